This design comes from an exercise in tuning for small area, a short achievable clock period and few clock cycles per item on the open sky130 flow, not from production work.
Where RTL was checked, it was by simulation tests only, not by an equivalence proof against the original.
The runs stand in the order in which they began. Some may have run side by side, so a run need not build on the results above it, and the first need not be the original design.
Some runs may be left out. An edit can pass the tests and still lose a function that they never use.
The RTL of runs 3 to 8, 13 and 18 was laid out without a check of its function.
No activity file was given, so power comes from the tool's default toggle rates.

==> flow/design.v <==
`default_nettype none
package fc_pkg;
    localparam int BYTE_W    = 8;
    localparam int WORD_W    = 32;
    localparam int IN_COUNT  = 8;
    localparam int OUT_COUNT = 4;
    localparam int ACC_W     = 20;
    localparam int FEATURE_W = IN_COUNT * BYTE_W;
    localparam int FRAME_WORDS = (FEATURE_W + OUT_COUNT * FEATURE_W
                                  + OUT_COUNT * BYTE_W) / WORD_W;
    localparam int STEP_W = 4;
    typedef enum logic {
        LOAD_RECEIVE,
        LOAD_COMPUTE
    } loader_state_t;
    typedef enum logic [1:0] {
        LANE_IDLE,
        LANE_ACCUMULATE,
        LANE_BIAS_ADD,
        LANE_DONE
    } lane_state_t;
endpackage
`default_nettype wire
`timescale 1ns/1ns
`default_nettype none
import fc_pkg::*;
module fc_frame_loader (
    input  wire logic                                clk,
    input  wire logic                                rstn,
    input  wire logic                                in_valid,
    input  wire logic [WORD_W-1:0]                   in_data,
    input  wire logic                                out_valid,
    output logic      [FEATURE_W-1:0]                features,
    output logic      [OUT_COUNT-1:0][FEATURE_W-1:0] weights,
    output logic      [OUT_COUNT-1:0][BYTE_W-1:0]    biases,
    output logic                                     start
);
    localparam int CNT_W      = $clog2(FRAME_WORDS);
    localparam int FEAT_WORDS = FEATURE_W / WORD_W;
    localparam int BIAS_WORD  = FRAME_WORDS - 1;
    fc_pkg::loader_state_t    state;
    logic [CNT_W-1:0] word_cnt;
    logic [CNT_W-1:0] widx;
    logic             accept;
    logic             last_word;
    assign accept    = in_valid && (state == LOAD_RECEIVE);
    assign last_word = (word_cnt == CNT_W'(BIAS_WORD));
    assign widx      = word_cnt - CNT_W'(FEAT_WORDS);
    always_ff @(posedge clk or negedge rstn) begin
        if (!rstn) begin
            state    <= LOAD_RECEIVE;
            word_cnt <= '0;
            start    <= 1'b0;
        end else begin
            start <= 1'b0;
            case (state)
                LOAD_RECEIVE: begin
                    if (accept) begin
                        if (last_word) begin
                            word_cnt <= '0;
                            state    <= LOAD_COMPUTE;
                            start    <= 1'b1;
                        end else begin
                            word_cnt <= word_cnt + 1'b1;
                        end
                    end
                end
                LOAD_COMPUTE: begin
                    if (out_valid) begin
                        state <= LOAD_RECEIVE;
                    end
                end
                default: state <= LOAD_RECEIVE;
            endcase
        end
    end
    always_ff @(posedge clk) begin
        if (accept) begin
            if (word_cnt < CNT_W'(FEAT_WORDS)) begin
                features[word_cnt * WORD_W +: WORD_W] <= in_data;
            end else if (last_word) begin
                biases <= in_data;
            end else begin
                weights[widx[2:1]][widx[0] * WORD_W +: WORD_W] <= in_data;
            end
        end
    end
endmodule
`default_nettype wire
`timescale 1ns/1ns
`default_nettype none
import fc_pkg::*;
module fc_neuron_lane (
    input  wire logic                 clk,
    input  wire logic                 rstn,
    input  wire logic                 start,
    input  wire logic [FEATURE_W-1:0] features,
    input  wire logic [FEATURE_W-1:0] weights,
    input  wire logic [BYTE_W-1:0]    bias,
    output logic      [ACC_W-1:0]     sum,
    output logic                      done
);
    fc_pkg::lane_state_t               state;
    logic [STEP_W-1:0]         step;
    logic [ACC_W-1:0]          acc;
    logic signed [BYTE_W-1:0]   feat_byte;
    logic signed [BYTE_W-1:0]   wgt_byte;
    logic signed [2*BYTE_W-1:0] product;
    logic        [ACC_W-1:0]    product_ext;
    logic        [ACC_W-1:0]    bias_ext;
    assign feat_byte = features[step * BYTE_W +: BYTE_W];
    assign wgt_byte  = weights[step * BYTE_W +: BYTE_W];
    assign product   = feat_byte * wgt_byte;
    assign product_ext = {{(ACC_W - 2 * BYTE_W){product[2*BYTE_W-1]}}, product};
    assign bias_ext    = {{(ACC_W - BYTE_W){bias[BYTE_W-1]}}, bias};
    always_ff @(posedge clk) begin
        case (state)
            LANE_IDLE:       if (start) acc <= '0;
            LANE_ACCUMULATE: acc <= acc + product_ext;
            LANE_BIAS_ADD:   acc <= acc + bias_ext;
            default:         acc <= acc;
        endcase
    end
    always_ff @(posedge clk or negedge rstn) begin
        if (!rstn) begin
            state <= LANE_IDLE;
            step  <= '0;
        end else begin
            case (state)
                LANE_IDLE: begin
                    step <= '0;
                    if (start) state <= LANE_ACCUMULATE;
                end
                LANE_ACCUMULATE: begin
                    if (step == STEP_W'(IN_COUNT - 1)) begin
                        state <= LANE_BIAS_ADD;
                    end
                    step <= step + 1'b1;
                end
                LANE_BIAS_ADD: state <= LANE_DONE;
                LANE_DONE:     state <= LANE_IDLE;
                default:       state <= LANE_IDLE;
            endcase
        end
    end
    assign sum  = acc;
    assign done = (state == LANE_DONE);
endmodule
`default_nettype wire
`timescale 1ns/1ns
`default_nettype none
import fc_pkg::*;
module fc_output_packer (
    input  wire logic                            clk,
    input  wire logic                            rstn,
    input  wire logic [OUT_COUNT-1:0][ACC_W-1:0] sums,
    input  wire logic [OUT_COUNT-1:0]            lane_done,
    output logic                                 out_valid,
    output logic      [WORD_W-1:0]               out_data
);
    localparam int Q_LSB = BYTE_W;
    localparam int Q_MSB = Q_LSB + BYTE_W - 1;
    logic [OUT_COUNT-1:0][BYTE_W-1:0] packed_q;
    logic                             all_done;
    function automatic logic [BYTE_W-1:0] quantize(input logic [ACC_W-1:0] s);
        logic [ACC_W-Q_MSB-1:0] top;
        top = s[ACC_W-1:Q_MSB];
        if ((top == '0) || (top == '1)) begin
            quantize = {s[ACC_W-1], s[Q_MSB-1:Q_LSB]};
        end else begin
            quantize = s[ACC_W-1] ? {1'b1, {(BYTE_W-1){1'b0}}} : {1'b0, {(BYTE_W-1){1'b1}}};
        end
    endfunction
    always_comb begin
        for (int j = 0; j < OUT_COUNT; j++) begin
            packed_q[j] = quantize(sums[j]);
        end
    end
    assign all_done = &lane_done;
    always_ff @(posedge clk or negedge rstn) begin
        if (!rstn) begin
            out_valid <= 1'b0;
            out_data  <= '0;
        end else begin
            out_valid <= all_done;
            if (all_done) out_data <= packed_q;
        end
    end
endmodule
`default_nettype wire
`timescale 1ns/1ns
`default_nettype none
import fc_pkg::*;
module fc_layer_top (
    input  wire logic              clk,
    input  wire logic              rstn,
    input  wire logic              in_valid,
    input  wire logic [WORD_W-1:0] in_data,
    output logic                   out_valid,
    output logic      [WORD_W-1:0] out_data
);
    logic [FEATURE_W-1:0]                features;
    logic [OUT_COUNT-1:0][FEATURE_W-1:0] weights;
    logic [OUT_COUNT-1:0][BYTE_W-1:0]    biases;
    logic                                start;
    logic [OUT_COUNT-1:0][ACC_W-1:0]     sums;
    logic [OUT_COUNT-1:0]                lane_done;
    fc_frame_loader u_loader (
        .clk       (clk),
        .rstn      (rstn),
        .in_valid  (in_valid),
        .in_data   (in_data),
        .out_valid (out_valid),
        .features  (features),
        .weights   (weights),
        .biases    (biases),
        .start     (start)
    );
    for (genvar j = 0; j < OUT_COUNT; j++) begin : g_lane
        fc_neuron_lane u_lane (
            .clk      (clk),
            .rstn     (rstn),
            .start    (start),
            .features (features),
            .weights  (weights[j]),
            .bias     (biases[j]),
            .sum      (sums[j]),
            .done     (lane_done[j])
        );
    end
    fc_output_packer u_packer (
        .clk       (clk),
        .rstn      (rstn),
        .sums      (sums),
        .lane_done (lane_done),
        .out_valid (out_valid),
        .out_data  (out_data)
    );
endmodule
`default_nettype wire
==> flow/run.sh <==
#!/bin/bash
# synth_recipe.tcl (not shown) runs the flow's synth.tcl, then flattens the netlist and writes it again
# the make line also repeats each setting of config.mk as NAME=value (left out here)
make -C /OpenROAD-flow-scripts/flow DESIGN_CONFIG=/design/flow/config.mk WORK_HOME=/design/flow/orfs CLKGATE_MAP_FILE= SYNTH_SCRIPT=/design/flow/synth_recipe.tcl finish
==> flow/config.mk <==
export PLATFORM = sky130hd
export DESIGN_NAME = fc_layer_top
export DESIGN_NICKNAME = fc_layer_top
export VERILOG_FILES = /design/flow/design.v
export SDC_FILE = /design/flow/constraint.sdc
export NUM_CORES = 4
export LEC_CHECK = 0
export CAP_MARGIN = 20
export CORE_MARGIN = 2
export CORE_UTILIZATION = 40
export SLEW_MARGIN = 20
==> flow/constraint.sdc <==
create_clock -name core_clock -period 9.0 [get_ports {clk}]
set_input_delay 1.8000 -clock core_clock [delete_from_list [all_inputs] [get_ports {clk}]]
set_output_delay 1.8000 -clock core_clock [all_outputs]
set_load 0.01 [all_outputs]
==> results of run 1 <==
## where the power goes
group / leakage, nW / switching [mW] / internal (mW)
combinational: 11.2 / 0.0818 / 0.0276
sequential: 3.70 / 0 / 2.47
clock: 0.878 / 0.986 / 1.32
## cell families after synthesis
family	Yosys count	share of synthesized area (%)
flip-flops	495	37.7
multiplexers	273	11.5
buffers and inverters	578	5.84
adder cells (fa/ha/maj)	461	19.4
XOR/XNOR	116	2.63
AO/OA/AOI/OAI	694	12.3
AND/OR/NAND/NOR	847	10.6
## worst max path at each step
stage	start	end	slack, ps
after detailed placement	g_lane[3].u_lane.step[1]	g_lane[3].u_lane.acc[19]	840
after global placement	g_lane[3].u_lane.step[1]	g_lane[3].u_lane.acc[19]	950
after global routing	g_lane[3].u_lane.step[1]	g_lane[3].u_lane.acc[19]	150
final	g_lane[3].u_lane.step[1]	g_lane[3].u_lane.acc[19]	800
after CTS	g_lane[3].u_lane.step[1]	g_lane[3].u_lane.acc[19]	830
after floorplan	in_valid	u_loader.features[0]	260
## cells in the final DEF (no fill, tap or decap), types with 11 or more instances in the layout
| cell type | Yosys | final |
|---|---|---|
| a211oi_1 | 18 | 18 |
| mux4_2 | 128 | 128 |
| a21oi_1 | 124 | 123 |
| a21o_1 | 45 | 45 |
| edfxtp_1 | 432 | 432 |
| and2_1 | 47 | 47 |
| nand2_1 | 195 | 194 |
| inv_1 | 385 | 385 |
| o21bai_1 | 17 | 17 |
| mux2i_1 | 58 | 58 |
| clkinv_2 | 0 | 12 |
| nand3_1 | 31 | 31 |
| nor2_1 | 271 | 266 |
| nand2b_1 | 60 | 60 |
| clkbuf_16 | 0 | 57 |
| or2_2 | 90 | 90 |
| fa_1 | 228 | 228 |
| nor2b_1 | 59 | 59 |
| ha_1 | 233 | 232 |
| nor3_1 | 33 | 30 |
| o21a_1 | 14 | 14 |
| o21ai_0 | 173 | 173 |
| o31ai_1 | 11 | 11 |
| a22o_1 | 203 | 203 |
| o21ai_1 | 20 | 20 |
| mux2_2 | 84 | 84 |
| and3_1 | 12 | 12 |
| xnor2_1 | 81 | 81 |
| xor2_1 | 35 | 35 |
| clkdlybuf4s50_1 | 0 | 65 |
| dfrtp_1 | 63 | 59 |
| buf_4 | 14 | 54 |
## registers in the layout, summed over array words and instances, names as in the netlist
signal and count:
g_lane.u_lane.acc 80, g_lane.u_lane.state 8, g_lane.u_lane.step 16, u_loader.biases 32
u_loader.features 64, u_loader.start 1, u_loader.state 1, u_loader.weights 256
u_loader.word_cnt 4, u_packer.out_data 32, u_packer.out_valid 1
## through the flow
step	setup WS, ps	power, mW	hold WS (ps)
3_5_place_dp	843	2.62	463
3_3_place_gp	947	2.63	460
6_report	797	4.88	471
5_1_grt	145	4.99	506
4_1_cts	826	4.92	478
2_1_floorplan	261	2.55	511
## routing by layer
layer / vias up / GRT usage [%] / part of all wire, %
met2: 889 / 33.1 / 46
met5: - / 0 / 0
met3: 128 / 2.93 / 7.3
li1: 12200 / - / -
met4: 0 / 5.56 / 3.0
met1: 13500 / 30.4 / 44
## critical path, delay by kind of cell (launching register included)
family | cells | cell delay (ps)
buffers and inverters | 3 | 140
muxes | 1 | 410
AOI/OAI and AO/OA | 9 | 1940
DFF | 1 | 950
adders and majority gates | 6 | 2890
xor gates and xnor gates | 2 | 470
and+or+nand+nor | 6 | 1140
## synth_stat cells (31+ instances only)
cell type | n | share of area (%)
nor2_1 | 271 | 2.6
nand3_1 | 31 | 0.40
mux4_2 | 128 | 7.5
xnor2_1 | 81 | 1.8
xor2_1 | 35 | 0.79
mux2i_1 | 58 | 1.5
clkbuf_1 | 127 | 1.2
ha_1 | 233 | 7.6
mux2_2 | 84 | 2.5
nand2_1 | 195 | 1.9
a21oi_1 | 124 | 1.6
dfrtp_1 | 63 | 4.1
nand2b_1 | 60 | 0.97
nor2b_1 | 59 | 0.96
o21ai_0 | 173 | 2.2
and2_1 | 47 | 0.76
nor3_1 | 33 | 0.43
fa_1 | 228 | 12
or2_2 | 90 | 1.5
inv_1 | 385 | 3.7
edfxtp_1 | 432 | 34
a21o_1 | 45 | 0.88
a22o_1 | 203 | 4.6
## cell type report
cell class	count	area, um2
inverter	385	1450
sequential	495	14600
clock buffer	70	1510
timing repair buffer	125	1150
antenna	1	2.50
tap	1265	1580
clock inverter	30	285
multi-input combinational	2391	21900
fill	8946	52900
==> flow_metrics.py, run 1 <==
metrics = {
    "global_route": {
        "grt_pass1_vias": 26300,
        "grt_start_max_net_pins": 182,
        "grt_overflow": 0,
        "grt_pass1_wl_mm": 161,
        "grtUsageTotal_pct": 21.0,
        "antenna_found_initial": 5,
    },
    "hold_path": {
        "whs_path_depth": 2,
        "hold_class": "register to register",
        "min_from": "u_packer.out_data[15]",
        "worst_hold_path.endpoint": "u_packer.out_data[15]",
    },
    "die": {
        "core-area_um2": 95300,
        "io_pins": 68,
        "die_area_um2": 99000,
        "die_w_um": 315,
        "initial_core_util_pct": 40.5,
        "die-height_um": 315,
        "placementRows": 113,
    },
    "critical_path": {
        "slowest_delay_ps": 950,
        "cp_max_fo": 19,
        "cp_slowest_cell": "dfrtp_1",
        "cp-start-kind": "register",
        "critPathCaptureType": "register",
        "reg2reg_depth": 27,
        "regToRegEndpoint": "g_lane[3].u_lane.acc[19]",
        "path_class": "register to register",
        "r2r-start": "g_lane[3].u_lane.step[1]",
        "critPathArrivalTime_ps": 8580,
        "crit_required_ps": 9370,
        "r2r_slack_ps": 800,
    },
    "placement": {
        "gp_congestion": 0.859,
        "io_buffers": 67,
        "placed_area_um2": 40600,
        "post-place-cells": 4661,
        "hpwlAfterDp_mm": 73.9,
    },
    "clock_network": {
        "cts_buffer_depth": 3,
        "cts.sinks": 495,
        "path_clk_slew_ps": 60,
        "post_cts_buffers": 0,
        "htreeDepth": 2,
        "cts-buffers-inserted": 54,
        "clkLatencyLatePin_ps": 620,
        "cts_hold_buf": 0,
        "post_cts_resized": 0,
        "clockRootBuffer": "clkbuf_16",
        "cts_tree": "built",
    },
    "sta": {
        "fin_skew_ps": 15.6,
        "final.min_clock_period_ps": 8200,
        "finalCritPeriodShare_pct": 91.1,
        "slew_viol_final": 0,
        "worst_pin_slew_ps": 1190,
        "slew-limit-headroom_pct": 20.2,
        "hold_violations": 0,
        "setup_tns_ps": 0,
        "setup_viol": 0,
        "clock.fmax_mhz": 122,
        "rsz0062_at_grt": "no",
    },
    "finish": {
        "nNetsFinal": 3948,
        "drive_gt1_share_pct": 13.8,
        "postLayoutCoreUtil_pct": 44.5,
        "fin_area_um2": 42400,
        "fin_cells": 4762,
        "area.growth.synth_to_final_pct": 9.89,
    },
    "yosys": {
        "synth_nets": 3960,
        "synth_ff_type": "edfxtp_1",
        "seq_area_frac_synth_pct": 37.7,
        "syn_area_per_cell_um2": 11.1,
        "synth_cells": 3464,
        "synth_area_um2": 38600,
        "async_reset_ff_share_pct": 12.7,
        "synth_seq_cells": 495,
        "yosysWarnings": 3,
        "synth-edff-count": 432,
        "ys_types": 74,
    },
    "drt": {
        "drcViolationCount": 0,
        "dr.pass1.iters": 5,
        "first_iter_violations": 2643,
        "wl_per_cell_um": 21.7,
        "vias": 26700,
        "wl_mm": 103,
        "viasPerCell": 5.62,
        "ant_nets": 0,
    },
    "power_and_ir_drop": {
        "vdd_drop_max_uv": 175,
        "total_leakage_power_nw": 15.8,
        "powerDensity_nw_per_um2": 115,
    },
    "flow_run": {
        "maxCapViolCount": 0,
    },
    "status": {
        "outcome": "no timing/DRC/antenna violations",
    },
}
Testbench counts, summed over its fixed seeds: cycles 8,832, frames 384.
==> inputs of run 2 (changes only) <==
==> flow/design.v (replaced) <==
`default_nettype none
package fc_pkg;
    localparam int BYTE_W    = 8;
    localparam int WORD_W    = 32;
    localparam int IN_COUNT  = 8;
    localparam int OUT_COUNT = 4;
    localparam int ACC_W     = 20;
    localparam int FEATURE_W = IN_COUNT * BYTE_W;
    localparam int FRAME_WORDS = (FEATURE_W + OUT_COUNT * FEATURE_W
                                  + OUT_COUNT * BYTE_W) / WORD_W;
    localparam int STEP_W = 4;
    typedef enum logic {
        LOAD_RECEIVE,
        LOAD_COMPUTE
    } loader_state_t;
    typedef enum logic [1:0] {
        LANE_IDLE,
        LANE_ACCUMULATE,
        LANE_BIAS_ADD,
        LANE_DONE
    } lane_state_t;
endpackage
`default_nettype wire
`default_nettype none
module fc_dot4_cs (
    input  wire [31:0] f,
    input  wire [31:0] w,
    output wire [18:0] s,
    output wire [18:0] c
);
wire one_0_0;
wire two_0_0;
wire neg_0_0;
wire x1;
wire x2;
wire x3;
wire x4;
wire x5;
wire x6;
wire x7;
wire x8;
wire x9;
wire nx10;
wire one_0_1;
wire two_0_1;
wire neg_0_1;
wire x11;
wire x12;
wire x13;
wire x14;
wire x15;
wire x16;
wire x17;
wire x18;
wire x19;
wire nx20;
wire one_0_2;
wire two_0_2;
wire neg_0_2;
wire x21;
wire x22;
wire x23;
wire x24;
wire x25;
wire x26;
wire x27;
wire x28;
wire x29;
wire nx30;
wire one_0_3;
wire two_0_3;
wire neg_0_3;
wire x31;
wire x32;
wire x33;
wire x34;
wire x35;
wire x36;
wire x37;
wire x38;
wire x39;
wire nx40;
wire one_1_0;
wire two_1_0;
wire neg_1_0;
wire x41;
wire x42;
wire x43;
wire x44;
wire x45;
wire x46;
wire x47;
wire x48;
wire x49;
wire nx50;
wire one_1_1;
wire two_1_1;
wire neg_1_1;
wire x51;
wire x52;
wire x53;
wire x54;
wire x55;
wire x56;
wire x57;
wire x58;
wire x59;
wire nx60;
wire one_1_2;
wire two_1_2;
wire neg_1_2;
wire x61;
wire x62;
wire x63;
wire x64;
wire x65;
wire x66;
wire x67;
wire x68;
wire x69;
wire nx70;
wire one_1_3;
wire two_1_3;
wire neg_1_3;
wire x71;
wire x72;
wire x73;
wire x74;
wire x75;
wire x76;
wire x77;
wire x78;
wire x79;
wire nx80;
wire one_2_0;
wire two_2_0;
wire neg_2_0;
wire x81;
wire x82;
wire x83;
wire x84;
wire x85;
wire x86;
wire x87;
wire x88;
wire x89;
wire nx90;
wire one_2_1;
wire two_2_1;
wire neg_2_1;
wire x91;
wire x92;
wire x93;
wire x94;
wire x95;
wire x96;
wire x97;
wire x98;
wire x99;
wire nx100;
wire one_2_2;
wire two_2_2;
wire neg_2_2;
wire x101;
wire x102;
wire x103;
wire x104;
wire x105;
wire x106;
wire x107;
wire x108;
wire x109;
wire nx110;
wire one_2_3;
wire two_2_3;
wire neg_2_3;
wire x111;
wire x112;
wire x113;
wire x114;
wire x115;
wire x116;
wire x117;
wire x118;
wire x119;
wire nx120;
wire one_3_0;
wire two_3_0;
wire neg_3_0;
wire x121;
wire x122;
wire x123;
wire x124;
wire x125;
wire x126;
wire x127;
wire x128;
wire x129;
wire nx130;
wire one_3_1;
wire two_3_1;
wire neg_3_1;
wire x131;
wire x132;
wire x133;
wire x134;
wire x135;
wire x136;
wire x137;
wire x138;
wire x139;
wire nx140;
wire one_3_2;
wire two_3_2;
wire neg_3_2;
wire x141;
wire x142;
wire x143;
wire x144;
wire x145;
wire x146;
wire x147;
wire x148;
wire x149;
wire nx150;
wire one_3_3;
wire two_3_3;
wire neg_3_3;
wire x151;
wire x152;
wire x153;
wire x154;
wire x155;
wire x156;
wire x157;
wire x158;
wire x159;
wire nx160;
wire s161;
wire c162;
wire s163;
wire c164;
wire s165;
wire c166;
wire s167;
wire c168;
wire s169;
wire c170;
wire s171;
wire c172;
wire s173;
wire c174;
wire s175;
wire c176;
wire s177;
wire c178;
wire s179;
wire c180;
wire s181;
wire c182;
wire s183;
wire c184;
wire s185;
wire c186;
wire s187;
wire c188;
wire s189;
wire c190;
wire s191;
wire c192;
wire s193;
wire c194;
wire s195;
wire c196;
wire s197;
wire c198;
wire s199;
wire c200;
wire s201;
wire c202;
wire s203;
wire c204;
wire s205;
wire c206;
wire s207;
wire c208;
wire s209;
wire c210;
wire s211;
wire c212;
wire s213;
wire c214;
wire s215;
wire c216;
wire s217;
wire c218;
wire s219;
wire c220;
wire s221;
wire c222;
wire s223;
wire c224;
wire s225;
wire c226;
wire s227;
wire c228;
wire s229;
wire c230;
wire s231;
wire c232;
wire s233;
wire c234;
wire s235;
wire c236;
wire s237;
wire c238;
wire s239;
wire c240;
wire s241;
wire c242;
wire s243;
wire c244;
wire s245;
wire c246;
wire s247;
wire c248;
wire s249;
wire c250;
wire s251;
wire c252;
wire s253;
wire c254;
wire s255;
wire c256;
wire s257;
wire c258;
wire s259;
wire c260;
wire s261;
wire c262;
wire s263;
wire c264;
wire s265;
wire c266;
wire s267;
wire c268;
wire s269;
wire c270;
wire s271;
wire c272;
wire s273;
wire c274;
wire s275;
wire c276;
wire s277;
wire c278;
wire s279;
wire c280;
wire s281;
wire c282;
wire s283;
wire c284;
wire s285;
wire c286;
wire s287;
wire c288;
wire s289;
wire c290;
wire s291;
wire c292;
wire s293;
wire c294;
wire s295;
wire c296;
wire s297;
wire c298;
wire s299;
wire c300;
wire s301;
wire c302;
wire s303;
wire c304;
wire s305;
wire c306;
wire s307;
wire c308;
wire s309;
wire c310;
wire s311;
wire c312;
wire s313;
wire c314;
wire s315;
wire c316;
wire s317;
wire c318;
wire s319;
wire c320;
wire s321;
wire c322;
wire s323;
wire c324;
wire s325;
wire c326;
wire s327;
wire c328;
wire s329;
wire c330;
wire s331;
wire c332;
wire s333;
wire c334;
wire s335;
wire c336;
wire s337;
wire c338;
wire s339;
wire c340;
wire s341;
wire c342;
wire s343;
wire c344;
wire s345;
wire c346;
wire s347;
wire c348;
wire s349;
wire c350;
wire s351;
wire c352;
wire s353;
wire c354;
wire s355;
wire c356;
wire s357;
wire c358;
wire s359;
wire c360;
wire s361;
wire c362;
wire s363;
wire c364;
wire s365;
wire c366;
wire s367;
wire c368;
wire s369;
wire c370;
wire s371;
wire c372;
wire s373;
wire c374;
wire s375;
wire c376;
wire s377;
wire c378;
wire s379;
wire c380;
wire s381;
wire c382;
wire s383;
wire c384;
wire s385;
wire c386;
wire s387;
wire c388;
wire s389;
wire c390;
wire s391;
wire c392;
wire s393;
wire c394;
wire s395;
wire c396;
wire s397;
wire c398;
wire s399;
wire c400;
wire s401;
wire c402;
wire s403;
wire c404;
wire s405;
wire c406;
wire s407;
wire c408;
wire s409;
wire c410;
wire s411;
wire c412;
wire s413;
wire c414;
wire s415;
wire c416;
wire s417;
wire c418;
wire s419;
wire c420;
wire s421;
wire c422;
wire s423;
wire c424;
wire s425;
wire c426;
wire s427;
wire c428;
wire s429;
wire c430;
wire s431;
wire c432;
wire s433;
wire c434;
wire s435;
wire c436;
wire s437;
wire c438;
wire s439;
wire c440;
wire s441;
wire c442;
wire s443;
wire c444;
wire s445;
wire c446;
wire s447;
wire c448;
wire s449;
wire c450;
wire s451;
wire c452;
wire s453;
wire c454;
wire s455;
wire c456;
assign one_0_0 = f[0] ^ 1'b0;
assign two_0_0 = (f[1] & ~f[0] & ~1'b0) | (~f[1] & f[0] & 1'b0);
assign neg_0_0 = f[1];
assign x1 = ((one_0_0 & w[0]) | (two_0_0 & 1'b0)) ^ neg_0_0;
assign x2 = ((one_0_0 & w[1]) | (two_0_0 & w[0])) ^ neg_0_0;
assign x3 = ((one_0_0 & w[2]) | (two_0_0 & w[1])) ^ neg_0_0;
assign x4 = ((one_0_0 & w[3]) | (two_0_0 & w[2])) ^ neg_0_0;
assign x5 = ((one_0_0 & w[4]) | (two_0_0 & w[3])) ^ neg_0_0;
assign x6 = ((one_0_0 & w[5]) | (two_0_0 & w[4])) ^ neg_0_0;
assign x7 = ((one_0_0 & w[6]) | (two_0_0 & w[5])) ^ neg_0_0;
assign x8 = ((one_0_0 & w[7]) | (two_0_0 & w[6])) ^ neg_0_0;
assign x9 = ((one_0_0 & w[7]) | (two_0_0 & w[7])) ^ neg_0_0;
assign nx10 = ~x9;
assign one_0_1 = f[2] ^ f[1];
assign two_0_1 = (f[3] & ~f[2] & ~f[1]) | (~f[3] & f[2] & f[1]);
assign neg_0_1 = f[3];
assign x11 = ((one_0_1 & w[0]) | (two_0_1 & 1'b0)) ^ neg_0_1;
assign x12 = ((one_0_1 & w[1]) | (two_0_1 & w[0])) ^ neg_0_1;
assign x13 = ((one_0_1 & w[2]) | (two_0_1 & w[1])) ^ neg_0_1;
assign x14 = ((one_0_1 & w[3]) | (two_0_1 & w[2])) ^ neg_0_1;
assign x15 = ((one_0_1 & w[4]) | (two_0_1 & w[3])) ^ neg_0_1;
assign x16 = ((one_0_1 & w[5]) | (two_0_1 & w[4])) ^ neg_0_1;
assign x17 = ((one_0_1 & w[6]) | (two_0_1 & w[5])) ^ neg_0_1;
assign x18 = ((one_0_1 & w[7]) | (two_0_1 & w[6])) ^ neg_0_1;
assign x19 = ((one_0_1 & w[7]) | (two_0_1 & w[7])) ^ neg_0_1;
assign nx20 = ~x19;
assign one_0_2 = f[4] ^ f[3];
assign two_0_2 = (f[5] & ~f[4] & ~f[3]) | (~f[5] & f[4] & f[3]);
assign neg_0_2 = f[5];
assign x21 = ((one_0_2 & w[0]) | (two_0_2 & 1'b0)) ^ neg_0_2;
assign x22 = ((one_0_2 & w[1]) | (two_0_2 & w[0])) ^ neg_0_2;
assign x23 = ((one_0_2 & w[2]) | (two_0_2 & w[1])) ^ neg_0_2;
assign x24 = ((one_0_2 & w[3]) | (two_0_2 & w[2])) ^ neg_0_2;
assign x25 = ((one_0_2 & w[4]) | (two_0_2 & w[3])) ^ neg_0_2;
assign x26 = ((one_0_2 & w[5]) | (two_0_2 & w[4])) ^ neg_0_2;
assign x27 = ((one_0_2 & w[6]) | (two_0_2 & w[5])) ^ neg_0_2;
assign x28 = ((one_0_2 & w[7]) | (two_0_2 & w[6])) ^ neg_0_2;
assign x29 = ((one_0_2 & w[7]) | (two_0_2 & w[7])) ^ neg_0_2;
assign nx30 = ~x29;
assign one_0_3 = f[6] ^ f[5];
assign two_0_3 = (f[7] & ~f[6] & ~f[5]) | (~f[7] & f[6] & f[5]);
assign neg_0_3 = f[7];
assign x31 = ((one_0_3 & w[0]) | (two_0_3 & 1'b0)) ^ neg_0_3;
assign x32 = ((one_0_3 & w[1]) | (two_0_3 & w[0])) ^ neg_0_3;
assign x33 = ((one_0_3 & w[2]) | (two_0_3 & w[1])) ^ neg_0_3;
assign x34 = ((one_0_3 & w[3]) | (two_0_3 & w[2])) ^ neg_0_3;
assign x35 = ((one_0_3 & w[4]) | (two_0_3 & w[3])) ^ neg_0_3;
assign x36 = ((one_0_3 & w[5]) | (two_0_3 & w[4])) ^ neg_0_3;
assign x37 = ((one_0_3 & w[6]) | (two_0_3 & w[5])) ^ neg_0_3;
assign x38 = ((one_0_3 & w[7]) | (two_0_3 & w[6])) ^ neg_0_3;
assign x39 = ((one_0_3 & w[7]) | (two_0_3 & w[7])) ^ neg_0_3;
assign nx40 = ~x39;
assign one_1_0 = f[8] ^ 1'b0;
assign two_1_0 = (f[9] & ~f[8] & ~1'b0) | (~f[9] & f[8] & 1'b0);
assign neg_1_0 = f[9];
assign x41 = ((one_1_0 & w[8]) | (two_1_0 & 1'b0)) ^ neg_1_0;
assign x42 = ((one_1_0 & w[9]) | (two_1_0 & w[8])) ^ neg_1_0;
assign x43 = ((one_1_0 & w[10]) | (two_1_0 & w[9])) ^ neg_1_0;
assign x44 = ((one_1_0 & w[11]) | (two_1_0 & w[10])) ^ neg_1_0;
assign x45 = ((one_1_0 & w[12]) | (two_1_0 & w[11])) ^ neg_1_0;
assign x46 = ((one_1_0 & w[13]) | (two_1_0 & w[12])) ^ neg_1_0;
assign x47 = ((one_1_0 & w[14]) | (two_1_0 & w[13])) ^ neg_1_0;
assign x48 = ((one_1_0 & w[15]) | (two_1_0 & w[14])) ^ neg_1_0;
assign x49 = ((one_1_0 & w[15]) | (two_1_0 & w[15])) ^ neg_1_0;
assign nx50 = ~x49;
assign one_1_1 = f[10] ^ f[9];
assign two_1_1 = (f[11] & ~f[10] & ~f[9]) | (~f[11] & f[10] & f[9]);
assign neg_1_1 = f[11];
assign x51 = ((one_1_1 & w[8]) | (two_1_1 & 1'b0)) ^ neg_1_1;
assign x52 = ((one_1_1 & w[9]) | (two_1_1 & w[8])) ^ neg_1_1;
assign x53 = ((one_1_1 & w[10]) | (two_1_1 & w[9])) ^ neg_1_1;
assign x54 = ((one_1_1 & w[11]) | (two_1_1 & w[10])) ^ neg_1_1;
assign x55 = ((one_1_1 & w[12]) | (two_1_1 & w[11])) ^ neg_1_1;
assign x56 = ((one_1_1 & w[13]) | (two_1_1 & w[12])) ^ neg_1_1;
assign x57 = ((one_1_1 & w[14]) | (two_1_1 & w[13])) ^ neg_1_1;
assign x58 = ((one_1_1 & w[15]) | (two_1_1 & w[14])) ^ neg_1_1;
assign x59 = ((one_1_1 & w[15]) | (two_1_1 & w[15])) ^ neg_1_1;
assign nx60 = ~x59;
assign one_1_2 = f[12] ^ f[11];
assign two_1_2 = (f[13] & ~f[12] & ~f[11]) | (~f[13] & f[12] & f[11]);
assign neg_1_2 = f[13];
assign x61 = ((one_1_2 & w[8]) | (two_1_2 & 1'b0)) ^ neg_1_2;
assign x62 = ((one_1_2 & w[9]) | (two_1_2 & w[8])) ^ neg_1_2;
assign x63 = ((one_1_2 & w[10]) | (two_1_2 & w[9])) ^ neg_1_2;
assign x64 = ((one_1_2 & w[11]) | (two_1_2 & w[10])) ^ neg_1_2;
assign x65 = ((one_1_2 & w[12]) | (two_1_2 & w[11])) ^ neg_1_2;
assign x66 = ((one_1_2 & w[13]) | (two_1_2 & w[12])) ^ neg_1_2;
assign x67 = ((one_1_2 & w[14]) | (two_1_2 & w[13])) ^ neg_1_2;
assign x68 = ((one_1_2 & w[15]) | (two_1_2 & w[14])) ^ neg_1_2;
assign x69 = ((one_1_2 & w[15]) | (two_1_2 & w[15])) ^ neg_1_2;
assign nx70 = ~x69;
assign one_1_3 = f[14] ^ f[13];
assign two_1_3 = (f[15] & ~f[14] & ~f[13]) | (~f[15] & f[14] & f[13]);
assign neg_1_3 = f[15];
assign x71 = ((one_1_3 & w[8]) | (two_1_3 & 1'b0)) ^ neg_1_3;
assign x72 = ((one_1_3 & w[9]) | (two_1_3 & w[8])) ^ neg_1_3;
assign x73 = ((one_1_3 & w[10]) | (two_1_3 & w[9])) ^ neg_1_3;
assign x74 = ((one_1_3 & w[11]) | (two_1_3 & w[10])) ^ neg_1_3;
assign x75 = ((one_1_3 & w[12]) | (two_1_3 & w[11])) ^ neg_1_3;
assign x76 = ((one_1_3 & w[13]) | (two_1_3 & w[12])) ^ neg_1_3;
assign x77 = ((one_1_3 & w[14]) | (two_1_3 & w[13])) ^ neg_1_3;
assign x78 = ((one_1_3 & w[15]) | (two_1_3 & w[14])) ^ neg_1_3;
assign x79 = ((one_1_3 & w[15]) | (two_1_3 & w[15])) ^ neg_1_3;
assign nx80 = ~x79;
assign one_2_0 = f[16] ^ 1'b0;
assign two_2_0 = (f[17] & ~f[16] & ~1'b0) | (~f[17] & f[16] & 1'b0);
assign neg_2_0 = f[17];
assign x81 = ((one_2_0 & w[16]) | (two_2_0 & 1'b0)) ^ neg_2_0;
assign x82 = ((one_2_0 & w[17]) | (two_2_0 & w[16])) ^ neg_2_0;
assign x83 = ((one_2_0 & w[18]) | (two_2_0 & w[17])) ^ neg_2_0;
assign x84 = ((one_2_0 & w[19]) | (two_2_0 & w[18])) ^ neg_2_0;
assign x85 = ((one_2_0 & w[20]) | (two_2_0 & w[19])) ^ neg_2_0;
assign x86 = ((one_2_0 & w[21]) | (two_2_0 & w[20])) ^ neg_2_0;
assign x87 = ((one_2_0 & w[22]) | (two_2_0 & w[21])) ^ neg_2_0;
assign x88 = ((one_2_0 & w[23]) | (two_2_0 & w[22])) ^ neg_2_0;
assign x89 = ((one_2_0 & w[23]) | (two_2_0 & w[23])) ^ neg_2_0;
assign nx90 = ~x89;
assign one_2_1 = f[18] ^ f[17];
assign two_2_1 = (f[19] & ~f[18] & ~f[17]) | (~f[19] & f[18] & f[17]);
assign neg_2_1 = f[19];
assign x91 = ((one_2_1 & w[16]) | (two_2_1 & 1'b0)) ^ neg_2_1;
assign x92 = ((one_2_1 & w[17]) | (two_2_1 & w[16])) ^ neg_2_1;
assign x93 = ((one_2_1 & w[18]) | (two_2_1 & w[17])) ^ neg_2_1;
assign x94 = ((one_2_1 & w[19]) | (two_2_1 & w[18])) ^ neg_2_1;
assign x95 = ((one_2_1 & w[20]) | (two_2_1 & w[19])) ^ neg_2_1;
assign x96 = ((one_2_1 & w[21]) | (two_2_1 & w[20])) ^ neg_2_1;
assign x97 = ((one_2_1 & w[22]) | (two_2_1 & w[21])) ^ neg_2_1;
assign x98 = ((one_2_1 & w[23]) | (two_2_1 & w[22])) ^ neg_2_1;
assign x99 = ((one_2_1 & w[23]) | (two_2_1 & w[23])) ^ neg_2_1;
assign nx100 = ~x99;
assign one_2_2 = f[20] ^ f[19];
assign two_2_2 = (f[21] & ~f[20] & ~f[19]) | (~f[21] & f[20] & f[19]);
assign neg_2_2 = f[21];
assign x101 = ((one_2_2 & w[16]) | (two_2_2 & 1'b0)) ^ neg_2_2;
assign x102 = ((one_2_2 & w[17]) | (two_2_2 & w[16])) ^ neg_2_2;
assign x103 = ((one_2_2 & w[18]) | (two_2_2 & w[17])) ^ neg_2_2;
assign x104 = ((one_2_2 & w[19]) | (two_2_2 & w[18])) ^ neg_2_2;
assign x105 = ((one_2_2 & w[20]) | (two_2_2 & w[19])) ^ neg_2_2;
assign x106 = ((one_2_2 & w[21]) | (two_2_2 & w[20])) ^ neg_2_2;
assign x107 = ((one_2_2 & w[22]) | (two_2_2 & w[21])) ^ neg_2_2;
assign x108 = ((one_2_2 & w[23]) | (two_2_2 & w[22])) ^ neg_2_2;
assign x109 = ((one_2_2 & w[23]) | (two_2_2 & w[23])) ^ neg_2_2;
assign nx110 = ~x109;
assign one_2_3 = f[22] ^ f[21];
assign two_2_3 = (f[23] & ~f[22] & ~f[21]) | (~f[23] & f[22] & f[21]);
assign neg_2_3 = f[23];
assign x111 = ((one_2_3 & w[16]) | (two_2_3 & 1'b0)) ^ neg_2_3;
assign x112 = ((one_2_3 & w[17]) | (two_2_3 & w[16])) ^ neg_2_3;
assign x113 = ((one_2_3 & w[18]) | (two_2_3 & w[17])) ^ neg_2_3;
assign x114 = ((one_2_3 & w[19]) | (two_2_3 & w[18])) ^ neg_2_3;
assign x115 = ((one_2_3 & w[20]) | (two_2_3 & w[19])) ^ neg_2_3;
assign x116 = ((one_2_3 & w[21]) | (two_2_3 & w[20])) ^ neg_2_3;
assign x117 = ((one_2_3 & w[22]) | (two_2_3 & w[21])) ^ neg_2_3;
assign x118 = ((one_2_3 & w[23]) | (two_2_3 & w[22])) ^ neg_2_3;
assign x119 = ((one_2_3 & w[23]) | (two_2_3 & w[23])) ^ neg_2_3;
assign nx120 = ~x119;
assign one_3_0 = f[24] ^ 1'b0;
assign two_3_0 = (f[25] & ~f[24] & ~1'b0) | (~f[25] & f[24] & 1'b0);
assign neg_3_0 = f[25];
assign x121 = ((one_3_0 & w[24]) | (two_3_0 & 1'b0)) ^ neg_3_0;
assign x122 = ((one_3_0 & w[25]) | (two_3_0 & w[24])) ^ neg_3_0;
assign x123 = ((one_3_0 & w[26]) | (two_3_0 & w[25])) ^ neg_3_0;
assign x124 = ((one_3_0 & w[27]) | (two_3_0 & w[26])) ^ neg_3_0;
assign x125 = ((one_3_0 & w[28]) | (two_3_0 & w[27])) ^ neg_3_0;
assign x126 = ((one_3_0 & w[29]) | (two_3_0 & w[28])) ^ neg_3_0;
assign x127 = ((one_3_0 & w[30]) | (two_3_0 & w[29])) ^ neg_3_0;
assign x128 = ((one_3_0 & w[31]) | (two_3_0 & w[30])) ^ neg_3_0;
assign x129 = ((one_3_0 & w[31]) | (two_3_0 & w[31])) ^ neg_3_0;
assign nx130 = ~x129;
assign one_3_1 = f[26] ^ f[25];
assign two_3_1 = (f[27] & ~f[26] & ~f[25]) | (~f[27] & f[26] & f[25]);
assign neg_3_1 = f[27];
assign x131 = ((one_3_1 & w[24]) | (two_3_1 & 1'b0)) ^ neg_3_1;
assign x132 = ((one_3_1 & w[25]) | (two_3_1 & w[24])) ^ neg_3_1;
assign x133 = ((one_3_1 & w[26]) | (two_3_1 & w[25])) ^ neg_3_1;
assign x134 = ((one_3_1 & w[27]) | (two_3_1 & w[26])) ^ neg_3_1;
assign x135 = ((one_3_1 & w[28]) | (two_3_1 & w[27])) ^ neg_3_1;
assign x136 = ((one_3_1 & w[29]) | (two_3_1 & w[28])) ^ neg_3_1;
assign x137 = ((one_3_1 & w[30]) | (two_3_1 & w[29])) ^ neg_3_1;
assign x138 = ((one_3_1 & w[31]) | (two_3_1 & w[30])) ^ neg_3_1;
assign x139 = ((one_3_1 & w[31]) | (two_3_1 & w[31])) ^ neg_3_1;
assign nx140 = ~x139;
assign one_3_2 = f[28] ^ f[27];
assign two_3_2 = (f[29] & ~f[28] & ~f[27]) | (~f[29] & f[28] & f[27]);
assign neg_3_2 = f[29];
assign x141 = ((one_3_2 & w[24]) | (two_3_2 & 1'b0)) ^ neg_3_2;
assign x142 = ((one_3_2 & w[25]) | (two_3_2 & w[24])) ^ neg_3_2;
assign x143 = ((one_3_2 & w[26]) | (two_3_2 & w[25])) ^ neg_3_2;
assign x144 = ((one_3_2 & w[27]) | (two_3_2 & w[26])) ^ neg_3_2;
assign x145 = ((one_3_2 & w[28]) | (two_3_2 & w[27])) ^ neg_3_2;
assign x146 = ((one_3_2 & w[29]) | (two_3_2 & w[28])) ^ neg_3_2;
assign x147 = ((one_3_2 & w[30]) | (two_3_2 & w[29])) ^ neg_3_2;
assign x148 = ((one_3_2 & w[31]) | (two_3_2 & w[30])) ^ neg_3_2;
assign x149 = ((one_3_2 & w[31]) | (two_3_2 & w[31])) ^ neg_3_2;
assign nx150 = ~x149;
assign one_3_3 = f[30] ^ f[29];
assign two_3_3 = (f[31] & ~f[30] & ~f[29]) | (~f[31] & f[30] & f[29]);
assign neg_3_3 = f[31];
assign x151 = ((one_3_3 & w[24]) | (two_3_3 & 1'b0)) ^ neg_3_3;
assign x152 = ((one_3_3 & w[25]) | (two_3_3 & w[24])) ^ neg_3_3;
assign x153 = ((one_3_3 & w[26]) | (two_3_3 & w[25])) ^ neg_3_3;
assign x154 = ((one_3_3 & w[27]) | (two_3_3 & w[26])) ^ neg_3_3;
assign x155 = ((one_3_3 & w[28]) | (two_3_3 & w[27])) ^ neg_3_3;
assign x156 = ((one_3_3 & w[29]) | (two_3_3 & w[28])) ^ neg_3_3;
assign x157 = ((one_3_3 & w[30]) | (two_3_3 & w[29])) ^ neg_3_3;
assign x158 = ((one_3_3 & w[31]) | (two_3_3 & w[30])) ^ neg_3_3;
assign x159 = ((one_3_3 & w[31]) | (two_3_3 & w[31])) ^ neg_3_3;
assign nx160 = ~x159;
assign s161 = x7 ^ x15;
assign c162 = x7 & x15;
assign s163 = x5 ^ x13 ^ x21;
assign c164 = (x5 & x13) | (x5 & x21) | (x13 & x21);
assign s165 = neg_0_2 ^ x45;
assign c166 = neg_0_2 & x45;
assign s167 = x6 ^ x14;
assign c168 = x6 & x14;
assign s169 = x23 ^ x31 ^ neg_0_3;
assign c170 = (x23 & x31) | (x23 & neg_0_3) | (x31 & neg_0_3);
assign s171 = x47 ^ x55 ^ x63;
assign c172 = (x47 & x55) | (x47 & x63) | (x55 & x63);
assign s173 = x71 ^ neg_1_3 ^ x87;
assign c174 = (x71 & neg_1_3) | (x71 & x87) | (neg_1_3 & x87);
assign s175 = x95 ^ x103;
assign c176 = x95 & x103;
assign s177 = x8 ^ x16 ^ x24;
assign c178 = (x8 & x16) | (x8 & x24) | (x16 & x24);
assign s179 = x32 ^ x48 ^ x56;
assign c180 = (x32 & x48) | (x32 & x56) | (x48 & x56);
assign s181 = x64 ^ x72 ^ x88;
assign c182 = (x64 & x72) | (x64 & x88) | (x72 & x88);
assign s183 = x96 ^ x104 ^ x112;
assign c184 = (x96 & x104) | (x96 & x112) | (x104 & x112);
assign s185 = nx10 ^ x17 ^ x25;
assign c186 = (nx10 & x17) | (nx10 & x25) | (x17 & x25);
assign s187 = x33 ^ nx50 ^ x57;
assign c188 = (x33 & nx50) | (x33 & x57) | (nx50 & x57);
assign s189 = x65 ^ x73 ^ nx90;
assign c190 = (x65 & x73) | (x65 & nx90) | (x73 & nx90);
assign s191 = x97 ^ x105;
assign c192 = x97 & x105;
assign s193 = x18 ^ x26 ^ x34;
assign c194 = (x18 & x26) | (x18 & x34) | (x26 & x34);
assign s195 = x58 ^ x66;
assign c196 = x58 & x66;
assign s197 = nx20 ^ x27 ^ x35;
assign c198 = (nx20 & x27) | (nx20 & x35) | (x27 & x35);
assign s199 = x3 ^ x11 ^ neg_0_1;
assign c200 = (x3 & x11) | (x3 & neg_0_1) | (x11 & neg_0_1);
assign s201 = x43 ^ x51;
assign c202 = x43 & x51;
assign s203 = x4 ^ x12;
assign c204 = x4 & x12;
assign s205 = x53 ^ x61 ^ neg_1_2;
assign c206 = (x53 & x61) | (x53 & neg_1_2) | (x61 & neg_1_2);
assign s207 = x85 ^ x93 ^ x101;
assign c208 = (x85 & x93) | (x85 & x101) | (x93 & x101);
assign s209 = neg_2_2 ^ x125;
assign c210 = neg_2_2 & x125;
assign s211 = x22 ^ x46 ^ x54;
assign c212 = (x22 & x46) | (x22 & x54) | (x46 & x54);
assign s213 = x62 ^ x86 ^ x94;
assign c214 = (x62 & x86) | (x62 & x94) | (x86 & x94);
assign s215 = x102 ^ x126 ^ x134;
assign c216 = (x102 & x126) | (x102 & x134) | (x126 & x134);
assign s217 = x142 ^ s167;
assign c218 = x142 & s167;
assign s219 = x111 ^ neg_2_3 ^ x127;
assign c220 = (x111 & neg_2_3) | (x111 & x127) | (neg_2_3 & x127);
assign s221 = x135 ^ x143 ^ x151;
assign c222 = (x135 & x143) | (x135 & x151) | (x143 & x151);
assign s223 = neg_3_3 ^ s161 ^ s169;
assign c224 = (neg_3_3 & s161) | (neg_3_3 & s169) | (s161 & s169);
assign s225 = s171 ^ s173 ^ s175;
assign c226 = (s171 & s173) | (s171 & s175) | (s173 & s175);
assign s227 = x128 ^ x136 ^ x144;
assign c228 = (x128 & x136) | (x128 & x144) | (x136 & x144);
assign s229 = x152 ^ c162 ^ s177;
assign c230 = (x152 & c162) | (x152 & s177) | (c162 & s177);
assign s231 = s179 ^ s181 ^ s183;
assign c232 = (s179 & s181) | (s179 & s183) | (s181 & s183);
assign s233 = c170 ^ c172 ^ c174;
assign c234 = (c170 & c172) | (c170 & c174) | (c172 & c174);
assign s235 = x113 ^ nx130 ^ x137;
assign c236 = (x113 & nx130) | (x113 & x137) | (nx130 & x137);
assign s237 = x145 ^ x153 ^ s185;
assign c238 = (x145 & x153) | (x145 & s185) | (x153 & s185);
assign s239 = s187 ^ s189 ^ s191;
assign c240 = (s187 & s189) | (s187 & s191) | (s189 & s191);
assign s241 = c178 ^ c180 ^ c182;
assign c242 = (c178 & c180) | (c178 & c182) | (c180 & c182);
assign s243 = x74 ^ x98 ^ x106;
assign c244 = (x74 & x98) | (x74 & x106) | (x98 & x106);
assign s245 = x114 ^ x138 ^ x146;
assign c246 = (x114 & x138) | (x114 & x146) | (x138 & x146);
assign s247 = x154 ^ s193 ^ s195;
assign c248 = (x154 & s193) | (x154 & s195) | (s193 & s195);
assign s249 = c186 ^ c188 ^ c190;
assign c250 = (c186 & c188) | (c186 & c190) | (c188 & c190);
assign s251 = nx60 ^ x67 ^ x75;
assign c252 = (nx60 & x67) | (nx60 & x75) | (x67 & x75);
assign s253 = nx100 ^ x107 ^ x115;
assign c254 = (nx100 & x107) | (nx100 & x115) | (x107 & x115);
assign s255 = nx140 ^ x147 ^ x155;
assign c256 = (nx140 & x147) | (nx140 & x155) | (x147 & x155);
assign s257 = s197 ^ c194 ^ c196;
assign c258 = (s197 & c194) | (s197 & c196) | (c194 & c196);
assign s259 = x28 ^ x36 ^ x68;
assign c260 = (x28 & x36) | (x28 & x68) | (x36 & x68);
assign s261 = x76 ^ x108 ^ x116;
assign c262 = (x76 & x108) | (x76 & x116) | (x108 & x116);
assign s263 = x148 ^ x156;
assign c264 = x148 & x156;
assign s265 = nx30 ^ x37 ^ nx70;
assign c266 = (nx30 & x37) | (nx30 & nx70) | (x37 & nx70);
assign s267 = x1 ^ neg_0_0 ^ x41;
assign c268 = (x1 & neg_0_0) | (x1 & x41) | (neg_0_0 & x41);
assign s269 = neg_1_1 ^ x83 ^ x91;
assign c270 = (neg_1_1 & x83) | (neg_1_1 & x91) | (x83 & x91);
assign s271 = neg_2_1 ^ x123;
assign c272 = neg_2_1 & x123;
assign s273 = x44 ^ x52 ^ x84;
assign c274 = (x44 & x52) | (x44 & x84) | (x52 & x84);
assign s275 = x92 ^ x124 ^ x132;
assign c276 = (x92 & x124) | (x92 & x132) | (x124 & x132);
assign s277 = s203 ^ c200;
assign c278 = s203 & c200;
assign s279 = x133 ^ x141 ^ neg_3_2;
assign c280 = (x133 & x141) | (x133 & neg_3_2) | (x141 & neg_3_2);
assign s281 = s163 ^ s165 ^ s205;
assign c282 = (s163 & s165) | (s163 & s205) | (s165 & s205);
assign s283 = s207 ^ s209 ^ c204;
assign c284 = (s207 & s209) | (s207 & c204) | (s209 & c204);
assign s285 = c164 ^ c166 ^ s211;
assign c286 = (c164 & c166) | (c164 & s211) | (c166 & s211);
assign s287 = s213 ^ s215 ^ s217;
assign c288 = (s213 & s215) | (s213 & s217) | (s215 & s217);
assign s289 = c206 ^ c208 ^ c210;
assign c290 = (c206 & c208) | (c206 & c210) | (c208 & c210);
assign s291 = c168 ^ s219 ^ s221;
assign c292 = (c168 & s219) | (c168 & s221) | (s219 & s221);
assign s293 = s223 ^ s225 ^ c212;
assign c294 = (s223 & s225) | (s223 & c212) | (s225 & c212);
assign s295 = c214 ^ c216 ^ c218;
assign c296 = (c214 & c216) | (c214 & c218) | (c216 & c218);
assign s297 = c176 ^ s227 ^ s229;
assign c298 = (c176 & s227) | (c176 & s229) | (s227 & s229);
assign s299 = s231 ^ s233 ^ c220;
assign c300 = (s231 & s233) | (s231 & c220) | (s233 & c220);
assign s301 = c222 ^ c224 ^ c226;
assign c302 = (c222 & c224) | (c222 & c226) | (c224 & c226);
assign s303 = c184 ^ s235 ^ s237;
assign c304 = (c184 & s235) | (c184 & s237) | (s235 & s237);
assign s305 = s239 ^ s241 ^ c228;
assign c306 = (s239 & s241) | (s239 & c228) | (s241 & c228);
assign s307 = c230 ^ c232 ^ c234;
assign c308 = (c230 & c232) | (c230 & c234) | (c232 & c234);
assign s309 = c192 ^ s243 ^ s245;
assign c310 = (c192 & s243) | (c192 & s245) | (s243 & s245);
assign s311 = s247 ^ s249 ^ c236;
assign c312 = (s247 & s249) | (s247 & c236) | (s249 & c236);
assign s313 = c238 ^ c240 ^ c242;
assign c314 = (c238 & c240) | (c238 & c242) | (c240 & c242);
assign s315 = s251 ^ s253 ^ s255;
assign c316 = (s251 & s253) | (s251 & s255) | (s253 & s255);
assign s317 = s257 ^ c244 ^ c246;
assign c318 = (s257 & c244) | (s257 & c246) | (c244 & c246);
assign s319 = c248 ^ c250 ^ 1'b1;
assign c320 = (c248 & c250) | (c248 & 1'b1) | (c250 & 1'b1);
assign s321 = c198 ^ s259 ^ s261;
assign c322 = (c198 & s259) | (c198 & s261) | (s259 & s261);
assign s323 = s263 ^ c252 ^ c254;
assign c324 = (s263 & c252) | (s263 & c254) | (c252 & c254);
assign s325 = c256 ^ c258 ^ 1'b1;
assign c326 = (c256 & c258) | (c256 & 1'b1) | (c258 & 1'b1);
assign s327 = x77 ^ nx110 ^ x117;
assign c328 = (x77 & nx110) | (x77 & x117) | (nx110 & x117);
assign s329 = nx150 ^ x157 ^ s265;
assign c330 = (nx150 & x157) | (nx150 & s265) | (x157 & s265);
assign s331 = c260 ^ c262 ^ c264;
assign c332 = (c260 & c262) | (c260 & c264) | (c262 & c264);
assign s333 = x38 ^ x78 ^ x118;
assign c334 = (x38 & x78) | (x38 & x118) | (x78 & x118);
assign s335 = x158 ^ c266;
assign c336 = x158 & c266;
assign s337 = neg_1_0 ^ x81 ^ neg_2_0;
assign c338 = (neg_1_0 & x81) | (neg_1_0 & neg_2_0) | (x81 & neg_2_0);
assign s339 = x2 ^ x42 ^ x82;
assign c340 = (x2 & x42) | (x2 & x82) | (x42 & x82);
assign s341 = x131 ^ neg_3_1 ^ s199;
assign c342 = (x131 & neg_3_1) | (x131 & s199) | (neg_3_1 & s199);
assign s343 = s201 ^ s269;
assign c344 = s201 & s269;
assign s345 = c202 ^ s273 ^ s275;
assign c346 = (c202 & s273) | (c202 & s275) | (s273 & s275);
assign s347 = s277 ^ c270 ^ c272;
assign c348 = (s277 & c270) | (s277 & c272) | (c270 & c272);
assign s349 = s279 ^ s281 ^ s283;
assign c350 = (s279 & s281) | (s279 & s283) | (s281 & s283);
assign s351 = c274 ^ c276 ^ c278;
assign c352 = (c274 & c276) | (c274 & c278) | (c276 & c278);
assign s353 = s285 ^ s287 ^ s289;
assign c354 = (s285 & s287) | (s285 & s289) | (s287 & s289);
assign s355 = c280 ^ c282 ^ c284;
assign c356 = (c280 & c282) | (c280 & c284) | (c282 & c284);
assign s357 = s291 ^ s293 ^ s295;
assign c358 = (s291 & s293) | (s291 & s295) | (s293 & s295);
assign s359 = c286 ^ c288 ^ c290;
assign c360 = (c286 & c288) | (c286 & c290) | (c288 & c290);
assign s361 = s297 ^ s299 ^ s301;
assign c362 = (s297 & s299) | (s297 & s301) | (s299 & s301);
assign s363 = c292 ^ c294 ^ c296;
assign c364 = (c292 & c294) | (c292 & c296) | (c294 & c296);
assign s365 = s303 ^ s305 ^ s307;
assign c366 = (s303 & s305) | (s303 & s307) | (s305 & s307);
assign s367 = c298 ^ c300 ^ c302;
assign c368 = (c298 & c300) | (c298 & c302) | (c300 & c302);
assign s369 = s309 ^ s311 ^ s313;
assign c370 = (s309 & s311) | (s309 & s313) | (s311 & s313);
assign s371 = c304 ^ c306 ^ c308;
assign c372 = (c304 & c306) | (c304 & c308) | (c306 & c308);
assign s373 = s315 ^ s317 ^ s319;
assign c374 = (s315 & s317) | (s315 & s319) | (s317 & s319);
assign s375 = c310 ^ c312 ^ c314;
assign c376 = (c310 & c312) | (c310 & c314) | (c312 & c314);
assign s377 = s321 ^ s323 ^ s325;
assign c378 = (s321 & s323) | (s321 & s325) | (s323 & s325);
assign s379 = c316 ^ c318 ^ c320;
assign c380 = (c316 & c318) | (c316 & c320) | (c318 & c320);
assign s381 = s327 ^ s329 ^ s331;
assign c382 = (s327 & s329) | (s327 & s331) | (s329 & s331);
assign s383 = c322 ^ c324 ^ c326;
assign c384 = (c322 & c324) | (c322 & c326) | (c324 & c326);
assign s385 = s333 ^ s335 ^ c328;
assign c386 = (s333 & s335) | (s333 & c328) | (s335 & c328);
assign s387 = c330 ^ c332 ^ 1'b1;
assign c388 = (c330 & c332) | (c330 & 1'b1) | (c332 & 1'b1);
assign s389 = nx40 ^ nx80 ^ nx120;
assign c390 = (nx40 & nx80) | (nx40 & nx120) | (nx80 & nx120);
assign s391 = nx160 ^ c334 ^ c336;
assign c392 = (nx160 & c334) | (nx160 & c336) | (c334 & c336);
assign s393 = x121 ^ neg_3_0;
assign c394 = x121 & neg_3_0;
assign s395 = x122 ^ c268 ^ s339;
assign c396 = (x122 & c268) | (x122 & s339) | (c268 & s339);
assign s397 = s271 ^ s341 ^ s343;
assign c398 = (s271 & s341) | (s271 & s343) | (s341 & s343);
assign s399 = s345 ^ s347 ^ c342;
assign c400 = (s345 & s347) | (s345 & c342) | (s347 & c342);
assign s401 = s349 ^ s351 ^ c346;
assign c402 = (s349 & s351) | (s349 & c346) | (s351 & c346);
assign s403 = s353 ^ s355 ^ c350;
assign c404 = (s353 & s355) | (s353 & c350) | (s355 & c350);
assign s405 = s357 ^ s359 ^ c354;
assign c406 = (s357 & s359) | (s357 & c354) | (s359 & c354);
assign s407 = s361 ^ s363 ^ c358;
assign c408 = (s361 & s363) | (s361 & c358) | (s363 & c358);
assign s409 = s365 ^ s367 ^ c362;
assign c410 = (s365 & s367) | (s365 & c362) | (s367 & c362);
assign s411 = s369 ^ s371 ^ c366;
assign c412 = (s369 & s371) | (s369 & c366) | (s371 & c366);
assign s413 = s373 ^ s375 ^ c370;
assign c414 = (s373 & s375) | (s373 & c370) | (s375 & c370);
assign s415 = s377 ^ s379 ^ c374;
assign c416 = (s377 & s379) | (s377 & c374) | (s379 & c374);
assign s417 = s381 ^ s383 ^ c378;
assign c418 = (s381 & s383) | (s381 & c378) | (s383 & c378);
assign s419 = s385 ^ s387 ^ c382;
assign c420 = (s385 & s387) | (s385 & c382) | (s387 & c382);
assign s421 = s389 ^ s391 ^ c386;
assign c422 = (s389 & s391) | (s389 & c386) | (s391 & c386);
assign s423 = c390 ^ c392;
assign c424 = c390 & c392;
assign s425 = s267 ^ s337;
assign c426 = s267 & s337;
assign s427 = c338 ^ s395 ^ c394;
assign c428 = (c338 & s395) | (c338 & c394) | (s395 & c394);
assign s429 = c340 ^ s397 ^ c396;
assign c430 = (c340 & s397) | (c340 & c396) | (s397 & c396);
assign s431 = c344 ^ s399 ^ c398;
assign c432 = (c344 & s399) | (c344 & c398) | (s399 & c398);
assign s433 = c348 ^ s401 ^ c400;
assign c434 = (c348 & s401) | (c348 & c400) | (s401 & c400);
assign s435 = c352 ^ s403 ^ c402;
assign c436 = (c352 & s403) | (c352 & c402) | (s403 & c402);
assign s437 = c356 ^ s405 ^ c404;
assign c438 = (c356 & s405) | (c356 & c404) | (s405 & c404);
assign s439 = c360 ^ s407 ^ c406;
assign c440 = (c360 & s407) | (c360 & c406) | (s407 & c406);
assign s441 = c364 ^ s409 ^ c408;
assign c442 = (c364 & s409) | (c364 & c408) | (s409 & c408);
assign s443 = c368 ^ s411 ^ c410;
assign c444 = (c368 & s411) | (c368 & c410) | (s411 & c410);
assign s445 = c372 ^ s413 ^ c412;
assign c446 = (c372 & s413) | (c372 & c412) | (s413 & c412);
assign s447 = c376 ^ s415 ^ c414;
assign c448 = (c376 & s415) | (c376 & c414) | (s415 & c414);
assign s449 = c380 ^ s417 ^ c416;
assign c450 = (c380 & s417) | (c380 & c416) | (s417 & c416);
assign s451 = c384 ^ s419 ^ c418;
assign c452 = (c384 & s419) | (c384 & c418) | (s419 & c418);
assign s453 = c388 ^ s421 ^ c420;
assign c454 = (c388 & s421) | (c388 & c420) | (s421 & c420);
assign s455 = s423 ^ c422 ^ 1'b1;
assign c456 = (s423 & c422) | (s423 & 1'b1) | (c422 & 1'b1);
assign s = {1'b1, 1'b1, c424, s455, s453, s451, s449, s447, s445, s443, s441, s439, s437, s435, s433, s431, s429, s427, s393};
assign c = {1'b0, 1'b0, c456, c454, c452, c450, c448, c446, c444, c442, c440, c438, c436, c434, c432, c430, c428, c426, s425};
endmodule
`default_nettype wire
`timescale 1ns/1ns
`default_nettype none
import fc_pkg::*;
module fc_layer_top (
    input  wire logic              clk,
    input  wire logic              rstn,
    input  wire logic              in_valid,
    input  wire logic [WORD_W-1:0] in_data,
    output logic                   out_valid,
    output logic      [WORD_W-1:0] out_data
);
    localparam int SW = 19;
    function automatic logic [7:0] quant(input logic [SW-1:0] x);
        if ((x[SW-1:15] == '0) || (x[SW-1:15] == '1)) quant = x[15:8];
        else quant = x[SW-1] ? 8'h80 : 8'h7F;
    endfunction
    logic        vq;
    logic [31:0] dq;
    logic [3:0]  cnt;       
    logic [3:0]  nidx;      
    logic        ldq, wtq, finq;
    assign nidx = !vq ? cnt : (cnt == 4'd10) ? 4'd0 : cnt + 4'd1;
    always_ff @(posedge clk) dq <= in_valid ? in_data : '0;
    always_ff @(posedge clk or negedge rstn) begin
        if (!rstn) begin
            vq   <= 1'b0;
            cnt  <= '0;
            ldq  <= 1'b0;
            wtq  <= 1'b0;
            finq <= 1'b0;
        end else begin
            vq   <= in_valid;
            cnt  <= nidx;
            ldq  <= in_valid && (nidx < 4'd2);
            wtq  <= in_valid && (nidx >= 4'd2) && (nidx <= 4'd9);
            finq <= in_valid && (nidx == 4'd10);
        end
    end
    logic [31:0] fhi, flo;
    always_ff @(posedge clk) begin
        if (ldq || wtq) begin
            flo <= fhi;
            fhi <= ldq ? dq : flo;
        end
    end
    logic [SW-1:0] s_d, c_d, cs_s, cs_c;
    fc_dot4_cs u_dot (
        .f (flo),
        .w (dq),
        .s (s_d),
        .c (c_d)
    );
    always_ff @(posedge clk) begin
        cs_s <= s_d;
        cs_c <= c_d;
    end
    logic e_even, e_r0, e_r1, e_r2, e_a3;
    always_ff @(posedge clk or negedge rstn) begin
        if (!rstn) begin
            e_even <= 1'b0;
            e_r0   <= 1'b0;
            e_r1   <= 1'b0;
            e_r2   <= 1'b0;
            e_a3   <= 1'b0;
        end else begin
            e_even <= wtq && !cnt[0];
            e_r0   <= wtq && (cnt == 4'd3);
            e_r1   <= wtq && (cnt == 4'd5);
            e_r2   <= wtq && (cnt == 4'd7);
            e_a3   <= wtq && (cnt == 4'd9);
        end
    end
    logic [SW-1:0] acc, r0, r1, r2;
    logic [SW-1:0] sum;
    logic [7:0]    b3;
    assign b3  = finq ? dq[31:24] : 8'h00;
    assign sum = (e_even ? '0 : acc) + cs_s + cs_c + {{(SW-8){b3[7]}}, b3};
    always_ff @(posedge clk) begin
        if (e_even || e_a3 || finq) acc <= sum;
        if (e_r0 || finq) r0 <= e_r0 ? sum : r0 + {{(SW-8){dq[7]}},  dq[7:0]};
        if (e_r1 || finq) r1 <= e_r1 ? sum : r1 + {{(SW-8){dq[15]}}, dq[15:8]};
        if (e_r2 || finq) r2 <= e_r2 ? sum : r2 + {{(SW-8){dq[23]}}, dq[23:16]};
    end
    always_ff @(posedge clk or negedge rstn) begin
        if (!rstn) out_valid <= 1'b0;
        else       out_valid <= finq;
    end
    assign out_data = {quant(acc), quant(r2), quant(r1), quant(r0)};
endmodule
`default_nettype wire
--- a/flow/config.mk
+++ b/flow/config.mk
@@ -8,4 +8,6 @@
 export CAP_MARGIN = 20
 export CORE_MARGIN = 2
 export CORE_UTILIZATION = 40
+export PLACE_DENSITY = 0.5
+export SETUP_SLACK_MARGIN = 4
 export SLEW_MARGIN = 20
==> flow_metrics.py, run 2 <==
metrics = {
    "finish": {
        "regArea_um2": 5880,
        "layout.cells.most_common_list": "178 x a21oi_1, 167 x nand2_1, 157 x inv_1",
        "final_common_cell": "a21oi_1",
        "nNetsFinal": 2344,
        "area.growth.synth_to_final_pct": 11.6,
        "postLayoutCoreUtil_pct": 45.0,
        "nFillCells": 4639,
        "antennaDiodeCount": 0,
        "drive_gt1_share_pct": 8.32,
        "fin_area_um2": 21400,
        "multi_input_area_um2": 12100,
    },
    "critical_path": {
        "r2r-start": "flo[4]",
        "r2r_slack_ps": 4160,
        "crit_required_ps": 9460,
        "regToRegEndpoint": "cs_s[10]",
        "path_class": "register to register",
        "critPathArrivalTime_ps": 5310,
        "cp-start-kind": "register",
        "cp_max_fo": 11,
        "reg2reg_depth": 11,
        "critPathCaptureType": "register",
    },
    "yosys": {
        "synth.most_common_cell": "a21oi_1",
        "synth-edff-count": 140,
        "ys_top_cells_by_area": "edfxtp_1 22%, fa_1 16%, dfxtp_1 6.9%",
        "synth_cells": 2078,
        "synthTopCellsByCount": "178 x a21oi_1, 168 x nand2_1, 162 x nor2_1, 157 x inv_1, 154 x fa_1",
        "seq_area_frac_synth_pct": 30.6,
        "synth_ff_type": "edfxtp_1",
        "synth_top_area_share_pct": 21.9,
        "synth_area_um2": 19200,
        "yosysTopAreaCell": "edfxtp_1",
        "syn_area_per_cell_um2": 9.23,
        "ys_types": 67,
        "synth_nets": 2363,
        "synth_seq_cells": 220,
        "yosysWarnings": 1,
        "async_reset_ff_share_pct": 6.36,
    },
    "global_route": {
        "antenna_found_initial": 1,
        "grt_start_max_net_pins": 65,
        "grtUsageTotal_pct": 22.2,
        "grt_overflow": 0,
        "grt_pass1_wl_mm": 85.5,
        "grt_pass1_vias": 14400,
    },
    "drt": {
        "ant_nets": 0,
        "drcViolationCount": 0,
        "first_iter_violations": 1167,
        "wl_per_cell_um": 20.5,
        "vias": 15000,
        "dr.pass1.iters": 5,
        "wl_mm": 55.3,
        "viasPerCell": 5.58,
    },
    "die": {
        "initial_core_util_pct": 40.3,
        "core-area_um2": 47500,
        "die-height_um": 223,
        "die_w_um": 223,
        "io_pins": 68,
        "die_area_um2": 49700,
        "placementRows": 80,
    },
    "status": {
        "outcome": "no timing/DRC/antenna violations",
    },
    "sta": {
        "setup_viol": 0,
        "fin_skew_ps": 19.6,
        "slew-limit-headroom_pct": 34.9,
        "rsz0062_at_grt": "yes",
        "setup_tns_ps": 0,
        "worst_pin_slew_ps": 977,
        "clock.fmax_mhz": 207,
        "slew_viol_final": 0,
        "final.min_clock_period_ps": 4840,
        "hold_violations": 0,
        "finalCritPeriodShare_pct": 53.8,
    },
    "placement": {
        "io_buffers": 67,
        "hpwlAfterDp_mm": 41.0,
        "gp_congestion": 0.890,
        "placed_area_um2": 20200,
    },
    "clock_network": {
        "cts-buffers-inserted": 27,
        "clkLatencyLatePin_ps": 590,
        "cts_hold_buf": 0,
        "htreeDepth": 1,
        "path_clk_slew_ps": 60,
        "cts_tree": "built",
        "cts_buffer_depth": 3,
        "clockRootBuffer": "clkbuf_16",
        "cts.sinks": 220,
    },
    "hold_path": {
        "whs_path_depth": 0,
        "worst_hold_path.endpoint": "flo[14]",
        "min_from": "fhi[14]",
        "hold_class": "register to register",
    },
    "flow_run": {
        "maxCapViolCount": 0,
    },
}
-- run 2: changes by cell type in the layout (fill, tap and decap cells not counted), moves of 50 or more --
| cell | before | now |
|---|---|---|
| a21oi_1 | 123 | 178 |
| a22o_1 | 203 | 14 |
| a22oi_1 | 0 | 56 |
| dfxtp_1 | 0 | 60 |
| edfxtp_1 | 432 | 140 |
| fa_1 | 228 | 154 |
| ha_1 | 232 | 96 |
| inv_1 | 385 | 157 |
| mux4_2 | 128 | 0 |
| nor2_1 | 266 | 156 |
| o22ai_1 | 2 | 52 |
| or2_2 | 90 | 9 |
-- run 2: cell type report --
| type | count | share of cell area (%) |
|---|---|---|
| clock buffer | 37 | 3.77 |
| clock inverter | 13 | 0.883 |
| inverter | 159 | 2.79 |
| multi-input combinational | 1536 | 56.6 |
| sequential | 220 | 27.5 |
| tap | 615 | 3.60 |
| timing repair buffer | 115 | 4.85 |
-- run 2: routing by layer --
metal	global-route usage [%]	wire length (um)	vias to the layer above
met5	0	0	-
met4	5.13	1270	0
met3	2.38	2470	65
met2	38.5	27000	363
met1	29.7	24500	7352
li1	-	-	7253
-- run 2: how the worst max path moves through the flow --
| stage | endpoint | startpoint | slack, ps | depth (start not counted) |
|---|---|---|---|---|
| after floorplan | cs_s[7] | flo[19] | 4390 | 13 |
| after global placement | cs_s[6] | flo[11] | 3870 | 11 |
| after detailed placement | cs_s[10] | flo[3] | 3800 | 12 |
| after CTS | cs_s[10] | flo[1] | 4000 | 11 |
| after global routing | cs_s[10] | flo[4] | 3950 | 11 |
| final | cs_s[10] | flo[4] | 4160 | 11 |
-- run 2: cells by family (layout without fill, tap and decap cells) --
group | count (synthesis) | after routing | synth area share (%)
xor gates and xnor gates | 90 | 90 | 4.11
AOI/OAI and AO/OA | 572 | 572 | 18.7
and+or+nand+nor | 533 | 533 | 12.8
buffers and inverters | 322 | 324 | 6.31
adders and majority gates | 255 | 255 | 22.6
muxes | 86 | 86 | 4.78
DFF | 220 | 220 | 30.6
-- run 2: per-stage QoR --
step	cells	hold slack, ps	setup WS [ps]
2_1_floorplan	2078	387	4390
3_3_place_gp	2621	401	3870
3_5_place_dp	2621	405	3800
4_1_cts	2679	418	4000
5_1_grt	2695	425	3950
6_report	2695	417	4160
-- run 2: timing repair --
action	in CTS	in global routing
hold endpoints to repair	0	0
setup buffers	8	16
resized for setup	1	12
endpoints found under the setup margin	12	23
-- run 2: critical path, cell delays in order (launching register included) --
cell and delay, ps:
edfxtp_1 570, xor2_1 240, and2_1 250, a221oi_1 430
fa_1 570, fa_1 570, inv_1 60, fa_1 560
fa_1 450, fa_1 540, inv_1 50, fa_1 430
Testbench counts for the RTL of run 2, summed over its fixed seeds: cycles 4,992, frames 384.
Power of run 2 is not shown: default switching activity piles up to over one toggle a cycle in this logic, so the estimate is an artifact.
==> inputs of run 3 (changes only) <==
--- a/flow/design.v
+++ b/flow/design.v
@@ -23,14 +23,11 @@
 `default_nettype wire
 `default_nettype none
 module fc_dot4_cs (
-    input  wire [31:0] f,
+    input  wire [47:0] bd,    
     input  wire [31:0] w,
     output wire [18:0] s,
     output wire [18:0] c
 );
-wire one_0_0;
-wire two_0_0;
-wire neg_0_0;
 wire x1;
 wire x2;
 wire x3;
@@ -41,9 +38,6 @@
 wire x8;
 wire x9;
 wire nx10;
-wire one_0_1;
-wire two_0_1;
-wire neg_0_1;
 wire x11;
 wire x12;
 wire x13;
@@ -54,9 +48,6 @@
 wire x18;
 wire x19;
 wire nx20;
-wire one_0_2;
-wire two_0_2;
-wire neg_0_2;
 wire x21;
 wire x22;
 wire x23;
@@ -67,9 +58,6 @@
 wire x28;
 wire x29;
 wire nx30;
-wire one_0_3;
-wire two_0_3;
-wire neg_0_3;
 wire x31;
 wire x32;
 wire x33;
@@ -80,9 +68,6 @@
 wire x38;
 wire x39;
 wire nx40;
-wire one_1_0;
-wire two_1_0;
-wire neg_1_0;
 wire x41;
 wire x42;
 wire x43;
@@ -93,9 +78,6 @@
 wire x48;
 wire x49;
 wire nx50;
-wire one_1_1;
-wire two_1_1;
-wire neg_1_1;
 wire x51;
 wire x52;
 wire x53;
@@ -106,9 +88,6 @@
 wire x58;
 wire x59;
 wire nx60;
-wire one_1_2;
-wire two_1_2;
-wire neg_1_2;
 wire x61;
 wire x62;
 wire x63;
@@ -119,9 +98,6 @@
 wire x68;
 wire x69;
 wire nx70;
-wire one_1_3;
-wire two_1_3;
-wire neg_1_3;
 wire x71;
 wire x72;
 wire x73;
@@ -132,9 +108,6 @@
 wire x78;
 wire x79;
 wire nx80;
-wire one_2_0;
-wire two_2_0;
-wire neg_2_0;
 wire x81;
 wire x82;
 wire x83;
@@ -145,9 +118,6 @@
 wire x88;
 wire x89;
 wire nx90;
-wire one_2_1;
-wire two_2_1;
-wire neg_2_1;
 wire x91;
 wire x92;
 wire x93;
@@ -158,9 +128,6 @@
 wire x98;
 wire x99;
 wire nx100;
-wire one_2_2;
-wire two_2_2;
-wire neg_2_2;
 wire x101;
 wire x102;
 wire x103;
@@ -171,9 +138,6 @@
 wire x108;
 wire x109;
 wire nx110;
-wire one_2_3;
-wire two_2_3;
-wire neg_2_3;
 wire x111;
 wire x112;
 wire x113;
@@ -184,9 +148,6 @@
 wire x118;
 wire x119;
 wire nx120;
-wire one_3_0;
-wire two_3_0;
-wire neg_3_0;
 wire x121;
 wire x122;
 wire x123;
@@ -197,9 +158,6 @@
 wire x128;
 wire x129;
 wire nx130;
-wire one_3_1;
-wire two_3_1;
-wire neg_3_1;
 wire x131;
 wire x132;
 wire x133;
@@ -210,9 +168,6 @@
 wire x138;
 wire x139;
 wire nx140;
-wire one_3_2;
-wire two_3_2;
-wire neg_3_2;
 wire x141;
 wire x142;
 wire x143;
@@ -223,9 +178,6 @@
 wire x148;
 wire x149;
 wire nx150;
-wire one_3_3;
-wire two_3_3;
-wire neg_3_3;
 wire x151;
 wire x152;
 wire x153;
@@ -532,228 +484,180 @@
 wire c454;
 wire s455;
 wire c456;
-assign one_0_0 = f[0] ^ 1'b0;
-assign two_0_0 = (f[1] & ~f[0] & ~1'b0) | (~f[1] & f[0] & 1'b0);
-assign neg_0_0 = f[1];
-assign x1 = ((one_0_0 & w[0]) | (two_0_0 & 1'b0)) ^ neg_0_0;
-assign x2 = ((one_0_0 & w[1]) | (two_0_0 & w[0])) ^ neg_0_0;
-assign x3 = ((one_0_0 & w[2]) | (two_0_0 & w[1])) ^ neg_0_0;
-assign x4 = ((one_0_0 & w[3]) | (two_0_0 & w[2])) ^ neg_0_0;
-assign x5 = ((one_0_0 & w[4]) | (two_0_0 & w[3])) ^ neg_0_0;
-assign x6 = ((one_0_0 & w[5]) | (two_0_0 & w[4])) ^ neg_0_0;
-assign x7 = ((one_0_0 & w[6]) | (two_0_0 & w[5])) ^ neg_0_0;
-assign x8 = ((one_0_0 & w[7]) | (two_0_0 & w[6])) ^ neg_0_0;
-assign x9 = ((one_0_0 & w[7]) | (two_0_0 & w[7])) ^ neg_0_0;
+assign x1 = ((bd[0] & w[0]) | (bd[1] & 1'b0)) ^ bd[2];
+assign x2 = ((bd[0] & w[1]) | (bd[1] & w[0])) ^ bd[2];
+assign x3 = ((bd[0] & w[2]) | (bd[1] & w[1])) ^ bd[2];
+assign x4 = ((bd[0] & w[3]) | (bd[1] & w[2])) ^ bd[2];
+assign x5 = ((bd[0] & w[4]) | (bd[1] & w[3])) ^ bd[2];
+assign x6 = ((bd[0] & w[5]) | (bd[1] & w[4])) ^ bd[2];
+assign x7 = ((bd[0] & w[6]) | (bd[1] & w[5])) ^ bd[2];
+assign x8 = ((bd[0] & w[7]) | (bd[1] & w[6])) ^ bd[2];
+assign x9 = ((bd[0] & w[7]) | (bd[1] & w[7])) ^ bd[2];
 assign nx10 = ~x9;
-assign one_0_1 = f[2] ^ f[1];
-assign two_0_1 = (f[3] & ~f[2] & ~f[1]) | (~f[3] & f[2] & f[1]);
-assign neg_0_1 = f[3];
-assign x11 = ((one_0_1 & w[0]) | (two_0_1 & 1'b0)) ^ neg_0_1;
-assign x12 = ((one_0_1 & w[1]) | (two_0_1 & w[0])) ^ neg_0_1;
-assign x13 = ((one_0_1 & w[2]) | (two_0_1 & w[1])) ^ neg_0_1;
-assign x14 = ((one_0_1 & w[3]) | (two_0_1 & w[2])) ^ neg_0_1;
-assign x15 = ((one_0_1 & w[4]) | (two_0_1 & w[3])) ^ neg_0_1;
-assign x16 = ((one_0_1 & w[5]) | (two_0_1 & w[4])) ^ neg_0_1;
-assign x17 = ((one_0_1 & w[6]) | (two_0_1 & w[5])) ^ neg_0_1;
-assign x18 = ((one_0_1 & w[7]) | (two_0_1 & w[6])) ^ neg_0_1;
-assign x19 = ((one_0_1 & w[7]) | (two_0_1 & w[7])) ^ neg_0_1;
+assign x11 = ((bd[3] & w[0]) | (bd[4] & 1'b0)) ^ bd[5];
+assign x12 = ((bd[3] & w[1]) | (bd[4] & w[0])) ^ bd[5];
+assign x13 = ((bd[3] & w[2]) | (bd[4] & w[1])) ^ bd[5];
+assign x14 = ((bd[3] & w[3]) | (bd[4] & w[2])) ^ bd[5];
+assign x15 = ((bd[3] & w[4]) | (bd[4] & w[3])) ^ bd[5];
+assign x16 = ((bd[3] & w[5]) | (bd[4] & w[4])) ^ bd[5];
+assign x17 = ((bd[3] & w[6]) | (bd[4] & w[5])) ^ bd[5];
+assign x18 = ((bd[3] & w[7]) | (bd[4] & w[6])) ^ bd[5];
+assign x19 = ((bd[3] & w[7]) | (bd[4] & w[7])) ^ bd[5];
 assign nx20 = ~x19;
-assign one_0_2 = f[4] ^ f[3];
-assign two_0_2 = (f[5] & ~f[4] & ~f[3]) | (~f[5] & f[4] & f[3]);
-assign neg_0_2 = f[5];
-assign x21 = ((one_0_2 & w[0]) | (two_0_2 & 1'b0)) ^ neg_0_2;
-assign x22 = ((one_0_2 & w[1]) | (two_0_2 & w[0])) ^ neg_0_2;
-assign x23 = ((one_0_2 & w[2]) | (two_0_2 & w[1])) ^ neg_0_2;
-assign x24 = ((one_0_2 & w[3]) | (two_0_2 & w[2])) ^ neg_0_2;
-assign x25 = ((one_0_2 & w[4]) | (two_0_2 & w[3])) ^ neg_0_2;
-assign x26 = ((one_0_2 & w[5]) | (two_0_2 & w[4])) ^ neg_0_2;
-assign x27 = ((one_0_2 & w[6]) | (two_0_2 & w[5])) ^ neg_0_2;
-assign x28 = ((one_0_2 & w[7]) | (two_0_2 & w[6])) ^ neg_0_2;
-assign x29 = ((one_0_2 & w[7]) | (two_0_2 & w[7])) ^ neg_0_2;
+assign x21 = ((bd[6] & w[0]) | (bd[7] & 1'b0)) ^ bd[8];
+assign x22 = ((bd[6] & w[1]) | (bd[7] & w[0])) ^ bd[8];
+assign x23 = ((bd[6] & w[2]) | (bd[7] & w[1])) ^ bd[8];
+assign x24 = ((bd[6] & w[3]) | (bd[7] & w[2])) ^ bd[8];
+assign x25 = ((bd[6] & w[4]) | (bd[7] & w[3])) ^ bd[8];
+assign x26 = ((bd[6] & w[5]) | (bd[7] & w[4])) ^ bd[8];
+assign x27 = ((bd[6] & w[6]) | (bd[7] & w[5])) ^ bd[8];
+assign x28 = ((bd[6] & w[7]) | (bd[7] & w[6])) ^ bd[8];
+assign x29 = ((bd[6] & w[7]) | (bd[7] & w[7])) ^ bd[8];
 assign nx30 = ~x29;
-assign one_0_3 = f[6] ^ f[5];
-assign two_0_3 = (f[7] & ~f[6] & ~f[5]) | (~f[7] & f[6] & f[5]);
-assign neg_0_3 = f[7];
-assign x31 = ((one_0_3 & w[0]) | (two_0_3 & 1'b0)) ^ neg_0_3;
-assign x32 = ((one_0_3 & w[1]) | (two_0_3 & w[0])) ^ neg_0_3;
-assign x33 = ((one_0_3 & w[2]) | (two_0_3 & w[1])) ^ neg_0_3;
-assign x34 = ((one_0_3 & w[3]) | (two_0_3 & w[2])) ^ neg_0_3;
-assign x35 = ((one_0_3 & w[4]) | (two_0_3 & w[3])) ^ neg_0_3;
-assign x36 = ((one_0_3 & w[5]) | (two_0_3 & w[4])) ^ neg_0_3;
-assign x37 = ((one_0_3 & w[6]) | (two_0_3 & w[5])) ^ neg_0_3;
-assign x38 = ((one_0_3 & w[7]) | (two_0_3 & w[6])) ^ neg_0_3;
-assign x39 = ((one_0_3 & w[7]) | (two_0_3 & w[7])) ^ neg_0_3;
+assign x31 = ((bd[9] & w[0]) | (bd[10] & 1'b0)) ^ bd[11];
+assign x32 = ((bd[9] & w[1]) | (bd[10] & w[0])) ^ bd[11];
+assign x33 = ((bd[9] & w[2]) | (bd[10] & w[1])) ^ bd[11];
+assign x34 = ((bd[9] & w[3]) | (bd[10] & w[2])) ^ bd[11];
+assign x35 = ((bd[9] & w[4]) | (bd[10] & w[3])) ^ bd[11];
+assign x36 = ((bd[9] & w[5]) | (bd[10] & w[4])) ^ bd[11];
+assign x37 = ((bd[9] & w[6]) | (bd[10] & w[5])) ^ bd[11];
+assign x38 = ((bd[9] & w[7]) | (bd[10] & w[6])) ^ bd[11];
+assign x39 = ((bd[9] & w[7]) | (bd[10] & w[7])) ^ bd[11];
 assign nx40 = ~x39;
-assign one_1_0 = f[8] ^ 1'b0;
-assign two_1_0 = (f[9] & ~f[8] & ~1'b0) | (~f[9] & f[8] & 1'b0);
-assign neg_1_0 = f[9];
-assign x41 = ((one_1_0 & w[8]) | (two_1_0 & 1'b0)) ^ neg_1_0;
-assign x42 = ((one_1_0 & w[9]) | (two_1_0 & w[8])) ^ neg_1_0;
-assign x43 = ((one_1_0 & w[10]) | (two_1_0 & w[9])) ^ neg_1_0;
-assign x44 = ((one_1_0 & w[11]) | (two_1_0 & w[10])) ^ neg_1_0;
-assign x45 = ((one_1_0 & w[12]) | (two_1_0 & w[11])) ^ neg_1_0;
-assign x46 = ((one_1_0 & w[13]) | (two_1_0 & w[12])) ^ neg_1_0;
-assign x47 = ((one_1_0 & w[14]) | (two_1_0 & w[13])) ^ neg_1_0;
-assign x48 = ((one_1_0 & w[15]) | (two_1_0 & w[14])) ^ neg_1_0;
-assign x49 = ((one_1_0 & w[15]) | (two_1_0 & w[15])) ^ neg_1_0;
+assign x41 = ((bd[12] & w[8]) | (bd[13] & 1'b0)) ^ bd[14];
+assign x42 = ((bd[12] & w[9]) | (bd[13] & w[8])) ^ bd[14];
+assign x43 = ((bd[12] & w[10]) | (bd[13] & w[9])) ^ bd[14];
+assign x44 = ((bd[12] & w[11]) | (bd[13] & w[10])) ^ bd[14];
+assign x45 = ((bd[12] & w[12]) | (bd[13] & w[11])) ^ bd[14];
+assign x46 = ((bd[12] & w[13]) | (bd[13] & w[12])) ^ bd[14];
+assign x47 = ((bd[12] & w[14]) | (bd[13] & w[13])) ^ bd[14];
+assign x48 = ((bd[12] & w[15]) | (bd[13] & w[14])) ^ bd[14];
+assign x49 = ((bd[12] & w[15]) | (bd[13] & w[15])) ^ bd[14];
 assign nx50 = ~x49;
-assign one_1_1 = f[10] ^ f[9];
-assign two_1_1 = (f[11] & ~f[10] & ~f[9]) | (~f[11] & f[10] & f[9]);
-assign neg_1_1 = f[11];
-assign x51 = ((one_1_1 & w[8]) | (two_1_1 & 1'b0)) ^ neg_1_1;
-assign x52 = ((one_1_1 & w[9]) | (two_1_1 & w[8])) ^ neg_1_1;
-assign x53 = ((one_1_1 & w[10]) | (two_1_1 & w[9])) ^ neg_1_1;
-assign x54 = ((one_1_1 & w[11]) | (two_1_1 & w[10])) ^ neg_1_1;
-assign x55 = ((one_1_1 & w[12]) | (two_1_1 & w[11])) ^ neg_1_1;
-assign x56 = ((one_1_1 & w[13]) | (two_1_1 & w[12])) ^ neg_1_1;
-assign x57 = ((one_1_1 & w[14]) | (two_1_1 & w[13])) ^ neg_1_1;
-assign x58 = ((one_1_1 & w[15]) | (two_1_1 & w[14])) ^ neg_1_1;
-assign x59 = ((one_1_1 & w[15]) | (two_1_1 & w[15])) ^ neg_1_1;
+assign x51 = ((bd[15] & w[8]) | (bd[16] & 1'b0)) ^ bd[17];
+assign x52 = ((bd[15] & w[9]) | (bd[16] & w[8])) ^ bd[17];
+assign x53 = ((bd[15] & w[10]) | (bd[16] & w[9])) ^ bd[17];
+assign x54 = ((bd[15] & w[11]) | (bd[16] & w[10])) ^ bd[17];
+assign x55 = ((bd[15] & w[12]) | (bd[16] & w[11])) ^ bd[17];
+assign x56 = ((bd[15] & w[13]) | (bd[16] & w[12])) ^ bd[17];
+assign x57 = ((bd[15] & w[14]) | (bd[16] & w[13])) ^ bd[17];
+assign x58 = ((bd[15] & w[15]) | (bd[16] & w[14])) ^ bd[17];
+assign x59 = ((bd[15] & w[15]) | (bd[16] & w[15])) ^ bd[17];
 assign nx60 = ~x59;
-assign one_1_2 = f[12] ^ f[11];
-assign two_1_2 = (f[13] & ~f[12] & ~f[11]) | (~f[13] & f[12] & f[11]);
-assign neg_1_2 = f[13];
-assign x61 = ((one_1_2 & w[8]) | (two_1_2 & 1'b0)) ^ neg_1_2;
-assign x62 = ((one_1_2 & w[9]) | (two_1_2 & w[8])) ^ neg_1_2;
-assign x63 = ((one_1_2 & w[10]) | (two_1_2 & w[9])) ^ neg_1_2;
-assign x64 = ((one_1_2 & w[11]) | (two_1_2 & w[10])) ^ neg_1_2;
-assign x65 = ((one_1_2 & w[12]) | (two_1_2 & w[11])) ^ neg_1_2;
-assign x66 = ((one_1_2 & w[13]) | (two_1_2 & w[12])) ^ neg_1_2;
-assign x67 = ((one_1_2 & w[14]) | (two_1_2 & w[13])) ^ neg_1_2;
-assign x68 = ((one_1_2 & w[15]) | (two_1_2 & w[14])) ^ neg_1_2;
-assign x69 = ((one_1_2 & w[15]) | (two_1_2 & w[15])) ^ neg_1_2;
+assign x61 = ((bd[18] & w[8]) | (bd[19] & 1'b0)) ^ bd[20];
+assign x62 = ((bd[18] & w[9]) | (bd[19] & w[8])) ^ bd[20];
+assign x63 = ((bd[18] & w[10]) | (bd[19] & w[9])) ^ bd[20];
+assign x64 = ((bd[18] & w[11]) | (bd[19] & w[10])) ^ bd[20];
+assign x65 = ((bd[18] & w[12]) | (bd[19] & w[11])) ^ bd[20];
+assign x66 = ((bd[18] & w[13]) | (bd[19] & w[12])) ^ bd[20];
+assign x67 = ((bd[18] & w[14]) | (bd[19] & w[13])) ^ bd[20];
+assign x68 = ((bd[18] & w[15]) | (bd[19] & w[14])) ^ bd[20];
+assign x69 = ((bd[18] & w[15]) | (bd[19] & w[15])) ^ bd[20];
 assign nx70 = ~x69;
-assign one_1_3 = f[14] ^ f[13];
-assign two_1_3 = (f[15] & ~f[14] & ~f[13]) | (~f[15] & f[14] & f[13]);
-assign neg_1_3 = f[15];
-assign x71 = ((one_1_3 & w[8]) | (two_1_3 & 1'b0)) ^ neg_1_3;
-assign x72 = ((one_1_3 & w[9]) | (two_1_3 & w[8])) ^ neg_1_3;
-assign x73 = ((one_1_3 & w[10]) | (two_1_3 & w[9])) ^ neg_1_3;
-assign x74 = ((one_1_3 & w[11]) | (two_1_3 & w[10])) ^ neg_1_3;
-assign x75 = ((one_1_3 & w[12]) | (two_1_3 & w[11])) ^ neg_1_3;
-assign x76 = ((one_1_3 & w[13]) | (two_1_3 & w[12])) ^ neg_1_3;
-assign x77 = ((one_1_3 & w[14]) | (two_1_3 & w[13])) ^ neg_1_3;
-assign x78 = ((one_1_3 & w[15]) | (two_1_3 & w[14])) ^ neg_1_3;
-assign x79 = ((one_1_3 & w[15]) | (two_1_3 & w[15])) ^ neg_1_3;
+assign x71 = ((bd[21] & w[8]) | (bd[22] & 1'b0)) ^ bd[23];
+assign x72 = ((bd[21] & w[9]) | (bd[22] & w[8])) ^ bd[23];
+assign x73 = ((bd[21] & w[10]) | (bd[22] & w[9])) ^ bd[23];
+assign x74 = ((bd[21] & w[11]) | (bd[22] & w[10])) ^ bd[23];
+assign x75 = ((bd[21] & w[12]) | (bd[22] & w[11])) ^ bd[23];
+assign x76 = ((bd[21] & w[13]) | (bd[22] & w[12])) ^ bd[23];
+assign x77 = ((bd[21] & w[14]) | (bd[22] & w[13])) ^ bd[23];
+assign x78 = ((bd[21] & w[15]) | (bd[22] & w[14])) ^ bd[23];
+assign x79 = ((bd[21] & w[15]) | (bd[22] & w[15])) ^ bd[23];
 assign nx80 = ~x79;
-assign one_2_0 = f[16] ^ 1'b0;
-assign two_2_0 = (f[17] & ~f[16] & ~1'b0) | (~f[17] & f[16] & 1'b0);
-assign neg_2_0 = f[17];
-assign x81 = ((one_2_0 & w[16]) | (two_2_0 & 1'b0)) ^ neg_2_0;
-assign x82 = ((one_2_0 & w[17]) | (two_2_0 & w[16])) ^ neg_2_0;
-assign x83 = ((one_2_0 & w[18]) | (two_2_0 & w[17])) ^ neg_2_0;
-assign x84 = ((one_2_0 & w[19]) | (two_2_0 & w[18])) ^ neg_2_0;
-assign x85 = ((one_2_0 & w[20]) | (two_2_0 & w[19])) ^ neg_2_0;
-assign x86 = ((one_2_0 & w[21]) | (two_2_0 & w[20])) ^ neg_2_0;
-assign x87 = ((one_2_0 & w[22]) | (two_2_0 & w[21])) ^ neg_2_0;
-assign x88 = ((one_2_0 & w[23]) | (two_2_0 & w[22])) ^ neg_2_0;
-assign x89 = ((one_2_0 & w[23]) | (two_2_0 & w[23])) ^ neg_2_0;
+assign x81 = ((bd[24] & w[16]) | (bd[25] & 1'b0)) ^ bd[26];
+assign x82 = ((bd[24] & w[17]) | (bd[25] & w[16])) ^ bd[26];
+assign x83 = ((bd[24] & w[18]) | (bd[25] & w[17])) ^ bd[26];
+assign x84 = ((bd[24] & w[19]) | (bd[25] & w[18])) ^ bd[26];
+assign x85 = ((bd[24] & w[20]) | (bd[25] & w[19])) ^ bd[26];
+assign x86 = ((bd[24] & w[21]) | (bd[25] & w[20])) ^ bd[26];
+assign x87 = ((bd[24] & w[22]) | (bd[25] & w[21])) ^ bd[26];
+assign x88 = ((bd[24] & w[23]) | (bd[25] & w[22])) ^ bd[26];
+assign x89 = ((bd[24] & w[23]) | (bd[25] & w[23])) ^ bd[26];
 assign nx90 = ~x89;
-assign one_2_1 = f[18] ^ f[17];
-assign two_2_1 = (f[19] & ~f[18] & ~f[17]) | (~f[19] & f[18] & f[17]);
-assign neg_2_1 = f[19];
-assign x91 = ((one_2_1 & w[16]) | (two_2_1 & 1'b0)) ^ neg_2_1;
-assign x92 = ((one_2_1 & w[17]) | (two_2_1 & w[16])) ^ neg_2_1;
-assign x93 = ((one_2_1 & w[18]) | (two_2_1 & w[17])) ^ neg_2_1;
-assign x94 = ((one_2_1 & w[19]) | (two_2_1 & w[18])) ^ neg_2_1;
-assign x95 = ((one_2_1 & w[20]) | (two_2_1 & w[19])) ^ neg_2_1;
-assign x96 = ((one_2_1 & w[21]) | (two_2_1 & w[20])) ^ neg_2_1;
-assign x97 = ((one_2_1 & w[22]) | (two_2_1 & w[21])) ^ neg_2_1;
-assign x98 = ((one_2_1 & w[23]) | (two_2_1 & w[22])) ^ neg_2_1;
-assign x99 = ((one_2_1 & w[23]) | (two_2_1 & w[23])) ^ neg_2_1;
+assign x91 = ((bd[27] & w[16]) | (bd[28] & 1'b0)) ^ bd[29];
+assign x92 = ((bd[27] & w[17]) | (bd[28] & w[16])) ^ bd[29];
+assign x93 = ((bd[27] & w[18]) | (bd[28] & w[17])) ^ bd[29];
+assign x94 = ((bd[27] & w[19]) | (bd[28] & w[18])) ^ bd[29];
+assign x95 = ((bd[27] & w[20]) | (bd[28] & w[19])) ^ bd[29];
+assign x96 = ((bd[27] & w[21]) | (bd[28] & w[20])) ^ bd[29];
+assign x97 = ((bd[27] & w[22]) | (bd[28] & w[21])) ^ bd[29];
+assign x98 = ((bd[27] & w[23]) | (bd[28] & w[22])) ^ bd[29];
+assign x99 = ((bd[27] & w[23]) | (bd[28] & w[23])) ^ bd[29];
 assign nx100 = ~x99;
-assign one_2_2 = f[20] ^ f[19];
-assign two_2_2 = (f[21] & ~f[20] & ~f[19]) | (~f[21] & f[20] & f[19]);
-assign neg_2_2 = f[21];
-assign x101 = ((one_2_2 & w[16]) | (two_2_2 & 1'b0)) ^ neg_2_2;
-assign x102 = ((one_2_2 & w[17]) | (two_2_2 & w[16])) ^ neg_2_2;
-assign x103 = ((one_2_2 & w[18]) | (two_2_2 & w[17])) ^ neg_2_2;
-assign x104 = ((one_2_2 & w[19]) | (two_2_2 & w[18])) ^ neg_2_2;
-assign x105 = ((one_2_2 & w[20]) | (two_2_2 & w[19])) ^ neg_2_2;
-assign x106 = ((one_2_2 & w[21]) | (two_2_2 & w[20])) ^ neg_2_2;
-assign x107 = ((one_2_2 & w[22]) | (two_2_2 & w[21])) ^ neg_2_2;
-assign x108 = ((one_2_2 & w[23]) | (two_2_2 & w[22])) ^ neg_2_2;
-assign x109 = ((one_2_2 & w[23]) | (two_2_2 & w[23])) ^ neg_2_2;
+assign x101 = ((bd[30] & w[16]) | (bd[31] & 1'b0)) ^ bd[32];
+assign x102 = ((bd[30] & w[17]) | (bd[31] & w[16])) ^ bd[32];
+assign x103 = ((bd[30] & w[18]) | (bd[31] & w[17])) ^ bd[32];
+assign x104 = ((bd[30] & w[19]) | (bd[31] & w[18])) ^ bd[32];
+assign x105 = ((bd[30] & w[20]) | (bd[31] & w[19])) ^ bd[32];
+assign x106 = ((bd[30] & w[21]) | (bd[31] & w[20])) ^ bd[32];
+assign x107 = ((bd[30] & w[22]) | (bd[31] & w[21])) ^ bd[32];
+assign x108 = ((bd[30] & w[23]) | (bd[31] & w[22])) ^ bd[32];
+assign x109 = ((bd[30] & w[23]) | (bd[31] & w[23])) ^ bd[32];
 assign nx110 = ~x109;
-assign one_2_3 = f[22] ^ f[21];
-assign two_2_3 = (f[23] & ~f[22] & ~f[21]) | (~f[23] & f[22] & f[21]);
-assign neg_2_3 = f[23];
-assign x111 = ((one_2_3 & w[16]) | (two_2_3 & 1'b0)) ^ neg_2_3;
-assign x112 = ((one_2_3 & w[17]) | (two_2_3 & w[16])) ^ neg_2_3;
-assign x113 = ((one_2_3 & w[18]) | (two_2_3 & w[17])) ^ neg_2_3;
-assign x114 = ((one_2_3 & w[19]) | (two_2_3 & w[18])) ^ neg_2_3;
-assign x115 = ((one_2_3 & w[20]) | (two_2_3 & w[19])) ^ neg_2_3;
-assign x116 = ((one_2_3 & w[21]) | (two_2_3 & w[20])) ^ neg_2_3;
-assign x117 = ((one_2_3 & w[22]) | (two_2_3 & w[21])) ^ neg_2_3;
-assign x118 = ((one_2_3 & w[23]) | (two_2_3 & w[22])) ^ neg_2_3;
-assign x119 = ((one_2_3 & w[23]) | (two_2_3 & w[23])) ^ neg_2_3;
+assign x111 = ((bd[33] & w[16]) | (bd[34] & 1'b0)) ^ bd[35];
+assign x112 = ((bd[33] & w[17]) | (bd[34] & w[16])) ^ bd[35];
+assign x113 = ((bd[33] & w[18]) | (bd[34] & w[17])) ^ bd[35];
+assign x114 = ((bd[33] & w[19]) | (bd[34] & w[18])) ^ bd[35];
+assign x115 = ((bd[33] & w[20]) | (bd[34] & w[19])) ^ bd[35];
+assign x116 = ((bd[33] & w[21]) | (bd[34] & w[20])) ^ bd[35];
+assign x117 = ((bd[33] & w[22]) | (bd[34] & w[21])) ^ bd[35];
+assign x118 = ((bd[33] & w[23]) | (bd[34] & w[22])) ^ bd[35];
+assign x119 = ((bd[33] & w[23]) | (bd[34] & w[23])) ^ bd[35];
 assign nx120 = ~x119;
-assign one_3_0 = f[24] ^ 1'b0;
-assign two_3_0 = (f[25] & ~f[24] & ~1'b0) | (~f[25] & f[24] & 1'b0);
-assign neg_3_0 = f[25];
-assign x121 = ((one_3_0 & w[24]) | (two_3_0 & 1'b0)) ^ neg_3_0;
-assign x122 = ((one_3_0 & w[25]) | (two_3_0 & w[24])) ^ neg_3_0;
-assign x123 = ((one_3_0 & w[26]) | (two_3_0 & w[25])) ^ neg_3_0;
-assign x124 = ((one_3_0 & w[27]) | (two_3_0 & w[26])) ^ neg_3_0;
-assign x125 = ((one_3_0 & w[28]) | (two_3_0 & w[27])) ^ neg_3_0;
-assign x126 = ((one_3_0 & w[29]) | (two_3_0 & w[28])) ^ neg_3_0;
-assign x127 = ((one_3_0 & w[30]) | (two_3_0 & w[29])) ^ neg_3_0;
-assign x128 = ((one_3_0 & w[31]) | (two_3_0 & w[30])) ^ neg_3_0;
-assign x129 = ((one_3_0 & w[31]) | (two_3_0 & w[31])) ^ neg_3_0;
+assign x121 = ((bd[36] & w[24]) | (bd[37] & 1'b0)) ^ bd[38];
+assign x122 = ((bd[36] & w[25]) | (bd[37] & w[24])) ^ bd[38];
+assign x123 = ((bd[36] & w[26]) | (bd[37] & w[25])) ^ bd[38];
+assign x124 = ((bd[36] & w[27]) | (bd[37] & w[26])) ^ bd[38];
+assign x125 = ((bd[36] & w[28]) | (bd[37] & w[27])) ^ bd[38];
+assign x126 = ((bd[36] & w[29]) | (bd[37] & w[28])) ^ bd[38];
+assign x127 = ((bd[36] & w[30]) | (bd[37] & w[29])) ^ bd[38];
+assign x128 = ((bd[36] & w[31]) | (bd[37] & w[30])) ^ bd[38];
+assign x129 = ((bd[36] & w[31]) | (bd[37] & w[31])) ^ bd[38];
 assign nx130 = ~x129;
-assign one_3_1 = f[26] ^ f[25];
-assign two_3_1 = (f[27] & ~f[26] & ~f[25]) | (~f[27] & f[26] & f[25]);
-assign neg_3_1 = f[27];
-assign x131 = ((one_3_1 & w[24]) | (two_3_1 & 1'b0)) ^ neg_3_1;
-assign x132 = ((one_3_1 & w[25]) | (two_3_1 & w[24])) ^ neg_3_1;
-assign x133 = ((one_3_1 & w[26]) | (two_3_1 & w[25])) ^ neg_3_1;
-assign x134 = ((one_3_1 & w[27]) | (two_3_1 & w[26])) ^ neg_3_1;
-assign x135 = ((one_3_1 & w[28]) | (two_3_1 & w[27])) ^ neg_3_1;
-assign x136 = ((one_3_1 & w[29]) | (two_3_1 & w[28])) ^ neg_3_1;
-assign x137 = ((one_3_1 & w[30]) | (two_3_1 & w[29])) ^ neg_3_1;
-assign x138 = ((one_3_1 & w[31]) | (two_3_1 & w[30])) ^ neg_3_1;
-assign x139 = ((one_3_1 & w[31]) | (two_3_1 & w[31])) ^ neg_3_1;
+assign x131 = ((bd[39] & w[24]) | (bd[40] & 1'b0)) ^ bd[41];
+assign x132 = ((bd[39] & w[25]) | (bd[40] & w[24])) ^ bd[41];
+assign x133 = ((bd[39] & w[26]) | (bd[40] & w[25])) ^ bd[41];
+assign x134 = ((bd[39] & w[27]) | (bd[40] & w[26])) ^ bd[41];
+assign x135 = ((bd[39] & w[28]) | (bd[40] & w[27])) ^ bd[41];
+assign x136 = ((bd[39] & w[29]) | (bd[40] & w[28])) ^ bd[41];
+assign x137 = ((bd[39] & w[30]) | (bd[40] & w[29])) ^ bd[41];
+assign x138 = ((bd[39] & w[31]) | (bd[40] & w[30])) ^ bd[41];
+assign x139 = ((bd[39] & w[31]) | (bd[40] & w[31])) ^ bd[41];
 assign nx140 = ~x139;
-assign one_3_2 = f[28] ^ f[27];
-assign two_3_2 = (f[29] & ~f[28] & ~f[27]) | (~f[29] & f[28] & f[27]);
-assign neg_3_2 = f[29];
-assign x141 = ((one_3_2 & w[24]) | (two_3_2 & 1'b0)) ^ neg_3_2;
-assign x142 = ((one_3_2 & w[25]) | (two_3_2 & w[24])) ^ neg_3_2;
-assign x143 = ((one_3_2 & w[26]) | (two_3_2 & w[25])) ^ neg_3_2;
-assign x144 = ((one_3_2 & w[27]) | (two_3_2 & w[26])) ^ neg_3_2;
-assign x145 = ((one_3_2 & w[28]) | (two_3_2 & w[27])) ^ neg_3_2;
-assign x146 = ((one_3_2 & w[29]) | (two_3_2 & w[28])) ^ neg_3_2;
-assign x147 = ((one_3_2 & w[30]) | (two_3_2 & w[29])) ^ neg_3_2;
-assign x148 = ((one_3_2 & w[31]) | (two_3_2 & w[30])) ^ neg_3_2;
-assign x149 = ((one_3_2 & w[31]) | (two_3_2 & w[31])) ^ neg_3_2;
+assign x141 = ((bd[42] & w[24]) | (bd[43] & 1'b0)) ^ bd[44];
+assign x142 = ((bd[42] & w[25]) | (bd[43] & w[24])) ^ bd[44];
+assign x143 = ((bd[42] & w[26]) | (bd[43] & w[25])) ^ bd[44];
+assign x144 = ((bd[42] & w[27]) | (bd[43] & w[26])) ^ bd[44];
+assign x145 = ((bd[42] & w[28]) | (bd[43] & w[27])) ^ bd[44];
+assign x146 = ((bd[42] & w[29]) | (bd[43] & w[28])) ^ bd[44];
+assign x147 = ((bd[42] & w[30]) | (bd[43] & w[29])) ^ bd[44];
+assign x148 = ((bd[42] & w[31]) | (bd[43] & w[30])) ^ bd[44];
+assign x149 = ((bd[42] & w[31]) | (bd[43] & w[31])) ^ bd[44];
 assign nx150 = ~x149;
-assign one_3_3 = f[30] ^ f[29];
-assign two_3_3 = (f[31] & ~f[30] & ~f[29]) | (~f[31] & f[30] & f[29]);
-assign neg_3_3 = f[31];
-assign x151 = ((one_3_3 & w[24]) | (two_3_3 & 1'b0)) ^ neg_3_3;
-assign x152 = ((one_3_3 & w[25]) | (two_3_3 & w[24])) ^ neg_3_3;
-assign x153 = ((one_3_3 & w[26]) | (two_3_3 & w[25])) ^ neg_3_3;
-assign x154 = ((one_3_3 & w[27]) | (two_3_3 & w[26])) ^ neg_3_3;
-assign x155 = ((one_3_3 & w[28]) | (two_3_3 & w[27])) ^ neg_3_3;
-assign x156 = ((one_3_3 & w[29]) | (two_3_3 & w[28])) ^ neg_3_3;
-assign x157 = ((one_3_3 & w[30]) | (two_3_3 & w[29])) ^ neg_3_3;
-assign x158 = ((one_3_3 & w[31]) | (two_3_3 & w[30])) ^ neg_3_3;
-assign x159 = ((one_3_3 & w[31]) | (two_3_3 & w[31])) ^ neg_3_3;
+assign x151 = ((bd[45] & w[24]) | (bd[46] & 1'b0)) ^ bd[47];
+assign x152 = ((bd[45] & w[25]) | (bd[46] & w[24])) ^ bd[47];
+assign x153 = ((bd[45] & w[26]) | (bd[46] & w[25])) ^ bd[47];
+assign x154 = ((bd[45] & w[27]) | (bd[46] & w[26])) ^ bd[47];
+assign x155 = ((bd[45] & w[28]) | (bd[46] & w[27])) ^ bd[47];
+assign x156 = ((bd[45] & w[29]) | (bd[46] & w[28])) ^ bd[47];
+assign x157 = ((bd[45] & w[30]) | (bd[46] & w[29])) ^ bd[47];
+assign x158 = ((bd[45] & w[31]) | (bd[46] & w[30])) ^ bd[47];
+assign x159 = ((bd[45] & w[31]) | (bd[46] & w[31])) ^ bd[47];
 assign nx160 = ~x159;
 assign s161 = x7 ^ x15;
 assign c162 = x7 & x15;
 assign s163 = x5 ^ x13 ^ x21;
 assign c164 = (x5 & x13) | (x5 & x21) | (x13 & x21);
-assign s165 = neg_0_2 ^ x45;
-assign c166 = neg_0_2 & x45;
+assign s165 = bd[8] ^ x45;
+assign c166 = bd[8] & x45;
 assign s167 = x6 ^ x14;
 assign c168 = x6 & x14;
-assign s169 = x23 ^ x31 ^ neg_0_3;
-assign c170 = (x23 & x31) | (x23 & neg_0_3) | (x31 & neg_0_3);
+assign s169 = x23 ^ x31 ^ bd[11];
+assign c170 = (x23 & x31) | (x23 & bd[11]) | (x31 & bd[11]);
 assign s171 = x47 ^ x55 ^ x63;
 assign c172 = (x47 & x55) | (x47 & x63) | (x55 & x63);
-assign s173 = x71 ^ neg_1_3 ^ x87;
-assign c174 = (x71 & neg_1_3) | (x71 & x87) | (neg_1_3 & x87);
+assign s173 = x71 ^ bd[23] ^ x87;
+assign c174 = (x71 & bd[23]) | (x71 & x87) | (bd[23] & x87);
 assign s175 = x95 ^ x103;
 assign c176 = x95 & x103;
 assign s177 = x8 ^ x16 ^ x24;
@@ -778,18 +682,18 @@
 assign c196 = x58 & x66;
 assign s197 = nx20 ^ x27 ^ x35;
 assign c198 = (nx20 & x27) | (nx20 & x35) | (x27 & x35);
-assign s199 = x3 ^ x11 ^ neg_0_1;
-assign c200 = (x3 & x11) | (x3 & neg_0_1) | (x11 & neg_0_1);
+assign s199 = x3 ^ x11 ^ bd[5];
+assign c200 = (x3 & x11) | (x3 & bd[5]) | (x11 & bd[5]);
 assign s201 = x43 ^ x51;
 assign c202 = x43 & x51;
 assign s203 = x4 ^ x12;
 assign c204 = x4 & x12;
-assign s205 = x53 ^ x61 ^ neg_1_2;
-assign c206 = (x53 & x61) | (x53 & neg_1_2) | (x61 & neg_1_2);
+assign s205 = x53 ^ x61 ^ bd[20];
+assign c206 = (x53 & x61) | (x53 & bd[20]) | (x61 & bd[20]);
 assign s207 = x85 ^ x93 ^ x101;
 assign c208 = (x85 & x93) | (x85 & x101) | (x93 & x101);
-assign s209 = neg_2_2 ^ x125;
-assign c210 = neg_2_2 & x125;
+assign s209 = bd[32] ^ x125;
+assign c210 = bd[32] & x125;
 assign s211 = x22 ^ x46 ^ x54;
 assign c212 = (x22 & x46) | (x22 & x54) | (x46 & x54);
 assign s213 = x62 ^ x86 ^ x94;
@@ -798,12 +702,12 @@
 assign c216 = (x102 & x126) | (x102 & x134) | (x126 & x134);
 assign s217 = x142 ^ s167;
 assign c218 = x142 & s167;
-assign s219 = x111 ^ neg_2_3 ^ x127;
-assign c220 = (x111 & neg_2_3) | (x111 & x127) | (neg_2_3 & x127);
+assign s219 = x111 ^ bd[35] ^ x127;
+assign c220 = (x111 & bd[35]) | (x111 & x127) | (bd[35] & x127);
 assign s221 = x135 ^ x143 ^ x151;
 assign c222 = (x135 & x143) | (x135 & x151) | (x143 & x151);
-assign s223 = neg_3_3 ^ s161 ^ s169;
-assign c224 = (neg_3_3 & s161) | (neg_3_3 & s169) | (s161 & s169);
+assign s223 = bd[47] ^ s161 ^ s169;
+assign c224 = (bd[47] & s161) | (bd[47] & s169) | (s161 & s169);
 assign s225 = s171 ^ s173 ^ s175;
 assign c226 = (s171 & s173) | (s171 & s175) | (s173 & s175);
 assign s227 = x128 ^ x136 ^ x144;
@@ -846,20 +750,20 @@
 assign c264 = x148 & x156;
 assign s265 = nx30 ^ x37 ^ nx70;
 assign c266 = (nx30 & x37) | (nx30 & nx70) | (x37 & nx70);
-assign s267 = x1 ^ neg_0_0 ^ x41;
-assign c268 = (x1 & neg_0_0) | (x1 & x41) | (neg_0_0 & x41);
-assign s269 = neg_1_1 ^ x83 ^ x91;
-assign c270 = (neg_1_1 & x83) | (neg_1_1 & x91) | (x83 & x91);
-assign s271 = neg_2_1 ^ x123;
-assign c272 = neg_2_1 & x123;
+assign s267 = x1 ^ bd[2] ^ x41;
+assign c268 = (x1 & bd[2]) | (x1 & x41) | (bd[2] & x41);
+assign s269 = bd[17] ^ x83 ^ x91;
+assign c270 = (bd[17] & x83) | (bd[17] & x91) | (x83 & x91);
+assign s271 = bd[29] ^ x123;
+assign c272 = bd[29] & x123;
 assign s273 = x44 ^ x52 ^ x84;
 assign c274 = (x44 & x52) | (x44 & x84) | (x52 & x84);
 assign s275 = x92 ^ x124 ^ x132;
 assign c276 = (x92 & x124) | (x92 & x132) | (x124 & x132);
 assign s277 = s203 ^ c200;
 assign c278 = s203 & c200;
-assign s279 = x133 ^ x141 ^ neg_3_2;
-assign c280 = (x133 & x141) | (x133 & neg_3_2) | (x141 & neg_3_2);
+assign s279 = x133 ^ x141 ^ bd[44];
+assign c280 = (x133 & x141) | (x133 & bd[44]) | (x141 & bd[44]);
 assign s281 = s163 ^ s165 ^ s205;
 assign c282 = (s163 & s165) | (s163 & s205) | (s165 & s205);
 assign s283 = s207 ^ s209 ^ c204;
@@ -916,12 +820,12 @@
 assign c334 = (x38 & x78) | (x38 & x118) | (x78 & x118);
 assign s335 = x158 ^ c266;
 assign c336 = x158 & c266;
-assign s337 = neg_1_0 ^ x81 ^ neg_2_0;
-assign c338 = (neg_1_0 & x81) | (neg_1_0 & neg_2_0) | (x81 & neg_2_0);
+assign s337 = bd[14] ^ x81 ^ bd[26];
+assign c338 = (bd[14] & x81) | (bd[14] & bd[26]) | (x81 & bd[26]);
 assign s339 = x2 ^ x42 ^ x82;
 assign c340 = (x2 & x42) | (x2 & x82) | (x42 & x82);
-assign s341 = x131 ^ neg_3_1 ^ s199;
-assign c342 = (x131 & neg_3_1) | (x131 & s199) | (neg_3_1 & s199);
+assign s341 = x131 ^ bd[41] ^ s199;
+assign c342 = (x131 & bd[41]) | (x131 & s199) | (bd[41] & s199);
 assign s343 = s201 ^ s269;
 assign c344 = s201 & s269;
 assign s345 = c202 ^ s273 ^ s275;
@@ -972,8 +876,8 @@
 assign c390 = (nx40 & nx80) | (nx40 & nx120) | (nx80 & nx120);
 assign s391 = nx160 ^ c334 ^ c336;
 assign c392 = (nx160 & c334) | (nx160 & c336) | (c334 & c336);
-assign s393 = x121 ^ neg_3_0;
-assign c394 = x121 & neg_3_0;
+assign s393 = x121 ^ bd[38];
+assign c394 = x121 & bd[38];
 assign s395 = x122 ^ c268 ^ s339;
 assign c396 = (x122 & c268) | (x122 & s339) | (c268 & s339);
 assign s397 = s271 ^ s341 ^ s343;
@@ -1078,19 +982,35 @@
             finq <= in_valid && (nidx == 4'd10);
         end
     end
-    logic [31:0] fhi, flo;
+    logic [31:0] fhi, fhi_d;
+    logic [47:0] flo, flo_d;
+    always_comb begin
+        for (int b = 0; b < 4; b++) begin
+            for (int i = 0; i < 4; i++) begin
+                logic f2, f1, f0;
+                f2 = fhi[8*b+2*i+1];
+                f1 = fhi[8*b+2*i];
+                f0 = (i == 0) ? 1'b0 : fhi[8*b+2*i-1];
+                flo_d[12*b+3*i]   = f1 ^ f0;
+                flo_d[12*b+3*i+1] = (f2 & !f1 & !f0) | (!f2 & f1 & f0);
+                flo_d[12*b+3*i+2] = f2;
+                fhi_d[8*b+2*i+1] = flo[12*b+3*i+2];
+                fhi_d[8*b+2*i]   = flo[12*b+3*i] ^ ((i == 0) ? 1'b0 : flo[12*b+3*i-1]);
+            end
+        end
+    end
     always_ff @(posedge clk) begin
         if (ldq || wtq) begin
-            flo <= fhi;
-            fhi <= ldq ? dq : flo;
+            flo <= flo_d;
+            fhi <= ldq ? dq : fhi_d;
         end
     end
     logic [SW-1:0] s_d, c_d, cs_s, cs_c;
     fc_dot4_cs u_dot (
-        .f (flo),
-        .w (dq),
-        .s (s_d),
-        .c (c_d)
+        .bd (flo),
+        .w  (dq),
+        .s  (s_d),
+        .c  (c_d)
     );
     always_ff @(posedge clk) begin
         cs_s <= s_d;
--- a/flow/config.mk
+++ b/flow/config.mk
@@ -9,5 +9,5 @@
 export CORE_MARGIN = 2
 export CORE_UTILIZATION = 40
 export PLACE_DENSITY = 0.5
-export SETUP_SLACK_MARGIN = 4
+export SETUP_SLACK_MARGIN = 5
 export SLEW_MARGIN = 20
==> flow_metrics.py, run 3 <==
metrics = {
    "yosys": {
        "synth-compound-area-share_pct": 13.5,
        "async_reset_ff_share_pct": 5.93,
        "synth_ff_type": "edfxtp_1",
        "ys_top_cells_by_area": "edfxtp_1 25%, fa_1 17%, dfxtp_1 7.1%",
        "syn_area_per_cell_um2": 10.2,
        "synthMuxAreaShare_pct": 2.78,
        "yosysTopAreaCell": "edfxtp_1",
        "yosysWarnings": 1,
        "synth_cells": 1834,
        "synth_comb_area_leader": "adder cells",
        "synthTopCellsByCount": "195 x inv_1, 156 x edfxtp_1, 154 x fa_1, 139 x nand2_1, 131 x xnor2_1",
        "synth_nets": 2119,
        "synth_adder_area_share_pct": 22.9,
        "synth_area_um2": 18700,
        "yosys.area_share.simple_pct": 9.53,
        "synth_xor_xnor_area_share_pct": 10.9,
        "synth_top_area_share_pct": 25.1,
        "synth.most_common_cell": "inv_1",
        "ys_types": 57,
        "synth-edff-count": 156,
        "seq_area_frac_synth_pct": 34.0,
        "synth_seq_cells": 236,
    },
    "sta": {
        "setup_viol": 0,
        "hold_violations": 0,
        "worst_pin_slew_ps": 1000,
        "clock.fmax_mhz": 240,
        "slew-limit-headroom_pct": 33.0,
        "slew_viol_final": 0,
        "finalCritPeriodShare_pct": 46.3,
        "setup_tns_ps": 0,
        "fin_skew_ps": 14.1,
        "rsz0062_at_grt": "yes",
        "final.min_clock_period_ps": 4160,
    },
    "hold_path": {
        "whs_path_depth": 0,
        "hold_class": "register to register",
        "min_from": "fhi[16]",
    },
    "global_route": {
        "antenna_found_initial": 0,
        "grtUsageTotal_pct": 22.5,
        "grtUsageMet1_pct": 31.0,
        "grt_pass1_vias": 13500,
        "grt_pass1_wl_mm": 81.8,
        "met2_usage_pct": 36.6,
        "grt_start_max_net_pins": 72,
        "use_met3_pct": 2.69,
        "grt_overflow": 0,
        "top_usage_layer": "met2",
    },
    "drt": {
        "dr.pass1.iters": 5,
        "drcViolationCount": 0,
        "viasPerCell": 5.26,
        "ant_nets": 0,
        "wl_mm": 53.2,
        "vias": 13500,
        "first_iter_violations": 907,
        "wl_per_cell_um": 20.8,
    },
    "clock_network": {
        "cts_hold_buf": 0,
        "cts_tree": "built",
        "cts-buffers-inserted": 30,
        "clockRootBuffer": "clkbuf_16",
        "cts.sinks": 236,
        "clkLatencyLatePin_ps": 580,
        "path_clk_slew_ps": 70,
        "cts_buffer_depth": 3,
        "htreeDepth": 1,
    },
    "die": {
        "die_area_um2": 48400,
        "io_pins": 68,
        "initial_core_util_pct": 40.3,
        "placementRows": 79,
        "die-height_um": 220,
        "die_w_um": 220,
        "core-area_um2": 46400,
    },
    "finish": {
        "fin_area_um2": 22200,
        "largest_reg_flops": 48,
        "final_common_cell": "inv_1",
        "antennaDiodeCount": 0,
        "area.growth.synth_to_final_pct": 18.8,
        "nNetsFinal": 2214,
        "layout.cells.most_common_list": "184 x inv_1, 156 x edfxtp_1, 138 x nand2_1",
        "postLayoutCoreUtil_pct": 47.9,
        "drive_gt1_share_pct": 16.6,
    },
    "critical_path": {
        "regToRegEndpoint": "cs_s[7]",
        "r2r_slack_ps": 4840,
        "critPathCaptureType": "register",
        "cp-start-kind": "register",
        "r2r-start": "flo[10]",
        "critPathArrivalTime_ps": 4690,
        "crit_required_ps": 9520,
        "cp_max_fo": 5,
        "reg2reg_depth": 10,
        "path_class": "register to register",
        "worstSetupStartpoint": "flo[10]",
        "crit_path_end": "cs_s[7]",
    },
    "placement": {
        "gp_congestion": 0.892,
        "io_buffers": 67,
        "placed_area_um2": 19800,
        "hpwlAfterDp_mm": 39.0,
    },
    "status": {
        "outcome": "no timing/DRC/antenna violations",
    },
    "flow_run": {
        "maxCapViolCount": 0,
    },
}
run 3: cell type report:
cell class | instances | area (um2)
clock buffers | 46 | 946
clock inverters | 10 | 150
fillers | 4337 | 24200
inverters | 195 | 732
multi-input cells | 1286 | 11600
flip-flops and latches | 236 | 6410
well taps | 607 | 759
repair buffers | 180 | 1580
run 3: metrics by stage:
step | worst slack [ps] | instances | hold slack, ps
floorplan | 4970 | 1834 | 386
global placement | 4370 | 2397 | 436
detailed placement | 4380 | 2397 | 440
CTS | 4850 | 2529 | 457
global route | 4700 | 2560 | 477
finish | 4840 | 2560 | 461
run 3: cells by family (layout without fill, tap and decap cells):
group | after synthesis | in the layout
muxes | 48 | 48
buffers and inverters | 313 | 431
xor gates and xnor gates | 233 | 233
and+or+nand+nor | 359 | 360
AOI/OAI and AO/OA | 395 | 395
adders and majority gates | 250 | 250
DFF | 236 | 236
run 3: repair_timing:
action | CTS | global route
setup endpoints to repair | 85 | 59
setup buffers | 76 | 30
pin swaps | 42 | 51
gates cloned | 0 | 1
endpoints found under the hold margin | 0 | 0
resized for setup | 87 | 76
run 3: layer usage:
metal	wire length, um	share of wire [%]	vias up
met5	0	0	-
met3	2330	4.4	84
li1	-	-	6405
met4	1870	3.5	0
met1	24200	45	6669
met2	24800	47	298
run 3: worst max-delay path: stages (launching register included):
cell	delay, ps
edfxtp_1	480
buf_4	190
a22oi_2	180
xor2_2	230
fa_1	490
fa_1	490
fa_2	570
fa_1	430
fa_1	510
inv_2	40
fa_2	510
run 3: worst min path at each step:
stage | end | slack, ps
after floorplan | out_valid | 390
after CTS | flo[12] | 460
final | flo[24] | 460
after global routing | flo[0] | 480
after detailed placement | flo[24] | 440
after global placement | flo[24] | 440
Power of run 3 is left out for the same reason.
==> inputs of run 4 (changes only) <==
--- a/flow/design.v
+++ b/flow/design.v
@@ -25,6 +25,9 @@
 module fc_dot4_cs (
     input  wire [47:0] bd,    
     input  wire [31:0] w,
+    input  wire [8:0]  nq,    
+    input  wire [18:0] a1,
+    input  wire [18:0] a2,
     output wire [18:0] s,
     output wire [18:0] c
 );
@@ -484,6 +487,54 @@
 wire c454;
 wire s455;
 wire c456;
+wire s457;
+wire c458;
+wire s459;
+wire c460;
+wire s461;
+wire c462;
+wire s463;
+wire c464;
+wire s465;
+wire c466;
+wire s467;
+wire c468;
+wire s469;
+wire c470;
+wire s471;
+wire c472;
+wire s473;
+wire c474;
+wire s475;
+wire c476;
+wire s477;
+wire c478;
+wire s479;
+wire c480;
+wire s481;
+wire c482;
+wire s483;
+wire c484;
+wire s485;
+wire c486;
+wire s487;
+wire c488;
+wire s489;
+wire c490;
+wire s491;
+wire c492;
+wire s493;
+wire c494;
+wire s495;
+wire c496;
+wire s497;
+wire c498;
+wire s499;
+wire c500;
+wire s501;
+wire c502;
+wire s503;
+wire c504;
 assign x1 = ((bd[0] & w[0]) | (bd[1] & 1'b0)) ^ bd[2];
 assign x2 = ((bd[0] & w[1]) | (bd[1] & w[0])) ^ bd[2];
 assign x3 = ((bd[0] & w[2]) | (bd[1] & w[1])) ^ bd[2];
@@ -644,304 +695,352 @@
 assign x158 = ((bd[45] & w[31]) | (bd[46] & w[30])) ^ bd[47];
 assign x159 = ((bd[45] & w[31]) | (bd[46] & w[31])) ^ bd[47];
 assign nx160 = ~x159;
-assign s161 = x7 ^ x15;
-assign c162 = x7 & x15;
-assign s163 = x5 ^ x13 ^ x21;
-assign c164 = (x5 & x13) | (x5 & x21) | (x13 & x21);
-assign s165 = bd[8] ^ x45;
-assign c166 = bd[8] & x45;
-assign s167 = x6 ^ x14;
-assign c168 = x6 & x14;
-assign s169 = x23 ^ x31 ^ bd[11];
-assign c170 = (x23 & x31) | (x23 & bd[11]) | (x31 & bd[11]);
-assign s171 = x47 ^ x55 ^ x63;
-assign c172 = (x47 & x55) | (x47 & x63) | (x55 & x63);
-assign s173 = x71 ^ bd[23] ^ x87;
-assign c174 = (x71 & bd[23]) | (x71 & x87) | (bd[23] & x87);
-assign s175 = x95 ^ x103;
-assign c176 = x95 & x103;
-assign s177 = x8 ^ x16 ^ x24;
-assign c178 = (x8 & x16) | (x8 & x24) | (x16 & x24);
-assign s179 = x32 ^ x48 ^ x56;
-assign c180 = (x32 & x48) | (x32 & x56) | (x48 & x56);
-assign s181 = x64 ^ x72 ^ x88;
-assign c182 = (x64 & x72) | (x64 & x88) | (x72 & x88);
-assign s183 = x96 ^ x104 ^ x112;
-assign c184 = (x96 & x104) | (x96 & x112) | (x104 & x112);
+assign s161 = x5 ^ x13 ^ x21;
+assign c162 = (x5 & x13) | (x5 & x21) | (x13 & x21);
+assign s163 = x6 ^ x14 ^ x22;
+assign c164 = (x6 & x14) | (x6 & x22) | (x14 & x22);
+assign s165 = x46 ^ x54;
+assign c166 = x46 & x54;
+assign s167 = x7 ^ x15 ^ x23;
+assign c168 = (x7 & x15) | (x7 & x23) | (x15 & x23);
+assign s169 = x31 ^ x47 ^ x55;
+assign c170 = (x31 & x47) | (x31 & x55) | (x47 & x55);
+assign s171 = x63 ^ x71 ^ x87;
+assign c172 = (x63 & x71) | (x63 & x87) | (x71 & x87);
+assign s173 = x95 ^ x103 ^ x111;
+assign c174 = (x95 & x103) | (x95 & x111) | (x103 & x111);
+assign s175 = x8 ^ x16 ^ x24;
+assign c176 = (x8 & x16) | (x8 & x24) | (x16 & x24);
+assign s177 = x32 ^ x48 ^ x56;
+assign c178 = (x32 & x48) | (x32 & x56) | (x48 & x56);
+assign s179 = x64 ^ x72 ^ x88;
+assign c180 = (x64 & x72) | (x64 & x88) | (x72 & x88);
+assign s181 = x96 ^ x104 ^ x112;
+assign c182 = (x96 & x104) | (x96 & x112) | (x104 & x112);
+assign s183 = x128 ^ x136 ^ x144;
+assign c184 = (x128 & x136) | (x128 & x144) | (x136 & x144);
 assign s185 = nx10 ^ x17 ^ x25;
 assign c186 = (nx10 & x17) | (nx10 & x25) | (x17 & x25);
 assign s187 = x33 ^ nx50 ^ x57;
 assign c188 = (x33 & nx50) | (x33 & x57) | (nx50 & x57);
 assign s189 = x65 ^ x73 ^ nx90;
 assign c190 = (x65 & x73) | (x65 & nx90) | (x73 & nx90);
-assign s191 = x97 ^ x105;
-assign c192 = x97 & x105;
-assign s193 = x18 ^ x26 ^ x34;
-assign c194 = (x18 & x26) | (x18 & x34) | (x26 & x34);
-assign s195 = x58 ^ x66;
-assign c196 = x58 & x66;
-assign s197 = nx20 ^ x27 ^ x35;
-assign c198 = (nx20 & x27) | (nx20 & x35) | (x27 & x35);
-assign s199 = x3 ^ x11 ^ bd[5];
-assign c200 = (x3 & x11) | (x3 & bd[5]) | (x11 & bd[5]);
-assign s201 = x43 ^ x51;
-assign c202 = x43 & x51;
-assign s203 = x4 ^ x12;
-assign c204 = x4 & x12;
-assign s205 = x53 ^ x61 ^ bd[20];
-assign c206 = (x53 & x61) | (x53 & bd[20]) | (x61 & bd[20]);
-assign s207 = x85 ^ x93 ^ x101;
-assign c208 = (x85 & x93) | (x85 & x101) | (x93 & x101);
-assign s209 = bd[32] ^ x125;
-assign c210 = bd[32] & x125;
-assign s211 = x22 ^ x46 ^ x54;
-assign c212 = (x22 & x46) | (x22 & x54) | (x46 & x54);
-assign s213 = x62 ^ x86 ^ x94;
-assign c214 = (x62 & x86) | (x62 & x94) | (x86 & x94);
-assign s215 = x102 ^ x126 ^ x134;
-assign c216 = (x102 & x126) | (x102 & x134) | (x126 & x134);
-assign s217 = x142 ^ s167;
-assign c218 = x142 & s167;
-assign s219 = x111 ^ bd[35] ^ x127;
-assign c220 = (x111 & bd[35]) | (x111 & x127) | (bd[35] & x127);
-assign s221 = x135 ^ x143 ^ x151;
-assign c222 = (x135 & x143) | (x135 & x151) | (x143 & x151);
-assign s223 = bd[47] ^ s161 ^ s169;
-assign c224 = (bd[47] & s161) | (bd[47] & s169) | (s161 & s169);
-assign s225 = s171 ^ s173 ^ s175;
-assign c226 = (s171 & s173) | (s171 & s175) | (s173 & s175);
-assign s227 = x128 ^ x136 ^ x144;
-assign c228 = (x128 & x136) | (x128 & x144) | (x136 & x144);
-assign s229 = x152 ^ c162 ^ s177;
-assign c230 = (x152 & c162) | (x152 & s177) | (c162 & s177);
-assign s231 = s179 ^ s181 ^ s183;
-assign c232 = (s179 & s181) | (s179 & s183) | (s181 & s183);
-assign s233 = c170 ^ c172 ^ c174;
-assign c234 = (c170 & c172) | (c170 & c174) | (c172 & c174);
-assign s235 = x113 ^ nx130 ^ x137;
-assign c236 = (x113 & nx130) | (x113 & x137) | (nx130 & x137);
-assign s237 = x145 ^ x153 ^ s185;
-assign c238 = (x145 & x153) | (x145 & s185) | (x153 & s185);
-assign s239 = s187 ^ s189 ^ s191;
-assign c240 = (s187 & s189) | (s187 & s191) | (s189 & s191);
-assign s241 = c178 ^ c180 ^ c182;
-assign c242 = (c178 & c180) | (c178 & c182) | (c180 & c182);
-assign s243 = x74 ^ x98 ^ x106;
-assign c244 = (x74 & x98) | (x74 & x106) | (x98 & x106);
-assign s245 = x114 ^ x138 ^ x146;
-assign c246 = (x114 & x138) | (x114 & x146) | (x138 & x146);
-assign s247 = x154 ^ s193 ^ s195;
-assign c248 = (x154 & s193) | (x154 & s195) | (s193 & s195);
-assign s249 = c186 ^ c188 ^ c190;
-assign c250 = (c186 & c188) | (c186 & c190) | (c188 & c190);
-assign s251 = nx60 ^ x67 ^ x75;
-assign c252 = (nx60 & x67) | (nx60 & x75) | (x67 & x75);
-assign s253 = nx100 ^ x107 ^ x115;
-assign c254 = (nx100 & x107) | (nx100 & x115) | (x107 & x115);
-assign s255 = nx140 ^ x147 ^ x155;
-assign c256 = (nx140 & x147) | (nx140 & x155) | (x147 & x155);
-assign s257 = s197 ^ c194 ^ c196;
-assign c258 = (s197 & c194) | (s197 & c196) | (c194 & c196);
-assign s259 = x28 ^ x36 ^ x68;
-assign c260 = (x28 & x36) | (x28 & x68) | (x36 & x68);
-assign s261 = x76 ^ x108 ^ x116;
-assign c262 = (x76 & x108) | (x76 & x116) | (x108 & x116);
-assign s263 = x148 ^ x156;
-assign c264 = x148 & x156;
-assign s265 = nx30 ^ x37 ^ nx70;
-assign c266 = (nx30 & x37) | (nx30 & nx70) | (x37 & nx70);
-assign s267 = x1 ^ bd[2] ^ x41;
-assign c268 = (x1 & bd[2]) | (x1 & x41) | (bd[2] & x41);
-assign s269 = bd[17] ^ x83 ^ x91;
-assign c270 = (bd[17] & x83) | (bd[17] & x91) | (x83 & x91);
-assign s271 = bd[29] ^ x123;
-assign c272 = bd[29] & x123;
-assign s273 = x44 ^ x52 ^ x84;
-assign c274 = (x44 & x52) | (x44 & x84) | (x52 & x84);
-assign s275 = x92 ^ x124 ^ x132;
-assign c276 = (x92 & x124) | (x92 & x132) | (x124 & x132);
-assign s277 = s203 ^ c200;
-assign c278 = s203 & c200;
-assign s279 = x133 ^ x141 ^ bd[44];
-assign c280 = (x133 & x141) | (x133 & bd[44]) | (x141 & bd[44]);
-assign s281 = s163 ^ s165 ^ s205;
-assign c282 = (s163 & s165) | (s163 & s205) | (s165 & s205);
-assign s283 = s207 ^ s209 ^ c204;
-assign c284 = (s207 & s209) | (s207 & c204) | (s209 & c204);
-assign s285 = c164 ^ c166 ^ s211;
-assign c286 = (c164 & c166) | (c164 & s211) | (c166 & s211);
-assign s287 = s213 ^ s215 ^ s217;
-assign c288 = (s213 & s215) | (s213 & s217) | (s215 & s217);
-assign s289 = c206 ^ c208 ^ c210;
-assign c290 = (c206 & c208) | (c206 & c210) | (c208 & c210);
-assign s291 = c168 ^ s219 ^ s221;
-assign c292 = (c168 & s219) | (c168 & s221) | (s219 & s221);
-assign s293 = s223 ^ s225 ^ c212;
-assign c294 = (s223 & s225) | (s223 & c212) | (s225 & c212);
-assign s295 = c214 ^ c216 ^ c218;
-assign c296 = (c214 & c216) | (c214 & c218) | (c216 & c218);
-assign s297 = c176 ^ s227 ^ s229;
-assign c298 = (c176 & s227) | (c176 & s229) | (s227 & s229);
-assign s299 = s231 ^ s233 ^ c220;
-assign c300 = (s231 & s233) | (s231 & c220) | (s233 & c220);
-assign s301 = c222 ^ c224 ^ c226;
-assign c302 = (c222 & c224) | (c222 & c226) | (c224 & c226);
-assign s303 = c184 ^ s235 ^ s237;
-assign c304 = (c184 & s235) | (c184 & s237) | (s235 & s237);
-assign s305 = s239 ^ s241 ^ c228;
-assign c306 = (s239 & s241) | (s239 & c228) | (s241 & c228);
-assign s307 = c230 ^ c232 ^ c234;
-assign c308 = (c230 & c232) | (c230 & c234) | (c232 & c234);
-assign s309 = c192 ^ s243 ^ s245;
-assign c310 = (c192 & s243) | (c192 & s245) | (s243 & s245);
-assign s311 = s247 ^ s249 ^ c236;
-assign c312 = (s247 & s249) | (s247 & c236) | (s249 & c236);
-assign s313 = c238 ^ c240 ^ c242;
-assign c314 = (c238 & c240) | (c238 & c242) | (c240 & c242);
-assign s315 = s251 ^ s253 ^ s255;
-assign c316 = (s251 & s253) | (s251 & s255) | (s253 & s255);
-assign s317 = s257 ^ c244 ^ c246;
-assign c318 = (s257 & c244) | (s257 & c246) | (c244 & c246);
-assign s319 = c248 ^ c250 ^ 1'b1;
-assign c320 = (c248 & c250) | (c248 & 1'b1) | (c250 & 1'b1);
-assign s321 = c198 ^ s259 ^ s261;
-assign c322 = (c198 & s259) | (c198 & s261) | (s259 & s261);
-assign s323 = s263 ^ c252 ^ c254;
-assign c324 = (s263 & c252) | (s263 & c254) | (c252 & c254);
-assign s325 = c256 ^ c258 ^ 1'b1;
-assign c326 = (c256 & c258) | (c256 & 1'b1) | (c258 & 1'b1);
-assign s327 = x77 ^ nx110 ^ x117;
-assign c328 = (x77 & nx110) | (x77 & x117) | (nx110 & x117);
-assign s329 = nx150 ^ x157 ^ s265;
-assign c330 = (nx150 & x157) | (nx150 & s265) | (x157 & s265);
-assign s331 = c260 ^ c262 ^ c264;
-assign c332 = (c260 & c262) | (c260 & c264) | (c262 & c264);
-assign s333 = x38 ^ x78 ^ x118;
-assign c334 = (x38 & x78) | (x38 & x118) | (x78 & x118);
-assign s335 = x158 ^ c266;
-assign c336 = x158 & c266;
-assign s337 = bd[14] ^ x81 ^ bd[26];
-assign c338 = (bd[14] & x81) | (bd[14] & bd[26]) | (x81 & bd[26]);
-assign s339 = x2 ^ x42 ^ x82;
-assign c340 = (x2 & x42) | (x2 & x82) | (x42 & x82);
-assign s341 = x131 ^ bd[41] ^ s199;
-assign c342 = (x131 & bd[41]) | (x131 & s199) | (bd[41] & s199);
-assign s343 = s201 ^ s269;
-assign c344 = s201 & s269;
-assign s345 = c202 ^ s273 ^ s275;
-assign c346 = (c202 & s273) | (c202 & s275) | (s273 & s275);
-assign s347 = s277 ^ c270 ^ c272;
-assign c348 = (s277 & c270) | (s277 & c272) | (c270 & c272);
-assign s349 = s279 ^ s281 ^ s283;
-assign c350 = (s279 & s281) | (s279 & s283) | (s281 & s283);
-assign s351 = c274 ^ c276 ^ c278;
-assign c352 = (c274 & c276) | (c274 & c278) | (c276 & c278);
-assign s353 = s285 ^ s287 ^ s289;
-assign c354 = (s285 & s287) | (s285 & s289) | (s287 & s289);
-assign s355 = c280 ^ c282 ^ c284;
-assign c356 = (c280 & c282) | (c280 & c284) | (c282 & c284);
-assign s357 = s291 ^ s293 ^ s295;
-assign c358 = (s291 & s293) | (s291 & s295) | (s293 & s295);
-assign s359 = c286 ^ c288 ^ c290;
-assign c360 = (c286 & c288) | (c286 & c290) | (c288 & c290);
-assign s361 = s297 ^ s299 ^ s301;
-assign c362 = (s297 & s299) | (s297 & s301) | (s299 & s301);
-assign s363 = c292 ^ c294 ^ c296;
-assign c364 = (c292 & c294) | (c292 & c296) | (c294 & c296);
-assign s365 = s303 ^ s305 ^ s307;
-assign c366 = (s303 & s305) | (s303 & s307) | (s305 & s307);
-assign s367 = c298 ^ c300 ^ c302;
-assign c368 = (c298 & c300) | (c298 & c302) | (c300 & c302);
-assign s369 = s309 ^ s311 ^ s313;
-assign c370 = (s309 & s311) | (s309 & s313) | (s311 & s313);
-assign s371 = c304 ^ c306 ^ c308;
-assign c372 = (c304 & c306) | (c304 & c308) | (c306 & c308);
-assign s373 = s315 ^ s317 ^ s319;
-assign c374 = (s315 & s317) | (s315 & s319) | (s317 & s319);
-assign s375 = c310 ^ c312 ^ c314;
-assign c376 = (c310 & c312) | (c310 & c314) | (c312 & c314);
-assign s377 = s321 ^ s323 ^ s325;
-assign c378 = (s321 & s323) | (s321 & s325) | (s323 & s325);
-assign s379 = c316 ^ c318 ^ c320;
-assign c380 = (c316 & c318) | (c316 & c320) | (c318 & c320);
-assign s381 = s327 ^ s329 ^ s331;
-assign c382 = (s327 & s329) | (s327 & s331) | (s329 & s331);
-assign s383 = c322 ^ c324 ^ c326;
-assign c384 = (c322 & c324) | (c322 & c326) | (c324 & c326);
-assign s385 = s333 ^ s335 ^ c328;
-assign c386 = (s333 & s335) | (s333 & c328) | (s335 & c328);
-assign s387 = c330 ^ c332 ^ 1'b1;
-assign c388 = (c330 & c332) | (c330 & 1'b1) | (c332 & 1'b1);
-assign s389 = nx40 ^ nx80 ^ nx120;
-assign c390 = (nx40 & nx80) | (nx40 & nx120) | (nx80 & nx120);
-assign s391 = nx160 ^ c334 ^ c336;
-assign c392 = (nx160 & c334) | (nx160 & c336) | (c334 & c336);
-assign s393 = x121 ^ bd[38];
-assign c394 = x121 & bd[38];
-assign s395 = x122 ^ c268 ^ s339;
-assign c396 = (x122 & c268) | (x122 & s339) | (c268 & s339);
-assign s397 = s271 ^ s341 ^ s343;
-assign c398 = (s271 & s341) | (s271 & s343) | (s341 & s343);
-assign s399 = s345 ^ s347 ^ c342;
-assign c400 = (s345 & s347) | (s345 & c342) | (s347 & c342);
-assign s401 = s349 ^ s351 ^ c346;
-assign c402 = (s349 & s351) | (s349 & c346) | (s351 & c346);
-assign s403 = s353 ^ s355 ^ c350;
-assign c404 = (s353 & s355) | (s353 & c350) | (s355 & c350);
-assign s405 = s357 ^ s359 ^ c354;
-assign c406 = (s357 & s359) | (s357 & c354) | (s359 & c354);
-assign s407 = s361 ^ s363 ^ c358;
-assign c408 = (s361 & s363) | (s361 & c358) | (s363 & c358);
-assign s409 = s365 ^ s367 ^ c362;
-assign c410 = (s365 & s367) | (s365 & c362) | (s367 & c362);
-assign s411 = s369 ^ s371 ^ c366;
-assign c412 = (s369 & s371) | (s369 & c366) | (s371 & c366);
-assign s413 = s373 ^ s375 ^ c370;
-assign c414 = (s373 & s375) | (s373 & c370) | (s375 & c370);
-assign s415 = s377 ^ s379 ^ c374;
-assign c416 = (s377 & s379) | (s377 & c374) | (s379 & c374);
-assign s417 = s381 ^ s383 ^ c378;
-assign c418 = (s381 & s383) | (s381 & c378) | (s383 & c378);
-assign s419 = s385 ^ s387 ^ c382;
-assign c420 = (s385 & s387) | (s385 & c382) | (s387 & c382);
-assign s421 = s389 ^ s391 ^ c386;
-assign c422 = (s389 & s391) | (s389 & c386) | (s391 & c386);
-assign s423 = c390 ^ c392;
-assign c424 = c390 & c392;
-assign s425 = s267 ^ s337;
-assign c426 = s267 & s337;
-assign s427 = c338 ^ s395 ^ c394;
-assign c428 = (c338 & s395) | (c338 & c394) | (s395 & c394);
-assign s429 = c340 ^ s397 ^ c396;
-assign c430 = (c340 & s397) | (c340 & c396) | (s397 & c396);
-assign s431 = c344 ^ s399 ^ c398;
-assign c432 = (c344 & s399) | (c344 & c398) | (s399 & c398);
-assign s433 = c348 ^ s401 ^ c400;
-assign c434 = (c348 & s401) | (c348 & c400) | (s401 & c400);
-assign s435 = c352 ^ s403 ^ c402;
-assign c436 = (c352 & s403) | (c352 & c402) | (s403 & c402);
-assign s437 = c356 ^ s405 ^ c404;
-assign c438 = (c356 & s405) | (c356 & c404) | (s405 & c404);
-assign s439 = c360 ^ s407 ^ c406;
-assign c440 = (c360 & s407) | (c360 & c406) | (s407 & c406);
-assign s441 = c364 ^ s409 ^ c408;
-assign c442 = (c364 & s409) | (c364 & c408) | (s409 & c408);
-assign s443 = c368 ^ s411 ^ c410;
-assign c444 = (c368 & s411) | (c368 & c410) | (s411 & c410);
-assign s445 = c372 ^ s413 ^ c412;
-assign c446 = (c372 & s413) | (c372 & c412) | (s413 & c412);
-assign s447 = c376 ^ s415 ^ c414;
-assign c448 = (c376 & s415) | (c376 & c414) | (s415 & c414);
-assign s449 = c380 ^ s417 ^ c416;
-assign c450 = (c380 & s417) | (c380 & c416) | (s417 & c416);
-assign s451 = c384 ^ s419 ^ c418;
-assign c452 = (c384 & s419) | (c384 & c418) | (s419 & c418);
-assign s453 = c388 ^ s421 ^ c420;
-assign c454 = (c388 & s421) | (c388 & c420) | (s421 & c420);
-assign s455 = s423 ^ c422 ^ 1'b1;
-assign c456 = (s423 & c422) | (s423 & 1'b1) | (c422 & 1'b1);
-assign s = {1'b1, 1'b1, c424, s455, s453, s451, s449, s447, s445, s443, s441, s439, s437, s435, s433, s431, s429, s427, s393};
-assign c = {1'b0, 1'b0, c456, c454, c452, c450, c448, c446, c444, c442, c440, c438, c436, c434, c432, c430, c428, c426, s425};
+assign s191 = x97 ^ x105 ^ x113;
+assign c192 = (x97 & x105) | (x97 & x113) | (x105 & x113);
+assign s193 = nx130 ^ x137 ^ x145;
+assign c194 = (nx130 & x137) | (nx130 & x145) | (x137 & x145);
+assign s195 = x153 ^ nq[8];
+assign c196 = x153 & nq[8];
+assign s197 = x18 ^ x26 ^ x34;
+assign c198 = (x18 & x26) | (x18 & x34) | (x26 & x34);
+assign s199 = x58 ^ x66 ^ x74;
+assign c200 = (x58 & x66) | (x58 & x74) | (x66 & x74);
+assign s201 = x98 ^ x106 ^ x114;
+assign c202 = (x98 & x106) | (x98 & x114) | (x106 & x114);
+assign s203 = x138 ^ x146;
+assign c204 = x138 & x146;
+assign s205 = nx20 ^ x27 ^ x35;
+assign c206 = (nx20 & x27) | (nx20 & x35) | (x27 & x35);
+assign s207 = nx60 ^ x67 ^ x75;
+assign c208 = (nx60 & x67) | (nx60 & x75) | (x67 & x75);
+assign s209 = nx100 ^ x107 ^ x115;
+assign c210 = (nx100 & x107) | (nx100 & x115) | (x107 & x115);
+assign s211 = x28 ^ x36;
+assign c212 = x28 & x36;
+assign s213 = x3 ^ x11 ^ x43;
+assign c214 = (x3 & x11) | (x3 & x43) | (x11 & x43);
+assign s215 = x4 ^ x12 ^ x44;
+assign c216 = (x4 & x12) | (x4 & x44) | (x12 & x44);
+assign s217 = x52 ^ x84;
+assign c218 = x52 & x84;
+assign s219 = x45 ^ x53 ^ x61;
+assign c220 = (x45 & x53) | (x45 & x61) | (x53 & x61);
+assign s221 = x85 ^ x93 ^ x101;
+assign c222 = (x85 & x93) | (x85 & x101) | (x93 & x101);
+assign s223 = x125 ^ x133 ^ x141;
+assign c224 = (x125 & x133) | (x125 & x141) | (x133 & x141);
+assign s225 = x62 ^ x86 ^ x94;
+assign c226 = (x62 & x86) | (x62 & x94) | (x86 & x94);
+assign s227 = x102 ^ x126 ^ x134;
+assign c228 = (x102 & x126) | (x102 & x134) | (x126 & x134);
+assign s229 = x142 ^ nq[5] ^ a1[5];
+assign c230 = (x142 & nq[5]) | (x142 & a1[5]) | (nq[5] & a1[5]);
+assign s231 = a2[5] ^ s163;
+assign c232 = a2[5] & s163;
+assign s233 = x127 ^ x135 ^ x143;
+assign c234 = (x127 & x135) | (x127 & x143) | (x135 & x143);
+assign s235 = x151 ^ nq[6] ^ a1[6];
+assign c236 = (x151 & nq[6]) | (x151 & a1[6]) | (nq[6] & a1[6]);
+assign s237 = a2[6] ^ s167 ^ s169;
+assign c238 = (a2[6] & s167) | (a2[6] & s169) | (s167 & s169);
+assign s239 = s171 ^ s173 ^ c164;
+assign c240 = (s171 & s173) | (s171 & c164) | (s173 & c164);
+assign s241 = x152 ^ nq[7] ^ a1[7];
+assign c242 = (x152 & nq[7]) | (x152 & a1[7]) | (nq[7] & a1[7]);
+assign s243 = a2[7] ^ s175 ^ s177;
+assign c244 = (a2[7] & s175) | (a2[7] & s177) | (s175 & s177);
+assign s245 = s179 ^ s181 ^ s183;
+assign c246 = (s179 & s181) | (s179 & s183) | (s181 & s183);
+assign s247 = c168 ^ c170 ^ c172;
+assign c248 = (c168 & c170) | (c168 & c172) | (c170 & c172);
+assign s249 = a1[8] ^ a2[8] ^ s185;
+assign c250 = (a1[8] & a2[8]) | (a1[8] & s185) | (a2[8] & s185);
+assign s251 = s187 ^ s189 ^ s191;
+assign c252 = (s187 & s189) | (s187 & s191) | (s189 & s191);
+assign s253 = s193 ^ s195 ^ c176;
+assign c254 = (s193 & s195) | (s193 & c176) | (s195 & c176);
+assign s255 = c178 ^ c180 ^ c182;
+assign c256 = (c178 & c180) | (c178 & c182) | (c180 & c182);
+assign s257 = x154 ^ a1[9] ^ a2[9];
+assign c258 = (x154 & a1[9]) | (x154 & a2[9]) | (a1[9] & a2[9]);
+assign s259 = s197 ^ s199 ^ s201;
+assign c260 = (s197 & s199) | (s197 & s201) | (s199 & s201);
+assign s261 = s203 ^ c186 ^ c188;
+assign c262 = (s203 & c186) | (s203 & c188) | (c186 & c188);
+assign s263 = c190 ^ c192 ^ c194;
+assign c264 = (c190 & c192) | (c190 & c194) | (c192 & c194);
+assign s265 = nx140 ^ x147 ^ x155;
+assign c266 = (nx140 & x147) | (nx140 & x155) | (x147 & x155);
+assign s267 = a1[10] ^ a2[10] ^ s205;
+assign c268 = (a1[10] & a2[10]) | (a1[10] & s205) | (a2[10] & s205);
+assign s269 = s207 ^ s209 ^ c198;
+assign c270 = (s207 & s209) | (s207 & c198) | (s209 & c198);
+assign s271 = c200 ^ c202 ^ c204;
+assign c272 = (c200 & c202) | (c200 & c204) | (c202 & c204);
+assign s273 = x68 ^ x76 ^ x108;
+assign c274 = (x68 & x76) | (x68 & x108) | (x76 & x108);
+assign s275 = x116 ^ x148 ^ x156;
+assign c276 = (x116 & x148) | (x116 & x156) | (x148 & x156);
+assign s277 = a1[11] ^ a2[11] ^ s211;
+assign c278 = (a1[11] & a2[11]) | (a1[11] & s211) | (a2[11] & s211);
+assign s279 = c206 ^ c208 ^ c210;
+assign c280 = (c206 & c208) | (c206 & c210) | (c208 & c210);
+assign s281 = nx30 ^ x37 ^ nx70;
+assign c282 = (nx30 & x37) | (nx30 & nx70) | (x37 & nx70);
+assign s283 = x77 ^ nx110 ^ x117;
+assign c284 = (x77 & nx110) | (x77 & x117) | (nx110 & x117);
+assign s285 = nx150 ^ x157 ^ a1[12];
+assign c286 = (nx150 & x157) | (nx150 & a1[12]) | (x157 & a1[12]);
+assign s287 = x38 ^ x78;
+assign c288 = x38 & x78;
+assign s289 = x1 ^ x41;
+assign c290 = x1 & x41;
+assign s291 = x2 ^ x42 ^ x82;
+assign c292 = (x2 & x42) | (x2 & x82) | (x42 & x82);
+assign s293 = x51 ^ x83 ^ x91;
+assign c294 = (x51 & x83) | (x51 & x91) | (x83 & x91);
+assign s295 = x123 ^ x131 ^ nq[2];
+assign c296 = (x123 & x131) | (x123 & nq[2]) | (x131 & nq[2]);
+assign s297 = x92 ^ x124 ^ x132;
+assign c298 = (x92 & x124) | (x92 & x132) | (x124 & x132);
+assign s299 = nq[3] ^ a1[3] ^ a2[3];
+assign c300 = (nq[3] & a1[3]) | (nq[3] & a2[3]) | (a1[3] & a2[3]);
+assign s301 = s215 ^ s217;
+assign c302 = s215 & s217;
+assign s303 = nq[4] ^ a1[4] ^ a2[4];
+assign c304 = (nq[4] & a1[4]) | (nq[4] & a2[4]) | (a1[4] & a2[4]);
+assign s305 = s161 ^ s219 ^ s221;
+assign c306 = (s161 & s219) | (s161 & s221) | (s219 & s221);
+assign s307 = s223 ^ c216 ^ c218;
+assign c308 = (s223 & c216) | (s223 & c218) | (c216 & c218);
+assign s309 = s165 ^ c162 ^ s225;
+assign c310 = (s165 & c162) | (s165 & s225) | (c162 & s225);
+assign s311 = s227 ^ s229 ^ s231;
+assign c312 = (s227 & s229) | (s227 & s231) | (s229 & s231);
+assign s313 = c220 ^ c222 ^ c224;
+assign c314 = (c220 & c222) | (c220 & c224) | (c222 & c224);
+assign s315 = c166 ^ s233 ^ s235;
+assign c316 = (c166 & s233) | (c166 & s235) | (s233 & s235);
+assign s317 = s237 ^ s239 ^ c226;
+assign c318 = (s237 & s239) | (s237 & c226) | (s239 & c226);
+assign s319 = c228 ^ c230 ^ c232;
+assign c320 = (c228 & c230) | (c228 & c232) | (c230 & c232);
+assign s321 = c174 ^ s241 ^ s243;
+assign c322 = (c174 & s241) | (c174 & s243) | (s241 & s243);
+assign s323 = s245 ^ s247 ^ c234;
+assign c324 = (s245 & s247) | (s245 & c234) | (s247 & c234);
+assign s325 = c236 ^ c238 ^ c240;
+assign c326 = (c236 & c238) | (c236 & c240) | (c238 & c240);
+assign s327 = c184 ^ s249 ^ s251;
+assign c328 = (c184 & s249) | (c184 & s251) | (s249 & s251);
+assign s329 = s253 ^ s255 ^ c242;
+assign c330 = (s253 & s255) | (s253 & c242) | (s255 & c242);
+assign s331 = c244 ^ c246 ^ c248;
+assign c332 = (c244 & c246) | (c244 & c248) | (c246 & c248);
+assign s333 = c196 ^ s257 ^ s259;
+assign c334 = (c196 & s257) | (c196 & s259) | (s257 & s259);
+assign s335 = s261 ^ s263 ^ c250;
+assign c336 = (s261 & s263) | (s261 & c250) | (s263 & c250);
+assign s337 = c252 ^ c254 ^ c256;
+assign c338 = (c252 & c254) | (c252 & c256) | (c254 & c256);
+assign s339 = s265 ^ s267 ^ s269;
+assign c340 = (s265 & s267) | (s265 & s269) | (s267 & s269);
+assign s341 = s271 ^ c258 ^ c260;
+assign c342 = (s271 & c258) | (s271 & c260) | (c258 & c260);
+assign s343 = c262 ^ c264 ^ 1'b1;
+assign c344 = (c262 & c264) | (c262 & 1'b1) | (c264 & 1'b1);
+assign s345 = s273 ^ s275 ^ s277;
+assign c346 = (s273 & s275) | (s273 & s277) | (s275 & s277);
+assign s347 = s279 ^ c266 ^ c268;
+assign c348 = (s279 & c266) | (s279 & c268) | (c266 & c268);
+assign s349 = c270 ^ c272 ^ 1'b1;
+assign c350 = (c270 & c272) | (c270 & 1'b1) | (c272 & 1'b1);
+assign s351 = a2[12] ^ c212 ^ s281;
+assign c352 = (a2[12] & c212) | (a2[12] & s281) | (c212 & s281);
+assign s353 = s283 ^ s285 ^ c274;
+assign c354 = (s283 & s285) | (s283 & c274) | (s285 & c274);
+assign s355 = c276 ^ c278 ^ c280;
+assign c356 = (c276 & c278) | (c276 & c280) | (c278 & c280);
+assign s357 = x118 ^ x158 ^ a1[13];
+assign c358 = (x118 & x158) | (x118 & a1[13]) | (x158 & a1[13]);
+assign s359 = a2[13] ^ s287 ^ c282;
+assign c360 = (a2[13] & s287) | (a2[13] & c282) | (s287 & c282);
+assign s361 = c284 ^ c286 ^ 1'b1;
+assign c362 = (c284 & c286) | (c284 & 1'b1) | (c286 & 1'b1);
+assign s363 = nx40 ^ nx80 ^ nx120;
+assign c364 = (nx40 & nx80) | (nx40 & nx120) | (nx80 & nx120);
+assign s365 = nx160 ^ a1[14] ^ a2[14];
+assign c366 = (nx160 & a1[14]) | (nx160 & a2[14]) | (a1[14] & a2[14]);
+assign s367 = x81 ^ x121 ^ nq[0];
+assign c368 = (x81 & x121) | (x81 & nq[0]) | (x121 & nq[0]);
+assign s369 = x122 ^ nq[1] ^ a1[1];
+assign c370 = (x122 & nq[1]) | (x122 & a1[1]) | (nq[1] & a1[1]);
+assign s371 = a2[1] ^ s291;
+assign c372 = a2[1] & s291;
+assign s373 = a1[2] ^ a2[2] ^ s213;
+assign c374 = (a1[2] & a2[2]) | (a1[2] & s213) | (a2[2] & s213);
+assign s375 = s293 ^ s295 ^ c292;
+assign c376 = (s293 & s295) | (s293 & c292) | (s295 & c292);
+assign s377 = c214 ^ s297 ^ s299;
+assign c378 = (c214 & s297) | (c214 & s299) | (s297 & s299);
+assign s379 = s301 ^ c294 ^ c296;
+assign c380 = (s301 & c294) | (s301 & c296) | (c294 & c296);
+assign s381 = s303 ^ s305 ^ s307;
+assign c382 = (s303 & s305) | (s303 & s307) | (s305 & s307);
+assign s383 = c298 ^ c300 ^ c302;
+assign c384 = (c298 & c300) | (c298 & c302) | (c300 & c302);
+assign s385 = s309 ^ s311 ^ s313;
+assign c386 = (s309 & s311) | (s309 & s313) | (s311 & s313);
+assign s387 = c304 ^ c306 ^ c308;
+assign c388 = (c304 & c306) | (c304 & c308) | (c306 & c308);
+assign s389 = s315 ^ s317 ^ s319;
+assign c390 = (s315 & s317) | (s315 & s319) | (s317 & s319);
+assign s391 = c310 ^ c312 ^ c314;
+assign c392 = (c310 & c312) | (c310 & c314) | (c312 & c314);
+assign s393 = s321 ^ s323 ^ s325;
+assign c394 = (s321 & s323) | (s321 & s325) | (s323 & s325);
+assign s395 = c316 ^ c318 ^ c320;
+assign c396 = (c316 & c318) | (c316 & c320) | (c318 & c320);
+assign s397 = s327 ^ s329 ^ s331;
+assign c398 = (s327 & s329) | (s327 & s331) | (s329 & s331);
+assign s399 = c322 ^ c324 ^ c326;
+assign c400 = (c322 & c324) | (c322 & c326) | (c324 & c326);
+assign s401 = s333 ^ s335 ^ s337;
+assign c402 = (s333 & s335) | (s333 & s337) | (s335 & s337);
+assign s403 = c328 ^ c330 ^ c332;
+assign c404 = (c328 & c330) | (c328 & c332) | (c330 & c332);
+assign s405 = s339 ^ s341 ^ s343;
+assign c406 = (s339 & s341) | (s339 & s343) | (s341 & s343);
+assign s407 = c334 ^ c336 ^ c338;
+assign c408 = (c334 & c336) | (c334 & c338) | (c336 & c338);
+assign s409 = s345 ^ s347 ^ s349;
+assign c410 = (s345 & s347) | (s345 & s349) | (s347 & s349);
+assign s411 = c340 ^ c342 ^ c344;
+assign c412 = (c340 & c342) | (c340 & c344) | (c342 & c344);
+assign s413 = s351 ^ s353 ^ s355;
+assign c414 = (s351 & s353) | (s351 & s355) | (s353 & s355);
+assign s415 = c346 ^ c348 ^ c350;
+assign c416 = (c346 & c348) | (c346 & c350) | (c348 & c350);
+assign s417 = s357 ^ s359 ^ s361;
+assign c418 = (s357 & s359) | (s357 & s361) | (s359 & s361);
+assign s419 = c352 ^ c354 ^ c356;
+assign c420 = (c352 & c354) | (c352 & c356) | (c354 & c356);
+assign s421 = c288 ^ s363 ^ s365;
+assign c422 = (c288 & s363) | (c288 & s365) | (s363 & s365);
+assign s423 = c358 ^ c360 ^ c362;
+assign c424 = (c358 & c360) | (c358 & c362) | (c360 & c362);
+assign s425 = a1[15] ^ a2[15] ^ c364;
+assign c426 = (a1[15] & a2[15]) | (a1[15] & c364) | (a2[15] & c364);
+assign s427 = c366 ^ 1'b1;
+assign c428 = c366 & 1'b1;
+assign s429 = a1[0] ^ a2[0];
+assign c430 = a1[0] & a2[0];
+assign s431 = c290 ^ s369 ^ s371;
+assign c432 = (c290 & s369) | (c290 & s371) | (s369 & s371);
+assign s433 = s373 ^ s375 ^ c370;
+assign c434 = (s373 & s375) | (s373 & c370) | (s375 & c370);
+assign s435 = s377 ^ s379 ^ c374;
+assign c436 = (s377 & s379) | (s377 & c374) | (s379 & c374);
+assign s437 = s381 ^ s383 ^ c378;
+assign c438 = (s381 & s383) | (s381 & c378) | (s383 & c378);
+assign s439 = s385 ^ s387 ^ c382;
+assign c440 = (s385 & s387) | (s385 & c382) | (s387 & c382);
+assign s441 = s389 ^ s391 ^ c386;
+assign c442 = (s389 & s391) | (s389 & c386) | (s391 & c386);
+assign s443 = s393 ^ s395 ^ c390;
+assign c444 = (s393 & s395) | (s393 & c390) | (s395 & c390);
+assign s445 = s397 ^ s399 ^ c394;
+assign c446 = (s397 & s399) | (s397 & c394) | (s399 & c394);
+assign s447 = s401 ^ s403 ^ c398;
+assign c448 = (s401 & s403) | (s401 & c398) | (s403 & c398);
+assign s449 = s405 ^ s407 ^ c402;
+assign c450 = (s405 & s407) | (s405 & c402) | (s407 & c402);
+assign s451 = s409 ^ s411 ^ c406;
+assign c452 = (s409 & s411) | (s409 & c406) | (s411 & c406);
+assign s453 = s413 ^ s415 ^ c410;
+assign c454 = (s413 & s415) | (s413 & c410) | (s415 & c410);
+assign s455 = s417 ^ s419 ^ c414;
+assign c456 = (s417 & s419) | (s417 & c414) | (s419 & c414);
+assign s457 = s421 ^ s423 ^ c418;
+assign c458 = (s421 & s423) | (s421 & c418) | (s423 & c418);
+assign s459 = s425 ^ s427 ^ c422;
+assign c460 = (s425 & s427) | (s425 & c422) | (s427 & c422);
+assign s461 = a1[16] ^ a2[16] ^ c426;
+assign c462 = (a1[16] & a2[16]) | (a1[16] & c426) | (a2[16] & c426);
+assign s463 = a1[17] ^ a2[17];
+assign c464 = a1[17] & a2[17];
+assign s465 = a1[18] ^ a2[18];
+assign c466 = a1[18] & a2[18];
+assign s467 = s289 ^ s367;
+assign c468 = s289 & s367;
+assign s469 = c368 ^ s431 ^ c430;
+assign c470 = (c368 & s431) | (c368 & c430) | (s431 & c430);
+assign s471 = c372 ^ s433 ^ c432;
+assign c472 = (c372 & s433) | (c372 & c432) | (s433 & c432);
+assign s473 = c376 ^ s435 ^ c434;
+assign c474 = (c376 & s435) | (c376 & c434) | (s435 & c434);
+assign s475 = c380 ^ s437 ^ c436;
+assign c476 = (c380 & s437) | (c380 & c436) | (s437 & c436);
+assign s477 = c384 ^ s439 ^ c438;
+assign c478 = (c384 & s439) | (c384 & c438) | (s439 & c438);
+assign s479 = c388 ^ s441 ^ c440;
+assign c480 = (c388 & s441) | (c388 & c440) | (s441 & c440);
+assign s481 = c392 ^ s443 ^ c442;
+assign c482 = (c392 & s443) | (c392 & c442) | (s443 & c442);
+assign s483 = c396 ^ s445 ^ c444;
+assign c484 = (c396 & s445) | (c396 & c444) | (s445 & c444);
+assign s485 = c400 ^ s447 ^ c446;
+assign c486 = (c400 & s447) | (c400 & c446) | (s447 & c446);
+assign s487 = c404 ^ s449 ^ c448;
+assign c488 = (c404 & s449) | (c404 & c448) | (s449 & c448);
+assign s489 = c408 ^ s451 ^ c450;
+assign c490 = (c408 & s451) | (c408 & c450) | (s451 & c450);
+assign s491 = c412 ^ s453 ^ c452;
+assign c492 = (c412 & s453) | (c412 & c452) | (s453 & c452);
+assign s493 = c416 ^ s455 ^ c454;
+assign c494 = (c416 & s455) | (c416 & c454) | (s455 & c454);
+assign s495 = c420 ^ s457 ^ c456;
+assign c496 = (c420 & s457) | (c420 & c456) | (s457 & c456);
+assign s497 = c424 ^ s459 ^ c458;
+assign c498 = (c424 & s459) | (c424 & c458) | (s459 & c458);
+assign s499 = c428 ^ s461 ^ c460;
+assign c500 = (c428 & s461) | (c428 & c460) | (s461 & c460);
+assign s501 = s463 ^ c462 ^ 1'b1;
+assign c502 = (s463 & c462) | (s463 & 1'b1) | (c462 & 1'b1);
+assign s503 = s465 ^ c464 ^ 1'b1;
+assign c504 = (s465 & c464) | (s465 & 1'b1) | (c464 & 1'b1);
+assign s = {s503, s501, s499, s497, s495, s493, s491, s489, s487, s485, s483, s481, s479, s477, s475, s473, s471, s469, s429};
+assign c = {c502, c500, c498, c496, c494, c492, c490, c488, c486, c484, c482, c480, c478, c476, c474, c472, c470, c468, s467};
 endmodule
 `default_nettype wire
 `timescale 1ns/1ns
@@ -956,6 +1055,7 @@
     output logic      [WORD_W-1:0] out_data
 );
     localparam int SW = 19;
+    logic [SW-1:0] acc, r0, r1, r2;      
     function automatic logic [7:0] quant(input logic [SW-1:0] x);
         if ((x[SW-1:15] == '0) || (x[SW-1:15] == '1)) quant = x[15:8];
         else quant = x[SW-1] ? 8'h80 : 8'h7F;
@@ -966,7 +1066,7 @@
     logic [3:0]  nidx;      
     logic        ldq, wtq, finq;
     assign nidx = !vq ? cnt : (cnt == 4'd10) ? 4'd0 : cnt + 4'd1;
-    always_ff @(posedge clk) dq <= in_valid ? in_data : '0;
+    always_ff @(posedge clk) dq <= in_data;
     always_ff @(posedge clk or negedge rstn) begin
         if (!rstn) begin
             vq   <= 1'b0;
@@ -984,6 +1084,12 @@
     end
     logic [31:0] fhi, fhi_d;
     logic [47:0] flo, flo_d;
+    logic [8:0]  nq, nq_d;       
+    always_comb begin
+        nq_d = '0;
+        for (int b = 0; b < 4; b++)
+            nq_d = nq_d + {2'b00, fhi[8*b+7], 1'b0, fhi[8*b+5], 1'b0, fhi[8*b+3], 1'b0, fhi[8*b+1]};
+    end
     always_comb begin
         for (int b = 0; b < 4; b++) begin
             for (int i = 0; i < 4; i++) begin
@@ -1002,13 +1108,21 @@
     always_ff @(posedge clk) begin
         if (ldq || wtq) begin
             flo <= flo_d;
+            nq  <= nq_d;
             fhi <= ldq ? dq : fhi_d;
         end
     end
     logic [SW-1:0] s_d, c_d, cs_s, cs_c;
+    logic [SW-1:0] a1, a2;
+    logic          v2;
+    assign a1 = !cnt[0] ? '0 : v2 ? cs_s : acc;
+    assign a2 = (!cnt[0] || !v2) ? '0 : cs_c;
     fc_dot4_cs u_dot (
         .bd (flo),
         .w  (dq),
+        .nq (nq),
+        .a1 (a1),
+        .a2 (a2),
         .s  (s_d),
         .c  (c_d)
     );
@@ -1019,12 +1133,14 @@
     logic e_even, e_r0, e_r1, e_r2, e_a3;
     always_ff @(posedge clk or negedge rstn) begin
         if (!rstn) begin
+            v2     <= 1'b0;
             e_even <= 1'b0;
             e_r0   <= 1'b0;
             e_r1   <= 1'b0;
             e_r2   <= 1'b0;
             e_a3   <= 1'b0;
         end else begin
+            v2     <= wtq;
             e_even <= wtq && !cnt[0];
             e_r0   <= wtq && (cnt == 4'd3);
             e_r1   <= wtq && (cnt == 4'd5);
@@ -1032,11 +1148,10 @@
             e_a3   <= wtq && (cnt == 4'd9);
         end
     end
-    logic [SW-1:0] acc, r0, r1, r2;
     logic [SW-1:0] sum;
     logic [7:0]    b3;
     assign b3  = finq ? dq[31:24] : 8'h00;
-    assign sum = (e_even ? '0 : acc) + cs_s + cs_c + {{(SW-8){b3[7]}}, b3};
+    assign sum = (v2 ? cs_s : acc) + (v2 ? cs_c : '0) + {{(SW-8){b3[7]}}, b3};
     always_ff @(posedge clk) begin
         if (e_even || e_a3 || finq) acc <= sum;
         if (e_r0 || finq) r0 <= e_r0 ? sum : r0 + {{(SW-8){dq[7]}},  dq[7:0]};
==> flow_metrics.py, run 4 <==
metrics = {
    "status": {
        "outcome": "no timing/DRC/antenna violations",
    },
    "sta": {
        "setup_tns_ps": 0,
        "slew_viol_final": 0,
        "hold_violations": 0,
        "worst_pin_slew_ps": 1090,
        "finalCritPeriodShare_pct": 46.5,
        "clock.fmax_mhz": 239,
        "fin_skew_ps": 24.7,
        "slew-limit-headroom_pct": 27.1,
        "setup_viol": 0,
        "final.min_clock_period_ps": 4190,
        "rsz0062_at_grt": "yes",
    },
    "yosys": {
        "syn_area_per_cell_um2": 10.6,
        "yosysTopAreaCell": "edfxtp_1",
        "synthTopCellsByCount": "178 x fa_1, 165 x edfxtp_1, 159 x inv_1, 131 x xor2_1, 117 x clkbuf_1",
        "synth-edff-count": 165,
        "async_reset_ff_share_pct": 6.00,
        "ys_types": 62,
        "synth_nets": 2162,
        "synth_seq_cells": 250,
        "synth_area_um2": 19700,
        "yosysWarnings": 1,
        "synth.most_common_cell": "fa_1",
        "synth_top_area_share_pct": 25.2,
        "synth_cells": 1852,
        "synth_ff_type": "edfxtp_1",
        "ys_top_cells_by_area": "edfxtp_1 25%, fa_1 18%, dfxtp_1 7.1%",
        "seq_area_frac_synth_pct": 34.3,
    },
    "die": {
        "die-height_um": 226,
        "initial_core_util_pct": 40.3,
        "die_w_um": 226,
        "core-area_um2": 48700,
        "io_pins": 68,
        "die_area_um2": 50900,
        "placementRows": 81,
    },
    "global_route": {
        "grt_pass1_vias": 13900,
        "antenna_found_initial": 0,
        "grt_overflow": 0,
        "grt_pass1_wl_mm": 84.9,
        "grtUsageTotal_pct": 22.0,
        "grt_start_max_net_pins": 78,
    },
    "clock_network": {
        "htreeDepth": 1,
        "clockRootBuffer": "clkbuf_16",
        "clkLatencyLatePin_ps": 600,
        "cts_tree": "built",
        "path_clk_slew_ps": 60,
        "cts.sinks": 250,
        "cts_buffer_depth": 3,
        "cts-buffers-inserted": 30,
    },
    "critical_path": {
        "crit_family": "adder cells",
        "path_buf_inv": 4,
        "path_cells": "buf_4 -> a22oi_2 -> xor2_1 -> fa_1 -> inv_2 -> fa_1 -> inv_1 -> fa_1 -> fa_1 -> fa_1 -> inv_2 -> fa_2",
        "cp_slowest_cell": "fa_1",
        "critPathArrivalTime_ps": 4720,
        "cp-start-kind": "register",
        "reg2reg_depth": 12,
        "slowest_delay_ps": 560,
        "cp_max_fo": 4,
        "crit_required_ps": 9540,
        "cp.depth": 12,
        "path_class": "register to register",
        "critPathMostFrequentCell": "fa_1",
        "critPathCaptureType": "register",
    },
    "finish": {
        "final_common_cell": "fa_1",
        "nFillCells": 4548,
        "nNetsFinal": 2245,
        "layout.cells.most_common_list": "166 x fa_1, 165 x edfxtp_1, 151 x inv_1",
        "largest_reg_flops": 48,
        "area.growth.synth_to_final_pct": 16.9,
        "drive_gt1_share_pct": 17.6,
    },
    "hold_path": {
        "hold_class": "register to register",
        "whs_path_depth": 0,
    },
    "drt": {
        "viasPerCell": 5.25,
        "vias": 13800,
        "wl_mm": 55.4,
        "first_iter_violations": 1087,
        "dr.pass1.iters": 7,
        "ant_nets": 0,
        "drcViolationCount": 0,
        "wl_per_cell_um": 21.1,
    },
    "flow_run": {
        "maxCapViolCount": 0,
    },
    "placement": {
        "hpwlAfterDp_mm": 41.1,
        "io_buffers": 67,
        "gp_congestion": 0.889,
    },
}
[run 4: worst reg2reg max path, delay by kind of cell, from the launching register on]
| family | cells | cell delay [ps] |
|---|---|---|
| XOR/XNOR | 1 | 110 |
| AO/OA/AOI/OAI | 1 | 190 |
| flip-flops | 1 | 460 |
| buffers and inverters | 4 | 330 |
| adder cells (fa/ha/maj) | 6 | 3020 |
[run 4: cells by family (layout without fill, tap and decap cells)]
family                     after synthesis  after routing  synth area share [%]
xor gates and xnor gates               242            242                  10.8
AOI/OAI and AO/OA                      408            408                  13.6
and+or+nand+nor                        326            326                  8.16
adders and majority gates              275            275                  24.3
other                                    0              1                     0
DFF                                    250            250                  34.3
buffers and inverters                  291            398                  5.56
muxes                                   60             60                  3.35
[run 4: layer usage]
layer | track usage [%] | part of all wire, % | vias up
met5 | 0 | 0 | -
met1 | 31.2 | 46 | 6851
met3 | 2.03 | 3.8 | 65
met2 | 36.0 | 47 | 321
li1 | - | - | 6533
met4 | 6.39 | 2.7 | 0
[run 4: what timing repair did]
item	CTS	global route
gates cloned	0	1
pin swaps	64	45
hold buffers	0	0
endpoints found under the setup margin	80	45
hold endpoints to repair	0	0
gates resized for setup	109	60
setup buffers	87	17
[run 4: layout make-up]
class | instances | area, um2 | area share [%]
antenna | 1 | 2.50 | 0.0109
clock buffer | 45 | 890 | 3.87
clock inverter | 11 | 70.1 | 0.305
inverter | 159 | 597 | 2.60
multi-input combinational | 1311 | 12200 | 53.3
sequential | 250 | 6780 | 29.5
tap | 664 | 831 | 3.62
timing repair buffer | 183 | 1570 | 6.83
[run 4: path summary, 6_finish.rpt]
kind	startpoint	to	slack [ps]
worst max-delay path	flo[6]	cs_s[7]	4810
worst min-delay path	fhi[16]	flo[24]	450
worst max register to register	flo[6]	cs_s[7]	4810
worst min register to register	fhi[16]	flo[24]	450
max in group asynchronous	rstn	v2	6730
min in group asynchronous	rstn	cnt[2]	1690
[run 4: metrics by stage]
step	hold slack, ps	cells	cell area [um2]	setup slack, ps	util, %
2_1_floorplan	379	1852	19800	4980	-
3_3_place_gp	430	2462	20800	4610	42.6
3_5_place_dp	433	2462	20800	4610	42.6
4_1_cts	447	2605	22700	4830	46.5
5_1_grt	455	2623	23000	4700	47.1
6_report	447	2624	23000	4810	47.1
Power of run 4 is left out for the same reason.
==> inputs of run 5 (changes only) <==
==> flow/design.v: back to that of run 3 <==
--- a/flow/config.mk
+++ b/flow/config.mk
@@ -7,7 +7,8 @@
 export LEC_CHECK = 0
 export CAP_MARGIN = 20
 export CORE_MARGIN = 2
-export CORE_UTILIZATION = 40
-export PLACE_DENSITY = 0.5
+export CORE_UTILIZATION = 55
+export CTS_BUF_LIST = sky130_fd_sc_hd__clkbuf_8
+export PLACE_DENSITY = 0.6
 export SETUP_SLACK_MARGIN = 5
 export SLEW_MARGIN = 20
==> flow_metrics.py, run 5 <==
metrics = {
    "sta": {
        "slew-limit-headroom_pct": 42.0,
        "clock.fmax_mhz": 240,
        "setup_tns_ps": 0,
        "slew_viol_final": 0,
        "finalCritPeriodShare_pct": 46.2,
        "worst_pin_slew_ps": 870,
        "hold_violations": 0,
        "setup_viol": 0,
        "fin_skew_ps": 26.3,
        "rsz0062_at_grt": "yes",
        "final.min_clock_period_ps": 4160,
    },
    "die": {
        "die-height_um": 188,
        "initial_core_util_pct": 55.8,
        "io_pins": 68,
        "die_area_um2": 35400,
        "placementRows": 67,
        "core-area_um2": 33400,
        "die_w_um": 188,
    },
    "global_route": {
        "grtUsageTotal_pct": 29.0,
        "grt_overflow": 0,
        "grt_pass1_vias": 13600,
        "grt_pass1_wl_mm": 77.7,
        "grt_start_max_net_pins": 59,
        "antenna_found_initial": 1,
    },
    "finish": {
        "antennaDiodeCount": 0,
        "final_common_cell": "inv_1",
        "layout.cells.most_common_list": "204 x inv_1, 156 x edfxtp_1, 150 x fa_1",
        "drive_gt1_share_pct": 15.2,
        "largest_reg_flops": 48,
        "area.growth.synth_to_final_pct": 15.3,
        "nNetsFinal": 2211,
    },
    "critical_path": {
        "cp-start-kind": "register",
        "crit_required_ps": 9470,
        "path_class": "register to register",
        "critPathCaptureType": "register",
        "cp_max_fo": 7,
        "critPathArrivalTime_ps": 4630,
    },
    "placement": {
        "gp_congestion": 0.960,
        "io_buffers": 67,
        "hpwlAfterDp_mm": 36.9,
    },
    "clock_network": {
        "clockRootBuffer": "clkbuf_8",
        "cts_buffer_depth": 3,
        "cts-buffers-inserted": 44,
        "htreeDepth": 2,
        "clkLatencyLatePin_ps": 590,
        "cts_tree": "built",
        "cts.sinks": 236,
        "path_clk_slew_ps": 70,
    },
    "yosys": {
        "async_reset_ff_share_pct": 5.93,
        "seq_area_frac_synth_pct": 34.0,
        "synth_top_area_share_pct": 25.1,
        "synth-edff-count": 156,
        "yosysTopAreaCell": "edfxtp_1",
        "syn_area_per_cell_um2": 10.2,
        "synthTopCellsByCount": "195 x inv_1, 156 x edfxtp_1, 154 x fa_1, 139 x nand2_1, 131 x xnor2_1",
        "synth_seq_cells": 236,
        "synth.most_common_cell": "inv_1",
        "synth_nets": 2119,
        "ys_top_cells_by_area": "edfxtp_1 25%, fa_1 17%, dfxtp_1 7.1%",
        "synth_ff_type": "edfxtp_1",
        "ys_types": 57,
        "yosysWarnings": 1,
        "synth_area_um2": 18700,
        "synth_cells": 1834,
    },
    "drt": {
        "vias": 13700,
        "dr_wl_met2_mm": 23.2,
        "met3_length_mm": 2.93,
        "met1_length_mm": 21.5,
        "first_iter_violations": 1148,
        "wl_mm": 50.4,
        "top_layer": "met4",
        "viasPerCell": 5.68,
        "wl_per_cell_um": 20.9,
        "drcViolationCount": 0,
        "ant_nets": 0,
        "dr.pass1.iters": 5,
    },
    "status": {
        "outcome": "no timing/DRC/antenna violations",
    },
    "hold_path": {
        "hold_class": "register to register",
    },
    "flow_run": {
        "maxCapViolCount": 0,
    },
}
==> run 5: metal layers <==
layer  vias to the layer above  GRT usage, %
met5                         -             0
met4                         0          15.1
met3                       137          4.34
met2                       507          45.9
met1                      6609          38.8
li1                       6424             -
==> run 5: stage by stage <==
step                      util, %  worst slack (ps)  cells  hold slack [ps]  instance area [um2]
after floorplan                 -              4970   1834              386                18800
after global placement       58.5              4600   2237              432                19600
after detailed placement     58.5              4530   2237              440                19600
after CTS                    63.4              4860   2391              451                21200
after global routing         64.4              4760   2410              455                21500
final                        64.4              4840   2410              449                21500
==> run 5: final timing paths <==
kind | startpoint | end | slack (ps) | cells after the start
worst min register to register | fhi[16] | flo[24] | 450 | 0
worst max-delay path | flo[6] | cs_s[7] | 4840 | 11
min in group asynchronous | rstn | e_even | 1620 | 1
max in group asynchronous | rstn | finq | 6910 | 1
worst max register to register | flo[6] | cs_s[7] | 4840 | 11
worst min-delay path | fhi[16] | flo[24] | 450 | 0
==> run 5: final cells by class <==
class,instances,area [um2]
Clock inverter,27,148
Inverter,195,732
Timing Repair Buffer,164,1410
Sequential cell,236,6410
Tap cell,448,561
Clock buffer,55,757
Fill cell,2758,11900
Multi-Input combinational cell,1285,11500
==> run 5: critical path, stage by stage, from the launching register on <==
cell      delay [ps]
edfxtp_1         520
a22oi_2          250
xor2_1           220
fa_1             490
fa_1             540
inv_2             40
fa_1             470
inv_1             50
fa_2             540
fa_1             430
inv_2             70
fa_2             420
==> run 5: cells by family (layout without fill, tap and decap cells) <==
group / count (synthesis) / after routing / share of synthesized area (%)
XOR/XNOR: 233 / 233 / 10.9
AND/OR/NAND/NOR: 359 / 359 / 9.53
multiplexers: 48 / 48 / 2.78
flip-flops: 236 / 236 / 34.0
buffers and inverters: 313 / 441 / 6.29
adder cells (fa/ha/maj): 250 / 250 / 22.9
AO/OA/AOI/OAI: 395 / 395 / 13.5
==> run 5: timing repair <==
| item | CTS | global route |
|---|---|---|
| endpoints found under the setup margin | 81 | 58 |
| gates cloned | 0 | 0 |
| pin swaps | 33 | 20 |
| resized for setup | 83 | 45 |
| hold buffers | 0 | 0 |
| setup buffers | 72 | 19 |
Power of run 5 is left out for the same reason.
==> inputs of run 6 (changes only) <==
--- a/flow/config.mk
+++ b/flow/config.mk
@@ -5,6 +5,7 @@
 export SDC_FILE = /design/flow/constraint.sdc
 export NUM_CORES = 4
 export LEC_CHECK = 0
+export ABC_AREA = 1
 export CAP_MARGIN = 20
 export CORE_MARGIN = 2
 export CORE_UTILIZATION = 55
==> flow_metrics.py, run 6 <==
metrics = {
    "placement": {
        "hpwlAfterDp_mm": 43.6,
        "io_buffers": 67,
        "post-place-ws_ps": 4620,
        "gp_congestion": 0.948,
    },
    "drt": {
        "wl_per_cell_um": 19.1,
        "drcViolationCount": 0,
        "ant_nets": 0,
        "first_iter_violations": 1287,
        "wl_mm": 56.4,
        "dr.pass1.iters": 6,
        "vias": 16000,
        "viasPerCell": 5.40,
    },
    "sta": {
        "rsz0062_at_grt": "yes",
        "setup_ws_ps": 4850,
        "finalCritPeriodShare_pct": 46.1,
        "slew-limit-headroom_pct": 27.7,
        "setup_viol": 0,
        "hold_violations": 0,
        "slew_viol_final": 0,
        "worst_pin_slew_ps": 1080,
        "setup_tns_ps": 0,
        "clock.fmax_mhz": 241,
        "fin_skew_ps": 39.0,
        "final.min_clock_period_ps": 4150,
    },
    "clock_network": {
        "cts-buffers-inserted": 43,
        "cts_tree": "built",
        "htreeDepth": 2,
        "cts_hold_buf": 0,
        "cts.sinks": 236,
        "cts_buffer_depth": 3,
        "path_clk_slew_ps": 70,
        "clockRootBuffer": "clkbuf_8",
        "clkLatencyLatePin_ps": 640,
    },
    "hold_path": {
        "worst_hold_path.endpoint": "flo[12]",
        "hold_class": "register to register",
        "min_from": "fhi[8]",
        "whs_path_depth": 0,
    },
    "critical_path": {
        "crit_required_ps": 9550,
        "cp_max_fo": 4,
        "critPathCaptureType": "register",
        "path_class": "register to register",
        "reg2reg_depth": 12,
        "r2r-start": "flo[7]",
        "critPathArrivalTime_ps": 4700,
        "r2r_slack_ps": 4850,
        "cp-start-kind": "register",
        "regToRegEndpoint": "cs_s[10]",
    },
    "finish": {
        "area.growth.synth_to_final_pct": 17.4,
        "drive_gt1_share_pct": 14.5,
        "nNetsFinal": 2748,
        "antennaDiodeCount": 0,
        "largest_reg_flops": 48,
        "final_common_cell": "nand2_1",
        "layout.cells.most_common_list": "505 x nand2_1, 400 x inv_1, 156 x edfxtp_1",
    },
    "yosys": {
        "synth-edff-count": 156,
        "synth_nets": 2579,
        "synth.most_common_cell": "nand2_1",
        "syn_area_per_cell_um2": 8.42,
        "synth_ff_type": "edfxtp_1",
        "synth_top_area_share_pct": 24.3,
        "seq_area_frac_synth_pct": 32.9,
        "yosysWarnings": 1,
        "ys_top_cells_by_area": "edfxtp_1 24%, fa_1 16%, nand2_1 9.9%",
        "synth_seq_cells": 236,
        "synthTopCellsByCount": "511 x nand2_1, 446 x inv_1, 156 x edfxtp_1, 154 x fa_1, 147 x xor2_1",
        "ys_types": 34,
        "async_reset_ff_share_pct": 5.93,
        "synth_area_um2": 19300,
        "synth_cells": 2294,
        "yosysTopAreaCell": "edfxtp_1",
    },
    "global_route": {
        "grt_start_max_net_pins": 66,
        "antenna_found_initial": 1,
        "grt_overflow": 0,
        "grt_pass1_wl_mm": 87.2,
        "grt_pass1_vias": 15700,
        "grtUsageTotal_pct": 31.8,
    },
    "die": {
        "die-height_um": 191,
        "io_pins": 68,
        "die_area_um2": 36600,
        "initial_core_util_pct": 55.9,
        "die_w_um": 191,
        "core-area_um2": 34500,
        "placementRows": 68,
    },
    "flow_run": {
        "maxCapViolCount": 0,
    },
    "status": {
        "outcome": "no timing/DRC/antenna violations",
    },
}
## run 6: what timing repair did
action | CTS | global route
resized for setup | 154 | 87
setup buffers | 64 | 30
hold endpoints to repair | 0 | 0
pin swaps | 55 | 64
gates cloned | 0 | 0
endpoints found under the setup margin | 77 | 73
## run 6: how the worst max path moves through the flow
stage,cells past startpoint,startpoint,to
floorplan,11,flo[27],cs_s[7]
global placement,10,dq[23],cs_s[7]
detailed placement,10,dq[23],cs_s[7]
CTS,9,flo[24],cs_s[8]
global route,11,flo[3],cs_s[10]
finish,12,flo[7],cs_s[10]
## run 6: layout make-up
class | count | area [um2]
clock inverter | 29 | 270
multi-input combinational | 1558 | 11600
tap | 455 | 569
inverter | 459 | 1760
clock buffer | 51 | 702
timing repair buffer | 165 | 1390
fill | 3019 | 11900
sequential | 236 | 6410
## run 6: worst max-delay path: stages (launching register included)
cell,delay (ps)
edfxtp_1,400
inv_2,130
buf_4,150
o22ai_2,70
xor2_2,170
fa_1,510
fa_1,520
inv_2,50
fa_2,550
fa_2,440
fa_2,550
inv_2,40
fa_2,520
## run 6: logic make-up (layout without fill, tap and decap cells)
| group | after synthesis | in the layout | share of synthesized area (%) |
|---|---|---|---|
| AND/OR/NAND/NOR | 789 | 789 | 16.9 |
| buffers and inverters | 500 | 704 | 9.80 |
| AO/OA/AOI/OAI | 330 | 330 | 9.36 |
| adder cells (fa/ha/maj) | 250 | 250 | 22.2 |
| flip-flops | 236 | 236 | 32.9 |
| XOR/XNOR | 176 | 176 | 8.06 |
| multiplexers | 13 | 13 | 0.758 |
## run 6: stage by stage
stage | hold slack [ps] | cell area [um2] | utilization [%] | cells
floorplan | 349 | 19300 | - | 2294
global placement | 431 | 20400 | 59.2 | 2779
detailed placement | 446 | 20400 | 59.2 | 2779
CTS | 456 | 22200 | 64.2 | 2923
global route | 463 | 22700 | 65.6 | 2953
finish | 456 | 22700 | 65.6 | 2953
## run 6: layer usage
metal / global-route usage (%) / vias to the layer above / part of all wire (%)
li1: - / 7667 / -
met1: 45.3 / 7680 / 45
met2: 50.5 / 533 / 46
met3: 4.92 / 75 / 7.1
met4: 8.82 / 0 / 2.3
met5: 0 / - / 0
Power of run 6 is left out for the same reason.
==> inputs of run 7 (changes only) <==
--- a/flow/config.mk
+++ b/flow/config.mk
@@ -5,7 +5,7 @@
 export SDC_FILE = /design/flow/constraint.sdc
 export NUM_CORES = 4
 export LEC_CHECK = 0
-export ABC_AREA = 1
+export ABC_CLOCK_PERIOD_IN_PS = 4000
 export CAP_MARGIN = 20
 export CORE_MARGIN = 2
 export CORE_UTILIZATION = 55
==> flow_metrics.py, run 7 <==
metrics = {
    "global_route": {
        "grt_start_max_net_pins": 59,
        "grtUsageMet1_pct": 38.8,
        "met2_usage_pct": 45.9,
        "top_usage_layer": "met2",
        "grt_overflow": 0,
        "grtUsageTotal_pct": 29.0,
        "use_met3_pct": 4.34,
        "antenna_found_initial": 1,
        "grt_pass1_vias": 13600,
        "grt_pass1_wl_mm": 77.7,
    },
    "die": {
        "placementRows": 67,
        "die_w_um": 188,
        "initial_core_util_pct": 55.8,
        "die-height_um": 188,
        "core-area_um2": 33400,
        "die_area_um2": 35400,
        "io_pins": 68,
    },
    "clock_network": {
        "path_clk_slew_ps": 70,
        "cts.sinks": 236,
        "cts_hold_buf": 0,
        "clockRootBuffer": "clkbuf_8",
        "cts-buffers-inserted": 44,
        "htreeDepth": 2,
        "cts_buffer_depth": 3,
        "clkLatencyLatePin_ps": 590,
        "cts_tree": "built",
    },
    "finish": {
        "drive_gt1_share_pct": 15.2,
        "antennaDiodeCount": 0,
        "layout.cells.most_common_list": "204 x inv_1, 156 x edfxtp_1, 150 x fa_1",
        "nNetsFinal": 2211,
        "fin_cells": 2410,
        "area.growth.synth_to_final_pct": 15.3,
        "largest_reg_flops": 48,
        "final_common_cell": "inv_1",
    },
    "hold_path": {
        "hold_class": "register to register",
        "min_from": "fhi[16]",
    },
    "sta": {
        "worst_pin_slew_ps": 870,
        "slew_viol_final": 0,
        "setup_tns_ps": 0,
        "final.min_clock_period_ps": 4160,
        "fin_skew_ps": 26.3,
        "clock.fmax_mhz": 240,
        "finalCritPeriodShare_pct": 46.2,
        "setup_viol": 0,
        "hold_violations": 0,
        "slew-limit-headroom_pct": 42.0,
        "rsz0062_at_grt": "yes",
    },
    "drt": {
        "wl_mm": 50.4,
        "drcViolationCount": 0,
        "first_iter_violations": 1148,
        "ant_nets": 0,
        "vias": 13700,
        "dr.pass1.iters": 5,
        "wl_per_cell_um": 20.9,
        "viasPerCell": 5.68,
    },
    "yosys": {
        "ys_types": 57,
        "yosysTopAreaCell": "edfxtp_1",
        "synth_seq_cells": 236,
        "synth_area_um2": 18700,
        "synth_top_area_share_pct": 25.1,
        "synth_cells": 1834,
        "ys_top_cells_by_area": "edfxtp_1 25%, fa_1 17%, dfxtp_1 7.1%",
        "async_reset_ff_share_pct": 5.93,
        "synth-edff-count": 156,
        "syn_area_per_cell_um2": 10.2,
        "synth_ff_type": "edfxtp_1",
        "synth_nets": 2119,
        "synth.most_common_cell": "inv_1",
        "synthTopCellsByCount": "195 x inv_1, 156 x edfxtp_1, 154 x fa_1, 139 x nand2_1, 131 x xnor2_1",
        "seq_area_frac_synth_pct": 34.0,
        "yosysWarnings": 1,
    },
    "placement": {
        "post-place-cells": 2237,
        "io_buffers": 67,
        "hpwlAfterDp_mm": 36.9,
        "gp_congestion": 0.960,
    },
    "critical_path": {
        "critPathCaptureType": "register",
        "cp-start-kind": "register",
        "r2r-start": "flo[6]",
        "worstSetupStartpoint": "flo[6]",
        "critPathArrivalTime_ps": 4630,
        "path_class": "register to register",
        "cp_max_fo": 7,
        "crit_required_ps": 9470,
    },
    "flow_run": {
        "maxCapViolCount": 0,
    },
    "status": {
        "outcome": "no timing/DRC/antenna violations",
    },
}
[run 7: changes by cell type after synthesis, moves of 98 or more]
cell,before,now
nand2_1,511,139
a22oi_1,0,113
xnor2_1,27,131
inv_1,446,195
o22ai_1,116,1
nand3_1,113,15
[run 7: through the flow]
step           cell area (um2)  utilization [%]  hold WS, ps  worst slack (ps)
6_report                 21500             64.4          449              4840
5_1_grt                  21500             64.4          455              4760
4_1_cts                  21200             63.4          451              4860
3_5_place_dp             19600             58.5          440              4530
3_3_place_gp             19600             58.5          432              4600
2_1_floorplan            18800                -          386              4970
[run 7: path summary, 6_finish.rpt]
| path | end | slack, ps | cells past startpoint |
|---|---|---|---|
| min reg2reg | flo[24] | 450 | 0 |
| max in group asynchronous | finq | 6910 | 1 |
| max | cs_s[7] | 4840 | 11 |
| min | flo[24] | 450 | 0 |
| max reg2reg | cs_s[7] | 4840 | 11 |
| min in group asynchronous | e_even | 1620 | 1 |
[run 7: what timing repair did]
item,CTS,global route
hold endpoints to repair,0,0
resized for setup,83,45
pin swaps,33,20
endpoints found under the setup margin,81,58
setup buffers,72,19
[run 7: cells by family after synthesis]
group	share of synthesized area, %
compound gates	13.5
xor+xnor	10.9
fa+ha+maj	22.9
buf+inv	6.29
flops	34.0
mux	2.78
simple gates	9.53
[run 7: metal layers]
layer	vias up	wire length (um)
li1	6424	-
met1	6609	21500
met2	507	23200
met3	137	2930
met4	0	2700
met5	-	0
[run 7: area by class of cell]
cell class	instances	area [um2]
tap	448	561
inverter	195	732
fill	2758	11900
multi-input combinational	1285	11500
clock inverter	27	148
clock buffer	55	757
timing repair buffer	164	1410
sequential	236	6410
[run 7: critical path: stages (launching register included)]
cell,delay [ps]
edfxtp_1,520
a22oi_2,250
xor2_1,220
fa_1,490
fa_1,540
inv_2,40
fa_1,470
inv_1,50
fa_2,540
fa_1,430
inv_2,70
fa_2,420
Power of run 7 is left out for the same reason.
==> inputs of run 8 (changes only) <==
--- a/flow/design.v
+++ b/flow/design.v
@@ -25,6 +25,8 @@
 module fc_dot4_cs (
     input  wire [47:0] bd,    
     input  wire [31:0] w,
+    input  wire [18:0] a1,
+    input  wire [18:0] a2,
     output wire [18:0] s,
     output wire [18:0] c
 );
@@ -484,6 +486,76 @@
 wire c454;
 wire s455;
 wire c456;
+wire s457;
+wire c458;
+wire s459;
+wire c460;
+wire s461;
+wire c462;
+wire s463;
+wire c464;
+wire s465;
+wire c466;
+wire s467;
+wire c468;
+wire s469;
+wire c470;
+wire s471;
+wire c472;
+wire s473;
+wire c474;
+wire s475;
+wire c476;
+wire s477;
+wire c478;
+wire s479;
+wire c480;
+wire s481;
+wire c482;
+wire s483;
+wire c484;
+wire s485;
+wire c486;
+wire s487;
+wire c488;
+wire s489;
+wire c490;
+wire s491;
+wire c492;
+wire s493;
+wire c494;
+wire s495;
+wire c496;
+wire s497;
+wire c498;
+wire s499;
+wire c500;
+wire s501;
+wire c502;
+wire s503;
+wire c504;
+wire s505;
+wire c506;
+wire s507;
+wire c508;
+wire s509;
+wire c510;
+wire s511;
+wire c512;
+wire s513;
+wire c514;
+wire s515;
+wire c516;
+wire s517;
+wire c518;
+wire s519;
+wire c520;
+wire s521;
+wire c522;
+wire s523;
+wire c524;
+wire s525;
+wire c526;
 assign x1 = ((bd[0] & w[0]) | (bd[1] & 1'b0)) ^ bd[2];
 assign x2 = ((bd[0] & w[1]) | (bd[1] & w[0])) ^ bd[2];
 assign x3 = ((bd[0] & w[2]) | (bd[1] & w[1])) ^ bd[2];
@@ -644,304 +716,498 @@
 assign x158 = ((bd[45] & w[31]) | (bd[46] & w[30])) ^ bd[47];
 assign x159 = ((bd[45] & w[31]) | (bd[46] & w[31])) ^ bd[47];
 assign nx160 = ~x159;
-assign s161 = x7 ^ x15;
-assign c162 = x7 & x15;
-assign s163 = x5 ^ x13 ^ x21;
-assign c164 = (x5 & x13) | (x5 & x21) | (x13 & x21);
-assign s165 = bd[8] ^ x45;
-assign c166 = bd[8] & x45;
-assign s167 = x6 ^ x14;
-assign c168 = x6 & x14;
-assign s169 = x23 ^ x31 ^ bd[11];
-assign c170 = (x23 & x31) | (x23 & bd[11]) | (x31 & bd[11]);
-assign s171 = x47 ^ x55 ^ x63;
-assign c172 = (x47 & x55) | (x47 & x63) | (x55 & x63);
-assign s173 = x71 ^ bd[23] ^ x87;
-assign c174 = (x71 & bd[23]) | (x71 & x87) | (bd[23] & x87);
-assign s175 = x95 ^ x103;
-assign c176 = x95 & x103;
-assign s177 = x8 ^ x16 ^ x24;
-assign c178 = (x8 & x16) | (x8 & x24) | (x16 & x24);
-assign s179 = x32 ^ x48 ^ x56;
-assign c180 = (x32 & x48) | (x32 & x56) | (x48 & x56);
-assign s181 = x64 ^ x72 ^ x88;
-assign c182 = (x64 & x72) | (x64 & x88) | (x72 & x88);
-assign s183 = x96 ^ x104 ^ x112;
-assign c184 = (x96 & x104) | (x96 & x112) | (x104 & x112);
-assign s185 = nx10 ^ x17 ^ x25;
-assign c186 = (nx10 & x17) | (nx10 & x25) | (x17 & x25);
-assign s187 = x33 ^ nx50 ^ x57;
-assign c188 = (x33 & nx50) | (x33 & x57) | (nx50 & x57);
-assign s189 = x65 ^ x73 ^ nx90;
-assign c190 = (x65 & x73) | (x65 & nx90) | (x73 & nx90);
-assign s191 = x97 ^ x105;
-assign c192 = x97 & x105;
-assign s193 = x18 ^ x26 ^ x34;
-assign c194 = (x18 & x26) | (x18 & x34) | (x26 & x34);
-assign s195 = x58 ^ x66;
-assign c196 = x58 & x66;
-assign s197 = nx20 ^ x27 ^ x35;
-assign c198 = (nx20 & x27) | (nx20 & x35) | (x27 & x35);
-assign s199 = x3 ^ x11 ^ bd[5];
-assign c200 = (x3 & x11) | (x3 & bd[5]) | (x11 & bd[5]);
-assign s201 = x43 ^ x51;
-assign c202 = x43 & x51;
-assign s203 = x4 ^ x12;
-assign c204 = x4 & x12;
-assign s205 = x53 ^ x61 ^ bd[20];
-assign c206 = (x53 & x61) | (x53 & bd[20]) | (x61 & bd[20]);
-assign s207 = x85 ^ x93 ^ x101;
-assign c208 = (x85 & x93) | (x85 & x101) | (x93 & x101);
-assign s209 = bd[32] ^ x125;
-assign c210 = bd[32] & x125;
-assign s211 = x22 ^ x46 ^ x54;
-assign c212 = (x22 & x46) | (x22 & x54) | (x46 & x54);
-assign s213 = x62 ^ x86 ^ x94;
-assign c214 = (x62 & x86) | (x62 & x94) | (x86 & x94);
-assign s215 = x102 ^ x126 ^ x134;
-assign c216 = (x102 & x126) | (x102 & x134) | (x126 & x134);
-assign s217 = x142 ^ s167;
-assign c218 = x142 & s167;
-assign s219 = x111 ^ bd[35] ^ x127;
-assign c220 = (x111 & bd[35]) | (x111 & x127) | (bd[35] & x127);
-assign s221 = x135 ^ x143 ^ x151;
-assign c222 = (x135 & x143) | (x135 & x151) | (x143 & x151);
-assign s223 = bd[47] ^ s161 ^ s169;
-assign c224 = (bd[47] & s161) | (bd[47] & s169) | (s161 & s169);
-assign s225 = s171 ^ s173 ^ s175;
-assign c226 = (s171 & s173) | (s171 & s175) | (s173 & s175);
-assign s227 = x128 ^ x136 ^ x144;
-assign c228 = (x128 & x136) | (x128 & x144) | (x136 & x144);
-assign s229 = x152 ^ c162 ^ s177;
-assign c230 = (x152 & c162) | (x152 & s177) | (c162 & s177);
-assign s231 = s179 ^ s181 ^ s183;
-assign c232 = (s179 & s181) | (s179 & s183) | (s181 & s183);
-assign s233 = c170 ^ c172 ^ c174;
-assign c234 = (c170 & c172) | (c170 & c174) | (c172 & c174);
-assign s235 = x113 ^ nx130 ^ x137;
-assign c236 = (x113 & nx130) | (x113 & x137) | (nx130 & x137);
-assign s237 = x145 ^ x153 ^ s185;
-assign c238 = (x145 & x153) | (x145 & s185) | (x153 & s185);
-assign s239 = s187 ^ s189 ^ s191;
-assign c240 = (s187 & s189) | (s187 & s191) | (s189 & s191);
-assign s241 = c178 ^ c180 ^ c182;
-assign c242 = (c178 & c180) | (c178 & c182) | (c180 & c182);
-assign s243 = x74 ^ x98 ^ x106;
-assign c244 = (x74 & x98) | (x74 & x106) | (x98 & x106);
-assign s245 = x114 ^ x138 ^ x146;
-assign c246 = (x114 & x138) | (x114 & x146) | (x138 & x146);
-assign s247 = x154 ^ s193 ^ s195;
-assign c248 = (x154 & s193) | (x154 & s195) | (s193 & s195);
-assign s249 = c186 ^ c188 ^ c190;
-assign c250 = (c186 & c188) | (c186 & c190) | (c188 & c190);
-assign s251 = nx60 ^ x67 ^ x75;
-assign c252 = (nx60 & x67) | (nx60 & x75) | (x67 & x75);
-assign s253 = nx100 ^ x107 ^ x115;
-assign c254 = (nx100 & x107) | (nx100 & x115) | (x107 & x115);
-assign s255 = nx140 ^ x147 ^ x155;
-assign c256 = (nx140 & x147) | (nx140 & x155) | (x147 & x155);
-assign s257 = s197 ^ c194 ^ c196;
-assign c258 = (s197 & c194) | (s197 & c196) | (c194 & c196);
-assign s259 = x28 ^ x36 ^ x68;
-assign c260 = (x28 & x36) | (x28 & x68) | (x36 & x68);
-assign s261 = x76 ^ x108 ^ x116;
-assign c262 = (x76 & x108) | (x76 & x116) | (x108 & x116);
-assign s263 = x148 ^ x156;
-assign c264 = x148 & x156;
-assign s265 = nx30 ^ x37 ^ nx70;
-assign c266 = (nx30 & x37) | (nx30 & nx70) | (x37 & nx70);
-assign s267 = x1 ^ bd[2] ^ x41;
-assign c268 = (x1 & bd[2]) | (x1 & x41) | (bd[2] & x41);
-assign s269 = bd[17] ^ x83 ^ x91;
-assign c270 = (bd[17] & x83) | (bd[17] & x91) | (x83 & x91);
-assign s271 = bd[29] ^ x123;
-assign c272 = bd[29] & x123;
-assign s273 = x44 ^ x52 ^ x84;
-assign c274 = (x44 & x52) | (x44 & x84) | (x52 & x84);
-assign s275 = x92 ^ x124 ^ x132;
-assign c276 = (x92 & x124) | (x92 & x132) | (x124 & x132);
-assign s277 = s203 ^ c200;
-assign c278 = s203 & c200;
-assign s279 = x133 ^ x141 ^ bd[44];
-assign c280 = (x133 & x141) | (x133 & bd[44]) | (x141 & bd[44]);
-assign s281 = s163 ^ s165 ^ s205;
-assign c282 = (s163 & s165) | (s163 & s205) | (s165 & s205);
-assign s283 = s207 ^ s209 ^ c204;
-assign c284 = (s207 & s209) | (s207 & c204) | (s209 & c204);
-assign s285 = c164 ^ c166 ^ s211;
-assign c286 = (c164 & c166) | (c164 & s211) | (c166 & s211);
-assign s287 = s213 ^ s215 ^ s217;
-assign c288 = (s213 & s215) | (s213 & s217) | (s215 & s217);
-assign s289 = c206 ^ c208 ^ c210;
-assign c290 = (c206 & c208) | (c206 & c210) | (c208 & c210);
-assign s291 = c168 ^ s219 ^ s221;
-assign c292 = (c168 & s219) | (c168 & s221) | (s219 & s221);
-assign s293 = s223 ^ s225 ^ c212;
-assign c294 = (s223 & s225) | (s223 & c212) | (s225 & c212);
-assign s295 = c214 ^ c216 ^ c218;
-assign c296 = (c214 & c216) | (c214 & c218) | (c216 & c218);
-assign s297 = c176 ^ s227 ^ s229;
-assign c298 = (c176 & s227) | (c176 & s229) | (s227 & s229);
-assign s299 = s231 ^ s233 ^ c220;
-assign c300 = (s231 & s233) | (s231 & c220) | (s233 & c220);
-assign s301 = c222 ^ c224 ^ c226;
-assign c302 = (c222 & c224) | (c222 & c226) | (c224 & c226);
-assign s303 = c184 ^ s235 ^ s237;
-assign c304 = (c184 & s235) | (c184 & s237) | (s235 & s237);
-assign s305 = s239 ^ s241 ^ c228;
-assign c306 = (s239 & s241) | (s239 & c228) | (s241 & c228);
-assign s307 = c230 ^ c232 ^ c234;
-assign c308 = (c230 & c232) | (c230 & c234) | (c232 & c234);
-assign s309 = c192 ^ s243 ^ s245;
-assign c310 = (c192 & s243) | (c192 & s245) | (s243 & s245);
-assign s311 = s247 ^ s249 ^ c236;
-assign c312 = (s247 & s249) | (s247 & c236) | (s249 & c236);
-assign s313 = c238 ^ c240 ^ c242;
-assign c314 = (c238 & c240) | (c238 & c242) | (c240 & c242);
-assign s315 = s251 ^ s253 ^ s255;
-assign c316 = (s251 & s253) | (s251 & s255) | (s253 & s255);
-assign s317 = s257 ^ c244 ^ c246;
-assign c318 = (s257 & c244) | (s257 & c246) | (c244 & c246);
-assign s319 = c248 ^ c250 ^ 1'b1;
-assign c320 = (c248 & c250) | (c248 & 1'b1) | (c250 & 1'b1);
-assign s321 = c198 ^ s259 ^ s261;
-assign c322 = (c198 & s259) | (c198 & s261) | (s259 & s261);
-assign s323 = s263 ^ c252 ^ c254;
-assign c324 = (s263 & c252) | (s263 & c254) | (c252 & c254);
-assign s325 = c256 ^ c258 ^ 1'b1;
-assign c326 = (c256 & c258) | (c256 & 1'b1) | (c258 & 1'b1);
-assign s327 = x77 ^ nx110 ^ x117;
-assign c328 = (x77 & nx110) | (x77 & x117) | (nx110 & x117);
-assign s329 = nx150 ^ x157 ^ s265;
-assign c330 = (nx150 & x157) | (nx150 & s265) | (x157 & s265);
-assign s331 = c260 ^ c262 ^ c264;
-assign c332 = (c260 & c262) | (c260 & c264) | (c262 & c264);
-assign s333 = x38 ^ x78 ^ x118;
-assign c334 = (x38 & x78) | (x38 & x118) | (x78 & x118);
-assign s335 = x158 ^ c266;
-assign c336 = x158 & c266;
-assign s337 = bd[14] ^ x81 ^ bd[26];
-assign c338 = (bd[14] & x81) | (bd[14] & bd[26]) | (x81 & bd[26]);
-assign s339 = x2 ^ x42 ^ x82;
-assign c340 = (x2 & x42) | (x2 & x82) | (x42 & x82);
-assign s341 = x131 ^ bd[41] ^ s199;
-assign c342 = (x131 & bd[41]) | (x131 & s199) | (bd[41] & s199);
-assign s343 = s201 ^ s269;
-assign c344 = s201 & s269;
-assign s345 = c202 ^ s273 ^ s275;
-assign c346 = (c202 & s273) | (c202 & s275) | (s273 & s275);
-assign s347 = s277 ^ c270 ^ c272;
-assign c348 = (s277 & c270) | (s277 & c272) | (c270 & c272);
-assign s349 = s279 ^ s281 ^ s283;
-assign c350 = (s279 & s281) | (s279 & s283) | (s281 & s283);
-assign s351 = c274 ^ c276 ^ c278;
-assign c352 = (c274 & c276) | (c274 & c278) | (c276 & c278);
-assign s353 = s285 ^ s287 ^ s289;
-assign c354 = (s285 & s287) | (s285 & s289) | (s287 & s289);
-assign s355 = c280 ^ c282 ^ c284;
-assign c356 = (c280 & c282) | (c280 & c284) | (c282 & c284);
-assign s357 = s291 ^ s293 ^ s295;
-assign c358 = (s291 & s293) | (s291 & s295) | (s293 & s295);
-assign s359 = c286 ^ c288 ^ c290;
-assign c360 = (c286 & c288) | (c286 & c290) | (c288 & c290);
-assign s361 = s297 ^ s299 ^ s301;
-assign c362 = (s297 & s299) | (s297 & s301) | (s299 & s301);
-assign s363 = c292 ^ c294 ^ c296;
-assign c364 = (c292 & c294) | (c292 & c296) | (c294 & c296);
-assign s365 = s303 ^ s305 ^ s307;
-assign c366 = (s303 & s305) | (s303 & s307) | (s305 & s307);
-assign s367 = c298 ^ c300 ^ c302;
-assign c368 = (c298 & c300) | (c298 & c302) | (c300 & c302);
-assign s369 = s309 ^ s311 ^ s313;
-assign c370 = (s309 & s311) | (s309 & s313) | (s311 & s313);
-assign s371 = c304 ^ c306 ^ c308;
-assign c372 = (c304 & c306) | (c304 & c308) | (c306 & c308);
-assign s373 = s315 ^ s317 ^ s319;
-assign c374 = (s315 & s317) | (s315 & s319) | (s317 & s319);
-assign s375 = c310 ^ c312 ^ c314;
-assign c376 = (c310 & c312) | (c310 & c314) | (c312 & c314);
-assign s377 = s321 ^ s323 ^ s325;
-assign c378 = (s321 & s323) | (s321 & s325) | (s323 & s325);
-assign s379 = c316 ^ c318 ^ c320;
-assign c380 = (c316 & c318) | (c316 & c320) | (c318 & c320);
-assign s381 = s327 ^ s329 ^ s331;
-assign c382 = (s327 & s329) | (s327 & s331) | (s329 & s331);
-assign s383 = c322 ^ c324 ^ c326;
-assign c384 = (c322 & c324) | (c322 & c326) | (c324 & c326);
-assign s385 = s333 ^ s335 ^ c328;
-assign c386 = (s333 & s335) | (s333 & c328) | (s335 & c328);
-assign s387 = c330 ^ c332 ^ 1'b1;
-assign c388 = (c330 & c332) | (c330 & 1'b1) | (c332 & 1'b1);
-assign s389 = nx40 ^ nx80 ^ nx120;
-assign c390 = (nx40 & nx80) | (nx40 & nx120) | (nx80 & nx120);
-assign s391 = nx160 ^ c334 ^ c336;
-assign c392 = (nx160 & c334) | (nx160 & c336) | (c334 & c336);
-assign s393 = x121 ^ bd[38];
-assign c394 = x121 & bd[38];
-assign s395 = x122 ^ c268 ^ s339;
-assign c396 = (x122 & c268) | (x122 & s339) | (c268 & s339);
-assign s397 = s271 ^ s341 ^ s343;
-assign c398 = (s271 & s341) | (s271 & s343) | (s341 & s343);
-assign s399 = s345 ^ s347 ^ c342;
-assign c400 = (s345 & s347) | (s345 & c342) | (s347 & c342);
-assign s401 = s349 ^ s351 ^ c346;
-assign c402 = (s349 & s351) | (s349 & c346) | (s351 & c346);
-assign s403 = s353 ^ s355 ^ c350;
-assign c404 = (s353 & s355) | (s353 & c350) | (s355 & c350);
-assign s405 = s357 ^ s359 ^ c354;
-assign c406 = (s357 & s359) | (s357 & c354) | (s359 & c354);
-assign s407 = s361 ^ s363 ^ c358;
-assign c408 = (s361 & s363) | (s361 & c358) | (s363 & c358);
-assign s409 = s365 ^ s367 ^ c362;
-assign c410 = (s365 & s367) | (s365 & c362) | (s367 & c362);
-assign s411 = s369 ^ s371 ^ c366;
-assign c412 = (s369 & s371) | (s369 & c366) | (s371 & c366);
-assign s413 = s373 ^ s375 ^ c370;
-assign c414 = (s373 & s375) | (s373 & c370) | (s375 & c370);
-assign s415 = s377 ^ s379 ^ c374;
-assign c416 = (s377 & s379) | (s377 & c374) | (s379 & c374);
-assign s417 = s381 ^ s383 ^ c378;
-assign c418 = (s381 & s383) | (s381 & c378) | (s383 & c378);
-assign s419 = s385 ^ s387 ^ c382;
-assign c420 = (s385 & s387) | (s385 & c382) | (s387 & c382);
-assign s421 = s389 ^ s391 ^ c386;
-assign c422 = (s389 & s391) | (s389 & c386) | (s391 & c386);
-assign s423 = c390 ^ c392;
-assign c424 = c390 & c392;
-assign s425 = s267 ^ s337;
-assign c426 = s267 & s337;
-assign s427 = c338 ^ s395 ^ c394;
-assign c428 = (c338 & s395) | (c338 & c394) | (s395 & c394);
-assign s429 = c340 ^ s397 ^ c396;
-assign c430 = (c340 & s397) | (c340 & c396) | (s397 & c396);
-assign s431 = c344 ^ s399 ^ c398;
-assign c432 = (c344 & s399) | (c344 & c398) | (s399 & c398);
-assign s433 = c348 ^ s401 ^ c400;
-assign c434 = (c348 & s401) | (c348 & c400) | (s401 & c400);
-assign s435 = c352 ^ s403 ^ c402;
-assign c436 = (c352 & s403) | (c352 & c402) | (s403 & c402);
-assign s437 = c356 ^ s405 ^ c404;
-assign c438 = (c356 & s405) | (c356 & c404) | (s405 & c404);
-assign s439 = c360 ^ s407 ^ c406;
-assign c440 = (c360 & s407) | (c360 & c406) | (s407 & c406);
-assign s441 = c364 ^ s409 ^ c408;
-assign c442 = (c364 & s409) | (c364 & c408) | (s409 & c408);
-assign s443 = c368 ^ s411 ^ c410;
-assign c444 = (c368 & s411) | (c368 & c410) | (s411 & c410);
-assign s445 = c372 ^ s413 ^ c412;
-assign c446 = (c372 & s413) | (c372 & c412) | (s413 & c412);
-assign s447 = c376 ^ s415 ^ c414;
-assign c448 = (c376 & s415) | (c376 & c414) | (s415 & c414);
-assign s449 = c380 ^ s417 ^ c416;
-assign c450 = (c380 & s417) | (c380 & c416) | (s417 & c416);
-assign s451 = c384 ^ s419 ^ c418;
-assign c452 = (c384 & s419) | (c384 & c418) | (s419 & c418);
-assign s453 = c388 ^ s421 ^ c420;
-assign c454 = (c388 & s421) | (c388 & c420) | (s421 & c420);
-assign s455 = s423 ^ c422 ^ 1'b1;
-assign c456 = (s423 & c422) | (s423 & 1'b1) | (c422 & 1'b1);
-assign s = {1'b1, 1'b1, c424, s455, s453, s451, s449, s447, s445, s443, s441, s439, s437, s435, s433, s431, s429, s427, s393};
-assign c = {1'b0, 1'b0, c456, c454, c452, c450, c448, c446, c444, c442, c440, c438, c436, c434, c432, c430, c428, c426, s425};
+assign s161 = x7 ^ x15 ^ x23;
+assign c162 = (x7 ^ x15) ? x23 : x7;
+assign s163 = x31 ^ bd[11];
+assign c164 = x31 & bd[11];
+assign s165 = x8 ^ x16;
+assign c166 = x8 & x16;
+assign s167 = x3 ^ x11;
+assign c168 = x3 & x11;
+assign s169 = x5 ^ x13 ^ x21;
+assign c170 = (x5 ^ x13) ? x21 : x5;
+assign s171 = bd[8] ^ x45 ^ x53;
+assign c172 = (bd[8] ^ x45) ? x53 : bd[8];
+assign s173 = x61 ^ bd[20];
+assign c174 = x61 & bd[20];
+assign s175 = x6 ^ x14 ^ x22;
+assign c176 = (x6 ^ x14) ? x22 : x6;
+assign s177 = x46 ^ x54 ^ x62;
+assign c178 = (x46 ^ x54) ? x62 : x46;
+assign s179 = x47 ^ x55 ^ x63;
+assign c180 = (x47 ^ x55) ? x63 : x47;
+assign s181 = x71 ^ bd[23] ^ x87;
+assign c182 = (x71 ^ bd[23]) ? x87 : x71;
+assign s183 = x95 ^ x103 ^ x111;
+assign c184 = (x95 ^ x103) ? x111 : x95;
+assign s185 = bd[35] ^ x127 ^ x135;
+assign c186 = (bd[35] ^ x127) ? x135 : bd[35];
+assign s187 = x24 ^ x32 ^ x48;
+assign c188 = (x24 ^ x32) ? x48 : x24;
+assign s189 = x56 ^ x64 ^ x72;
+assign c190 = (x56 ^ x64) ? x72 : x56;
+assign s191 = x88 ^ x96 ^ x104;
+assign c192 = (x88 ^ x96) ? x104 : x88;
+assign s193 = x112 ^ x128 ^ x136;
+assign c194 = (x112 ^ x128) ? x136 : x112;
+assign s195 = x144 ^ x152 ^ a1[7];
+assign c196 = (x144 ^ x152) ? a1[7] : x144;
+assign s197 = nx10 ^ x17 ^ x25;
+assign c198 = (nx10 ^ x17) ? x25 : nx10;
+assign s199 = x33 ^ nx50 ^ x57;
+assign c200 = (x33 ^ nx50) ? x57 : x33;
+assign s201 = x65 ^ x73 ^ nx90;
+assign c202 = (x65 ^ x73) ? nx90 : x65;
+assign s203 = x97 ^ x105 ^ x113;
+assign c204 = (x97 ^ x105) ? x113 : x97;
+assign s205 = nx130 ^ x137 ^ x145;
+assign c206 = (nx130 ^ x137) ? x145 : nx130;
+assign s207 = x153 ^ a1[8];
+assign c208 = x153 & a1[8];
+assign s209 = x18 ^ x26 ^ x34;
+assign c210 = (x18 ^ x26) ? x34 : x18;
+assign s211 = x58 ^ x66 ^ x74;
+assign c212 = (x58 ^ x66) ? x74 : x58;
+assign s213 = x98 ^ x106 ^ x114;
+assign c214 = (x98 ^ x106) ? x114 : x98;
+assign s215 = x138 ^ x146;
+assign c216 = x138 & x146;
+assign s217 = nx20 ^ x27 ^ x35;
+assign c218 = (nx20 ^ x27) ? x35 : nx20;
+assign s219 = nx60 ^ x67 ^ x75;
+assign c220 = (nx60 ^ x67) ? x75 : nx60;
+assign s221 = nx100 ^ x107 ^ x115;
+assign c222 = (nx100 ^ x107) ? x115 : nx100;
+assign s223 = x28 ^ x36;
+assign c224 = x28 & x36;
+assign s225 = x1 ^ bd[2];
+assign c226 = x1 & bd[2];
+assign s227 = bd[5] ^ x43 ^ x51;
+assign c228 = (bd[5] ^ x43) ? x51 : bd[5];
+assign s229 = bd[17] ^ x83 ^ x91;
+assign c230 = (bd[17] ^ x83) ? x91 : bd[17];
+assign s231 = x4 ^ x12 ^ x44;
+assign c232 = (x4 ^ x12) ? x44 : x4;
+assign s233 = x52 ^ x84 ^ x92;
+assign c234 = (x52 ^ x84) ? x92 : x52;
+assign s235 = x85 ^ x93 ^ x101;
+assign c236 = (x85 ^ x93) ? x101 : x85;
+assign s237 = bd[32] ^ x125 ^ x133;
+assign c238 = (bd[32] ^ x125) ? x133 : bd[32];
+assign s239 = x141 ^ bd[44] ^ a1[4];
+assign c240 = (x141 ^ bd[44]) ? a1[4] : x141;
+assign s241 = x86 ^ x94 ^ x102;
+assign c242 = (x86 ^ x94) ? x102 : x86;
+assign s243 = x126 ^ x134 ^ x142;
+assign c244 = (x126 ^ x134) ? x142 : x126;
+assign s245 = a1[5] ^ a2[5] ^ s175;
+assign c246 = (a1[5] ^ a2[5]) ? s175 : a1[5];
+assign s247 = s177 ^ c170;
+assign c248 = s177 & c170;
+assign s249 = x143 ^ x151 ^ bd[47];
+assign c250 = (x143 ^ x151) ? bd[47] : x143;
+assign s251 = a1[6] ^ a2[6] ^ s161;
+assign c252 = (a1[6] ^ a2[6]) ? s161 : a1[6];
+assign s253 = s163 ^ s179 ^ s181;
+assign c254 = (s163 ^ s179) ? s181 : s163;
+assign s255 = s183 ^ s185 ^ c176;
+assign c256 = (s183 ^ s185) ? c176 : s183;
+assign s257 = a2[7] ^ s165 ^ c162;
+assign c258 = (a2[7] ^ s165) ? c162 : a2[7];
+assign s259 = c164 ^ s187 ^ s189;
+assign c260 = (c164 ^ s187) ? s189 : c164;
+assign s261 = s191 ^ s193 ^ s195;
+assign c262 = (s191 ^ s193) ? s195 : s191;
+assign s263 = c180 ^ c182 ^ c184;
+assign c264 = (c180 ^ c182) ? c184 : c180;
+assign s265 = a2[8] ^ c166 ^ s197;
+assign c266 = (a2[8] ^ c166) ? s197 : a2[8];
+assign s267 = s199 ^ s201 ^ s203;
+assign c268 = (s199 ^ s201) ? s203 : s199;
+assign s269 = s205 ^ s207 ^ c188;
+assign c270 = (s205 ^ s207) ? c188 : s205;
+assign s271 = c190 ^ c192 ^ c194;
+assign c272 = (c190 ^ c192) ? c194 : c190;
+assign s273 = x154 ^ a1[9] ^ a2[9];
+assign c274 = (x154 ^ a1[9]) ? a2[9] : x154;
+assign s275 = s209 ^ s211 ^ s213;
+assign c276 = (s209 ^ s211) ? s213 : s209;
+assign s277 = s215 ^ c198 ^ c200;
+assign c278 = (s215 ^ c198) ? c200 : s215;
+assign s279 = c202 ^ c204 ^ c206;
+assign c280 = (c202 ^ c204) ? c206 : c202;
+assign s281 = nx140 ^ x147 ^ x155;
+assign c282 = (nx140 ^ x147) ? x155 : nx140;
+assign s283 = a1[10] ^ a2[10] ^ s217;
+assign c284 = (a1[10] ^ a2[10]) ? s217 : a1[10];
+assign s285 = s219 ^ s221 ^ c210;
+assign c286 = (s219 ^ s221) ? c210 : s219;
+assign s287 = c212 ^ c214 ^ c216;
+assign c288 = (c212 ^ c214) ? c216 : c212;
+assign s289 = x68 ^ x76 ^ x108;
+assign c290 = (x68 ^ x76) ? x108 : x68;
+assign s291 = x116 ^ x148 ^ x156;
+assign c292 = (x116 ^ x148) ? x156 : x116;
+assign s293 = a1[11] ^ a2[11] ^ s223;
+assign c294 = (a1[11] ^ a2[11]) ? s223 : a1[11];
+assign s295 = c218 ^ c220 ^ c222;
+assign c296 = (c218 ^ c220) ? c222 : c218;
+assign s297 = nx30 ^ x37 ^ nx70;
+assign c298 = (nx30 ^ x37) ? nx70 : nx30;
+assign s299 = x77 ^ nx110 ^ x117;
+assign c300 = (x77 ^ nx110) ? x117 : x77;
+assign s301 = nx150 ^ x157 ^ a1[12];
+assign c302 = (nx150 ^ x157) ? a1[12] : nx150;
+assign s303 = x38 ^ x78;
+assign c304 = x38 & x78;
+assign s305 = x41 ^ bd[14] ^ x81;
+assign c306 = (x41 ^ bd[14]) ? x81 : x41;
+assign s307 = bd[26] ^ x121;
+assign c308 = bd[26] & x121;
+assign s309 = x2 ^ x42 ^ x82;
+assign c310 = (x2 ^ x42) ? x82 : x2;
+assign s311 = x122 ^ a1[1];
+assign c312 = x122 & a1[1];
+assign s313 = bd[29] ^ x123 ^ x131;
+assign c314 = (bd[29] ^ x123) ? x131 : bd[29];
+assign s315 = bd[41] ^ a1[2] ^ a2[2];
+assign c316 = (bd[41] ^ a1[2]) ? a2[2] : bd[41];
+assign s317 = s167 ^ s227;
+assign c318 = s167 & s227;
+assign s319 = x124 ^ x132 ^ a1[3];
+assign c320 = (x124 ^ x132) ? a1[3] : x124;
+assign s321 = a2[3] ^ c168 ^ s231;
+assign c322 = (a2[3] ^ c168) ? s231 : a2[3];
+assign s323 = s233 ^ c228 ^ c230;
+assign c324 = (s233 ^ c228) ? c230 : s233;
+assign s325 = a2[4] ^ s169 ^ s171;
+assign c326 = (a2[4] ^ s169) ? s171 : a2[4];
+assign s327 = s173 ^ s235 ^ s237;
+assign c328 = (s173 ^ s235) ? s237 : s173;
+assign s329 = s239 ^ c232 ^ c234;
+assign c330 = (s239 ^ c232) ? c234 : s239;
+assign s331 = c172 ^ c174 ^ s241;
+assign c332 = (c172 ^ c174) ? s241 : c172;
+assign s333 = s243 ^ s245 ^ s247;
+assign c334 = (s243 ^ s245) ? s247 : s243;
+assign s335 = c236 ^ c238 ^ c240;
+assign c336 = (c236 ^ c238) ? c240 : c236;
+assign s337 = c178 ^ s249 ^ s251;
+assign c338 = (c178 ^ s249) ? s251 : c178;
+assign s339 = s253 ^ s255 ^ c242;
+assign c340 = (s253 ^ s255) ? c242 : s253;
+assign s341 = c244 ^ c246 ^ c248;
+assign c342 = (c244 ^ c246) ? c248 : c244;
+assign s343 = c186 ^ s257 ^ s259;
+assign c344 = (c186 ^ s257) ? s259 : c186;
+assign s345 = s261 ^ s263 ^ c250;
+assign c346 = (s261 ^ s263) ? c250 : s261;
+assign s347 = c252 ^ c254 ^ c256;
+assign c348 = (c252 ^ c254) ? c256 : c252;
+assign s349 = c196 ^ s265 ^ s267;
+assign c350 = (c196 ^ s265) ? s267 : c196;
+assign s351 = s269 ^ s271 ^ c258;
+assign c352 = (s269 ^ s271) ? c258 : s269;
+assign s353 = c260 ^ c262 ^ c264;
+assign c354 = (c260 ^ c262) ? c264 : c260;
+assign s355 = c208 ^ s273 ^ s275;
+assign c356 = (c208 ^ s273) ? s275 : c208;
+assign s357 = s277 ^ s279 ^ c266;
+assign c358 = (s277 ^ s279) ? c266 : s277;
+assign s359 = c268 ^ c270 ^ c272;
+assign c360 = (c268 ^ c270) ? c272 : c268;
+assign s361 = s281 ^ s283 ^ s285;
+assign c362 = (s281 ^ s283) ? s285 : s281;
+assign s363 = s287 ^ c274 ^ c276;
+assign c364 = (s287 ^ c274) ? c276 : s287;
+assign s365 = c278 ^ c280 ^ 1'b1;
+assign c366 = (c278 ^ c280) ? 1'b1 : c278;
+assign s367 = s289 ^ s291 ^ s293;
+assign c368 = (s289 ^ s291) ? s293 : s289;
+assign s369 = s295 ^ c282 ^ c284;
+assign c370 = (s295 ^ c282) ? c284 : s295;
+assign s371 = c286 ^ c288 ^ 1'b1;
+assign c372 = (c286 ^ c288) ? 1'b1 : c286;
+assign s373 = a2[12] ^ c224 ^ s297;
+assign c374 = (a2[12] ^ c224) ? s297 : a2[12];
+assign s375 = s299 ^ s301 ^ c290;
+assign c376 = (s299 ^ s301) ? c290 : s299;
+assign s377 = c292 ^ c294 ^ c296;
+assign c378 = (c292 ^ c294) ? c296 : c292;
+assign s379 = x118 ^ x158 ^ a1[13];
+assign c380 = (x118 ^ x158) ? a1[13] : x118;
+assign s381 = a2[13] ^ s303 ^ c298;
+assign c382 = (a2[13] ^ s303) ? c298 : a2[13];
+assign s383 = c300 ^ c302 ^ 1'b1;
+assign c384 = (c300 ^ c302) ? 1'b1 : c300;
+assign s385 = nx40 ^ nx80 ^ nx120;
+assign c386 = (nx40 ^ nx80) ? nx120 : nx40;
+assign s387 = nx160 ^ a1[14] ^ a2[14];
+assign c388 = (nx160 ^ a1[14]) ? a2[14] : nx160;
+assign s389 = bd[38] ^ a1[0] ^ a2[0];
+assign c390 = (bd[38] ^ a1[0]) ? a2[0] : bd[38];
+assign s391 = a2[1] ^ c226 ^ s309;
+assign c392 = (a2[1] ^ c226) ? s309 : a2[1];
+assign s393 = s311 ^ c306;
+assign c394 = s311 & c306;
+assign s395 = s229 ^ s313 ^ s315;
+assign c396 = (s229 ^ s313) ? s315 : s229;
+assign s397 = s317 ^ c310 ^ c312;
+assign c398 = (s317 ^ c310) ? c312 : s317;
+assign s399 = s319 ^ s321 ^ s323;
+assign c400 = (s319 ^ s321) ? s323 : s319;
+assign s401 = c314 ^ c316 ^ c318;
+assign c402 = (c314 ^ c316) ? c318 : c314;
+assign s403 = s325 ^ s327 ^ s329;
+assign c404 = (s325 ^ s327) ? s329 : s325;
+assign s405 = c320 ^ c322 ^ c324;
+assign c406 = (c320 ^ c322) ? c324 : c320;
+assign s407 = s331 ^ s333 ^ s335;
+assign c408 = (s331 ^ s333) ? s335 : s331;
+assign s409 = c326 ^ c328 ^ c330;
+assign c410 = (c326 ^ c328) ? c330 : c326;
+assign s411 = s337 ^ s339 ^ s341;
+assign c412 = (s337 ^ s339) ? s341 : s337;
+assign s413 = c332 ^ c334 ^ c336;
+assign c414 = (c332 ^ c334) ? c336 : c332;
+assign s415 = s343 ^ s345 ^ s347;
+assign c416 = (s343 ^ s345) ? s347 : s343;
+assign s417 = c338 ^ c340 ^ c342;
+assign c418 = (c338 ^ c340) ? c342 : c338;
+assign s419 = s349 ^ s351 ^ s353;
+assign c420 = (s349 ^ s351) ? s353 : s349;
+assign s421 = c344 ^ c346 ^ c348;
+assign c422 = (c344 ^ c346) ? c348 : c344;
+assign s423 = s355 ^ s357 ^ s359;
+assign c424 = (s355 ^ s357) ? s359 : s355;
+assign s425 = c350 ^ c352 ^ c354;
+assign c426 = (c350 ^ c352) ? c354 : c350;
+assign s427 = s361 ^ s363 ^ s365;
+assign c428 = (s361 ^ s363) ? s365 : s361;
+assign s429 = c356 ^ c358 ^ c360;
+assign c430 = (c356 ^ c358) ? c360 : c356;
+assign s431 = s367 ^ s369 ^ s371;
+assign c432 = (s367 ^ s369) ? s371 : s367;
+assign s433 = c362 ^ c364 ^ c366;
+assign c434 = (c362 ^ c364) ? c366 : c362;
+assign s435 = s373 ^ s375 ^ s377;
+assign c436 = (s373 ^ s375) ? s377 : s373;
+assign s437 = c368 ^ c370 ^ c372;
+assign c438 = (c368 ^ c370) ? c372 : c368;
+assign s439 = s379 ^ s381 ^ s383;
+assign c440 = (s379 ^ s381) ? s383 : s379;
+assign s441 = c374 ^ c376 ^ c378;
+assign c442 = (c374 ^ c376) ? c378 : c374;
+assign s443 = c304 ^ s385 ^ s387;
+assign c444 = (c304 ^ s385) ? s387 : c304;
+assign s445 = c380 ^ c382 ^ c384;
+assign c446 = (c380 ^ c382) ? c384 : c380;
+assign s447 = a1[15] ^ a2[15] ^ c386;
+assign c448 = (a1[15] ^ a2[15]) ? c386 : a1[15];
+assign s449 = c388 ^ 1'b1;
+assign c450 = c388 & 1'b1;
+assign s451 = s225 ^ s305;
+assign c452 = s225 & s305;
+assign s453 = c308 ^ s391 ^ s393;
+assign c454 = (c308 ^ s391) ? s393 : c308;
+assign s455 = s395 ^ s397 ^ c392;
+assign c456 = (s395 ^ s397) ? c392 : s395;
+assign s457 = s399 ^ s401 ^ c396;
+assign c458 = (s399 ^ s401) ? c396 : s399;
+assign s459 = s403 ^ s405 ^ c400;
+assign c460 = (s403 ^ s405) ? c400 : s403;
+assign s461 = s407 ^ s409 ^ c404;
+assign c462 = (s407 ^ s409) ? c404 : s407;
+assign s463 = s411 ^ s413 ^ c408;
+assign c464 = (s411 ^ s413) ? c408 : s411;
+assign s465 = s415 ^ s417 ^ c412;
+assign c466 = (s415 ^ s417) ? c412 : s415;
+assign s467 = s419 ^ s421 ^ c416;
+assign c468 = (s419 ^ s421) ? c416 : s419;
+assign s469 = s423 ^ s425 ^ c420;
+assign c470 = (s423 ^ s425) ? c420 : s423;
+assign s471 = s427 ^ s429 ^ c424;
+assign c472 = (s427 ^ s429) ? c424 : s427;
+assign s473 = s431 ^ s433 ^ c428;
+assign c474 = (s431 ^ s433) ? c428 : s431;
+assign s475 = s435 ^ s437 ^ c432;
+assign c476 = (s435 ^ s437) ? c432 : s435;
+assign s477 = s439 ^ s441 ^ c436;
+assign c478 = (s439 ^ s441) ? c436 : s439;
+assign s479 = s443 ^ s445 ^ c440;
+assign c480 = (s443 ^ s445) ? c440 : s443;
+assign s481 = s447 ^ s449 ^ c444;
+assign c482 = (s447 ^ s449) ? c444 : s447;
+assign s483 = a1[16] ^ a2[16] ^ c448;
+assign c484 = (a1[16] ^ a2[16]) ? c448 : a1[16];
+assign s485 = a1[17] ^ a2[17];
+assign c486 = a1[17] & a2[17];
+assign s487 = a1[18] ^ a2[18];
+assign c488 = a1[18] & a2[18];
+assign s489 = s307 ^ s389;
+assign c490 = s307 & s389;
+assign s491 = c390 ^ s453 ^ c452;
+assign c492 = (c390 ^ s453) ? c452 : c390;
+assign s493 = c394 ^ s455 ^ c454;
+assign c494 = (c394 ^ s455) ? c454 : c394;
+assign s495 = c398 ^ s457 ^ c456;
+assign c496 = (c398 ^ s457) ? c456 : c398;
+assign s497 = c402 ^ s459 ^ c458;
+assign c498 = (c402 ^ s459) ? c458 : c402;
+assign s499 = c406 ^ s461 ^ c460;
+assign c500 = (c406 ^ s461) ? c460 : c406;
+assign s501 = c410 ^ s463 ^ c462;
+assign c502 = (c410 ^ s463) ? c462 : c410;
+assign s503 = c414 ^ s465 ^ c464;
+assign c504 = (c414 ^ s465) ? c464 : c414;
+assign s505 = c418 ^ s467 ^ c466;
+assign c506 = (c418 ^ s467) ? c466 : c418;
+assign s507 = c422 ^ s469 ^ c468;
+assign c508 = (c422 ^ s469) ? c468 : c422;
+assign s509 = c426 ^ s471 ^ c470;
+assign c510 = (c426 ^ s471) ? c470 : c426;
+assign s511 = c430 ^ s473 ^ c472;
+assign c512 = (c430 ^ s473) ? c472 : c430;
+assign s513 = c434 ^ s475 ^ c474;
+assign c514 = (c434 ^ s475) ? c474 : c434;
+assign s515 = c438 ^ s477 ^ c476;
+assign c516 = (c438 ^ s477) ? c476 : c438;
+assign s517 = c442 ^ s479 ^ c478;
+assign c518 = (c442 ^ s479) ? c478 : c442;
+assign s519 = c446 ^ s481 ^ c480;
+assign c520 = (c446 ^ s481) ? c480 : c446;
+assign s521 = c450 ^ s483 ^ c482;
+assign c522 = (c450 ^ s483) ? c482 : c450;
+assign s523 = s485 ^ c484 ^ 1'b1;
+assign c524 = (s485 ^ c484) ? 1'b1 : s485;
+assign s525 = s487 ^ c486 ^ 1'b1;
+assign c526 = (s487 ^ c486) ? 1'b1 : s487;
+assign s = {s525, s523, s521, s519, s517, s515, s513, s511, s509, s507, s505, s503, s501, s499, s497, s495, s493, s491, s451};
+assign c = {c524, c522, c520, c518, c516, c514, c512, c510, c508, c506, c504, c502, c500, c498, c496, c494, c492, c490, s489};
+endmodule
+`default_nettype wire
+`default_nettype none
+module fc_add3 (
+    input  wire [18:0] s,
+    input  wire [18:0] c,
+    input  wire [18:0] b,
+    output wire [18:0] y
+);
+wire l1_t0;
+wire l1_s0;
+wire l1_c0;
+wire l1_t1;
+wire l1_s1;
+wire l1_c1;
+wire l1_t2;
+wire l1_s2;
+wire l1_c2;
+wire l1_t3;
+wire l1_s3;
+wire l1_c3;
+wire l1_t4;
+wire l1_s4;
+wire l1_c4;
+wire l1_t5;
+wire l1_s5;
+wire l1_c5;
+wire l1_t6;
+wire l1_s6;
+wire l1_c6;
+wire l1_t7;
+wire l1_s7;
+wire l1_c7;
+wire l1_t8;
+wire l1_s8;
+wire l1_c8;
+wire l1_t9;
+wire l1_s9;
+wire l1_c9;
+wire l1_t10;
+wire l1_s10;
+wire l1_c10;
+wire l1_t11;
+wire l1_s11;
+wire l1_c11;
+wire l1_t12;
+wire l1_s12;
+wire l1_c12;
+wire l1_t13;
+wire l1_s13;
+wire l1_c13;
+wire l1_t14;
+wire l1_s14;
+wire l1_c14;
+wire l1_t15;
+wire l1_s15;
+wire l1_c15;
+wire l1_t16;
+wire l1_s16;
+wire l1_c16;
+wire l1_t17;
+wire l1_s17;
+wire l1_c17;
+wire l1_t18;
+wire l1_s18;
+wire l1_c18;
+assign l1_t0 = s[0] ^ c[0];
+assign l1_s0 = l1_t0 ^ b[0];
+assign l1_c0 = l1_t0 ? b[0] : s[0];
+assign l1_t1 = s[1] ^ c[1];
+assign l1_s1 = l1_t1 ^ b[1];
+assign l1_c1 = l1_t1 ? b[1] : s[1];
+assign l1_t2 = s[2] ^ c[2];
+assign l1_s2 = l1_t2 ^ b[2];
+assign l1_c2 = l1_t2 ? b[2] : s[2];
+assign l1_t3 = s[3] ^ c[3];
+assign l1_s3 = l1_t3 ^ b[3];
+assign l1_c3 = l1_t3 ? b[3] : s[3];
+assign l1_t4 = s[4] ^ c[4];
+assign l1_s4 = l1_t4 ^ b[4];
+assign l1_c4 = l1_t4 ? b[4] : s[4];
+assign l1_t5 = s[5] ^ c[5];
+assign l1_s5 = l1_t5 ^ b[5];
+assign l1_c5 = l1_t5 ? b[5] : s[5];
+assign l1_t6 = s[6] ^ c[6];
+assign l1_s6 = l1_t6 ^ b[6];
+assign l1_c6 = l1_t6 ? b[6] : s[6];
+assign l1_t7 = s[7] ^ c[7];
+assign l1_s7 = l1_t7 ^ b[7];
+assign l1_c7 = l1_t7 ? b[7] : s[7];
+assign l1_t8 = s[8] ^ c[8];
+assign l1_s8 = l1_t8 ^ b[8];
+assign l1_c8 = l1_t8 ? b[8] : s[8];
+assign l1_t9 = s[9] ^ c[9];
+assign l1_s9 = l1_t9 ^ b[9];
+assign l1_c9 = l1_t9 ? b[9] : s[9];
+assign l1_t10 = s[10] ^ c[10];
+assign l1_s10 = l1_t10 ^ b[10];
+assign l1_c10 = l1_t10 ? b[10] : s[10];
+assign l1_t11 = s[11] ^ c[11];
+assign l1_s11 = l1_t11 ^ b[11];
+assign l1_c11 = l1_t11 ? b[11] : s[11];
+assign l1_t12 = s[12] ^ c[12];
+assign l1_s12 = l1_t12 ^ b[12];
+assign l1_c12 = l1_t12 ? b[12] : s[12];
+assign l1_t13 = s[13] ^ c[13];
+assign l1_s13 = l1_t13 ^ b[13];
+assign l1_c13 = l1_t13 ? b[13] : s[13];
+assign l1_t14 = s[14] ^ c[14];
+assign l1_s14 = l1_t14 ^ b[14];
+assign l1_c14 = l1_t14 ? b[14] : s[14];
+assign l1_t15 = s[15] ^ c[15];
+assign l1_s15 = l1_t15 ^ b[15];
+assign l1_c15 = l1_t15 ? b[15] : s[15];
+assign l1_t16 = s[16] ^ c[16];
+assign l1_s16 = l1_t16 ^ b[16];
+assign l1_c16 = l1_t16 ? b[16] : s[16];
+assign l1_t17 = s[17] ^ c[17];
+assign l1_s17 = l1_t17 ^ b[17];
+assign l1_c17 = l1_t17 ? b[17] : s[17];
+assign l1_t18 = s[18] ^ c[18];
+assign l1_s18 = l1_t18 ^ b[18];
+assign l1_c18 = l1_t18 ? b[18] : s[18];
+assign y = {l1_s18, l1_s17, l1_s16, l1_s15, l1_s14, l1_s13, l1_s12, l1_s11, l1_s10, l1_s9, l1_s8, l1_s7, l1_s6, l1_s5, l1_s4, l1_s3, l1_s2, l1_s1, l1_s0} + {l1_c17, l1_c16, l1_c15, l1_c14, l1_c13, l1_c12, l1_c11, l1_c10, l1_c9, l1_c8, l1_c7, l1_c6, l1_c5, l1_c4, l1_c3, l1_c2, l1_c1, l1_c0, 1'b0};
 endmodule
 `default_nettype wire
 `timescale 1ns/1ns
@@ -956,6 +1222,8 @@
     output logic      [WORD_W-1:0] out_data
 );
     localparam int SW = 19;
+    logic [SW-1:0] acc, r0, r1, r2;      
+    logic          v2;                   
     function automatic logic [7:0] quant(input logic [SW-1:0] x);
         if ((x[SW-1:15] == '0) || (x[SW-1:15] == '1)) quant = x[15:8];
         else quant = x[SW-1] ? 8'h80 : 8'h7F;
@@ -966,7 +1234,7 @@
     logic [3:0]  nidx;      
     logic        ldq, wtq, finq;
     assign nidx = !vq ? cnt : (cnt == 4'd10) ? 4'd0 : cnt + 4'd1;
-    always_ff @(posedge clk) dq <= in_valid ? in_data : '0;
+    always_ff @(posedge clk) dq <= in_data;
     always_ff @(posedge clk or negedge rstn) begin
         if (!rstn) begin
             vq   <= 1'b0;
@@ -1006,9 +1274,14 @@
         end
     end
     logic [SW-1:0] s_d, c_d, cs_s, cs_c;
+    logic [SW-1:0] a1, a2;
+    assign a1 = !cnt[0] ? '0 : v2 ? cs_s : acc;
+    assign a2 = (!cnt[0] || !v2) ? '0 : cs_c;
     fc_dot4_cs u_dot (
         .bd (flo),
         .w  (dq),
+        .a1 (a1),
+        .a2 (a2),
         .s  (s_d),
         .c  (c_d)
     );
@@ -1019,12 +1292,14 @@
     logic e_even, e_r0, e_r1, e_r2, e_a3;
     always_ff @(posedge clk or negedge rstn) begin
         if (!rstn) begin
+            v2     <= 1'b0;
             e_even <= 1'b0;
             e_r0   <= 1'b0;
             e_r1   <= 1'b0;
             e_r2   <= 1'b0;
             e_a3   <= 1'b0;
         end else begin
+            v2     <= wtq;
             e_even <= wtq && !cnt[0];
             e_r0   <= wtq && (cnt == 4'd3);
             e_r1   <= wtq && (cnt == 4'd5);
@@ -1032,16 +1307,24 @@
             e_a3   <= wtq && (cnt == 4'd9);
         end
     end
-    logic [SW-1:0] acc, r0, r1, r2;
     logic [SW-1:0] sum;
     logic [7:0]    b3;
+    logic [SW-1:0] r0b, r1b, r2b;
     assign b3  = finq ? dq[31:24] : 8'h00;
-    assign sum = (e_even ? '0 : acc) + cs_s + cs_c + {{(SW-8){b3[7]}}, b3};
+    fc_add3 u_sum (
+        .s (v2 ? cs_s : acc),
+        .c (v2 ? cs_c : '0),
+        .b ({{(SW-8){b3[7]}}, b3}),
+        .y (sum)
+    );
+    assign r0b = r0 + {{(SW-8){dq[7]}},  dq[7:0]};
+    assign r1b = r1 + {{(SW-8){dq[15]}}, dq[15:8]};
+    assign r2b = r2 + {{(SW-8){dq[23]}}, dq[23:16]};
     always_ff @(posedge clk) begin
         if (e_even || e_a3 || finq) acc <= sum;
-        if (e_r0 || finq) r0 <= e_r0 ? sum : r0 + {{(SW-8){dq[7]}},  dq[7:0]};
-        if (e_r1 || finq) r1 <= e_r1 ? sum : r1 + {{(SW-8){dq[15]}}, dq[15:8]};
-        if (e_r2 || finq) r2 <= e_r2 ? sum : r2 + {{(SW-8){dq[23]}}, dq[23:16]};
+        if (e_r0 || finq) r0 <= e_r0 ? sum : r0b;
+        if (e_r1 || finq) r1 <= e_r1 ? sum : r1b;
+        if (e_r2 || finq) r2 <= e_r2 ? sum : r2b;
     end
     always_ff @(posedge clk or negedge rstn) begin
         if (!rstn) out_valid <= 1'b0;
--- a/flow/config.mk
+++ b/flow/config.mk
@@ -5,7 +5,6 @@
 export SDC_FILE = /design/flow/constraint.sdc
 export NUM_CORES = 4
 export LEC_CHECK = 0
-export ABC_CLOCK_PERIOD_IN_PS = 4000
 export CAP_MARGIN = 20
 export CORE_MARGIN = 2
 export CORE_UTILIZATION = 55
==> flow_metrics.py, run 8 <==
metrics = {
    "finish": {
        "layout.cells.most_common_list": "392 x xnor2_1, 190 x nand2_1, 156 x edfxtp_1",
        "regArea_um2": 6480,
        "nNetsFinal": 2335,
        "nFillCells": 3209,
        "area.growth.synth_to_final_pct": 10.6,
        "final_common_cell": "xnor2_1",
        "fin_area_um2": 22400,
        "antennaDiodeCount": 0,
        "drive_gt1_share_pct": 11.8,
        "largest_reg_flops": 48,
        "multi_input_area_um2": 13100,
    },
    "sta": {
        "setup_viol": 0,
        "setup_ws_ps": 5030,
        "finalCritPeriodShare_pct": 44.1,
        "fin_skew_ps": 31.4,
        "worst_pin_slew_ps": 934,
        "slew-limit-headroom_pct": 37.3,
        "clock.fmax_mhz": 252,
        "hold_violations": 0,
        "rsz0062_at_grt": "yes",
        "setup_tns_ps": 0,
        "slew_viol_final": 0,
        "final.min_clock_period_ps": 3970,
    },
    "clock_network": {
        "cts-buffers-inserted": 43,
        "cts.sinks": 241,
        "cts_hold_buf": 0,
        "htreeDepth": 2,
        "clkLatencyLatePin_ps": 620,
        "cts_buffer_depth": 3,
        "path_clk_slew_ps": 60,
        "clockRootBuffer": "clkbuf_8",
        "cts_tree": "built",
    },
    "yosys": {
        "synth_cells": 2163,
        "yosysTopAreaCell": "edfxtp_1",
        "synthTopCellsByCount": "396 x xnor2_1, 190 x nand2_1, 156 x edfxtp_1, 144 x xor2_1, 132 x a21oi_1",
        "synth_seq_cells": 241,
        "seq_area_frac_synth_pct": 32.0,
        "synth_nets": 2293,
        "synth_top_area_share_pct": 23.2,
        "synth_ff_type": "edfxtp_1",
        "yosysWarnings": 1,
        "synth-edff-count": 156,
        "synth.most_common_cell": "xnor2_1",
        "async_reset_ff_share_pct": 6.22,
        "ys_top_cells_by_area": "edfxtp_1 23%, xnor2_1 17%, dfxtp_1 6.9%",
        "syn_area_per_cell_um2": 9.35,
        "synth_area_um2": 20200,
        "ys_types": 65,
    },
    "die": {
        "die_area_um2": 38300,
        "die-height_um": 196,
        "io_pins": 68,
        "placementRows": 70,
        "die_w_um": 196,
        "core-area_um2": 36400,
        "initial_core_util_pct": 55.5,
    },
    "critical_path": {
        "path_class": "register to primary output",
        "r2r-start": "finq",
        "regToRegEndpoint": "r0[18]",
        "reg2reg_depth": 17,
        "cp_max_fo": 5,
        "critPathCaptureType": "primary output",
        "cp-start-kind": "register",
        "crit_required_ps": 7200,
        "critPathArrivalTime_ps": 2170,
        "r2r_slack_ps": 5120,
    },
    "global_route": {
        "antenna_found_initial": 0,
        "grt_pass1_vias": 14600,
        "grt_pass1_wl_mm": 83.1,
        "grtUsageTotal_pct": 28.3,
        "grt_overflow": 0,
        "grt_start_max_net_pins": 79,
    },
    "drt": {
        "ant_nets": 0,
        "wl_per_cell_um": 20.4,
        "dr.pass1.iters": 5,
        "vias": 15600,
        "viasPerCell": 5.77,
        "first_iter_violations": 972,
        "wl_mm": 55.1,
        "drcViolationCount": 0,
    },
    "placement": {
        "placed_area_um2": 20900,
        "post-place-ws_ps": 4730,
        "io_buffers": 67,
        "gp_congestion": 0.896,
        "hpwlAfterDp_mm": 41.2,
    },
    "flow_run": {
        "maxCapViolCount": 0,
    },
    "hold_path": {
        "min_from": "fhi[24]",
        "worst_hold_path.endpoint": "flo[36]",
        "hold_class": "register to register",
        "whs_path_depth": 0,
    },
    "status": {
        "outcome": "no timing/DRC/antenna violations",
    },
}
run 8: cell types whose count changed in the layout (fill, tap and decap cells not counted), moves of 17 or more:
cell,previous run,this run
a21oi_1,63,117
xnor2_1,122,392
buf_4,93,54
nand2_1,138,190
dfxtp_2,25,8
dfxtp_1,36,62
nor2_1,46,124
maj3_2,0,19
maj3_1,0,98
and2_1,37,7
a22oi_1,92,109
fa_1,150,3
inv_1,204,79
xor2_1,97,144
run 8: metrics by stage:
stage	cells	hold slack [ps]	util (%)
6_report	2706	446	61.4
2_1_floorplan	2163	352	-
3_3_place_gp	2577	435	57.5
4_1_cts	2673	447	60.3
3_5_place_dp	2577	434	57.5
5_1_grt	2706	461	61.4
run 8: worst max-delay path, stage by stage (launching register included):
cell and delay [ps]:
edfxtp_1 490, nor4_4 350, buf_4 170, buf_4 100, buf_4 90, o21ai_0 60
nand2_1 70, dlygate4sd2_1 260
run 8: final cells by class:
type | count | share of cell area (%)
inverter | 65 | 1.11
timing repair buffer | 127 | 4.98
multi-input combinational | 1726 | 58.5
timing repair inverter | 1 | 0.0224
tap | 468 | 2.62
clock inverter | 29 | 0.834
clock buffer | 49 | 3.02
sequential | 241 | 29.0
run 8: how the worst max path moves through the flow:
stage | from | endpoint | slack [ps] | cells past startpoint
global route | r0[18] | out_data[0] | 4890 | 7
finish | r0[18] | out_data[0] | 5030 | 7
detailed placement | v2 | r0[18] | 4730 | 18
global placement | v2 | r1[18] | 4780 | 18
floorplan | v2 | r0[18] | 5030 | 21
CTS | r1[17] | out_data[11] | 4910 | 4
run 8: cells by family (layout without fill, tap and decap cells):
logic type	count (synthesis)	count (layout)	synth area share, %
mux	33	33	1.83
fa+ha+maj	212	212	11.9
xor+xnor	555	555	24.9
simple gates	449	449	10.1
buf+inv	196	271	4.53
flops	241	241	32.0
compound gates	477	477	14.8
run 8: metal layers:
layer / track usage [%] / wire length [um] / vias up
li1: - / - / 7594
met1: 40.4 / 25900 / 7529
met2: 44.8 / 25000 / 413
met3: 4.44 / 2930 / 76
met4: 7.88 / 1270 / 0
met5: 0 / 0 / -
run 8: timing repair:
| item | in CTS | in global routing |
|---|---|---|
| gates resized for setup | 42 | 71 |
| cloned | 0 | 3 |
| setup buffers | 18 | 30 |
| setup endpoints to repair | 60 | 49 |
| pin swaps | 5 | 28 |
Power of run 8 is left out for the same reason.
==> inputs of run 9 (changes only) <==
==> flow/design.v (replaced) <==
`default_nettype none
package fc_pkg;
    localparam int BYTE_W    = 8;
    localparam int WORD_W    = 32;
    localparam int IN_COUNT  = 8;
    localparam int OUT_COUNT = 4;
    localparam int ACC_W     = 20;
    localparam int FEATURE_W = IN_COUNT * BYTE_W;
    localparam int FRAME_WORDS = (FEATURE_W + OUT_COUNT * FEATURE_W
                                  + OUT_COUNT * BYTE_W) / WORD_W;
    localparam int STEP_W = 4;
    typedef enum logic {
        LOAD_RECEIVE,
        LOAD_COMPUTE
    } loader_state_t;
    typedef enum logic [1:0] {
        LANE_IDLE,
        LANE_ACCUMULATE,
        LANE_BIAS_ADD,
        LANE_DONE
    } lane_state_t;
endpackage
`default_nettype wire
`default_nettype none
module fc_dot4_cs (
    input  wire [47:0] bd,    
    input  wire [31:0] w,
    output wire [18:0] s,
    output wire [18:0] c
);
wire x1;
wire x2;
wire x3;
wire x4;
wire x5;
wire x6;
wire x7;
wire x8;
wire x9;
wire nx10;
wire x11;
wire x12;
wire x13;
wire x14;
wire x15;
wire x16;
wire x17;
wire x18;
wire x19;
wire nx20;
wire x21;
wire x22;
wire x23;
wire x24;
wire x25;
wire x26;
wire x27;
wire x28;
wire x29;
wire nx30;
wire x31;
wire x32;
wire x33;
wire x34;
wire x35;
wire x36;
wire x37;
wire x38;
wire x39;
wire nx40;
wire x41;
wire x42;
wire x43;
wire x44;
wire x45;
wire x46;
wire x47;
wire x48;
wire x49;
wire nx50;
wire x51;
wire x52;
wire x53;
wire x54;
wire x55;
wire x56;
wire x57;
wire x58;
wire x59;
wire nx60;
wire x61;
wire x62;
wire x63;
wire x64;
wire x65;
wire x66;
wire x67;
wire x68;
wire x69;
wire nx70;
wire x71;
wire x72;
wire x73;
wire x74;
wire x75;
wire x76;
wire x77;
wire x78;
wire x79;
wire nx80;
wire x81;
wire x82;
wire x83;
wire x84;
wire x85;
wire x86;
wire x87;
wire x88;
wire x89;
wire nx90;
wire x91;
wire x92;
wire x93;
wire x94;
wire x95;
wire x96;
wire x97;
wire x98;
wire x99;
wire nx100;
wire x101;
wire x102;
wire x103;
wire x104;
wire x105;
wire x106;
wire x107;
wire x108;
wire x109;
wire nx110;
wire x111;
wire x112;
wire x113;
wire x114;
wire x115;
wire x116;
wire x117;
wire x118;
wire x119;
wire nx120;
wire x121;
wire x122;
wire x123;
wire x124;
wire x125;
wire x126;
wire x127;
wire x128;
wire x129;
wire nx130;
wire x131;
wire x132;
wire x133;
wire x134;
wire x135;
wire x136;
wire x137;
wire x138;
wire x139;
wire nx140;
wire x141;
wire x142;
wire x143;
wire x144;
wire x145;
wire x146;
wire x147;
wire x148;
wire x149;
wire nx150;
wire x151;
wire x152;
wire x153;
wire x154;
wire x155;
wire x156;
wire x157;
wire x158;
wire x159;
wire nx160;
wire s161;
wire c162;
wire s163;
wire c164;
wire s165;
wire c166;
wire s167;
wire c168;
wire s169;
wire c170;
wire s171;
wire c172;
wire s173;
wire c174;
wire s175;
wire c176;
wire s177;
wire c178;
wire s179;
wire c180;
wire s181;
wire c182;
wire s183;
wire c184;
wire s185;
wire c186;
wire s187;
wire c188;
wire s189;
wire c190;
wire s191;
wire c192;
wire s193;
wire c194;
wire s195;
wire c196;
wire s197;
wire c198;
wire s199;
wire c200;
wire s201;
wire c202;
wire s203;
wire c204;
wire s205;
wire c206;
wire s207;
wire c208;
wire s209;
wire c210;
wire s211;
wire c212;
wire s213;
wire c214;
wire s215;
wire c216;
wire s217;
wire c218;
wire s219;
wire c220;
wire s221;
wire c222;
wire s223;
wire c224;
wire s225;
wire c226;
wire s227;
wire c228;
wire s229;
wire c230;
wire s231;
wire c232;
wire s233;
wire c234;
wire s235;
wire c236;
wire s237;
wire c238;
wire s239;
wire c240;
wire s241;
wire c242;
wire s243;
wire c244;
wire s245;
wire c246;
wire s247;
wire c248;
wire s249;
wire c250;
wire s251;
wire c252;
wire s253;
wire c254;
wire s255;
wire c256;
wire s257;
wire c258;
wire s259;
wire c260;
wire s261;
wire c262;
wire s263;
wire c264;
wire s265;
wire c266;
wire s267;
wire c268;
wire s269;
wire c270;
wire s271;
wire c272;
wire s273;
wire c274;
wire s275;
wire c276;
wire s277;
wire c278;
wire s279;
wire c280;
wire s281;
wire c282;
wire s283;
wire c284;
wire s285;
wire c286;
wire s287;
wire c288;
wire s289;
wire c290;
wire s291;
wire c292;
wire s293;
wire c294;
wire s295;
wire c296;
wire s297;
wire c298;
wire s299;
wire c300;
wire s301;
wire c302;
wire s303;
wire c304;
wire s305;
wire c306;
wire s307;
wire c308;
wire s309;
wire c310;
wire s311;
wire c312;
wire s313;
wire c314;
wire s315;
wire c316;
wire s317;
wire c318;
wire s319;
wire c320;
wire s321;
wire c322;
wire s323;
wire c324;
wire s325;
wire c326;
wire s327;
wire c328;
wire s329;
wire c330;
wire s331;
wire c332;
wire s333;
wire c334;
wire s335;
wire c336;
wire s337;
wire c338;
wire s339;
wire c340;
wire s341;
wire c342;
wire s343;
wire c344;
wire s345;
wire c346;
wire s347;
wire c348;
wire s349;
wire c350;
wire s351;
wire c352;
wire s353;
wire c354;
wire s355;
wire c356;
wire s357;
wire c358;
wire s359;
wire c360;
wire s361;
wire c362;
wire s363;
wire c364;
wire s365;
wire c366;
wire s367;
wire c368;
wire s369;
wire c370;
wire s371;
wire c372;
wire s373;
wire c374;
wire s375;
wire c376;
wire s377;
wire c378;
wire s379;
wire c380;
wire s381;
wire c382;
wire s383;
wire c384;
wire s385;
wire c386;
wire s387;
wire c388;
wire s389;
wire c390;
wire s391;
wire c392;
wire s393;
wire c394;
wire s395;
wire c396;
wire s397;
wire c398;
wire s399;
wire c400;
wire s401;
wire c402;
wire s403;
wire c404;
wire s405;
wire c406;
wire s407;
wire c408;
wire s409;
wire c410;
wire s411;
wire c412;
wire s413;
wire c414;
wire s415;
wire c416;
wire s417;
wire c418;
wire s419;
wire c420;
wire s421;
wire c422;
wire s423;
wire c424;
wire s425;
wire c426;
wire s427;
wire c428;
wire s429;
wire c430;
wire s431;
wire c432;
wire s433;
wire c434;
wire s435;
wire c436;
wire s437;
wire c438;
wire s439;
wire c440;
wire s441;
wire c442;
wire s443;
wire c444;
wire s445;
wire c446;
wire s447;
wire c448;
wire s449;
wire c450;
wire s451;
wire c452;
wire s453;
wire c454;
wire s455;
wire c456;
assign x1 = ((bd[0] & w[0]) | (bd[1] & 1'b0)) ^ bd[2];
assign x2 = ((bd[0] & w[1]) | (bd[1] & w[0])) ^ bd[2];
assign x3 = ((bd[0] & w[2]) | (bd[1] & w[1])) ^ bd[2];
assign x4 = ((bd[0] & w[3]) | (bd[1] & w[2])) ^ bd[2];
assign x5 = ((bd[0] & w[4]) | (bd[1] & w[3])) ^ bd[2];
assign x6 = ((bd[0] & w[5]) | (bd[1] & w[4])) ^ bd[2];
assign x7 = ((bd[0] & w[6]) | (bd[1] & w[5])) ^ bd[2];
assign x8 = ((bd[0] & w[7]) | (bd[1] & w[6])) ^ bd[2];
assign x9 = ((bd[0] & w[7]) | (bd[1] & w[7])) ^ bd[2];
assign nx10 = ~x9;
assign x11 = ((bd[3] & w[0]) | (bd[4] & 1'b0)) ^ bd[5];
assign x12 = ((bd[3] & w[1]) | (bd[4] & w[0])) ^ bd[5];
assign x13 = ((bd[3] & w[2]) | (bd[4] & w[1])) ^ bd[5];
assign x14 = ((bd[3] & w[3]) | (bd[4] & w[2])) ^ bd[5];
assign x15 = ((bd[3] & w[4]) | (bd[4] & w[3])) ^ bd[5];
assign x16 = ((bd[3] & w[5]) | (bd[4] & w[4])) ^ bd[5];
assign x17 = ((bd[3] & w[6]) | (bd[4] & w[5])) ^ bd[5];
assign x18 = ((bd[3] & w[7]) | (bd[4] & w[6])) ^ bd[5];
assign x19 = ((bd[3] & w[7]) | (bd[4] & w[7])) ^ bd[5];
assign nx20 = ~x19;
assign x21 = ((bd[6] & w[0]) | (bd[7] & 1'b0)) ^ bd[8];
assign x22 = ((bd[6] & w[1]) | (bd[7] & w[0])) ^ bd[8];
assign x23 = ((bd[6] & w[2]) | (bd[7] & w[1])) ^ bd[8];
assign x24 = ((bd[6] & w[3]) | (bd[7] & w[2])) ^ bd[8];
assign x25 = ((bd[6] & w[4]) | (bd[7] & w[3])) ^ bd[8];
assign x26 = ((bd[6] & w[5]) | (bd[7] & w[4])) ^ bd[8];
assign x27 = ((bd[6] & w[6]) | (bd[7] & w[5])) ^ bd[8];
assign x28 = ((bd[6] & w[7]) | (bd[7] & w[6])) ^ bd[8];
assign x29 = ((bd[6] & w[7]) | (bd[7] & w[7])) ^ bd[8];
assign nx30 = ~x29;
assign x31 = ((bd[9] & w[0]) | (bd[10] & 1'b0)) ^ bd[11];
assign x32 = ((bd[9] & w[1]) | (bd[10] & w[0])) ^ bd[11];
assign x33 = ((bd[9] & w[2]) | (bd[10] & w[1])) ^ bd[11];
assign x34 = ((bd[9] & w[3]) | (bd[10] & w[2])) ^ bd[11];
assign x35 = ((bd[9] & w[4]) | (bd[10] & w[3])) ^ bd[11];
assign x36 = ((bd[9] & w[5]) | (bd[10] & w[4])) ^ bd[11];
assign x37 = ((bd[9] & w[6]) | (bd[10] & w[5])) ^ bd[11];
assign x38 = ((bd[9] & w[7]) | (bd[10] & w[6])) ^ bd[11];
assign x39 = ((bd[9] & w[7]) | (bd[10] & w[7])) ^ bd[11];
assign nx40 = ~x39;
assign x41 = ((bd[12] & w[8]) | (bd[13] & 1'b0)) ^ bd[14];
assign x42 = ((bd[12] & w[9]) | (bd[13] & w[8])) ^ bd[14];
assign x43 = ((bd[12] & w[10]) | (bd[13] & w[9])) ^ bd[14];
assign x44 = ((bd[12] & w[11]) | (bd[13] & w[10])) ^ bd[14];
assign x45 = ((bd[12] & w[12]) | (bd[13] & w[11])) ^ bd[14];
assign x46 = ((bd[12] & w[13]) | (bd[13] & w[12])) ^ bd[14];
assign x47 = ((bd[12] & w[14]) | (bd[13] & w[13])) ^ bd[14];
assign x48 = ((bd[12] & w[15]) | (bd[13] & w[14])) ^ bd[14];
assign x49 = ((bd[12] & w[15]) | (bd[13] & w[15])) ^ bd[14];
assign nx50 = ~x49;
assign x51 = ((bd[15] & w[8]) | (bd[16] & 1'b0)) ^ bd[17];
assign x52 = ((bd[15] & w[9]) | (bd[16] & w[8])) ^ bd[17];
assign x53 = ((bd[15] & w[10]) | (bd[16] & w[9])) ^ bd[17];
assign x54 = ((bd[15] & w[11]) | (bd[16] & w[10])) ^ bd[17];
assign x55 = ((bd[15] & w[12]) | (bd[16] & w[11])) ^ bd[17];
assign x56 = ((bd[15] & w[13]) | (bd[16] & w[12])) ^ bd[17];
assign x57 = ((bd[15] & w[14]) | (bd[16] & w[13])) ^ bd[17];
assign x58 = ((bd[15] & w[15]) | (bd[16] & w[14])) ^ bd[17];
assign x59 = ((bd[15] & w[15]) | (bd[16] & w[15])) ^ bd[17];
assign nx60 = ~x59;
assign x61 = ((bd[18] & w[8]) | (bd[19] & 1'b0)) ^ bd[20];
assign x62 = ((bd[18] & w[9]) | (bd[19] & w[8])) ^ bd[20];
assign x63 = ((bd[18] & w[10]) | (bd[19] & w[9])) ^ bd[20];
assign x64 = ((bd[18] & w[11]) | (bd[19] & w[10])) ^ bd[20];
assign x65 = ((bd[18] & w[12]) | (bd[19] & w[11])) ^ bd[20];
assign x66 = ((bd[18] & w[13]) | (bd[19] & w[12])) ^ bd[20];
assign x67 = ((bd[18] & w[14]) | (bd[19] & w[13])) ^ bd[20];
assign x68 = ((bd[18] & w[15]) | (bd[19] & w[14])) ^ bd[20];
assign x69 = ((bd[18] & w[15]) | (bd[19] & w[15])) ^ bd[20];
assign nx70 = ~x69;
assign x71 = ((bd[21] & w[8]) | (bd[22] & 1'b0)) ^ bd[23];
assign x72 = ((bd[21] & w[9]) | (bd[22] & w[8])) ^ bd[23];
assign x73 = ((bd[21] & w[10]) | (bd[22] & w[9])) ^ bd[23];
assign x74 = ((bd[21] & w[11]) | (bd[22] & w[10])) ^ bd[23];
assign x75 = ((bd[21] & w[12]) | (bd[22] & w[11])) ^ bd[23];
assign x76 = ((bd[21] & w[13]) | (bd[22] & w[12])) ^ bd[23];
assign x77 = ((bd[21] & w[14]) | (bd[22] & w[13])) ^ bd[23];
assign x78 = ((bd[21] & w[15]) | (bd[22] & w[14])) ^ bd[23];
assign x79 = ((bd[21] & w[15]) | (bd[22] & w[15])) ^ bd[23];
assign nx80 = ~x79;
assign x81 = ((bd[24] & w[16]) | (bd[25] & 1'b0)) ^ bd[26];
assign x82 = ((bd[24] & w[17]) | (bd[25] & w[16])) ^ bd[26];
assign x83 = ((bd[24] & w[18]) | (bd[25] & w[17])) ^ bd[26];
assign x84 = ((bd[24] & w[19]) | (bd[25] & w[18])) ^ bd[26];
assign x85 = ((bd[24] & w[20]) | (bd[25] & w[19])) ^ bd[26];
assign x86 = ((bd[24] & w[21]) | (bd[25] & w[20])) ^ bd[26];
assign x87 = ((bd[24] & w[22]) | (bd[25] & w[21])) ^ bd[26];
assign x88 = ((bd[24] & w[23]) | (bd[25] & w[22])) ^ bd[26];
assign x89 = ((bd[24] & w[23]) | (bd[25] & w[23])) ^ bd[26];
assign nx90 = ~x89;
assign x91 = ((bd[27] & w[16]) | (bd[28] & 1'b0)) ^ bd[29];
assign x92 = ((bd[27] & w[17]) | (bd[28] & w[16])) ^ bd[29];
assign x93 = ((bd[27] & w[18]) | (bd[28] & w[17])) ^ bd[29];
assign x94 = ((bd[27] & w[19]) | (bd[28] & w[18])) ^ bd[29];
assign x95 = ((bd[27] & w[20]) | (bd[28] & w[19])) ^ bd[29];
assign x96 = ((bd[27] & w[21]) | (bd[28] & w[20])) ^ bd[29];
assign x97 = ((bd[27] & w[22]) | (bd[28] & w[21])) ^ bd[29];
assign x98 = ((bd[27] & w[23]) | (bd[28] & w[22])) ^ bd[29];
assign x99 = ((bd[27] & w[23]) | (bd[28] & w[23])) ^ bd[29];
assign nx100 = ~x99;
assign x101 = ((bd[30] & w[16]) | (bd[31] & 1'b0)) ^ bd[32];
assign x102 = ((bd[30] & w[17]) | (bd[31] & w[16])) ^ bd[32];
assign x103 = ((bd[30] & w[18]) | (bd[31] & w[17])) ^ bd[32];
assign x104 = ((bd[30] & w[19]) | (bd[31] & w[18])) ^ bd[32];
assign x105 = ((bd[30] & w[20]) | (bd[31] & w[19])) ^ bd[32];
assign x106 = ((bd[30] & w[21]) | (bd[31] & w[20])) ^ bd[32];
assign x107 = ((bd[30] & w[22]) | (bd[31] & w[21])) ^ bd[32];
assign x108 = ((bd[30] & w[23]) | (bd[31] & w[22])) ^ bd[32];
assign x109 = ((bd[30] & w[23]) | (bd[31] & w[23])) ^ bd[32];
assign nx110 = ~x109;
assign x111 = ((bd[33] & w[16]) | (bd[34] & 1'b0)) ^ bd[35];
assign x112 = ((bd[33] & w[17]) | (bd[34] & w[16])) ^ bd[35];
assign x113 = ((bd[33] & w[18]) | (bd[34] & w[17])) ^ bd[35];
assign x114 = ((bd[33] & w[19]) | (bd[34] & w[18])) ^ bd[35];
assign x115 = ((bd[33] & w[20]) | (bd[34] & w[19])) ^ bd[35];
assign x116 = ((bd[33] & w[21]) | (bd[34] & w[20])) ^ bd[35];
assign x117 = ((bd[33] & w[22]) | (bd[34] & w[21])) ^ bd[35];
assign x118 = ((bd[33] & w[23]) | (bd[34] & w[22])) ^ bd[35];
assign x119 = ((bd[33] & w[23]) | (bd[34] & w[23])) ^ bd[35];
assign nx120 = ~x119;
assign x121 = ((bd[36] & w[24]) | (bd[37] & 1'b0)) ^ bd[38];
assign x122 = ((bd[36] & w[25]) | (bd[37] & w[24])) ^ bd[38];
assign x123 = ((bd[36] & w[26]) | (bd[37] & w[25])) ^ bd[38];
assign x124 = ((bd[36] & w[27]) | (bd[37] & w[26])) ^ bd[38];
assign x125 = ((bd[36] & w[28]) | (bd[37] & w[27])) ^ bd[38];
assign x126 = ((bd[36] & w[29]) | (bd[37] & w[28])) ^ bd[38];
assign x127 = ((bd[36] & w[30]) | (bd[37] & w[29])) ^ bd[38];
assign x128 = ((bd[36] & w[31]) | (bd[37] & w[30])) ^ bd[38];
assign x129 = ((bd[36] & w[31]) | (bd[37] & w[31])) ^ bd[38];
assign nx130 = ~x129;
assign x131 = ((bd[39] & w[24]) | (bd[40] & 1'b0)) ^ bd[41];
assign x132 = ((bd[39] & w[25]) | (bd[40] & w[24])) ^ bd[41];
assign x133 = ((bd[39] & w[26]) | (bd[40] & w[25])) ^ bd[41];
assign x134 = ((bd[39] & w[27]) | (bd[40] & w[26])) ^ bd[41];
assign x135 = ((bd[39] & w[28]) | (bd[40] & w[27])) ^ bd[41];
assign x136 = ((bd[39] & w[29]) | (bd[40] & w[28])) ^ bd[41];
assign x137 = ((bd[39] & w[30]) | (bd[40] & w[29])) ^ bd[41];
assign x138 = ((bd[39] & w[31]) | (bd[40] & w[30])) ^ bd[41];
assign x139 = ((bd[39] & w[31]) | (bd[40] & w[31])) ^ bd[41];
assign nx140 = ~x139;
assign x141 = ((bd[42] & w[24]) | (bd[43] & 1'b0)) ^ bd[44];
assign x142 = ((bd[42] & w[25]) | (bd[43] & w[24])) ^ bd[44];
assign x143 = ((bd[42] & w[26]) | (bd[43] & w[25])) ^ bd[44];
assign x144 = ((bd[42] & w[27]) | (bd[43] & w[26])) ^ bd[44];
assign x145 = ((bd[42] & w[28]) | (bd[43] & w[27])) ^ bd[44];
assign x146 = ((bd[42] & w[29]) | (bd[43] & w[28])) ^ bd[44];
assign x147 = ((bd[42] & w[30]) | (bd[43] & w[29])) ^ bd[44];
assign x148 = ((bd[42] & w[31]) | (bd[43] & w[30])) ^ bd[44];
assign x149 = ((bd[42] & w[31]) | (bd[43] & w[31])) ^ bd[44];
assign nx150 = ~x149;
assign x151 = ((bd[45] & w[24]) | (bd[46] & 1'b0)) ^ bd[47];
assign x152 = ((bd[45] & w[25]) | (bd[46] & w[24])) ^ bd[47];
assign x153 = ((bd[45] & w[26]) | (bd[46] & w[25])) ^ bd[47];
assign x154 = ((bd[45] & w[27]) | (bd[46] & w[26])) ^ bd[47];
assign x155 = ((bd[45] & w[28]) | (bd[46] & w[27])) ^ bd[47];
assign x156 = ((bd[45] & w[29]) | (bd[46] & w[28])) ^ bd[47];
assign x157 = ((bd[45] & w[30]) | (bd[46] & w[29])) ^ bd[47];
assign x158 = ((bd[45] & w[31]) | (bd[46] & w[30])) ^ bd[47];
assign x159 = ((bd[45] & w[31]) | (bd[46] & w[31])) ^ bd[47];
assign nx160 = ~x159;
assign s161 = x7 ^ x15;
assign c162 = x7 & x15;
assign s163 = x5 ^ x13 ^ x21;
assign c164 = (x5 ^ x13) ? x21 : x5;
assign s165 = bd[8] ^ x45;
assign c166 = bd[8] & x45;
assign s167 = x6 ^ x14;
assign c168 = x6 & x14;
assign s169 = x23 ^ x31 ^ bd[11];
assign c170 = (x23 ^ x31) ? bd[11] : x23;
assign s171 = x47 ^ x55 ^ x63;
assign c172 = (x47 ^ x55) ? x63 : x47;
assign s173 = x71 ^ bd[23] ^ x87;
assign c174 = (x71 ^ bd[23]) ? x87 : x71;
assign s175 = x95 ^ x103;
assign c176 = x95 & x103;
assign s177 = x8 ^ x16 ^ x24;
assign c178 = (x8 ^ x16) ? x24 : x8;
assign s179 = x32 ^ x48 ^ x56;
assign c180 = (x32 ^ x48) ? x56 : x32;
assign s181 = x64 ^ x72 ^ x88;
assign c182 = (x64 ^ x72) ? x88 : x64;
assign s183 = x96 ^ x104 ^ x112;
assign c184 = (x96 ^ x104) ? x112 : x96;
assign s185 = nx10 ^ x17 ^ x25;
assign c186 = (nx10 ^ x17) ? x25 : nx10;
assign s187 = x33 ^ nx50 ^ x57;
assign c188 = (x33 ^ nx50) ? x57 : x33;
assign s189 = x65 ^ x73 ^ nx90;
assign c190 = (x65 ^ x73) ? nx90 : x65;
assign s191 = x97 ^ x105;
assign c192 = x97 & x105;
assign s193 = x18 ^ x26 ^ x34;
assign c194 = (x18 ^ x26) ? x34 : x18;
assign s195 = x58 ^ x66;
assign c196 = x58 & x66;
assign s197 = nx20 ^ x27 ^ x35;
assign c198 = (nx20 ^ x27) ? x35 : nx20;
assign s199 = x3 ^ x11 ^ bd[5];
assign c200 = (x3 ^ x11) ? bd[5] : x3;
assign s201 = x43 ^ x51;
assign c202 = x43 & x51;
assign s203 = x4 ^ x12;
assign c204 = x4 & x12;
assign s205 = x53 ^ x61 ^ bd[20];
assign c206 = (x53 ^ x61) ? bd[20] : x53;
assign s207 = x85 ^ x93 ^ x101;
assign c208 = (x85 ^ x93) ? x101 : x85;
assign s209 = bd[32] ^ x125;
assign c210 = bd[32] & x125;
assign s211 = x22 ^ x46 ^ x54;
assign c212 = (x22 ^ x46) ? x54 : x22;
assign s213 = x62 ^ x86 ^ x94;
assign c214 = (x62 ^ x86) ? x94 : x62;
assign s215 = x102 ^ x126 ^ x134;
assign c216 = (x102 ^ x126) ? x134 : x102;
assign s217 = x142 ^ s167;
assign c218 = x142 & s167;
assign s219 = x111 ^ bd[35] ^ x127;
assign c220 = (x111 ^ bd[35]) ? x127 : x111;
assign s221 = x135 ^ x143 ^ x151;
assign c222 = (x135 ^ x143) ? x151 : x135;
assign s223 = bd[47] ^ s161 ^ s169;
assign c224 = (bd[47] ^ s161) ? s169 : bd[47];
assign s225 = s171 ^ s173 ^ s175;
assign c226 = (s171 ^ s173) ? s175 : s171;
assign s227 = x128 ^ x136 ^ x144;
assign c228 = (x128 ^ x136) ? x144 : x128;
assign s229 = x152 ^ c162 ^ s177;
assign c230 = (x152 ^ c162) ? s177 : x152;
assign s231 = s179 ^ s181 ^ s183;
assign c232 = (s179 ^ s181) ? s183 : s179;
assign s233 = c170 ^ c172 ^ c174;
assign c234 = (c170 ^ c172) ? c174 : c170;
assign s235 = x113 ^ nx130 ^ x137;
assign c236 = (x113 ^ nx130) ? x137 : x113;
assign s237 = x145 ^ x153 ^ s185;
assign c238 = (x145 ^ x153) ? s185 : x145;
assign s239 = s187 ^ s189 ^ s191;
assign c240 = (s187 ^ s189) ? s191 : s187;
assign s241 = c178 ^ c180 ^ c182;
assign c242 = (c178 ^ c180) ? c182 : c178;
assign s243 = x74 ^ x98 ^ x106;
assign c244 = (x74 ^ x98) ? x106 : x74;
assign s245 = x114 ^ x138 ^ x146;
assign c246 = (x114 ^ x138) ? x146 : x114;
assign s247 = x154 ^ s193 ^ s195;
assign c248 = (x154 ^ s193) ? s195 : x154;
assign s249 = c186 ^ c188 ^ c190;
assign c250 = (c186 ^ c188) ? c190 : c186;
assign s251 = nx60 ^ x67 ^ x75;
assign c252 = (nx60 ^ x67) ? x75 : nx60;
assign s253 = nx100 ^ x107 ^ x115;
assign c254 = (nx100 ^ x107) ? x115 : nx100;
assign s255 = nx140 ^ x147 ^ x155;
assign c256 = (nx140 ^ x147) ? x155 : nx140;
assign s257 = s197 ^ c194 ^ c196;
assign c258 = (s197 ^ c194) ? c196 : s197;
assign s259 = x28 ^ x36 ^ x68;
assign c260 = (x28 ^ x36) ? x68 : x28;
assign s261 = x76 ^ x108 ^ x116;
assign c262 = (x76 ^ x108) ? x116 : x76;
assign s263 = x148 ^ x156;
assign c264 = x148 & x156;
assign s265 = nx30 ^ x37 ^ nx70;
assign c266 = (nx30 ^ x37) ? nx70 : nx30;
assign s267 = x1 ^ bd[2] ^ x41;
assign c268 = (x1 ^ bd[2]) ? x41 : x1;
assign s269 = bd[17] ^ x83 ^ x91;
assign c270 = (bd[17] ^ x83) ? x91 : bd[17];
assign s271 = bd[29] ^ x123;
assign c272 = bd[29] & x123;
assign s273 = x44 ^ x52 ^ x84;
assign c274 = (x44 ^ x52) ? x84 : x44;
assign s275 = x92 ^ x124 ^ x132;
assign c276 = (x92 ^ x124) ? x132 : x92;
assign s277 = s203 ^ c200;
assign c278 = s203 & c200;
assign s279 = x133 ^ x141 ^ bd[44];
assign c280 = (x133 ^ x141) ? bd[44] : x133;
assign s281 = s163 ^ s165 ^ s205;
assign c282 = (s163 ^ s165) ? s205 : s163;
assign s283 = s207 ^ s209 ^ c204;
assign c284 = (s207 ^ s209) ? c204 : s207;
assign s285 = c164 ^ c166 ^ s211;
assign c286 = (c164 ^ c166) ? s211 : c164;
assign s287 = s213 ^ s215 ^ s217;
assign c288 = (s213 ^ s215) ? s217 : s213;
assign s289 = c206 ^ c208 ^ c210;
assign c290 = (c206 ^ c208) ? c210 : c206;
assign s291 = c168 ^ s219 ^ s221;
assign c292 = (c168 ^ s219) ? s221 : c168;
assign s293 = s223 ^ s225 ^ c212;
assign c294 = (s223 ^ s225) ? c212 : s223;
assign s295 = c214 ^ c216 ^ c218;
assign c296 = (c214 ^ c216) ? c218 : c214;
assign s297 = c176 ^ s227 ^ s229;
assign c298 = (c176 ^ s227) ? s229 : c176;
assign s299 = s231 ^ s233 ^ c220;
assign c300 = (s231 ^ s233) ? c220 : s231;
assign s301 = c222 ^ c224 ^ c226;
assign c302 = (c222 ^ c224) ? c226 : c222;
assign s303 = c184 ^ s235 ^ s237;
assign c304 = (c184 ^ s235) ? s237 : c184;
assign s305 = s239 ^ s241 ^ c228;
assign c306 = (s239 ^ s241) ? c228 : s239;
assign s307 = c230 ^ c232 ^ c234;
assign c308 = (c230 ^ c232) ? c234 : c230;
assign s309 = c192 ^ s243 ^ s245;
assign c310 = (c192 ^ s243) ? s245 : c192;
assign s311 = s247 ^ s249 ^ c236;
assign c312 = (s247 ^ s249) ? c236 : s247;
assign s313 = c238 ^ c240 ^ c242;
assign c314 = (c238 ^ c240) ? c242 : c238;
assign s315 = s251 ^ s253 ^ s255;
assign c316 = (s251 ^ s253) ? s255 : s251;
assign s317 = s257 ^ c244 ^ c246;
assign c318 = (s257 ^ c244) ? c246 : s257;
assign s319 = c248 ^ c250 ^ 1'b1;
assign c320 = (c248 ^ c250) ? 1'b1 : c248;
assign s321 = c198 ^ s259 ^ s261;
assign c322 = (c198 ^ s259) ? s261 : c198;
assign s323 = s263 ^ c252 ^ c254;
assign c324 = (s263 ^ c252) ? c254 : s263;
assign s325 = c256 ^ c258 ^ 1'b1;
assign c326 = (c256 ^ c258) ? 1'b1 : c256;
assign s327 = x77 ^ nx110 ^ x117;
assign c328 = (x77 ^ nx110) ? x117 : x77;
assign s329 = nx150 ^ x157 ^ s265;
assign c330 = (nx150 ^ x157) ? s265 : nx150;
assign s331 = c260 ^ c262 ^ c264;
assign c332 = (c260 ^ c262) ? c264 : c260;
assign s333 = x38 ^ x78 ^ x118;
assign c334 = (x38 ^ x78) ? x118 : x38;
assign s335 = x158 ^ c266;
assign c336 = x158 & c266;
assign s337 = bd[14] ^ x81 ^ bd[26];
assign c338 = (bd[14] ^ x81) ? bd[26] : bd[14];
assign s339 = x2 ^ x42 ^ x82;
assign c340 = (x2 ^ x42) ? x82 : x2;
assign s341 = x131 ^ bd[41] ^ s199;
assign c342 = (x131 ^ bd[41]) ? s199 : x131;
assign s343 = s201 ^ s269;
assign c344 = s201 & s269;
assign s345 = c202 ^ s273 ^ s275;
assign c346 = (c202 ^ s273) ? s275 : c202;
assign s347 = s277 ^ c270 ^ c272;
assign c348 = (s277 ^ c270) ? c272 : s277;
assign s349 = s279 ^ s281 ^ s283;
assign c350 = (s279 ^ s281) ? s283 : s279;
assign s351 = c274 ^ c276 ^ c278;
assign c352 = (c274 ^ c276) ? c278 : c274;
assign s353 = s285 ^ s287 ^ s289;
assign c354 = (s285 ^ s287) ? s289 : s285;
assign s355 = c280 ^ c282 ^ c284;
assign c356 = (c280 ^ c282) ? c284 : c280;
assign s357 = s291 ^ s293 ^ s295;
assign c358 = (s291 ^ s293) ? s295 : s291;
assign s359 = c286 ^ c288 ^ c290;
assign c360 = (c286 ^ c288) ? c290 : c286;
assign s361 = s297 ^ s299 ^ s301;
assign c362 = (s297 ^ s299) ? s301 : s297;
assign s363 = c292 ^ c294 ^ c296;
assign c364 = (c292 ^ c294) ? c296 : c292;
assign s365 = s303 ^ s305 ^ s307;
assign c366 = (s303 ^ s305) ? s307 : s303;
assign s367 = c298 ^ c300 ^ c302;
assign c368 = (c298 ^ c300) ? c302 : c298;
assign s369 = s309 ^ s311 ^ s313;
assign c370 = (s309 ^ s311) ? s313 : s309;
assign s371 = c304 ^ c306 ^ c308;
assign c372 = (c304 ^ c306) ? c308 : c304;
assign s373 = s315 ^ s317 ^ s319;
assign c374 = (s315 ^ s317) ? s319 : s315;
assign s375 = c310 ^ c312 ^ c314;
assign c376 = (c310 ^ c312) ? c314 : c310;
assign s377 = s321 ^ s323 ^ s325;
assign c378 = (s321 ^ s323) ? s325 : s321;
assign s379 = c316 ^ c318 ^ c320;
assign c380 = (c316 ^ c318) ? c320 : c316;
assign s381 = s327 ^ s329 ^ s331;
assign c382 = (s327 ^ s329) ? s331 : s327;
assign s383 = c322 ^ c324 ^ c326;
assign c384 = (c322 ^ c324) ? c326 : c322;
assign s385 = s333 ^ s335 ^ c328;
assign c386 = (s333 ^ s335) ? c328 : s333;
assign s387 = c330 ^ c332 ^ 1'b1;
assign c388 = (c330 ^ c332) ? 1'b1 : c330;
assign s389 = nx40 ^ nx80 ^ nx120;
assign c390 = (nx40 ^ nx80) ? nx120 : nx40;
assign s391 = nx160 ^ c334 ^ c336;
assign c392 = (nx160 ^ c334) ? c336 : nx160;
assign s393 = x121 ^ bd[38];
assign c394 = x121 & bd[38];
assign s395 = x122 ^ c268 ^ s339;
assign c396 = (x122 ^ c268) ? s339 : x122;
assign s397 = s271 ^ s341 ^ s343;
assign c398 = (s271 ^ s341) ? s343 : s271;
assign s399 = s345 ^ s347 ^ c342;
assign c400 = (s345 ^ s347) ? c342 : s345;
assign s401 = s349 ^ s351 ^ c346;
assign c402 = (s349 ^ s351) ? c346 : s349;
assign s403 = s353 ^ s355 ^ c350;
assign c404 = (s353 ^ s355) ? c350 : s353;
assign s405 = s357 ^ s359 ^ c354;
assign c406 = (s357 ^ s359) ? c354 : s357;
assign s407 = s361 ^ s363 ^ c358;
assign c408 = (s361 ^ s363) ? c358 : s361;
assign s409 = s365 ^ s367 ^ c362;
assign c410 = (s365 ^ s367) ? c362 : s365;
assign s411 = s369 ^ s371 ^ c366;
assign c412 = (s369 ^ s371) ? c366 : s369;
assign s413 = s373 ^ s375 ^ c370;
assign c414 = (s373 ^ s375) ? c370 : s373;
assign s415 = s377 ^ s379 ^ c374;
assign c416 = (s377 ^ s379) ? c374 : s377;
assign s417 = s381 ^ s383 ^ c378;
assign c418 = (s381 ^ s383) ? c378 : s381;
assign s419 = s385 ^ s387 ^ c382;
assign c420 = (s385 ^ s387) ? c382 : s385;
assign s421 = s389 ^ s391 ^ c386;
assign c422 = (s389 ^ s391) ? c386 : s389;
assign s423 = c390 ^ c392;
assign c424 = c390 & c392;
assign s425 = s267 ^ s337;
assign c426 = s267 & s337;
assign s427 = c338 ^ s395 ^ c394;
assign c428 = (c338 ^ s395) ? c394 : c338;
assign s429 = c340 ^ s397 ^ c396;
assign c430 = (c340 ^ s397) ? c396 : c340;
assign s431 = c344 ^ s399 ^ c398;
assign c432 = (c344 ^ s399) ? c398 : c344;
assign s433 = c348 ^ s401 ^ c400;
assign c434 = (c348 ^ s401) ? c400 : c348;
assign s435 = c352 ^ s403 ^ c402;
assign c436 = (c352 ^ s403) ? c402 : c352;
assign s437 = c356 ^ s405 ^ c404;
assign c438 = (c356 ^ s405) ? c404 : c356;
assign s439 = c360 ^ s407 ^ c406;
assign c440 = (c360 ^ s407) ? c406 : c360;
assign s441 = c364 ^ s409 ^ c408;
assign c442 = (c364 ^ s409) ? c408 : c364;
assign s443 = c368 ^ s411 ^ c410;
assign c444 = (c368 ^ s411) ? c410 : c368;
assign s445 = c372 ^ s413 ^ c412;
assign c446 = (c372 ^ s413) ? c412 : c372;
assign s447 = c376 ^ s415 ^ c414;
assign c448 = (c376 ^ s415) ? c414 : c376;
assign s449 = c380 ^ s417 ^ c416;
assign c450 = (c380 ^ s417) ? c416 : c380;
assign s451 = c384 ^ s419 ^ c418;
assign c452 = (c384 ^ s419) ? c418 : c384;
assign s453 = c388 ^ s421 ^ c420;
assign c454 = (c388 ^ s421) ? c420 : c388;
assign s455 = s423 ^ c422 ^ 1'b1;
assign c456 = (s423 ^ c422) ? 1'b1 : s423;
assign s = {1'b1, 1'b1, c424, s455, s453, s451, s449, s447, s445, s443, s441, s439, s437, s435, s433, s431, s429, s427, s393};
assign c = {1'b0, 1'b0, c456, c454, c452, c450, c448, c446, c444, c442, c440, c438, c436, c434, c432, c430, c428, c426, s425};
endmodule
`default_nettype wire
`default_nettype none
module fc_add4 (
    input  wire [18:0] x,
    input  wire [18:0] s,
    input  wire [18:0] c,
    input  wire [18:0] b,
    output wire [18:0] y
);
wire l1_t0;
wire l1_s0;
wire l1_c0;
wire l1_t1;
wire l1_s1;
wire l1_c1;
wire l1_t2;
wire l1_s2;
wire l1_c2;
wire l1_t3;
wire l1_s3;
wire l1_c3;
wire l1_t4;
wire l1_s4;
wire l1_c4;
wire l1_t5;
wire l1_s5;
wire l1_c5;
wire l1_t6;
wire l1_s6;
wire l1_c6;
wire l1_t7;
wire l1_s7;
wire l1_c7;
wire l1_t8;
wire l1_s8;
wire l1_c8;
wire l1_t9;
wire l1_s9;
wire l1_c9;
wire l1_t10;
wire l1_s10;
wire l1_c10;
wire l1_t11;
wire l1_s11;
wire l1_c11;
wire l1_t12;
wire l1_s12;
wire l1_c12;
wire l1_t13;
wire l1_s13;
wire l1_c13;
wire l1_t14;
wire l1_s14;
wire l1_c14;
wire l1_t15;
wire l1_s15;
wire l1_c15;
wire l1_t16;
wire l1_s16;
wire l1_c16;
wire l1_t17;
wire l1_s17;
wire l1_c17;
wire l1_t18;
wire l1_s18;
wire l1_c18;
wire l2_t0;
wire l2_s0;
wire l2_c0;
wire l2_t1;
wire l2_s1;
wire l2_c1;
wire l2_t2;
wire l2_s2;
wire l2_c2;
wire l2_t3;
wire l2_s3;
wire l2_c3;
wire l2_t4;
wire l2_s4;
wire l2_c4;
wire l2_t5;
wire l2_s5;
wire l2_c5;
wire l2_t6;
wire l2_s6;
wire l2_c6;
wire l2_t7;
wire l2_s7;
wire l2_c7;
wire l2_t8;
wire l2_s8;
wire l2_c8;
wire l2_t9;
wire l2_s9;
wire l2_c9;
wire l2_t10;
wire l2_s10;
wire l2_c10;
wire l2_t11;
wire l2_s11;
wire l2_c11;
wire l2_t12;
wire l2_s12;
wire l2_c12;
wire l2_t13;
wire l2_s13;
wire l2_c13;
wire l2_t14;
wire l2_s14;
wire l2_c14;
wire l2_t15;
wire l2_s15;
wire l2_c15;
wire l2_t16;
wire l2_s16;
wire l2_c16;
wire l2_t17;
wire l2_s17;
wire l2_c17;
wire l2_t18;
wire l2_s18;
wire l2_c18;
assign l1_t0 = s[0] ^ c[0];
assign l1_s0 = l1_t0 ^ x[0];
assign l1_c0 = l1_t0 ? x[0] : s[0];
assign l1_t1 = s[1] ^ c[1];
assign l1_s1 = l1_t1 ^ x[1];
assign l1_c1 = l1_t1 ? x[1] : s[1];
assign l1_t2 = s[2] ^ c[2];
assign l1_s2 = l1_t2 ^ x[2];
assign l1_c2 = l1_t2 ? x[2] : s[2];
assign l1_t3 = s[3] ^ c[3];
assign l1_s3 = l1_t3 ^ x[3];
assign l1_c3 = l1_t3 ? x[3] : s[3];
assign l1_t4 = s[4] ^ c[4];
assign l1_s4 = l1_t4 ^ x[4];
assign l1_c4 = l1_t4 ? x[4] : s[4];
assign l1_t5 = s[5] ^ c[5];
assign l1_s5 = l1_t5 ^ x[5];
assign l1_c5 = l1_t5 ? x[5] : s[5];
assign l1_t6 = s[6] ^ c[6];
assign l1_s6 = l1_t6 ^ x[6];
assign l1_c6 = l1_t6 ? x[6] : s[6];
assign l1_t7 = s[7] ^ c[7];
assign l1_s7 = l1_t7 ^ x[7];
assign l1_c7 = l1_t7 ? x[7] : s[7];
assign l1_t8 = s[8] ^ c[8];
assign l1_s8 = l1_t8 ^ x[8];
assign l1_c8 = l1_t8 ? x[8] : s[8];
assign l1_t9 = s[9] ^ c[9];
assign l1_s9 = l1_t9 ^ x[9];
assign l1_c9 = l1_t9 ? x[9] : s[9];
assign l1_t10 = s[10] ^ c[10];
assign l1_s10 = l1_t10 ^ x[10];
assign l1_c10 = l1_t10 ? x[10] : s[10];
assign l1_t11 = s[11] ^ c[11];
assign l1_s11 = l1_t11 ^ x[11];
assign l1_c11 = l1_t11 ? x[11] : s[11];
assign l1_t12 = s[12] ^ c[12];
assign l1_s12 = l1_t12 ^ x[12];
assign l1_c12 = l1_t12 ? x[12] : s[12];
assign l1_t13 = s[13] ^ c[13];
assign l1_s13 = l1_t13 ^ x[13];
assign l1_c13 = l1_t13 ? x[13] : s[13];
assign l1_t14 = s[14] ^ c[14];
assign l1_s14 = l1_t14 ^ x[14];
assign l1_c14 = l1_t14 ? x[14] : s[14];
assign l1_t15 = s[15] ^ c[15];
assign l1_s15 = l1_t15 ^ x[15];
assign l1_c15 = l1_t15 ? x[15] : s[15];
assign l1_t16 = s[16] ^ c[16];
assign l1_s16 = l1_t16 ^ x[16];
assign l1_c16 = l1_t16 ? x[16] : s[16];
assign l1_t17 = s[17] ^ c[17];
assign l1_s17 = l1_t17 ^ x[17];
assign l1_c17 = l1_t17 ? x[17] : s[17];
assign l1_t18 = s[18] ^ c[18];
assign l1_s18 = l1_t18 ^ x[18];
assign l1_c18 = l1_t18 ? x[18] : s[18];
assign l2_t0 = l1_s0 ^ 1'b0;
assign l2_s0 = l2_t0 ^ b[0];
assign l2_c0 = l2_t0 ? b[0] : l1_s0;
assign l2_t1 = l1_s1 ^ l1_c0;
assign l2_s1 = l2_t1 ^ b[1];
assign l2_c1 = l2_t1 ? b[1] : l1_s1;
assign l2_t2 = l1_s2 ^ l1_c1;
assign l2_s2 = l2_t2 ^ b[2];
assign l2_c2 = l2_t2 ? b[2] : l1_s2;
assign l2_t3 = l1_s3 ^ l1_c2;
assign l2_s3 = l2_t3 ^ b[3];
assign l2_c3 = l2_t3 ? b[3] : l1_s3;
assign l2_t4 = l1_s4 ^ l1_c3;
assign l2_s4 = l2_t4 ^ b[4];
assign l2_c4 = l2_t4 ? b[4] : l1_s4;
assign l2_t5 = l1_s5 ^ l1_c4;
assign l2_s5 = l2_t5 ^ b[5];
assign l2_c5 = l2_t5 ? b[5] : l1_s5;
assign l2_t6 = l1_s6 ^ l1_c5;
assign l2_s6 = l2_t6 ^ b[6];
assign l2_c6 = l2_t6 ? b[6] : l1_s6;
assign l2_t7 = l1_s7 ^ l1_c6;
assign l2_s7 = l2_t7 ^ b[7];
assign l2_c7 = l2_t7 ? b[7] : l1_s7;
assign l2_t8 = l1_s8 ^ l1_c7;
assign l2_s8 = l2_t8 ^ b[8];
assign l2_c8 = l2_t8 ? b[8] : l1_s8;
assign l2_t9 = l1_s9 ^ l1_c8;
assign l2_s9 = l2_t9 ^ b[9];
assign l2_c9 = l2_t9 ? b[9] : l1_s9;
assign l2_t10 = l1_s10 ^ l1_c9;
assign l2_s10 = l2_t10 ^ b[10];
assign l2_c10 = l2_t10 ? b[10] : l1_s10;
assign l2_t11 = l1_s11 ^ l1_c10;
assign l2_s11 = l2_t11 ^ b[11];
assign l2_c11 = l2_t11 ? b[11] : l1_s11;
assign l2_t12 = l1_s12 ^ l1_c11;
assign l2_s12 = l2_t12 ^ b[12];
assign l2_c12 = l2_t12 ? b[12] : l1_s12;
assign l2_t13 = l1_s13 ^ l1_c12;
assign l2_s13 = l2_t13 ^ b[13];
assign l2_c13 = l2_t13 ? b[13] : l1_s13;
assign l2_t14 = l1_s14 ^ l1_c13;
assign l2_s14 = l2_t14 ^ b[14];
assign l2_c14 = l2_t14 ? b[14] : l1_s14;
assign l2_t15 = l1_s15 ^ l1_c14;
assign l2_s15 = l2_t15 ^ b[15];
assign l2_c15 = l2_t15 ? b[15] : l1_s15;
assign l2_t16 = l1_s16 ^ l1_c15;
assign l2_s16 = l2_t16 ^ b[16];
assign l2_c16 = l2_t16 ? b[16] : l1_s16;
assign l2_t17 = l1_s17 ^ l1_c16;
assign l2_s17 = l2_t17 ^ b[17];
assign l2_c17 = l2_t17 ? b[17] : l1_s17;
assign l2_t18 = l1_s18 ^ l1_c17;
assign l2_s18 = l2_t18 ^ b[18];
assign l2_c18 = l2_t18 ? b[18] : l1_s18;
assign y = {l2_s18, l2_s17, l2_s16, l2_s15, l2_s14, l2_s13, l2_s12, l2_s11, l2_s10, l2_s9, l2_s8, l2_s7, l2_s6, l2_s5, l2_s4, l2_s3, l2_s2, l2_s1, l2_s0} + {l2_c17, l2_c16, l2_c15, l2_c14, l2_c13, l2_c12, l2_c11, l2_c10, l2_c9, l2_c8, l2_c7, l2_c6, l2_c5, l2_c4, l2_c3, l2_c2, l2_c1, l2_c0, 1'b0};
endmodule
`default_nettype wire
`timescale 1ns/1ns
`default_nettype none
import fc_pkg::*;
module fc_layer_top (
    input  wire logic              clk,
    input  wire logic              rstn,
    input  wire logic              in_valid,
    input  wire logic [WORD_W-1:0] in_data,
    output logic                   out_valid,
    output logic      [WORD_W-1:0] out_data
);
    localparam int SW = 19;
    function automatic logic [7:0] quant(input logic [SW-1:0] x);
        if ((x[SW-1:15] == '0) || (x[SW-1:15] == '1)) quant = x[15:8];
        else quant = x[SW-1] ? 8'h80 : 8'h7F;
    endfunction
    logic        vq;
    logic [31:0] dq;
    logic [3:0]  cnt;       
    logic [3:0]  nidx;      
    logic        ldq, wtq, finq;
    assign nidx = !vq ? cnt : (cnt == 4'd10) ? 4'd0 : cnt + 4'd1;
    always_ff @(posedge clk) dq <= in_valid ? in_data : '0;
    always_ff @(posedge clk or negedge rstn) begin
        if (!rstn) begin
            vq   <= 1'b0;
            cnt  <= '0;
            ldq  <= 1'b0;
            wtq  <= 1'b0;
            finq <= 1'b0;
        end else begin
            vq   <= in_valid;
            cnt  <= nidx;
            ldq  <= in_valid && (nidx < 4'd2);
            wtq  <= in_valid && (nidx >= 4'd2) && (nidx <= 4'd9);
            finq <= in_valid && (nidx == 4'd10);
        end
    end
    logic [31:0] fhi, fhi_d;
    logic [47:0] flo, flo_d;
    always_comb begin
        for (int b = 0; b < 4; b++) begin
            for (int i = 0; i < 4; i++) begin
                logic f2, f1, f0;
                f2 = fhi[8*b+2*i+1];
                f1 = fhi[8*b+2*i];
                f0 = (i == 0) ? 1'b0 : fhi[8*b+2*i-1];
                flo_d[12*b+3*i]   = f1 ^ f0;
                flo_d[12*b+3*i+1] = (f2 & !f1 & !f0) | (!f2 & f1 & f0);
                flo_d[12*b+3*i+2] = f2;
                fhi_d[8*b+2*i+1] = flo[12*b+3*i+2];
                fhi_d[8*b+2*i]   = flo[12*b+3*i] ^ ((i == 0) ? 1'b0 : flo[12*b+3*i-1]);
            end
        end
    end
    always_ff @(posedge clk) begin
        if (ldq || wtq) begin
            flo <= flo_d;
            fhi <= ldq ? dq : fhi_d;
        end
    end
    logic [SW-1:0] s_d, c_d, cs_s, cs_c;
    fc_dot4_cs u_dot (
        .bd (flo),
        .w  (dq),
        .s  (s_d),
        .c  (c_d)
    );
    always_ff @(posedge clk) begin
        cs_s <= s_d;
        cs_c <= c_d;
    end
    logic e_even, e_r0, e_r1, e_r2, e_a3;
    always_ff @(posedge clk or negedge rstn) begin
        if (!rstn) begin
            e_even <= 1'b0;
            e_r0   <= 1'b0;
            e_r1   <= 1'b0;
            e_r2   <= 1'b0;
            e_a3   <= 1'b0;
        end else begin
            e_even <= wtq && !cnt[0];
            e_r0   <= wtq && (cnt == 4'd3);
            e_r1   <= wtq && (cnt == 4'd5);
            e_r2   <= wtq && (cnt == 4'd7);
            e_a3   <= wtq && (cnt == 4'd9);
        end
    end
    logic [SW-1:0] acc, r0, r1, r2;
    logic [SW-1:0] sum;
    logic [7:0]    b3;
    logic [SW-1:0] r0b, r1b, r2b;
    assign b3  = finq ? dq[31:24] : 8'h00;
    fc_add4 u_sum (
        .x (e_even ? '0 : acc),
        .s (cs_s),
        .c (cs_c),
        .b ({{(SW-8){b3[7]}}, b3}),
        .y (sum)
    );
    assign r0b = r0 + {{(SW-8){dq[7]}},  dq[7:0]};
    assign r1b = r1 + {{(SW-8){dq[15]}}, dq[15:8]};
    assign r2b = r2 + {{(SW-8){dq[23]}}, dq[23:16]};
    always_ff @(posedge clk) begin
        if (e_even || e_a3 || finq) acc <= sum;
        if (e_r0 || finq) r0 <= e_r0 ? sum : r0b;
        if (e_r1 || finq) r1 <= e_r1 ? sum : r1b;
        if (e_r2 || finq) r2 <= e_r2 ? sum : r2b;
    end
    always_ff @(posedge clk or negedge rstn) begin
        if (!rstn) out_valid <= 1'b0;
        else       out_valid <= finq;
    end
    assign out_data = {quant(acc), quant(r2), quant(r1), quant(r0)};
endmodule
`default_nettype wire
==> flow_metrics.py, run 9 <==
metrics = {
    "status": {
        "outcome": "no timing/DRC/antenna violations",
    },
    "drt": {
        "ant_nets": 0,
        "vias": 14500,
        "drcViolationCount": 0,
        "wl_mm": 51.3,
        "viasPerCell": 5.67,
        "dr.pass1.iters": 5,
        "wl_per_cell_um": 20.1,
        "first_iter_violations": 799,
    },
    "critical_path": {
        "cp_max_fo": 5,
        "r2r_slack_ps": 5200,
        "reg2reg_depth": 19,
        "path_class": "register to primary output",
        "worstSetupStartpoint": "r0[15]",
        "regToRegEndpoint": "r1[17]",
        "cp-start-kind": "register",
        "critPathCaptureType": "primary output",
        "crit_path_end": "out_data[0]",
        "crit_required_ps": 7200,
        "critPathArrivalTime_ps": 2120,
        "r2r-start": "e_even",
    },
    "sta": {
        "slew_viol_final": 0,
        "finalCritPeriodShare_pct": 43.6,
        "slew-limit-headroom_pct": 33.6,
        "hold_violations": 0,
        "rsz0062_at_grt": "yes",
        "clock.fmax_mhz": 255,
        "worst_pin_slew_ps": 990,
        "setup_tns_ps": 0,
        "final.min_clock_period_ps": 3920,
        "fin_skew_ps": 14.1,
        "setup_viol": 0,
    },
    "yosys": {
        "synth.most_common_cell": "xnor2_1",
        "synth_cells": 2036,
        "seq_area_frac_synth_pct": 32.8,
        "ys_types": 66,
        "synth_seq_cells": 236,
        "synth-edff-count": 156,
        "async_reset_ff_share_pct": 5.93,
        "synthTopCellsByCount": "363 x xnor2_1, 178 x nand2_1, 156 x edfxtp_1, 148 x o21ai_0, 132 x xor2_1",
        "syn_area_per_cell_um2": 9.52,
        "yosysWarnings": 1,
        "synth_area_um2": 19400,
        "synth_top_area_share_pct": 24.2,
        "synth_nets": 2168,
        "ys_top_cells_by_area": "edfxtp_1 24%, xnor2_1 16%, dfxtp_1 6.8%",
        "synth_ff_type": "edfxtp_1",
        "yosysTopAreaCell": "edfxtp_1",
    },
    "global_route": {
        "grt_start_max_net_pins": 69,
        "grt_pass1_wl_mm": 78.6,
        "antenna_found_initial": 0,
        "grt_overflow": 0,
        "grtUsageTotal_pct": 28.4,
        "grt_pass1_vias": 14000,
    },
    "hold_path": {
        "hold_class": "register to register",
    },
    "die": {
        "io_pins": 68,
        "die_area_um2": 36700,
        "core-area_um2": 34600,
        "initial_core_util_pct": 56.0,
        "die-height_um": 192,
        "die_w_um": 192,
        "placementRows": 68,
    },
    "finish": {
        "final_common_cell": "xnor2_1",
        "layout.cells.most_common_list": "360 x xnor2_1, 178 x nand2_1, 156 x edfxtp_1",
        "nNetsFinal": 2203,
        "area.growth.synth_to_final_pct": 10.1,
        "drive_gt1_share_pct": 11.1,
        "antennaDiodeCount": 0,
        "nFillCells": 3024,
        "largest_reg_flops": 48,
    },
    "placement": {
        "gp_congestion": 0.896,
        "hpwlAfterDp_mm": 38.8,
        "io_buffers": 67,
    },
    "clock_network": {
        "cts_tree": "built",
        "cts-buffers-inserted": 42,
        "path_clk_slew_ps": 60,
        "clockRootBuffer": "clkbuf_8",
        "clkLatencyLatePin_ps": 600,
        "cts_buffer_depth": 3,
        "cts.sinks": 236,
        "htreeDepth": 2,
    },
    "flow_run": {
        "maxCapViolCount": 0,
    },
}
run 9: timing repair:
item                                    in CTS  in global routing
hold buffers                                 0                  0
cloned                                       0                  0
gates resized for setup                     59                 33
pin swaps                                    9                 14
setup buffers                               18                 13
endpoints found under the setup margin      68                 40
run 9: layout make-up:
cell class                      count  area [um2]  share of cell area (%)
Multi-Input combinational cell   1617       12400                    58.0
Sequential cell                   236        6380                    29.9
Timing Repair Buffer              107         943                    4.42
Clock buffer                       49         674                    3.16
Tap cell                          455         569                    2.67
Inverter                           67         251                    1.18
Clock inverter                     26         141                   0.663
run 9: per-stage QoR:
stage / hold slack [ps] / worst slack, ps / instances / area, um2 / utilization [%]
2_1_floorplan: 406 / 5010 / 2036 / 19400 / -
3_3_place_gp: 430 / 4400 / 2451 / 20100 / 58.1
3_5_place_dp: 436 / 4260 / 2451 / 20100 / 58.1
4_1_cts: 445 / 4930 / 2544 / 21200 / 61.1
5_1_grt: 480 / 4850 / 2557 / 21300 / 61.6
6_report: 454 / 5080 / 2557 / 21300 / 61.6
run 9: how the worst min path moves through the flow:
stage	startpoint	end	slack, ps	depth (start not counted)
after global placement	fhi[8]	flo[12]	430	0
after CTS	fhi[16]	flo[24]	440	0
final	fhi[16]	flo[24]	450	0
after global routing	fhi[16]	flo[24]	480	0
after floorplan	finq	out_valid	410	0
after detailed placement	fhi[8]	flo[12]	440	0
run 9: logic make-up after synthesis:
family,Yosys count,share of synthesized area (%)
adders and majority gates,195,11.6
buffers and inverters,183,4.30
muxes,43,2.44
DFF,236,32.8
AOI/OAI and AO/OA,401,13.2
xor gates and xnor gates,514,24.4
and+or+nand+nor,464,11.3
run 9: routing by layer:
layer  wire [um]  track usage [%]  part of all wire [%]
met3        2270             4.15                   4.4
met5           0                0                     0
met4        1570             9.91                   3.1
met2       25300             50.3                    49
met1       22100             35.1                    43
run 9: worst max-delay path, cell delays in order, from the launching register on:
cell,delay [ps]
edfxtp_1,440
nor4_4,380
buf_4,170
buf_4,100
o21ai_0,70
nand2_1,100
dlygate4sd2_1,270
Testbench counts for the RTL of run 9, summed over its fixed seeds: cycles 4,992, frames 384.
Power of run 9 is left out for the same reason.
==> inputs of run 10 (changes only) <==
--- a/flow/design.v
+++ b/flow/design.v
@@ -1283,9 +1283,22 @@
         .b ({{(SW-8){b3[7]}}, b3}),
         .y (sum)
     );
-    assign r0b = r0 + {{(SW-8){dq[7]}},  dq[7:0]};
-    assign r1b = r1 + {{(SW-8){dq[15]}}, dq[15:8]};
-    assign r2b = r2 + {{(SW-8){dq[23]}}, dq[23:16]};
+    function automatic logic [SW-1:0] add_bias(input logic [SW-1:0] r, input logic [7:0] b);
+        logic [8:0]    lo;
+        logic [SW-9:0] h, inc, dec;
+        lo = {1'b0, r[7:0]} + {1'b0, b};
+        h  = r[SW-1:8];
+        for (int i = 0; i < SW - 8; i++) begin
+            inc[i] = h[i] ^ ((i == 0) ? 1'b1 : ((h | ~((SW-8)'((1 << i) - 1))) == '1));
+            dec[i] = h[i] ^ ((i == 0) ? 1'b1 : ~|(h & ((1 << i) - 1)));
+        end
+        if (lo[8] && !b[7])      add_bias = {inc, r[7:0]};
+        else if (!lo[8] && b[7]) add_bias = {dec, r[7:0]};
+        else                     add_bias = r;
+    endfunction
+    assign r0b = add_bias(r0, dq[7:0]);
+    assign r1b = add_bias(r1, dq[15:8]);
+    assign r2b = add_bias(r2, dq[23:16]);
     always_ff @(posedge clk) begin
         if (e_even || e_a3 || finq) acc <= sum;
         if (e_r0 || finq) r0 <= e_r0 ? sum : r0b;
--- a/flow/config.mk
+++ b/flow/config.mk
@@ -8,7 +8,9 @@
 export CAP_MARGIN = 20
 export CORE_MARGIN = 2
 export CORE_UTILIZATION = 55
-export CTS_BUF_LIST = sky130_fd_sc_hd__clkbuf_8
+export CTS_BUF_LIST = sky130_fd_sc_hd__clkbuf_16
+export CTS_CLUSTER_DIAMETER = 80
+export CTS_CLUSTER_SIZE = 20
 export PLACE_DENSITY = 0.6
 export SETUP_SLACK_MARGIN = 5
 export SLEW_MARGIN = 20
==> flow_metrics.py, run 10 <==
metrics = {
    "status": {
        "outcome": "no timing/DRC/antenna violations",
    },
    "die": {
        "die-height_um": 187,
        "initial_core_util_pct": 55.4,
        "die_area_um2": 35000,
        "io_pins": 68,
        "core-area_um2": 33300,
        "placementRows": 67,
        "die_w_um": 187,
    },
    "finish": {
        "multi_input_area_um2": 11600,
        "drive_gt1_share_pct": 11.7,
        "final_common_cell": "xnor2_1",
        "regArea_um2": 6370,
        "area.growth.synth_to_final_pct": 9.72,
        "nNetsFinal": 1960,
        "layout.cells.most_common_list": "350 x xnor2_1, 156 x edfxtp_1, 140 x nand2_1",
        "nFillCells": 2852,
        "largest_reg_flops": 48,
        "antennaDiodeCount": 0,
        "fin_cells": 2324,
    },
    "yosys": {
        "synth.most_common_cell": "xnor2_1",
        "yosysTopAreaCell": "edfxtp_1",
        "synth-edff-count": 156,
        "ys_top_cells_by_area": "edfxtp_1 25%, xnor2_1 17%, dfxtp_1 7.2%",
        "syn_area_per_cell_um2": 9.94,
        "async_reset_ff_share_pct": 5.93,
        "yosysWarnings": 1,
        "synth_top_area_share_pct": 25.4,
        "synth_nets": 1950,
        "synth_cells": 1854,
        "seq_area_frac_synth_pct": 34.5,
        "synth_seq_cells": 236,
        "synthTopCellsByCount": "356 x xnor2_1, 156 x edfxtp_1, 140 x nand2_1, 127 x xor2_1, 113 x o21ai_0",
        "ys_types": 72,
        "synth_ff_type": "edfxtp_1",
        "synth_area_um2": 18400,
    },
    "hold_path": {
        "hold_class": "register to register",
        "worst_hold_path.endpoint": "flo[12]",
        "whs_path_depth": 0,
        "min_from": "fhi[8]",
    },
    "sta": {
        "timing.hold.ws_ps": 450,
        "finalCritPeriodShare_pct": 43.9,
        "slew_viol_final": 0,
        "final.min_clock_period_ps": 3950,
        "clock.fmax_mhz": 253,
        "worst_pin_slew_ps": 1130,
        "setup_ws_ps": 5050,
        "slew-limit-headroom_pct": 22.8,
        "hold_violations": 0,
        "fin_skew_ps": 23.7,
        "setup_viol": 0,
        "setup_tns_ps": 0,
        "rsz0062_at_grt": "yes",
    },
    "global_route": {
        "top_usage_layer": "met2",
        "grt_start_max_net_pins": 74,
        "use_met3_pct": 5.18,
        "grt_pass1_vias": 12600,
        "antenna_found_initial": 0,
        "grtUsageMet1_pct": 38.1,
        "grt_overflow": 0,
        "grt_pass1_wl_mm": 72.8,
        "met2_usage_pct": 42.1,
        "grtUsageTotal_pct": 26.8,
    },
    "clock_network": {
        "path_clk_slew_ps": 80,
        "clockRootBuffer": "clkbuf_16",
        "cts-buffers-inserted": 18,
        "htreeDepth": 1,
        "clkLatencyLatePin_ps": 520,
        "cts_buffer_depth": 3,
        "cts_tree": "built",
        "cts.sinks": 236,
        "cts_hold_buf": 0,
    },
    "critical_path": {
        "worstSetupStartpoint": "acc[18]",
        "r2r-start": "e_even",
        "reg2reg_depth": 10,
        "critPathCaptureType": "primary output",
        "path_class": "register to primary output",
        "cp_max_fo": 7,
        "critPathArrivalTime_ps": 2150,
        "cp-start-kind": "register",
        "r2r_slack_ps": 5100,
        "crit_required_ps": 7200,
        "regToRegEndpoint": "r0[15]",
    },
    "placement": {
        "hpwlAfterDp_mm": 35.9,
        "post-place-cells": 2258,
        "io_buffers": 67,
        "post-place-ws_ps": 4250,
        "gp_congestion": 0.877,
    },
    "drt": {
        "wl_per_cell_um": 20.6,
        "ant_nets": 0,
        "dr.pass1.iters": 5,
        "viasPerCell": 5.72,
        "drcViolationCount": 0,
        "first_iter_violations": 891,
        "wl_mm": 47.8,
        "vias": 13300,
    },
    "flow_run": {
        "maxCapViolCount": 0,
    },
}
==> run 10: changes by cell type after synthesis, moves of 11 or more <==
cell,before,now
and2_1,40,58
a21oi_1,69,39
o31ai_1,14,1
o21ai_0,148,113
nor2_1,110,82
nand2_1,178,140
ha_1,93,60
buf_2,57,46
inv_1,67,42
==> run 10: worst max-delay path, stage by stage, from the launching register on <==
cell             delay (ps)
edfxtp_1                460
nor4_4                  450
o21ai_0                 130
nand2_1                  80
clkdlybuf4s50_1         530
==> run 10: logic make-up (layout without fill, tap and decap cells) <==
logic type               Yosys count  after routing  synth area share (%)
XOR/XNOR                         508            508                  25.5
AND/OR/NAND/NOR                  406            406                  10.8
AO/OA/AOI/OAI                    326            326                  11.8
flip-flops                       236            236                  34.5
adder cells (fa/ha/maj)          163            163                  9.81
buffers and inverters            160            182                  4.38
multiplexers                      55             55                  3.28
==> run 10: how the worst max path moves through the flow <==
| stage | depth (start not counted) | slack, ps | endpoint |
|---|---|---|---|
| floorplan | 20 | 5010 | r0[17] |
| global placement | 19 | 4440 | r1[17] |
| detailed placement | 19 | 4250 | r0[17] |
| CTS | 4 | 4990 | out_data[11] |
| global route | 19 | 4950 | r0[15] |
| finish | 4 | 5050 | out_data[24] |
==> run 10: what timing repair did <==
action / CTS / global route
cloned: 0 / 0
setup buffers: 23 / 11
resized for setup: 43 / 66
pin swaps: 11 / 15
endpoints found under the setup margin: 68 / 55
==> run 10: routing by layer <==
layer / up-vias / part of all wire, %
met5: - / 0
met4: 0 / 2.4
met3: 54 / 7.5
met2: 406 / 45
met1: 6435 / 46
li1: 6403 / -
==> run 10: area by class of cell <==
class	count	share of cell area, %
multi-input combinational	1458	57.1
sequential	236	31.5
timing repair buffer	108	4.94
tap	448	2.77
clock buffer	19	2.35
inverter	42	0.779
clock inverter	13	0.557
==> run 10: stage by stage <==
step | area, um2 | utilization [%]
2_1_floorplan | 18400 | -
3_3_place_gp | 19100 | 57.3
3_5_place_dp | 19100 | 57.3
4_1_cts | 19900 | 59.9
5_1_grt | 20200 | 60.8
6_report | 20200 | 60.8
Testbench counts for the RTL of run 10, summed over its fixed seeds: cycles 4,992, frames 384.
Power of run 10 is left out for the same reason.
==> inputs of run 11 (changes only) <==
--- a/flow/config.mk
+++ b/flow/config.mk
@@ -9,8 +9,8 @@
 export CORE_MARGIN = 2
 export CORE_UTILIZATION = 55
 export CTS_BUF_LIST = sky130_fd_sc_hd__clkbuf_16
-export CTS_CLUSTER_DIAMETER = 80
-export CTS_CLUSTER_SIZE = 20
+export CTS_CLUSTER_DIAMETER = 100
+export CTS_CLUSTER_SIZE = 28
 export PLACE_DENSITY = 0.6
 export SETUP_SLACK_MARGIN = 5
 export SLEW_MARGIN = 20
==> flow_metrics.py, run 11 <==
metrics = {
    "finish": {
        "nNetsFinal": 1953,
        "area.growth.synth_to_final_pct": 8.65,
        "antennaDiodeCount": 0,
        "nFillCells": 2895,
        "multi_input_area_um2": 11500,
        "largest_reg_flops": 48,
        "regArea_um2": 6370,
        "fin_cells": 2313,
        "drive_gt1_share_pct": 11.0,
        "layout.cells.most_common_list": "351 x xnor2_1, 156 x edfxtp_1, 140 x nand2_1",
        "final_common_cell": "xnor2_1",
    },
    "global_route": {
        "grt_start_max_net_pins": 74,
        "grt_pass1_vias": 12500,
        "grtUsageTotal_pct": 26.7,
        "antenna_found_initial": 0,
        "grt_pass1_wl_mm": 72.4,
        "grt_overflow": 0,
    },
    "critical_path": {
        "crit_family": "simple AND/OR/NAND/NOR gates",
        "crit_required_ps": 7200,
        "cp-start-kind": "register",
        "critPathCaptureType": "primary output",
        "critPathArrivalTime_ps": 2070,
        "path_buf_inv": 3,
        "critPathMostFrequentCell": "buf_4",
        "cp_slowest_cell": "edfxtp_1",
        "slowest_delay_ps": 410,
        "path_class": "register to primary output",
        "cp_max_fo": 5,
        "path_cells": "or2_4 -> nor3_4 -> buf_4 -> buf_4 -> o21ai_0 -> nand2_1 -> dlygate4sd2_1",
    },
    "yosys": {
        "synth_area_um2": 18400,
        "async_reset_ff_share_pct": 5.93,
        "synth_ff_type": "edfxtp_1",
        "yosysTopAreaCell": "edfxtp_1",
        "ys_types": 72,
        "synth_top_area_share_pct": 25.4,
        "synth_nets": 1950,
        "ys_top_cells_by_area": "edfxtp_1 25%, xnor2_1 17%, dfxtp_1 7.2%",
        "synth-edff-count": 156,
        "synth_seq_cells": 236,
        "yosysWarnings": 1,
        "seq_area_frac_synth_pct": 34.5,
        "synth.most_common_cell": "xnor2_1",
        "synth_cells": 1854,
        "synthTopCellsByCount": "356 x xnor2_1, 156 x edfxtp_1, 140 x nand2_1, 127 x xor2_1, 113 x o21ai_0",
        "syn_area_per_cell_um2": 9.94,
    },
    "die": {
        "die_area_um2": 35000,
        "io_pins": 68,
        "initial_core_util_pct": 55.4,
        "core-area_um2": 33300,
        "die_w_um": 187,
        "placementRows": 67,
        "die-height_um": 187,
    },
    "sta": {
        "setup_tns_ps": 0,
        "worst_pin_slew_ps": 938,
        "hold_violations": 0,
        "final.min_clock_period_ps": 3870,
        "finalCritPeriodShare_pct": 43.0,
        "clock.fmax_mhz": 258,
        "slew_viol_final": 0,
        "fin_skew_ps": 15.8,
        "slew-limit-headroom_pct": 37.5,
        "setup_viol": 0,
        "rsz0062_at_grt": "yes",
    },
    "placement": {
        "hpwlAfterDp_mm": 35.9,
        "post-place-cells": 2258,
        "gp_congestion": 0.877,
        "io_buffers": 67,
    },
    "flow_run": {
        "maxCapViolCount": 0,
    },
    "drt": {
        "ant_nets": 0,
        "vias": 13200,
        "wl_per_cell_um": 20.5,
        "viasPerCell": 5.71,
        "drcViolationCount": 0,
        "first_iter_violations": 996,
        "dr.pass1.iters": 5,
        "wl_mm": 47.5,
    },
    "clock_network": {
        "clockRootBuffer": "clkbuf_16",
        "clkLatencyLatePin_ps": 520,
        "cts_hold_buf": 0,
        "cts.sinks": 236,
        "htreeDepth": 1,
        "path_clk_slew_ps": 110,
        "cts-buffers-inserted": 14,
        "cts_tree": "built",
        "cts_buffer_depth": 3,
    },
    "status": {
        "outcome": "no timing/DRC/antenna violations",
    },
    "hold_path": {
        "hold_class": "register to register",
    },
}
run 11: cell counts after synthesis:
Identical to the previous run, type by type.
run 11: through the flow:
step / worst slack, ps / hold WS (ps) / utilization (%) / cell area (um2)
global route: 4900 / 479 / 60.2 / 20000
finish: 5130 / 462 / 60.2 / 20000
CTS: 4970 / 460 / 59.5 / 19800
detailed placement: 4250 / 435 / 57.3 / 19100
floorplan: 5010 / 405 / - / 18400
global placement: 4440 / 433 / 57.3 / 19100
run 11: final cells by class:
class / count / share of cell area [%]
inverters: 42 / 0.787
clock buffers: 15 / 1.87
well taps: 448 / 2.80
flip-flops and latches: 236 / 31.8
repair buffers: 105 / 4.84
multi-input cells: 1458 / 57.4
clock inverters: 9 / 0.462
run 11: routing by layer:
layer	GRT usage [%]	wire [um]	up-vias
li1	-	-	6385
met1	38.1	21500	6357
met2	42.0	21200	402
met3	5.05	3800	52
met4	6.47	1020	0
met5	0	0	-
run 11: logic make-up after synthesis:
logic type                 count (synthesis)  synth area share [%]
and+or+nand+nor                          406                  10.8
AOI/OAI and AO/OA                        326                  11.8
adders and majority gates                163                  9.81
DFF                                      236                  34.5
muxes                                     55                  3.28
xor gates and xnor gates                 508                  25.5
buffers and inverters                    160                  4.38
run 11: path summary, 6_finish.rpt:
| check | to | start | depth (start not counted) | slack (ps) |
|---|---|---|---|---|
| setup / recovery | out_data[19] | r2[15] | 7 | 5130 |
| min in group asynchronous | cnt[2] | rstn | 1 | 1690 |
| hold / removal | flo[12] | fhi[8] | 0 | 460 |
| max in group asynchronous | e_even | rstn | 1 | 6840 |
| setup reg to reg | r1[17] | e_even | 20 | 5160 |
| hold reg to reg | flo[12] | fhi[8] | 0 | 460 |
run 11: what timing repair did:
item / 4_1_cts / 5_1_grt
gates cloned: 0 / 0
gates resized for setup: 50 / 53
setup buffers: 22 / 9
pin swaps: 12 / 16
setup endpoints to repair: 68 / 51
Power of run 11 is left out for the same reason.
==> inputs of run 12 (changes only) <==
--- a/flow/config.mk
+++ b/flow/config.mk
@@ -7,10 +7,10 @@
 export LEC_CHECK = 0
 export CAP_MARGIN = 20
 export CORE_MARGIN = 2
-export CORE_UTILIZATION = 55
+export CORE_UTILIZATION = 65
 export CTS_BUF_LIST = sky130_fd_sc_hd__clkbuf_16
 export CTS_CLUSTER_DIAMETER = 100
 export CTS_CLUSTER_SIZE = 28
-export PLACE_DENSITY = 0.6
+export PLACE_DENSITY = 0.7
 export SETUP_SLACK_MARGIN = 5
 export SLEW_MARGIN = 20
==> flow_metrics.py, run 12 <==
metrics = {
    "status": {
        "outcome": "no timing/DRC/antenna violations",
    },
    "yosys": {
        "ys_top_cells_by_area": "edfxtp_1 25%, xnor2_1 17%, dfxtp_1 7.2%",
        "synth_ff_type": "edfxtp_1",
        "synth_nets": 1950,
        "synth_seq_cells": 236,
        "syn_area_per_cell_um2": 9.94,
        "async_reset_ff_share_pct": 5.93,
        "synth-edff-count": 156,
        "yosysTopAreaCell": "edfxtp_1",
        "yosysWarnings": 1,
        "synth_area_um2": 18400,
        "synth_cells": 1854,
        "synth.most_common_cell": "xnor2_1",
        "seq_area_frac_synth_pct": 34.5,
        "synthTopCellsByCount": "356 x xnor2_1, 156 x edfxtp_1, 140 x nand2_1, 127 x xor2_1, 113 x o21ai_0",
        "synth_top_area_share_pct": 25.4,
        "ys_types": 72,
    },
    "critical_path": {
        "regToRegEndpoint": "r2[17]",
        "cp_max_fo": 7,
        "critPathArrivalTime_ps": 2150,
        "r2r_slack_ps": 5060,
        "r2r-start": "e_even",
        "crit_path_end": "out_data[28]",
        "crit_required_ps": 7200,
        "worstSetupStartpoint": "acc[16]",
        "path_class": "register to primary output",
        "critPathCaptureType": "primary output",
        "cp-start-kind": "register",
        "reg2reg_depth": 20,
    },
    "placement": {
        "hpwlAfterDp_mm": 34.4,
        "io_buffers": 67,
        "gp_congestion": 0.942,
    },
    "sta": {
        "fin_skew_ps": 23.9,
        "worst_pin_slew_ps": 1050,
        "slew_viol_final": 0,
        "finalCritPeriodShare_pct": 43.9,
        "slew-limit-headroom_pct": 30.2,
        "hold_violations": 0,
        "setup_tns_ps": 0,
        "clock.fmax_mhz": 253,
        "rsz0062_at_grt": "yes",
        "final.min_clock_period_ps": 3950,
        "setup_viol": 0,
    },
    "finish": {
        "layout.cells.most_common_list": "350 x xnor2_1, 156 x edfxtp_1, 140 x nand2_1",
        "area.growth.synth_to_final_pct": 8.28,
        "multi_input_area_um2": 11500,
        "largest_reg_flops": 48,
        "antennaDiodeCount": 0,
        "regArea_um2": 6360,
        "nNetsFinal": 1962,
        "final_common_cell": "xnor2_1",
        "drive_gt1_share_pct": 11.6,
        "nFillCells": 2154,
    },
    "hold_path": {
        "whs_path_depth": 0,
        "hold_class": "register to register",
        "min_from": "fhi[8]",
    },
    "drt": {
        "drcViolationCount": 0,
        "vias": 13400,
        "first_iter_violations": 1068,
        "wl_per_cell_um": 20.5,
        "dr.pass1.iters": 6,
        "viasPerCell": 5.95,
        "ant_nets": 0,
        "wl_mm": 46.1,
    },
    "die": {
        "core-area_um2": 27900,
        "die_area_um2": 29700,
        "io_pins": 68,
        "die_w_um": 172,
        "die-height_um": 172,
        "placementRows": 61,
        "initial_core_util_pct": 66.2,
    },
    "clock_network": {
        "clkLatencyLatePin_ps": 500,
        "cts_tree": "built",
        "path_clk_slew_ps": 110,
        "clockRootBuffer": "clkbuf_16",
        "cts-buffers-inserted": 13,
        "htreeDepth": 1,
        "cts.sinks": 236,
        "cts_buffer_depth": 3,
    },
    "global_route": {
        "antenna_found_initial": 0,
        "grtUsageTotal_pct": 31.0,
        "grt_overflow": 0,
        "grt_pass1_vias": 12400,
        "grt_start_max_net_pins": 81,
        "grt_pass1_wl_mm": 69.6,
    },
    "flow_run": {
        "maxCapViolCount": 0,
    },
}
==> run 12: cell counts after synthesis <==
No cell type changed its count.
==> run 12: what timing repair did <==
action | in CTS | in global routing
endpoints found under the setup margin | 68 | 54
setup buffers | 26 | 15
pin swaps | 11 | 19
gates cloned | 0 | 0
gates resized for setup | 53 | 57
hold buffers | 0 | 0
==> run 12: routing by layer <==
layer | wire [um] | global-route usage, % | up-vias
met5 | 0 | 0 | -
met4 | 1170 | 8.07 | 0
met3 | 3710 | 5.38 | 77
met2 | 21000 | 49.2 | 479
met1 | 20200 | 43.8 | 6427
li1 | - | - | 6403
==> run 12: stage by stage <==
| step | util (%) | hold WS (ps) | worst slack, ps | instance area, um2 | cells |
|---|---|---|---|---|---|
| 5_1_grt | 71.7 | 462 | 4820 | 20000 | 2251 |
| 4_1_cts | 70.7 | 449 | 5000 | 19700 | 2236 |
| 3_5_place_dp | 68.2 | 435 | 4220 | 19000 | 2188 |
| 6_report | 71.7 | 452 | 5050 | 20000 | 2251 |
| 2_1_floorplan | - | 405 | 5010 | 18400 | 1854 |
| 3_3_place_gp | 68.2 | 431 | 4460 | 19000 | 2188 |
==> run 12: cell families after synthesis <==
family	Yosys count	share of synthesized area, %
xor+xnor	508	25.5
simple gates	406	10.8
compound gates	326	11.8
flops	236	34.5
fa+ha+maj	163	9.81
buf+inv	160	4.38
mux	55	3.28
==> run 12: cell type report <==
cell class,instances,area share [%]
Clock buffer,14,1.75
Multi-Input combinational cell,1458,57.7
Clock inverter,8,0.288
Sequential cell,236,31.9
Timing Repair Buffer,115,5.18
Inverter,42,0.790
Tap cell,378,2.37
==> run 12: worst max-delay path, stage by stage, from the launching register on <==
cell	delay (ps)
edfxtp_1	460
nor4_4	440
or2_4	230
nand2_1	50
clkdlybuf4s50_1	470
==> run 12: worst min path at each step <==
stage                            to  slack, ps
after floorplan           out_valid        400
after global placement      flo[12]        430
after detailed placement    flo[12]        430
after CTS                   flo[12]        450
after global routing        flo[12]        460
final                       flo[12]        450
Power of run 12 is left out for the same reason.
==> inputs of run 13 (changes only) <==
--- a/flow/design.v
+++ b/flow/design.v
@@ -647,41 +647,41 @@
 assign s161 = x7 ^ x15;
 assign c162 = x7 & x15;
 assign s163 = x5 ^ x13 ^ x21;
-assign c164 = (x5 ^ x13) ? x21 : x5;
+assign c164 = (x5 & x13) | (x5 & x21) | (x13 & x21);
 assign s165 = bd[8] ^ x45;
 assign c166 = bd[8] & x45;
 assign s167 = x6 ^ x14;
 assign c168 = x6 & x14;
 assign s169 = x23 ^ x31 ^ bd[11];
-assign c170 = (x23 ^ x31) ? bd[11] : x23;
+assign c170 = (x23 & x31) | (x23 & bd[11]) | (x31 & bd[11]);
 assign s171 = x47 ^ x55 ^ x63;
-assign c172 = (x47 ^ x55) ? x63 : x47;
+assign c172 = (x47 & x55) | (x47 & x63) | (x55 & x63);
 assign s173 = x71 ^ bd[23] ^ x87;
-assign c174 = (x71 ^ bd[23]) ? x87 : x71;
+assign c174 = (x71 & bd[23]) | (x71 & x87) | (bd[23] & x87);
 assign s175 = x95 ^ x103;
 assign c176 = x95 & x103;
 assign s177 = x8 ^ x16 ^ x24;
-assign c178 = (x8 ^ x16) ? x24 : x8;
+assign c178 = (x8 & x16) | (x8 & x24) | (x16 & x24);
 assign s179 = x32 ^ x48 ^ x56;
-assign c180 = (x32 ^ x48) ? x56 : x32;
+assign c180 = (x32 & x48) | (x32 & x56) | (x48 & x56);
 assign s181 = x64 ^ x72 ^ x88;
-assign c182 = (x64 ^ x72) ? x88 : x64;
+assign c182 = (x64 & x72) | (x64 & x88) | (x72 & x88);
 assign s183 = x96 ^ x104 ^ x112;
-assign c184 = (x96 ^ x104) ? x112 : x96;
+assign c184 = (x96 & x104) | (x96 & x112) | (x104 & x112);
 assign s185 = nx10 ^ x17 ^ x25;
-assign c186 = (nx10 ^ x17) ? x25 : nx10;
+assign c186 = (nx10 & x17) | (nx10 & x25) | (x17 & x25);
 assign s187 = x33 ^ nx50 ^ x57;
-assign c188 = (x33 ^ nx50) ? x57 : x33;
+assign c188 = (x33 & nx50) | (x33 & x57) | (nx50 & x57);
 assign s189 = x65 ^ x73 ^ nx90;
-assign c190 = (x65 ^ x73) ? nx90 : x65;
+assign c190 = (x65 & x73) | (x65 & nx90) | (x73 & nx90);
 assign s191 = x97 ^ x105;
 assign c192 = x97 & x105;
 assign s193 = x18 ^ x26 ^ x34;
-assign c194 = (x18 ^ x26) ? x34 : x18;
+assign c194 = (x18 & x26) | (x18 & x34) | (x26 & x34);
 assign s195 = x58 ^ x66;
 assign c196 = x58 & x66;
 assign s197 = nx20 ^ x27 ^ x35;
-assign c198 = (nx20 ^ x27) ? x35 : nx20;
+assign c198 = (nx20 & x27) | (nx20 & x35) | (x27 & x35);
 assign s199 = x3 ^ x11 ^ bd[5];
 assign c200 = (x3 ^ x11) ? bd[5] : x3;
 assign s201 = x43 ^ x51;
@@ -1199,13 +1199,36 @@
         if ((x[SW-1:15] == '0) || (x[SW-1:15] == '1)) quant = x[15:8];
         else quant = x[SW-1] ? 8'h80 : 8'h7F;
     endfunction
+    function automatic logic [47:0] booth(input logic [31:0] x);
+        for (int b = 0; b < 4; b++) begin
+            for (int i = 0; i < 4; i++) begin
+                logic x2, x1, x0;
+                x2 = x[8*b+2*i+1];
+                x1 = x[8*b+2*i];
+                x0 = (i == 0) ? 1'b0 : x[8*b+2*i-1];
+                booth[12*b+3*i]   = x1 ^ x0;
+                booth[12*b+3*i+1] = (x2 & !x1 & !x0) | (!x2 & x1 & x0);
+                booth[12*b+3*i+2] = x2;
+            end
+        end
+    endfunction
+    function automatic logic [31:0] unbooth(input logic [47:0] d);
+        for (int b = 0; b < 4; b++) begin
+            for (int i = 0; i < 4; i++) begin
+                unbooth[8*b+2*i+1] = d[12*b+3*i+2];
+                unbooth[8*b+2*i]   = d[12*b+3*i] ^ ((i == 0) ? 1'b0 : d[12*b+3*i-1]);
+            end
+        end
+    endfunction
     logic        vq;
-    logic [31:0] dq;
+    logic [47:0] dd;        
+    logic [31:0] dq;        
     logic [3:0]  cnt;       
     logic [3:0]  nidx;      
     logic        ldq, wtq, finq;
     assign nidx = !vq ? cnt : (cnt == 4'd10) ? 4'd0 : cnt + 4'd1;
-    always_ff @(posedge clk) dq <= in_valid ? in_data : '0;
+    always_ff @(posedge clk) dd <= booth(in_valid ? in_data : '0);
+    assign dq = unbooth(dd);
     always_ff @(posedge clk or negedge rstn) begin
         if (!rstn) begin
             vq   <= 1'b0;
@@ -1221,33 +1244,17 @@
             finq <= in_valid && (nidx == 4'd10);
         end
     end
-    logic [31:0] fhi, fhi_d;
-    logic [47:0] flo, flo_d;
-    always_comb begin
-        for (int b = 0; b < 4; b++) begin
-            for (int i = 0; i < 4; i++) begin
-                logic f2, f1, f0;
-                f2 = fhi[8*b+2*i+1];
-                f1 = fhi[8*b+2*i];
-                f0 = (i == 0) ? 1'b0 : fhi[8*b+2*i-1];
-                flo_d[12*b+3*i]   = f1 ^ f0;
-                flo_d[12*b+3*i+1] = (f2 & !f1 & !f0) | (!f2 & f1 & f0);
-                flo_d[12*b+3*i+2] = f2;
-                fhi_d[8*b+2*i+1] = flo[12*b+3*i+2];
-                fhi_d[8*b+2*i]   = flo[12*b+3*i] ^ ((i == 0) ? 1'b0 : flo[12*b+3*i-1]);
-            end
-        end
-    end
+    logic [31:0] fhi, flo;
     always_ff @(posedge clk) begin
         if (ldq || wtq) begin
-            flo <= flo_d;
-            fhi <= ldq ? dq : fhi_d;
+            flo <= fhi;
+            fhi <= ldq ? dq : flo;
         end
     end
     logic [SW-1:0] s_d, c_d, cs_s, cs_c;
     fc_dot4_cs u_dot (
-        .bd (flo),
-        .w  (dq),
+        .bd (dd),
+        .w  (flo),
         .s  (s_d),
         .c  (c_d)
     );
--- a/flow/config.mk
+++ b/flow/config.mk
@@ -7,10 +7,10 @@
 export LEC_CHECK = 0
 export CAP_MARGIN = 20
 export CORE_MARGIN = 2
-export CORE_UTILIZATION = 65
+export CORE_UTILIZATION = 55
 export CTS_BUF_LIST = sky130_fd_sc_hd__clkbuf_16
 export CTS_CLUSTER_DIAMETER = 100
 export CTS_CLUSTER_SIZE = 28
-export PLACE_DENSITY = 0.7
+export PLACE_DENSITY = 0.6
 export SETUP_SLACK_MARGIN = 5
 export SLEW_MARGIN = 20
==> flow_metrics.py, run 13 <==
metrics = {
    "drt": {
        "ant_nets": 0,
        "vias": 13200,
        "wl_per_cell_um": 20.4,
        "met3_length_mm": 3.06,
        "viasPerCell": 5.76,
        "dr.pass1.iters": 5,
        "met1_length_mm": 21.9,
        "first_iter_violations": 999,
        "wl_mm": 46.9,
        "dr_wl_met2_mm": 21.1,
        "drcViolationCount": 0,
        "top_layer": "met4",
    },
    "clock_network": {
        "cts-buffers-inserted": 14,
        "cts_tree": "built",
        "cts_buffer_depth": 3,
        "htreeDepth": 1,
        "clockRootBuffer": "clkbuf_16",
        "clkLatencyLatePin_ps": 510,
        "cts.sinks": 236,
        "cts_hold_buf": 0,
        "path_clk_slew_ps": 100,
    },
    "finish": {
        "antennaDiodeCount": 0,
        "area.growth.synth_to_final_pct": 9.88,
        "largest_reg_flops": 48,
        "layout.cells.most_common_list": "294 x xnor2_1, 140 x xor2_1, 140 x edfxtp_1",
        "drive_gt1_share_pct": 12.2,
        "nFillCells": 2875,
        "final_common_cell": "xnor2_1",
        "nNetsFinal": 1956,
    },
    "yosys": {
        "synth_top_area_share_pct": 22.9,
        "syn_area_per_cell_um2": 9.96,
        "synth_seq_cells": 236,
        "async_reset_ff_share_pct": 5.93,
        "synth-edff-count": 140,
        "seq_area_frac_synth_pct": 33.8,
        "synth_cells": 1840,
        "yosysTopAreaCell": "edfxtp_1",
        "ys_types": 72,
        "yosysWarnings": 1,
        "synth.most_common_cell": "xnor2_1",
        "ys_top_cells_by_area": "edfxtp_1 23%, xnor2_1 15%, dfxtp_1 9.0%",
        "synth_ff_type": "edfxtp_1",
        "synth_nets": 1947,
        "synthTopCellsByCount": "306 x xnor2_1, 140 x edfxtp_1, 140 x xor2_1, 110 x nand2_1, 109 x a22oi_1",
        "synth_area_um2": 18300,
    },
    "sta": {
        "worst_pin_slew_ps": 990,
        "setup_tns_ps": 0,
        "slew_viol_final": 0,
        "rsz0062_at_grt": "yes",
        "setup_viol": 0,
        "slew-limit-headroom_pct": 33.5,
        "final.min_clock_period_ps": 3950,
        "hold_violations": 0,
        "finalCritPeriodShare_pct": 43.9,
        "clock.fmax_mhz": 253,
        "fin_skew_ps": 22.9,
    },
    "die": {
        "placementRows": 66,
        "die_w_um": 187,
        "die_area_um2": 34800,
        "die-height_um": 187,
        "io_pins": 68,
        "core-area_um2": 32700,
        "initial_core_util_pct": 56.0,
    },
    "hold_path": {
        "hold_class": "register to register",
    },
    "critical_path": {
        "critPathCaptureType": "primary output",
        "critPathArrivalTime_ps": 2150,
        "path_buf_inv": 2,
        "cp-start-kind": "register",
        "path_cells": "or2_4 -> or3_4 -> buf_4 -> a21oi_1 -> nor2_1 -> clkbuf_2",
        "cp_max_fo": 6,
        "slowest_delay_ps": 450,
        "path_class": "register to primary output",
        "crit_required_ps": 7200,
        "crit_family": "simple AND/OR/NAND/NOR gates",
        "r2r_slack_ps": 5090,
        "cp_slowest_cell": "or3_4",
    },
    "status": {
        "outcome": "no timing/DRC/antenna violations",
    },
    "global_route": {
        "antenna_found_initial": 2,
        "grt_start_max_net_pins": 65,
        "grt_overflow": 0,
        "grt_pass1_vias": 12900,
        "grt_pass1_wl_mm": 73.5,
        "grtUsageTotal_pct": 27.0,
    },
    "placement": {
        "io_buffers": 67,
        "gp_congestion": 0.889,
        "hpwlAfterDp_mm": 36.0,
    },
    "flow_run": {
        "maxCapViolCount": 0,
    },
}
-- run 13: timing repair --
| action | CTS | global route |
|---|---|---|
| setup buffers | 21 | 22 |
| setup endpoints to repair | 70 | 61 |
| resized for setup | 49 | 75 |
| pin swaps | 10 | 20 |
-- run 13: kinds of logic (layout without fill, tap and decap cells) --
kind of cell,count (synthesis),in the layout,synth area share [%]
XOR/XNOR,473,473,24.7
adder cells (fa/ha/maj),173,173,10.9
AND/OR/NAND/NOR,403,403,11.2
buffers and inverters,168,185,3.74
multiplexers,64,64,3.86
AO/OA/AOI/OAI,323,323,11.7
flip-flops,236,236,33.8
-- run 13: path summary, 6_finish.rpt --
path	start	cells past startpoint	endpoint
max reg2reg	acc[0]	16	r1[17]
max in group asynchronous	rstn	1	e_r0
min reg2reg	fhi[20]	0	flo[20]
min	fhi[20]	0	flo[20]
max	r0[16]	6	out_data[3]
min in group asynchronous	rstn	1	ldq
-- run 13: layout make-up --
| cell class | count | area (um2) | area share [%] |
|---|---|---|---|
| Clock buffer | 16 | 400 | 1.99 |
| Inverter | 45 | 169 | 0.839 |
| Tap cell | 442 | 553 | 2.75 |
| Sequential cell | 236 | 6220 | 30.9 |
| Multi-Input combinational cell | 1436 | 11700 | 58.2 |
| Timing Repair Buffer | 116 | 1000 | 4.97 |
| Clock inverter | 8 | 72.6 | 0.360 |
-- run 13: routing by layer --
metal	vias up	GRT usage, %
met5	-	0
met4	0	5.22
met3	47	3.52
met2	330	43.5
met1	6465	39.2
li1	6400	-
-- run 13: through the flow --
step	worst slack [ps]	hold WS (ps)	cells	instance area (um2)	util, %
global placement	4520	401	2232	19100	58.3
floorplan	5210	399	1840	18300	-
finish	5050	428	2299	20100	61.6
CTS	5000	427	2277	19800	60.5
detailed placement	4380	405	2232	19100	58.3
global route	4920	431	2299	20100	61.6
Power of run 13 is left out for the same reason.
==> inputs of run 14 (changes only) <==
==> flow/design.v: back to that of run 10 <==
==> flow/flow/run.sh (new file) <==
#!/bin/bash
# The standard layout (standard.sh, unchanged synthesis and steps), with
# plain buffers instead of delay cells as the port buffers.
set -euo pipefail
export BUFFER_PORTS_ARGS="-buffer_cell sky130_fd_sc_hd__buf_1"
bash standard.sh > standard.log 2>&1
==> flow/standard.sh (new file) <==
#!/bin/bash
# synth_recipe.tcl (not shown) runs the flow's synth.tcl, then flattens the netlist and writes it again
# the make line also repeats each setting of config.mk as NAME=value (left out here)
make -C /OpenROAD-flow-scripts/flow DESIGN_CONFIG=/design/flow/config.mk WORK_HOME=/design/flow/orfs CLKGATE_MAP_FILE= SYNTH_SCRIPT=/design/flow/synth_recipe.tcl "${@:-finish}"
removed: flow/run.sh
==> flow_metrics.py, run 14 <==
metrics = {
    "status": {
        "outcome": "no timing/DRC/antenna violations",
    },
    "sta": {
        "hold_violations": 0,
        "setup_tns_ps": 0,
        "slew_viol_final": 0,
        "clock.fmax_mhz": 261,
        "fin_skew_ps": 32.3,
        "final.min_clock_period_ps": 3820,
        "worst_pin_slew_ps": 873,
        "rsz0062_at_grt": "no",
        "slew-limit-headroom_pct": 41.8,
        "finalCritPeriodShare_pct": 42.5,
        "setup_viol": 0,
    },
    "clock_network": {
        "htreeDepth": 1,
        "clkLatencyLatePin_ps": 530,
        "path_clk_slew_ps": 110,
        "cts.sinks": 236,
        "cts_hold_buf": 0,
        "clockRootBuffer": "clkbuf_16",
        "cts_tree": "built",
        "cts-buffers-inserted": 14,
        "cts_buffer_depth": 3,
    },
    "yosys": {
        "syn_area_per_cell_um2": 9.94,
        "synth-edff-count": 156,
        "yosysTopAreaCell": "edfxtp_1",
        "synth_nets": 1950,
        "async_reset_ff_share_pct": 5.93,
        "synth_ff_type": "edfxtp_1",
        "synth_top_area_share_pct": 25.4,
        "synth_cells": 1854,
        "synth.most_common_cell": "xnor2_1",
        "seq_area_frac_synth_pct": 34.5,
        "ys_top_cells_by_area": "edfxtp_1 25%, xnor2_1 17%, dfxtp_1 7.2%",
        "synth_seq_cells": 236,
        "synth_area_um2": 18400,
        "yosysWarnings": 1,
        "ys_types": 72,
        "synthTopCellsByCount": "356 x xnor2_1, 156 x edfxtp_1, 140 x nand2_1, 127 x xor2_1, 113 x o21ai_0",
    },
    "finish": {
        "nNetsFinal": 1933,
        "largest_reg_flops": 48,
        "area.growth.synth_to_final_pct": 5.34,
        "antennaDiodeCount": 0,
        "fin_area_um2": 19400,
        "fin_cells": 2293,
        "final_common_cell": "xnor2_1",
        "postLayoutCoreUtil_pct": 58.4,
        "layout.cells.most_common_list": "350 x xnor2_1, 156 x edfxtp_1, 140 x nand2_1",
        "multi_input_area_um2": 11500,
        "regArea_um2": 6360,
        "nFillCells": 2955,
        "drive_gt1_share_pct": 9.70,
    },
    "drt": {
        "wl_per_cell_um": 20.0,
        "viasPerCell": 5.72,
        "wl_mm": 45.9,
        "first_iter_violations": 1155,
        "ant_nets": 0,
        "drcViolationCount": 0,
        "vias": 13100,
        "dr.pass1.iters": 5,
    },
    "die": {
        "die-height_um": 187,
        "die_area_um2": 35000,
        "initial_core_util_pct": 55.4,
        "placementRows": 67,
        "die_w_um": 187,
        "io_pins": 68,
        "core-area_um2": 33300,
    },
    "hold_path": {
        "whs_path_depth": 0,
        "hold_class": "register to register",
    },
    "global_route": {
        "grt_start_max_net_pins": 69,
        "grt_overflow": 0,
        "grt_pass1_vias": 12300,
        "grt_pass1_wl_mm": 71.4,
        "antenna_found_initial": 0,
        "grtUsageTotal_pct": 26.2,
    },
    "critical_path": {
        "crit_required_ps": 7200,
        "cp-start-kind": "register",
        "critPathArrivalTime_ps": 2020,
        "path_class": "register to primary output",
        "cp_max_fo": 7,
        "critPathCaptureType": "primary output",
        "reg2reg_depth": 19,
    },
    "placement": {
        "gp_congestion": 0.878,
        "hpwlAfterDp_mm": 35.2,
        "io_buffers": 67,
        "post-place-cells": 2259,
        "placed_area_um2": 18700,
    },
    "flow_run": {
        "maxCapViolCount": 0,
    },
}
==> run 14: critical path: stages, from the launching register on <==
cell and delay [ps]:
edfxtp_1 490, or2_2 400, nor3_4 220, o21ai_0 140, nand2_1 90, buf_1 150
==> run 14: final timing paths <==
| check | to | from | slack [ps] |
|---|---|---|---|
| max | out_data[2] | r0[15] | 5180 |
| min | flo[36] | fhi[24] | 460 |
| max reg2reg | r1[15] | e_even | 5180 |
| min reg2reg | flo[36] | fhi[24] | 460 |
| max in group asynchronous | finq | rstn | 7100 |
| min in group asynchronous | out_valid | rstn | 1340 |
==> run 14: stage by stage <==
step / worst slack, ps / hold WS, ps
2_1_floorplan: 5010 / 405
3_3_place_gp: 4430 / 434
3_5_place_dp: 4240 / 436
4_1_cts: 5000 / 459
5_1_grt: 4970 / 470
6_report: 5180 / 459
==> run 14: what timing repair did <==
item	in CTS	in global routing
setup buffers	9	1
endpoints found under the setup margin	61	45
gates resized for setup	16	42
pin swaps	8	13
==> run 14: layout make-up <==
cell class              count  area share [%]
clock inverters            10           0.599
clock buffers              14            1.80
well taps                 448            2.89
inverters                  42           0.812
multi-input cells        1458            59.1
repair buffers             85            2.00
flip-flops and latches    236            32.8
==> run 14: layer usage <==
metal / GRT usage (%) / wire [um]
met1: 38.2 / 21800
met2: 41.8 / 20600
met3: 3.28 / 2700
met4: 5.77 / 858
met5: 0 / 0
==> run 14: cell families (layout without fill, tap and decap cells) <==
| logic type | Yosys count | in the layout | share of synthesized area, % |
|---|---|---|---|
| xor gates and xnor gates | 508 | 508 | 25.5 |
| and+or+nand+nor | 406 | 406 | 10.8 |
| AOI/OAI and AO/OA | 326 | 326 | 11.8 |
| DFF | 236 | 236 | 34.5 |
| adders and majority gates | 163 | 163 | 9.81 |
| buffers and inverters | 160 | 151 | 4.38 |
| muxes | 55 | 55 | 3.28 |
Testbench counts for the RTL of run 14, summed over its fixed seeds: cycles 4,992, frames 384.
Power of run 14 is left out for the same reason.
==> inputs of run 15 (changes only) <==
==> flow/flow/run.sh (replaced) <==
#!/bin/bash
# The standard layout (standard.sh, unchanged synthesis and steps), with
# plain buffers instead of delay cells as the port buffers, and timing repair
# aiming for a larger setup margin.
set -euo pipefail
export BUFFER_PORTS_ARGS="-buffer_cell sky130_fd_sc_hd__buf_1"
export SETUP_SLACK_MARGIN=5.4
bash standard.sh > standard.log 2>&1
--- a/flow/config.mk
+++ b/flow/config.mk
@@ -12,5 +12,4 @@
 export CTS_CLUSTER_DIAMETER = 100
 export CTS_CLUSTER_SIZE = 28
 export PLACE_DENSITY = 0.6
-export SETUP_SLACK_MARGIN = 5
 export SLEW_MARGIN = 20
==> flow_metrics.py, run 15 <==
metrics = {
    "status": {
        "outcome": "no timing/DRC/antenna violations",
    },
    "placement": {
        "post-place-cells": 2258,
        "post-place-ws_ps": 4800,
        "hpwlAfterDp_mm": 36.0,
        "io_buffers": 67,
        "gp_congestion": 0.883,
    },
    "clock_network": {
        "cts_hold_buf": 0,
        "cts_buffer_depth": 3,
        "cts-buffers-inserted": 15,
        "cts_tree": "built",
        "clockRootBuffer": "clkbuf_16",
        "htreeDepth": 1,
        "clkLatencyLatePin_ps": 530,
        "path_clk_slew_ps": 120,
        "cts.sinks": 236,
    },
    "die": {
        "initial_core_util_pct": 55.4,
        "io_pins": 68,
        "core-area_um2": 33300,
        "die_w_um": 187,
        "placementRows": 67,
        "die_area_um2": 35000,
        "die-height_um": 187,
    },
    "yosys": {
        "ys_top_cells_by_area": "edfxtp_1 25%, xnor2_1 17%, dfxtp_1 7.2%",
        "seq_area_frac_synth_pct": 34.5,
        "ys_types": 72,
        "synth_seq_cells": 236,
        "synth_area_um2": 18400,
        "synth-edff-count": 156,
        "syn_area_per_cell_um2": 9.94,
        "synth.most_common_cell": "xnor2_1",
        "async_reset_ff_share_pct": 5.93,
        "synth_ff_type": "edfxtp_1",
        "synthTopCellsByCount": "356 x xnor2_1, 156 x edfxtp_1, 140 x nand2_1, 127 x xor2_1, 113 x o21ai_0",
        "yosysTopAreaCell": "edfxtp_1",
        "synth_nets": 1950,
        "synth_top_area_share_pct": 25.4,
        "synth_cells": 1854,
        "yosysWarnings": 1,
    },
    "drt": {
        "viasPerCell": 5.69,
        "drcViolationCount": 0,
        "vias": 13500,
        "first_iter_violations": 1039,
        "ant_nets": 0,
        "wl_per_cell_um": 20.3,
        "wl_mm": 48.3,
        "dr.pass1.iters": 5,
    },
    "critical_path": {
        "r2r_slack_ps": 5240,
        "path_buf_inv": 1,
        "cp-start-kind": "register",
        "crit_family": "compound AO/OA/AOI/OAI gates",
        "cp_slowest_cell": "dfxtp_1",
        "cp_max_fo": 10,
        "path_cells": "and2_1 -> ha_1 -> ha_2 -> inv_2 -> fa_2 -> nor2b_1 -> o21ai_1 -> a21boi_1 -> o21ai_1 -> a21boi_1 -> o21ai_1 -> a21boi_1 -> o21ai_2 -> a21oi_4 -> or3_4 -> o311ai_4 -> mux2_4",
        "crit_required_ps": 9300,
        "slowest_delay_ps": 760,
        "path_class": "register to register",
        "critPathCaptureType": "register",
        "r2r-start": "dq[24]",
        "reg2reg_depth": 17,
        "critPathArrivalTime_ps": 4050,
        "regToRegEndpoint": "r2[17]",
    },
    "sta": {
        "finalCritPeriodShare_pct": 41.7,
        "slew_viol_final": 0,
        "rsz0062_at_grt": "yes",
        "setup_ws_ps": 5240,
        "worst_pin_slew_ps": 983,
        "slew-limit-headroom_pct": 34.5,
        "clock.fmax_mhz": 266,
        "final.min_clock_period_ps": 3760,
        "setup_tns_ps": 0,
        "setup_viol": 0,
        "timing.hold.ws_ps": 460,
        "fin_skew_ps": 38.5,
        "hold_violations": 0,
    },
    "finish": {
        "largest_reg_flops": 48,
        "nNetsFinal": 2018,
        "area.growth.synth_to_final_pct": 11.0,
        "drive_gt1_share_pct": 18.2,
        "layout.cells.most_common_list": "342 x xnor2_1, 156 x edfxtp_1, 139 x nand2_1",
        "antennaDiodeCount": 0,
        "fin_cells": 2379,
        "final_common_cell": "xnor2_1",
    },
    "hold_path": {
        "worst_hold_path.endpoint": "flo[36]",
        "hold_class": "register to register",
        "whs_path_depth": 0,
        "min_from": "fhi[24]",
    },
    "flow_run": {
        "maxCapViolCount": 0,
    },
    "global_route": {
        "grt_overflow": 0,
        "grt_pass1_wl_mm": 73.3,
        "grt_pass1_vias": 12600,
        "antenna_found_initial": 0,
        "grtUsageTotal_pct": 26.9,
        "grt_start_max_net_pins": 76,
    },
}
==> run 15: cell counts after synthesis <==
No cell type changed its count.
==> run 15: timing repair <==
item / 4_1_cts / 5_1_grt
setup buffers: 34 / 61
resized for setup: 106 / 83
pin swaps: 37 / 40
endpoints found under the setup margin: 73 / 78
==> run 15: worst max path at each step <==
stage          cells after the start      to   start
6_report                          17  r2[17]  dq[24]
5_1_grt                           19  r2[17]  e_even
4_1_cts                           19  r0[15]  e_even
3_5_place_dp                      17  r1[18]  e_even
3_3_place_gp                      17  r2[18]  e_even
2_1_floorplan                     20  r0[15]  e_even
==> run 15: through the flow <==
stage	area (um2)	util, %
finish	20500	61.5
floorplan	18500	-
global route	20500	61.5
global placement	18700	56.2
detailed placement	18700	56.2
CTS	19800	59.4
==> run 15: layer usage <==
metal | vias up | wire length [um] | GRT usage, % | part of all wire, %
li1 | 6502 | - | - | -
met1 | 6572 | 22600 | 39.5 | 47
met2 | 403 | 21300 | 41.4 | 44
met3 | 61 | 3120 | 3.71 | 6.4
met4 | 0 | 1290 | 8.00 | 2.7
met5 | - | 0 | 0 | 0
==> run 15: final cells by class <==
| cell class | count | area (um2) |
|---|---|---|
| repair buffers | 169 | 1060 |
| well taps | 448 | 561 |
| clock buffers | 15 | 375 |
| fillers | 2880 | 12800 |
| multi-input cells | 1458 | 11800 |
| clock inverters | 11 | 126 |
| inverters | 42 | 158 |
| flip-flops and latches | 236 | 6400 |
==> run 15: cell families after synthesis <==
family,count (synthesis),synth area share [%]
fa+ha+maj,163,9.81
compound gates,326,11.8
flops,236,34.5
mux,55,3.28
buf+inv,160,4.38
xor+xnor,508,25.5
simple gates,406,10.8
Power of run 15 is left out for the same reason.
==> inputs of run 16 (changes only) <==
==> flow/flow/run.sh (replaced) <==
#!/bin/bash
# The standard layout (standard.sh, unchanged synthesis and steps), with
# plain buffers instead of delay cells as the port buffers.
set -euo pipefail
export BUFFER_PORTS_ARGS="-buffer_cell sky130_fd_sc_hd__buf_1"
bash standard.sh > standard.log 2>&1
--- a/flow/config.mk
+++ b/flow/config.mk
@@ -11,5 +11,6 @@
 export CTS_BUF_LIST = sky130_fd_sc_hd__clkbuf_16
 export CTS_CLUSTER_DIAMETER = 100
 export CTS_CLUSTER_SIZE = 28
-export PLACE_DENSITY = 0.6
+export PLACE_DENSITY = 0.5
+export SETUP_SLACK_MARGIN = 5
 export SLEW_MARGIN = 20
==> flow_metrics.py, run 16 <==
metrics = {
    "global_route": {
        "grt_pass1_wl_mm": 71.1,
        "grtUsageTotal_pct": 26.3,
        "grt_start_max_net_pins": 70,
        "grt_pass1_vias": 12400,
        "grt_overflow": 0,
        "antenna_found_initial": 0,
    },
    "critical_path": {
        "r2r-start": "e_even",
        "critPathArrivalTime_ps": 4150,
        "path_cells": "buf_4 -> buf_4 -> nand2b_1 -> o21ai_0 -> xnor2_1 -> xnor2_1 -> ha_1 -> nand2_1 -> nand2b_1 -> a21oi_1 -> o21ai_0 -> a211oi_1 -> o311ai_4 -> mux2_4",
        "cp-start-kind": "register",
        "crit_required_ps": 9270,
        "critPathCaptureType": "register",
        "worstSetupStartpoint": "e_even",
        "cp_max_fo": 8,
        "cp_slowest_cell": "dfrtp_2",
        "slowest_delay_ps": 440,
        "path_class": "register to register",
    },
    "sta": {
        "final.min_clock_period_ps": 3880,
        "fin_skew_ps": 38.5,
        "clock.fmax_mhz": 258,
        "setup_tns_ps": 0,
        "finalCritPeriodShare_pct": 43.1,
        "rsz0062_at_grt": "yes",
        "slew-limit-headroom_pct": 33.3,
        "slew_viol_final": 0,
        "hold_violations": 0,
        "setup_viol": 0,
        "worst_pin_slew_ps": 975,
    },
    "yosys": {
        "synthMuxAreaShare_pct": 3.28,
        "synth-compound-area-share_pct": 11.8,
        "ys_types": 72,
        "synth_cells": 1854,
        "synth_seq_cells": 236,
        "yosysWarnings": 1,
        "synth.most_common_cell": "xnor2_1",
        "seq_area_frac_synth_pct": 34.5,
        "synth_ff_type": "edfxtp_1",
        "synth-edff-count": 156,
        "synth_comb_area_leader": "XOR/XNOR gates",
        "syn_area_per_cell_um2": 9.94,
        "synth_nets": 1950,
        "synthTopCellsByCount": "356 x xnor2_1, 156 x edfxtp_1, 140 x nand2_1, 127 x xor2_1, 113 x o21ai_0",
        "synth_area_um2": 18400,
        "yosys.area_share.simple_pct": 10.8,
        "synth_top_area_share_pct": 25.4,
        "yosysTopAreaCell": "edfxtp_1",
        "ys_top_cells_by_area": "edfxtp_1 25%, xnor2_1 17%, dfxtp_1 7.2%",
        "synth_adder_area_share_pct": 9.81,
        "synth_xor_xnor_area_share_pct": 25.5,
        "async_reset_ff_share_pct": 5.93,
    },
    "die": {
        "initial_core_util_pct": 55.4,
        "die_w_um": 187,
        "core-area_um2": 33300,
        "die-height_um": 187,
        "io_pins": 68,
        "die_area_um2": 35000,
        "placementRows": 67,
    },
    "clock_network": {
        "cts_tree": "built",
        "path_clk_slew_ps": 120,
        "clkLatencyLatePin_ps": 520,
        "cts.sinks": 236,
        "cts-buffers-inserted": 13,
        "cts_buffer_depth": 3,
        "htreeDepth": 1,
        "clockRootBuffer": "clkbuf_16",
    },
    "drt": {
        "wl_per_cell_um": 20.4,
        "viasPerCell": 5.67,
        "wl_mm": 46.8,
        "first_iter_violations": 904,
        "vias": 13000,
        "dr.pass1.iters": 5,
        "drcViolationCount": 0,
        "ant_nets": 0,
    },
    "finish": {
        "nNetsFinal": 1934,
        "nFillCells": 2905,
        "drive_gt1_share_pct": 10.0,
        "largest_reg_flops": 48,
        "layout.cells.most_common_list": "350 x xnor2_1, 156 x edfxtp_1, 140 x nand2_1",
        "postLayoutCoreUtil_pct": 58.2,
        "area.growth.synth_to_final_pct": 5.12,
        "multi_input_area_um2": 11500,
        "final_common_cell": "xnor2_1",
        "regArea_um2": 6370,
    },
    "flow_run": {
        "maxCapViolCount": 0,
    },
    "placement": {
        "hpwlAfterDp_mm": 35.9,
        "gp_congestion": 0.905,
        "io_buffers": 67,
    },
    "status": {
        "outcome": "no timing/DRC/antenna violations",
    },
    "hold_path": {
        "min_from": "fhi[16]",
        "hold_class": "register to register",
    },
}
-- run 16: cell counts after synthesis --
Identical to the previous run, type by type.
-- run 16: worst max-delay path, delay by kind of cell (launching register included) --
| family | cells | cell delay (ps) |
|---|---|---|
| AOI/OAI and AO/OA | 5 | 1510 |
| adders and majority gates | 1 | 360 |
| xor gates and xnor gates | 2 | 340 |
| DFF | 1 | 440 |
| and+or+nand+nor | 3 | 390 |
| buffers and inverters | 2 | 300 |
| muxes | 1 | 290 |
-- run 16: through the flow --
| stage | hold slack, ps | setup slack, ps | cells | cell area, um2 |
|---|---|---|---|---|
| 6_report | 456 | 5120 | 2294 | 19400 |
| 5_1_grt | 479 | 4950 | 2293 | 19400 |
| 4_1_cts | 458 | 5000 | 2290 | 19200 |
| 3_5_place_dp | 435 | 4230 | 2260 | 18700 |
| 3_3_place_gp | 432 | 4410 | 2260 | 18700 |
| 2_1_floorplan | 405 | 5010 | 1854 | 18400 |
-- run 16: logic make-up (layout without fill, tap and decap cells) --
group / count (synthesis) / count (layout)
buf+inv: 160 / 151
xor+xnor: 508 / 508
fa+ha+maj: 163 / 163
flops: 236 / 236
mux: 55 / 55
other cells: 0 / 1
compound gates: 326 / 326
simple gates: 406 / 406
-- run 16: worst paths after layout --
kind	to	slack, ps	cells past startpoint
worst max-delay path	r1[17]	5120	14
worst min-delay path	flo[24]	460	0
worst max register to register	r1[17]	5120	14
worst min register to register	flo[24]	460	0
max in group asynchronous	finq	7060	1
min in group asynchronous	e_even	1360	1
-- run 16: area by class of cell --
type                       instances  area share (%)
tap                              448            2.89
clock buffer                      13            1.68
inverter                          42           0.813
timing repair buffer              87            2.08
clock inverter                     9           0.336
sequential                       236            32.9
multi-input combinational       1458            59.3
antenna                            1          0.0129
-- run 16: layer usage --
| metal | up-vias | wire, um | global-route usage (%) |
|---|---|---|---|
| li1 | 6344 | - | - |
| met1 | 6301 | 21900 | 37.1 |
| met2 | 321 | 20700 | 41.5 |
| met3 | 52 | 3180 | 5.44 |
| met4 | 0 | 988 | 6.56 |
| met5 | - | 0 | 0 |
-- run 16: timing repair --
action,4_1_cts,5_1_grt
resized for setup,27,39
pin swaps,7,13
hold buffers,0,0
cloned,0,0
setup endpoints to repair,52,50
setup buffers,8,3
Power of run 16 is left out for the same reason.
==> inputs of run 17 (changes only) <==
--- a/flow/config.mk
+++ b/flow/config.mk
@@ -9,8 +9,8 @@
 export CORE_MARGIN = 2
 export CORE_UTILIZATION = 55
 export CTS_BUF_LIST = sky130_fd_sc_hd__clkbuf_16
-export CTS_CLUSTER_DIAMETER = 100
-export CTS_CLUSTER_SIZE = 28
-export PLACE_DENSITY = 0.5
+export CTS_CLUSTER_DIAMETER = 120
+export CTS_CLUSTER_SIZE = 34
+export PLACE_DENSITY = 0.6
 export SETUP_SLACK_MARGIN = 5
 export SLEW_MARGIN = 20
==> flow_metrics.py, run 17 <==
metrics = {
    "status": {
        "outcome": "no timing/DRC/antenna violations",
    },
    "yosys": {
        "synth.most_common_cell": "xnor2_1",
        "ys_top_cells_by_area": "edfxtp_1 25%, xnor2_1 17%, dfxtp_1 7.2%",
        "yosysWarnings": 1,
        "synth_top_area_share_pct": 25.4,
        "ys_types": 72,
        "synth_area_um2": 18400,
        "synth_nets": 1950,
        "synth-edff-count": 156,
        "syn_area_per_cell_um2": 9.94,
        "synth_ff_type": "edfxtp_1",
        "synth_cells": 1854,
        "synth_seq_cells": 236,
        "synthTopCellsByCount": "356 x xnor2_1, 156 x edfxtp_1, 140 x nand2_1, 127 x xor2_1, 113 x o21ai_0",
        "async_reset_ff_share_pct": 5.93,
        "seq_area_frac_synth_pct": 34.5,
        "yosysTopAreaCell": "edfxtp_1",
    },
    "sta": {
        "finalCritPeriodShare_pct": 43.0,
        "final.min_clock_period_ps": 3870,
        "slew-limit-headroom_pct": 42.6,
        "fin_skew_ps": 25.1,
        "slew_viol_final": 0,
        "rsz0062_at_grt": "yes",
        "setup_tns_ps": 0,
        "worst_pin_slew_ps": 861,
        "setup_ws_ps": 5130,
        "clock.fmax_mhz": 258,
        "hold_violations": 0,
        "setup_viol": 0,
    },
    "drt": {
        "first_iter_violations": 1067,
        "viasPerCell": 5.71,
        "drcViolationCount": 0,
        "vias": 13100,
        "ant_nets": 0,
        "wl_mm": 45.9,
        "dr.pass1.iters": 5,
        "wl_per_cell_um": 20.0,
    },
    "die": {
        "die_w_um": 187,
        "die-height_um": 187,
        "die_area_um2": 35000,
        "initial_core_util_pct": 55.4,
        "io_pins": 68,
        "placementRows": 67,
        "core-area_um2": 33300,
    },
    "critical_path": {
        "cp_slowest_cell": "or4_1",
        "reg2reg_depth": 19,
        "path_cells": "or4_1 -> a21oi_1 -> nor2_1 -> buf_1",
        "path_class": "register to primary output",
        "path_buf_inv": 1,
        "cp.depth": 4,
        "critPathArrivalTime_ps": 2070,
        "crit_family": "simple AND/OR/NAND/NOR gates",
        "critPathCaptureType": "primary output",
        "slowest_delay_ps": 680,
        "cp_max_fo": 7,
        "cp-start-kind": "register",
        "crit_required_ps": 7200,
    },
    "clock_network": {
        "clkLatencyLatePin_ps": 500,
        "clockRootBuffer": "clkbuf_16",
        "cts-buffers-inserted": 11,
        "cts_buffer_depth": 3,
        "htreeDepth": 1,
        "cts_hold_buf": 0,
        "cts.sinks": 236,
        "path_clk_slew_ps": 120,
        "cts_tree": "built",
    },
    "finish": {
        "area.growth.synth_to_final_pct": 4.68,
        "fin_cells": 2289,
        "antennaDiodeCount": 0,
        "largest_reg_flops": 48,
        "nNetsFinal": 1934,
        "postLayoutCoreUtil_pct": 58.0,
        "final_common_cell": "xnor2_1",
        "drive_gt1_share_pct": 9.45,
        "layout.cells.most_common_list": "350 x xnor2_1, 156 x edfxtp_1, 140 x nand2_1",
    },
    "global_route": {
        "grt_pass1_vias": 12200,
        "antenna_found_initial": 0,
        "grt_start_max_net_pins": 69,
        "grt_overflow": 0,
        "grt_pass1_wl_mm": 71.1,
        "grtUsageTotal_pct": 26.1,
    },
    "flow_run": {
        "maxCapViolCount": 0,
    },
    "placement": {
        "hpwlAfterDp_mm": 35.2,
        "gp_congestion": 0.878,
        "post-place-ws_ps": 4240,
        "io_buffers": 67,
        "post-place-cells": 2259,
    },
    "hold_path": {
        "whs_path_depth": 0,
        "hold_class": "register to register",
    },
}
-- run 17: path summary, 6_finish.rpt --
kind / startpoint / to / slack (ps)
max: r1[16] / out_data[10] / 5130
min: fhi[24] / flo[36] / 460
max reg2reg: e_even / r1[15] / 5130
min reg2reg: fhi[24] / flo[36] / 460
max in group asynchronous: rstn / e_even / 7070
min in group asynchronous: rstn / cnt[0] / 1360
-- run 17: kinds of logic after synthesis --
family | share of synthesized area [%]
DFF | 34.5
muxes | 3.28
adders and majority gates | 9.81
xor gates and xnor gates | 25.5
buffers and inverters | 4.38
and+or+nand+nor | 10.8
AOI/OAI and AO/OA | 11.8
-- run 17: stage by stage --
stage | cell area (um2) | hold WS, ps
after global routing | 19300 | 472
after CTS | 19200 | 463
after floorplan | 18400 | 405
after detailed placement | 18700 | 436
final | 19300 | 462
after global placement | 18700 | 434
-- run 17: routing by layer --
metal | up-vias | share of wire (%) | global-route usage (%)
li1 | 6331 | - | -
met1 | 6331 | 48 | 38.3
met2 | 362 | 45 | 41.5
met3 | 51 | 6.1 | 3.40
met4 | 0 | 1.7 | 4.98
met5 | - | 0 | 0
-- run 17: area by class of cell --
| class | instances | area [um2] |
|---|---|---|
| well taps | 448 | 561 |
| inverters | 42 | 158 |
| fillers | 2983 | 14000 |
| clock inverters | 4 | 22.5 |
| multi-input cells | 1458 | 11500 |
| repair buffers | 89 | 418 |
| clock buffers | 12 | 300 |
| flip-flops and latches | 236 | 6360 |
-- run 17: repair_timing --
item,CTS,global route
setup buffers,13,1
pin swaps,8,14
endpoints found under the setup margin,55,43
resized for setup,24,31
Power of run 17 is left out for the same reason.
==> inputs of run 18 (changes only) <==
--- a/flow/design.v
+++ b/flow/design.v
@@ -1274,7 +1274,7 @@
     logic [SW-1:0] acc, r0, r1, r2;
     logic [SW-1:0] sum;
     logic [7:0]    b3;
-    logic [SW-1:0] r0b, r1b, r2b;
+    logic [SW-1:0] r0b, r1b, r2b;      
     assign b3  = finq ? dq[31:24] : 8'h00;
     fc_add4 u_sum (
         .x (e_even ? '0 : acc),
@@ -1299,16 +1299,20 @@
     assign r0b = add_bias(r0, dq[7:0]);
     assign r1b = add_bias(r1, dq[15:8]);
     assign r2b = add_bias(r2, dq[23:16]);
+    logic [7:0] q0, q1, q2;
     always_ff @(posedge clk) begin
         if (e_even || e_a3 || finq) acc <= sum;
-        if (e_r0 || finq) r0 <= e_r0 ? sum : r0b;
-        if (e_r1 || finq) r1 <= e_r1 ? sum : r1b;
-        if (e_r2 || finq) r2 <= e_r2 ? sum : r2b;
+        if (e_r0) r0 <= sum;
+        if (e_r1) r1 <= sum;
+        if (e_r2) r2 <= sum;
+        q0 <= quant(r0b);
+        q1 <= quant(r1b);
+        q2 <= quant(r2b);
     end
     always_ff @(posedge clk or negedge rstn) begin
         if (!rstn) out_valid <= 1'b0;
         else       out_valid <= finq;
     end
-    assign out_data = {quant(acc), quant(r2), quant(r1), quant(r0)};
+    assign out_data = {quant(acc), q2, q1, q0};
 endmodule
 `default_nettype wire
--- a/flow/config.mk
+++ b/flow/config.mk
@@ -9,8 +9,8 @@
 export CORE_MARGIN = 2
 export CORE_UTILIZATION = 55
 export CTS_BUF_LIST = sky130_fd_sc_hd__clkbuf_16
-export CTS_CLUSTER_DIAMETER = 120
-export CTS_CLUSTER_SIZE = 34
+export CTS_CLUSTER_DIAMETER = 100
+export CTS_CLUSTER_SIZE = 28
 export PLACE_DENSITY = 0.6
 export SETUP_SLACK_MARGIN = 5
 export SLEW_MARGIN = 20
==> flow_metrics.py, run 18 <==
metrics = {
    "status": {
        "outcome": "no timing/DRC/antenna violations",
    },
    "clock_network": {
        "clkLatencyLatePin_ps": 510,
        "cts_buffer_depth": 3,
        "cts-buffers-inserted": 14,
        "htreeDepth": 1,
        "cts_tree": "built",
        "cts.sinks": 260,
        "clockRootBuffer": "clkbuf_16",
        "path_clk_slew_ps": 100,
        "cts_hold_buf": 0,
    },
    "sta": {
        "fin_skew_ps": 15.6,
        "rsz0062_at_grt": "no",
        "setup_viol": 0,
        "hold_violations": 0,
        "finalCritPeriodShare_pct": 42.6,
        "setup_tns_ps": 0,
        "slew_viol_final": 0,
        "worst_pin_slew_ps": 937,
        "final.min_clock_period_ps": 3840,
        "clock.fmax_mhz": 261,
        "slew-limit-headroom_pct": 37.5,
        "setup_ws_ps": 5160,
    },
    "die": {
        "placementRows": 67,
        "die_w_um": 187,
        "initial_core_util_pct": 55.4,
        "die-height_um": 187,
        "die_area_um2": 35100,
        "io_pins": 68,
        "core-area_um2": 33400,
    },
    "yosys": {
        "synth_cells": 1844,
        "async_reset_ff_share_pct": 5.38,
        "yosysTopAreaCell": "edfxtp_1",
        "synthTopCellsByCount": "351 x xnor2_1, 156 x edfxtp_1, 129 x nand2_1, 127 x xor2_1, 113 x a22oi_1",
        "synth_ff_type": "edfxtp_1",
        "synth_nets": 1965,
        "syn_area_per_cell_um2": 10.0,
        "ys_types": 60,
        "synth_seq_cells": 260,
        "ys_top_cells_by_area": "edfxtp_1 25%, xnor2_1 17%, dfxtp_1 9.7%",
        "seq_area_frac_synth_pct": 37.0,
        "synth-edff-count": 156,
        "synth.most_common_cell": "xnor2_1",
        "synth_area_um2": 18500,
        "synth_top_area_share_pct": 25.3,
        "yosysWarnings": 1,
    },
    "drt": {
        "first_iter_violations": 760,
        "viasPerCell": 5.69,
        "wl_mm": 46.6,
        "vias": 13000,
        "wl_per_cell_um": 20.3,
        "ant_nets": 0,
        "dr.pass1.iters": 6,
        "drcViolationCount": 0,
    },
    "finish": {
        "nNetsFinal": 1955,
        "regArea_um2": 6840,
        "nFillCells": 2945,
        "final_common_cell": "xnor2_1",
        "area.growth.synth_to_final_pct": 5.30,
        "largest_reg_flops": 48,
        "layout.cells.most_common_list": "350 x xnor2_1, 156 x edfxtp_1, 129 x nand2_1",
        "antennaDiodeCount": 0,
        "drive_gt1_share_pct": 6.24,
        "multi_input_area_um2": 11100,
    },
    "placement": {
        "hpwlAfterDp_mm": 36.2,
        "gp_congestion": 0.909,
        "io_buffers": 67,
        "post-place-ws_ps": 4470,
    },
    "global_route": {
        "grt_pass1_vias": 12500,
        "grtUsageTotal_pct": 26.2,
        "antenna_found_initial": 1,
        "grt_start_max_net_pins": 75,
        "grt_pass1_wl_mm": 71.1,
        "grt_overflow": 0,
    },
    "critical_path": {
        "crit_required_ps": 9260,
        "critPathCaptureType": "register",
        "worstSetupStartpoint": "e_even",
        "r2r-start": "e_even",
        "path_class": "register to register",
        "cp_max_fo": 5,
        "critPathArrivalTime_ps": 4100,
        "cp-start-kind": "register",
    },
    "flow_run": {
        "maxCapViolCount": 0,
    },
    "hold_path": {
        "min_from": "fhi[16]",
        "hold_class": "register to register",
    },
}
[run 18: cell types whose count changed after synthesis, moves of 10 or more]
| cell | delta |
|---|---|
| a21oi_1 | +25 |
| and2_1 | -18 |
| ha_1 | +24 |
| nor3b_1 | +14 |
| clkbuf_1 | +10 |
| buf_4 | -12 |
| mux2_2 | -11 |
| o21ai_0 | -13 |
| dfxtp_1 | +24 |
| xnor2_2 | -14 |
| a22oi_1 | +10 |
| nand2_1 | -11 |
[run 18: worst paths after layout]
kind	end	slack [ps]	cells after the start
setup / recovery	acc[18]	5160	16
hold / removal	flo[24]	460	0
setup reg to reg	acc[18]	5160	16
hold reg to reg	flo[24]	460	0
max in group asynchronous	e_even	6990	1
min in group asynchronous	wtq	1390	1
[run 18: repair_timing]
action	4_1_cts	5_1_grt
setup endpoints to repair	36	44
setup buffers	2	5
resized for setup	12	25
pin swaps	0	16
[run 18: layout make-up]
cell class	instances	area share [%]
clock buffers	15	1.93
clock inverters	9	0.340
flip-flops and latches	260	35.1
inverters	51	0.983
repair buffers	83	1.91
multi-input cells	1424	56.8
well taps	448	2.88
[run 18: cells by family after synthesis]
family,share of synthesized area [%]
xor gates and xnor gates,24.1
and+or+nand+nor,9.48
AOI/OAI and AO/OA,11.9
DFF,37.0
adders and majority gates,11.5
buffers and inverters,3.70
muxes,2.38
[run 18: layer usage]
layer / GRT usage, % / vias up / part of all wire, %
li1: - / 6360 / -
met1: 31.4 / 6259 / 41
met2: 47.6 / 319 / 50
met3: 2.72 / 95 / 4.3
met4: 11.6 / 2 / 4.8
met5: 0 / - / 0.026
[run 18: stage by stage]
stage | utilization [%] | cells | instance area (um2) | hold WS (ps)
3_5_place_dp | 56.6 | 2259 | 18900 | 436
6_report | 58.4 | 2290 | 19500 | 457
5_1_grt | 58.4 | 2290 | 19500 | 479
4_1_cts | 58.0 | 2285 | 19400 | 458
3_3_place_gp | 56.6 | 2259 | 18900 | 430
2_1_floorplan | - | 1844 | 18500 | 352
[run 18: worst max-delay path, cell delays in order, from the launching register on]
cell and delay [ps]:
dfrtp_2 460, nand2b_1 190, xnor2_1 170, maj3_2 330
ha_1 300, a21o_1 190, a21oi_2 160, o21ai_0 130
a21oi_2 180, o21ai_1 90, a21oi_2 150, nor2b_1 80
o31ai_2 310, a21oi_2 120, a311oi_2 390, a21oi_2 130
xor2_2 210
Power of run 18 is left out for the same reason.
==> inputs of run 19 (changes only) <==
--- a/flow/design.v
+++ b/flow/design.v
@@ -1274,7 +1274,7 @@
     logic [SW-1:0] acc, r0, r1, r2;
     logic [SW-1:0] sum;
     logic [7:0]    b3;
-    logic [SW-1:0] r0b, r1b, r2b;      
+    logic [SW-1:0] r0b, r1b, r2b;
     assign b3  = finq ? dq[31:24] : 8'h00;
     fc_add4 u_sum (
         .x (e_even ? '0 : acc),
@@ -1299,20 +1299,16 @@
     assign r0b = add_bias(r0, dq[7:0]);
     assign r1b = add_bias(r1, dq[15:8]);
     assign r2b = add_bias(r2, dq[23:16]);
-    logic [7:0] q0, q1, q2;
     always_ff @(posedge clk) begin
         if (e_even || e_a3 || finq) acc <= sum;
-        if (e_r0) r0 <= sum;
-        if (e_r1) r1 <= sum;
-        if (e_r2) r2 <= sum;
-        q0 <= quant(r0b);
-        q1 <= quant(r1b);
-        q2 <= quant(r2b);
+        if (e_r0 || finq) r0 <= e_r0 ? sum : r0b;
+        if (e_r1 || finq) r1 <= e_r1 ? sum : r1b;
+        if (e_r2 || finq) r2 <= e_r2 ? sum : r2b;
     end
     always_ff @(posedge clk or negedge rstn) begin
         if (!rstn) out_valid <= 1'b0;
         else       out_valid <= finq;
     end
-    assign out_data = {quant(acc), q2, q1, q0};
+    assign out_data = {quant(acc), quant(r2), quant(r1), quant(r0)};
 endmodule
 `default_nettype wire
==> flow/flow/run.sh (replaced) <==
#!/bin/bash
# The standard layout (standard.sh, unchanged synthesis and steps), with
# plain buffers instead of delay cells as the port buffers, and a clock tree
# built without dummy loads.
set -euo pipefail
export BUFFER_PORTS_ARGS="-buffer_cell sky130_fd_sc_hd__buf_1"
export CTS_ARGS="-sink_clustering_enable -repair_clock_nets -sink_clustering_size 28 -sink_clustering_max_diameter 100 -buf_list sky130_fd_sc_hd__clkbuf_16 -dont_use_dummy_load"
bash standard.sh > standard.log 2>&1
==> flow_metrics.py, run 19 <==
metrics = {
    "drt": {
        "first_iter_violations": 1101,
        "dr.pass1.iters": 5,
        "drcViolationCount": 0,
        "wl_mm": 46.0,
        "vias": 13100,
        "wl_per_cell_um": 20.1,
        "viasPerCell": 5.73,
        "ant_nets": 0,
    },
    "sta": {
        "setup_ws_ps": 5140,
        "finalCritPeriodShare_pct": 42.9,
        "timing.hold.ws_ps": 457,
        "fin_skew_ps": 66.3,
        "setup_viol": 0,
        "clock.fmax_mhz": 259,
        "setup_tns_ps": 0,
        "rsz0062_at_grt": "no",
        "worst_pin_slew_ps": 884,
        "final.min_clock_period_ps": 3860,
        "hold_violations": 0,
        "slew_viol_final": 0,
        "slew-limit-headroom_pct": 41.1,
    },
    "hold_path": {
        "hold_class": "register to register",
    },
    "critical_path": {
        "crit_path_end": "out_data[10]",
        "r2r-start": "dq[31]",
        "slowest_delay_ps": 670,
        "cp-start-kind": "register",
        "cp_max_fo": 7,
        "cp_slowest_cell": "or4_1",
        "path_cells": "or4_1 -> a21oi_1 -> nor2_1 -> buf_1",
        "path_buf_inv": 1,
        "path_class": "register to primary output",
        "critPathCaptureType": "primary output",
        "r2r_slack_ps": 5140,
        "reg2reg_depth": 12,
        "cp.depth": 4,
        "critPathArrivalTime_ps": 2060,
        "regToRegEndpoint": "r0[17]",
        "crit_family": "simple AND/OR/NAND/NOR gates",
        "worstSetupStartpoint": "r1[16]",
        "crit_required_ps": 7200,
    },
    "clock_network": {
        "htreeDepth": 1,
        "cts_tree": "built",
        "cts.sinks": 236,
        "cts_hold_buf": 0,
        "path_clk_slew_ps": 110,
        "clkLatencyLatePin_ps": 520,
        "cts-buffers-inserted": 14,
        "clockRootBuffer": "clkbuf_16",
        "cts_buffer_depth": 3,
    },
    "flow_run": {
        "maxCapViolCount": 0,
    },
    "yosys": {
        "synth-edff-count": 156,
        "synth.most_common_cell": "xnor2_1",
        "async_reset_ff_share_pct": 5.93,
        "synth_cells": 1854,
        "seq_area_frac_synth_pct": 34.5,
        "yosysTopAreaCell": "edfxtp_1",
        "synth_top_area_share_pct": 25.4,
        "ys_top_cells_by_area": "edfxtp_1 25%, xnor2_1 17%, dfxtp_1 7.2%",
        "synth_nets": 1950,
        "synth_ff_type": "edfxtp_1",
        "synth_seq_cells": 236,
        "synth_area_um2": 18400,
        "yosysWarnings": 1,
        "syn_area_per_cell_um2": 9.94,
        "synthTopCellsByCount": "356 x xnor2_1, 156 x edfxtp_1, 140 x nand2_1, 127 x xor2_1, 113 x o21ai_0",
        "ys_types": 72,
    },
    "finish": {
        "multi_input_area_um2": 11500,
        "largest_reg_flops": 48,
        "nNetsFinal": 1941,
        "layout.cells.most_common_list": "350 x xnor2_1, 156 x edfxtp_1, 140 x nand2_1",
        "nFillCells": 2967,
        "area.growth.synth_to_final_pct": 5.06,
        "final_common_cell": "xnor2_1",
        "antennaDiodeCount": 0,
        "drive_gt1_share_pct": 9.77,
        "regArea_um2": 6360,
    },
    "die": {
        "io_pins": 68,
        "die_area_um2": 35000,
        "core-area_um2": 33300,
        "initial_core_util_pct": 55.4,
        "die_w_um": 187,
        "placementRows": 67,
        "die-height_um": 187,
    },
    "global_route": {
        "grt_start_max_net_pins": 69,
        "grt_overflow": 0,
        "antenna_found_initial": 0,
        "grt_pass1_vias": 12200,
        "grtUsageTotal_pct": 26.1,
        "grt_pass1_wl_mm": 71.2,
    },
    "placement": {
        "hpwlAfterDp_mm": 35.2,
        "post-place-ws_ps": 4240,
        "io_buffers": 67,
        "gp_congestion": 0.878,
    },
    "status": {
        "outcome": "no timing/DRC/antenna violations",
    },
}
-- run 19: cell types whose count changed after synthesis, moves of 14 or more --
cell / previous run / this run
a21oi_1: 64 / 39
nor3b_1: 14 / 0
and2_1: 40 / 58
dfxtp_1: 90 / 66
xnor2_2: 1 / 15
ha_1: 84 / 60
-- run 19: worst register-to-register path, stage by stage (launching register included) --
cell and delay (ps):
dfxtp_1 760, and2_0 220, buf_4 280, xnor2_1 180
xnor2_1 170, ha_1 370, nand2_1 140, nand2b_1 60
a21oi_1 320, o21ai_0 170, a211oi_1 410, o311ai_4 210
mux2_4 300
-- run 19: cells by family after synthesis --
kind of cell | after synthesis | synth area share (%)
multiplexers | 55 | 3.28
buffers and inverters | 160 | 4.38
XOR/XNOR | 508 | 25.5
AND/OR/NAND/NOR | 406 | 10.8
flip-flops | 236 | 34.5
AO/OA/AOI/OAI | 326 | 11.8
adder cells (fa/ha/maj) | 163 | 9.81
-- run 19: routing by layer --
metal / share of wire (%) / GRT usage (%) / vias up
met2: 45 / 41.5 / 390
li1: - / - / 6335
met5: 0 / 0 / -
met1: 48 / 38.1 / 6339
met4: 2.0 / 5.83 / 0
met3: 5.5 / 3.34 / 54
-- run 19: per-stage QoR --
step,util [%],instances,area (um2)
4_1_cts,57.6,2286,19200
5_1_grt,58.2,2291,19400
3_3_place_gp,56.1,2259,18700
2_1_floorplan,-,1854,18400
6_report,58.2,2291,19400
3_5_place_dp,56.1,2259,18700
-- run 19: repair_timing --
| action | 4_1_cts | 5_1_grt |
|---|---|---|
| endpoints found under the setup margin | 59 | 46 |
| pin swaps | 8 | 15 |
| hold endpoints to repair | 0 | 0 |
| gates resized for setup | 19 | 41 |
| setup buffers | 13 | 5 |
-- run 19: cell type report --
cell class / count / share of cell area, %
clock buffers: 14 / 1.81
multi-input cells: 1458 / 59.3
flip-flops and latches: 236 / 32.9
repair buffers: 93 / 2.31
well taps: 448 / 2.89
inverters: 42 / 0.814
-- run 19: how the worst min path moves through the flow --
stage            start         to  slack (ps)  cells past startpoint
3_5_place_dp   fhi[24]    flo[36]         440                      0
2_1_floorplan     finq  out_valid         400                      0
3_3_place_gp   fhi[16]    flo[24]         430                      0
6_report       fhi[24]    flo[36]         460                      0
5_1_grt        fhi[24]    flo[36]         470                      0
4_1_cts        fhi[24]    flo[36]         460                      0
Testbench counts for the RTL of run 19, summed over its fixed seeds: cycles 4,992, frames 384.
Power of run 19 is left out for the same reason.
==> inputs of run 20 (changes only) <==
==> flow/flow/run.sh (replaced) <==
#!/bin/bash
# The standard layout (standard.sh, unchanged synthesis and steps), with
# plain buffers instead of delay cells as the port buffers.
set -euo pipefail
export BUFFER_PORTS_ARGS="-buffer_cell sky130_fd_sc_hd__buf_1"
bash standard.sh > standard.log 2>&1
--- a/flow/config.mk
+++ b/flow/config.mk
@@ -8,9 +8,9 @@
 export CAP_MARGIN = 20
 export CORE_MARGIN = 2
 export CORE_UTILIZATION = 55
-export CTS_BUF_LIST = sky130_fd_sc_hd__clkbuf_16
-export CTS_CLUSTER_DIAMETER = 100
-export CTS_CLUSTER_SIZE = 28
+export CTS_BUF_LIST = sky130_fd_sc_hd__clkbuf_8
+export CTS_CLUSTER_DIAMETER = 60
+export CTS_CLUSTER_SIZE = 16
 export PLACE_DENSITY = 0.6
 export SETUP_SLACK_MARGIN = 5
 export SLEW_MARGIN = 20
==> flow_metrics.py, run 20 <==
metrics = {
    "placement": {
        "placed_area_um2": 18700,
        "hpwlAfterDp_mm": 35.2,
        "gp_congestion": 0.878,
        "post-place-ws_ps": 4240,
        "io_buffers": 67,
    },
    "global_route": {
        "grt_pass1_vias": 12300,
        "grt_overflow": 0,
        "grt_pass1_wl_mm": 71.7,
        "grtUsageTotal_pct": 26.3,
        "antenna_found_initial": 0,
        "grt_start_max_net_pins": 69,
    },
    "yosys": {
        "synthTopCellsByCount": "356 x xnor2_1, 156 x edfxtp_1, 140 x nand2_1, 127 x xor2_1, 113 x o21ai_0",
        "seq_area_frac_synth_pct": 34.5,
        "synth_area_um2": 18400,
        "synth_ff_type": "edfxtp_1",
        "async_reset_ff_share_pct": 5.93,
        "ys_top_cells_by_area": "edfxtp_1 25%, xnor2_1 17%, dfxtp_1 7.2%",
        "synth_cells": 1854,
        "synth_nets": 1950,
        "synth_seq_cells": 236,
        "syn_area_per_cell_um2": 9.94,
        "yosysTopAreaCell": "edfxtp_1",
        "yosysWarnings": 1,
        "synth.most_common_cell": "xnor2_1",
        "synth_top_area_share_pct": 25.4,
        "synth-edff-count": 156,
        "ys_types": 72,
    },
    "drt": {
        "drcViolationCount": 0,
        "first_iter_violations": 1188,
        "vias": 13100,
        "ant_nets": 0,
        "viasPerCell": 5.65,
        "wl_mm": 46.2,
        "dr.pass1.iters": 6,
        "wl_per_cell_um": 19.9,
    },
    "die": {
        "die_area_um2": 35000,
        "initial_core_util_pct": 55.4,
        "io_pins": 68,
        "placementRows": 67,
        "core-area_um2": 33300,
        "die-height_um": 187,
        "die_w_um": 187,
    },
    "critical_path": {
        "crit_required_ps": 7200,
        "r2r-start": "dq[9]",
        "reg2reg_depth": 13,
        "path_cells": "or4_4 -> a21oi_1 -> nor2_1 -> buf_1",
        "cp_slowest_cell": "or4_4",
        "cp-start-kind": "register",
        "r2r_slack_ps": 5170,
        "worstSetupStartpoint": "r1[16]",
        "critPathCaptureType": "primary output",
        "path_class": "register to primary output",
        "cp_max_fo": 7,
        "crit_path_end": "out_data[10]",
        "critPathArrivalTime_ps": 2070,
        "slowest_delay_ps": 620,
        "regToRegEndpoint": "r1[13]",
    },
    "sta": {
        "setup_ws_ps": 5130,
        "slew-limit-headroom_pct": 42.6,
        "hold_violations": 0,
        "fin_skew_ps": 35.6,
        "rsz0062_at_grt": "yes",
        "clock.fmax_mhz": 258,
        "slew_viol_final": 0,
        "setup_viol": 0,
        "timing.hold.ws_ps": 458,
        "setup_tns_ps": 0,
        "final.min_clock_period_ps": 3870,
        "worst_pin_slew_ps": 848,
        "finalCritPeriodShare_pct": 43.0,
    },
    "clock_network": {
        "clkLatencyLatePin_ps": 610,
        "htreeDepth": 1,
        "cts_buffer_depth": 3,
        "cts_hold_buf": 0,
        "clockRootBuffer": "clkbuf_8",
        "path_clk_slew_ps": 90,
        "cts.sinks": 236,
        "cts-buffers-inserted": 24,
        "cts_tree": "built",
    },
    "finish": {
        "nNetsFinal": 1949,
        "area.growth.synth_to_final_pct": 5.82,
        "final_common_cell": "xnor2_1",
        "fin_area_um2": 19500,
        "layout.cells.most_common_list": "350 x xnor2_1, 156 x edfxtp_1, 140 x nand2_1",
        "drive_gt1_share_pct": 11.0,
        "largest_reg_flops": 48,
        "antennaDiodeCount": 0,
    },
    "flow_run": {
        "maxCapViolCount": 0,
    },
    "hold_path": {
        "hold_class": "register to register",
    },
    "status": {
        "outcome": "no timing/DRC/antenna violations",
    },
}
run 20: changes by cell type in the layout (fill, tap and decap cells not counted), sizes merged:
cell and change:
inv +9, clkinv +10, clkbuf +11, buf -2
run 20: cells by family (layout without fill, tap and decap cells):
logic type	after synthesis	count (layout)	share of synthesized area (%)
muxes	55	55	3.28
xor gates and xnor gates	508	508	25.5
buffers and inverters	160	177	4.38
adders and majority gates	163	163	9.81
DFF	236	236	34.5
and+or+nand+nor	406	406	10.8
AOI/OAI and AO/OA	326	326	11.8
run 20: how the worst min path moves through the flow:
stage,cells past startpoint,slack (ps),end,start
after floorplan,0,400,out_valid,finq
after global placement,0,430,flo[24],fhi[16]
after detailed placement,0,440,flo[36],fhi[24]
after CTS,0,460,flo[36],fhi[24]
after global routing,0,470,flo[36],fhi[24]
final,0,460,flo[36],fhi[24]
run 20: per-stage QoR:
step	std cells	util, %
global route	2319	58.6
global placement	2259	56.1
floorplan	1854	-
CTS	2316	58.1
finish	2319	58.6
detailed placement	2259	56.1
run 20: critical path, delay by kind of cell (launching register included):
kind | cells | cell delay, ps
AND/OR/NAND/NOR | 2 | 680
flip-flops | 1 | 500
buffers and inverters | 1 | 140
AO/OA/AOI/OAI | 1 | 170
run 20: layout make-up:
| type | instances | area [um2] |
|---|---|---|
| Fill cell | 2978 | 13800 |
| Multi-Input combinational cell | 1458 | 11500 |
| Sequential cell | 236 | 6360 |
| Tap cell | 448 | 561 |
| Timing Repair Buffer | 91 | 433 |
| Clock buffer | 25 | 344 |
| Inverter | 42 | 158 |
| Clock inverter | 19 | 146 |
run 20: timing repair:
item | in CTS | in global routing
pin swaps | 8 | 14
resized for setup | 23 | 39
setup buffers | 13 | 3
setup endpoints to repair | 61 | 58
run 20: per-layer routing:
metal / GRT usage, % / wire, um
met1: 38.2 / 21700
met2: 41.5 / 20600
met3: 4.05 / 3070
met4: 5.40 / 792
met5: 0 / 0
Power of run 20 is left out for the same reason.

==> separate check: timing with driven ports <==
Ports are ideal in the flow. The routed layouts listed here were re-timed in OpenROAD.
Step 1, drivers: a clkbuf_16 drives clk and a buf_2 each remaining input, both assumed.
Step 2 adds t to the input delays and takes it off the output delays; t is the mean of the earliest and latest rising clock arrival at the registers after step 1. Input paths then give back, and output paths get back, about the clock's delay inside the block.
Three values: ideal ports, drivers, drivers and shift; two values: the first two.
| run | t (ns) | setup WS [ns] | worst register clock-pin slew, ns |
|---|---|---|---|
| run 1 | 0.687 | 0.797 / 0.797 / 0.797 | 0.07 / 0.07 |
| run 2 | 0.631 | 4.159 / 4.159 / 4.159 | 0.07 / 0.07 |
| run 3 | 0.625 | 4.836 / 4.836 / 4.836 | 0.07 / 0.07 |
| run 4 | 0.639 | 4.814 / 4.814 / 4.814 | 0.06 / 0.06 |
| run 5 | 0.623 | 4.841 / 4.841 / 4.841 | 0.07 / 0.07 |
| run 6 | 0.667 | 4.855 / 4.855 / 4.855 | 0.07 / 0.07 |
| run 7 | 0.623 | 4.841 / 4.841 / 4.841 | 0.07 / 0.07 |
| run 8 | 0.657 | 5.028 / 4.977 / 5.116 | 0.08 / 0.08 |
| run 9 | 0.643 | 5.077 / 5.025 / 5.198 | 0.07 / 0.07 |
| run 10 | 0.565 | 5.046 / 4.991 / 5.101 | 0.09 / 0.09 |
| run 11 | 0.566 | 5.127 / 5.073 / 5.161 | 0.11 / 0.11 |
| run 12 | 0.542 | 5.052 / 5.003 / 5.061 | 0.11 / 0.11 |
| run 13 | 0.550 | 5.046 / 4.994 / 5.087 | 0.11 / 0.11 |
| run 14 | 0.566 | 5.175 / 5.119 / 5.177 | 0.11 / 0.11 |
| run 15 | 0.567 | 5.244 / 5.225 / 5.244 | 0.12 / 0.12 |
| run 16 | 0.549 | 5.117 / 5.076 / 5.117 | 0.12 / 0.12 |
| run 17 | 0.542 | 5.126 / 5.071 / 5.131 | 0.13 / 0.13 |
| run 18 | 0.565 | 5.162 / 5.107 / 5.162 | 0.11 / 0.11 |
| run 19 | 0.543 | 5.137 / 5.081 / 5.139 | 0.11 / 0.11 |
| run 20 | 0.641 | 5.131 / 5.079 / 5.172 | 0.10 / 0.10 |
After both steps setup and hold are still met in every run listed.
